Background: an optimization exercise with open tools, aiming at small area, a short achievable clock period and few clock cycles per item. Do not read the settings as production practice. Where RTL was checked, it was by simulation tests only, not by an equivalence proof against the original. Runs are listed by start time; runs that overlapped did not see each other's results, and the first one shown may already differ from the original design. Not every run is shown, and edits may drop behaviour that the tests do not exercise. For runs 2, 3, 7 to 13 and 16 to 21, only the layout was checked, not whether the RTL still works.

### run.sh
#!/bin/bash
# synth_recipe.tcl (not shown) runs the flow's synth.tcl, then flattens the netlist and writes it again
# the make line also repeats each setting of config.mk as NAME=value (left out here)
make -C /OpenROAD-flow-scripts/flow DESIGN_CONFIG=/design/flow/config.mk WORK_HOME=/design/flow/orfs CLKGATE_MAP_FILE= SYNTH_SCRIPT=/design/flow/synth_recipe.tcl finish
### config.mk
export PLATFORM = sky130hd
export DESIGN_NAME = core_issue_top
export DESIGN_NICKNAME = core_issue_top
export VERILOG_FILES = /design/flow/design.v
export SDC_FILE = /design/flow/constraint.sdc
export NUM_CORES = 4
export LEC_CHECK = 0
export CAP_MARGIN = 20
export CORE_MARGIN = 2
export CORE_UTILIZATION = 40
export SLEW_MARGIN = 20
### constraint.sdc
create_clock -name core_clock -period 7.0 [get_ports {clk}]
set_input_delay 1.4000 -clock core_clock [delete_from_list [all_inputs] [get_ports {clk}]]
set_output_delay 1.4000 -clock core_clock [all_outputs]
set_load 0.01 [all_outputs]
### design.v
package core_pkg;
    typedef struct packed {
        logic                   alu;       
        logic                   mul;       
        logic                   div;       
        logic [2:0]             funct3;    
        logic                   sub;       
        logic                   use_imm;   
        logic [11:0]            imm;       
        logic [5-1:0] rs1;
        logic [5-1:0] rd;
    } dec_t;
endpackage
`timescale 1ns/10ps
import core_pkg::*;
module instr_decoder (
    input  logic [31:0]      instr_word,
    output logic             dec_ok,
    output core_pkg::dec_t   dec
);
    logic [6:0] opc;
    logic [6:0] f7;
    logic [2:0] f3;
    logic       is_op;
    logic       is_imm;
    logic       alu_f3;
    logic       alu_r;
    logic       sub_r;
    logic       mul_r;
    logic       div_r;
    assign opc    = instr_word[6:0];
    assign f7     = instr_word[31:25];
    assign f3     = instr_word[14:12];
    assign is_op  = (opc == 7'b0110011);
    assign is_imm = (opc == 7'b0010011);
    assign alu_f3 = (f3 == 3'b000) || (f3 == 3'b100) || (f3 == 3'b110) || (f3 == 3'b111);
    assign alu_r  = is_op && (f7 == 7'b0000000) && alu_f3;
    assign sub_r  = is_op && (f7 == 7'b0100000) && (f3 == 3'b000);
    assign mul_r  = is_op && (f7 == 7'b0000001) && (f3 == 3'b000);
    assign div_r  = is_op && (f7 == 7'b0000001) && (f3 == 3'b101 || f3 == 3'b111);
    assign dec.alu     = alu_r || sub_r || (is_imm && alu_f3);
    assign dec.mul     = mul_r;
    assign dec.div     = div_r;
    assign dec.funct3  = f3;
    assign dec.sub     = sub_r;
    assign dec.use_imm = is_imm;
    assign dec.imm     = instr_word[31:20];
    assign dec.rs1     = instr_word[19:15];
    assign dec.rd      = instr_word[11:7];
    assign dec_ok = (dec.alu || dec.mul || dec.div) && (instr_word[11:7] != 5'd0);
endmodule
`timescale 1ns/10ps
import core_pkg::*;
module instr_queue (
    input  logic           clk,
    input  logic           rst,
    input  logic           flush,
    input  logic           push,
    input  core_pkg::dec_t wr_data,
    input  logic           pop,
    output logic           head_valid,
    output core_pkg::dec_t head,
    output logic           stall
);
    core_pkg::dec_t skid;
    logic           skid_valid;
    assign stall = skid_valid;
    always_ff @(posedge clk) begin
        if (rst || flush) begin
            head_valid <= 1'b0;
            skid_valid <= 1'b0;
        end else if (skid_valid) begin
            if (pop) begin
                head_valid <= 1'b1;
                skid_valid <= 1'b0;
            end
        end else if (!head_valid || pop) begin
            head_valid <= push;
        end else begin
            skid_valid <= push;
        end
    end
    always_ff @(posedge clk) begin
        if (skid_valid) begin
            if (pop)
                head <= skid;
        end else if (!head_valid || pop) begin
            head <= wr_data;
        end
    end
    always_ff @(posedge clk) begin
        if (!skid_valid && head_valid && !pop)
            skid <= wr_data;
    end
endmodule
`timescale 1ns/10ps
import core_pkg::*;
module instruction_issue (
    input  logic                     clk,
    input  logic                     rst,
    input  logic                     head_valid,
    input  core_pkg::dec_t           head,
    output logic                     fire,
    output logic                     ex_alu,
    output logic                     ex_mul,
    output logic                     ex_div,
    output logic [5-1:0]   ex_rd,
    output logic [2:0]               ex_funct3,
    output logic                     ex_sub,
    output logic [32-1:0]         ex_a,
    output logic [32-1:0]         ex_b,
    input  logic [32-1:0]         alu_res,
    input  logic                     s2_valid,
    input  logic [5-1:0]   s2_rd,
    input  logic [32-1:0]         s2_res,
    input  logic                     div_busy,
    input  logic [5-1:0]   div_rd,
    input  logic                     div_resv,
    input  logic                     rf_we,
    input  logic [5-1:0]   rf_waddr,
    input  logic [32-1:0]         rf_wdata
);
    logic [32-1:1][32-1:0] rf;
    logic [32-1:0][32-1:0] rf_rd;
    logic [5-1:0] rs1;
    logic [5-1:0] rs2;
    logic                   use_rs2;
    logic [32-1:0]       rs1_val;
    logic [32-1:0]       rs2_val;
    logic                   haz_mul;
    logic                   haz_div;
    logic                   blk_div;
    logic                   blk_slot;
    genvar gi;
    generate
        for (gi = 1; gi < 32; gi++) begin : g_rf
            always_ff @(posedge clk) begin
                if (rf_we && rf_waddr == gi)
                    rf[gi] <= rf_wdata;
            end
        end
    endgenerate
    assign rf_rd = {rf, {32{1'b0}}};
    assign rs1     = head.rs1;
    assign rs2     = head.imm[4:0];
    assign use_rs2 = !head.use_imm;
    always_comb begin
        if (ex_alu && ex_rd == rs1)
            rs1_val = alu_res;
        else if (s2_valid && s2_rd == rs1)
            rs1_val = s2_res;
        else
            rs1_val = rf_rd[rs1];
    end
    always_comb begin
        if (ex_alu && ex_rd == rs2)
            rs2_val = alu_res;
        else if (s2_valid && s2_rd == rs2)
            rs2_val = s2_res;
        else
            rs2_val = rf_rd[rs2];
    end
    assign haz_mul  = ex_mul && (ex_rd == rs1 || (use_rs2 && ex_rd == rs2));
    assign haz_div  = div_busy && (div_rd == rs1 || (use_rs2 && div_rd == rs2) || div_rd == head.rd);
    assign blk_div  = head.div && div_busy;
    assign blk_slot = !head.div && div_resv;
    assign fire = head_valid && !haz_mul && !haz_div && !blk_div && !blk_slot;
    always_ff @(posedge clk) begin
        if (rst) begin
            ex_alu <= 1'b0;
            ex_mul <= 1'b0;
            ex_div <= 1'b0;
        end else begin
            ex_alu <= fire && head.alu;
            ex_mul <= fire && head.mul;
            ex_div <= fire && head.div;
        end
    end
    always_ff @(posedge clk) begin
        ex_rd     <= head.rd;
        ex_funct3 <= head.funct3;
        ex_sub    <= head.sub;
        ex_a      <= rs1_val;
        ex_b      <= head.use_imm ? {{(32-12){head.imm[11]}}, head.imm} : rs2_val;
    end
endmodule
`timescale 1ns/10ps
import core_pkg::*;
module execute_cluster (
    input  logic                   clk,
    input  logic                   rst,
    input  logic                   ex_alu,
    input  logic                   ex_mul,
    input  logic                   ex_div,
    input  logic [5-1:0] ex_rd,
    input  logic [2:0]             ex_funct3,
    input  logic                   ex_sub,
    input  logic [32-1:0]       ex_a,
    input  logic [32-1:0]       ex_b,
    output logic [32-1:0]       alu_res,
    input  logic                   issue_div,
    input  logic [5-1:0] issue_rd,
    input  logic                   issue_rem,
    output logic                   s2_valid,
    output logic [5-1:0] s2_rd,
    output logic [32-1:0]       s2_res,
    output logic                   div_busy,
    output logic [5-1:0] div_rd,
    output logic                   div_resv,
    output logic                   rf_we,
    output logic [5-1:0] rf_waddr,
    output logic [32-1:0]       rf_wdata,
    output logic                   wb_valid,
    output logic [5-1:0] wb_rd,
    output logic [32-1:0]       wb_data
);
    logic [32-1:0] alu_b;
    logic [32-1:0] alu_sum;
    assign alu_b   = ex_sub ? ~ex_b : ex_b;
    assign alu_sum = ex_a + alu_b + {{(32-1){1'b0}}, ex_sub};
    always_comb begin
        case (ex_funct3)
            3'b100:  alu_res = ex_a ^ ex_b;
            3'b110:  alu_res = ex_a | ex_b;
            3'b111:  alu_res = ex_a & ex_b;
            default: alu_res = alu_sum;
        endcase
    end
    logic [32-1:0] mul_s;
    logic [32-1:0] mul_c;
    mul_csa u_mul (
        .a (ex_a),
        .b (ex_b),
        .s (mul_s),
        .c (mul_c)
    );
    logic [32-1:0] s2_s;
    logic [32-1:0] s2_c;
    always_ff @(posedge clk) begin
        if (rst)
            s2_valid <= 1'b0;
        else
            s2_valid <= ex_alu || ex_mul;
    end
    always_ff @(posedge clk) begin
        s2_rd <= ex_rd;
        s2_s  <= ex_mul ? mul_s : alu_res;
        s2_c  <= ex_mul ? mul_c : '0;
    end
    assign s2_res = s2_s + s2_c;
    function automatic [5:0] clz32(input [31:0] x);
        integer i;
        begin
            clz32 = 6'd32;
            for (i = 0; i < 32; i = i + 1)
                if (x[i])
                    clz32 = 31 - i;
        end
    endfunction
    logic [5:0]       za;
    logic [5:0]       zb;
    logic             b_zero;
    logic             b_le;
    logic [5:0]       dsh;
    logic [5:0]       n_steps;
    logic             div_run;
    logic             div_done;
    logic             div_wr;
    logic             div_op_rem;
    logic [5:0]       div_cnt;
    logic [32-1:0] div_rem;
    logic [32-1:0] div_quot;
    logic [32-1:0] div_d;
    logic [32:0]   div_diff;
    logic [32-1:0] div_res;
    assign za      = clz32(ex_a);
    assign zb      = clz32(ex_b);
    assign b_zero  = (ex_b == '0);
    assign b_le    = !b_zero && (zb >= za);
    assign dsh     = zb - za;
    assign n_steps = b_le ? dsh + 6'd1 : 6'd0;
    assign div_diff = {1'b0, div_rem} - {1'b0, div_d};
    assign div_done = div_busy && !ex_div && !div_run;
    assign div_wr   = div_done && !s2_valid;
    assign div_res  = div_op_rem ? div_rem : div_quot;
    assign div_resv = (ex_div && b_le && zb == za) || (div_run && div_cnt == 6'd2) ||
                      (div_done && s2_valid);
    always_ff @(posedge clk) begin
        if (rst) begin
            div_busy <= 1'b0;
            div_run  <= 1'b0;
        end else begin
            if (issue_div)
                div_busy <= 1'b1;
            else if (div_wr)
                div_busy <= 1'b0;
            if (ex_div)
                div_run <= b_le;
            else if (div_run && div_cnt == 6'd1)
                div_run <= 1'b0;
        end
    end
    always_ff @(posedge clk) begin
        if (issue_div) begin
            div_rd     <= issue_rd;
            div_op_rem <= issue_rem;
        end
    end
    always_ff @(posedge clk) begin
        if (ex_div) begin
            div_cnt  <= n_steps;
            div_rem  <= ex_a;
            div_quot <= b_zero ? '1 : '0;
            div_d    <= ex_b << dsh[4:0];
        end else if (div_run) begin
            div_cnt  <= div_cnt - 6'd1;
            div_quot <= {div_quot[32-2:0], !div_diff[32]};
            div_d    <= div_d >> 1;
            if (!div_diff[32])
                div_rem <= div_diff[32-1:0];
        end
    end
    assign rf_we    = s2_valid || div_wr;
    assign rf_waddr = s2_valid ? s2_rd : div_rd;
    assign rf_wdata = s2_valid ? s2_res : div_res;
    always_ff @(posedge clk) begin
        if (rst)
            wb_valid <= 1'b0;
        else
            wb_valid <= rf_we;
    end
    always_ff @(posedge clk) begin
        wb_rd   <= rf_waddr;
        wb_data <= rf_wdata;
    end
endmodule
module mul_csa (
    input  logic [31:0] a,
    input  logic [31:0] b,
    output logic [31:0] s,
    output logic [31:0] c
);
    wire [2:0] bd0 = {b[1], b[0], 1'b0};
    wire one0 = bd0[1] ^ bd0[0];
    wire two0 = (bd0 == 3'b011) | (bd0 == 3'b100);
    wire neg0 = bd0[2];
    wire p1 = ((one0 & a[0]) | (two0 & 1'b0)) ^ neg0;
    wire p2 = ((one0 & a[1]) | (two0 & a[0])) ^ neg0;
    wire p3 = ((one0 & a[2]) | (two0 & a[1])) ^ neg0;
    wire p4 = ((one0 & a[3]) | (two0 & a[2])) ^ neg0;
    wire p5 = ((one0 & a[4]) | (two0 & a[3])) ^ neg0;
    wire p6 = ((one0 & a[5]) | (two0 & a[4])) ^ neg0;
    wire p7 = ((one0 & a[6]) | (two0 & a[5])) ^ neg0;
    wire p8 = ((one0 & a[7]) | (two0 & a[6])) ^ neg0;
    wire p9 = ((one0 & a[8]) | (two0 & a[7])) ^ neg0;
    wire p10 = ((one0 & a[9]) | (two0 & a[8])) ^ neg0;
    wire p11 = ((one0 & a[10]) | (two0 & a[9])) ^ neg0;
    wire p12 = ((one0 & a[11]) | (two0 & a[10])) ^ neg0;
    wire p13 = ((one0 & a[12]) | (two0 & a[11])) ^ neg0;
    wire p14 = ((one0 & a[13]) | (two0 & a[12])) ^ neg0;
    wire p15 = ((one0 & a[14]) | (two0 & a[13])) ^ neg0;
    wire p16 = ((one0 & a[15]) | (two0 & a[14])) ^ neg0;
    wire p17 = ((one0 & a[16]) | (two0 & a[15])) ^ neg0;
    wire p18 = ((one0 & a[17]) | (two0 & a[16])) ^ neg0;
    wire p19 = ((one0 & a[18]) | (two0 & a[17])) ^ neg0;
    wire p20 = ((one0 & a[19]) | (two0 & a[18])) ^ neg0;
    wire p21 = ((one0 & a[20]) | (two0 & a[19])) ^ neg0;
    wire p22 = ((one0 & a[21]) | (two0 & a[20])) ^ neg0;
    wire p23 = ((one0 & a[22]) | (two0 & a[21])) ^ neg0;
    wire p24 = ((one0 & a[23]) | (two0 & a[22])) ^ neg0;
    wire p25 = ((one0 & a[24]) | (two0 & a[23])) ^ neg0;
    wire p26 = ((one0 & a[25]) | (two0 & a[24])) ^ neg0;
    wire p27 = ((one0 & a[26]) | (two0 & a[25])) ^ neg0;
    wire p28 = ((one0 & a[27]) | (two0 & a[26])) ^ neg0;
    wire p29 = ((one0 & a[28]) | (two0 & a[27])) ^ neg0;
    wire p30 = ((one0 & a[29]) | (two0 & a[28])) ^ neg0;
    wire p31 = ((one0 & a[30]) | (two0 & a[29])) ^ neg0;
    wire p32 = ((one0 & a[31]) | (two0 & a[30])) ^ neg0;
    wire [2:0] bd1 = {b[3], b[2], b[1]};
    wire one1 = bd1[1] ^ bd1[0];
    wire two1 = (bd1 == 3'b011) | (bd1 == 3'b100);
    wire neg1 = bd1[2];
    wire p33 = ((one1 & a[0]) | (two1 & 1'b0)) ^ neg1;
    wire p34 = ((one1 & a[1]) | (two1 & a[0])) ^ neg1;
    wire p35 = ((one1 & a[2]) | (two1 & a[1])) ^ neg1;
    wire p36 = ((one1 & a[3]) | (two1 & a[2])) ^ neg1;
    wire p37 = ((one1 & a[4]) | (two1 & a[3])) ^ neg1;
    wire p38 = ((one1 & a[5]) | (two1 & a[4])) ^ neg1;
    wire p39 = ((one1 & a[6]) | (two1 & a[5])) ^ neg1;
    wire p40 = ((one1 & a[7]) | (two1 & a[6])) ^ neg1;
    wire p41 = ((one1 & a[8]) | (two1 & a[7])) ^ neg1;
    wire p42 = ((one1 & a[9]) | (two1 & a[8])) ^ neg1;
    wire p43 = ((one1 & a[10]) | (two1 & a[9])) ^ neg1;
    wire p44 = ((one1 & a[11]) | (two1 & a[10])) ^ neg1;
    wire p45 = ((one1 & a[12]) | (two1 & a[11])) ^ neg1;
    wire p46 = ((one1 & a[13]) | (two1 & a[12])) ^ neg1;
    wire p47 = ((one1 & a[14]) | (two1 & a[13])) ^ neg1;
    wire p48 = ((one1 & a[15]) | (two1 & a[14])) ^ neg1;
    wire p49 = ((one1 & a[16]) | (two1 & a[15])) ^ neg1;
    wire p50 = ((one1 & a[17]) | (two1 & a[16])) ^ neg1;
    wire p51 = ((one1 & a[18]) | (two1 & a[17])) ^ neg1;
    wire p52 = ((one1 & a[19]) | (two1 & a[18])) ^ neg1;
    wire p53 = ((one1 & a[20]) | (two1 & a[19])) ^ neg1;
    wire p54 = ((one1 & a[21]) | (two1 & a[20])) ^ neg1;
    wire p55 = ((one1 & a[22]) | (two1 & a[21])) ^ neg1;
    wire p56 = ((one1 & a[23]) | (two1 & a[22])) ^ neg1;
    wire p57 = ((one1 & a[24]) | (two1 & a[23])) ^ neg1;
    wire p58 = ((one1 & a[25]) | (two1 & a[24])) ^ neg1;
    wire p59 = ((one1 & a[26]) | (two1 & a[25])) ^ neg1;
    wire p60 = ((one1 & a[27]) | (two1 & a[26])) ^ neg1;
    wire p61 = ((one1 & a[28]) | (two1 & a[27])) ^ neg1;
    wire p62 = ((one1 & a[29]) | (two1 & a[28])) ^ neg1;
    wire [2:0] bd2 = {b[5], b[4], b[3]};
    wire one2 = bd2[1] ^ bd2[0];
    wire two2 = (bd2 == 3'b011) | (bd2 == 3'b100);
    wire neg2 = bd2[2];
    wire p63 = ((one2 & a[0]) | (two2 & 1'b0)) ^ neg2;
    wire p64 = ((one2 & a[1]) | (two2 & a[0])) ^ neg2;
    wire p65 = ((one2 & a[2]) | (two2 & a[1])) ^ neg2;
    wire p66 = ((one2 & a[3]) | (two2 & a[2])) ^ neg2;
    wire p67 = ((one2 & a[4]) | (two2 & a[3])) ^ neg2;
    wire p68 = ((one2 & a[5]) | (two2 & a[4])) ^ neg2;
    wire p69 = ((one2 & a[6]) | (two2 & a[5])) ^ neg2;
    wire p70 = ((one2 & a[7]) | (two2 & a[6])) ^ neg2;
    wire p71 = ((one2 & a[8]) | (two2 & a[7])) ^ neg2;
    wire p72 = ((one2 & a[9]) | (two2 & a[8])) ^ neg2;
    wire p73 = ((one2 & a[10]) | (two2 & a[9])) ^ neg2;
    wire p74 = ((one2 & a[11]) | (two2 & a[10])) ^ neg2;
    wire p75 = ((one2 & a[12]) | (two2 & a[11])) ^ neg2;
    wire p76 = ((one2 & a[13]) | (two2 & a[12])) ^ neg2;
    wire p77 = ((one2 & a[14]) | (two2 & a[13])) ^ neg2;
    wire p78 = ((one2 & a[15]) | (two2 & a[14])) ^ neg2;
    wire p79 = ((one2 & a[16]) | (two2 & a[15])) ^ neg2;
    wire p80 = ((one2 & a[17]) | (two2 & a[16])) ^ neg2;
    wire p81 = ((one2 & a[18]) | (two2 & a[17])) ^ neg2;
    wire p82 = ((one2 & a[19]) | (two2 & a[18])) ^ neg2;
    wire p83 = ((one2 & a[20]) | (two2 & a[19])) ^ neg2;
    wire p84 = ((one2 & a[21]) | (two2 & a[20])) ^ neg2;
    wire p85 = ((one2 & a[22]) | (two2 & a[21])) ^ neg2;
    wire p86 = ((one2 & a[23]) | (two2 & a[22])) ^ neg2;
    wire p87 = ((one2 & a[24]) | (two2 & a[23])) ^ neg2;
    wire p88 = ((one2 & a[25]) | (two2 & a[24])) ^ neg2;
    wire p89 = ((one2 & a[26]) | (two2 & a[25])) ^ neg2;
    wire p90 = ((one2 & a[27]) | (two2 & a[26])) ^ neg2;
    wire [2:0] bd3 = {b[7], b[6], b[5]};
    wire one3 = bd3[1] ^ bd3[0];
    wire two3 = (bd3 == 3'b011) | (bd3 == 3'b100);
    wire neg3 = bd3[2];
    wire p91 = ((one3 & a[0]) | (two3 & 1'b0)) ^ neg3;
    wire p92 = ((one3 & a[1]) | (two3 & a[0])) ^ neg3;
    wire p93 = ((one3 & a[2]) | (two3 & a[1])) ^ neg3;
    wire p94 = ((one3 & a[3]) | (two3 & a[2])) ^ neg3;
    wire p95 = ((one3 & a[4]) | (two3 & a[3])) ^ neg3;
    wire p96 = ((one3 & a[5]) | (two3 & a[4])) ^ neg3;
    wire p97 = ((one3 & a[6]) | (two3 & a[5])) ^ neg3;
    wire p98 = ((one3 & a[7]) | (two3 & a[6])) ^ neg3;
    wire p99 = ((one3 & a[8]) | (two3 & a[7])) ^ neg3;
    wire p100 = ((one3 & a[9]) | (two3 & a[8])) ^ neg3;
    wire p101 = ((one3 & a[10]) | (two3 & a[9])) ^ neg3;
    wire p102 = ((one3 & a[11]) | (two3 & a[10])) ^ neg3;
    wire p103 = ((one3 & a[12]) | (two3 & a[11])) ^ neg3;
    wire p104 = ((one3 & a[13]) | (two3 & a[12])) ^ neg3;
    wire p105 = ((one3 & a[14]) | (two3 & a[13])) ^ neg3;
    wire p106 = ((one3 & a[15]) | (two3 & a[14])) ^ neg3;
    wire p107 = ((one3 & a[16]) | (two3 & a[15])) ^ neg3;
    wire p108 = ((one3 & a[17]) | (two3 & a[16])) ^ neg3;
    wire p109 = ((one3 & a[18]) | (two3 & a[17])) ^ neg3;
    wire p110 = ((one3 & a[19]) | (two3 & a[18])) ^ neg3;
    wire p111 = ((one3 & a[20]) | (two3 & a[19])) ^ neg3;
    wire p112 = ((one3 & a[21]) | (two3 & a[20])) ^ neg3;
    wire p113 = ((one3 & a[22]) | (two3 & a[21])) ^ neg3;
    wire p114 = ((one3 & a[23]) | (two3 & a[22])) ^ neg3;
    wire p115 = ((one3 & a[24]) | (two3 & a[23])) ^ neg3;
    wire p116 = ((one3 & a[25]) | (two3 & a[24])) ^ neg3;
    wire [2:0] bd4 = {b[9], b[8], b[7]};
    wire one4 = bd4[1] ^ bd4[0];
    wire two4 = (bd4 == 3'b011) | (bd4 == 3'b100);
    wire neg4 = bd4[2];
    wire p117 = ((one4 & a[0]) | (two4 & 1'b0)) ^ neg4;
    wire p118 = ((one4 & a[1]) | (two4 & a[0])) ^ neg4;
    wire p119 = ((one4 & a[2]) | (two4 & a[1])) ^ neg4;
    wire p120 = ((one4 & a[3]) | (two4 & a[2])) ^ neg4;
    wire p121 = ((one4 & a[4]) | (two4 & a[3])) ^ neg4;
    wire p122 = ((one4 & a[5]) | (two4 & a[4])) ^ neg4;
    wire p123 = ((one4 & a[6]) | (two4 & a[5])) ^ neg4;
    wire p124 = ((one4 & a[7]) | (two4 & a[6])) ^ neg4;
    wire p125 = ((one4 & a[8]) | (two4 & a[7])) ^ neg4;
    wire p126 = ((one4 & a[9]) | (two4 & a[8])) ^ neg4;
    wire p127 = ((one4 & a[10]) | (two4 & a[9])) ^ neg4;
    wire p128 = ((one4 & a[11]) | (two4 & a[10])) ^ neg4;
    wire p129 = ((one4 & a[12]) | (two4 & a[11])) ^ neg4;
    wire p130 = ((one4 & a[13]) | (two4 & a[12])) ^ neg4;
    wire p131 = ((one4 & a[14]) | (two4 & a[13])) ^ neg4;
    wire p132 = ((one4 & a[15]) | (two4 & a[14])) ^ neg4;
    wire p133 = ((one4 & a[16]) | (two4 & a[15])) ^ neg4;
    wire p134 = ((one4 & a[17]) | (two4 & a[16])) ^ neg4;
    wire p135 = ((one4 & a[18]) | (two4 & a[17])) ^ neg4;
    wire p136 = ((one4 & a[19]) | (two4 & a[18])) ^ neg4;
    wire p137 = ((one4 & a[20]) | (two4 & a[19])) ^ neg4;
    wire p138 = ((one4 & a[21]) | (two4 & a[20])) ^ neg4;
    wire p139 = ((one4 & a[22]) | (two4 & a[21])) ^ neg4;
    wire p140 = ((one4 & a[23]) | (two4 & a[22])) ^ neg4;
    wire [2:0] bd5 = {b[11], b[10], b[9]};
    wire one5 = bd5[1] ^ bd5[0];
    wire two5 = (bd5 == 3'b011) | (bd5 == 3'b100);
    wire neg5 = bd5[2];
    wire p141 = ((one5 & a[0]) | (two5 & 1'b0)) ^ neg5;
    wire p142 = ((one5 & a[1]) | (two5 & a[0])) ^ neg5;
    wire p143 = ((one5 & a[2]) | (two5 & a[1])) ^ neg5;
    wire p144 = ((one5 & a[3]) | (two5 & a[2])) ^ neg5;
    wire p145 = ((one5 & a[4]) | (two5 & a[3])) ^ neg5;
    wire p146 = ((one5 & a[5]) | (two5 & a[4])) ^ neg5;
    wire p147 = ((one5 & a[6]) | (two5 & a[5])) ^ neg5;
    wire p148 = ((one5 & a[7]) | (two5 & a[6])) ^ neg5;
    wire p149 = ((one5 & a[8]) | (two5 & a[7])) ^ neg5;
    wire p150 = ((one5 & a[9]) | (two5 & a[8])) ^ neg5;
    wire p151 = ((one5 & a[10]) | (two5 & a[9])) ^ neg5;
    wire p152 = ((one5 & a[11]) | (two5 & a[10])) ^ neg5;
    wire p153 = ((one5 & a[12]) | (two5 & a[11])) ^ neg5;
    wire p154 = ((one5 & a[13]) | (two5 & a[12])) ^ neg5;
    wire p155 = ((one5 & a[14]) | (two5 & a[13])) ^ neg5;
    wire p156 = ((one5 & a[15]) | (two5 & a[14])) ^ neg5;
    wire p157 = ((one5 & a[16]) | (two5 & a[15])) ^ neg5;
    wire p158 = ((one5 & a[17]) | (two5 & a[16])) ^ neg5;
    wire p159 = ((one5 & a[18]) | (two5 & a[17])) ^ neg5;
    wire p160 = ((one5 & a[19]) | (two5 & a[18])) ^ neg5;
    wire p161 = ((one5 & a[20]) | (two5 & a[19])) ^ neg5;
    wire p162 = ((one5 & a[21]) | (two5 & a[20])) ^ neg5;
    wire [2:0] bd6 = {b[13], b[12], b[11]};
    wire one6 = bd6[1] ^ bd6[0];
    wire two6 = (bd6 == 3'b011) | (bd6 == 3'b100);
    wire neg6 = bd6[2];
    wire p163 = ((one6 & a[0]) | (two6 & 1'b0)) ^ neg6;
    wire p164 = ((one6 & a[1]) | (two6 & a[0])) ^ neg6;
    wire p165 = ((one6 & a[2]) | (two6 & a[1])) ^ neg6;
    wire p166 = ((one6 & a[3]) | (two6 & a[2])) ^ neg6;
    wire p167 = ((one6 & a[4]) | (two6 & a[3])) ^ neg6;
    wire p168 = ((one6 & a[5]) | (two6 & a[4])) ^ neg6;
    wire p169 = ((one6 & a[6]) | (two6 & a[5])) ^ neg6;
    wire p170 = ((one6 & a[7]) | (two6 & a[6])) ^ neg6;
    wire p171 = ((one6 & a[8]) | (two6 & a[7])) ^ neg6;
    wire p172 = ((one6 & a[9]) | (two6 & a[8])) ^ neg6;
    wire p173 = ((one6 & a[10]) | (two6 & a[9])) ^ neg6;
    wire p174 = ((one6 & a[11]) | (two6 & a[10])) ^ neg6;
    wire p175 = ((one6 & a[12]) | (two6 & a[11])) ^ neg6;
    wire p176 = ((one6 & a[13]) | (two6 & a[12])) ^ neg6;
    wire p177 = ((one6 & a[14]) | (two6 & a[13])) ^ neg6;
    wire p178 = ((one6 & a[15]) | (two6 & a[14])) ^ neg6;
    wire p179 = ((one6 & a[16]) | (two6 & a[15])) ^ neg6;
    wire p180 = ((one6 & a[17]) | (two6 & a[16])) ^ neg6;
    wire p181 = ((one6 & a[18]) | (two6 & a[17])) ^ neg6;
    wire p182 = ((one6 & a[19]) | (two6 & a[18])) ^ neg6;
    wire [2:0] bd7 = {b[15], b[14], b[13]};
    wire one7 = bd7[1] ^ bd7[0];
    wire two7 = (bd7 == 3'b011) | (bd7 == 3'b100);
    wire neg7 = bd7[2];
    wire p183 = ((one7 & a[0]) | (two7 & 1'b0)) ^ neg7;
    wire p184 = ((one7 & a[1]) | (two7 & a[0])) ^ neg7;
    wire p185 = ((one7 & a[2]) | (two7 & a[1])) ^ neg7;
    wire p186 = ((one7 & a[3]) | (two7 & a[2])) ^ neg7;
    wire p187 = ((one7 & a[4]) | (two7 & a[3])) ^ neg7;
    wire p188 = ((one7 & a[5]) | (two7 & a[4])) ^ neg7;
    wire p189 = ((one7 & a[6]) | (two7 & a[5])) ^ neg7;
    wire p190 = ((one7 & a[7]) | (two7 & a[6])) ^ neg7;
    wire p191 = ((one7 & a[8]) | (two7 & a[7])) ^ neg7;
    wire p192 = ((one7 & a[9]) | (two7 & a[8])) ^ neg7;
    wire p193 = ((one7 & a[10]) | (two7 & a[9])) ^ neg7;
    wire p194 = ((one7 & a[11]) | (two7 & a[10])) ^ neg7;
    wire p195 = ((one7 & a[12]) | (two7 & a[11])) ^ neg7;
    wire p196 = ((one7 & a[13]) | (two7 & a[12])) ^ neg7;
    wire p197 = ((one7 & a[14]) | (two7 & a[13])) ^ neg7;
    wire p198 = ((one7 & a[15]) | (two7 & a[14])) ^ neg7;
    wire p199 = ((one7 & a[16]) | (two7 & a[15])) ^ neg7;
    wire p200 = ((one7 & a[17]) | (two7 & a[16])) ^ neg7;
    wire [2:0] bd8 = {b[17], b[16], b[15]};
    wire one8 = bd8[1] ^ bd8[0];
    wire two8 = (bd8 == 3'b011) | (bd8 == 3'b100);
    wire neg8 = bd8[2];
    wire p201 = ((one8 & a[0]) | (two8 & 1'b0)) ^ neg8;
    wire p202 = ((one8 & a[1]) | (two8 & a[0])) ^ neg8;
    wire p203 = ((one8 & a[2]) | (two8 & a[1])) ^ neg8;
    wire p204 = ((one8 & a[3]) | (two8 & a[2])) ^ neg8;
    wire p205 = ((one8 & a[4]) | (two8 & a[3])) ^ neg8;
    wire p206 = ((one8 & a[5]) | (two8 & a[4])) ^ neg8;
    wire p207 = ((one8 & a[6]) | (two8 & a[5])) ^ neg8;
    wire p208 = ((one8 & a[7]) | (two8 & a[6])) ^ neg8;
    wire p209 = ((one8 & a[8]) | (two8 & a[7])) ^ neg8;
    wire p210 = ((one8 & a[9]) | (two8 & a[8])) ^ neg8;
    wire p211 = ((one8 & a[10]) | (two8 & a[9])) ^ neg8;
    wire p212 = ((one8 & a[11]) | (two8 & a[10])) ^ neg8;
    wire p213 = ((one8 & a[12]) | (two8 & a[11])) ^ neg8;
    wire p214 = ((one8 & a[13]) | (two8 & a[12])) ^ neg8;
    wire p215 = ((one8 & a[14]) | (two8 & a[13])) ^ neg8;
    wire p216 = ((one8 & a[15]) | (two8 & a[14])) ^ neg8;
    wire [2:0] bd9 = {b[19], b[18], b[17]};
    wire one9 = bd9[1] ^ bd9[0];
    wire two9 = (bd9 == 3'b011) | (bd9 == 3'b100);
    wire neg9 = bd9[2];
    wire p217 = ((one9 & a[0]) | (two9 & 1'b0)) ^ neg9;
    wire p218 = ((one9 & a[1]) | (two9 & a[0])) ^ neg9;
    wire p219 = ((one9 & a[2]) | (two9 & a[1])) ^ neg9;
    wire p220 = ((one9 & a[3]) | (two9 & a[2])) ^ neg9;
    wire p221 = ((one9 & a[4]) | (two9 & a[3])) ^ neg9;
    wire p222 = ((one9 & a[5]) | (two9 & a[4])) ^ neg9;
    wire p223 = ((one9 & a[6]) | (two9 & a[5])) ^ neg9;
    wire p224 = ((one9 & a[7]) | (two9 & a[6])) ^ neg9;
    wire p225 = ((one9 & a[8]) | (two9 & a[7])) ^ neg9;
    wire p226 = ((one9 & a[9]) | (two9 & a[8])) ^ neg9;
    wire p227 = ((one9 & a[10]) | (two9 & a[9])) ^ neg9;
    wire p228 = ((one9 & a[11]) | (two9 & a[10])) ^ neg9;
    wire p229 = ((one9 & a[12]) | (two9 & a[11])) ^ neg9;
    wire p230 = ((one9 & a[13]) | (two9 & a[12])) ^ neg9;
    wire [2:0] bd10 = {b[21], b[20], b[19]};
    wire one10 = bd10[1] ^ bd10[0];
    wire two10 = (bd10 == 3'b011) | (bd10 == 3'b100);
    wire neg10 = bd10[2];
    wire p231 = ((one10 & a[0]) | (two10 & 1'b0)) ^ neg10;
    wire p232 = ((one10 & a[1]) | (two10 & a[0])) ^ neg10;
    wire p233 = ((one10 & a[2]) | (two10 & a[1])) ^ neg10;
    wire p234 = ((one10 & a[3]) | (two10 & a[2])) ^ neg10;
    wire p235 = ((one10 & a[4]) | (two10 & a[3])) ^ neg10;
    wire p236 = ((one10 & a[5]) | (two10 & a[4])) ^ neg10;
    wire p237 = ((one10 & a[6]) | (two10 & a[5])) ^ neg10;
    wire p238 = ((one10 & a[7]) | (two10 & a[6])) ^ neg10;
    wire p239 = ((one10 & a[8]) | (two10 & a[7])) ^ neg10;
    wire p240 = ((one10 & a[9]) | (two10 & a[8])) ^ neg10;
    wire p241 = ((one10 & a[10]) | (two10 & a[9])) ^ neg10;
    wire p242 = ((one10 & a[11]) | (two10 & a[10])) ^ neg10;
    wire [2:0] bd11 = {b[23], b[22], b[21]};
    wire one11 = bd11[1] ^ bd11[0];
    wire two11 = (bd11 == 3'b011) | (bd11 == 3'b100);
    wire neg11 = bd11[2];
    wire p243 = ((one11 & a[0]) | (two11 & 1'b0)) ^ neg11;
    wire p244 = ((one11 & a[1]) | (two11 & a[0])) ^ neg11;
    wire p245 = ((one11 & a[2]) | (two11 & a[1])) ^ neg11;
    wire p246 = ((one11 & a[3]) | (two11 & a[2])) ^ neg11;
    wire p247 = ((one11 & a[4]) | (two11 & a[3])) ^ neg11;
    wire p248 = ((one11 & a[5]) | (two11 & a[4])) ^ neg11;
    wire p249 = ((one11 & a[6]) | (two11 & a[5])) ^ neg11;
    wire p250 = ((one11 & a[7]) | (two11 & a[6])) ^ neg11;
    wire p251 = ((one11 & a[8]) | (two11 & a[7])) ^ neg11;
    wire p252 = ((one11 & a[9]) | (two11 & a[8])) ^ neg11;
    wire [2:0] bd12 = {b[25], b[24], b[23]};
    wire one12 = bd12[1] ^ bd12[0];
    wire two12 = (bd12 == 3'b011) | (bd12 == 3'b100);
    wire neg12 = bd12[2];
    wire p253 = ((one12 & a[0]) | (two12 & 1'b0)) ^ neg12;
    wire p254 = ((one12 & a[1]) | (two12 & a[0])) ^ neg12;
    wire p255 = ((one12 & a[2]) | (two12 & a[1])) ^ neg12;
    wire p256 = ((one12 & a[3]) | (two12 & a[2])) ^ neg12;
    wire p257 = ((one12 & a[4]) | (two12 & a[3])) ^ neg12;
    wire p258 = ((one12 & a[5]) | (two12 & a[4])) ^ neg12;
    wire p259 = ((one12 & a[6]) | (two12 & a[5])) ^ neg12;
    wire p260 = ((one12 & a[7]) | (two12 & a[6])) ^ neg12;
    wire [2:0] bd13 = {b[27], b[26], b[25]};
    wire one13 = bd13[1] ^ bd13[0];
    wire two13 = (bd13 == 3'b011) | (bd13 == 3'b100);
    wire neg13 = bd13[2];
    wire p261 = ((one13 & a[0]) | (two13 & 1'b0)) ^ neg13;
    wire p262 = ((one13 & a[1]) | (two13 & a[0])) ^ neg13;
    wire p263 = ((one13 & a[2]) | (two13 & a[1])) ^ neg13;
    wire p264 = ((one13 & a[3]) | (two13 & a[2])) ^ neg13;
    wire p265 = ((one13 & a[4]) | (two13 & a[3])) ^ neg13;
    wire p266 = ((one13 & a[5]) | (two13 & a[4])) ^ neg13;
    wire [2:0] bd14 = {b[29], b[28], b[27]};
    wire one14 = bd14[1] ^ bd14[0];
    wire two14 = (bd14 == 3'b011) | (bd14 == 3'b100);
    wire neg14 = bd14[2];
    wire p267 = ((one14 & a[0]) | (two14 & 1'b0)) ^ neg14;
    wire p268 = ((one14 & a[1]) | (two14 & a[0])) ^ neg14;
    wire p269 = ((one14 & a[2]) | (two14 & a[1])) ^ neg14;
    wire p270 = ((one14 & a[3]) | (two14 & a[2])) ^ neg14;
    wire [2:0] bd15 = {b[31], b[30], b[29]};
    wire one15 = bd15[1] ^ bd15[0];
    wire two15 = (bd15 == 3'b011) | (bd15 == 3'b100);
    wire neg15 = bd15[2];
    wire p271 = ((one15 & a[0]) | (two15 & 1'b0)) ^ neg15;
    wire p272 = ((one15 & a[1]) | (two15 & a[0])) ^ neg15;
    wire s273 = p25 ^ p55;
    wire c274 = p25 & p55;
    wire s275 = p26 ^ p56;
    wire c276 = p26 & p56;
    wire s277 = p27 ^ p57 ^ p85;
    wire c278 = (p27 & p57) | (p27 & p85) | (p57 & p85);
    wire s279 = p111 ^ p135;
    wire c280 = p111 & p135;
    wire s281 = p28 ^ p58 ^ p86;
    wire c282 = (p28 & p58) | (p28 & p86) | (p58 & p86);
    wire s283 = p112 ^ p136;
    wire c284 = p112 & p136;
    wire s285 = p29 ^ p59 ^ p87;
    wire c286 = (p29 & p59) | (p29 & p87) | (p59 & p87);
    wire s287 = p113 ^ p137 ^ p159;
    wire c288 = (p113 & p137) | (p113 & p159) | (p137 & p159);
    wire s289 = p179 ^ p197;
    wire c290 = p179 & p197;
    wire s291 = p30 ^ p60 ^ p88;
    wire c292 = (p30 & p60) | (p30 & p88) | (p60 & p88);
    wire s293 = p114 ^ p138 ^ p160;
    wire c294 = (p114 & p138) | (p114 & p160) | (p138 & p160);
    wire s295 = p180 ^ p198;
    wire c296 = p180 & p198;
    wire s297 = p31 ^ p61 ^ p89;
    wire c298 = (p31 & p61) | (p31 & p89) | (p61 & p89);
    wire s299 = p115 ^ p139 ^ p161;
    wire c300 = (p115 & p139) | (p115 & p161) | (p139 & p161);
    wire s301 = p181 ^ p199 ^ p215;
    wire c302 = (p181 & p199) | (p181 & p215) | (p199 & p215);
    wire s303 = p229 ^ p241;
    wire c304 = p229 & p241;
    wire s305 = p32 ^ p62 ^ p90;
    wire c306 = (p32 & p62) | (p32 & p90) | (p62 & p90);
    wire s307 = p116 ^ p140 ^ p162;
    wire c308 = (p116 & p140) | (p116 & p162) | (p140 & p162);
    wire s309 = p182 ^ p200 ^ p216;
    wire c310 = (p182 & p200) | (p182 & p216) | (p200 & p216);
    wire s311 = p230 ^ p242;
    wire c312 = p230 & p242;
    wire s313 = p17 ^ p47;
    wire c314 = p17 & p47;
    wire s315 = p18 ^ p48;
    wire c316 = p18 & p48;
    wire s317 = p19 ^ p49 ^ p77;
    wire c318 = (p19 & p49) | (p19 & p77) | (p49 & p77);
    wire s319 = p103 ^ p127;
    wire c320 = p103 & p127;
    wire s321 = p20 ^ p50 ^ p78;
    wire c322 = (p20 & p50) | (p20 & p78) | (p50 & p78);
    wire s323 = p104 ^ p128;
    wire c324 = p104 & p128;
    wire s325 = p21 ^ p51 ^ p79;
    wire c326 = (p21 & p51) | (p21 & p79) | (p51 & p79);
    wire s327 = p105 ^ p129 ^ p151;
    wire c328 = (p105 & p129) | (p105 & p151) | (p129 & p151);
    wire s329 = p171 ^ p189;
    wire c330 = p171 & p189;
    wire s331 = p22 ^ p52 ^ p80;
    wire c332 = (p22 & p52) | (p22 & p80) | (p52 & p80);
    wire s333 = p106 ^ p130 ^ p152;
    wire c334 = (p106 & p130) | (p106 & p152) | (p130 & p152);
    wire s335 = p172 ^ p190;
    wire c336 = p172 & p190;
    wire s337 = p23 ^ p53 ^ p81;
    wire c338 = (p23 & p53) | (p23 & p81) | (p53 & p81);
    wire s339 = p107 ^ p131 ^ p153;
    wire c340 = (p107 & p131) | (p107 & p153) | (p131 & p153);
    wire s341 = p173 ^ p191 ^ p207;
    wire c342 = (p173 & p191) | (p173 & p207) | (p191 & p207);
    wire s343 = p221 ^ p233;
    wire c344 = p221 & p233;
    wire s345 = p24 ^ p54 ^ p82;
    wire c346 = (p24 & p54) | (p24 & p82) | (p54 & p82);
    wire s347 = p108 ^ p132 ^ p154;
    wire c348 = (p108 & p132) | (p108 & p154) | (p132 & p154);
    wire s349 = p174 ^ p192 ^ p208;
    wire c350 = (p174 & p192) | (p174 & p208) | (p192 & p208);
    wire s351 = p222 ^ p234;
    wire c352 = p222 & p234;
    wire s353 = s273 ^ p83 ^ p109;
    wire c354 = (s273 & p83) | (s273 & p109) | (p83 & p109);
    wire s355 = p133 ^ p155 ^ p175;
    wire c356 = (p133 & p155) | (p133 & p175) | (p155 & p175);
    wire s357 = p193 ^ p209 ^ p223;
    wire c358 = (p193 & p209) | (p193 & p223) | (p209 & p223);
    wire s359 = p235 ^ p245 ^ p253;
    wire c360 = (p235 & p245) | (p235 & p253) | (p245 & p253);
    wire s361 = s275 ^ p84 ^ p110;
    wire c362 = (s275 & p84) | (s275 & p110) | (p84 & p110);
    wire s363 = p134 ^ p156 ^ p176;
    wire c364 = (p134 & p156) | (p134 & p176) | (p156 & p176);
    wire s365 = p194 ^ p210 ^ p224;
    wire c366 = (p194 & p210) | (p194 & p224) | (p210 & p224);
    wire s367 = p236 ^ p246 ^ p254;
    wire c368 = (p236 & p246) | (p236 & p254) | (p246 & p254);
    wire s369 = s277 ^ s279 ^ p157;
    wire c370 = (s277 & s279) | (s277 & p157) | (s279 & p157);
    wire s371 = p177 ^ p195 ^ p211;
    wire c372 = (p177 & p195) | (p177 & p211) | (p195 & p211);
    wire s373 = p225 ^ p237 ^ p247;
    wire c374 = (p225 & p237) | (p225 & p247) | (p237 & p247);
    wire s375 = p255 ^ p261 ^ neg13;
    wire c376 = (p255 & p261) | (p255 & neg13) | (p261 & neg13);
    wire s377 = s281 ^ s283 ^ p158;
    wire c378 = (s281 & s283) | (s281 & p158) | (s283 & p158);
    wire s379 = p178 ^ p196 ^ p212;
    wire c380 = (p178 & p196) | (p178 & p212) | (p196 & p212);
    wire s381 = p226 ^ p238 ^ p248;
    wire c382 = (p226 & p238) | (p226 & p248) | (p238 & p248);
    wire s383 = p256 ^ p262 ^ c278;
    wire c384 = (p256 & p262) | (p256 & c278) | (p262 & c278);
    wire s385 = s285 ^ s287 ^ s289;
    wire c386 = (s285 & s287) | (s285 & s289) | (s287 & s289);
    wire s387 = p213 ^ p227 ^ p239;
    wire c388 = (p213 & p227) | (p213 & p239) | (p227 & p239);
    wire s389 = p249 ^ p257 ^ p263;
    wire c390 = (p249 & p257) | (p249 & p263) | (p257 & p263);
    wire s391 = p267 ^ neg14 ^ c282;
    wire c392 = (p267 & neg14) | (p267 & c282) | (neg14 & c282);
    wire s393 = s291 ^ s293 ^ s295;
    wire c394 = (s291 & s293) | (s291 & s295) | (s293 & s295);
    wire s395 = p214 ^ p228 ^ p240;
    wire c396 = (p214 & p228) | (p214 & p240) | (p228 & p240);
    wire s397 = p250 ^ p258 ^ p264;
    wire c398 = (p250 & p258) | (p250 & p264) | (p258 & p264);
    wire s399 = p268 ^ c286 ^ c288;
    wire c400 = (p268 & c286) | (p268 & c288) | (c286 & c288);
    wire s401 = s297 ^ s299 ^ s301;
    wire c402 = (s297 & s299) | (s297 & s301) | (s299 & s301);
    wire s403 = s303 ^ p251 ^ p259;
    wire c404 = (s303 & p251) | (s303 & p259) | (p251 & p259);
    wire s405 = p265 ^ p269 ^ p271;
    wire c406 = (p265 & p269) | (p265 & p271) | (p269 & p271);
    wire s407 = neg15 ^ c292 ^ c294;
    wire c408 = (neg15 & c292) | (neg15 & c294) | (c292 & c294);
    wire s409 = s305 ^ s307 ^ s309;
    wire c410 = (s305 & s307) | (s305 & s309) | (s307 & s309);
    wire s411 = s311 ^ p252 ^ p260;
    wire c412 = (s311 & p252) | (s311 & p260) | (p252 & p260);
    wire s413 = p266 ^ p270 ^ p272;
    wire c414 = (p266 & p270) | (p266 & p272) | (p270 & p272);
    wire s415 = c298 ^ c300 ^ c302;
    wire c416 = (c298 & c300) | (c298 & c302) | (c300 & c302);
    wire s417 = p11 ^ p41;
    wire c418 = p11 & p41;
    wire s419 = p12 ^ p42;
    wire c420 = p12 & p42;
    wire s421 = p13 ^ p43 ^ p71;
    wire c422 = (p13 & p43) | (p13 & p71) | (p43 & p71);
    wire s423 = p97 ^ p121;
    wire c424 = p97 & p121;
    wire s425 = p14 ^ p44 ^ p72;
    wire c426 = (p14 & p44) | (p14 & p72) | (p44 & p72);
    wire s427 = p98 ^ p122;
    wire c428 = p98 & p122;
    wire s429 = p15 ^ p45 ^ p73;
    wire c430 = (p15 & p45) | (p15 & p73) | (p45 & p73);
    wire s431 = p99 ^ p123 ^ p145;
    wire c432 = (p99 & p123) | (p99 & p145) | (p123 & p145);
    wire s433 = p165 ^ p183;
    wire c434 = p165 & p183;
    wire s435 = p16 ^ p46 ^ p74;
    wire c436 = (p16 & p46) | (p16 & p74) | (p46 & p74);
    wire s437 = p100 ^ p124 ^ p146;
    wire c438 = (p100 & p124) | (p100 & p146) | (p124 & p146);
    wire s439 = p166 ^ p184;
    wire c440 = p166 & p184;
    wire s441 = s313 ^ p75 ^ p101;
    wire c442 = (s313 & p75) | (s313 & p101) | (p75 & p101);
    wire s443 = p125 ^ p147 ^ p167;
    wire c444 = (p125 & p147) | (p125 & p167) | (p147 & p167);
    wire s445 = p185 ^ p201 ^ neg8;
    wire c446 = (p185 & p201) | (p185 & neg8) | (p201 & neg8);
    wire s447 = s315 ^ p76 ^ p102;
    wire c448 = (s315 & p76) | (s315 & p102) | (p76 & p102);
    wire s449 = p126 ^ p148 ^ p168;
    wire c450 = (p126 & p148) | (p126 & p168) | (p148 & p168);
    wire s451 = p186 ^ p202 ^ c314;
    wire c452 = (p186 & p202) | (p186 & c314) | (p202 & c314);
    wire s453 = s317 ^ s319 ^ p149;
    wire c454 = (s317 & s319) | (s317 & p149) | (s319 & p149);
    wire s455 = p169 ^ p187 ^ p203;
    wire c456 = (p169 & p187) | (p169 & p203) | (p187 & p203);
    wire s457 = p217 ^ neg9 ^ c316;
    wire c458 = (p217 & neg9) | (p217 & c316) | (neg9 & c316);
    wire s459 = s321 ^ s323 ^ p150;
    wire c460 = (s321 & s323) | (s321 & p150) | (s323 & p150);
    wire s461 = p170 ^ p188 ^ p204;
    wire c462 = (p170 & p188) | (p170 & p204) | (p188 & p204);
    wire s463 = p218 ^ c318 ^ c320;
    wire c464 = (p218 & c318) | (p218 & c320) | (c318 & c320);
    wire s465 = s325 ^ s327 ^ s329;
    wire c466 = (s325 & s327) | (s325 & s329) | (s327 & s329);
    wire s467 = p205 ^ p219 ^ p231;
    wire c468 = (p205 & p219) | (p205 & p231) | (p219 & p231);
    wire s469 = neg10 ^ c322 ^ c324;
    wire c470 = (neg10 & c322) | (neg10 & c324) | (c322 & c324);
    wire s471 = s331 ^ s333 ^ s335;
    wire c472 = (s331 & s333) | (s331 & s335) | (s333 & s335);
    wire s473 = p206 ^ p220 ^ p232;
    wire c474 = (p206 & p220) | (p206 & p232) | (p220 & p232);
    wire s475 = c326 ^ c328 ^ c330;
    wire c476 = (c326 & c328) | (c326 & c330) | (c328 & c330);
    wire s477 = s337 ^ s339 ^ s341;
    wire c478 = (s337 & s339) | (s337 & s341) | (s339 & s341);
    wire s479 = s343 ^ p243 ^ neg11;
    wire c480 = (s343 & p243) | (s343 & neg11) | (p243 & neg11);
    wire s481 = c332 ^ c334 ^ c336;
    wire c482 = (c332 & c334) | (c332 & c336) | (c334 & c336);
    wire s483 = s345 ^ s347 ^ s349;
    wire c484 = (s345 & s347) | (s345 & s349) | (s347 & s349);
    wire s485 = s351 ^ p244 ^ c338;
    wire c486 = (s351 & p244) | (s351 & c338) | (p244 & c338);
    wire s487 = c340 ^ c342 ^ c344;
    wire c488 = (c340 & c342) | (c340 & c344) | (c342 & c344);
    wire s489 = s353 ^ s355 ^ s357;
    wire c490 = (s353 & s355) | (s353 & s357) | (s355 & s357);
    wire s491 = s359 ^ neg12 ^ c346;
    wire c492 = (s359 & neg12) | (s359 & c346) | (neg12 & c346);
    wire s493 = c348 ^ c350 ^ c352;
    wire c494 = (c348 & c350) | (c348 & c352) | (c350 & c352);
    wire s495 = s361 ^ s363 ^ s365;
    wire c496 = (s361 & s363) | (s361 & s365) | (s363 & s365);
    wire s497 = s367 ^ c274 ^ c354;
    wire c498 = (s367 & c274) | (s367 & c354) | (c274 & c354);
    wire s499 = c356 ^ c358 ^ c360;
    wire c500 = (c356 & c358) | (c356 & c360) | (c358 & c360);
    wire s501 = s369 ^ s371 ^ s373;
    wire c502 = (s369 & s371) | (s369 & s373) | (s371 & s373);
    wire s503 = s375 ^ c276 ^ c362;
    wire c504 = (s375 & c276) | (s375 & c362) | (c276 & c362);
    wire s505 = c364 ^ c366 ^ c368;
    wire c506 = (c364 & c366) | (c364 & c368) | (c366 & c368);
    wire s507 = s377 ^ s379 ^ s381;
    wire c508 = (s377 & s379) | (s377 & s381) | (s379 & s381);
    wire s509 = s383 ^ c280 ^ c370;
    wire c510 = (s383 & c280) | (s383 & c370) | (c280 & c370);
    wire s511 = c372 ^ c374 ^ c376;
    wire c512 = (c372 & c374) | (c372 & c376) | (c374 & c376);
    wire s513 = s385 ^ s387 ^ s389;
    wire c514 = (s385 & s387) | (s385 & s389) | (s387 & s389);
    wire s515 = s391 ^ c284 ^ c378;
    wire c516 = (s391 & c284) | (s391 & c378) | (c284 & c378);
    wire s517 = c380 ^ c382 ^ c384;
    wire c518 = (c380 & c382) | (c380 & c384) | (c382 & c384);
    wire s519 = s393 ^ s395 ^ s397;
    wire c520 = (s393 & s395) | (s393 & s397) | (s395 & s397);
    wire s521 = s399 ^ c290 ^ c386;
    wire c522 = (s399 & c290) | (s399 & c386) | (c290 & c386);
    wire s523 = c388 ^ c390 ^ c392;
    wire c524 = (c388 & c390) | (c388 & c392) | (c390 & c392);
    wire s525 = s401 ^ s403 ^ s405;
    wire c526 = (s401 & s403) | (s401 & s405) | (s403 & s405);
    wire s527 = s407 ^ c296 ^ c394;
    wire c528 = (s407 & c296) | (s407 & c394) | (c296 & c394);
    wire s529 = c396 ^ c398 ^ c400;
    wire c530 = (c396 & c398) | (c396 & c400) | (c398 & c400);
    wire s531 = s409 ^ s411 ^ s413;
    wire c532 = (s409 & s411) | (s409 & s413) | (s411 & s413);
    wire s533 = s415 ^ c304 ^ c402;
    wire c534 = (s415 & c304) | (s415 & c402) | (c304 & c402);
    wire s535 = c404 ^ c406 ^ c408;
    wire c536 = (c404 & c406) | (c404 & c408) | (c406 & c408);
    wire s537 = p7 ^ p37;
    wire c538 = p7 & p37;
    wire s539 = p8 ^ p38;
    wire c540 = p8 & p38;
    wire s541 = p9 ^ p39 ^ p67;
    wire c542 = (p9 & p39) | (p9 & p67) | (p39 & p67);
    wire s543 = p93 ^ p117;
    wire c544 = p93 & p117;
    wire s545 = p10 ^ p40 ^ p68;
    wire c546 = (p10 & p40) | (p10 & p68) | (p40 & p68);
    wire s547 = p94 ^ p118;
    wire c548 = p94 & p118;
    wire s549 = s417 ^ p69 ^ p95;
    wire c550 = (s417 & p69) | (s417 & p95) | (p69 & p95);
    wire s551 = p119 ^ p141 ^ neg5;
    wire c552 = (p119 & p141) | (p119 & neg5) | (p141 & neg5);
    wire s553 = s419 ^ p70 ^ p96;
    wire c554 = (s419 & p70) | (s419 & p96) | (p70 & p96);
    wire s555 = p120 ^ p142 ^ c418;
    wire c556 = (p120 & p142) | (p120 & c418) | (p142 & c418);
    wire s557 = s421 ^ s423 ^ p143;
    wire c558 = (s421 & s423) | (s421 & p143) | (s423 & p143);
    wire s559 = p163 ^ neg6 ^ c420;
    wire c560 = (p163 & neg6) | (p163 & c420) | (neg6 & c420);
    wire s561 = s425 ^ s427 ^ p144;
    wire c562 = (s425 & s427) | (s425 & p144) | (s427 & p144);
    wire s563 = p164 ^ c422 ^ c424;
    wire c564 = (p164 & c422) | (p164 & c424) | (c422 & c424);
    wire s565 = s429 ^ s431 ^ s433;
    wire c566 = (s429 & s431) | (s429 & s433) | (s431 & s433);
    wire s567 = neg7 ^ c426 ^ c428;
    wire c568 = (neg7 & c426) | (neg7 & c428) | (c426 & c428);
    wire s569 = s435 ^ s437 ^ s439;
    wire c570 = (s435 & s437) | (s435 & s439) | (s437 & s439);
    wire s571 = c430 ^ c432 ^ c434;
    wire c572 = (c430 & c432) | (c430 & c434) | (c432 & c434);
    wire s573 = s441 ^ s443 ^ s445;
    wire c574 = (s441 & s443) | (s441 & s445) | (s443 & s445);
    wire s575 = c436 ^ c438 ^ c440;
    wire c576 = (c436 & c438) | (c436 & c440) | (c438 & c440);
    wire s577 = s447 ^ s449 ^ s451;
    wire c578 = (s447 & s449) | (s447 & s451) | (s449 & s451);
    wire s579 = c442 ^ c444 ^ c446;
    wire c580 = (c442 & c444) | (c442 & c446) | (c444 & c446);
    wire s581 = s453 ^ s455 ^ s457;
    wire c582 = (s453 & s455) | (s453 & s457) | (s455 & s457);
    wire s583 = c448 ^ c450 ^ c452;
    wire c584 = (c448 & c450) | (c448 & c452) | (c450 & c452);
    wire s585 = s459 ^ s461 ^ s463;
    wire c586 = (s459 & s461) | (s459 & s463) | (s461 & s463);
    wire s587 = c454 ^ c456 ^ c458;
    wire c588 = (c454 & c456) | (c454 & c458) | (c456 & c458);
    wire s589 = s465 ^ s467 ^ s469;
    wire c590 = (s465 & s467) | (s465 & s469) | (s467 & s469);
    wire s591 = c460 ^ c462 ^ c464;
    wire c592 = (c460 & c462) | (c460 & c464) | (c462 & c464);
    wire s593 = s471 ^ s473 ^ s475;
    wire c594 = (s471 & s473) | (s471 & s475) | (s473 & s475);
    wire s595 = c466 ^ c468 ^ c470;
    wire c596 = (c466 & c468) | (c466 & c470) | (c468 & c470);
    wire s597 = s477 ^ s479 ^ s481;
    wire c598 = (s477 & s479) | (s477 & s481) | (s479 & s481);
    wire s599 = c472 ^ c474 ^ c476;
    wire c600 = (c472 & c474) | (c472 & c476) | (c474 & c476);
    wire s601 = s483 ^ s485 ^ s487;
    wire c602 = (s483 & s485) | (s483 & s487) | (s485 & s487);
    wire s603 = c478 ^ c480 ^ c482;
    wire c604 = (c478 & c480) | (c478 & c482) | (c480 & c482);
    wire s605 = s489 ^ s491 ^ s493;
    wire c606 = (s489 & s491) | (s489 & s493) | (s491 & s493);
    wire s607 = c484 ^ c486 ^ c488;
    wire c608 = (c484 & c486) | (c484 & c488) | (c486 & c488);
    wire s609 = s495 ^ s497 ^ s499;
    wire c610 = (s495 & s497) | (s495 & s499) | (s497 & s499);
    wire s611 = c490 ^ c492 ^ c494;
    wire c612 = (c490 & c492) | (c490 & c494) | (c492 & c494);
    wire s613 = s501 ^ s503 ^ s505;
    wire c614 = (s501 & s503) | (s501 & s505) | (s503 & s505);
    wire s615 = c496 ^ c498 ^ c500;
    wire c616 = (c496 & c498) | (c496 & c500) | (c498 & c500);
    wire s617 = s507 ^ s509 ^ s511;
    wire c618 = (s507 & s509) | (s507 & s511) | (s509 & s511);
    wire s619 = c502 ^ c504 ^ c506;
    wire c620 = (c502 & c504) | (c502 & c506) | (c504 & c506);
    wire s621 = s513 ^ s515 ^ s517;
    wire c622 = (s513 & s515) | (s513 & s517) | (s515 & s517);
    wire s623 = c508 ^ c510 ^ c512;
    wire c624 = (c508 & c510) | (c508 & c512) | (c510 & c512);
    wire s625 = s519 ^ s521 ^ s523;
    wire c626 = (s519 & s521) | (s519 & s523) | (s521 & s523);
    wire s627 = c514 ^ c516 ^ c518;
    wire c628 = (c514 & c516) | (c514 & c518) | (c516 & c518);
    wire s629 = s525 ^ s527 ^ s529;
    wire c630 = (s525 & s527) | (s525 & s529) | (s527 & s529);
    wire s631 = c520 ^ c522 ^ c524;
    wire c632 = (c520 & c522) | (c520 & c524) | (c522 & c524);
    wire s633 = s531 ^ s533 ^ s535;
    wire c634 = (s531 & s533) | (s531 & s535) | (s533 & s535);
    wire s635 = c526 ^ c528 ^ c530;
    wire c636 = (c526 & c528) | (c526 & c530) | (c528 & c530);
    wire s637 = p5 ^ p35;
    wire c638 = p5 & p35;
    wire s639 = p6 ^ p36;
    wire c640 = p6 & p36;
    wire s641 = s537 ^ p65 ^ p91;
    wire c642 = (s537 & p65) | (s537 & p91) | (p65 & p91);
    wire s643 = s539 ^ p66 ^ p92;
    wire c644 = (s539 & p66) | (s539 & p92) | (p66 & p92);
    wire s645 = s541 ^ s543 ^ neg4;
    wire c646 = (s541 & s543) | (s541 & neg4) | (s543 & neg4);
    wire s647 = s545 ^ s547 ^ c542;
    wire c648 = (s545 & s547) | (s545 & c542) | (s547 & c542);
    wire s649 = s549 ^ s551 ^ c546;
    wire c650 = (s549 & s551) | (s549 & c546) | (s551 & c546);
    wire s651 = s553 ^ s555 ^ c550;
    wire c652 = (s553 & s555) | (s553 & c550) | (s555 & c550);
    wire s653 = s557 ^ s559 ^ c554;
    wire c654 = (s557 & s559) | (s557 & c554) | (s559 & c554);
    wire s655 = s561 ^ s563 ^ c558;
    wire c656 = (s561 & s563) | (s561 & c558) | (s563 & c558);
    wire s657 = s565 ^ s567 ^ c562;
    wire c658 = (s565 & s567) | (s565 & c562) | (s567 & c562);
    wire s659 = s569 ^ s571 ^ c566;
    wire c660 = (s569 & s571) | (s569 & c566) | (s571 & c566);
    wire s661 = s573 ^ s575 ^ c570;
    wire c662 = (s573 & s575) | (s573 & c570) | (s575 & c570);
    wire s663 = s577 ^ s579 ^ c574;
    wire c664 = (s577 & s579) | (s577 & c574) | (s579 & c574);
    wire s665 = s581 ^ s583 ^ c578;
    wire c666 = (s581 & s583) | (s581 & c578) | (s583 & c578);
    wire s667 = s585 ^ s587 ^ c582;
    wire c668 = (s585 & s587) | (s585 & c582) | (s587 & c582);
    wire s669 = s589 ^ s591 ^ c586;
    wire c670 = (s589 & s591) | (s589 & c586) | (s591 & c586);
    wire s671 = s593 ^ s595 ^ c590;
    wire c672 = (s593 & s595) | (s593 & c590) | (s595 & c590);
    wire s673 = s597 ^ s599 ^ c594;
    wire c674 = (s597 & s599) | (s597 & c594) | (s599 & c594);
    wire s675 = s601 ^ s603 ^ c598;
    wire c676 = (s601 & s603) | (s601 & c598) | (s603 & c598);
    wire s677 = s605 ^ s607 ^ c602;
    wire c678 = (s605 & s607) | (s605 & c602) | (s607 & c602);
    wire s679 = s609 ^ s611 ^ c606;
    wire c680 = (s609 & s611) | (s609 & c606) | (s611 & c606);
    wire s681 = s613 ^ s615 ^ c610;
    wire c682 = (s613 & s615) | (s613 & c610) | (s615 & c610);
    wire s683 = s617 ^ s619 ^ c614;
    wire c684 = (s617 & s619) | (s617 & c614) | (s619 & c614);
    wire s685 = s621 ^ s623 ^ c618;
    wire c686 = (s621 & s623) | (s621 & c618) | (s623 & c618);
    wire s687 = s625 ^ s627 ^ c622;
    wire c688 = (s625 & s627) | (s625 & c622) | (s627 & c622);
    wire s689 = s629 ^ s631 ^ c626;
    wire c690 = (s629 & s631) | (s629 & c626) | (s631 & c626);
    wire s691 = s633 ^ s635 ^ c630;
    wire c692 = (s633 & s635) | (s633 & c630) | (s635 & c630);
    wire s693 = p3 ^ p33;
    wire c694 = p3 & p33;
    wire s695 = p4 ^ p34;
    wire c696 = p4 & p34;
    wire s697 = s637 ^ p63 ^ neg2;
    wire c698 = (s637 & p63) | (s637 & neg2) | (p63 & neg2);
    wire s699 = s639 ^ p64 ^ c638;
    wire c700 = (s639 & p64) | (s639 & c638) | (p64 & c638);
    wire s701 = s641 ^ neg3 ^ c640;
    wire c702 = (s641 & neg3) | (s641 & c640) | (neg3 & c640);
    wire s703 = s643 ^ c538 ^ c642;
    wire c704 = (s643 & c538) | (s643 & c642) | (c538 & c642);
    wire s705 = s645 ^ c540 ^ c644;
    wire c706 = (s645 & c540) | (s645 & c644) | (c540 & c644);
    wire s707 = s647 ^ c544 ^ c646;
    wire c708 = (s647 & c544) | (s647 & c646) | (c544 & c646);
    wire s709 = s649 ^ c548 ^ c648;
    wire c710 = (s649 & c548) | (s649 & c648) | (c548 & c648);
    wire s711 = s651 ^ c552 ^ c650;
    wire c712 = (s651 & c552) | (s651 & c650) | (c552 & c650);
    wire s713 = s653 ^ c556 ^ c652;
    wire c714 = (s653 & c556) | (s653 & c652) | (c556 & c652);
    wire s715 = s655 ^ c560 ^ c654;
    wire c716 = (s655 & c560) | (s655 & c654) | (c560 & c654);
    wire s717 = s657 ^ c564 ^ c656;
    wire c718 = (s657 & c564) | (s657 & c656) | (c564 & c656);
    wire s719 = s659 ^ c568 ^ c658;
    wire c720 = (s659 & c568) | (s659 & c658) | (c568 & c658);
    wire s721 = s661 ^ c572 ^ c660;
    wire c722 = (s661 & c572) | (s661 & c660) | (c572 & c660);
    wire s723 = s663 ^ c576 ^ c662;
    wire c724 = (s663 & c576) | (s663 & c662) | (c576 & c662);
    wire s725 = s665 ^ c580 ^ c664;
    wire c726 = (s665 & c580) | (s665 & c664) | (c580 & c664);
    wire s727 = s667 ^ c584 ^ c666;
    wire c728 = (s667 & c584) | (s667 & c666) | (c584 & c666);
    wire s729 = s669 ^ c588 ^ c668;
    wire c730 = (s669 & c588) | (s669 & c668) | (c588 & c668);
    wire s731 = s671 ^ c592 ^ c670;
    wire c732 = (s671 & c592) | (s671 & c670) | (c592 & c670);
    wire s733 = s673 ^ c596 ^ c672;
    wire c734 = (s673 & c596) | (s673 & c672) | (c596 & c672);
    wire s735 = s675 ^ c600 ^ c674;
    wire c736 = (s675 & c600) | (s675 & c674) | (c600 & c674);
    wire s737 = s677 ^ c604 ^ c676;
    wire c738 = (s677 & c604) | (s677 & c676) | (c604 & c676);
    wire s739 = s679 ^ c608 ^ c678;
    wire c740 = (s679 & c608) | (s679 & c678) | (c608 & c678);
    wire s741 = s681 ^ c612 ^ c680;
    wire c742 = (s681 & c612) | (s681 & c680) | (c612 & c680);
    wire s743 = s683 ^ c616 ^ c682;
    wire c744 = (s683 & c616) | (s683 & c682) | (c616 & c682);
    wire s745 = s685 ^ c620 ^ c684;
    wire c746 = (s685 & c620) | (s685 & c684) | (c620 & c684);
    wire s747 = s687 ^ c624 ^ c686;
    wire c748 = (s687 & c624) | (s687 & c686) | (c624 & c686);
    wire s749 = s689 ^ c628 ^ c688;
    wire c750 = (s689 & c628) | (s689 & c688) | (c628 & c688);
    wire s751 = s691 ^ c632 ^ c690;
    wire c752 = (s691 & c632) | (s691 & c690) | (c632 & c690);
    assign s = {s751, s749, s747, s745, s743, s741, s739, s737, s735, s733, s731, s729, s727, s725, s723, s721, s719, s717, s715, s713, s711, s709, s707, s705, s703, s701, s699, s697, s695, s693, p2, p1};
    assign c = {c750, c748, c746, c744, c742, c740, c738, c736, c734, c732, c730, c728, c726, c724, c722, c720, c718, c716, c714, c712, c710, c708, c706, c704, c702, c700, c698, c696, c694, neg1, 1'b0, neg0};
endmodule
`timescale 1ns/10ps
import core_pkg::*;
module core_issue_top (
    input  logic                   clk,
    input  logic                   rst,
    input  logic                   instr_valid,
    input  logic [31:0]            instr_word,
    input  logic                   flush,
    output logic                   stall,
    output logic                   wb_valid,
    output logic [5-1:0] wb_rd,
    output logic [32-1:0]       wb_data
);
    logic                   dec_ok;
    core_pkg::dec_t         dec;
    logic                   head_valid;
    core_pkg::dec_t         head;
    logic                   fire;
    logic                   ex_alu, ex_mul, ex_div;
    logic [5-1:0] ex_rd;
    logic [2:0]             ex_funct3;
    logic                   ex_sub;
    logic [32-1:0]       ex_a, ex_b;
    logic [32-1:0]       alu_res;
    logic                   s2_valid;
    logic [5-1:0] s2_rd;
    logic [32-1:0]       s2_res;
    logic                   div_busy;
    logic [5-1:0] div_rd;
    logic                   div_resv;
    logic                   rf_we;
    logic [5-1:0] rf_waddr;
    logic [32-1:0]       rf_wdata;
    instr_decoder u_decoder (
        .instr_word (instr_word),
        .dec_ok     (dec_ok),
        .dec        (dec)
    );
    instr_queue u_queue (
        .clk        (clk),
        .rst        (rst),
        .flush      (flush),
        .push       (instr_valid && !flush && dec_ok),
        .wr_data    (dec),
        .pop        (fire),
        .head_valid (head_valid),
        .head       (head),
        .stall      (stall)
    );
    instruction_issue u_issue (
        .clk        (clk),
        .rst        (rst),
        .head_valid (head_valid),
        .head       (head),
        .fire       (fire),
        .ex_alu     (ex_alu),
        .ex_mul     (ex_mul),
        .ex_div     (ex_div),
        .ex_rd      (ex_rd),
        .ex_funct3  (ex_funct3),
        .ex_sub     (ex_sub),
        .ex_a       (ex_a),
        .ex_b       (ex_b),
        .alu_res    (alu_res),
        .s2_valid   (s2_valid),
        .s2_rd      (s2_rd),
        .s2_res     (s2_res),
        .div_busy   (div_busy),
        .div_rd     (div_rd),
        .div_resv   (div_resv),
        .rf_we      (rf_we),
        .rf_waddr   (rf_waddr),
        .rf_wdata   (rf_wdata)
    );
    execute_cluster u_execute (
        .clk        (clk),
        .rst        (rst),
        .ex_alu     (ex_alu),
        .ex_mul     (ex_mul),
        .ex_div     (ex_div),
        .ex_rd      (ex_rd),
        .ex_funct3  (ex_funct3),
        .ex_sub     (ex_sub),
        .ex_a       (ex_a),
        .ex_b       (ex_b),
        .alu_res    (alu_res),
        .issue_div  (fire && head.div),
        .issue_rd   (head.rd),
        .issue_rem  (head.funct3[1]),
        .s2_valid   (s2_valid),
        .s2_rd      (s2_rd),
        .s2_res     (s2_res),
        .div_busy   (div_busy),
        .div_rd     (div_rd),
        .div_resv   (div_resv),
        .rf_we      (rf_we),
        .rf_waddr   (rf_waddr),
        .rf_wdata   (rf_wdata),
        .wb_valid   (wb_valid),
        .wb_rd      (wb_rd),
        .wb_data    (wb_data)
    );
endmodule
==> impl_metrics.json, run 1 <==
{
  "ys_ff_latch": 1347,
  "synth_edf_count": 1160,
  "reg2reg_from": "u_issue.ex_b[23]",
  "gp_congestion": 0.967,
  "ios": 75,
  "overflow": 0,
  "hold_buffers": 0,
  "synthArstFlopShare": 0,
  "setup_viol": 0,
  "drive_gt1_frac": 0.211,
  "crit_end": "u_execute.s2_s[25]",
  "cts.sinks": 1347,
  "wirelength_um": 274000,
  "first_global_vias": 53369,
  "clkTransAtPathRegs_ns": 0.06,
  "final_common_cell": "edfxtp_1",
  "r2r_end": "u_execute.s2_s[25]",
  "worstRegToRegCells": 14,
  "grt.total_usage": 0.266,
  "fin_crit_sh": 0.854,
  "hold_viol_final": 0,
  "yosysTopAreaCell": "edfxtp_1",
  "wl_per_cell_um": 32.0,
  "critPathLaunch": "u_issue.ex_b[23]",
  "clock_skew_ns": 0.0796,
  "ff2ff_setup_slack_ns": 1.02,
  "cts_buffers": 150,
  "dp_hpwl_um": 180000,
  "drt_iter0_markers": 7424,
  "min_period_ns": 5.98,
  "max_freq_mhz": 167,
  "cp-end-kind": "register",
  "startpoint_type": "register",
  "die_h_um": 450,
  "synthTopCellsByArea": "edfxtp_1 (44%), mux4_2 (17%), fa_1 (4.8%)",
  "ant_nets": 0,
  "yosys_warnings": 3,
  "cts-resized-gates": 0,
  "synthCells": 5845,
  "crit_fanout": 14,
  "grt_pass1_wl_um": 392000,
  "min_path_type": "reg -> reg",
  "worstPathRequired_ns": 7.60,
  "via_per_inst": 6.28,
  "final_cell_mix": "edfxtp_1 (1,160), mux4_2 (585), nand2_1 (355), inv_1 (318), xnor2_1 (304)",
  "vias": 53873,
  "synth_top_area_frac": 0.437,
  "syn_to_final_growth_pct": 11.6,
  "cp_data_arrival_time_ns": 6.58,
  "tns_ns": 0,
  "grt_max_degree": 127,
  "start_util": 0.403,
  "drv_slew": 0,
  "firstDrtPassIters": 7,
  "outcome": "no timing/DRC/antenna violations",
  "fill_cells": 17618,
  "synth_nets": 6298,
  "rows": 163,
  "cts_tree": "built",
  "yosysSeqAreaShare": 0.484,
  "htreeDepth": 4,
  "worst_pin_slew_ns": 1.17,
  "dieArea_um2": 203000,
  "die_x_um": 450,
  "crit_type": "reg -> reg",
  "postCtsSetupBuffers": 0,
  "portBuffers": 74,
  "cts_root_buf": "clkbuf_16",
  "core_um2": 198000,
  "synth_area_um2": 79700,
  "remaining_drc_errors": 0,
  "antenna_found_initial": 15,
  "rsz0062_at_grt": "no",
  "nNetsFinal": 6272,
  "relSlewSlack": 0.198,
  "syn_area_per_cell_um2": 13.6,
  "synth_cell_types": 103,
  "maxCapViolCount": 0,
  "ys.flop_type": "edfxtp_1",
  "cts_buffer_depth": 3,
  "clock_latency_ns": 0.82
}
## worst min path at each step
stage | depth (start not counted) | slack, ns | start | end
after floorplan | 0 | 0.32 | u_queue.head[24] | u_issue.ex_funct3[0]
after global placement | 0 | 0.33 | u_queue.head[26] | u_issue.ex_funct3[2]
after detailed placement | 0 | 0.34 | u_queue.head[26] | u_issue.ex_funct3[2]
after CTS | 0 | 0.35 | u_queue.head[24] | u_issue.ex_funct3[0]
after global routing | 0 | 0.35 | u_queue.head[24] | u_issue.ex_funct3[0]
final | 0 | 0.35 | u_queue.head[24] | u_issue.ex_funct3[0]
## routing by layer
| layer | part of all wire | global-route usage |
|---|---|---|
| met5 | 0.00029 | 0 |
| met2 | 0.46 | 0.418 |
| met4 | 0.051 | 0.121 |
| met1 | 0.39 | 0.356 |
| met3 | 0.094 | 0.0552 |
## cells by family (layout without fill, tap and decap cells)
group,Yosys count,in the layout,share of synthesized area
AO/OA/AOI/OAI,1204,1204,0.102
XOR/XNOR,395,395,0.0435
adder cells (fa/ha/maj),417,417,0.0835
buffers and inverters,788,883,0.0390
flip-flops,1347,1347,0.484
multiplexers,842,842,0.200
other,0,1,0
AND/OR/NAND/NOR,852,852,0.0486
## sequential cells by signal (all words and copies together) (netlist names), 3 cells and up
signal	flops
u_execute.div_cnt	6
u_execute.div_d	32
u_execute.div_quot	32
u_execute.div_rd	5
u_execute.div_rem	32
u_execute.s2_c	31
u_execute.s2_rd	5
u_execute.s2_s	32
u_execute.wb_data	32
u_execute.wb_rd	5
u_issue.ex_a	32
u_issue.ex_b	32
u_issue.ex_funct3	3
u_issue.ex_rd	5
u_issue.rf	992
u_queue.head	30
u_queue.skid	30
## critical path, stage by stage (launching register included)
cell and delay (ns):
dfxtp_1 1.06, inv_2 0.44, ha_1 0.72, a22oi_1 0.16
o21ai_0 0.57, fa_1 0.52, inv_1 0.08, fa_1 0.40
inv_1 0.08, fa_1 0.41, inv_1 0.08, fa_1 0.45
fa_1 0.56, nand2_1 0.13, o21ai_0 0.10
## synth_stat cells (133+ instances only)
cell type and count:
nor2_1 224, inv_1 319, mux2i_1 133, xnor2_1 305
mux4_2 585, a22oi_1 229, clkbuf_1 286, edfxtp_1 1160
fa_1 191, a21oi_1 189, o21ai_0 241, nand2_1 355
ha_1 226, dfxtp_1 187
## through the flow
stage | cells | hold slack (ns) | utilization | setup WS, ns | instance area [um2]
finish | 8581 | 0.347 | 0.450 | 1.02 | 88900
global route | 8580 | 0.347 | 0.450 | 0.819 | 88900
CTS | 8580 | 0.349 | 0.450 | 1.13 | 88900
detailed placement | 8307 | 0.336 | 0.425 | 1.18 | 84000
global placement | 8305 | 0.327 | 0.425 | 1.20 | 84000
floorplan | 5845 | 0.323 | - | 0.738 | 79700
## layout make-up
type	count	area, um2	area share
well taps	2640	3300	0.0372
multi-input cells	3710	38500	0.433
inverters	333	1250	0.0141
clock inverters	80	811	0.00912
flip-flops and latches	1347	38600	0.434
clock buffers	193	4030	0.0453
repair buffers	277	2410	0.0271
diodes	1	2.50	0.0000281
Testbench counts, summed over its fixed seeds: cycles 18,614, instrs 16,000.
Power of run 1 is not shown: the default activity estimate is doubtful for this run.
==> run 2, diff against run 1 <==
--- a/design.v
+++ b/design.v
@@ -265,4 +265,5 @@
     logic [5:0]       n_steps;
     logic             div_run;
+    logic             div_first;
     logic             div_done;
     logic             div_wr;
@@ -284,6 +285,5 @@
     assign div_wr   = div_done && !s2_valid;
     assign div_res  = div_op_rem ? div_rem : div_quot;
-    assign div_resv = (ex_div && b_le && zb == za) || (div_run && div_cnt == 6'd2) ||
-                      (div_done && s2_valid);
+    assign div_resv = div_run && (div_cnt == 6'd2 || (div_cnt == 6'd1 && div_first));
     always_ff @(posedge clk) begin
         if (rst) begin
@@ -308,4 +308,5 @@
     end
     always_ff @(posedge clk) begin
+        div_first <= ex_div;
         if (ex_div) begin
             div_cnt  <= n_steps;
--- a/config.mk
+++ b/config.mk
@@ -6,6 +6,8 @@
 export NUM_CORES = 4
 export LEC_CHECK = 0
+export ABC_CLOCK_PERIOD_IN_PS = 3500
 export CAP_MARGIN = 20
 export CORE_MARGIN = 2
 export CORE_UTILIZATION = 40
+export SETUP_SLACK_MARGIN = 3.5
 export SLEW_MARGIN = 20
==> run 2 against run 1 <==
  * Non-clock buffer count up 264
  * Global-route usage is 1.6 points higher
  * Routed wire length increased by 6.7%
  * Now fails the layout checks on antenna rules
  * Largest cell class is now multi-input combinational cells
  * Critical endpoint is now u_execute.s2_s[24]
  * Highest routed layer unchanged
  * Worst setup slack improved by 0.95 ns
  * Fmax rose by 19%
  * Count of clock-buffer cells in the layout grew 4
  * Sequential cell count up 1
==> impl_metrics.json, run 2 <==
{
  "syn_to_final_growth_pct": 19.1,
  "synthArstFlopShare": 0,
  "synthCells": 5761,
  "cp_data_arrival_time_ns": 5.68,
  "startpoint_type": "register",
  "final_cell_mix": "edfxtp_1 (1,160), mux4_2 (585), buf_4 (339), xnor2_1 (304), nand2_1 (295)",
  "gp_congestion": 0.970,
  "cts_buffer_depth": 3,
  "outcome": "complete, but fails checks",
  "hold_path_depth": 0,
  "finish.utilization": 0.479,
  "yosys_warnings": 3,
  "die_h_um": 449,
  "final_common_cell": "edfxtp_1",
  "relSlewSlack": 0.165,
  "htreeDepth": 4,
  "dp_hpwl_um": 184000,
  "ys_ff_latch": 1348,
  "synthTopCellsByArea": "edfxtp_1 (44%), mux4_2 (17%), fa_1 (4.8%)",
  "rsz0062_at_grt": "yes",
  "start_util": 0.402,
  "cts_root_buf": "clkbuf_16",
  "worst_pin_slew_ns": 1.25,
  "yosysTopAreaCell": "edfxtp_1",
  "dp.cells": 8216,
  "drive_gt1_frac": 0.322,
  "finalNonFillerCells": 8785,
  "crit_fanout": 7,
  "yosysSeqAreaShare": 0.487,
  "cts_tree": "built",
  "crit_type": "reg -> reg",
  "tns_ns": 0,
  "setup_viol": 0,
  "grt.total_usage": 0.282,
  "worst-path-stages": 15,
  "grt_pass1_wl_um": 409000,
  "top_layer": "met5",
  "maxCapViolCount": 0,
  "wl_met2_um": 136000,
  "antenna_found_initial": 9,
  "ant_nets": 1,
  "min_period_ns": 5.03,
  "largest_register_ffs": 992,
  "rows": 163,
  "die_x_um": 449,
  "min_path_type": "reg -> reg",
  "wl_met1_um": 113000,
  "regMostFlops": "u_issue.rf",
  "cts_buffers": 148,
  "nNetsFinal": 6468,
  "fin_crit_sh": 0.718,
  "clock_latency_ns": 0.82,
  "remaining_drc_errors": 0,
  "cp-end-kind": "register",
  "core_um2": 197000,
  "via_per_inst": 6.31,
  "cts.sinks": 1348,
  "vias": 55458,
  "first_global_vias": 54539,
  "wl_met3_um": 27400,
  "wl_per_cell_um": 33.3,
  "worstRegToRegCells": 15,
  "slowest_stage": "fa_2",
  "crit_path_cell_trace": "clkinvlp_4 > ha_4 > mux2_8 > buf_12 > a22oi_2 > xnor2_1 > ha_1 > fa_2 > inv_2 > fa_1 > fa_1 > inv_2 > fa_2 > fa_2 > mux2_4",
  "synth_edf_count": 1160,
  "dieArea_um2": 202000,
  "synth_nets": 6214,
  "worstPathRequired_ns": 7.65,
  "portBuffers": 74,
  "synth_area_um2": 79300,
  "path_common_cell": "fa_2",
  "overflow": 0,
  "hold_viol_final": 0,
  "hold_buffers": 0,
  "ios": 75,
  "yosysMostFrequentCell": "edfxtp_1",
  "synth_common_cells": "edfxtp_1 (1,160), mux4_2 (585), xnor2_1 (334), nand2_1 (320), inv_1 (309)",
  "syn_area_per_cell_um2": 13.8,
  "cp_top_family": "adder cells",
  "worst-path-buf-inv": 4,
  "fill_cells": 17035,
  "design_area_um2": 94400,
  "slowest_delay_ns": 0.64,
  "clock_skew_ns": 0.0764,
  "drt_iter0_markers": 7581,
  "violatedChecks": "antenna rules",
  "synth_top_area_frac": 0.439,
  "place_area_um2": 84100,
  "clkTransAtPathRegs_ns": 0.07,
  "drv_slew": 0,
  "max_freq_mhz": 199,
  "ys.flop_type": "edfxtp_1",
  "wirelength_um": 292000,
  "synth_cell_types": 88,
  "grt_max_degree": 88,
  "firstDrtPassIters": 6
}
[run 2: cell types whose count changed after synthesis, moves of 14 or more]
cell and delta:
a21oi_1 +39, buf_2 +18, clkbuf_1 -18, mux2_2 +15, mux2i_1 -14, nand2_1 -35, o211a_1 -15, o211ai_1 -27
o21ai_0 +15, o21ai_1 -61, xnor2_1 +29
[run 2: path summary, 6_finish.rpt]
path | from | endpoint | slack [ns]
hold reg to reg | u_queue.head[23] | u_issue.ex_sub | 0.34
setup / recovery | u_issue.ex_b[2] | u_execute.s2_s[24] | 1.97
hold / removal | u_queue.head[23] | u_issue.ex_sub | 0.34
setup reg to reg | u_issue.ex_b[2] | u_execute.s2_s[24] | 1.97
[run 2: what timing repair did]
action,in CTS,in global routing
setup buffers,170,95
setup endpoints to repair,528,590
gates cloned,15,9
pin swaps,103,173
resized for setup,357,294
[run 2: logic make-up (layout without fill, tap and decap cells)]
| kind of cell | count (synthesis) | count (layout) | share of synthesized area |
|---|---|---|---|
| AOI/OAI and AO/OA | 1149 | 1151 | 0.0966 |
| xor gates and xnor gates | 435 | 435 | 0.0481 |
| and+or+nand+nor | 808 | 808 | 0.0461 |
| muxes | 840 | 845 | 0.201 |
| buffers and inverters | 764 | 1134 | 0.0379 |
| adders and majority gates | 417 | 417 | 0.0839 |
| other | 0 | 7 | 0 |
| DFF | 1348 | 1348 | 0.487 |
[run 2: per-layer routing]
metal	GRT usage	vias to the layer above
met5	0	-
met4	0.135	4
met3	0.0517	684
li1	-	22739
met1	0.378	28803
met2	0.444	3228
[run 2: cell type report]
cell class	count	area, um2	area share
repair buffers	541	5480	0.0581
inverters	320	1310	0.0139
well taps	2640	3300	0.0350
multi-input cells	3656	40700	0.431
clock buffers	197	4090	0.0434
diodes	7	17.5	0.000186
clock inverters	76	800	0.00847
flip-flops and latches	1348	38700	0.410
[run 2: metrics by stage]
stage	setup slack, ns	hold slack (ns)
floorplan	1.97	0.323
global route	1.91	0.347
detailed placement	1.16	0.328
finish	1.97	0.339
global placement	1.16	0.323
CTS	2.11	0.341
[run 2: worst reg2reg max path: cells and delay by family (launching register included)]
| kind | cells | cell delay, ns |
|---|---|---|
| mux | 2 | 0.62 |
| buf+inv | 4 | 0.38 |
| fa+ha+maj | 7 | 3.26 |
| flops | 1 | 0.41 |
| compound gates | 1 | 0.16 |
| xor+xnor | 1 | 0.10 |
Power of run 2 is not shown: the default activity estimate is doubtful for this run.
==> run 3, diff against run 2 <==
--- a/config.mk
+++ b/config.mk
@@ -6,8 +6,8 @@
 export NUM_CORES = 4
 export LEC_CHECK = 0
-export ABC_CLOCK_PERIOD_IN_PS = 3500
+export ABC_CLOCK_PERIOD_IN_PS = 4500
 export CAP_MARGIN = 20
 export CORE_MARGIN = 2
 export CORE_UTILIZATION = 40
-export SETUP_SLACK_MARGIN = 3.5
+export SETUP_SLACK_MARGIN = 2.5
 export SLEW_MARGIN = 20
==> run 3 against run 2 <==
  * Now clean on timing, DRC and antenna
  * First-iteration DRC count shrank 6.1%
  * Sequential cell count did not move
  * Design area shrank 3.6%
  * Worst setup slack improved by 0.074 ns
  * Clock skew rose by 0.014 ns
  * Non-clock buffer count fell by 167
  * Global-route usage decreased by 0.51 points
  * Critical path type unchanged
  * Largest cell class unchanged
==> impl_metrics.json, run 3 <==
{
  "ys.flop_type": "edfxtp_1",
  "synth_cell_types": 88,
  "startpoint_type": "register",
  "rsz0062_at_grt": "yes",
  "worst_pin_slew_ns": 1.17,
  "nNetsFinal": 6300,
  "dp.cells": 8229,
  "cts_root_buf": "clkbuf_16",
  "yosysSeqAreaShare": 0.487,
  "antenna_found_initial": 10,
  "syn_to_final_growth_pct": 14.7,
  "wl_per_cell_um": 33.0,
  "min_period_ns": 4.95,
  "largest_register_ffs": 992,
  "cp_top_family": "adder cells",
  "finalNonFillerCells": 8619,
  "cts_buffer_depth": 3,
  "synthTopCellsByArea": "edfxtp_1 (44%), mux4_2 (17%), fa_1 (4.8%)",
  "yosys_warnings": 3,
  "hold_buffers": 0,
  "worst-path-buf-inv": 2,
  "met2_usage": 0.438,
  "cts_buffers": 149,
  "hold_start": "u_queue.head[23]",
  "worstPathRequired_ns": 7.74,
  "synthArstFlopShare": 0,
  "ant_nets": 0,
  "crit_end": "u_execute.s2_s[31]",
  "rows": 163,
  "via_per_inst": 6.32,
  "critPathLaunch": "u_issue.ex_a[30]",
  "fin_crit_sh": 0.707,
  "crit_path_cell_trace": "xnor2_1 > a21oi_1 > fa_1 > inv_1 > fa_1 > fa_1 > fa_1 > inv_1 > fa_2 > xnor2_2 > xnor2_2 > xnor2_1 > xnor2_1 > xnor2_1 > xnor2_1 > nand2_1 > o21ai_1",
  "maxCapViolCount": 0,
  "clock_skew_ns": 0.0906,
  "cts_tree": "built",
  "path_common_cell": "xnor2_1",
  "met3_usage": 0.0480,
  "overflow": 0,
  "reg2reg_from": "u_issue.ex_a[30]",
  "remaining_drc_errors": 0,
  "drive_gt1_frac": 0.266,
  "outcome": "no timing/DRC/antenna violations",
  "slowest_stage": "dfxtp_1",
  "ys_ff_latch": 1348,
  "crit_type": "reg -> reg",
  "synth_edf_count": 1160,
  "place_ws_ns": 1.28,
  "setup_viol": 0,
  "grt.total_usage": 0.277,
  "final_common_cell": "edfxtp_1",
  "dp_hpwl_um": 187000,
  "first_global_vias": 53600,
  "cp-end-kind": "register",
  "grt_pass1_wl_um": 402000,
  "cts.sinks": 1348,
  "top_usage_layer": "met2",
  "yosysTopAreaCell": "edfxtp_1",
  "fin_ws_ns": 2.05,
  "synth_common_cells": "edfxtp_1 (1,160), mux4_2 (585), xnor2_1 (334), nand2_1 (320), inv_1 (309)",
  "ff2ff_setup_slack_ns": 2.05,
  "yosysMostFrequentCell": "edfxtp_1",
  "max_freq_mhz": 202,
  "dieArea_um2": 202000,
  "drv_slew": 0,
  "start_util": 0.402,
  "crit_fanout": 8,
  "hold_viol_final": 0,
  "clock_latency_ns": 0.82,
  "ios": 75,
  "slowest_delay_ns": 0.74,
  "syn_area_per_cell_um2": 13.8,
  "synth_area_um2": 79300,
  "portBuffers": 74,
  "cp_data_arrival_time_ns": 5.69,
  "synthCells": 5761,
  "wirelength_um": 285000,
  "vias": 54487,
  "clkTransAtPathRegs_ns": 0.07,
  "die_h_um": 449,
  "grt_max_degree": 123,
  "drt_iter0_markers": 7119,
  "regMostFlops": "u_issue.rf",
  "die_x_um": 449,
  "worst-path-stages": 17,
  "r2r_end": "u_execute.s2_s[31]",
  "worstRegToRegCells": 17,
  "min_path_type": "reg -> reg",
  "hold_slack_ns": 0.340,
  "firstDrtPassIters": 7,
  "gp_congestion": 0.965,
  "tns_ns": 0,
  "synth_top_area_frac": 0.439,
  "final_cell_mix": "edfxtp_1 (1,160), mux4_2 (585), nand2_1 (317), xnor2_1 (316), inv_1 (285)",
  "htreeDepth": 4,
  "core_um2": 197000,
  "relSlewSlack": 0.212,
  "synth_nets": 6214,
  "use_met1": 0.372
}
[run 3: cell types whose count changed in the layout (fill, tap and decap cells not counted), sizes merged, moves of 2 or more]
cell      delta
a21oi        -2
buf        -158
bufbuf       -2
bufinv       +8
clkbuf      -10
clkinv       +2
clkinvlp     -3
diode        -2
[run 3: what timing repair did]
action,in CTS,in global routing
resized for setup,222,73
setup endpoints to repair,76,99
pin swaps,74,46
setup buffers,73,26
cloned,7,1
[run 3: cell type report]
type,count,area (um2)
clock buffers,194,4000
inverters,320,1310
clock inverters,84,1030
fillers,17302,106000
diodes,5,12.5
flip-flops and latches,1348,38700
repair buffers,374,3440
well taps,2640,3300
multi-input cells,3654,39100
[run 3: per-stage QoR]
step	utilization	instance area [um2]
floorplan	-	79900
global placement	0.425	83900
detailed placement	0.425	83900
CTS	0.458	90400
global route	0.461	90900
finish	0.461	90900
[run 3: logic make-up (layout without fill, tap and decap cells)]
kind of cell               Yosys count  in the layout  synth area share
and+or+nand+nor                    808            808            0.0461
AOI/OAI and AO/OA                 1149           1149            0.0966
DFF                               1348           1348             0.487
other                                0              5                 0
muxes                              840            845             0.201
buffers and inverters              764            972            0.0379
xor gates and xnor gates           435            435            0.0481
adders and majority gates          417            417            0.0839
[run 3: worst register-to-register path: stages, from the launching register on]
cell	delay, ns
dfxtp_1	0.74
xnor2_1	0.16
a21oi_1	0.41
fa_1	0.52
inv_1	0.11
fa_1	0.43
fa_1	0.46
fa_1	0.49
inv_1	0.06
fa_2	0.37
xnor2_2	0.15
xnor2_2	0.14
xnor2_1	0.19
xnor2_1	0.18
xnor2_1	0.12
xnor2_1	0.21
nand2_1	0.07
o21ai_1	0.09
[run 3: worst min-delay path by stage]
stage / to / cells after the start
finish: u_issue.ex_sub / 0
global route: u_issue.ex_funct3[0] / 0
CTS: u_issue.ex_sub / 0
detailed placement: u_issue.ex_sub / 0
global placement: u_issue.ex_funct3[0] / 0
floorplan: u_issue.ex_funct3[0] / 0
[run 3: metal layers]
metal | routed length, um | part of all wire | vias to the layer above
met5 | 31 | 0.00011 | -
met4 | 16400 | 0.057 | 4
met3 | 24500 | 0.086 | 696
met2 | 132000 | 0.47 | 3061
met1 | 111000 | 0.39 | 28307
li1 | - | - | 22419
Power of run 3 is not shown: the default activity estimate is doubtful for this run.
==> run 4, diff against run 3 <==
--- a/design.v
+++ b/design.v
@@ -11,4 +11,5 @@
         logic [5-1:0] rd;
     } dec_t;
+    localparam int DEC_W = 3 + 3 + 1 + 1 + 12 + 2 * 5;
 endpackage
 `timescale 1ns/10ps
@@ -52,5 +53,7 @@
 `timescale 1ns/10ps
 import core_pkg::*;
-module instr_queue (
+module instr_queue #(
+    parameter int DEPTH = 3
+) (
     input  logic           clk,
     input  logic           rst,
@@ -63,34 +66,35 @@
     output logic           stall
 );
-    core_pkg::dec_t skid;
-    logic           skid_valid;
-    assign stall = skid_valid;
+    localparam int W = core_pkg::DEC_W;
+    logic [DEPTH-1:0][W-1:0] q;
+    logic [DEPTH-1:0]        v;
+    assign head       = q[0];
+    assign head_valid = v[0];
+    assign stall      = v[DEPTH-1];
     always_ff @(posedge clk) begin
         if (rst || flush) begin
-            head_valid <= 1'b0;
-            skid_valid <= 1'b0;
-        end else if (skid_valid) begin
-            if (pop) begin
-                head_valid <= 1'b1;
-                skid_valid <= 1'b0;
-            end
-        end else if (!head_valid || pop) begin
-            head_valid <= push;
+            v <= '0;
         end else begin
-            skid_valid <= push;
+            for (int i = 0; i < DEPTH; i++) begin
+                if (pop)
+                    v[i] <= (i + 1 < DEPTH ? v[(i + 1) % DEPTH] : 1'b0) || (push && v[i]) ||
+                            (push && i == 0 && !v[0]);
+                else
+                    v[i] <= v[i] || (push && (i == 0 || v[(i + DEPTH - 1) % DEPTH]));
+            end
         end
     end
     always_ff @(posedge clk) begin
-        if (skid_valid) begin
-            if (pop)
-                head <= skid;
-        end else if (!head_valid || pop) begin
-            head <= wr_data;
+        for (int i = 0; i < DEPTH; i++) begin
+            if (pop) begin
+                if (i + 1 < DEPTH && v[(i + 1) % DEPTH])
+                    q[i] <= q[(i + 1) % DEPTH];
+                else if (v[i] || i == 0)
+                    q[i] <= wr_data;
+            end else if (!v[i]) begin
+                q[i] <= wr_data;
+            end
         end
     end
-    always_ff @(posedge clk) begin
-        if (!skid_valid && head_valid && !pop)
-            skid <= wr_data;
-    end
 endmodule
 `timescale 1ns/10ps
@@ -110,4 +114,6 @@
     output logic [32-1:0]         ex_a,
     output logic [32-1:0]         ex_b,
+    output logic [32-1:0]         mul_a,
+    output logic [32-1:0]         mul_b,
     input  logic [32-1:0]         alu_res,
     input  logic                     s2_valid,
@@ -177,4 +183,6 @@
         end
     end
+    logic [32-1:0] op_b;
+    assign op_b = head.use_imm ? {{(32-12){head.imm[11]}}, head.imm} : rs2_val;
     always_ff @(posedge clk) begin
         ex_rd     <= head.rd;
@@ -182,5 +190,7 @@
         ex_sub    <= head.sub;
         ex_a      <= rs1_val;
-        ex_b      <= head.use_imm ? {{(32-12){head.imm[11]}}, head.imm} : rs2_val;
+        ex_b      <= op_b;
+        mul_a     <= head.mul ? rs1_val : '0;
+        mul_b     <= head.mul ? rs2_val : '0;
     end
 endmodule
@@ -198,4 +208,6 @@
     input  logic [32-1:0]       ex_a,
     input  logic [32-1:0]       ex_b,
+    input  logic [32-1:0]       mul_a,
+    input  logic [32-1:0]       mul_b,
     output logic [32-1:0]       alu_res,
     input  logic                   issue_div,
@@ -227,14 +239,24 @@
         endcase
     end
-    logic [32-1:0] mul_s;
-    logic [32-1:0] mul_c;
+    logic [32-1:0] mul_r0;
+    logic [32-1:0] mul_r1;
+    logic [32-1:0] mul_r2;
+    logic [32-1:0] mul_r3;
     mul_csa u_mul (
-        .a (ex_a),
-        .b (ex_b),
-        .s (mul_s),
-        .c (mul_c)
+        .a  (mul_a),
+        .b  (mul_b),
+        .r0 (mul_r0),
+        .r1 (mul_r1),
+        .r2 (mul_r2),
+        .r3 (mul_r3)
     );
-    logic [32-1:0] s2_s;
-    logic [32-1:0] s2_c;
+    logic [32-1:0] s2_r0;
+    logic [32-1:0] s2_r1;
+    logic [32-1:0] s2_r2;
+    logic [32-1:0] s2_r3;
+    logic [32-1:0] s2_t0;
+    logic [32-1:0] s2_t1;
+    logic [32-1:0] s2_u0;
+    logic [32-1:0] s2_u1;
     always_ff @(posedge clk) begin
         if (rst)
@@ -245,8 +267,16 @@
     always_ff @(posedge clk) begin
         s2_rd <= ex_rd;
-        s2_s  <= ex_mul ? mul_s : alu_res;
-        s2_c  <= ex_mul ? mul_c : '0;
+        s2_r0 <= ex_mul ? mul_r0 : alu_res;
+        s2_r1 <= ex_mul ? mul_r1 : '0;
+        s2_r2 <= ex_mul ? mul_r2 : '0;
+        s2_r3 <= ex_mul ? mul_r3 : '0;
     end
-    assign s2_res = s2_s + s2_c;
+    assign s2_t0  = s2_r0 ^ s2_r1 ^ s2_r2;
+    assign s2_t1  = {(s2_r0[32-2:0] & s2_r1[32-2:0]) | (s2_r0[32-2:0] & s2_r2[32-2:0]) |
+                     (s2_r1[32-2:0] & s2_r2[32-2:0]), 1'b0};
+    assign s2_u0  = s2_t0 ^ s2_t1 ^ s2_r3;
+    assign s2_u1  = {(s2_t0[32-2:0] & s2_t1[32-2:0]) | (s2_t0[32-2:0] & s2_r3[32-2:0]) |
+                     (s2_t1[32-2:0] & s2_r3[32-2:0]), 1'b0};
+    assign s2_res = s2_u0 + s2_u1;
     function automatic [5:0] clz32(input [31:0] x);
         integer i;
@@ -260,13 +290,13 @@
     logic [5:0]       za;
     logic [5:0]       zb;
+    logic [5:0]       zdiff;
     logic             b_zero;
     logic             b_le;
-    logic [5:0]       dsh;
-    logic [5:0]       n_steps;
     logic             div_run;
-    logic             div_first;
+    logic             div_align;
     logic             div_done;
     logic             div_wr;
     logic             div_op_rem;
+    logic [4:0]       div_sh;
     logic [5:0]       div_cnt;
     logic [32-1:0] div_rem;
@@ -275,19 +305,19 @@
     logic [32:0]   div_diff;
     logic [32-1:0] div_res;
-    assign za      = clz32(ex_a);
-    assign zb      = clz32(ex_b);
-    assign b_zero  = (ex_b == '0);
-    assign b_le    = !b_zero && (zb >= za);
-    assign dsh     = zb - za;
-    assign n_steps = b_le ? dsh + 6'd1 : 6'd0;
+    assign za     = clz32(ex_a);
+    assign zb     = clz32(ex_b);
+    assign zdiff  = zb - za;
+    assign b_zero = (ex_b == '0);
+    assign b_le   = !b_zero && (zb >= za);
     assign div_diff = {1'b0, div_rem} - {1'b0, div_d};
-    assign div_done = div_busy && !ex_div && !div_run;
+    assign div_done = div_busy && !ex_div && !div_align && !div_run;
     assign div_wr   = div_done && !s2_valid;
     assign div_res  = div_op_rem ? div_rem : div_quot;
-    assign div_resv = div_run && (div_cnt == 6'd2 || (div_cnt == 6'd1 && div_first));
+    assign div_resv = (div_align && div_cnt == 6'd1) || (div_run && div_cnt == 6'd2);
     always_ff @(posedge clk) begin
         if (rst) begin
-            div_busy <= 1'b0;
-            div_run  <= 1'b0;
+            div_busy  <= 1'b0;
+            div_align <= 1'b0;
+            div_run   <= 1'b0;
         end else begin
             if (issue_div)
@@ -295,6 +325,7 @@
             else if (div_wr)
                 div_busy <= 1'b0;
-            if (ex_div)
-                div_run <= b_le;
+            div_align <= ex_div && b_le;
+            if (div_align)
+                div_run <= 1'b1;
             else if (div_run && div_cnt == 6'd1)
                 div_run <= 1'b0;
@@ -308,10 +339,12 @@
     end
     always_ff @(posedge clk) begin
-        div_first <= ex_div;
         if (ex_div) begin
-            div_cnt  <= n_steps;
+            div_sh   <= zdiff[4:0];
+            div_cnt  <= zdiff + 6'd1;
             div_rem  <= ex_a;
             div_quot <= b_zero ? '1 : '0;
-            div_d    <= ex_b << dsh[4:0];
+            div_d    <= ex_b;
+        end else if (div_align) begin
+            div_d    <= div_d << div_sh;
         end else if (div_run) begin
             div_cnt  <= div_cnt - 6'd1;
@@ -339,6 +372,8 @@
     input  logic [31:0] a,
     input  logic [31:0] b,
-    output logic [31:0] s,
-    output logic [31:0] c
+    output logic [31:0] r0,
+    output logic [31:0] r1,
+    output logic [31:0] r2,
+    output logic [31:0] r3
 );
     wire [2:0] bd0 = {b[1], b[0], 1'b0};
@@ -1042,122 +1077,8 @@
     wire s635 = c526 ^ c528 ^ c530;
     wire c636 = (c526 & c528) | (c526 & c530) | (c528 & c530);
-    wire s637 = p5 ^ p35;
-    wire c638 = p5 & p35;
-    wire s639 = p6 ^ p36;
-    wire c640 = p6 & p36;
-    wire s641 = s537 ^ p65 ^ p91;
-    wire c642 = (s537 & p65) | (s537 & p91) | (p65 & p91);
-    wire s643 = s539 ^ p66 ^ p92;
-    wire c644 = (s539 & p66) | (s539 & p92) | (p66 & p92);
-    wire s645 = s541 ^ s543 ^ neg4;
-    wire c646 = (s541 & s543) | (s541 & neg4) | (s543 & neg4);
-    wire s647 = s545 ^ s547 ^ c542;
-    wire c648 = (s545 & s547) | (s545 & c542) | (s547 & c542);
-    wire s649 = s549 ^ s551 ^ c546;
-    wire c650 = (s549 & s551) | (s549 & c546) | (s551 & c546);
-    wire s651 = s553 ^ s555 ^ c550;
-    wire c652 = (s553 & s555) | (s553 & c550) | (s555 & c550);
-    wire s653 = s557 ^ s559 ^ c554;
-    wire c654 = (s557 & s559) | (s557 & c554) | (s559 & c554);
-    wire s655 = s561 ^ s563 ^ c558;
-    wire c656 = (s561 & s563) | (s561 & c558) | (s563 & c558);
-    wire s657 = s565 ^ s567 ^ c562;
-    wire c658 = (s565 & s567) | (s565 & c562) | (s567 & c562);
-    wire s659 = s569 ^ s571 ^ c566;
-    wire c660 = (s569 & s571) | (s569 & c566) | (s571 & c566);
-    wire s661 = s573 ^ s575 ^ c570;
-    wire c662 = (s573 & s575) | (s573 & c570) | (s575 & c570);
-    wire s663 = s577 ^ s579 ^ c574;
-    wire c664 = (s577 & s579) | (s577 & c574) | (s579 & c574);
-    wire s665 = s581 ^ s583 ^ c578;
-    wire c666 = (s581 & s583) | (s581 & c578) | (s583 & c578);
-    wire s667 = s585 ^ s587 ^ c582;
-    wire c668 = (s585 & s587) | (s585 & c582) | (s587 & c582);
-    wire s669 = s589 ^ s591 ^ c586;
-    wire c670 = (s589 & s591) | (s589 & c586) | (s591 & c586);
-    wire s671 = s593 ^ s595 ^ c590;
-    wire c672 = (s593 & s595) | (s593 & c590) | (s595 & c590);
-    wire s673 = s597 ^ s599 ^ c594;
-    wire c674 = (s597 & s599) | (s597 & c594) | (s599 & c594);
-    wire s675 = s601 ^ s603 ^ c598;
-    wire c676 = (s601 & s603) | (s601 & c598) | (s603 & c598);
-    wire s677 = s605 ^ s607 ^ c602;
-    wire c678 = (s605 & s607) | (s605 & c602) | (s607 & c602);
-    wire s679 = s609 ^ s611 ^ c606;
-    wire c680 = (s609 & s611) | (s609 & c606) | (s611 & c606);
-    wire s681 = s613 ^ s615 ^ c610;
-    wire c682 = (s613 & s615) | (s613 & c610) | (s615 & c610);
-    wire s683 = s617 ^ s619 ^ c614;
-    wire c684 = (s617 & s619) | (s617 & c614) | (s619 & c614);
-    wire s685 = s621 ^ s623 ^ c618;
-    wire c686 = (s621 & s623) | (s621 & c618) | (s623 & c618);
-    wire s687 = s625 ^ s627 ^ c622;
-    wire c688 = (s625 & s627) | (s625 & c622) | (s627 & c622);
-    wire s689 = s629 ^ s631 ^ c626;
-    wire c690 = (s629 & s631) | (s629 & c626) | (s631 & c626);
-    wire s691 = s633 ^ s635 ^ c630;
-    wire c692 = (s633 & s635) | (s633 & c630) | (s635 & c630);
-    wire s693 = p3 ^ p33;
-    wire c694 = p3 & p33;
-    wire s695 = p4 ^ p34;
-    wire c696 = p4 & p34;
-    wire s697 = s637 ^ p63 ^ neg2;
-    wire c698 = (s637 & p63) | (s637 & neg2) | (p63 & neg2);
-    wire s699 = s639 ^ p64 ^ c638;
-    wire c700 = (s639 & p64) | (s639 & c638) | (p64 & c638);
-    wire s701 = s641 ^ neg3 ^ c640;
-    wire c702 = (s641 & neg3) | (s641 & c640) | (neg3 & c640);
-    wire s703 = s643 ^ c538 ^ c642;
-    wire c704 = (s643 & c538) | (s643 & c642) | (c538 & c642);
-    wire s705 = s645 ^ c540 ^ c644;
-    wire c706 = (s645 & c540) | (s645 & c644) | (c540 & c644);
-    wire s707 = s647 ^ c544 ^ c646;
-    wire c708 = (s647 & c544) | (s647 & c646) | (c544 & c646);
-    wire s709 = s649 ^ c548 ^ c648;
-    wire c710 = (s649 & c548) | (s649 & c648) | (c548 & c648);
-    wire s711 = s651 ^ c552 ^ c650;
-    wire c712 = (s651 & c552) | (s651 & c650) | (c552 & c650);
-    wire s713 = s653 ^ c556 ^ c652;
-    wire c714 = (s653 & c556) | (s653 & c652) | (c556 & c652);
-    wire s715 = s655 ^ c560 ^ c654;
-    wire c716 = (s655 & c560) | (s655 & c654) | (c560 & c654);
-    wire s717 = s657 ^ c564 ^ c656;
-    wire c718 = (s657 & c564) | (s657 & c656) | (c564 & c656);
-    wire s719 = s659 ^ c568 ^ c658;
-    wire c720 = (s659 & c568) | (s659 & c658) | (c568 & c658);
-    wire s721 = s661 ^ c572 ^ c660;
-    wire c722 = (s661 & c572) | (s661 & c660) | (c572 & c660);
-    wire s723 = s663 ^ c576 ^ c662;
-    wire c724 = (s663 & c576) | (s663 & c662) | (c576 & c662);
-    wire s725 = s665 ^ c580 ^ c664;
-    wire c726 = (s665 & c580) | (s665 & c664) | (c580 & c664);
-    wire s727 = s667 ^ c584 ^ c666;
-    wire c728 = (s667 & c584) | (s667 & c666) | (c584 & c666);
-    wire s729 = s669 ^ c588 ^ c668;
-    wire c730 = (s669 & c588) | (s669 & c668) | (c588 & c668);
-    wire s731 = s671 ^ c592 ^ c670;
-    wire c732 = (s671 & c592) | (s671 & c670) | (c592 & c670);
-    wire s733 = s673 ^ c596 ^ c672;
-    wire c734 = (s673 & c596) | (s673 & c672) | (c596 & c672);
-    wire s735 = s675 ^ c600 ^ c674;
-    wire c736 = (s675 & c600) | (s675 & c674) | (c600 & c674);
-    wire s737 = s677 ^ c604 ^ c676;
-    wire c738 = (s677 & c604) | (s677 & c676) | (c604 & c676);
-    wire s739 = s679 ^ c608 ^ c678;
-    wire c740 = (s679 & c608) | (s679 & c678) | (c608 & c678);
-    wire s741 = s681 ^ c612 ^ c680;
-    wire c742 = (s681 & c612) | (s681 & c680) | (c612 & c680);
-    wire s743 = s683 ^ c616 ^ c682;
-    wire c744 = (s683 & c616) | (s683 & c682) | (c616 & c682);
-    wire s745 = s685 ^ c620 ^ c684;
-    wire c746 = (s685 & c620) | (s685 & c684) | (c620 & c684);
-    wire s747 = s687 ^ c624 ^ c686;
-    wire c748 = (s687 & c624) | (s687 & c686) | (c624 & c686);
-    wire s749 = s689 ^ c628 ^ c688;
-    wire c750 = (s689 & c628) | (s689 & c688) | (c628 & c688);
-    wire s751 = s691 ^ c632 ^ c690;
-    wire c752 = (s691 & c632) | (s691 & c690) | (c632 & c690);
-    assign s = {s751, s749, s747, s745, s743, s741, s739, s737, s735, s733, s731, s729, s727, s725, s723, s721, s719, s717, s715, s713, s711, s709, s707, s705, s703, s701, s699, s697, s695, s693, p2, p1};
-    assign c = {c750, c748, c746, c744, c742, c740, c738, c736, c734, c732, c730, c728, c726, c724, c722, c720, c718, c716, c714, c712, c710, c708, c706, c704, c702, c700, c698, c696, c694, neg1, 1'b0, neg0};
+    assign r0 = {s633, s629, s625, s621, s617, s613, s609, s605, s601, s597, s593, s589, s585, s581, s577, s573, s569, s565, s561, s557, s553, s549, s545, s541, s539, s537, p6, p5, p4, p3, p2, p1};
+    assign r1 = {s635, s631, s627, s623, s619, s615, s611, s607, s603, s599, s595, s591, s587, s583, s579, s575, s571, s567, s563, s559, s555, s551, s547, s543, p66, p65, p36, p35, p34, p33, 1'b0, neg0};
+    assign r2 = {c630, c626, c622, c618, c614, c610, c606, c602, c598, c594, c590, c586, c582, c578, c574, c570, c566, c562, c558, c554, c550, c546, c542, neg4, p92, p91, p64, p63, 1'b0, neg1, 1'b0, 1'b0};
+    assign r3 = {c632, c628, c624, c620, c616, c612, c608, c604, c600, c596, c592, c588, c584, c580, c576, c572, c568, c564, c560, c556, c552, c548, c544, c540, c538, neg3, 1'b0, neg2, 1'b0, 1'b0, 1'b0, 1'b0};
 endmodule
 `timescale 1ns/10ps
@@ -1184,4 +1105,5 @@
     logic                   ex_sub;
     logic [32-1:0]       ex_a, ex_b;
+    logic [32-1:0]       mul_a, mul_b;
     logic [32-1:0]       alu_res;
     logic                   s2_valid;
@@ -1224,4 +1146,6 @@
         .ex_a       (ex_a),
         .ex_b       (ex_b),
+        .mul_a      (mul_a),
+        .mul_b      (mul_b),
         .alu_res    (alu_res),
         .s2_valid   (s2_valid),
@@ -1246,4 +1170,6 @@
         .ex_a       (ex_a),
         .ex_b       (ex_b),
+        .mul_a      (mul_a),
+        .mul_b      (mul_b),
         .alu_res    (alu_res),
         .issue_div  (fire && head.div),
--- a/config.mk
+++ b/config.mk
@@ -6,8 +6,8 @@
 export NUM_CORES = 4
 export LEC_CHECK = 0
-export ABC_CLOCK_PERIOD_IN_PS = 4500
+export ABC_CLOCK_PERIOD_IN_PS = 2500
 export CAP_MARGIN = 20
 export CORE_MARGIN = 2
 export CORE_UTILIZATION = 40
-export SETUP_SLACK_MARGIN = 2.5
+export SETUP_SLACK_MARGIN = 4.0
 export SLEW_MARGIN = 20
==> run 4 against run 3 <==
  * Now fails the layout checks on capacitance limit, slew limit
  * Count of clock-buffer cells in the layout up 28
  * Sequential cell count grew 156
  * Worst hold slack improved by 0.022 ns
  * Fmax grew 20%
  * Clock skew decreased by 0.029 ns
  * Via count up 15%
  * Synthesized cell count rose by 9.2%
  * Non-clock buffer count grew 386
  * Register-to-register slack better by 0.83 ns
  * Global-route usage up 2.0 points
  * Design area increased by 18%
  * Sequential share of layout area shrank 3.3 points
==> impl_metrics.json, run 4 <==
{
  "outcome": "complete, but fails checks",
  "violatedChecks": "capacitance limit, slew limit",
  "ios": 75,
  "fin_ws_ns": 2.88,
  "worstRegToRegCells": 15,
  "synthCells": 6289,
  "dp.cells": 8856,
  "hold_start": "u_issue.ex_rd[4]",
  "grt_max_degree": 81,
  "clkTransAtPathRegs_ns": 0.06,
  "final_cell_mix": "edfxtp_1 (1,195), mux4_2 (578), buf_4 (318), nand2_1 (279), nor2_1 (270)",
  "drv_slew": 11,
  "first_global_vias": 60909,
  "relSlewSlack": -0.0758,
  "antenna_found_initial": 17,
  "tns_ns": 0,
  "grt_pass1_wl_um": 459000,
  "overflow": 0,
  "largest_register_ffs": 992,
  "maxCapViolCount": 3,
  "nNetsFinal": 7270,
  "die_x_um": 464,
  "firstDrtPassIters": 7,
  "portBuffers": 74,
  "yosysTopAreaCell": "edfxtp_1",
  "start_util": 0.403,
  "cts_buffer_depth": 3,
  "cp-end-kind": "register",
  "final_common_cell": "edfxtp_1",
  "design_area_um2": 107000,
  "gp_congestion": 0.940,
  "hold_buffers": 0,
  "ys.flop_type": "edfxtp_1",
  "synthTopCellsByArea": "edfxtp_1 (42%), mux4_2 (15%), dfxtp_1 (7.3%)",
  "fin_crit_sh": 0.588,
  "htreeDepth": 4,
  "reg.largest.list": "u_issue.rf x992, u_queue.q x90",
  "rsz0062_at_grt": "yes",
  "finalNonFillerCells": 9763,
  "cts_root_buf": "clkbuf_16",
  "place_ws_ns": 2.08,
  "hold_viol_final": 0,
  "cts.sinks": 1504,
  "cp_data_arrival_time_ns": 4.75,
  "startpoint_type": "register",
  "synth_area_um2": 84600,
  "synth_edf_count": 1195,
  "ys_ff_latch": 1504,
  "synthArstFlopShare": 0,
  "cts_tree": "built",
  "cts_buffers": 164,
  "wl_per_cell_um": 34.0,
  "dieArea_um2": 215000,
  "clock_latency_ns": 0.84,
  "crit_type": "reg -> reg",
  "reg2reg_from": "u_execute.s2_r2[4]",
  "place_area_um2": 89600,
  "drive_gt1_frac": 0.362,
  "syn_area_per_cell_um2": 13.5,
  "setup_viol": 0,
  "regMostFlops": "u_issue.rf",
  "ant_nets": 0,
  "via_per_inst": 6.40,
  "yosysSeqAreaShare": 0.497,
  "rows": 168,
  "synth_nets": 6744,
  "synth_top_area_frac": 0.424,
  "wirelength_um": 332000,
  "drt_iter0_markers": 8209,
  "synth_cell_types": 95,
  "synth_common_cells": "edfxtp_1 (1,195), mux4_2 (578), nor2_1 (353), nand2_1 (319), dfxtp_1 (309)",
  "hold_path_depth": 0,
  "worstPathRequired_ns": 7.64,
  "min_path_type": "reg -> reg",
  "fill_cells": 17355,
  "syn_to_final_growth_pct": 26.9,
  "yosys_warnings": 3,
  "critPathLaunch": "u_execute.s2_r2[4]",
  "remaining_drc_errors": 0,
  "yosysMostFrequentCell": "edfxtp_1",
  "max_freq_mhz": 243,
  "core_um2": 210000,
  "vias": 62464,
  "grt.total_usage": 0.297,
  "dp_hpwl_um": 192000,
  "min_period_ns": 4.12,
  "clock_skew_ns": 0.0617,
  "die_h_um": 464,
  "crit_fanout": 4,
  "worst_pin_slew_ns": 1.57
}
## run 4: cell count changes in the layout (fill, tap and decap cells not counted), sizes merged, moves of 28 or more
cell / before / now
dlygate4sd2: 0 / 36
o21ai: 263 / 326
inv: 323 / 291
edfxtp: 1160 / 1195
and2: 45 / 121
a21oi: 228 / 279
clkdlybuf4s50: 74 / 34
buf: 297 / 660
xnor2: 334 / 306
dfxtp: 188 / 309
clkbuf: 195 / 234
nor2: 224 / 355
## run 4: path summary, 6_finish.rpt
kind                         to  slack (ns)
max            u_issue.ex_b[21]        2.88
min          u_execute.s2_rd[4]        0.36
max reg2reg    u_issue.ex_b[21]        2.88
min reg2reg  u_execute.s2_rd[4]        0.36
## run 4: cell type report
type,instances,area (um2),area share
clock inverters,82,820,0.00763
diodes,5,12.5,0.000116
flip-flops and latches,1504,42200,0.393
clock buffers,222,4560,0.0424
inverters,295,1210,0.0113
well taps,2805,3510,0.0327
repair buffers,760,9400,0.0875
multi-input cells,4090,45700,0.426
## run 4: what timing repair did
item	CTS	global route
cloned	91	33
setup endpoints to repair	2380	1473
gates resized for setup	913	391
setup buffers	362	106
pin swaps	255	211
## run 4: critical path, stage by stage, from the launching register on
cell	delay [ns]
dfxtp_2	0.32
fa_1	0.54
inv_1	0.05
fa_1	0.49
inv_2	0.05
ha_4	0.23
nand4_1	0.13
a21oi_2	0.11
or4_4	0.58
a31o_4	0.25
o21ai_4	0.17
buf_6	0.14
xnor2_4	0.19
a211oi_4	0.41
o21bai_4	0.20
o21ai_2	0.06
## run 4: routing by layer
metal	up-vias	part of all wire	track usage
li1	25342	-	-
met1	32278	0.38	0.392
met2	3939	0.45	0.448
met3	895	0.11	0.0747
met4	10	0.065	0.165
met5	-	0.00066	0
## run 4: cells by family after synthesis
logic type      synth area share
flops                      0.497
buf+inv                   0.0353
fa+ha+maj                 0.0791
compound gates            0.0998
xor+xnor                  0.0440
mux                        0.186
simple gates              0.0586
## run 4: per-stage QoR
stage / util / hold slack (ns)
final: 0.512 / 0.362
after global routing: 0.512 / 0.364
after CTS: 0.496 / 0.364
after detailed placement: 0.427 / 0.387
after global placement: 0.426 / 0.391
after floorplan: - / 0.323
Testbench counts for the RTL of run 4, summed over its fixed seeds: cycles 18,202, instrs 16,000.
Power of run 4 is not shown: the default activity estimate is doubtful for this run.
==> run 5, diff against run 4 <==
--- a/config.mk
+++ b/config.mk
@@ -6,8 +6,8 @@
 export NUM_CORES = 4
 export LEC_CHECK = 0
-export ABC_CLOCK_PERIOD_IN_PS = 2500
+export ABC_CLOCK_PERIOD_IN_PS = 3000
 export CAP_MARGIN = 20
 export CORE_MARGIN = 2
 export CORE_UTILIZATION = 40
-export SETUP_SLACK_MARGIN = 4.0
+export SETUP_SLACK_MARGIN = 3.0
 export SLEW_MARGIN = 20
==> run 5 against run 4 <==
  * The run now finishes clean
  * Synthesized cell count did not move
  * Sequential share of layout area rose by 4.2 points
  * First-iteration DRC count fell by 3.8%
  * Worst hold slack got worse by 0.023 ns
==> impl_metrics.json, run 5 <==
{
  "nNetsFinal": 6787,
  "cp-end-kind": "register",
  "cp_data_arrival_time_ns": 4.80,
  "ys.flop_type": "edfxtp_1",
  "slowest_delay_ns": 0.73,
  "grt.total_usage": 0.263,
  "synthArstFlopShare": 0,
  "yosysMostFrequentCell": "edfxtp_1",
  "synth_edf_count": 1195,
  "final_common_cell": "edfxtp_1",
  "drive_gt1_frac": 0.230,
  "clock_skew_ns": 0.0578,
  "final_cell_mix": "edfxtp_1 (1,195), mux4_2 (578), nor2_1 (317), nand2_1 (311), xnor2_1 (295)",
  "antenna_found_initial": 12,
  "synthTopCellsByArea": "edfxtp_1 (42%), mux4_2 (15%), dfxtp_1 (7.3%)",
  "slowest_stage": "edfxtp_1",
  "finalNonFillerCells": 9278,
  "crit_type": "reg -> reg",
  "wl_met3_um": 28200,
  "clkTransAtPathRegs_ns": 0.06,
  "relSlewSlack": 0.162,
  "first_global_vias": 56676,
  "synth_area_um2": 84600,
  "critPathLaunch": "u_queue.q[6]",
  "grt_pass1_wl_um": 413000,
  "top_layer": "met5",
  "crit_fanout": 85,
  "dp.cells": 8872,
  "via_per_inst": 6.26,
  "ff2ff_setup_slack_ns": 2.91,
  "setup_viol": 0,
  "portBuffers": 74,
  "cts_buffer_depth": 3,
  "wl_met2_um": 132000,
  "syn_to_final_growth_pct": 14.4,
  "maxCapViolCount": 0,
  "drv_slew": 0,
  "fill_cells": 18367,
  "cts_tree": "built",
  "r2r_end": "u_issue.mul_a[25]",
  "min_path_type": "reg -> reg",
  "ant_nets": 0,
  "firstDrtPassIters": 6,
  "vias": 58061,
  "synth_common_cells": "edfxtp_1 (1,195), mux4_2 (578), nor2_1 (353), nand2_1 (319), dfxtp_1 (309)",
  "yosys_warnings": 3,
  "remaining_drc_errors": 0,
  "dieArea_um2": 215000,
  "largest_register_ffs": 992,
  "synth_top_area_frac": 0.424,
  "htreeDepth": 4,
  "crit_path_cell_trace": "buf_12 > mux2_2 > a22o_1 > mux4_2 > mux2i_1 > nor2_1 > a211oi_1 > a21oi_1 > and2_1",
  "hold_buffers": 0,
  "cts.sinks": 1504,
  "drt_iter0_markers": 7897,
  "max_freq_mhz": 245,
  "rows": 168,
  "cts_root_buf": "clkbuf_16",
  "min_period_ns": 4.09,
  "start_util": 0.403,
  "worstRegToRegCells": 9,
  "worstPathRequired_ns": 7.71,
  "core_um2": 210000,
  "overflow": 0,
  "wl_per_cell_um": 31.2,
  "tns_ns": 0,
  "startpoint_type": "register",
  "reg.largest.list": "u_issue.rf x992, u_queue.q x90",
  "gp_congestion": 0.956,
  "yosysTopAreaCell": "edfxtp_1",
  "cts_buffers": 164,
  "outcome": "no timing/DRC/antenna violations",
  "reg2reg_from": "u_queue.q[6]",
  "die_x_um": 464,
  "clock_latency_ns": 0.84,
  "wl_met1_um": 115000,
  "synth_cell_types": 95,
  "die_h_um": 464,
  "wirelength_um": 289000,
  "regMostFlops": "u_issue.rf",
  "fin_crit_sh": 0.584,
  "yosysSeqAreaShare": 0.497,
  "crit_end": "u_issue.mul_a[25]",
  "synthCells": 6289,
  "ios": 75,
  "ys_ff_latch": 1504,
  "worst_pin_slew_ns": 1.24,
  "grt_max_degree": 88,
  "dp_hpwl_um": 188000,
  "rsz0062_at_grt": "yes",
  "synth_nets": 6744,
  "syn_area_per_cell_um2": 13.5,
  "hold_viol_final": 0
}
-- run 5: cell counts after synthesis --
Identical to the previous run, type by type.
-- run 5: worst min path at each step --
stage	from	endpoint	slack, ns	cells after the start
final	u_queue.q[24]	u_issue.ex_funct3[0]	0.34	0
after global routing	u_queue.q[23]	u_issue.ex_sub	0.35	0
after CTS	u_queue.q[24]	u_issue.ex_funct3[0]	0.34	0
after detailed placement	u_queue.q[24]	u_issue.ex_funct3[0]	0.33	0
after global placement	u_queue.q[23]	u_issue.ex_sub	0.33	0
after floorplan	u_queue.q[24]	u_issue.ex_funct3[0]	0.32	0
-- run 5: kinds of logic after synthesis --
| group | Yosys count | synth area share |
|---|---|---|
| AO/OA/AOI/OAI | 1281 | 0.0998 |
| adder cells (fa/ha/maj) | 419 | 0.0791 |
| multiplexers | 835 | 0.186 |
| AND/OR/NAND/NOR | 1071 | 0.0586 |
| flip-flops | 1504 | 0.497 |
| buffers and inverters | 754 | 0.0353 |
| XOR/XNOR | 425 | 0.0440 |
-- run 5: layout make-up --
| cell class | instances | area [um2] | share of cell area |
|---|---|---|---|
| sequential | 1504 | 42100 | 0.435 |
| tap | 2805 | 3510 | 0.0362 |
| clock inverter | 76 | 901 | 0.00930 |
| clock buffer | 227 | 4640 | 0.0479 |
| inverter | 295 | 1150 | 0.0118 |
| timing repair buffer | 320 | 3260 | 0.0336 |
| multi-input combinational | 4047 | 41300 | 0.426 |
| antenna | 4 | 10.0 | 0.000103 |
-- run 5: what timing repair did --
item                                    CTS  global route
cloned                                   14             8
endpoints found under the setup margin  808           611
pin swaps                                27            30
setup buffers                            31            46
gates resized for setup                 154           136
-- run 5: routing by layer --
metal	vias to the layer above	track usage
met4	6	0.109
met3	576	0.0515
met1	29976	0.365
met5	-	0
met2	3280	0.406
li1	24223	-
-- run 5: stage by stage --
step	hold slack [ns]	setup slack, ns	area, um2	util
final	0.339	2.91	96900	0.461
after global routing	0.350	2.89	96900	0.461
after CTS	0.342	2.94	95700	0.456
after detailed placement	0.328	2.19	89000	0.424
after global placement	0.326	2.24	88800	0.423
after floorplan	0.323	3.01	84900	-
-- run 5: worst max-delay path, delay by kind of cell (launching register included) --
| family | cells | cell delay [ns] |
|---|---|---|
| buf+inv | 1 | 0.48 |
| compound gates | 3 | 0.85 |
| simple gates | 2 | 0.47 |
| flops | 1 | 0.73 |
| mux | 3 | 1.41 |
Power of run 5 is not shown: the default activity estimate is doubtful for this run.
==> run 6, diff against run 5 <==
--- a/config.mk
+++ b/config.mk
@@ -6,5 +6,5 @@
 export NUM_CORES = 4
 export LEC_CHECK = 0
-export ABC_CLOCK_PERIOD_IN_PS = 3000
+export ABC_AREA = 1
 export CAP_MARGIN = 20
 export CORE_MARGIN = 2
==> run 6 against run 5 <==
  * Worst hold slack gained 0.0070 ns
  * Design area increased by 1.2%
  * Synthesized area up 0.19%
  * Die area up 0.18%
  * First-iteration DRC count is 50% higher
  * Utilization is 0.24 points higher
  * Critical path depth grew 19
  * Routed wire length rose by 22%
  * Global-route usage increased by 4.6 points
  * Critical path type unchanged
  * Synthesized cell count grew 43%
==> impl_metrics.json, run 6 <==
{
  "outcome": "no timing/DRC/antenna violations",
  "yosys_warnings": 3,
  "synth_area_um2": 84800,
  "fin_crit_sh": 0.602,
  "first_global_vias": 70668,
  "drt_iter0_markers": 11844,
  "yosysSeqAreaShare": 0.496,
  "relSlewSlack": 0.139,
  "regMostFlops": "u_issue.rf",
  "yosysMostFrequentCell": "edfxtp_1",
  "core_um2": 211000,
  "syn_area_per_cell_um2": 9.40,
  "min_path_type": "reg -> reg",
  "setup_viol": 0,
  "maxCapViolCount": 0,
  "vias": 75539,
  "wl_per_cell_um": 29.5,
  "slowest_delay_ns": 0.54,
  "cp_data_arrival_time_ns": 4.90,
  "antenna_found_initial": 24,
  "ant_nets": 0,
  "htreeDepth": 4,
  "crit_fanout": 8,
  "start_util": 0.401,
  "clock_skew_ns": 0.0651,
  "synth_common_cells": "edfxtp_1 (1,195), nand2_1 (1,171), o21ai_0 (993), a21oi_1 (766), inv_1 (762)",
  "drive_gt1_frac": 0.114,
  "cts_root_buf": "clkbuf_16",
  "dieArea_um2": 216000,
  "firstDrtPassIters": 9,
  "grt_max_degree": 195,
  "ios": 75,
  "place_area_um2": 88900,
  "largest_register_ffs": 992,
  "die_h_um": 464,
  "crit_type": "reg -> reg",
  "synthTopCellsByArea": "edfxtp_1 (42%), dfxtp_1 (7.3%), o21ai_0 (5.9%)",
  "worstPathRequired_ns": 7.68,
  "gp_congestion": 1.00,
  "cts_buffer_depth": 3,
  "via_per_inst": 6.32,
  "overflow": 0,
  "synth_nets": 9476,
  "grt.total_usage": 0.309,
  "syn_to_final_growth_pct": 15.6,
  "rsz0062_at_grt": "yes",
  "cts.sinks": 1504,
  "rows": 169,
  "synthCells": 9021,
  "startpoint_type": "register",
  "synth_cell_types": 64,
  "die_x_um": 464,
  "grt_pass1_wl_um": 493000,
  "yosysTopAreaCell": "edfxtp_1",
  "reg.largest.list": "u_issue.rf x992, u_queue.q x90",
  "ys.flop_type": "edfxtp_1",
  "ys_ff_latch": 1504,
  "max_freq_mhz": 237,
  "synthArstFlopShare": 0,
  "tns_ns": 0,
  "cts_buffers": 167,
  "hold_viol_final": 0,
  "worst_pin_slew_ns": 1.28,
  "fill_cells": 19542,
  "final_cell_mix": "edfxtp_1 (1,195), nand2_1 (1,120), o21ai_0 (957), a21oi_1 (742), inv_1 (730)",
  "min_period_ns": 4.22,
  "path_common_cell": "nand2_2",
  "nNetsFinal": 9440,
  "cts_tree": "built",
  "portBuffers": 74,
  "dp_hpwl_um": 213000,
  "design_area_um2": 98000,
  "wirelength_um": 353000,
  "synth_top_area_frac": 0.423,
  "cp-end-kind": "register",
  "clock_latency_ns": 0.85,
  "clkTransAtPathRegs_ns": 0.06,
  "slowest_stage": "fa_1",
  "drv_slew": 0,
  "synth_edf_count": 1195,
  "final_common_cell": "edfxtp_1",
  "remaining_drc_errors": 0
}
run 6: cell count changes after synthesis, sizes merged, moves of 264 or more:
cell / before / now
nor2: 353 / 687
clkbuf: 273 / 537
mux4: 578 / 0
a21oi: 271 / 768
o221ai: 4 / 276
o21ai: 299 / 1061
inv: 290 / 778
nand2: 321 / 1181
o22ai: 57 / 334
xnor2: 306 / 39
run 6: repair_timing:
action,in CTS,in global routing
endpoints found under the setup margin,780,830
cloned,10,24
pin swaps,28,55
gates resized for setup,186,263
hold buffers,0,0
setup buffers,63,75
run 6: final timing paths:
kind,startpoint,to,slack [ns],depth (start not counted)
min reg2reg,u_queue.q[26],u_issue.ex_funct3[2],0.35,0
max,u_execute.s2_r0[4],u_issue.rf[987],2.78,28
min,u_queue.q[26],u_issue.ex_funct3[2],0.35,0
max reg2reg,u_execute.s2_r0[4],u_issue.rf[987],2.78,28
run 6: layout make-up:
cell class / count / area (um2) / area share
clock inverter: 79 / 973 / 0.00993
timing repair buffer: 459 / 4840 / 0.0494
inverter: 800 / 3170 / 0.0324
multi-input combinational: 6050 / 38700 / 0.395
timing repair inverter: 3 / 25.0 / 0.000255
tap: 2821 / 3530 / 0.0360
clock buffer: 231 / 4630 / 0.0473
sequential: 1504 / 42100 / 0.430
antenna: 14 / 35.0 / 0.000357
run 6: logic make-up after synthesis:
logic type,after synthesis,synth area share
AOI/OAI and AO/OA,2912,0.205
xor gates and xnor gates,379,0.0391
adders and majority gates,419,0.0790
buffers and inverters,1467,0.0658
DFF,1504,0.496
muxes,33,0.00397
and+or+nand+nor,2307,0.111
run 6: worst max-delay path, delay by kind of cell (launching register included):
family / cells / cell delay (ns)
XOR/XNOR: 1 / 0.26
buffers and inverters: 6 / 0.62
adder cells (fa/ha/maj): 3 / 1.31
AND/OR/NAND/NOR: 16 / 1.28
flip-flops: 1 / 0.32
AO/OA/AOI/OAI: 2 / 0.26
run 6: per-stage QoR:
step,setup WS (ns),instances,hold slack (ns),utilization
after global placement,2.01,11458,0.334,0.420
final,2.78,11961,0.346,0.464
after CTS,2.86,11847,0.355,0.453
after detailed placement,1.92,11464,0.342,0.420
after floorplan,3.00,9021,0.323,-
after global routing,2.68,11954,0.362,0.464
run 6: layer usage:
metal	vias up	wire length, um	global-route usage
li1	32107	-	-
met1	36462	128000	0.397
met2	5670	154000	0.468
met3	1288	45500	0.0791
met4	12	25500	0.187
met5	-	264	0
Power of run 6 is not shown: the default activity estimate is doubtful for this run.
==> run 7, diff against run 6 <==
--- a/design.v
+++ b/design.v
@@ -123,4 +123,6 @@
     input  logic [5-1:0]   div_rd,
     input  logic                     div_resv,
+    input  logic                     div_wr,
+    input  logic [32-1:0]         div_res,
     input  logic                     rf_we,
     input  logic [5-1:0]   rf_waddr,
@@ -151,23 +153,22 @@
     assign rs2     = head.imm[4:0];
     assign use_rs2 = !head.use_imm;
-    always_comb begin
-        if (ex_alu && ex_rd == rs1)
-            rs1_val = alu_res;
-        else if (s2_valid && s2_rd == rs1)
-            rs1_val = s2_res;
-        else
-            rs1_val = rf_rd[rs1];
-    end
-    always_comb begin
-        if (ex_alu && ex_rd == rs2)
-            rs2_val = alu_res;
-        else if (s2_valid && s2_rd == rs2)
-            rs2_val = s2_res;
-        else
-            rs2_val = rf_rd[rs2];
-    end
+    logic f1_alu, f1_s2, f1_div, f1_rf;
+    logic f2_alu, f2_s2, f2_div, f2_rf;
+    assign f1_alu = ex_alu && ex_rd == rs1;
+    assign f1_s2  = !f1_alu && s2_valid && s2_rd == rs1;
+    assign f1_div = !f1_alu && !f1_s2 && div_wr && div_rd == rs1;
+    assign f1_rf  = !f1_alu && !f1_s2 && !f1_div;
+    assign f2_alu = ex_alu && ex_rd == rs2;
+    assign f2_s2  = !f2_alu && s2_valid && s2_rd == rs2;
+    assign f2_div = !f2_alu && !f2_s2 && div_wr && div_rd == rs2;
+    assign f2_rf  = !f2_alu && !f2_s2 && !f2_div;
+    assign rs1_val = ({32{f1_alu}} & alu_res) | ({32{f1_s2}} & s2_res) |
+                     ({32{f1_div}} & div_res) | ({32{f1_rf}} & rf_rd[rs1]);
+    assign rs2_val = ({32{f2_alu}} & alu_res) | ({32{f2_s2}} & s2_res) |
+                     ({32{f2_div}} & div_res) | ({32{f2_rf}} & rf_rd[rs2]);
     assign haz_mul  = ex_mul && (ex_rd == rs1 || (use_rs2 && ex_rd == rs2));
-    assign haz_div  = div_busy && (div_rd == rs1 || (use_rs2 && div_rd == rs2) || div_rd == head.rd);
-    assign blk_div  = head.div && div_busy;
+    assign haz_div  = div_busy && !div_wr &&
+                      (div_rd == rs1 || (use_rs2 && div_rd == rs2) || div_rd == head.rd);
+    assign blk_div  = head.div && div_busy && !div_wr;
     assign blk_slot = !head.div && div_resv;
     assign fire = head_valid && !haz_mul && !haz_div && !blk_div && !blk_slot;
@@ -183,6 +184,18 @@
         end
     end
+    logic             m_on;
+    logic             b_reg;
     logic [32-1:0] op_b;
-    assign op_b = head.use_imm ? {{(32-12){head.imm[11]}}, head.imm} : rs2_val;
+    logic [32-1:0] op_ma;
+    logic [32-1:0] op_mb;
+    assign m_on  = head.mul;
+    assign b_reg = !head.use_imm;
+    assign op_b  = ({32{head.use_imm}} & {{(32-12){head.imm[11]}}, head.imm}) |
+                   ({32{b_reg && f2_alu}} & alu_res) | ({32{b_reg && f2_s2}} & s2_res) |
+                   ({32{b_reg && f2_div}} & div_res) | ({32{b_reg && f2_rf}} & rf_rd[rs2]);
+    assign op_ma = ({32{m_on && f1_alu}} & alu_res) | ({32{m_on && f1_s2}} & s2_res) |
+                   ({32{m_on && f1_div}} & div_res) | ({32{m_on && f1_rf}} & rf_rd[rs1]);
+    assign op_mb = ({32{m_on && f2_alu}} & alu_res) | ({32{m_on && f2_s2}} & s2_res) |
+                   ({32{m_on && f2_div}} & div_res) | ({32{m_on && f2_rf}} & rf_rd[rs2]);
     always_ff @(posedge clk) begin
         ex_rd     <= head.rd;
@@ -191,6 +204,6 @@
         ex_a      <= rs1_val;
         ex_b      <= op_b;
-        mul_a     <= head.mul ? rs1_val : '0;
-        mul_b     <= head.mul ? rs2_val : '0;
+        mul_a     <= op_ma;
+        mul_b     <= op_mb;
     end
 endmodule
@@ -220,4 +233,6 @@
     output logic [5-1:0] div_rd,
     output logic                   div_resv,
+    output logic                   div_wr,
+    output logic [32-1:0]       div_res,
     output logic                   rf_we,
     output logic [5-1:0] rf_waddr,
@@ -290,5 +305,4 @@
     logic [5:0]       za;
     logic [5:0]       zb;
-    logic [5:0]       zdiff;
     logic             b_zero;
     logic             b_le;
@@ -296,7 +310,8 @@
     logic             div_align;
     logic             div_done;
-    logic             div_wr;
     logic             div_op_rem;
-    logic [4:0]       div_sh;
+    logic [5:0]       div_za;
+    logic [5:0]       div_zb;
+    logic [5:0]       div_k;
     logic [5:0]       div_cnt;
     logic [32-1:0] div_rem;
@@ -304,15 +319,14 @@
     logic [32-1:0] div_d;
     logic [32:0]   div_diff;
-    logic [32-1:0] div_res;
     assign za     = clz32(ex_a);
     assign zb     = clz32(ex_b);
-    assign zdiff  = zb - za;
     assign b_zero = (ex_b == '0);
     assign b_le   = !b_zero && (zb >= za);
+    assign div_k  = div_zb - div_za;
     assign div_diff = {1'b0, div_rem} - {1'b0, div_d};
     assign div_done = div_busy && !ex_div && !div_align && !div_run;
     assign div_wr   = div_done && !s2_valid;
     assign div_res  = div_op_rem ? div_rem : div_quot;
-    assign div_resv = (div_align && div_cnt == 6'd1) || (div_run && div_cnt == 6'd2);
+    assign div_resv = (div_align && div_za == div_zb) || (div_run && div_cnt == 6'd2);
     always_ff @(posedge clk) begin
         if (rst) begin
@@ -340,11 +354,12 @@
     always_ff @(posedge clk) begin
         if (ex_div) begin
-            div_sh   <= zdiff[4:0];
-            div_cnt  <= zdiff + 6'd1;
+            div_za   <= za;
+            div_zb   <= zb;
             div_rem  <= ex_a;
             div_quot <= b_zero ? '1 : '0;
             div_d    <= ex_b;
         end else if (div_align) begin
-            div_d    <= div_d << div_sh;
+            div_cnt  <= div_k + 6'd1;
+            div_d    <= div_d << div_k[4:0];
         end else if (div_run) begin
             div_cnt  <= div_cnt - 6'd1;
@@ -1113,4 +1128,6 @@
     logic [5-1:0] div_rd;
     logic                   div_resv;
+    logic                   div_wr;
+    logic [32-1:0]       div_res;
     logic                   rf_we;
     logic [5-1:0] rf_waddr;
@@ -1155,4 +1172,6 @@
         .div_rd     (div_rd),
         .div_resv   (div_resv),
+        .div_wr     (div_wr),
+        .div_res    (div_res),
         .rf_we      (rf_we),
         .rf_waddr   (rf_waddr),
@@ -1182,4 +1201,6 @@
         .div_rd     (div_rd),
         .div_resv   (div_resv),
+        .div_wr     (div_wr),
+        .div_res    (div_res),
         .rf_we      (rf_we),
         .rf_waddr   (rf_waddr),
--- a/config.mk
+++ b/config.mk
@@ -6,5 +6,5 @@
 export NUM_CORES = 4
 export LEC_CHECK = 0
-export ABC_AREA = 1
+export ABC_CLOCK_PERIOD_IN_PS = 3000
 export CAP_MARGIN = 20
 export CORE_MARGIN = 2
==> run 7 against run 6 <==
  * Sequential share of layout area is 0.36 points lower
  * Final cell count is 20% lower
  * Critical path type unchanged
  * Critical path depth is 14 lower
  * Via count is 19% lower
  * Fmax is 1.4% lower
  * Synthesized cell count is 29% lower
  * Synthesized area is 0.99% higher
  * Global-route usage is 2.8 points lower
==> impl_metrics.json, run 7 <==
{
  "synth_nets": 6881,
  "portBuffers": 74,
  "synth_top_area_frac": 0.421,
  "worstRegToRegCells": 14,
  "yosysSeqAreaShare": 0.494,
  "via_per_inst": 6.39,
  "wl_met3_um": 35100,
  "rows": 169,
  "syn_to_final_growth_pct": 16.0,
  "dieArea_um2": 218000,
  "crit_type": "reg -> reg",
  "wirelength_um": 315000,
  "hold_slack_ns": 0.321,
  "cts_root_buf": "clkbuf_16",
  "cts_buffers": 166,
  "worst_pin_slew_ns": 1.27,
  "ant_nets": 0,
  "min_period_ns": 4.28,
  "hold_buffers": 0,
  "clock_skew_ns": 0.0939,
  "hold_path_depth": 0,
  "grt.total_usage": 0.281,
  "synthTopCellsByArea": "edfxtp_1 (42%), mux4_2 (15%), dfxtp_1 (7.2%)",
  "clkTransAtPathRegs_ns": 0.06,
  "rsz0062_at_grt": "yes",
  "ys_ff_latch": 1511,
  "core_um2": 213000,
  "remaining_drc_errors": 0,
  "first_global_vias": 58901,
  "reg.largest.list": "u_issue.rf x992, u_queue.q x90",
  "cts_buffer_depth": 3,
  "htreeDepth": 4,
  "drv_slew": 0,
  "setup_viol": 0,
  "ys.flop_type": "edfxtp_1",
  "cp-end-kind": "register",
  "fin_crit_sh": 0.611,
  "drive_gt1_frac": 0.238,
  "place_ws_ns": 1.95,
  "hold_viol_final": 0,
  "synthArstFlopShare": 0,
  "largest_register_ffs": 992,
  "final_cell_mix": "edfxtp_1 (1,202), mux4_2 (586), nand2_1 (401), inv_1 (318), o21ai_0 (317)",
  "cp_data_arrival_time_ns": 4.89,
  "synth_cell_types": 83,
  "synth_area_um2": 85600,
  "overflow": 0,
  "outcome": "no timing/DRC/antenna violations",
  "tns_ns": 0,
  "fill_cells": 18502,
  "relSlewSlack": 0.129,
  "die_h_um": 467,
  "synthCells": 6421,
  "vias": 60974,
  "max_freq_mhz": 234,
  "regMostFlops": "u_issue.rf",
  "worstPathRequired_ns": 7.61,
  "start_util": 0.403,
  "crit_fanout": 8,
  "startpoint_type": "register",
  "die_x_um": 467,
  "grt_max_degree": 103,
  "yosysTopAreaCell": "edfxtp_1",
  "ios": 75,
  "syn_area_per_cell_um2": 13.3,
  "clock_latency_ns": 0.87,
  "wl_met2_um": 142000,
  "grt_pass1_wl_um": 438000,
  "cts_tree": "built",
  "antenna_found_initial": 15,
  "min_path_type": "reg -> reg",
  "synth_edf_count": 1202,
  "top_layer": "met5",
  "firstDrtPassIters": 7,
  "gp_congestion": 1.04,
  "synth_common_cells": "edfxtp_1 (1,202), mux4_2 (586), nand2_1 (404), o21ai_0 (338), inv_1 (322)",
  "nNetsFinal": 7022,
  "drt_iter0_markers": 8781,
  "dp_hpwl_um": 204000,
  "fin_ws_ns": 2.72,
  "wl_per_cell_um": 33.0,
  "yosys_warnings": 3,
  "yosysMostFrequentCell": "edfxtp_1",
  "cts.sinks": 1511,
  "wl_met1_um": 119000,
  "final_common_cell": "edfxtp_1",
  "maxCapViolCount": 0
}
run 7: cell count changes after synthesis, sizes merged, moves of 280 or more:
cell / change
mux4: +586
nand2: -777
a21oi: -478
xnor2: +280
nor2: -447
o21ai: -696
inv: -450
run 7: worst paths after layout:
check | startpoint | endpoint | slack, ns
worst max-delay path | u_execute.s2_r2[12] | u_issue.rf[926] | 2.72
worst min-delay path | u_queue.q[26] | u_issue.ex_funct3[2] | 0.32
worst max register to register | u_execute.s2_r2[12] | u_issue.rf[926] | 2.72
worst min register to register | u_queue.q[26] | u_issue.ex_funct3[2] | 0.32
run 7: cells by family after synthesis:
group,count (synthesis),share of synthesized area
flops,1511,0.494
compound gates,1400,0.107
simple gates,1007,0.0537
mux,825,0.184
buf+inv,809,0.0374
xor+xnor,445,0.0456
fa+ha+maj,424,0.0790
run 7: metal layers:
metal,vias to the layer above,global-route usage
met5,-,0
li1,24933,-
met2,3818,0.428
met3,793,0.0685
met4,14,0.144
met1,31416,0.373
run 7: through the flow:
stage | util | std cells | area [um2]
floorplan | - | 6421 | 85800
global placement | 0.424 | 9024 | 90000
detailed placement | 0.424 | 9028 | 90100
CTS | 0.460 | 9446 | 97700
global route | 0.467 | 9528 | 99300
finish | 0.467 | 9537 | 99300
run 7: final cells by class:
cell class / instances / area, um2 / share of cell area
tap: 2821 / 3530 / 0.0355
inverter: 333 / 1300 / 0.0131
timing repair buffer: 430 / 4390 / 0.0443
sequential: 1511 / 42300 / 0.426
antenna: 9 / 22.5 / 0.000227
multi-input combinational: 4120 / 42100 / 0.424
clock inverter: 94 / 1130 / 0.0114
clock buffer: 219 / 4530 / 0.0456
run 7: critical path, stage by stage, from the launching register on:
cell and delay [ns]:
dfxtp_1 0.32, fa_1 0.57, fa_1 0.46, ha_4 0.34, and3_4 0.20, buf_4 0.11, nand2_1 0.09, o211a_4 0.29
o31a_1 0.36, o31ai_4 0.37, a21oi_4 0.12, xnor2_4 0.21, mux2_4 0.33, buf_6 0.13, buf_12 0.12
run 7: repair_timing:
| item | CTS | global route |
|---|---|---|
| hold endpoints to repair | 0 | 0 |
| setup buffers | 92 | 60 |
| pin swaps | 67 | 58 |
| gates cloned | 13 | 18 |
| endpoints found under the setup margin | 1314 | 774 |
| resized for setup | 180 | 157 |
Power of run 7 is not shown: the default activity estimate is doubtful for this run.
==> run 8, diff against run 7 <==
--- a/design.v
+++ b/design.v
@@ -153,18 +153,24 @@
     assign rs2     = head.imm[4:0];
     assign use_rs2 = !head.use_imm;
-    logic f1_alu, f1_s2, f1_div, f1_rf;
-    logic f2_alu, f2_s2, f2_div, f2_rf;
-    assign f1_alu = ex_alu && ex_rd == rs1;
-    assign f1_s2  = !f1_alu && s2_valid && s2_rd == rs1;
-    assign f1_div = !f1_alu && !f1_s2 && div_wr && div_rd == rs1;
-    assign f1_rf  = !f1_alu && !f1_s2 && !f1_div;
-    assign f2_alu = ex_alu && ex_rd == rs2;
-    assign f2_s2  = !f2_alu && s2_valid && s2_rd == rs2;
-    assign f2_div = !f2_alu && !f2_s2 && div_wr && div_rd == rs2;
-    assign f2_rf  = !f2_alu && !f2_s2 && !f2_div;
-    assign rs1_val = ({32{f1_alu}} & alu_res) | ({32{f1_s2}} & s2_res) |
-                     ({32{f1_div}} & div_res) | ({32{f1_rf}} & rf_rd[rs1]);
-    assign rs2_val = ({32{f2_alu}} & alu_res) | ({32{f2_s2}} & s2_res) |
-                     ({32{f2_div}} & div_res) | ({32{f2_rf}} & rf_rd[rs2]);
+    always_comb begin
+        if (ex_alu && ex_rd == rs1)
+            rs1_val = alu_res;
+        else if (s2_valid && s2_rd == rs1)
+            rs1_val = s2_res;
+        else if (div_wr && div_rd == rs1)
+            rs1_val = div_res;
+        else
+            rs1_val = rf_rd[rs1];
+    end
+    always_comb begin
+        if (ex_alu && ex_rd == rs2)
+            rs2_val = alu_res;
+        else if (s2_valid && s2_rd == rs2)
+            rs2_val = s2_res;
+        else if (div_wr && div_rd == rs2)
+            rs2_val = div_res;
+        else
+            rs2_val = rf_rd[rs2];
+    end
     assign haz_mul  = ex_mul && (ex_rd == rs1 || (use_rs2 && ex_rd == rs2));
     assign haz_div  = div_busy && !div_wr &&
@@ -184,18 +190,6 @@
         end
     end
-    logic             m_on;
-    logic             b_reg;
     logic [32-1:0] op_b;
-    logic [32-1:0] op_ma;
-    logic [32-1:0] op_mb;
-    assign m_on  = head.mul;
-    assign b_reg = !head.use_imm;
-    assign op_b  = ({32{head.use_imm}} & {{(32-12){head.imm[11]}}, head.imm}) |
-                   ({32{b_reg && f2_alu}} & alu_res) | ({32{b_reg && f2_s2}} & s2_res) |
-                   ({32{b_reg && f2_div}} & div_res) | ({32{b_reg && f2_rf}} & rf_rd[rs2]);
-    assign op_ma = ({32{m_on && f1_alu}} & alu_res) | ({32{m_on && f1_s2}} & s2_res) |
-                   ({32{m_on && f1_div}} & div_res) | ({32{m_on && f1_rf}} & rf_rd[rs1]);
-    assign op_mb = ({32{m_on && f2_alu}} & alu_res) | ({32{m_on && f2_s2}} & s2_res) |
-                   ({32{m_on && f2_div}} & div_res) | ({32{m_on && f2_rf}} & rf_rd[rs2]);
+    assign op_b = head.use_imm ? {{(32-12){head.imm[11]}}, head.imm} : rs2_val;
     always_ff @(posedge clk) begin
         ex_rd     <= head.rd;
@@ -204,6 +198,6 @@
         ex_a      <= rs1_val;
         ex_b      <= op_b;
-        mul_a     <= op_ma;
-        mul_b     <= op_mb;
+        mul_a     <= head.mul ? rs1_val : '0;
+        mul_b     <= head.mul ? rs2_val : '0;
     end
 endmodule
--- a/config.mk
+++ b/config.mk
@@ -9,5 +9,6 @@
 export CAP_MARGIN = 20
 export CORE_MARGIN = 2
-export CORE_UTILIZATION = 40
+export CORE_UTILIZATION = 65
+export PLACE_DENSITY = 0.75
 export SETUP_SLACK_MARGIN = 3.0
 export SLEW_MARGIN = 20
==> run 8 against run 7 <==
  * Synthesized cell count grew 1.7%
  * Fmax grew 2.2%
  * Routed wire length grew 0.98%
  * Die area shrank 38%
  * Sequential share of layout area grew 0.77 points
  * Global-route usage grew 18 points
  * Critical endpoint is now u_issue.mul_b[11]
  * Design area shrank 1.8%
  * Via count grew 5.4%
  * Final cell count shrank 11%
  * Count of clock-buffer cells in the layout grew 1
  * Synthesized area grew 0.73%
  * The layout now fails its checks (capacitance limit, slew limit)
==> impl_metrics.json, run 8 <==
{
  "hold_slack_ns": 0.349,
  "nNetsFinal": 7020,
  "wl_met3_um": 46900,
  "regMostFlops": "u_issue.rf",
  "yosysMostFrequentCell": "edfxtp_1",
  "remaining_drc_errors": 0,
  "synthAdderAreaFrac": 0.0785,
  "synth_edf_count": 1202,
  "dp_hpwl_um": 195000,
  "worst_pin_slew_ns": 1.50,
  "ios": 75,
  "wl_met2_um": 142000,
  "startpoint_type": "register",
  "final_common_cell": "edfxtp_1",
  "worstPathRequired_ns": 7.61,
  "final_cell_mix": "edfxtp_1 (1,202), mux4_2 (587), nand2_1 (360), inv_1 (307), nor2_1 (293)",
  "grt_pass1_wl_um": 447000,
  "core_um2": 132000,
  "synth_area_um2": 86300,
  "rows": 133,
  "synth_cell_types": 83,
  "syn_to_final_growth_pct": 13.1,
  "crit_type": "reg -> reg",
  "wirelength_um": 318000,
  "worstRegToRegCells": 13,
  "syn_area_per_cell_um2": 13.2,
  "rsz0062_at_grt": "yes",
  "antenna_found_initial": 20,
  "tns_ns": 0,
  "setup_viol": 0,
  "gp_congestion": 1.07,
  "min_period_ns": 4.18,
  "drv_slew": 1,
  "hold_path_depth": 0,
  "ys_ff_latch": 1511,
  "wl_met1_um": 101000,
  "wl_per_cell_um": 37.6,
  "outcome": "complete, but fails checks",
  "ys.flop_type": "edfxtp_1",
  "maxCapViolCount": 1,
  "cp-end-kind": "register",
  "ff2ff_setup_slack_ns": 2.82,
  "htreeDepth": 4,
  "hold_viol_final": 0,
  "synth_common_cells": "edfxtp_1 (1,202), mux4_2 (587), nand2_1 (365), nor2_1 (336), clkbuf_1 (327)",
  "yosysTopAreaCell": "edfxtp_1",
  "synth_nets": 6992,
  "cts_tree": "built",
  "top_layer": "met5",
  "synthCells": 6531,
  "reg2reg_from": "u_execute.s2_r2[4]",
  "crit_end": "u_issue.mul_b[11]",
  "violatedChecks": "capacitance limit, slew limit",
  "cts_buffers": 156,
  "overflow": 0,
  "crit_fanout": 6,
  "synthSimpleGateAreaFrac": 0.0653,
  "max_freq_mhz": 239,
  "yosys_warnings": 3,
  "yosysSeqAreaShare": 0.490,
  "first_global_vias": 62361,
  "relSlewSlack": -0.00935,
  "portBuffers": 74,
  "ant_nets": 0,
  "start_util": 0.655,
  "r2r_end": "u_issue.mul_b[11]",
  "drive_gt1_frac": 0.226,
  "synth_comb_area_leader": "multiplexers",
  "fin_crit_sh": 0.598,
  "cts_buffer_depth": 3,
  "die_h_um": 368,
  "via_per_inst": 7.60,
  "grt.total_usage": 0.463,
  "synth_mux_area_frac": 0.186,
  "cts.sinks": 1511,
  "min_path_type": "reg -> reg",
  "synthArstFlopShare": 0,
  "reg.largest.list": "u_issue.rf x992, u_queue.q x90",
  "critPathLaunch": "u_execute.s2_r2[4]",
  "vias": 64238,
  "synth_compound_area_frac": 0.101,
  "die_x_um": 368,
  "fin_ws_ns": 2.82,
  "clock_skew_ns": 0.0672,
  "synth_xor_area_frac": 0.0424,
  "clock_latency_ns": 0.83,
  "drt_iter0_markers": 11135,
  "dieArea_um2": 136000,
  "cp_data_arrival_time_ns": 4.80,
  "cts_root_buf": "clkbuf_16",
  "firstDrtPassIters": 7,
  "synthTopCellsByArea": "edfxtp_1 (42%), mux4_2 (15%), dfxtp_1 (7.2%)",
  "synth_top_area_frac": 0.418,
  "hold_buffers": 0,
  "largest_register_ffs": 992,
  "grt_max_degree": 101,
  "place_ws_ns": 1.94,
  "clkTransAtPathRegs_ns": 0.06
}
run 8: worst max-delay path: stages (launching register included):
cell and delay [ns]:
dfxtp_2 0.32, fa_1 0.55, inv_1 0.05, fa_1 0.51, inv_2 0.06, ha_4 0.29
nand4_1 0.17, a21oi_4 0.32, o21ai_0 0.14, nand2b_1 0.10, a21oi_1 0.08, xnor2_1 0.37
o22ai_1 0.39, o22ai_1 0.62
run 8: worst min-delay path by stage:
stage | from | end | slack, ns
floorplan | u_queue.q[24] | u_issue.ex_funct3[0] | 0.32
global placement | u_queue.q[26] | u_issue.ex_funct3[2] | 0.33
detailed placement | u_queue.q[26] | u_issue.ex_funct3[2] | 0.34
CTS | u_queue.q[26] | u_issue.ex_funct3[2] | 0.35
global route | u_queue.q[26] | u_issue.ex_funct3[2] | 0.36
finish | u_queue.q[26] | u_issue.ex_funct3[2] | 0.35
run 8: per-layer routing:
| layer | vias up | global-route usage |
|---|---|---|
| met5 | - | 0 |
| met4 | 30 | 0.328 |
| met3 | 1556 | 0.167 |
| met2 | 5979 | 0.689 |
| met1 | 31565 | 0.563 |
| li1 | 25108 | - |
run 8: cell families (layout without fill, tap and decap cells):
family | after synthesis | after routing
other | 0 | 5
adder cells (fa/ha/maj) | 425 | 425
buffers and inverters | 804 | 946
XOR/XNOR | 418 | 418
flip-flops | 1511 | 1511
multiplexers | 851 | 856
AND/OR/NAND/NOR | 1200 | 1207
AO/OA/AOI/OAI | 1322 | 1329
run 8: cell type report:
class / instances / area [um2]
multi-input combinational: 4235 / 42700
sequential: 1511 / 42300
fill: 8110 / 34100
clock buffer: 220 / 4480
timing repair buffer: 330 / 3470
tap: 1755 / 2200
inverter: 324 / 1260
clock inverter: 71 / 1070
antenna: 5 / 12.5
timing repair inverter: 1 / 5.00
run 8: what timing repair did:
item / CTS / global route
pin swaps: 22 / 28
setup endpoints to repair: 976 / 681
setup buffers: 41 / 35
cloned: 18 / 7
resized for setup: 192 / 123
run 8: metrics by stage:
| step | cells | util | instance area [um2] |
|---|---|---|---|
| after floorplan | 6531 | - | 86400 |
| after global placement | 8043 | 0.676 | 89000 |
| after detailed placement | 8049 | 0.678 | 89200 |
| after CTS | 8399 | 0.732 | 96400 |
| after global routing | 8447 | 0.741 | 97500 |
| final | 8452 | 0.741 | 97500 |
Power of run 8 is not shown: the default activity estimate is doubtful for this run.
==> run 9, diff against run 8 <==
--- a/config.mk
+++ b/config.mk
@@ -9,6 +9,5 @@
 export CAP_MARGIN = 20
 export CORE_MARGIN = 2
-export CORE_UTILIZATION = 65
-export PLACE_DENSITY = 0.75
+export CORE_UTILIZATION = 40
 export SETUP_SLACK_MARGIN = 3.0
 export SLEW_MARGIN = 20
==> run 9 against run 8 <==
  * Now clean on timing, DRC and antenna
  * Fmax up 2.0%
  * Synthesized cell count unchanged
  * Final cell count up 13%
  * Global-route usage down 18 points
  * Clock skew down 0.0030 ns
  * Routed wire length down 2.0%
  * Non-clock buffer count up 35
  * Synthesized area unchanged
  * Register-to-register slack better by 0.08 ns
  * Sequential share of layout area down 0.59 points
  * Worst setup slack better by 0.081 ns
  * Critical path type unchanged
  * Highest routed layer unchanged
==> impl_metrics.json, run 9 <==
{
  "worst_pin_slew_ns": 1.19,
  "cp-end-kind": "register",
  "relSlewSlack": 0.204,
  "setup_viol": 0,
  "clock_latency_ns": 0.84,
  "clkTransAtPathRegs_ns": 0.08,
  "final_cell_mix": "edfxtp_1 (1,202), mux4_2 (587), nand2_1 (359), inv_1 (307), nor2_1 (293)",
  "remaining_drc_errors": 0,
  "cts_buffers": 160,
  "grt_pass1_wl_um": 439000,
  "worstPathRequired_ns": 7.56,
  "yosysMostFrequentCell": "edfxtp_1",
  "cp_data_arrival_time_ns": 4.66,
  "clock_skew_ns": 0.0642,
  "synth_nets": 6992,
  "maxCapViolCount": 0,
  "synthTopCellsByArea": "edfxtp_1 (42%), mux4_2 (15%), dfxtp_1 (7.2%)",
  "crit_type": "reg -> reg",
  "tns_ns": 0,
  "hold_path_depth": 0,
  "rsz0062_at_grt": "yes",
  "gp_congestion": 0.949,
  "first_global_vias": 58927,
  "startpoint_type": "register",
  "design_area_um2": 98900,
  "min_period_ns": 4.10,
  "nNetsFinal": 7056,
  "ant_nets": 0,
  "grt_max_degree": 98,
  "synth_cell_types": 83,
  "htreeDepth": 4,
  "synth_area_um2": 86300,
  "dieArea_um2": 219000,
  "drive_gt1_frac": 0.229,
  "yosys_warnings": 3,
  "rows": 170,
  "overflow": 0,
  "yosysTopAreaCell": "edfxtp_1",
  "cts.sinks": 1511,
  "ys_ff_latch": 1511,
  "vias": 61135,
  "worstRegToRegCells": 12,
  "via_per_inst": 6.38,
  "regMostFlops": "u_issue.rf",
  "die_x_um": 468,
  "hold_viol_final": 0,
  "firstDrtPassIters": 6,
  "reg.largest.list": "u_issue.rf x992, u_queue.q x90",
  "grt.total_usage": 0.279,
  "portBuffers": 74,
  "wl_per_cell_um": 32.5,
  "syn_area_per_cell_um2": 13.2,
  "hold_buffers": 0,
  "yosysSeqAreaShare": 0.490,
  "drt_iter0_markers": 8882,
  "synth_common_cells": "edfxtp_1 (1,202), mux4_2 (587), nand2_1 (365), nor2_1 (336), clkbuf_1 (327)",
  "fin_crit_sh": 0.586,
  "fill_cells": 18915,
  "cts_root_buf": "clkbuf_16",
  "place_area_um2": 90600,
  "dp_hpwl_um": 203000,
  "synth_edf_count": 1202,
  "max_freq_mhz": 244,
  "start_util": 0.402,
  "antenna_found_initial": 15,
  "ys.flop_type": "edfxtp_1",
  "crit_fanout": 8,
  "cts_buffer_depth": 3,
  "min_path_type": "reg -> reg",
  "synthArstFlopShare": 0,
  "wirelength_um": 311000,
  "die_h_um": 468,
  "drv_slew": 0,
  "final_common_cell": "edfxtp_1",
  "outcome": "no timing/DRC/antenna violations",
  "ios": 75,
  "core_um2": 214000,
  "cts_tree": "built",
  "synthCells": 6531,
  "syn_to_final_growth_pct": 14.6,
  "finish.utilization": 0.461,
  "largest_register_ffs": 992,
  "synth_top_area_frac": 0.418
}
==> run 9: cell types whose count changed in the layout (fill, tap and decap cells not counted), sizes merged <==
cell	delta
clkinvlp	+1
clkinv	+15
bufbuf	-2
clkdlybuf4s50	-1
clkbuf	+4
buf	+37
inv	-2
a21oi	-1
mux2	-2
bufinv	-7
==> run 9: area by class of cell <==
class | count | area [um2] | share of cell area
repair buffers | 365 | 3670 | 0.0371
well taps | 2838 | 3550 | 0.0359
flip-flops and latches | 1511 | 42300 | 0.428
diodes | 5 | 12.5 | 0.000127
repair inverters | 1 | 5.00 | 0.0000506
inverters | 324 | 1250 | 0.0127
clock inverters | 78 | 895 | 0.00905
multi-input cells | 4232 | 42700 | 0.431
clock buffers | 223 | 4500 | 0.0455
==> run 9: repair_timing <==
action,CTS,global route
setup buffers,50,60
gates resized for setup,200,134
endpoints found under the hold margin,0,0
setup endpoints to repair,1286,737
pin swaps,29,43
gates cloned,15,5
==> run 9: metrics by stage <==
step | setup slack, ns | hold WS (ns) | std cells
2_1_floorplan | 3.00 | 0.323 | 6531
3_3_place_gp | 1.57 | 0.326 | 9138
3_5_place_dp | 1.61 | 0.333 | 9140
4_1_cts | 2.91 | 0.347 | 9506
5_1_grt | 2.84 | 0.352 | 9572
6_report | 2.90 | 0.344 | 9577
==> run 9: layer usage <==
| metal | wire length (um) | vias up | part of all wire | global-route usage |
|---|---|---|---|---|
| li1 | - | 25185 | - | - |
| met1 | 118000 | 31408 | 0.38 | 0.370 |
| met2 | 141000 | 3728 | 0.45 | 0.428 |
| met3 | 31900 | 806 | 0.10 | 0.0614 |
| met4 | 20000 | 8 | 0.064 | 0.150 |
| met5 | 39 | - | 0.00013 | 0 |
==> run 9: cells by family (layout without fill, tap and decap cells) <==
group | after synthesis | after routing | synth area share
mux | 851 | 854 | 0.186
buf+inv | 804 | 991 | 0.0368
other cells | 0 | 5 | 0
compound gates | 1322 | 1328 | 0.101
flops | 1511 | 1511 | 0.490
fa+ha+maj | 425 | 425 | 0.0785
xor+xnor | 418 | 418 | 0.0424
simple gates | 1200 | 1207 | 0.0653
==> run 9: worst max-delay path: stages (launching register included) <==
cell	delay, ns
dfxtp_2	0.33
fa_2	0.58
fa_2	0.49
ha_4	0.26
buf_12	0.14
nor2b_4	0.13
a211oi_2	0.39
nand4_1	0.22
o211a_1	0.28
or3_4	0.41
a21oi_4	0.26
nor2_4	0.12
clkbuf_16	0.21
==> run 9: worst paths after layout <==
kind | startpoint | slack, ns | endpoint
worst max register to register | u_execute.s2_r2[24] | 2.90 | u_issue.rf[863]
worst max-delay path | u_execute.s2_r2[24] | 2.90 | u_issue.rf[863]
worst min register to register | u_queue.q[26] | 0.34 | u_issue.ex_funct3[2]
worst min-delay path | u_queue.q[26] | 0.34 | u_issue.ex_funct3[2]
Power of run 9 is not shown: the default activity estimate is doubtful for this run.
==> run 10, diff against run 9 <==
--- a/design.v
+++ b/design.v
@@ -114,6 +114,4 @@
     output logic [32-1:0]         ex_a,
     output logic [32-1:0]         ex_b,
-    output logic [32-1:0]         mul_a,
-    output logic [32-1:0]         mul_b,
     input  logic [32-1:0]         alu_res,
     input  logic                     s2_valid,
@@ -198,6 +196,4 @@
         ex_a      <= rs1_val;
         ex_b      <= op_b;
-        mul_a     <= head.mul ? rs1_val : '0;
-        mul_b     <= head.mul ? rs2_val : '0;
     end
 endmodule
@@ -1114,5 +1110,4 @@
     logic                   ex_sub;
     logic [32-1:0]       ex_a, ex_b;
-    logic [32-1:0]       mul_a, mul_b;
     logic [32-1:0]       alu_res;
     logic                   s2_valid;
@@ -1157,6 +1152,4 @@
         .ex_a       (ex_a),
         .ex_b       (ex_b),
-        .mul_a      (mul_a),
-        .mul_b      (mul_b),
         .alu_res    (alu_res),
         .s2_valid   (s2_valid),
@@ -1183,6 +1176,6 @@
         .ex_a       (ex_a),
         .ex_b       (ex_b),
-        .mul_a      (mul_a),
-        .mul_b      (mul_b),
+        .mul_a      (ex_a),
+        .mul_b      (ex_b),
         .alu_res    (alu_res),
         .issue_div  (fire && head.div),
==> run 10 against run 9 <==
  * Now fails the layout checks on capacitance limit, slew limit
  * Worst setup slack got worse by 0.015 ns
  * Synthesized area decreased by 3.4%
  * Sequential share of layout area rose by 0.11 points
  * Non-clock buffer count is 29 higher
  * Via count decreased by 5.6%
  * Utilization is 0.080 points higher
  * Die area decreased by 3.4%
  * Synthesized cell count fell by 5.1%
  * Count of clock-buffer cells in the layout fell by 18
  * Largest cell class is now registers
==> impl_metrics.json, run 10 <==
{
  "outcome": "complete, but fails checks",
  "violatedChecks": "capacitance limit, slew limit",
  "cts.sinks": 1447,
  "clock_skew_ns": 0.0608,
  "cts_buffer_depth": 3,
  "wl_per_cell_um": 31.5,
  "htreeDepth": 4,
  "die_h_um": 460,
  "ios": 75,
  "reg.largest.list": "u_issue.rf x992, u_queue.q x90",
  "min_period_ns": 4.12,
  "finish.utilization": 0.462,
  "die_x_um": 460,
  "start_util": 0.403,
  "max_freq_mhz": 243,
  "portBuffers": 74,
  "cts_buffers": 154,
  "hold_buffers": 0,
  "yosysTopAreaCell": "edfxtp_1",
  "grt_pass1_wl_um": 408000,
  "antenna_found_initial": 13,
  "cts_root_buf": "clkbuf_16",
  "gp_congestion": 0.949,
  "firstDrtPassIters": 7,
  "worst_pin_slew_ns": 2.01,
  "ys_ff_latch": 1447,
  "first_global_vias": 56524,
  "drv_slew": 98,
  "cp_data_arrival_time_ns": 4.65,
  "nNetsFinal": 6751,
  "ant_nets": 0,
  "final_common_cell": "edfxtp_1",
  "grt.total_usage": 0.266,
  "regArea_um2": 41100,
  "syn_area_per_cell_um2": 13.5,
  "multi_input_area_um2": 40800,
  "grt_max_degree": 98,
  "core_um2": 207000,
  "tns_ns": 0,
  "slowest_delay_ns": 0.57,
  "maxCapViolCount": 5,
  "synthTopCellsByArea": "edfxtp_1 (43%), mux4_2 (16%), dfxtp_1 (5.9%)",
  "setup_viol": 0,
  "synthCells": 6195,
  "synthArstFlopShare": 0,
  "remaining_drc_errors": 0,
  "regMostFlops": "u_issue.rf",
  "dp_hpwl_um": 180000,
  "via_per_inst": 6.27,
  "relSlewSlack": -0.354,
  "synth_cell_types": 80,
  "crit_type": "reg -> reg",
  "hold_viol_final": 0,
  "clock_latency_ns": 0.82,
  "cts_tree": "built",
  "synth_top_area_frac": 0.433,
  "dieArea_um2": 212000,
  "synth_common_cells": "edfxtp_1 (1,202), mux4_2 (581), nand2_1 (380), o21ai_0 (349), xnor2_1 (314)",
  "drt_iter0_markers": 7464,
  "fill_cells": 18195,
  "final_cell_mix": "edfxtp_1 (1,202), mux4_2 (581), nand2_1 (378), o21ai_0 (324), xnor2_1 (301)",
  "yosysMostFrequentCell": "edfxtp_1",
  "largest_register_ffs": 992,
  "vias": 57735,
  "drive_gt1_frac": 0.235,
  "synth_nets": 6656,
  "crit_fanout": 8,
  "synth_edf_count": 1202,
  "slowest_stage": "fa_1",
  "overflow": 0,
  "worstPathRequired_ns": 7.53,
  "crit_path_cell_trace": "fa_1 > fa_1 > ha_4 > a21o_1 > a21o_1 > a211o_1 > o2111a_1 > a221o_1 > buf_4 > buf_6 > nor2_4 > xnor2_4 > buf_6 > mux2_4",
  "rsz0062_at_grt": "yes",
  "cp-end-kind": "register",
  "min_path_type": "reg -> reg",
  "fin_crit_sh": 0.588,
  "synth_area_um2": 83300,
  "ys.flop_type": "edfxtp_1",
  "clkTransAtPathRegs_ns": 0.06,
  "rows": 167,
  "yosysSeqAreaShare": 0.492,
  "syn_to_final_growth_pct": 14.8,
  "wirelength_um": 290000,
  "yosys_warnings": 3,
  "startpoint_type": "register"
}
## run 10: changes by cell type after synthesis, moves of 22 or more
cell / previous run / this run
inv_1: 311 / 286
nor2_1: 336 / 259
a22o_1: 38 / 68
o211ai_1: 25 / 77
dfxtp_1: 309 / 245
and2_1: 141 / 100
nand3_1: 67 / 45
nor3_1: 85 / 63
clkbuf_1: 327 / 288
o22ai_1: 75 / 39
o21ai_0: 299 / 349
mux2i_1: 147 / 125
buf_2: 74 / 96
o31ai_1: 40 / 17
## run 10: final timing paths
path	startpoint	end	slack, ns	cells past startpoint
worst max register to register	u_execute.s2_r2[13]	u_issue.rf[477]	2.88	14
worst min-delay path	u_queue.q[24]	u_issue.ex_funct3[0]	0.34	0
worst min register to register	u_queue.q[24]	u_issue.ex_funct3[0]	0.34	0
worst max-delay path	u_execute.s2_r2[13]	u_issue.rf[477]	2.88	14
## run 10: kinds of logic (layout without fill, tap and decap cells)
group | after synthesis | after routing | share of synthesized area
buf+inv | 783 | 981 | 0.0379
fa+ha+maj | 425 | 425 | 0.0813
xor+xnor | 412 | 412 | 0.0433
flops | 1447 | 1447 | 0.492
compound gates | 1327 | 1329 | 0.104
simple gates | 972 | 972 | 0.0526
mux | 829 | 856 | 0.189
other cells | 0 | 3 | 0
## run 10: final cells by class
cell class              instances  share of cell area
flip-flops and latches       1447               0.429
multi-input cells            3994               0.427
clock buffers                 205              0.0441
repair buffers                394              0.0412
well taps                    2788              0.0365
inverters                     299              0.0123
clock inverters                83             0.00999
diodes                          3           0.0000785
## run 10: critical path: cells and delay by family (launching register included)
family,cells,cell delay (ns)
simple gates,1,0.13
buf+inv,3,0.44
flops,1,0.32
mux,1,0.32
xor+xnor,1,0.18
fa+ha+maj,3,1.23
compound gates,5,1.20
## run 10: what timing repair did
action	CTS	global route
setup buffers	44	90
cloned	8	25
endpoints found under the setup margin	968	840
hold endpoints to repair	0	0
pin swaps	25	45
resized for setup	143	149
## run 10: per-stage QoR
step	cells	worst slack [ns]	instance area (um2)	hold slack, ns
finish	9213	2.88	95700	0.339
global route	9210	2.77	95700	0.353
CTS	9092	2.85	93900	0.342
detailed placement	8752	2.22	87500	0.328
global placement	8750	2.21	87500	0.329
floorplan	6195	2.95	83400	0.323
## run 10: routing by layer
layer  track usage  vias to the layer above  wire length (um)
met5             0                        -                95
met4         0.111                       14             14000
met3        0.0593                      662             30800
met2         0.418                     3350            133000
met1         0.357                    29662            112000
li1              -                    24047                 -
Power of run 10 is not shown: the default activity estimate is doubtful for this run.
==> run 11, diff against run 10 <==
--- a/design.v
+++ b/design.v
@@ -114,4 +114,6 @@
     output logic [32-1:0]         ex_a,
     output logic [32-1:0]         ex_b,
+    output logic [32-1:0]         mul_a,
+    output logic [32-1:0]         mul_b,
     input  logic [32-1:0]         alu_res,
     input  logic                     s2_valid,
@@ -128,5 +130,4 @@
 );
     logic [32-1:1][32-1:0] rf;
-    logic [32-1:0][32-1:0] rf_rd;
     logic [5-1:0] rs1;
     logic [5-1:0] rs2;
@@ -147,5 +148,20 @@
         end
     endgenerate
-    assign rf_rd = {rf, {32{1'b0}}};
+    logic [32-1:0] rs1_oh;
+    logic [32-1:0] rs2_oh;
+    logic [32-1:0]     rf_rs1;
+    logic [32-1:0]     rf_rs2;
+    always_comb begin
+        rf_rs1 = '0;
+        rf_rs2 = '0;
+        for (int r = 1; r < 32; r++) begin
+            rs1_oh[r] = (rs1 == r);
+            rs2_oh[r] = (rs2 == r);
+            rf_rs1 = rf_rs1 | ({32{rs1_oh[r]}} & rf[r]);
+            rf_rs2 = rf_rs2 | ({32{rs2_oh[r]}} & rf[r]);
+        end
+        rs1_oh[0] = 1'b0;
+        rs2_oh[0] = 1'b0;
+    end
     assign rs1     = head.rs1;
     assign rs2     = head.imm[4:0];
@@ -159,5 +175,5 @@
             rs1_val = div_res;
         else
-            rs1_val = rf_rd[rs1];
+            rs1_val = rf_rs1;
     end
     always_comb begin
@@ -169,5 +185,5 @@
             rs2_val = div_res;
         else
-            rs2_val = rf_rd[rs2];
+            rs2_val = rf_rs2;
     end
     assign haz_mul  = ex_mul && (ex_rd == rs1 || (use_rs2 && ex_rd == rs2));
@@ -196,4 +212,6 @@
         ex_a      <= rs1_val;
         ex_b      <= op_b;
+        mul_a     <= head.mul ? rs1_val : '0;
+        mul_b     <= head.mul ? rs2_val : '0;
     end
 endmodule
@@ -1110,4 +1128,5 @@
     logic                   ex_sub;
     logic [32-1:0]       ex_a, ex_b;
+    logic [32-1:0]       mul_a, mul_b;
     logic [32-1:0]       alu_res;
     logic                   s2_valid;
@@ -1152,4 +1171,6 @@
         .ex_a       (ex_a),
         .ex_b       (ex_b),
+        .mul_a      (mul_a),
+        .mul_b      (mul_b),
         .alu_res    (alu_res),
         .s2_valid   (s2_valid),
@@ -1176,6 +1197,6 @@
         .ex_a       (ex_a),
         .ex_b       (ex_b),
-        .mul_a      (ex_a),
-        .mul_b      (ex_b),
+        .mul_a      (mul_a),
+        .mul_b      (mul_b),
         .alu_res    (alu_res),
         .issue_div  (fire && head.div),
==> run 11 against run 10 <==
  * The run now finishes clean
  * Critical endpoint is now u_issue.mul_a[11]
  * Via count rose by 23%
  * Synthesized area fell by 1.6%
  * Register-to-register slack got worse by 0.09 ns
  * Critical path depth fell by 2
  * Synthesized cell count rose by 18%
  * Worst hold slack improved by 0.0066 ns
  * Worst setup slack got worse by 0.088 ns
  * First-iteration DRC count rose by 98%
  * Die area fell by 1.5%
  * Critical path type unchanged
  * Final cell count rose by 11%
  * Non-clock buffer count rose by 52
==> impl_metrics.json, run 11 <==
{
  "ios": 75,
  "drive_gt1_frac": 0.144,
  "wl_per_cell_um": 36.7,
  "cts_buffer_depth": 3,
  "firstDrtPassIters": 14,
  "tns_ns": 0,
  "yosysTopAreaCell": "edfxtp_1",
  "largest_register_ffs": 992,
  "drt_iter0_markers": 14796,
  "slowest_delay_ns": 0.67,
  "gp_congestion": 0.988,
  "yosysMostFrequentCell": "edfxtp_1",
  "die_x_um": 457,
  "worst_pin_slew_ns": 1.31,
  "slowest_stage": "nor3_1",
  "regMostFlops": "u_issue.rf",
  "clock_skew_ns": 0.0697,
  "synthAdderAreaFrac": 0.0824,
  "ys_ff_latch": 1511,
  "min_period_ns": 4.21,
  "dp.cells": 9779,
  "final_common_cell": "edfxtp_1",
  "relSlewSlack": 0.117,
  "reg.largest.list": "u_issue.rf x992, u_queue.q x90",
  "min_path_type": "reg -> reg",
  "clkTransAtPathRegs_ns": 0.06,
  "wirelength_um": 377000,
  "clock_latency_ns": 0.87,
  "synth_xor_area_frac": 0.0460,
  "synth_cell_types": 97,
  "cp_data_arrival_time_ns": 4.92,
  "vias": 70980,
  "rsz0062_at_grt": "yes",
  "drv_slew": 0,
  "synth_compound_area_frac": 0.182,
  "antenna_found_initial": 24,
  "synthCells": 7331,
  "cp-end-kind": "register",
  "synthArstFlopShare": 0,
  "synth_edf_count": 1202,
  "hold_buffers": 0,
  "max_freq_mhz": 238,
  "remaining_drc_errors": 0,
  "ys.flop_type": "edfxtp_1",
  "portBuffers": 74,
  "hold_slack_ns": 0.345,
  "synth_common_cells": "edfxtp_1 (1,202), a22oi_1 (996), nand2_1 (556), clkbuf_1 (323), nor2_1 (323)",
  "crit_fanout": 17,
  "start_util": 0.402,
  "dieArea_um2": 209000,
  "cts.sinks": 1511,
  "cts_tree": "built",
  "maxCapViolCount": 0,
  "core_um2": 204000,
  "grt_max_degree": 81,
  "worstPathRequired_ns": 7.71,
  "path_common_cell": "buf_4",
  "first_global_vias": 66552,
  "dp_hpwl_um": 236000,
  "grt_pass1_wl_um": 514000,
  "synth_mux_area_frac": 0.0221,
  "nNetsFinal": 7869,
  "rows": 166,
  "htreeDepth": 4,
  "via_per_inst": 6.92,
  "crit_path_cell_trace": "buf_12 > nor3b_2 > buf_4 > and2_2 > buf_4 > a22oi_1 > nand4_1 > nor3_1 > a31o_2 > mux2i_1 > mux2_2 > and2_1",
  "hold_viol_final": 0,
  "finalNonFillerCells": 10255,
  "syn_to_final_growth_pct": 15.7,
  "synth_nets": 7791,
  "crit_type": "reg -> reg",
  "ant_nets": 0,
  "final_cell_mix": "edfxtp_1 (1,202), a22oi_1 (986), nand2_1 (553), inv_1 (309), buf_4 (309)",
  "overflow": 0,
  "setup_viol": 0,
  "synthSimpleGateAreaFrac": 0.108,
  "fin_crit_sh": 0.601,
  "synth_comb_area_leader": "compound AO/OA/AOI/OAI gates",
  "startpoint_type": "register",
  "die_h_um": 457,
  "synthTopCellsByArea": "edfxtp_1 (44%), a22oi_1 (9.1%), dfxtp_1 (7.5%)",
  "cts_buffers": 161,
  "grt.total_usage": 0.345,
  "cts_root_buf": "clkbuf_16",
  "syn_area_per_cell_um2": 11.2,
  "synth_top_area_frac": 0.440,
  "outcome": "no timing/DRC/antenna violations",
  "yosys_warnings": 3,
  "synth_area_um2": 82100,
  "yosysSeqAreaShare": 0.515
}
[run 11: cell families (layout without fill, tap and decap cells)]
group,count (synthesis),in the layout
buffers and inverters,877,1072
other,0,21
xor gates and xnor gates,430,430
adders and majority gates,424,424
DFF,1511,1511
AOI/OAI and AO/OA,2121,2123
and+or+nand+nor,1807,1816
muxes,161,170
[run 11: path summary, 6_finish.rpt]
kind / startpoint / to / slack [ns] / cells after the start
max: u_queue.q[8] / u_issue.mul_a[11] / 2.79 / 12
min: u_queue.q[26] / u_issue.ex_funct3[2] / 0.35 / 0
max reg2reg: u_queue.q[8] / u_issue.mul_a[11] / 2.79 / 12
min reg2reg: u_queue.q[26] / u_issue.ex_funct3[2] / 0.35 / 0
[run 11: area by class of cell]
class	count	area, um2
fillers	18342	109000
flip-flops and latches	1511	42300
multi-input cells	4963	38300
clock buffers	217	4420
repair buffers	446	4170
well taps	2688	3360
inverters	326	1270
clock inverters	83	1040
diodes	21	52.6
[run 11: through the flow]
| stage | utilization | area [um2] | worst slack (ns) |
|---|---|---|---|
| 3_5_place_dp | 0.422 | 86200 | 1.83 |
| 5_1_grt | 0.465 | 94900 | 2.82 |
| 2_1_floorplan | - | 82200 | 3.00 |
| 3_3_place_gp | 0.422 | 86200 | 1.72 |
| 6_report | 0.465 | 95000 | 2.79 |
| 4_1_cts | 0.457 | 93300 | 2.94 |
[run 11: repair_timing]
item	in CTS	in global routing
setup buffers	67	56
cloned	13	14
resized for setup	201	204
pin swaps	44	63
endpoints found under the setup margin	807	652
[run 11: worst max-delay path: cells and delay by family, from the launching register on]
| family | cells | cell delay, ns |
|---|---|---|
| and+or+nand+nor | 5 | 1.64 |
| AOI/OAI and AO/OA | 2 | 0.50 |
| muxes | 2 | 0.51 |
| buffers and inverters | 3 | 0.85 |
| DFF | 1 | 0.54 |
[run 11: layer usage]
metal  up-vias  part of all wire  wire length, um  GRT usage
met5         -            0.0014              529    0.00597
met3      1960              0.15            55900      0.139
met1     34512              0.35           131000      0.420
li1      27955                 -                -          -
met2      6523              0.41           156000      0.503
met4        30             0.088            33100      0.228
Power of run 11 is not shown: the default activity estimate is doubtful for this run.
==> run 12, diff against run 11 <==
--- a/design.v
+++ b/design.v
@@ -174,4 +174,6 @@
         else if (div_wr && div_rd == rs1)
             rs1_val = div_res;
+        else if (rf_we && rf_waddr == rs1)
+            rs1_val = rf_wdata;
         else
             rs1_val = rf_rs1;
@@ -184,4 +186,6 @@
         else if (div_wr && div_rd == rs2)
             rs2_val = div_res;
+        else if (rf_we && rf_waddr == rs2)
+            rs2_val = rf_wdata;
         else
             rs2_val = rf_rs2;
@@ -378,17 +382,23 @@
         end
     end
-    assign rf_we    = s2_valid || div_wr;
-    assign rf_waddr = s2_valid ? s2_rd : div_rd;
-    assign rf_wdata = s2_valid ? s2_res : div_res;
+    logic                   res_we;
+    logic [5-1:0] res_rd;
+    logic [32-1:0]       res_data;
+    assign res_we   = s2_valid || div_wr;
+    assign res_rd   = s2_valid ? s2_rd : div_rd;
+    assign res_data = s2_valid ? s2_res : div_res;
     always_ff @(posedge clk) begin
         if (rst)
             wb_valid <= 1'b0;
         else
-            wb_valid <= rf_we;
+            wb_valid <= res_we;
     end
     always_ff @(posedge clk) begin
-        wb_rd   <= rf_waddr;
-        wb_data <= rf_wdata;
+        wb_rd   <= res_rd;
+        wb_data <= res_data;
     end
+    assign rf_we    = wb_valid;
+    assign rf_waddr = wb_rd;
+    assign rf_wdata = wb_data;
 endmodule
 module mul_csa (
==> run 12 against run 11 <==
  * Still clean on timing, DRC and antenna
  * Largest cell class unchanged
  * Design area about the same
  * Fmax decreased by 2.4%
  * Synthesized area grew 0.83%
  * Global-route usage grew 1.9 points
  * Sequential share of layout area about the same
  * Critical path depth unchanged
  * Sequential cell count is the same
  * Die area increased by 0.82%
  * Via count rose by 3.9%
  * Worst hold slack improved by 0.0025 ns
  * Utilization shrank 0.26 points
  * Worst setup slack worse by 0.10 ns
  * Critical endpoint is now u_issue.mul_a[5]
==> impl_metrics.json, run 12 <==
{
  "cts_root_buf": "clkbuf_16",
  "synth_cell_types": 93,
  "portBuffers": 74,
  "slowest_stage": "and2_2",
  "largest_register_ffs": 992,
  "yosys_warnings": 3,
  "yosysTopAreaCell": "edfxtp_1",
  "dp.cells": 9932,
  "path_common_cell": "buf_4",
  "regMostFlops": "u_issue.rf",
  "reg.largest.list": "u_issue.rf x992, u_queue.q x90",
  "grt_pass1_wl_um": 539000,
  "wirelength_um": 397000,
  "ff2ff_setup_slack_ns": 2.69,
  "first_global_vias": 67317,
  "rsz0062_at_grt": "yes",
  "remaining_drc_errors": 0,
  "cp_top_family": "compound AO/OA/AOI/OAI gates",
  "vias": 73738,
  "crit_type": "reg -> reg",
  "worstRegToRegCells": 12,
  "dp_hpwl_um": 250000,
  "syn_to_final_growth_pct": 14.7,
  "tns_ns": 0,
  "synth_common_cells": "edfxtp_1 (1,202), a22oi_1 (931), nand2_1 (545), clkbuf_1 (372), o21ai_0 (332)",
  "ant_nets": 0,
  "final_cell_mix": "edfxtp_1 (1,202), a22oi_1 (925), nand2_1 (539), buf_4 (356), o21ai_0 (310)",
  "r2r_end": "u_issue.mul_a[5]",
  "drv_slew": 0,
  "startpoint_type": "register",
  "worst-path-buf-inv": 3,
  "place_ws_ns": 1.86,
  "overflow": 0,
  "grt_max_degree": 95,
  "synth_compound_area_frac": 0.185,
  "setup_viol": 0,
  "relSlewSlack": 0.118,
  "hold_viol_final": 0,
  "ys_ff_latch": 1511,
  "cts_tree": "built",
  "clock_skew_ns": 0.0798,
  "cp_data_arrival_time_ns": 5.09,
  "finalNonFillerCells": 10357,
  "start_util": 0.403,
  "reg2reg_from": "u_queue.q[7]",
  "clkTransAtPathRegs_ns": 0.06,
  "worstPathRequired_ns": 7.78,
  "core_um2": 205000,
  "min_path_type": "reg -> reg",
  "grt.total_usage": 0.364,
  "fin_ws_ns": 2.69,
  "dieArea_um2": 210000,
  "via_per_inst": 7.12,
  "synthArstFlopShare": 0,
  "hold_path_depth": 0,
  "slowest_delay_ns": 0.85,
  "maxCapViolCount": 0,
  "synth_mux_area_frac": 0.0190,
  "final_common_cell": "edfxtp_1",
  "yosysSeqAreaShare": 0.511,
  "max_freq_mhz": 232,
  "ys.flop_type": "edfxtp_1",
  "synthAdderAreaFrac": 0.0817,
  "critPathLaunch": "u_queue.q[7]",
  "synthSimpleGateAreaFrac": 0.113,
  "drive_gt1_frac": 0.141,
  "fill_cells": 18655,
  "crit_path_cell_trace": "buf_4 > nor3_2 > buf_4 > and2_2 > buf_4 > a22oi_1 > nand2_1 > nor4_1 > a31oi_1 > a211oi_1 > o22ai_1 > and2_1",
  "cts_buffer_depth": 3,
  "firstDrtPassIters": 22,
  "synthTopCellsByArea": "edfxtp_1 (44%), a22oi_1 (8.4%), dfxtp_1 (7.5%)",
  "worst_pin_slew_ns": 1.29,
  "antenna_found_initial": 31,
  "synth_area_um2": 82700,
  "finish.utilization": 0.463,
  "fin_crit_sh": 0.616,
  "crit_end": "u_issue.mul_a[5]",
  "synth_xor_area_frac": 0.0476,
  "ios": 75,
  "cp-end-kind": "register",
  "crit_fanout": 16,
  "nNetsFinal": 7967,
  "rows": 166,
  "min_period_ns": 4.31,
  "drt_iter0_markers": 17346,
  "synth_top_area_frac": 0.436,
  "die_h_um": 459,
  "synth_edf_count": 1202,
  "cts_buffers": 157,
  "outcome": "no timing/DRC/antenna violations",
  "synthCells": 7449,
  "yosysMostFrequentCell": "edfxtp_1",
  "synth_comb_area_leader": "compound AO/OA/AOI/OAI gates",
  "syn_area_per_cell_um2": 11.1,
  "wl_per_cell_um": 38.3,
  "htreeDepth": 4,
  "cts.sinks": 1511,
  "clock_latency_ns": 0.89,
  "die_x_um": 459,
  "worst-path-stages": 12,
  "gp_congestion": 1.02,
  "synth_nets": 7909
}
==> run 12: cell count changes in the layout (fill, tap and decap cells not counted), moves of 17 or more <==
| cell | previous run | this run |
|---|---|---|
| and3_1 | 128 | 201 |
| a22oi_1 | 986 | 925 |
| a21oi_1 | 214 | 271 |
| buf_4 | 309 | 356 |
| a22o_1 | 23 | 50 |
| o21ai_0 | 287 | 310 |
| and2_1 | 141 | 163 |
| nor3_1 | 90 | 69 |
| mux2i_1 | 77 | 57 |
| and2_4 | 44 | 26 |
| a222oi_1 | 59 | 42 |
==> run 12: through the flow <==
stage	hold slack, ns	cell area (um2)
after floorplan	0.323	82900
after global placement	0.333	87200
after detailed placement	0.330	87300
final	0.348	94900
after CTS	0.349	93800
after global routing	0.359	94900
==> run 12: layout make-up <==
cell class              count  area, um2  share of cell area
clock buffers             201       4210              0.0444
inverters                 315       1220              0.0128
clock inverters            90        982              0.0103
repair buffers            463       3990              0.0420
multi-input cells        5059      38700               0.408
flip-flops and latches   1511      42400               0.446
well taps                2688       3360              0.0354
diodes                     30       75.1            0.000791
==> run 12: cell families after synthesis <==
kind of cell    after synthesis
compound gates             2178
xor+xnor                    450
fa+ha+maj                   424
buf+inv                     885
flops                      1511
mux                         136
simple gates               1865
==> run 12: worst min path at each step <==
stage | slack (ns) | startpoint | end
finish | 0.35 | u_queue.q[24] | u_issue.ex_funct3[0]
global route | 0.36 | u_queue.q[26] | u_issue.ex_funct3[2]
CTS | 0.35 | u_queue.q[24] | u_issue.ex_funct3[0]
detailed placement | 0.33 | u_queue.q[24] | u_issue.ex_funct3[0]
global placement | 0.33 | u_queue.q[24] | u_issue.ex_funct3[0]
floorplan | 0.32 | u_queue.q[24] | u_issue.ex_funct3[0]
==> run 12: metal layers <==
| layer | wire [um] | GRT usage | part of all wire | vias to the layer above |
|---|---|---|---|---|
| met4 | 34500 | 0.231 | 0.087 | 24 |
| met1 | 142000 | 0.476 | 0.36 | 35713 |
| met3 | 67700 | 0.160 | 0.17 | 2131 |
| li1 | - | - | - | 28365 |
| met5 | 487 | 0.0147 | 0.0012 | - |
| met2 | 153000 | 0.486 | 0.38 | 7505 |
==> run 12: worst reg2reg max path, stage by stage, from the launching register on <==
cell	delay (ns)
edfxtp_1	0.51
buf_4	0.20
nor3_2	0.14
buf_4	0.30
and2_2	0.85
buf_4	0.51
a22oi_1	0.14
nand2_1	0.10
nor4_1	0.05
a31oi_1	0.84
a211oi_1	0.23
o22ai_1	0.21
and2_1	0.15
==> run 12: what timing repair did <==
item                                    CTS  global route
setup buffers                            46            49
gates resized for setup                 189           144
pin swaps                                19            57
hold buffers                              0             0
endpoints found under the setup margin  244           162
cloned                                    5             2
Power of run 12 is not shown: the default activity estimate is doubtful for this run.
==> run 13, diff against run 12 <==
--- a/design.v
+++ b/design.v
@@ -64,4 +64,8 @@
     output logic           head_valid,
     output core_pkg::dec_t head,
+    output logic [3:0]     head_rs1_lo,
+    output logic [7:0]     head_rs1_hi,
+    output logic [3:0]     head_rs2_lo,
+    output logic [7:0]     head_rs2_hi,
     output logic           stall
 );
@@ -85,4 +89,18 @@
         end
     end
+    core_pkg::dec_t     nxt;
+    logic               ld0;
+    logic [4:0]         nrs2;
+    assign nxt  = (pop && v[1]) ? core_pkg::dec_t'(q[1]) : wr_data;
+    assign ld0  = pop || !v[0];
+    assign nrs2 = nxt.imm[4:0];
+    always_ff @(posedge clk) begin
+        if (ld0) begin
+            head_rs1_lo <= 4'b0001 << nxt.rs1[1:0];
+            head_rs1_hi <= 8'b00000001 << nxt.rs1[4:2];
+            head_rs2_lo <= 4'b0001 << nrs2[1:0];
+            head_rs2_hi <= 8'b00000001 << nrs2[4:2];
+        end
+    end
     always_ff @(posedge clk) begin
         for (int i = 0; i < DEPTH; i++) begin
@@ -105,4 +123,8 @@
     input  logic                     head_valid,
     input  core_pkg::dec_t           head,
+    input  logic [3:0]               head_rs1_lo,
+    input  logic [7:0]               head_rs1_hi,
+    input  logic [3:0]               head_rs2_lo,
+    input  logic [7:0]               head_rs2_hi,
     output logic                     fire,
     output logic                     ex_alu,
@@ -156,6 +178,6 @@
         rf_rs2 = '0;
         for (int r = 1; r < 32; r++) begin
-            rs1_oh[r] = (rs1 == r);
-            rs2_oh[r] = (rs2 == r);
+            rs1_oh[r] = head_rs1_lo[r % 4] && head_rs1_hi[r / 4];
+            rs2_oh[r] = head_rs2_lo[r % 4] && head_rs2_hi[r / 4];
             rf_rs1 = rf_rs1 | ({32{rs1_oh[r]}} & rf[r]);
             rf_rs2 = rf_rs2 | ({32{rs2_oh[r]}} & rf[r]);
@@ -1132,4 +1154,6 @@
     logic                   head_valid;
     core_pkg::dec_t         head;
+    logic [3:0]             head_rs1_lo, head_rs2_lo;
+    logic [7:0]             head_rs1_hi, head_rs2_hi;
     logic                   fire;
     logic                   ex_alu, ex_mul, ex_div;
@@ -1165,4 +1189,8 @@
         .head_valid (head_valid),
         .head       (head),
+        .head_rs1_lo (head_rs1_lo),
+        .head_rs1_hi (head_rs1_hi),
+        .head_rs2_lo (head_rs2_lo),
+        .head_rs2_hi (head_rs2_hi),
         .stall      (stall)
     );
@@ -1172,4 +1200,8 @@
         .head_valid (head_valid),
         .head       (head),
+        .head_rs1_lo (head_rs1_lo),
+        .head_rs1_hi (head_rs1_hi),
+        .head_rs2_lo (head_rs2_lo),
+        .head_rs2_hi (head_rs2_hi),
         .fire       (fire),
         .ex_alu     (ex_alu),
==> run 13 against run 12 <==
  * Still clean
  * Synthesized cell count shrank 0.66%
  * Sequential share of layout area grew 0.24 points
  * Sequential cell count grew 24
  * Utilization shrank 0.36 points
  * Clock skew shrank 0.022 ns
  * Design area grew 1.1%
  * Routed wire length shrank 1.4%
  * First-iteration DRC count shrank 0.76%
  * Worst hold slack lost 0.0031 ns
  * Critical endpoint is now u_issue.ex_b[7]
==> impl_metrics.json, run 13 <==
{
  "outcome": "no timing/DRC/antenna violations",
  "synthCells": 7400,
  "final_common_cell": "edfxtp_1",
  "synth_top_area_frac": 0.438,
  "ios": 75,
  "startpoint_type": "register",
  "syn_area_per_cell_um2": 11.4,
  "maxCapViolCount": 0,
  "drt_iter0_markers": 17215,
  "min_path_type": "reg -> reg",
  "ys_ff_latch": 1535,
  "vias": 73198,
  "synth_nets": 7860,
  "relSlewSlack": 0.138,
  "cts_buffer_depth": 3,
  "yosysTopAreaCell": "edfxtp_1",
  "gp_congestion": 0.993,
  "synth_edf_count": 1226,
  "die_x_um": 462,
  "rsz0062_at_grt": "yes",
  "synth_cell_types": 108,
  "nNetsFinal": 7851,
  "synth_area_um2": 84000,
  "min_period_ns": 4.27,
  "regMostFlops": "u_issue.rf",
  "overflow": 0,
  "yosysMostFrequentCell": "edfxtp_1",
  "ant_nets": 0,
  "crit_type": "reg -> reg",
  "first_global_vias": 68068,
  "worstPathRequired_ns": 7.75,
  "worst_pin_slew_ns": 1.28,
  "hold_buffers": 0,
  "final_cell_mix": "edfxtp_1 (1,226), a22oi_1 (662), nand2_1 (518), nor2_1 (361), a21oi_1 (319)",
  "dp_hpwl_um": 245000,
  "via_per_inst": 7.06,
  "grt_pass1_wl_um": 534000,
  "regArea_um2": 43100,
  "syn_to_final_growth_pct": 14.3,
  "start_util": 0.402,
  "htreeDepth": 4,
  "ys.flop_type": "edfxtp_1",
  "reg.largest.list": "u_issue.rf x992, u_queue.q x90",
  "antenna_found_initial": 31,
  "fin_ws_ns": 2.73,
  "synthTopCellsByArea": "edfxtp_1 (44%), dfxtp_1 (7.4%), a22oi_1 (6.0%)",
  "wirelength_um": 392000,
  "crit_fanout": 28,
  "largest_register_ffs": 992,
  "clock_skew_ns": 0.0581,
  "clkTransAtPathRegs_ns": 0.06,
  "die_h_um": 462,
  "grt.total_usage": 0.355,
  "cts.sinks": 1535,
  "remaining_drc_errors": 0,
  "cp-end-kind": "register",
  "wl_per_cell_um": 37.8,
  "synthArstFlopShare": 0,
  "dieArea_um2": 214000,
  "portBuffers": 74,
  "firstDrtPassIters": 13,
  "synth_common_cells": "edfxtp_1 (1,226), a22oi_1 (676), nand2_1 (519), nor2_1 (394), clkbuf_1 (331)",
  "place_ws_ns": 2.08,
  "setup_viol": 0,
  "clock_latency_ns": 0.87,
  "ff2ff_setup_slack_ns": 2.73,
  "yosysSeqAreaShare": 0.512,
  "yosys_warnings": 3,
  "grt_max_degree": 102,
  "rows": 168,
  "fin_crit_sh": 0.610,
  "cp_data_arrival_time_ns": 5.02,
  "max_freq_mhz": 234,
  "drv_slew": 0,
  "multi_input_area_um2": 38800,
  "cts_root_buf": "clkbuf_16",
  "fill_cells": 18964,
  "core_um2": 209000,
  "tns_ns": 0,
  "cts_buffers": 166,
  "drive_gt1_frac": 0.131,
  "cts_tree": "built",
  "hold_viol_final": 0
}
==> run 13: cell count changes in the layout (fill, tap and decap cells not counted), sizes merged, moves of 39 or more <==
cell     previous run  this run
nand3             225        88
a32oi               7        83
a21oi             288       330
a221oi             44        90
o21ai             342       300
a22oi             931       677
a222oi             42       164
nor2              305       396
a22o               50       184
buf               387       342
and3              205        44
a2111oi            66        16
mux2i              57        96
==> run 13: cell families after synthesis <==
group | synth area share
AOI/OAI and AO/OA | 0.208
adders and majority gates | 0.0805
xor gates and xnor gates | 0.0461
buffers and inverters | 0.0445
muxes | 0.0223
DFF | 0.512
and+or+nand+nor | 0.0863
==> run 13: layout make-up <==
class | count | area share
clock inverters | 93 | 0.0104
flip-flops and latches | 1535 | 0.449
clock buffers | 213 | 0.0463
diodes | 34 | 0.000886
well taps | 2805 | 0.0366
inverters | 317 | 0.0130
repair buffers | 420 | 0.0397
multi-input cells | 4951 | 0.405
==> run 13: worst max-delay path, cell delays in order (launching register included) <==
cell      delay, ns
edfxtp_1       0.32
buf_4          0.51
clkinv_2       0.72
buf_4          0.47
o21ai_0        0.22
nor4_1         0.10
a311oi_1       0.97
a211oi_1       0.11
a21oi_1        0.25
a21oi_1        0.23
a21oi_1        0.23
==> run 13: layer usage <==
metal,vias to the layer above,track usage,part of all wire
met1,35613,0.461,0.36
met3,1910,0.142,0.16
met2,7209,0.483,0.40
met5,-,0.00113,0.00047
li1,28448,-,-
met4,18,0.236,0.085
==> run 13: through the flow <==
step	area [um2]	hold slack [ns]	cells	utilization
after floorplan	84100	0.323	7400	-
after CTS	94800	0.340	10272	0.453
after global routing	95900	0.363	10336	0.459
after detailed placement	88300	0.327	9945	0.422
final	96000	0.345	10368	0.459
after global placement	88300	0.329	9942	0.422
==> run 13: repair_timing <==
item	in CTS	in global routing
pin swaps	12	31
gates resized for setup	166	127
cloned	6	4
setup buffers	15	58
endpoints found under the setup margin	198	219
==> run 13: final timing paths <==
kind	from	end	cells after the start
min reg2reg	u_queue.q[24]	u_issue.ex_funct3[0]	0
max	u_queue.head_rs2_lo[1]	u_issue.ex_b[7]	10
min	u_queue.q[24]	u_issue.ex_funct3[0]	0
max reg2reg	u_queue.head_rs2_lo[1]	u_issue.ex_b[7]	10
Power of run 13 is not shown: the default activity estimate is doubtful for this run.
==> run 14, diff against run 13 <==
--- a/design.v
+++ b/design.v
@@ -64,8 +64,4 @@
     output logic           head_valid,
     output core_pkg::dec_t head,
-    output logic [3:0]     head_rs1_lo,
-    output logic [7:0]     head_rs1_hi,
-    output logic [3:0]     head_rs2_lo,
-    output logic [7:0]     head_rs2_hi,
     output logic           stall
 );
@@ -89,18 +85,4 @@
         end
     end
-    core_pkg::dec_t     nxt;
-    logic               ld0;
-    logic [4:0]         nrs2;
-    assign nxt  = (pop && v[1]) ? core_pkg::dec_t'(q[1]) : wr_data;
-    assign ld0  = pop || !v[0];
-    assign nrs2 = nxt.imm[4:0];
-    always_ff @(posedge clk) begin
-        if (ld0) begin
-            head_rs1_lo <= 4'b0001 << nxt.rs1[1:0];
-            head_rs1_hi <= 8'b00000001 << nxt.rs1[4:2];
-            head_rs2_lo <= 4'b0001 << nrs2[1:0];
-            head_rs2_hi <= 8'b00000001 << nrs2[4:2];
-        end
-    end
     always_ff @(posedge clk) begin
         for (int i = 0; i < DEPTH; i++) begin
@@ -123,8 +105,4 @@
     input  logic                     head_valid,
     input  core_pkg::dec_t           head,
-    input  logic [3:0]               head_rs1_lo,
-    input  logic [7:0]               head_rs1_hi,
-    input  logic [3:0]               head_rs2_lo,
-    input  logic [7:0]               head_rs2_hi,
     output logic                     fire,
     output logic                     ex_alu,
@@ -152,4 +130,5 @@
 );
     logic [32-1:1][32-1:0] rf;
+    logic [32-1:0][32-1:0] rf_rd;
     logic [5-1:0] rs1;
     logic [5-1:0] rs2;
@@ -170,20 +149,5 @@
         end
     endgenerate
-    logic [32-1:0] rs1_oh;
-    logic [32-1:0] rs2_oh;
-    logic [32-1:0]     rf_rs1;
-    logic [32-1:0]     rf_rs2;
-    always_comb begin
-        rf_rs1 = '0;
-        rf_rs2 = '0;
-        for (int r = 1; r < 32; r++) begin
-            rs1_oh[r] = head_rs1_lo[r % 4] && head_rs1_hi[r / 4];
-            rs2_oh[r] = head_rs2_lo[r % 4] && head_rs2_hi[r / 4];
-            rf_rs1 = rf_rs1 | ({32{rs1_oh[r]}} & rf[r]);
-            rf_rs2 = rf_rs2 | ({32{rs2_oh[r]}} & rf[r]);
-        end
-        rs1_oh[0] = 1'b0;
-        rs2_oh[0] = 1'b0;
-    end
+    assign rf_rd = {rf, {32{1'b0}}};
     assign rs1     = head.rs1;
     assign rs2     = head.imm[4:0];
@@ -199,5 +163,5 @@
             rs1_val = rf_wdata;
         else
-            rs1_val = rf_rs1;
+            rs1_val = rf_rd[rs1];
     end
     always_comb begin
@@ -211,5 +175,5 @@
             rs2_val = rf_wdata;
         else
-            rs2_val = rf_rs2;
+            rs2_val = rf_rd[rs2];
     end
     assign haz_mul  = ex_mul && (ex_rd == rs1 || (use_rs2 && ex_rd == rs2));
@@ -1154,6 +1118,4 @@
     logic                   head_valid;
     core_pkg::dec_t         head;
-    logic [3:0]             head_rs1_lo, head_rs2_lo;
-    logic [7:0]             head_rs1_hi, head_rs2_hi;
     logic                   fire;
     logic                   ex_alu, ex_mul, ex_div;
@@ -1189,8 +1151,4 @@
         .head_valid (head_valid),
         .head       (head),
-        .head_rs1_lo (head_rs1_lo),
-        .head_rs1_hi (head_rs1_hi),
-        .head_rs2_lo (head_rs2_lo),
-        .head_rs2_hi (head_rs2_hi),
         .stall      (stall)
     );
@@ -1200,8 +1158,4 @@
         .head_valid (head_valid),
         .head       (head),
-        .head_rs1_lo (head_rs1_lo),
-        .head_rs1_hi (head_rs1_hi),
-        .head_rs2_lo (head_rs2_lo),
-        .head_rs2_hi (head_rs2_hi),
         .fire       (fire),
         .ex_alu     (ex_alu),
--- a/config.mk
+++ b/config.mk
@@ -10,4 +10,5 @@
 export CORE_MARGIN = 2
 export CORE_UTILIZATION = 40
+export CTS_BUF_LIST = sky130_fd_sc_hd__clkbuf_4 sky130_fd_sc_hd__clkbuf_8
 export SETUP_SLACK_MARGIN = 3.0
 export SLEW_MARGIN = 20
==> run 14 against run 13 <==
  * Still clean
  * Final cell count is 6.9% lower
  * Clock skew is 0.016 ns higher
  * Global-route usage is 7.8 points lower
  * Non-clock buffer count is 91 lower
  * Critical path depth is 3 higher
  * Critical endpoint is now u_issue.ex_b[29]
==> impl_metrics.json, run 14 <==
{
  "outcome": "no timing/DRC/antenna violations",
  "portBuffers": 74,
  "cts.sinks": 1511,
  "hold_buffers": 0,
  "slowest_delay_ns": 0.54,
  "synthArstFlopShare": 0,
  "hold_start": "u_queue.q[24]",
  "wl_per_cell_um": 31.7,
  "remaining_drc_errors": 0,
  "crit_type": "reg -> reg",
  "final_common_cell": "edfxtp_1",
  "cts_root_buf": "clkbuf_8",
  "clkTransAtPathRegs_ns": 0.06,
  "grt_pass1_wl_um": 433000,
  "drive_gt1_frac": 0.236,
  "syn_area_per_cell_um2": 13.1,
  "htreeDepth": 5,
  "startpoint_type": "register",
  "rsz0062_at_grt": "yes",
  "yosysTopAreaCell": "edfxtp_1",
  "multi_input_area_um2": 41500,
  "core_um2": 213000,
  "gp_congestion": 1.01,
  "die_x_um": 467,
  "fin_crit_sh": 0.590,
  "synth_common_cells": "edfxtp_1 (1,202), mux4_2 (585), nand2_1 (374), o21ai_0 (357), a21oi_1 (329)",
  "ant_nets": 0,
  "yosysMostFrequentCell": "edfxtp_1",
  "worstPathRequired_ns": 7.88,
  "hold_path_depth": 0,
  "nNetsFinal": 7104,
  "relSlewSlack": 0.223,
  "regMostFlops": "u_issue.rf",
  "cp-end-kind": "register",
  "overflow": 0,
  "cp_top_family": "adder cells",
  "cts_buffers": 279,
  "wirelength_um": 306000,
  "hold_viol_final": 0,
  "clock_latency_ns": 1.06,
  "final_cell_mix": "edfxtp_1 (1,202), mux4_2 (585), nand2_1 (372), o21ai_0 (345), a21oi_1 (318)",
  "vias": 60010,
  "synth_cell_types": 85,
  "fill_cells": 19127,
  "slowest_stage": "fa_1",
  "firstDrtPassIters": 6,
  "synth_nets": 6988,
  "yosys_warnings": 3,
  "ys_ff_latch": 1511,
  "setup_viol": 0,
  "synth_area_um2": 85800,
  "max_freq_mhz": 242,
  "synth_top_area_frac": 0.421,
  "drv_slew": 0,
  "worstRegToRegCells": 13,
  "tns_ns": 0,
  "yosysSeqAreaShare": 0.493,
  "cp_data_arrival_time_ns": 5.01,
  "synthCells": 6528,
  "largest_register_ffs": 992,
  "clock_skew_ns": 0.0736,
  "r2r_end": "u_issue.ex_b[29]",
  "grt_max_degree": 122,
  "critPathLaunch": "u_execute.s2_r0[23]",
  "syn_to_final_growth_pct": 13.1,
  "synthTopCellsByArea": "edfxtp_1 (42%), mux4_2 (15%), dfxtp_1 (7.2%)",
  "min_path_type": "reg -> reg",
  "dieArea_um2": 218000,
  "via_per_inst": 6.21,
  "crit_path_cell_trace": "fa_1 > fa_1 > ha_2 > nand3_2 > nor2_1 > a221o_1 > o21ai_4 > and4b_1 > nor4_2 > buf_4 > nor2_1 > nor3_2 > o31ai_1",
  "rows": 169,
  "dp_hpwl_um": 195000,
  "reg2reg_from": "u_execute.s2_r0[23]",
  "ff2ff_setup_slack_ns": 2.87,
  "cts_tree": "built",
  "first_global_vias": 60292,
  "die_h_um": 467,
  "drt_iter0_markers": 7877,
  "worst_pin_slew_ns": 1.15,
  "regArea_um2": 42300,
  "cts_buffer_depth": 4,
  "worst-path-buf-inv": 1,
  "crit_fanout": 6,
  "ios": 75,
  "worstHoldEndpoint": "u_issue.ex_funct3[0]",
  "min_period_ns": 4.13,
  "ys.flop_type": "edfxtp_1",
  "grt.total_usage": 0.277,
  "synth_edf_count": 1202,
  "antenna_found_initial": 17,
  "start_util": 0.403,
  "reg.largest.list": "u_issue.rf x992, u_queue.q x90",
  "maxCapViolCount": 0
}
==> run 14: cell types whose count changed after synthesis, moves of 81 or more <==
cell	delta
mux4_2	+575
nand2_1	-145
a32oi_1	-83
buf_2	-114
a22oi_1	-444
a222oi_1	-163
nor2_1	-81
a22o_1	-113
==> run 14: cell type report <==
cell class,instances,area share
Sequential cell,1511,0.436
Clock inverter,84,0.00526
Tap cell,2821,0.0364
Multi-Input combinational cell,4201,0.428
Clock buffer,378,0.0484
Inverter,322,0.0129
Timing Repair Buffer,329,0.0325
Antenna cell,10,0.000258
==> run 14: per-stage QoR <==
step	instances	area [um2]	utilization	hold slack [ns]	setup slack [ns]
3_5_place_dp	9113	90000	0.423	0.338	1.93
2_1_floorplan	6528	85900	-	0.323	3.00
5_1_grt	9649	97000	0.456	0.359	2.82
4_1_cts	9606	96100	0.452	0.351	2.89
6_report	9656	97100	0.456	0.345	2.87
3_3_place_gp	9111	90000	0.423	0.328	1.91
==> run 14: logic make-up after synthesis <==
kind of cell               after synthesis  synth area share
muxes                                  805             0.181
buffers and inverters                  820            0.0370
adders and majority gates              424            0.0788
AOI/OAI and AO/OA                     1443             0.107
DFF                                   1511             0.493
xor gates and xnor gates               450            0.0459
and+or+nand+nor                       1075            0.0575
==> run 14: how the worst max path moves through the flow <==
| stage | slack [ns] | to | depth (start not counted) |
|---|---|---|---|
| floorplan | 3.00 | u_execute.s2_r0[27] | 16 |
| global placement | 1.91 | u_execute.s2_r0[30] | 10 |
| detailed placement | 1.93 | u_execute.s2_r0[30] | 10 |
| CTS | 2.89 | u_issue.ex_b[29] | 14 |
| global route | 2.82 | u_issue.ex_b[29] | 16 |
| finish | 2.87 | u_issue.ex_b[29] | 13 |
==> run 14: routing by layer <==
| metal | up-vias | track usage | wire, um | share of wire |
|---|---|---|---|---|
| li1 | 25096 | - | - | - |
| met1 | 30623 | 0.361 | 118000 | 0.38 |
| met2 | 3497 | 0.421 | 138000 | 0.45 |
| met3 | 784 | 0.0813 | 33800 | 0.11 |
| met4 | 10 | 0.138 | 16600 | 0.054 |
| met5 | - | 0 | 235 | 0.00077 |
==> run 14: timing repair <==
item,4_1_cts,5_1_grt
setup endpoints to repair,261,183
setup buffers,25,37
gates resized for setup,128,129
gates cloned,6,3
pin swaps,21,47
Testbench counts for the RTL of run 14, summed over its fixed seeds: cycles 17,895, instrs 16,000.
Power of run 14 is not shown: the default activity estimate is doubtful for this run.
==> run 15, diff against run 14 <==
--- a/config.mk
+++ b/config.mk
@@ -10,5 +10,4 @@
 export CORE_MARGIN = 2
 export CORE_UTILIZATION = 40
-export CTS_BUF_LIST = sky130_fd_sc_hd__clkbuf_4 sky130_fd_sc_hd__clkbuf_8
 export SETUP_SLACK_MARGIN = 3.0
 export SLEW_MARGIN = 20
==> run 15 against run 14 <==
  * Still clean
  * Sequential cell count unchanged
  * Via count decreased by 0.81%
  * Clock skew is 0.011 ns lower
  * Global-route usage decreased by 0.21 points
  * Final cell count fell by 1.8%
  * Synthesized cell count is the same
  * Synthesized area unchanged
  * Critical path depth unchanged
  * Fmax grew 1.1%
  * Die area did not move
  * Utilization about the same
  * Critical endpoint unchanged
==> impl_metrics.json, run 15 <==
{
  "grt_pass1_wl_um": 430000,
  "outcome": "no timing/DRC/antenna violations",
  "startpoint_type": "register",
  "worst_pin_slew_ns": 1.24,
  "synthTopCellsByArea": "edfxtp_1 (42%), mux4_2 (15%), dfxtp_1 (7.2%)",
  "firstDrtPassIters": 14,
  "synthArstFlopShare": 0,
  "yosys_warnings": 3,
  "path_common_cell": "fa_1",
  "vias": 59524,
  "crit_type": "reg -> reg",
  "synth_edf_count": 1202,
  "final_cell_mix": "edfxtp_1 (1,202), mux4_2 (585), nand2_1 (371), o21ai_0 (347), a21oi_1 (321)",
  "slowest_delay_ns": 0.53,
  "drt_iter0_markers": 7942,
  "start_util": 0.403,
  "clock_latency_ns": 0.87,
  "largest_register_ffs": 992,
  "slowest_stage": "fa_1",
  "grt_max_degree": 122,
  "crit_fanout": 6,
  "ys_ff_latch": 1511,
  "setup_viol": 0,
  "min_path_type": "reg -> reg",
  "fin_crit_sh": 0.583,
  "regMostFlops": "u_issue.rf",
  "synth_top_area_frac": 0.421,
  "hold_viol_final": 0,
  "drv_slew": 0,
  "first_global_vias": 59094,
  "fin_ws_ns": 2.92,
  "clkTransAtPathRegs_ns": 0.07,
  "final_common_cell": "edfxtp_1",
  "grt.total_usage": 0.274,
  "cts_root_buf": "clkbuf_16",
  "ys.flop_type": "edfxtp_1",
  "clock_skew_ns": 0.0624,
  "max_freq_mhz": 245,
  "fill_cells": 18989,
  "die_x_um": 467,
  "place_ws_ns": 1.93,
  "synth_cell_types": 85,
  "yosysTopAreaCell": "edfxtp_1",
  "min_period_ns": 4.08,
  "drive_gt1_frac": 0.214,
  "portBuffers": 74,
  "yosysMostFrequentCell": "edfxtp_1",
  "synthCells": 6528,
  "worstPathRequired_ns": 7.69,
  "maxCapViolCount": 0,
  "synth_common_cells": "edfxtp_1 (1,202), mux4_2 (585), nand2_1 (374), o21ai_0 (357), a21oi_1 (329)",
  "yosysSeqAreaShare": 0.493,
  "dp_hpwl_um": 195000,
  "crit_path_cell_trace": "fa_1 > fa_1 > ha_2 > nand3_2 > nor2_2 > a221o_1 > o21ai_4 > and4b_1 > nor4_2 > buf_4 > nor2_1 > nor3_2 > o31ai_1",
  "rsz0062_at_grt": "yes",
  "wl_per_cell_um": 32.2,
  "syn_to_final_growth_pct": 13.1,
  "wirelength_um": 306000,
  "synth_area_um2": 85800,
  "ant_nets": 0,
  "remaining_drc_errors": 0,
  "cp-end-kind": "register",
  "gp_congestion": 1.01,
  "die_h_um": 467,
  "cts_buffers": 164,
  "overflow": 0,
  "tns_ns": 0,
  "cp_data_arrival_time_ns": 4.78,
  "ios": 75,
  "hold_buffers": 0,
  "htreeDepth": 4,
  "cts_buffer_depth": 3,
  "cts.sinks": 1511,
  "dieArea_um2": 218000,
  "relSlewSlack": 0.165,
  "nNetsFinal": 6980,
  "antenna_found_initial": 17,
  "reg.largest.list": "u_issue.rf x992, u_queue.q x90",
  "core_um2": 213000,
  "via_per_inst": 6.28,
  "rows": 169,
  "syn_area_per_cell_um2": 13.1,
  "cts_tree": "built",
  "synth_nets": 6988
}
-- run 15: layout make-up --
type / instances / area [um2] / area share
Antenna cell: 5 / 12.5 / 0.000129
Tap cell: 2821 / 3530 / 0.0364
Sequential cell: 1511 / 42300 / 0.436
Inverter: 322 / 1240 / 0.0128
Clock inverter: 92 / 893 / 0.00921
Multi-Input combinational cell: 4201 / 41500 / 0.428
Timing Repair Buffer: 320 / 3110 / 0.0321
Clock buffer: 211 / 4400 / 0.0453
-- run 15: worst paths after layout --
kind	from	end	slack (ns)	cells after the start
setup reg to reg	u_execute.s2_r0[23]	u_issue.ex_b[29]	2.92	13
hold reg to reg	u_queue.q[24]	u_issue.ex_funct3[0]	0.35	0
setup / recovery	u_execute.s2_r0[23]	u_issue.ex_b[29]	2.92	13
hold / removal	u_queue.q[24]	u_issue.ex_funct3[0]	0.35	0
-- run 15: repair_timing --
action / 4_1_cts / 5_1_grt
pin swaps: 12 / 32
gates cloned: 4 / 7
setup endpoints to repair: 258 / 179
setup buffers: 19 / 31
gates resized for setup: 115 / 127
-- run 15: cells by family (layout without fill, tap and decap cells) --
logic type,after synthesis,count (layout),synth area share
muxes,805,809,0.181
other,0,5,0
buffers and inverters,820,945,0.0370
DFF,1511,1511,0.493
AOI/OAI and AO/OA,1443,1443,0.107
xor gates and xnor gates,450,450,0.0459
adders and majority gates,424,424,0.0788
and+or+nand+nor,1075,1075,0.0575
-- run 15: metrics by stage --
step	area (um2)	utilization	hold slack [ns]	std cells
floorplan	85900	-	0.323	6528
global placement	90000	0.423	0.328	9111
detailed placement	90000	0.423	0.338	9113
CTS	96100	0.452	0.354	9439
global route	97000	0.456	0.363	9479
finish	97100	0.456	0.351	9483
-- run 15: critical path: cells and delay by family, from the launching register on --
kind	cells	cell delay (ns)
buf+inv	1	0.19
fa+ha+maj	3	1.48
compound gates	3	0.61
flops	1	0.45
simple gates	6	1.20
-- run 15: routing by layer --
layer | part of all wire | GRT usage
met5 | 0.0013 | 0.00329
met3 | 0.11 | 0.0754
met2 | 0.45 | 0.420
met1 | 0.39 | 0.361
met4 | 0.056 | 0.131
Power of run 15 is not shown: the default activity estimate is doubtful for this run.
==> run 16, diff against run 15 <==
--- a/design.v
+++ b/design.v
@@ -71,5 +71,5 @@
     assign head       = q[0];
     assign head_valid = v[0];
-    assign stall      = v[DEPTH-1];
+    assign stall      = v[DEPTH-1] && !pop;
     always_ff @(posedge clk) begin
         if (rst || flush) begin
==> run 16 against run 15 <==
  * Worst hold slack lost 0.012 ns
  * Critical path depth fell by 3
  * Via count is 2.7% higher
  * Register-to-register slack worse by 0.06 ns
  * Routed wire length grew 5.3%
  * Largest cell class unchanged
  * Highest routed layer unchanged
==> impl_metrics.json, run 16 <==
{
  "die_h_um": 469,
  "gp_congestion": 1.01,
  "synth_edf_count": 1202,
  "grt_pass1_wl_um": 448000,
  "yosysMostFrequentCell": "edfxtp_1",
  "crit_path_cell_trace": "clkbuf_16 > buf_4 > xor2_1 > nor3_2 > a21o_1 > nand2_1 > o2111ai_2 > buf_6 > ha_4 > buf_6",
  "overflow": 0,
  "grt_max_degree": 95,
  "wl_met3_um": 34100,
  "max_freq_mhz": 241,
  "cts_buffers": 164,
  "place_ws_ns": 1.82,
  "setup_viol": 0,
  "hold_viol_final": 0,
  "yosysTopAreaCell": "edfxtp_1",
  "wl_met2_um": 145000,
  "synth_top_area_frac": 0.417,
  "ios": 75,
  "ys.flop_type": "edfxtp_1",
  "final_cell_mix": "edfxtp_1 (1,202), mux4_2 (586), nand2_1 (410), o21ai_0 (337), inv_1 (314)",
  "startpoint_type": "register",
  "crit_type": "reg -> out",
  "clkTransAtPathRegs_ns": 0.06,
  "yosys_warnings": 3,
  "dp_hpwl_um": 206000,
  "portBuffers": 74,
  "fin_crit_sh": 0.592,
  "yosysSeqAreaShare": 0.489,
  "wirelength_um": 322000,
  "slowest_delay_ns": 0.42,
  "cts.sinks": 1511,
  "synthCells": 6573,
  "min_period_ns": 4.15,
  "cts_tree": "built",
  "slowest_stage": "edfxtp_1",
  "antenna_found_initial": 16,
  "ant_nets": 0,
  "regMostFlops": "u_issue.rf",
  "final_common_cell": "edfxtp_1",
  "largest_register_ffs": 992,
  "synthTopCellsByArea": "edfxtp_1 (42%), mux4_2 (15%), dfxtp_1 (7.2%)",
  "ys_ff_latch": 1511,
  "htreeDepth": 4,
  "tns_ns": 0,
  "cp-end-kind": "output pin",
  "clock_skew_ns": 0.0475,
  "syn_to_final_growth_pct": 14.3,
  "crit_fanout": 3,
  "synth_common_cells": "edfxtp_1 (1,202), mux4_2 (586), nand2_1 (410), o21ai_0 (367), inv_1 (321)",
  "synth_area_um2": 86500,
  "worstPathRequired_ns": 5.60,
  "worst_pin_slew_ns": 1.28,
  "cp_data_arrival_time_ns": 2.75,
  "via_per_inst": 6.36,
  "top_layer": "met5",
  "cts_buffer_depth": 3,
  "fin_ws_ns": 2.85,
  "wl_met1_um": 122000,
  "core_um2": 215000,
  "rsz0062_at_grt": "yes",
  "maxCapViolCount": 0,
  "remaining_drc_errors": 0,
  "reg.largest.list": "u_issue.rf x992, u_queue.q x90",
  "wl_per_cell_um": 33.5,
  "synth_cell_types": 83,
  "syn_area_per_cell_um2": 13.2,
  "nNetsFinal": 7098,
  "synthArstFlopShare": 0,
  "relSlewSlack": 0.144,
  "path_common_cell": "buf_6",
  "die_x_um": 469,
  "rows": 170,
  "vias": 61142,
  "min_path_type": "reg -> reg",
  "start_util": 0.403,
  "drt_iter0_markers": 8047,
  "grt.total_usage": 0.287,
  "drv_slew": 0,
  "first_global_vias": 59587,
  "firstDrtPassIters": 8,
  "synth_nets": 7034,
  "dieArea_um2": 220000,
  "clock_latency_ns": 0.85,
  "outcome": "no timing/DRC/antenna violations",
  "drive_gt1_frac": 0.227,
  "cts_root_buf": "clkbuf_16"
}
[run 16: cell count changes after synthesis, moves of 38 or more]
| cell | change |
|---|---|
| a21oi_1 | -45 |
| buf_1 | -44 |
| buf_2 | +49 |
| nor2_1 | -38 |
| o211ai_1 | +43 |
| o21ai_1 | -50 |
[run 16: cells by family after synthesis]
| logic type | count (synthesis) | share of synthesized area |
|---|---|---|
| fa+ha+maj | 425 | 0.0783 |
| buf+inv | 835 | 0.0402 |
| simple gates | 1114 | 0.0594 |
| flops | 1511 | 0.489 |
| mux | 802 | 0.179 |
| compound gates | 1448 | 0.110 |
| xor+xnor | 438 | 0.0444 |
[run 16: path summary, 6_finish.rpt]
check	endpoint	cells after the start	from	slack, ns
setup reg to reg	u_issue.mul_a[24]	12	u_execute.s2_r2[12]	2.86
hold reg to reg	u_issue.ex_funct3[0]	0	u_queue.q[24]	0.34
setup / recovery	stall	10	u_queue.q[13]	2.85
hold / removal	u_issue.ex_funct3[0]	0	u_queue.q[24]	0.34
[run 16: cell type report]
type                    count  area [um2]
fillers                 18959      116000
flip-flops and latches   1511       42300
multi-input cells        4232       42200
clock buffers             207        4400
repair buffers            392        4070
well taps                2838        3550
inverters                 335        1310
clock inverters            91         975
diodes                      7        17.5
repair inverters            1        5.00
[run 16: worst max-delay path, delay by kind of cell, from the launching register on]
kind	cells	cell delay, ns
buffers and inverters	4	0.58
DFF	1	0.42
and+or+nand+nor	2	0.32
AOI/OAI and AO/OA	2	0.31
xor gates and xnor gates	1	0.16
adders and majority gates	1	0.13
[run 16: per-stage QoR]
| stage | instance area [um2] | hold WS (ns) | util | cells |
|---|---|---|---|---|
| 2_1_floorplan | 86500 | 0.323 | - | 6573 |
| 5_1_grt | 98800 | 0.343 | 0.460 | 9607 |
| 6_report | 98900 | 0.340 | 0.460 | 9614 |
| 3_5_place_dp | 90700 | 0.327 | 0.422 | 9188 |
| 4_1_cts | 97500 | 0.341 | 0.454 | 9547 |
| 3_3_place_gp | 90600 | 0.329 | 0.422 | 9185 |
[run 16: timing repair]
action | 4_1_cts | 5_1_grt
hold buffers | 0 | 0
endpoints found under the setup margin | 255 | 137
cloned | 18 | 4
endpoints found under the hold margin | 0 | 0
pin swaps | 24 | 69
setup buffers | 43 | 53
resized for setup | 156 | 180
[run 16: metal layers]
layer,track usage,up-vias
met5,0,-
met4,0.158,8
met3,0.0805,787
met2,0.437,3500
met1,0.371,31615
li1,-,25232
Power of run 16 is not shown: the default activity estimate is doubtful for this run.
==> run 17, diff against run 16 <==
--- a/config.mk
+++ b/config.mk
@@ -6,8 +6,8 @@
 export NUM_CORES = 4
 export LEC_CHECK = 0
-export ABC_CLOCK_PERIOD_IN_PS = 3000
+export ABC_CLOCK_PERIOD_IN_PS = 3200
 export CAP_MARGIN = 20
 export CORE_MARGIN = 2
 export CORE_UTILIZATION = 40
-export SETUP_SLACK_MARGIN = 3.0
+export SETUP_SLACK_MARGIN = 2.8
 export SLEW_MARGIN = 20
==> run 17 against run 16 <==
  * Synthesized area unchanged
  * Clock skew is 0.0096 ns lower
  * Via count is 0.92% lower
  * Critical path type unchanged
  * Highest routed layer unchanged
==> impl_metrics.json, run 17 <==
{
  "final_cell_mix": "edfxtp_1 (1,202), mux4_2 (586), nand2_1 (408), o21ai_0 (357), inv_1 (315)",
  "cts_buffer_depth": 3,
  "outcome": "no timing/DRC/antenna violations",
  "wl_met1_um": 121000,
  "cp_data_arrival_time_ns": 2.92,
  "synthTopCellsByArea": "edfxtp_1 (42%), mux4_2 (15%), dfxtp_1 (7.2%)",
  "min_period_ns": 4.32,
  "nNetsFinal": 7041,
  "clkTransAtPathRegs_ns": 0.06,
  "drive_gt1_frac": 0.204,
  "die_h_um": 469,
  "ff2ff_setup_slack_ns": 2.76,
  "wl_per_cell_um": 32.6,
  "crit_fanout": 2,
  "firstDrtPassIters": 8,
  "htreeDepth": 4,
  "yosysMostFrequentCell": "edfxtp_1",
  "worstPathRequired_ns": 5.60,
  "drt_iter0_markers": 8363,
  "relSlewSlack": 0.131,
  "start_util": 0.403,
  "yosysSeqAreaShare": 0.489,
  "yosys_warnings": 3,
  "finish.utilization": 0.453,
  "synth_nets": 7034,
  "core_um2": 215000,
  "ios": 75,
  "antenna_found_initial": 14,
  "largest_register_ffs": 992,
  "fin_crit_sh": 0.618,
  "clock_skew_ns": 0.0379,
  "final_common_cell": "edfxtp_1",
  "synthCells": 6573,
  "wirelength_um": 312000,
  "remaining_drc_errors": 0,
  "cts_tree": "built",
  "ys_ff_latch": 1511,
  "syn_area_per_cell_um2": 13.2,
  "rows": 170,
  "hold_viol_final": 0,
  "yosysTopAreaCell": "edfxtp_1",
  "regMostFlops": "u_issue.rf",
  "maxCapViolCount": 0,
  "grt_max_degree": 110,
  "cts_buffers": 166,
  "worst_pin_slew_ns": 1.29,
  "cts_root_buf": "clkbuf_16",
  "wl_met2_um": 142000,
  "ant_nets": 0,
  "top_layer": "met5",
  "reg.largest.list": "u_issue.rf x992, u_queue.q x90",
  "synth_area_um2": 86500,
  "die_x_um": 469,
  "crit_type": "reg -> out",
  "first_global_vias": 58726,
  "cts.sinks": 1511,
  "clock_latency_ns": 0.86,
  "grt.total_usage": 0.279,
  "max_freq_mhz": 231,
  "syn_to_final_growth_pct": 12.4,
  "min_path_type": "reg -> reg",
  "dieArea_um2": 220000,
  "synth_common_cells": "edfxtp_1 (1,202), mux4_2 (586), nand2_1 (410), o21ai_0 (367), inv_1 (321)",
  "rsz0062_at_grt": "yes",
  "dp_hpwl_um": 205000,
  "startpoint_type": "register",
  "overflow": 0,
  "drv_slew": 0,
  "tns_ns": 0,
  "synth_top_area_frac": 0.417,
  "synth_edf_count": 1202,
  "synth_cell_types": 83,
  "ys.flop_type": "edfxtp_1",
  "via_per_inst": 6.34,
  "vias": 60582,
  "synthArstFlopShare": 0,
  "grt_pass1_wl_um": 437000,
  "wl_met3_um": 30500,
  "setup_viol": 0,
  "hold_buffers": 0,
  "portBuffers": 74,
  "gp_congestion": 1.00,
  "cp-end-kind": "output pin"
}
-- run 17: cell counts after synthesis --
Identical to the previous run, type by type.
-- run 17: cell type report --
cell class,count,area [um2]
Clock inverter,106,1090
Clock buffer,201,4350
Tap cell,2838,3550
Multi-Input combinational cell,4231,41500
Timing Repair Buffer,334,3170
Fill cell,19170,118000
Antenna cell,2,5.00
Timing Repair inverter,1,5.00
Sequential cell,1511,42300
Inverter,335,1280
-- run 17: cells by family (layout without fill, tap and decap cells) --
kind of cell,after synthesis,in the layout,share of synthesized area
mux,802,805,0.179
fa+ha+maj,425,425,0.0783
simple gates,1114,1115,0.0594
buf+inv,835,977,0.0402
compound gates,1448,1448,0.110
flops,1511,1511,0.489
xor+xnor,438,438,0.0444
other cells,0,2,0
-- run 17: final timing paths --
check                 startpoint  cells past startpoint              endpoint
max          u_execute.div_za[0]                      9                 stall
min                u_queue.q[24]                      0  u_issue.ex_funct3[0]
max reg2reg       u_issue.ex_sub                     11     u_issue.mul_a[13]
min reg2reg        u_queue.q[24]                      0  u_issue.ex_funct3[0]
-- run 17: per-layer routing --
layer | GRT usage | up-vias
met2 | 0.430 | 3485
li1 | - | 25136
met3 | 0.0590 | 691
met5 | 0 | -
met1 | 0.370 | 31262
met4 | 0.147 | 8
-- run 17: timing repair --
action	4_1_cts	5_1_grt
setup buffers	22	22
pin swaps	9	12
resized for setup	62	67
setup endpoints to repair	165	115
cloned	6	4
-- run 17: critical path: stages (launching register included) --
cell and delay [ns]:
edfxtp_1 0.42, ha_4 0.30, buf_12 0.09, nand4_1 0.10
nor4_2 0.31, a31oi_2 0.12, o2111ai_2 0.29, buf_6 0.15
ha_1 0.15, buf_2 0.15
-- run 17: stage by stage --
step           hold WS [ns]  instance area [um2]  cells  setup slack, ns
3_5_place_dp          0.327                90800   9196             2.23
3_3_place_gp          0.332                90600   9188             2.19
6_report              0.345                97200   9559             2.68
4_1_cts               0.345                96700   9531             2.60
5_1_grt               0.355                97200   9557             2.53
2_1_floorplan         0.323                86500   6573             2.82
Power of run 17 is not shown: the default activity estimate is doubtful for this run.
==> run 18, diff against run 17 <==
--- a/design.v
+++ b/design.v
@@ -114,6 +114,4 @@
     output logic [32-1:0]         ex_a,
     output logic [32-1:0]         ex_b,
-    output logic [32-1:0]         mul_a,
-    output logic [32-1:0]         mul_b,
     input  logic [32-1:0]         alu_res,
     input  logic                     s2_valid,
@@ -202,6 +200,4 @@
         ex_a      <= rs1_val;
         ex_b      <= op_b;
-        mul_a     <= head.mul ? rs1_val : '0;
-        mul_b     <= head.mul ? rs2_val : '0;
     end
 endmodule
@@ -1124,5 +1120,4 @@
     logic                   ex_sub;
     logic [32-1:0]       ex_a, ex_b;
-    logic [32-1:0]       mul_a, mul_b;
     logic [32-1:0]       alu_res;
     logic                   s2_valid;
@@ -1167,6 +1162,4 @@
         .ex_a       (ex_a),
         .ex_b       (ex_b),
-        .mul_a      (mul_a),
-        .mul_b      (mul_b),
         .alu_res    (alu_res),
         .s2_valid   (s2_valid),
@@ -1193,6 +1186,6 @@
         .ex_a       (ex_a),
         .ex_b       (ex_b),
-        .mul_a      (mul_a),
-        .mul_b      (mul_b),
+        .mul_a      (ex_a),
+        .mul_b      (ex_b),
         .alu_res    (alu_res),
         .issue_div  (fire && head.div),
--- a/config.mk
+++ b/config.mk
@@ -6,8 +6,8 @@
 export NUM_CORES = 4
 export LEC_CHECK = 0
-export ABC_CLOCK_PERIOD_IN_PS = 3200
+export ABC_CLOCK_PERIOD_IN_PS = 3000
 export CAP_MARGIN = 20
 export CORE_MARGIN = 2
 export CORE_UTILIZATION = 40
-export SETUP_SLACK_MARGIN = 2.8
+export SETUP_SLACK_MARGIN = 3.0
 export SLEW_MARGIN = 20
==> run 18 against run 17 <==
  * Still clean on timing, DRC and antenna
  * Worst hold slack got worse by 0.0068 ns
  * Utilization increased by 0.66 points
  * Clock skew grew 0.014 ns
  * First-iteration DRC count grew 1.7%
  * Via count down 1.5%
  * Count of clock-buffer cells in the layout is 6 higher
  * Fmax increased by 2.1%
  * Critical path type unchanged
  * Largest cell class is now multi-input combinational cells
==> impl_metrics.json, run 18 <==
{
  "outcome": "no timing/DRC/antenna violations",
  "cts.sinks": 1447,
  "relSlewSlack": 0.144,
  "vias": 59700,
  "synth_common_cells": "edfxtp_1 (1,202), mux4_2 (586), nand2_1 (384), o21ai_0 (340), xnor2_1 (331)",
  "cts_tree": "built",
  "clock_skew_ns": 0.0516,
  "hold_viol_final": 0,
  "htreeDepth": 4,
  "synthArstFlopShare": 0,
  "grt_pass1_wl_um": 432000,
  "max_freq_mhz": 236,
  "ys_ff_latch": 1447,
  "maxCapViolCount": 0,
  "dieArea_um2": 215000,
  "antenna_found_initial": 12,
  "rows": 168,
  "drive_gt1_frac": 0.229,
  "clkTransAtPathRegs_ns": 0.06,
  "ys.flop_type": "edfxtp_1",
  "grt.total_usage": 0.278,
  "portBuffers": 74,
  "regMostFlops": "u_issue.rf",
  "gp_congestion": 0.991,
  "wl_per_cell_um": 32.9,
  "crit_type": "reg -> out",
  "yosys_warnings": 3,
  "core_um2": 210000,
  "synthCells": 6388,
  "cts_buffer_depth": 3,
  "fin_crit_sh": 0.605,
  "synth_cell_types": 89,
  "cp_data_arrival_time_ns": 2.83,
  "crit_fanout": 2,
  "grt_max_degree": 113,
  "startpoint_type": "register",
  "remaining_drc_errors": 0,
  "min_path_type": "reg -> reg",
  "largest_register_ffs": 992,
  "worstPathRequired_ns": 5.60,
  "synth_nets": 6849,
  "wirelength_um": 308000,
  "syn_to_final_growth_pct": 14.1,
  "yosysTopAreaCell": "edfxtp_1",
  "synth_area_um2": 84400,
  "yosysMostFrequentCell": "edfxtp_1",
  "dp.cells": 8971,
  "nNetsFinal": 6888,
  "synth_edf_count": 1202,
  "final_cell_mix": "edfxtp_1 (1,202), mux4_2 (586), nand2_1 (382), xnor2_1 (317), o21ai_0 (316)",
  "cts_root_buf": "clkbuf_16",
  "ant_nets": 0,
  "hold_buffers": 0,
  "min_period_ns": 4.23,
  "final_common_cell": "edfxtp_1",
  "firstDrtPassIters": 6,
  "rsz0062_at_grt": "yes",
  "synthTopCellsByArea": "edfxtp_1 (43%), mux4_2 (16%), dfxtp_1 (5.8%)",
  "drv_slew": 0,
  "worst_pin_slew_ns": 1.28,
  "drt_iter0_markers": 8501,
  "fin_ws_ns": 2.77,
  "syn_area_per_cell_um2": 13.2,
  "yosysSeqAreaShare": 0.486,
  "tns_ns": 0,
  "setup_viol": 0,
  "reg.largest.list": "u_issue.rf x992, u_queue.q x90",
  "first_global_vias": 58376,
  "overflow": 0,
  "via_per_inst": 6.38,
  "cts_buffers": 157,
  "place_ws_ns": 2.19,
  "die_x_um": 463,
  "dp_hpwl_um": 191000,
  "clock_latency_ns": 0.83,
  "start_util": 0.402,
  "die_h_um": 463,
  "finalNonFillerCells": 9357,
  "cp-end-kind": "output pin",
  "synth_top_area_frac": 0.428,
  "ios": 75
}
run 18: cell count changes after synthesis, moves of 26 or more:
cell / change
and2_1: -48
dfxtp_1: -64
o21ai_0: -27
nor2_1: +46
nand2_1: -26
a21oi_1: +42
inv_1: -32
run 18: cell families after synthesis:
| logic type | synth area share |
|---|---|
| muxes | 0.183 |
| and+or+nand+nor | 0.0563 |
| DFF | 0.486 |
| AOI/OAI and AO/OA | 0.109 |
| buffers and inverters | 0.0393 |
| xor gates and xnor gates | 0.0455 |
| adders and majority gates | 0.0803 |
run 18: stage by stage:
stage,cell area (um2),utilization,hold WS [ns]
finish,96200,0.459,0.338
global route,96200,0.459,0.348
CTS,95000,0.454,0.339
detailed placement,88500,0.423,0.328
global placement,88500,0.422,0.329
floorplan,84700,-,0.323
run 18: final timing paths:
kind,startpoint,end,slack [ns],cells past startpoint
worst max-delay path,u_execute.div_za[0],stall,2.77,10
worst min-delay path,u_queue.q[26],u_issue.ex_funct3[2],0.34,0
worst max register to register,u_execute.s2_r2[7],u_issue.ex_a[31],3.02,13
worst min register to register,u_queue.q[26],u_issue.ex_funct3[2],0.34,0
run 18: cell type report:
class | count | area [um2]
inverters | 303 | 1210
multi-input cells | 4142 | 41600
well taps | 2805 | 3510
clock inverters | 76 | 763
clock buffers | 207 | 4210
fillers | 18518 | 113000
repair buffers | 376 | 3890
diodes | 1 | 2.50
flip-flops and latches | 1447 | 41100
run 18: worst max-delay path, stage by stage, from the launching register on:
cell	delay, ns
edfxtp_1	0.43
ha_4	0.27
nand4_1	0.15
nor4_4	0.08
a31oi_4	0.30
o21ai_2	0.11
a311oi_2	0.27
buf_6	0.16
inv_4	0.04
ha_4	0.14
buf_6	0.11
run 18: repair_timing:
action / 4_1_cts / 5_1_grt
pin swaps: 17 / 38
setup endpoints to repair: 170 / 114
cloned: 12 / 8
resized for setup: 206 / 146
setup buffers: 36 / 45
run 18: metal layers:
| layer | GRT usage | share of wire |
|---|---|---|
| met5 | 0 | 0.00012 |
| met4 | 0.153 | 0.064 |
| met3 | 0.0650 | 0.11 |
| met2 | 0.427 | 0.46 |
| met1 | 0.363 | 0.37 |
Power of run 18 is not shown: the default activity estimate is doubtful for this run.
==> run 19, diff against run 18 <==
--- a/design.v
+++ b/design.v
@@ -114,4 +114,5 @@
     output logic [32-1:0]         ex_a,
     output logic [32-1:0]         ex_b,
+    output logic [32-1:0]         mul_a,
     input  logic [32-1:0]         alu_res,
     input  logic                     s2_valid,
@@ -200,4 +201,5 @@
         ex_a      <= rs1_val;
         ex_b      <= op_b;
+        mul_a     <= head.mul ? rs1_val : '0;
     end
 endmodule
@@ -1120,4 +1122,5 @@
     logic                   ex_sub;
     logic [32-1:0]       ex_a, ex_b;
+    logic [32-1:0]       mul_a;
     logic [32-1:0]       alu_res;
     logic                   s2_valid;
@@ -1162,4 +1165,5 @@
         .ex_a       (ex_a),
         .ex_b       (ex_b),
+        .mul_a      (mul_a),
         .alu_res    (alu_res),
         .s2_valid   (s2_valid),
@@ -1186,5 +1190,5 @@
         .ex_a       (ex_a),
         .ex_b       (ex_b),
-        .mul_a      (ex_a),
+        .mul_a      (mul_a),
         .mul_b      (ex_b),
         .alu_res    (alu_res),
==> run 19 against run 18 <==
  * Still clean
  * Worst setup slack got worse by 0.011 ns
  * Global-route usage grew 0.21 points
  * Synthesized area grew 0.76%
  * Clock skew rose by 0.022 ns
  * Utilization increased by 0.14 points
  * Non-clock buffer count rose by 33
  * Sequential share of layout area rose by 0.11 points
  * Synthesized cell count rose by 0.36%
  * Register-to-register slack is essentially flat
  * Routed wire length increased by 1.3%
  * Sequential cell count increased by 32
  * Worst hold slack gained 0.0047 ns
  * Critical path type unchanged
==> impl_metrics.json, run 19 <==
{
  "wl_per_cell_um": 33.0,
  "yosysSeqAreaShare": 0.490,
  "dp_hpwl_um": 195000,
  "first_global_vias": 58300,
  "antenna_found_initial": 13,
  "maxCapViolCount": 0,
  "cp-end-kind": "output pin",
  "core_um2": 212000,
  "die_x_um": 465,
  "syn_to_final_growth_pct": 14.7,
  "nNetsFinal": 6954,
  "worstPathRequired_ns": 5.60,
  "crit_fanout": 2,
  "synthCells": 6411,
  "overflow": 0,
  "crit_type": "reg -> out",
  "final_common_cell": "edfxtp_1",
  "fill_cells": 18603,
  "yosysMostFrequentCell": "edfxtp_1",
  "vias": 59803,
  "worstRegToRegCells": 11,
  "clock_latency_ns": 0.84,
  "ys_ff_latch": 1479,
  "htreeDepth": 4,
  "min_path_type": "reg -> reg",
  "cts_root_buf": "clkbuf_16",
  "min_period_ns": 4.24,
  "regMostFlops": "u_issue.rf",
  "ant_nets": 0,
  "relSlewSlack": 0.216,
  "final_cell_mix": "edfxtp_1 (1,202), mux4_2 (584), nand2_1 (359), xnor2_1 (328), o21ai_0 (324)",
  "regArea_um2": 41700,
  "grt_max_degree": 102,
  "hold_buffers": 0,
  "die_h_um": 465,
  "synth_nets": 6872,
  "synth_common_cells": "edfxtp_1 (1,202), mux4_2 (584), nand2_1 (361), o21ai_0 (340), xnor2_1 (338)",
  "cts_tree": "built",
  "rows": 169,
  "rsz0062_at_grt": "yes",
  "cts_buffers": 161,
  "multi_input_area_um2": 41600,
  "drt_iter0_markers": 8168,
  "drv_slew": 0,
  "outcome": "no timing/DRC/antenna violations",
  "firstDrtPassIters": 8,
  "drive_gt1_frac": 0.229,
  "synthTopCellsByArea": "edfxtp_1 (42%), mux4_2 (15%), dfxtp_1 (6.5%)",
  "max_freq_mhz": 236,
  "gp_congestion": 1.00,
  "synthArstFlopShare": 0,
  "fin_crit_sh": 0.606,
  "clkTransAtPathRegs_ns": 0.06,
  "remaining_drc_errors": 0,
  "clock_skew_ns": 0.0732,
  "synth_top_area_frac": 0.425,
  "reg.largest.list": "u_issue.rf x992, u_queue.q x90",
  "yosys_warnings": 3,
  "ys.flop_type": "edfxtp_1",
  "ios": 75,
  "yosysTopAreaCell": "edfxtp_1",
  "worst_pin_slew_ns": 1.16,
  "largest_register_ffs": 992,
  "portBuffers": 74,
  "wirelength_um": 312000,
  "cp_data_arrival_time_ns": 2.84,
  "cts_buffer_depth": 3,
  "cts.sinks": 1479,
  "dieArea_um2": 216000,
  "via_per_inst": 6.33,
  "synth_edf_count": 1202,
  "tns_ns": 0,
  "grt.total_usage": 0.280,
  "syn_area_per_cell_um2": 13.3,
  "start_util": 0.402,
  "startpoint_type": "register",
  "synth_area_um2": 85000,
  "grt_pass1_wl_um": 436000,
  "hold_path_depth": 0,
  "setup_viol": 0,
  "synth_cell_types": 80,
  "hold_viol_final": 0
}
run 19: cell types whose count changed after synthesis, moves of 11 or more:
cell / delta
nand3_1: +11
a21o_1: +16
dfxtp_1: +32
nor2_1: -38
and2_1: +40
nand2_1: -23
run 19: worst max-delay path, cell delays in order, from the launching register on:
cell and delay, ns:
edfxtp_1 0.43, ha_4 0.27, nand4_1 0.09, nor4_2 0.05, a31oi_1 0.20, buf_4 0.27
o21ai_4 0.07, a311oi_2 0.22, buf_6 0.16, inv_6 0.03, ha_4 0.15, buf_6 0.11
run 19: logic make-up (layout without fill, tap and decap cells):
kind of cell,after synthesis,after routing,synth area share
buffers and inverters,798,1003,0.0379
DFF,1479,1479,0.490
and+or+nand+nor,1048,1048,0.0571
muxes,793,798,0.181
adders and majority gates,425,425,0.0797
xor gates and xnor gates,446,446,0.0460
AOI/OAI and AO/OA,1422,1422,0.108
other,0,3,0
run 19: path summary, 6_finish.rpt:
check	endpoint	start	slack, ns
worst max-delay path	stall	u_execute.div_zb[1]	2.76
worst min-delay path	u_issue.ex_funct3[0]	u_queue.q[24]	0.34
worst max register to register	u_issue.ex_b[26]	u_queue.q[11]	3.03
worst min register to register	u_issue.ex_funct3[0]	u_queue.q[24]	0.34
run 19: layout make-up:
| class | instances | area share |
|---|---|---|
| Sequential cell | 1479 | 0.428 |
| Multi-Input combinational cell | 4139 | 0.426 |
| Clock buffer | 204 | 0.0442 |
| Timing Repair Buffer | 409 | 0.0440 |
| Tap cell | 2821 | 0.0362 |
| Inverter | 302 | 0.0124 |
| Clock inverter | 87 | 0.00876 |
| Antenna cell | 3 | 0.0000770 |
| Timing Repair inverter | 1 | 0.0000513 |
run 19: timing repair:
item                       in CTS  in global routing
setup endpoints to repair     198                105
pin swaps                      22                 54
setup buffers                  58                 52
resized for setup             199                164
cloned                         17                 10
run 19: metal layers:
layer | share of wire | global-route usage | up-vias
met2 | 0.46 | 0.435 | 3513
met1 | 0.38 | 0.368 | 30730
met5 | 0.00021 | 0 | -
met3 | 0.099 | 0.0621 | 788
li1 | - | - | 24762
met4 | 0.062 | 0.143 | 10
run 19: stage by stage:
stage	hold slack [ns]	setup WS (ns)	cell area, um2	utilization	cells
after global placement	0.327	2.40	89200	0.421	9013
after CTS	0.348	2.68	96100	0.454	9379
after global routing	0.356	2.67	97500	0.461	9442
after floorplan	0.323	2.94	85100	-	6411
after detailed placement	0.334	2.37	89200	0.421	9013
final	0.343	2.76	97500	0.461	9445
Power of run 19 is not shown: the default activity estimate is doubtful for this run.
==> run 20, diff against run 19 <==
--- a/design.v
+++ b/design.v
@@ -114,5 +114,4 @@
     output logic [32-1:0]         ex_a,
     output logic [32-1:0]         ex_b,
-    output logic [32-1:0]         mul_a,
     input  logic [32-1:0]         alu_res,
     input  logic                     s2_valid,
@@ -201,5 +200,4 @@
         ex_a      <= rs1_val;
         ex_b      <= op_b;
-        mul_a     <= head.mul ? rs1_val : '0;
     end
 endmodule
@@ -1122,5 +1120,4 @@
     logic                   ex_sub;
     logic [32-1:0]       ex_a, ex_b;
-    logic [32-1:0]       mul_a;
     logic [32-1:0]       alu_res;
     logic                   s2_valid;
@@ -1165,5 +1162,4 @@
         .ex_a       (ex_a),
         .ex_b       (ex_b),
-        .mul_a      (mul_a),
         .alu_res    (alu_res),
         .s2_valid   (s2_valid),
@@ -1190,5 +1186,5 @@
         .ex_a       (ex_a),
         .ex_b       (ex_b),
-        .mul_a      (mul_a),
+        .mul_a      (ex_a),
         .mul_b      (ex_b),
         .alu_res    (alu_res),
--- a/config.mk
+++ b/config.mk
@@ -10,4 +10,4 @@
 export CORE_MARGIN = 2
 export CORE_UTILIZATION = 40
-export SETUP_SLACK_MARGIN = 3.0
+export SETUP_SLACK_MARGIN = 3.3
 export SLEW_MARGIN = 20
==> run 20 against run 19 <==
  * Still clean
  * Worst setup slack got worse by 0.053 ns
  * Fmax fell by 1.2%
  * Design area up 0.79%
  * Worst hold slack got worse by 0.0044 ns
  * Critical path depth down 3
  * Die area decreased by 0.75%
  * Utilization is 0.83 points higher
  * Count of clock-buffer cells in the layout down 1
  * Non-clock buffer count grew 55
  * Clock skew increased by 0.0091 ns
  * Synthesized cell count fell by 0.36%
  * Critical endpoint unchanged
  * Largest cell class is now multi-input combinational cells
==> impl_metrics.json, run 20 <==
{
  "outcome": "no timing/DRC/antenna violations",
  "synthTopCellsByArea": "edfxtp_1 (43%), mux4_2 (16%), dfxtp_1 (5.8%)",
  "ys_ff_latch": 1447,
  "first_global_vias": 59547,
  "min_path_type": "reg -> reg",
  "dp_hpwl_um": 190000,
  "nNetsFinal": 6974,
  "yosysMostFrequentCell": "edfxtp_1",
  "synth_nets": 6849,
  "grt.total_usage": 0.282,
  "drive_gt1_frac": 0.260,
  "design_area_um2": 98300,
  "cts.sinks": 1447,
  "portBuffers": 74,
  "reg.largest.list": "u_issue.rf x992, u_queue.q x90",
  "cts_buffers": 155,
  "crit_type": "reg -> out",
  "worst_pin_slew_ns": 1.35,
  "ios": 75,
  "cts_root_buf": "clkbuf_16",
  "die_x_um": 463,
  "synth_area_um2": 84400,
  "start_util": 0.402,
  "min_period_ns": 4.30,
  "worstPathRequired_ns": 5.60,
  "clock_skew_ns": 0.0824,
  "vias": 60477,
  "synthCells": 6388,
  "cp-end-kind": "output pin",
  "hold_buffers": 0,
  "rows": 168,
  "synth_common_cells": "edfxtp_1 (1,202), mux4_2 (586), nand2_1 (384), o21ai_0 (340), xnor2_1 (331)",
  "syn_to_final_growth_pct": 16.5,
  "setup_viol": 0,
  "place_area_um2": 88600,
  "core_um2": 210000,
  "cts_buffer_depth": 3,
  "clkTransAtPathRegs_ns": 0.06,
  "syn_area_per_cell_um2": 13.2,
  "maxCapViolCount": 0,
  "rsz0062_at_grt": "yes",
  "yosysTopAreaCell": "edfxtp_1",
  "firstDrtPassIters": 9,
  "drt_iter0_markers": 8789,
  "ant_nets": 0,
  "ys.flop_type": "edfxtp_1",
  "antenna_found_initial": 10,
  "cp_data_arrival_time_ns": 2.90,
  "remaining_drc_errors": 0,
  "dieArea_um2": 215000,
  "htreeDepth": 4,
  "synth_edf_count": 1202,
  "yosys_warnings": 3,
  "max_freq_mhz": 233,
  "tns_ns": 0,
  "wl_per_cell_um": 33.0,
  "final_common_cell": "edfxtp_1",
  "cts_tree": "built",
  "synth_top_area_frac": 0.428,
  "fin_crit_sh": 0.614,
  "drv_slew": 0,
  "hold_viol_final": 0,
  "wirelength_um": 311000,
  "die_h_um": 463,
  "synth_cell_types": 89,
  "crit_fanout": 53,
  "via_per_inst": 6.41,
  "largest_register_ffs": 992,
  "overflow": 0,
  "yosysSeqAreaShare": 0.486,
  "regMostFlops": "u_issue.rf",
  "clock_latency_ns": 0.83,
  "synthArstFlopShare": 0,
  "final_cell_mix": "edfxtp_1 (1,202), mux4_2 (586), nand2_1 (380), xnor2_1 (308), o21ai_0 (307)",
  "relSlewSlack": 0.0952,
  "grt_max_degree": 108,
  "gp_congestion": 0.980,
  "grt_pass1_wl_um": 437000,
  "startpoint_type": "register"
}
## run 20: critical path, stage by stage (launching register included)
cell      delay [ns]
dfxtp_2         0.32
buf_6           0.24
inv_2           0.41
nand3_1         0.31
a311oi_2        0.34
buf_6           0.16
inv_4           0.04
ha_4            0.15
buf_6           0.11
## run 20: metrics by stage
stage,hold slack (ns),setup WS [ns],instances,util
final,0.338,2.70,9433,0.469
after global routing,0.357,2.62,9430,0.469
after CTS,0.341,2.67,9377,0.462
after detailed placement,0.329,2.29,8966,0.423
after global placement,0.327,2.20,8966,0.423
after floorplan,0.323,3.01,6388,-
## run 20: cell type report
type / instances / area [um2]
Sequential cell: 1447 / 41100
Clock inverter: 66 / 663
Tap cell: 2805 / 3510
Fill cell: 18324 / 111000
Timing Repair Buffer: 464 / 5050
Clock buffer: 203 / 4220
Inverter: 303 / 1240
Multi-Input combinational cell: 4142 / 42500
Antenna cell: 3 / 7.51
## run 20: layer usage
| metal | track usage | vias to the layer above | part of all wire |
|---|---|---|---|
| met5 | 0 | - | 0.00012 |
| met4 | 0.156 | 6 | 0.067 |
| met3 | 0.0668 | 918 | 0.11 |
| met2 | 0.429 | 3910 | 0.45 |
| met1 | 0.370 | 30892 | 0.37 |
| li1 | - | 24751 | - |
## run 20: cell families (layout without fill, tap and decap cells)
kind of cell	Yosys count	after routing	synth area share
buf+inv	804	1036	0.0393
other cells	0	3	0
mux	797	802	0.183
compound gates	1426	1426	0.109
xor+xnor	438	438	0.0455
fa+ha+maj	425	425	0.0803
flops	1447	1447	0.486
simple gates	1051	1051	0.0563
## run 20: what timing repair did
action,CTS,global route
resized for setup,415,178
setup buffers,120,46
pin swaps,116,106
endpoints found under the setup margin,268,144
gates cloned,22,7
## run 20: path summary, 6_finish.rpt
| path | slack [ns] | to | cells past startpoint | startpoint |
|---|---|---|---|---|
| max | 2.70 | stall | 8 | u_execute.s2_valid |
| min | 0.34 | u_issue.ex_funct3[2] | 0 | u_queue.q[26] |
| max reg2reg | 2.91 | u_issue.ex_a[31] | 14 | u_execute.s2_r0[22] |
| min reg2reg | 0.34 | u_issue.ex_funct3[2] | 0 | u_queue.q[26] |
Power of run 20 is not shown: the default activity estimate is doubtful for this run.
==> run 21, diff against run 20 <==
--- a/config.mk
+++ b/config.mk
@@ -6,8 +6,8 @@
 export NUM_CORES = 4
 export LEC_CHECK = 0
-export ABC_CLOCK_PERIOD_IN_PS = 3000
+export ABC_CLOCK_PERIOD_IN_PS = 2800
 export CAP_MARGIN = 20
 export CORE_MARGIN = 2
 export CORE_UTILIZATION = 40
-export SETUP_SLACK_MARGIN = 3.3
+export SETUP_SLACK_MARGIN = 3.1
 export SLEW_MARGIN = 20
==> run 21 against run 20 <==
  * Count of clock-buffer cells in the layout is 2 higher
  * Still clean
  * Register-to-register slack better by 0.16 ns
  * Sequential cell count stayed put
==> impl_metrics.json, run 21 <==
{
  "cts_buffers": 154,
  "syn_area_per_cell_um2": 13.2,
  "ant_nets": 0,
  "yosys_warnings": 3,
  "tns_ns": 0,
  "min_period_ns": 4.26,
  "grt_pass1_wl_um": 440000,
  "worst-path-stages": 11,
  "worstPathRequired_ns": 5.60,
  "outcome": "no timing/DRC/antenna violations",
  "hold_path_depth": 0,
  "hold_slack_ns": 0.344,
  "die_x_um": 463,
  "synthTopCellsByArea": "edfxtp_1 (43%), mux4_2 (16%), dfxtp_1 (5.8%)",
  "worst_pin_slew_ns": 1.16,
  "reg.largest.list": "u_issue.rf x992, u_queue.q x90",
  "yosysTopAreaCell": "edfxtp_1",
  "dp_hpwl_um": 191000,
  "antenna_found_initial": 7,
  "synth_top_area_frac": 0.428,
  "grt_max_degree": 114,
  "core_um2": 210000,
  "relSlewSlack": 0.221,
  "drive_gt1_frac": 0.242,
  "cts_buffer_depth": 3,
  "worstRegToRegCells": 12,
  "min_path_type": "reg -> reg",
  "vias": 59995,
  "crit_type": "reg -> out",
  "synth_area_um2": 84400,
  "cts_root_buf": "clkbuf_16",
  "final_cell_mix": "edfxtp_1 (1,202), mux4_2 (586), nand2_1 (383), o21ai_0 (315), xnor2_1 (311)",
  "cts_tree": "built",
  "htreeDepth": 4,
  "yosysMostFrequentCell": "edfxtp_1",
  "ys_ff_latch": 1447,
  "clkTransAtPathRegs_ns": 0.07,
  "overflow": 0,
  "firstDrtPassIters": 6,
  "synthCells": 6388,
  "fin_ws_ns": 2.74,
  "startpoint_type": "register",
  "wirelength_um": 315000,
  "remaining_drc_errors": 0,
  "rsz0062_at_grt": "yes",
  "hold_buffers": 0,
  "synth_common_cells": "edfxtp_1 (1,202), mux4_2 (586), nand2_1 (384), o21ai_0 (340), xnor2_1 (331)",
  "clock_skew_ns": 0.0926,
  "cp_top_family": "simple AND/OR/NAND/NOR gates",
  "first_global_vias": 58471,
  "wl_per_cell_um": 33.5,
  "largest_register_ffs": 992,
  "setup_viol": 0,
  "slowest_delay_ns": 0.41,
  "synthArstFlopShare": 0,
  "final_common_cell": "edfxtp_1",
  "synth_edf_count": 1202,
  "gp_congestion": 0.976,
  "cp-end-kind": "output pin",
  "grt.total_usage": 0.285,
  "rows": 168,
  "drv_slew": 0,
  "crit_path_cell_trace": "buf_12 > xnor2_1 > nand3_2 > nor3_4 > a21oi_2 > nor2_4 > a311oi_2 > buf_6 > inv_4 > ha_4 > buf_6",
  "crit_fanout": 3,
  "ios": 75,
  "portBuffers": 74,
  "via_per_inst": 6.38,
  "drt_iter0_markers": 8413,
  "hold_viol_final": 0,
  "slowest_stage": "edfxtp_1",
  "fin_crit_sh": 0.608,
  "clock_latency_ns": 0.85,
  "synth_cell_types": 89,
  "nNetsFinal": 6939,
  "yosysSeqAreaShare": 0.486,
  "max_freq_mhz": 235,
  "path_common_cell": "buf_6",
  "place_ws_ns": 1.92,
  "worst-path-buf-inv": 4,
  "cp_data_arrival_time_ns": 2.86,
  "die_h_um": 463,
  "cts.sinks": 1447,
  "regMostFlops": "u_issue.rf",
  "start_util": 0.402,
  "syn_to_final_growth_pct": 15.5,
  "maxCapViolCount": 0,
  "dieArea_um2": 215000,
  "synth_nets": 6849,
  "ys.flop_type": "edfxtp_1"
}
-- run 21: cell counts after synthesis --
Identical to the previous run, type by type.
-- run 21: final timing paths --
path                            slack, ns           startpoint                    to
worst min-delay path                 0.34        u_queue.q[26]  u_issue.ex_funct3[2]
worst max-delay path                 2.74        u_queue.q[14]                 stall
worst max register to register       3.07  u_execute.s2_r0[18]      u_issue.ex_b[29]
worst min register to register       0.34        u_queue.q[26]  u_issue.ex_funct3[2]
-- run 21: final cells by class --
class	count	area, um2
fill	18528	112000
multi-input combinational	4142	41900
sequential	1447	41100
timing repair buffer	430	4560
clock buffer	205	4210
tap	2805	3510
inverter	303	1230
clock inverter	74	855
antenna	3	7.51
-- run 21: logic make-up after synthesis --
group	share of synthesized area
AO/OA/AOI/OAI	0.109
buffers and inverters	0.0393
AND/OR/NAND/NOR	0.0563
adder cells (fa/ha/maj)	0.0803
flip-flops	0.486
XOR/XNOR	0.0455
multiplexers	0.183
-- run 21: routing by layer --
layer / GRT usage / share of wire / vias to the layer above
li1: - / - / 24649
met1: 0.380 / 0.38 / 30740
met2: 0.440 / 0.45 / 3768
met3: 0.0613 / 0.11 / 836
met4: 0.145 / 0.061 / 2
met5: 0 / 0.000038 / -
-- run 21: worst reg2reg max path, cell delays in order (launching register included) --
cell	delay, ns
dfxtp_1	0.39
fa_1	0.47
fa_1	0.51
ha_2	0.45
nand4_1	0.20
nor3_4	0.27
and2_4	0.20
o31a_1	0.21
nand4bb_4	0.21
and2_4	0.21
xor2_4	0.33
a21oi_2	0.16
nor3_1	0.19
-- run 21: repair_timing --
action	in CTS	in global routing
pin swaps	43	80
setup endpoints to repair	227	101
cloned	19	6
gates resized for setup	252	179
setup buffers	79	55
-- run 21: per-stage QoR --
stage                     instances  instance area, um2  utilization
final                          9409               97400        0.465
after global routing           9406               97400        0.465
after CTS                      9344               95900        0.458
after detailed placement       8967               88600        0.423
after global placement         8967               88600        0.423
after floorplan                6388               84900            -
Power of run 21 is not shown: the default activity estimate is doubtful for this run.
==> run 22, diff against run 21 <==
--- a/design.v
+++ b/design.v
@@ -303,4 +303,5 @@
     logic             div_run;
     logic             div_align;
+    logic             div_short;
     logic             div_done;
     logic             div_op_rem;
@@ -322,5 +323,6 @@
     assign div_wr   = div_done && !s2_valid;
     assign div_res  = div_op_rem ? div_rem : div_quot;
-    assign div_resv = (div_align && div_za == div_zb) || (div_run && div_cnt == 6'd2);
+    assign div_resv = (div_run && div_cnt == 6'd2) ||
+                      (div_run && div_cnt == 6'd1 && div_short && (ex_alu || ex_mul));
     always_ff @(posedge clk) begin
         if (rst) begin
@@ -333,6 +335,6 @@
             else if (div_wr)
                 div_busy <= 1'b0;
-            div_align <= ex_div && b_le;
-            if (div_align)
+            div_align <= ex_div && b_le && za != zb;
+            if (div_align || (ex_div && b_le && za == zb))
                 div_run <= 1'b1;
             else if (div_run && div_cnt == 6'd1)
@@ -347,7 +349,9 @@
     end
     always_ff @(posedge clk) begin
+        div_short <= ex_div;
         if (ex_div) begin
             div_za   <= za;
             div_zb   <= zb;
+            div_cnt  <= 6'd1;
             div_rem  <= ex_a;
             div_quot <= b_zero ? '1 : '0;
--- a/config.mk
+++ b/config.mk
@@ -6,8 +6,8 @@
 export NUM_CORES = 4
 export LEC_CHECK = 0
-export ABC_CLOCK_PERIOD_IN_PS = 2800
+export ABC_CLOCK_PERIOD_IN_PS = 3000
 export CAP_MARGIN = 20
 export CORE_MARGIN = 2
 export CORE_UTILIZATION = 40
-export SETUP_SLACK_MARGIN = 3.1
+export SETUP_SLACK_MARGIN = 3.0
 export SLEW_MARGIN = 20
==> run 22 against run 21 <==
  * Final cell count shrank 0.80%
  * Die area shrank 0.66%
  * Sequential cell count grew 1
  * Count of clock-buffer cells in the layout shrank 10
  * Largest cell class unchanged
==> impl_metrics.json, run 22 <==
{
  "fin_crit_sh": 0.596,
  "first_global_vias": 57718,
  "synth_top_area_frac": 0.429,
  "cts_tree": "built",
  "clkTransAtPathRegs_ns": 0.06,
  "start_util": 0.401,
  "worstPathRequired_ns": 5.60,
  "yosysTopAreaCell": "edfxtp_1",
  "ff2ff_setup_slack_ns": 2.86,
  "rows": 168,
  "overflow": 0,
  "rsz0062_at_grt": "yes",
  "cts_buffers": 158,
  "cp-end-kind": "output pin",
  "hold_viol_final": 0,
  "relSlewSlack": 0.206,
  "yosys_warnings": 3,
  "crit_path_cell_trace": "buf_16 > xor2_2 > nor3_2 > nand3_1 > nor2_2 > nor4_4 > o2111ai_2 > buf_4 > ha_4 > buf_6",
  "regMostFlops": "u_issue.rf",
  "clock_latency_ns": 0.84,
  "hold_buffers": 0,
  "yosysMostFrequentCell": "edfxtp_1",
  "antenna_found_initial": 6,
  "cts_root_buf": "clkbuf_16",
  "synth_nets": 6751,
  "startpoint_type": "register",
  "setup_viol": 0,
  "syn_to_final_growth_pct": 15.0,
  "synth_cell_types": 93,
  "wl_per_cell_um": 33.3,
  "ys.flop_type": "edfxtp_1",
  "dieArea_um2": 213000,
  "outcome": "no timing/DRC/antenna violations",
  "synthTopCellsByArea": "edfxtp_1 (43%), mux4_2 (16%), dfxtp_1 (6.0%)",
  "worst_pin_slew_ns": 1.19,
  "firstDrtPassIters": 7,
  "synth_edf_count": 1196,
  "crit_fanout": 2,
  "largest_register_ffs": 992,
  "yosysSeqAreaShare": 0.489,
  "grt_max_degree": 122,
  "die_h_um": 462,
  "ios": 75,
  "ys_ff_latch": 1448,
  "min_period_ns": 4.17,
  "slowest_stage": "edfxtp_1",
  "crit_type": "reg -> out",
  "max_freq_mhz": 240,
  "htreeDepth": 4,
  "nNetsFinal": 6848,
  "final_cell_mix": "edfxtp_1 (1,196), mux4_2 (585), nand2_1 (351), xnor2_1 (332), nor2_1 (325)",
  "cp_data_arrival_time_ns": 2.77,
  "tns_ns": 0,
  "core_um2": 209000,
  "via_per_inst": 6.38,
  "synthCells": 6290,
  "synth_common_cells": "edfxtp_1 (1,196), mux4_2 (585), nor2_1 (361), nand2_1 (357), xnor2_1 (341)",
  "die_x_um": 462,
  "fill_cells": 18410,
  "slowest_delay_ns": 0.46,
  "clock_skew_ns": 0.0389,
  "drv_slew": 0,
  "reg.largest.list": "u_issue.rf x992, u_queue.q x90",
  "wirelength_um": 311000,
  "grt_pass1_wl_um": 432000,
  "cts_buffer_depth": 3,
  "cts.sinks": 1448,
  "gp_congestion": 0.999,
  "drt_iter0_markers": 9270,
  "dp_hpwl_um": 190000,
  "drive_gt1_frac": 0.240,
  "min_path_type": "reg -> reg",
  "final_common_cell": "edfxtp_1",
  "synthArstFlopShare": 0,
  "grt.total_usage": 0.284,
  "portBuffers": 74,
  "remaining_drc_errors": 0,
  "maxCapViolCount": 0,
  "syn_area_per_cell_um2": 13.3,
  "vias": 59527,
  "ant_nets": 0,
  "synth_area_um2": 83800
}
## run 22: logic make-up after synthesis
| group | share of synthesized area |
|---|---|
| buffers and inverters | 0.0362 |
| adder cells (fa/ha/maj) | 0.0808 |
| flip-flops | 0.489 |
| AO/OA/AOI/OAI | 0.104 |
| multiplexers | 0.190 |
| AND/OR/NAND/NOR | 0.0528 |
| XOR/XNOR | 0.0479 |
## run 22: cell type report
class / instances / area (um2) / share of cell area
multi-input combinational: 4074 / 41100 / 0.426
sequential: 1448 / 41000 / 0.426
timing repair buffer: 439 / 4330 / 0.0449
clock buffer: 195 / 4200 / 0.0435
tap: 2805 / 3510 / 0.0364
clock inverter: 98 / 1120 / 0.0117
inverter: 266 / 1090 / 0.0113
antenna: 9 / 22.5 / 0.000234
## run 22: what timing repair did
action	CTS	global route
gates resized for setup	161	145
setup endpoints to repair	190	108
pin swaps	38	57
cloned	12	10
setup buffers	62	65
endpoints found under the hold margin	0	0
## run 22: worst paths after layout
path	to	startpoint	cells after the start
worst min register to register	u_issue.ex_funct3[0]	u_queue.q[24]	0
worst max-delay path	stall	u_queue.q[10]	10
worst min-delay path	u_issue.ex_funct3[0]	u_queue.q[24]	0
worst max register to register	u_issue.ex_a[30]	u_execute.s2_r2[13]	15
## run 22: per-layer routing
layer  GRT usage  share of wire  vias up  routed length [um]
met5           0        0.00013        -                  41
met4       0.176          0.074        6               23100
met3      0.0692           0.11      974               33500
met2       0.436           0.45     3918              141000
met1       0.362           0.36    30368              113000
li1            -              -    24261                   -
## run 22: worst max-delay path, delay by kind of cell (launching register included)
kind,cells,cell delay [ns]
AND/OR/NAND/NOR,4,0.60
flip-flops,1,0.46
buffers and inverters,3,0.45
AO/OA/AOI/OAI,1,0.16
adder cells (fa/ha/maj),1,0.16
XOR/XNOR,1,0.12
## run 22: through the flow
stage	std cells	hold WS, ns	setup slack, ns	area [um2]	util
after detailed placement	8883	0.327	1.79	88200	0.422
after global placement	8880	0.325	1.40	88100	0.422
after floorplan	6290	0.323	3.00	84100	-
final	9334	0.340	2.83	96400	0.461
after CTS	9250	0.340	2.77	95000	0.455
after global routing	9325	0.345	2.71	96300	0.461
Testbench counts for the RTL of run 22, summed over its fixed seeds: cycles 17,617, instrs 16,000.
Power of run 22 is not shown: the default activity estimate is doubtful for this run.
==> run 23, diff against run 22 <==
--- a/design.v
+++ b/design.v
@@ -62,4 +62,5 @@
     input  core_pkg::dec_t wr_data,
     input  logic           pop,
+    input  logic           pop_sure,
     output logic           head_valid,
     output core_pkg::dec_t head,
@@ -71,5 +72,5 @@
     assign head       = q[0];
     assign head_valid = v[0];
-    assign stall      = v[DEPTH-1] && !pop;
+    assign stall      = v[DEPTH-1] && !pop_sure;
     always_ff @(posedge clk) begin
         if (rst || flush) begin
@@ -1148,4 +1149,5 @@
         .wr_data    (dec),
         .pop        (fire),
+        .pop_sure   (!ex_mul && !div_busy),
         .head_valid (head_valid),
         .head       (head),
==> run 23 against run 22 <==
  * Routed wire length shrank 5.5%
  * Highest routed layer unchanged
  * Fmax grew 2.4%
  * Global-route usage down 1.6 points
  * Via count decreased by 3.2%
  * Register-to-register slack improved by 0.06 ns
==> impl_metrics.json, run 23 <==
{
  "wirelength_um": 294000,
  "synthArstFlopShare": 0,
  "synth_edf_count": 1196,
  "grt.total_usage": 0.268,
  "max_freq_mhz": 245,
  "first_global_vias": 56993,
  "die_h_um": 462,
  "htreeDepth": 4,
  "cts.sinks": 1448,
  "ys.flop_type": "edfxtp_1",
  "wl_per_cell_um": 32.0,
  "yosys_warnings": 3,
  "gp_congestion": 0.970,
  "min_period_ns": 4.08,
  "dieArea_um2": 214000,
  "antenna_found_initial": 8,
  "rows": 168,
  "final_cell_mix": "edfxtp_1 (1,196), mux4_2 (586), xnor2_1 (342), nand2_1 (327), o21ai_0 (307)",
  "clock_skew_ns": 0.0605,
  "reg.largest.list": "u_issue.rf x992, u_queue.q x90",
  "synth_nets": 6718,
  "vias": 57608,
  "syn_to_final_growth_pct": 12.9,
  "synthTopCellsByArea": "edfxtp_1 (43%), mux4_2 (16%), dfxtp_1 (6.0%)",
  "ios": 75,
  "yosysSeqAreaShare": 0.487,
  "slowest_stage": "fa_1",
  "final_common_cell": "edfxtp_1",
  "portBuffers": 74,
  "die_x_um": 462,
  "regArea_um2": 41000,
  "clkTransAtPathRegs_ns": 0.06,
  "ant_nets": 0,
  "min_path_type": "reg -> reg",
  "outcome": "no timing/DRC/antenna violations",
  "path_common_cell": "fa_1",
  "overflow": 0,
  "maxCapViolCount": 0,
  "nNetsFinal": 6722,
  "hold_buffers": 0,
  "grt_pass1_wl_um": 418000,
  "setup_viol": 0,
  "yosysMostFrequentCell": "edfxtp_1",
  "worst_pin_slew_ns": 1.25,
  "fill_cells": 18459,
  "core_um2": 209000,
  "worstPathRequired_ns": 7.62,
  "rsz0062_at_grt": "yes",
  "regMostFlops": "u_issue.rf",
  "cp_data_arrival_time_ns": 4.70,
  "synth_cell_types": 87,
  "cts_tree": "built",
  "synth_top_area_frac": 0.427,
  "start_util": 0.402,
  "tns_ns": 0,
  "grt_max_degree": 122,
  "crit_fanout": 17,
  "ys_ff_latch": 1448,
  "syn_area_per_cell_um2": 13.4,
  "hold_viol_final": 0,
  "drv_slew": 0,
  "synthCells": 6258,
  "cts_buffers": 158,
  "cp-end-kind": "register",
  "multi_input_area_um2": 40900,
  "synth_common_cells": "edfxtp_1 (1,196), mux4_2 (586), xnor2_1 (353), nand2_1 (331), o21ai_0 (320)",
  "slowest_delay_ns": 0.57,
  "crit_path_cell_trace": "inv_1 > ha_4 > mux2_4 > a22oi_1 > xnor2_1 > fa_1 > inv_1 > fa_1 > fa_1 > fa_1 > nand2_1 > o21ai_0",
  "remaining_drc_errors": 0,
  "synth_area_um2": 84000,
  "clock_latency_ns": 0.82,
  "drt_iter0_markers": 7521,
  "dp_hpwl_um": 189000,
  "largest_register_ffs": 992,
  "crit_type": "reg -> reg",
  "cts_buffer_depth": 3,
  "cts_root_buf": "clkbuf_16",
  "firstDrtPassIters": 6,
  "via_per_inst": 6.26,
  "yosysTopAreaCell": "edfxtp_1",
  "relSlewSlack": 0.163,
  "fin_crit_sh": 0.582,
  "startpoint_type": "register",
  "drive_gt1_frac": 0.224
}
==> run 23: timing repair <==
item / in CTS / in global routing
gates resized for setup: 118 / 107
pin swaps: 11 / 20
hold endpoints to repair: 0 / 0
setup endpoints to repair: 191 / 118
cloned: 4 / 4
setup buffers: 28 / 37
==> run 23: layout make-up <==
cell class	count	area share
inverters	272	0.0114
diodes	1	0.0000264
clock buffers	214	0.0453
clock inverters	74	0.00879
flip-flops and latches	1448	0.432
well taps	2805	0.0370
repair buffers	336	0.0337
multi-input cells	4046	0.431
==> run 23: cells by family after synthesis <==
group | synth area share
adder cells (fa/ha/maj) | 0.0804
flip-flops | 0.487
buffers and inverters | 0.0382
XOR/XNOR | 0.0471
AND/OR/NAND/NOR | 0.0517
AO/OA/AOI/OAI | 0.106
multiplexers | 0.190
==> run 23: path summary, 6_finish.rpt <==
| path | start | to | slack, ns | cells after the start |
|---|---|---|---|---|
| setup / recovery | u_issue.ex_b[14] | u_execute.s2_r0[30] | 2.92 | 12 |
| hold / removal | u_queue.q[26] | u_issue.ex_funct3[2] | 0.33 | 0 |
| setup reg to reg | u_issue.ex_b[14] | u_execute.s2_r0[30] | 2.92 | 12 |
| hold reg to reg | u_queue.q[26] | u_issue.ex_funct3[2] | 0.33 | 0 |
==> run 23: layer usage <==
metal	track usage	share of wire	vias to the layer above
met3	0.0487	0.089	667
met1	0.362	0.39	29734
met2	0.419	0.46	3147
met5	0	0.00019	-
met4	0.126	0.055	10
li1	-	-	24050
==> run 23: per-stage QoR <==
stage                     cell area [um2]  setup slack (ns)  instances  hold WS [ns]  utilization
final                               94900              2.92       9196         0.329        0.454
after global routing                94900              2.87       9195         0.341        0.454
after CTS                           94100              2.89       9153         0.321        0.450
after detailed placement            88100              1.97       8833         0.328        0.421
after global placement              88000              2.07       8829         0.328        0.421
after floorplan                     84200              2.97       6258         0.323            -
==> run 23: worst max-delay path: cells and delay by family (launching register included) <==
family | cells | cell delay (ns)
adder cells (fa/ha/maj) | 5 | 2.20
AO/OA/AOI/OAI | 2 | 0.31
XOR/XNOR | 1 | 0.12
multiplexers | 1 | 0.35
buffers and inverters | 2 | 0.37
AND/OR/NAND/NOR | 1 | 0.07
flip-flops | 1 | 0.47
Testbench counts for the RTL of run 23, summed over its fixed seeds: cycles 17,756, instrs 16,000.
Power of run 23 is not shown: the default activity estimate is doubtful for this run.
==> run 24, diff against run 23 <==
--- a/design.v
+++ b/design.v
@@ -1149,5 +1149,5 @@
         .wr_data    (dec),
         .pop        (fire),
-        .pop_sure   (!ex_mul && !div_busy),
+        .pop_sure   (!div_busy && !(ex_mul && (ex_rd == head.rs1 || ex_rd == head.imm[4:0]))),
         .head_valid (head_valid),
         .head       (head),
==> run 24 against run 23 <==
  * Final cell count is 1.4% higher
  * First-iteration DRC count up 5.5%
  * Global-route usage increased by 0.43 points
  * Utilization increased by 0.39 points
  * Register-to-register slack gained 0.07 ns
  * Synthesized area increased by 0.12%
  * Count of clock-buffer cells in the layout down 14
  * Sequential cell count unchanged
  * Highest routed layer unchanged
==> impl_metrics.json, run 24 <==
{
  "hold_path_depth": 0,
  "path_common_cell": "a21oi_1",
  "ant_nets": 0,
  "cp_data_arrival_time_ns": 4.66,
  "fin_crit_sh": 0.573,
  "final_cell_mix": "edfxtp_1 (1,196), mux4_2 (585), nand2_1 (379), xnor2_1 (333), o21ai_0 (322)",
  "worstRegToRegCells": 11,
  "yosysTopAreaCell": "edfxtp_1",
  "min_path_type": "reg -> reg",
  "via_per_inst": 6.26,
  "startpoint_type": "register",
  "yosys_warnings": 3,
  "start_util": 0.402,
  "vias": 58385,
  "worst_pin_slew_ns": 1.23,
  "portBuffers": 74,
  "slowest_stage": "buf_12",
  "tns_ns": 0,
  "use_met1": 0.357,
  "synthCells": 6346,
  "met3_usage": 0.0564,
  "htreeDepth": 4,
  "gp_congestion": 0.992,
  "nNetsFinal": 6837,
  "dieArea_um2": 214000,
  "synth_top_area_frac": 0.427,
  "reg2reg_from": "u_queue.q[11]",
  "ff2ff_setup_slack_ns": 2.99,
  "drive_gt1_frac": 0.228,
  "hold_buffers": 0,
  "crit_fanout": 82,
  "max_freq_mhz": 249,
  "rows": 168,
  "worstHoldEndpoint": "u_issue.ex_funct3[0]",
  "wl_per_cell_um": 32.0,
  "drt_iter0_markers": 7938,
  "drv_slew": 0,
  "grt_max_degree": 103,
  "yosysMostFrequentCell": "edfxtp_1",
  "worstPathRequired_ns": 7.65,
  "cts_tree": "built",
  "remaining_drc_errors": 0,
  "rsz0062_at_grt": "yes",
  "core_um2": 209000,
  "synth_nets": 6806,
  "reg.largest.list": "u_issue.rf x992, u_queue.q x90",
  "cts_root_buf": "clkbuf_16",
  "synth_common_cells": "edfxtp_1 (1,196), mux4_2 (585), nand2_1 (380), xnor2_1 (346), o21ai_0 (338)",
  "slowest_delay_ns": 0.50,
  "first_global_vias": 57487,
  "synth_area_um2": 84200,
  "cts_buffer_depth": 3,
  "wirelength_um": 298000,
  "ios": 75,
  "die_x_um": 463,
  "fill_cells": 18632,
  "top_usage_layer": "met2",
  "clock_skew_ns": 0.0690,
  "synthArstFlopShare": 0,
  "hold_start": "u_queue.q[24]",
  "cts.sinks": 1448,
  "maxCapViolCount": 0,
  "yosysSeqAreaShare": 0.487,
  "syn_to_final_growth_pct": 13.9,
  "grt_pass1_wl_um": 424000,
  "firstDrtPassIters": 7,
  "cts_buffers": 159,
  "syn_area_per_cell_um2": 13.3,
  "final_common_cell": "edfxtp_1",
  "clkTransAtPathRegs_ns": 0.06,
  "dp_hpwl_um": 191000,
  "synthTopCellsByArea": "edfxtp_1 (43%), mux4_2 (16%), dfxtp_1 (6.0%)",
  "crit_type": "reg -> reg",
  "r2r_end": "u_issue.ex_b[9]",
  "synth_edf_count": 1196,
  "clock_latency_ns": 0.84,
  "die_h_um": 463,
  "setup_viol": 0,
  "cp-end-kind": "register",
  "finish.utilization": 0.458,
  "outcome": "no timing/DRC/antenna violations",
  "largest_register_ffs": 992,
  "antenna_found_initial": 7,
  "overflow": 0,
  "ys_ff_latch": 1448,
  "met2_usage": 0.422,
  "regMostFlops": "u_issue.rf",
  "grt.total_usage": 0.272,
  "synth_cell_types": 83,
  "hold_viol_final": 0,
  "min_period_ns": 4.01,
  "crit_path_cell_trace": "clkbuf_16 > buf_12 > mux2_2 > a22o_1 > mux4_2 > mux2i_1 > nor2_1 > a21oi_1 > a21oi_1 > o21ai_0 > a21oi_1",
  "ys.flop_type": "edfxtp_1",
  "relSlewSlack": 0.169
}
run 24: final cells by class:
type                            count  area, um2  area share
Sequential cell                  1448      41000       0.428
Inverter                          279       1110      0.0116
Tap cell                         2805       3510      0.0366
Clock inverter                     94       1130      0.0118
Antenna cell                        9       22.5    0.000235
Clock buffer                      200       4260      0.0445
Multi-Input combinational cell   4125      41200       0.430
Timing Repair Buffer              364       3550      0.0371
run 24: critical path: cells and delay by family, from the launching register on:
kind | cells | cell delay (ns)
AOI/OAI and AO/OA | 5 | 1.19
buffers and inverters | 2 | 0.82
DFF | 1 | 0.41
and+or+nand+nor | 1 | 0.10
muxes | 3 | 1.22
run 24: worst max-delay path by stage:
stage / startpoint / end / slack, ns / cells after the start
final: u_queue.q[11] / u_issue.ex_b[9] / 2.99 / 11
after global routing: u_execute.s2_r2[4] / u_issue.ex_b[29] / 2.93 / 16
after CTS: u_queue.q[8] / stall / 2.77 / 7
after detailed placement: u_issue.ex_b[7] / u_execute.s2_r0[30] / 2.13 / 10
after global placement: u_issue.ex_b[17] / u_execute.s2_r0[30] / 2.16 / 12
after floorplan: u_issue.ex_b[11] / u_execute.s2_r0[30] / 2.83 / 13
run 24: cell families after synthesis:
kind of cell | synth area share
compound gates | 0.106
xor+xnor | 0.0475
fa+ha+maj | 0.0803
buf+inv | 0.0371
flops | 0.487
mux | 0.189
simple gates | 0.0534
run 24: stage by stage:
stage	worst slack [ns]	std cells	instance area (um2)	hold WS (ns)
floorplan	2.83	6346	84300	0.323
global placement	2.16	8937	88400	0.331
detailed placement	2.13	8939	88500	0.334
CTS	2.77	9266	94800	0.348
global route	2.93	9319	95800	0.359
finish	2.99	9324	95800	0.343
run 24: what timing repair did:
action | CTS | global route
gates resized for setup | 145 | 128
pin swaps | 13 | 37
setup buffers | 27 | 42
gates cloned | 6 | 6
endpoints found under the setup margin | 145 | 132
run 24: per-layer routing:
metal	vias up	part of all wire	wire [um]
li1	24329	-	-
met1	29942	0.38	115000
met2	3337	0.46	136000
met3	775	0.094	28000
met4	2	0.065	19500
met5	-	0.000040	12
Testbench counts for the RTL of run 24, summed over its fixed seeds: cycles 17,691, instrs 16,000.
Power of run 24 is not shown: the default activity estimate is doubtful for this run.
==> run 25, diff against run 24 <==
--- a/design.v
+++ b/design.v
@@ -1149,5 +1149,5 @@
         .wr_data    (dec),
         .pop        (fire),
-        .pop_sure   (!div_busy && !(ex_mul && (ex_rd == head.rs1 || ex_rd == head.imm[4:0]))),
+        .pop_sure   (!ex_mul && !div_busy),
         .head_valid (head_valid),
         .head       (head),
--- a/config.mk
+++ b/config.mk
@@ -10,4 +10,6 @@
 export CORE_MARGIN = 2
 export CORE_UTILIZATION = 40
+export CTS_CLUSTER_DIAMETER = 80
+export CTS_CLUSTER_SIZE = 30
 export SETUP_SLACK_MARGIN = 3.0
 export SLEW_MARGIN = 20
==> run 25 against run 24 <==
  * Synthesized area down 0.12%
  * Sequential share of layout area increased by 1.2 points
  * Final cell count decreased by 2.6%
  * Non-clock buffer count fell by 21
  * Largest cell class is now registers
==> impl_metrics.json, run 25 <==
{
  "min_period_ns": 4.02,
  "multi_input_area_um2": 40900,
  "relSlewSlack": 0.145,
  "synthTopCellsByArea": "edfxtp_1 (43%), mux4_2 (16%), dfxtp_1 (6.0%)",
  "remaining_drc_errors": 0,
  "nNetsFinal": 6661,
  "final_cell_mix": "edfxtp_1 (1,196), mux4_2 (586), xnor2_1 (342), nand2_1 (327)",
  "synth_edf_count": 1196,
  "worst-path-stages": 12,
  "min_path_type": "reg -> reg",
  "gp_congestion": 0.970,
  "fill_cells": 18617,
  "rsz0062_at_grt": "yes",
  "portBuffers": 74,
  "setup_viol": 0,
  "slowest_delay_ns": 0.57,
  "maxCapViolCount": 0,
  "ff2ff_setup_slack_ns": 2.98,
  "firstDrtPassIters": 6,
  "drt_iter0_markers": 7985,
  "crit_end": "u_execute.s2_r0[30]",
  "ant_nets": 0,
  "hold_buffers": 0,
  "synth_top_area_frac": 0.427,
  "drv_slew": 0,
  "hold_viol_final": 0,
  "synth_common_cells": "edfxtp_1 (1,196), mux4_2 (586), xnor2_1 (353), nand2_1 (331), o21ai_0 (320)",
  "ys.flop_type": "edfxtp_1",
  "synth_area_um2": 84000,
  "place_ws_ns": 1.97,
  "wl_per_cell_um": 32.2,
  "r2r_end": "u_execute.s2_r0[30]",
  "synthArstFlopShare": 0,
  "core_um2": 209000,
  "drive_gt1_frac": 0.220,
  "cts_buffer_depth": 3,
  "dieArea_um2": 214000,
  "synth_nets": 6718,
  "wirelength_um": 293000,
  "final_common_cell": "edfxtp_1",
  "reg.largest.list": "u_issue.rf x992, u_queue.q x90",
  "fin_crit_sh": 0.574,
  "crit_type": "reg -> reg",
  "fin_ws_ns": 2.98,
  "antenna_found_initial": 11,
  "worst-path-buf-inv": 2,
  "worstRegToRegCells": 12,
  "cts.sinks": 1448,
  "synth_cell_types": 87,
  "ios": 75,
  "cts_buffers": 88,
  "grt.total_usage": 0.266,
  "path_common_cell": "fa_1",
  "ys_ff_latch": 1448,
  "via_per_inst": 6.30,
  "first_global_vias": 56378,
  "crit_fanout": 15,
  "max_freq_mhz": 249,
  "clock_skew_ns": 0.0721,
  "yosysSeqAreaShare": 0.487,
  "synthCells": 6258,
  "hold_slack_ns": 0.353,
  "yosys_warnings": 3,
  "die_x_um": 462,
  "clkTransAtPathRegs_ns": 0.10,
  "vias": 57210,
  "tns_ns": 0,
  "htreeDepth": 3,
  "reg2reg_from": "u_issue.ex_b[16]",
  "regArea_um2": 41000,
  "outcome": "no timing/DRC/antenna violations",
  "start_util": 0.402,
  "syn_area_per_cell_um2": 13.4,
  "dp_hpwl_um": 189000,
  "syn_to_final_growth_pct": 10.8,
  "crit_path_cell_trace": "inv_1 > ha_2 > mux2_2 > a22oi_2 > xnor2_1 > fa_1 > inv_1 > fa_1 > fa_1 > fa_1 > nand2_1 > o21ai_0",
  "overflow": 0,
  "clock_latency_ns": 0.79,
  "grt_max_degree": 98,
  "cp_data_arrival_time_ns": 4.60,
  "die_h_um": 462,
  "grt_pass1_wl_um": 415000,
  "yosysTopAreaCell": "edfxtp_1",
  "critPathLaunch": "u_issue.ex_b[16]",
  "startpoint_type": "register",
  "cp_top_family": "adder cells",
  "finish.utilization": 0.445,
  "cts_root_buf": "clkbuf_16",
  "regMostFlops": "u_issue.rf",
  "cts_tree": "built",
  "worstPathRequired_ns": 7.58,
  "rows": 168,
  "cp-end-kind": "register",
  "slowest_stage": "fa_1",
  "yosysMostFrequentCell": "edfxtp_1",
  "worst_pin_slew_ns": 1.28,
  "largest_register_ffs": 992
}
run 25: changes by cell type in the layout (fill, tap and decap cells not counted), moves of 20 or more:
| cell | previous run | this run |
|---|---|---|
| clkbuf_16 | 167 | 91 |
| clkbuf_1 | 29 | 2 |
| a21o_1 | 54 | 29 |
| and2_1 | 80 | 100 |
| nand2_1 | 379 | 327 |
| clkinv_2 | 26 | 6 |
| clkinv_1 | 27 | 3 |
run 25: layout make-up:
| cell class | instances | area share |
|---|---|---|
| Clock inverter | 73 | 0.0109 |
| Tap cell | 2805 | 0.0377 |
| Inverter | 272 | 0.0116 |
| Clock buffer | 92 | 0.0243 |
| Timing Repair Buffer | 343 | 0.0352 |
| Multi-Input combinational cell | 4048 | 0.440 |
| Antenna cell | 3 | 0.0000806 |
| Sequential cell | 1448 | 0.441 |
run 25: worst reg2reg max path: stages (launching register included):
cell,delay (ns)
dfxtp_2,0.52
inv_1,0.17
ha_2,0.20
mux2_2,0.40
a22oi_2,0.18
xnor2_1,0.12
fa_1,0.55
inv_1,0.08
fa_1,0.57
fa_1,0.44
fa_1,0.44
nand2_1,0.07
o21ai_0,0.10
run 25: cell families (layout without fill, tap and decap cells):
family,after synthesis,in the layout,share of synthesized area
mux,843,849,0.190
buf+inv,769,780,0.0382
flops,1448,1448,0.487
other cells,0,3,0
compound gates,1362,1362,0.106
simple gates,960,961,0.0517
fa+ha+maj,424,424,0.0804
xor+xnor,452,452,0.0471
run 25: routing by layer:
layer,share of wire,global-route usage
met5,0.00025,0
met4,0.056,0.123
met3,0.091,0.0469
met2,0.46,0.419
met1,0.39,0.359
run 25: stage by stage:
step / area [um2] / cells
after floorplan: 84200 / 6258
after global placement: 88000 / 8829
after detailed placement: 88100 / 8833
after CTS: 92400 / 9039
after global routing: 93100 / 9081
final: 93100 / 9084
run 25: worst min-delay path by stage:
stage                  startpoint                    to  slack, ns  cells past startpoint
finish              u_queue.q[26]  u_issue.ex_funct3[2]       0.35                      0
global route        u_queue.q[24]  u_issue.ex_funct3[0]       0.36                      0
CTS                 u_queue.q[26]  u_issue.ex_funct3[2]       0.35                      0
detailed placement  u_queue.q[26]  u_issue.ex_funct3[2]       0.33                      0
global placement    u_queue.q[26]  u_issue.ex_funct3[2]       0.33                      0
floorplan           u_queue.q[24]  u_issue.ex_funct3[0]       0.32                      0
run 25: what timing repair did:
| action | CTS | global route |
|---|---|---|
| gates resized for setup | 122 | 101 |
| setup endpoints to repair | 195 | 120 |
| pin swaps | 11 | 19 |
| cloned | 4 | 7 |
| setup buffers | 37 | 34 |
Testbench counts for the RTL of run 25, summed over its fixed seeds: cycles 17,756, instrs 16,000.
Power of run 25 is not shown: the default activity estimate is doubtful for this run.
==> run 26, diff against run 25 <==
--- a/config.mk
+++ b/config.mk
@@ -10,6 +10,6 @@
 export CORE_MARGIN = 2
 export CORE_UTILIZATION = 40
-export CTS_CLUSTER_DIAMETER = 80
-export CTS_CLUSTER_SIZE = 30
+export CTS_CLUSTER_DIAMETER = 60
+export CTS_CLUSTER_SIZE = 20
 export SETUP_SLACK_MARGIN = 3.0
 export SLEW_MARGIN = 20
==> run 26 against run 25 <==
  * Still clean
  * Via count increased by 0.18%
  * Global-route usage about the same
  * Utilization increased by 0.28 points
  * Synthesized area unchanged
  * Register-to-register slack improved by 0.02 ns
  * Worst setup slack improved by 0.021 ns
  * Largest cell class unchanged
  * Highest routed layer unchanged
==> impl_metrics.json, run 26 <==
{
  "hold_path_depth": 0,
  "final_cell_mix": "edfxtp_1 (1,196), mux4_2 (586), xnor2_1 (343), nand2_1 (327), o21ai_0 (306)",
  "crit_path_cell_trace": "buf_8 > inv_4 > ha_2 > mux2_2 > a22oi_1 > xnor2_1 > ha_1 > inv_1 > fa_1 > inv_1 > fa_1 > fa_1 > nand2_1 > o21ai_0",
  "drv_slew": 0,
  "cts_buffer_depth": 3,
  "worst-path-buf-inv": 4,
  "portBuffers": 74,
  "rows": 168,
  "via_per_inst": 6.28,
  "dieArea_um2": 214000,
  "cts.sinks": 1448,
  "vias": 57312,
  "synth_top_area_frac": 0.427,
  "synth_area_um2": 84000,
  "hold_viol_final": 0,
  "synthCells": 6258,
  "cp_top_family": "adder cells",
  "antenna_found_initial": 7,
  "synthTopCellsByArea": "edfxtp_1 (43%), mux4_2 (16%), dfxtp_1 (6.0%)",
  "ios": 75,
  "remaining_drc_errors": 0,
  "nNetsFinal": 6684,
  "min_period_ns": 4.00,
  "slowest_delay_ns": 0.53,
  "max_freq_mhz": 250,
  "synth_cell_types": 87,
  "rsz0062_at_grt": "yes",
  "cts_tree": "built",
  "worstPathRequired_ns": 7.61,
  "yosysMostFrequentCell": "edfxtp_1",
  "syn_area_per_cell_um2": 13.4,
  "clock_latency_ns": 0.83,
  "ys_ff_latch": 1448,
  "hold_start": "u_queue.q[24]",
  "outcome": "no timing/DRC/antenna violations",
  "worst_pin_slew_ns": 1.21,
  "drt_iter0_markers": 7691,
  "synthArstFlopShare": 0,
  "path_common_cell": "fa_1",
  "overflow": 0,
  "htreeDepth": 3,
  "worstRegToRegCells": 14,
  "synth_common_cells": "edfxtp_1 (1,196), mux4_2 (586), xnor2_1 (353), nand2_1 (331), o21ai_0 (320)",
  "cp-end-kind": "register",
  "cp_data_arrival_time_ns": 4.61,
  "worst-path-stages": 14,
  "core_um2": 209000,
  "yosysTopAreaCell": "edfxtp_1",
  "grt_max_degree": 122,
  "final_common_cell": "edfxtp_1",
  "yosysSeqAreaShare": 0.487,
  "syn_to_final_growth_pct": 11.5,
  "critPathLaunch": "u_issue.ex_b[19]",
  "fin_crit_sh": 0.571,
  "clkTransAtPathRegs_ns": 0.08,
  "clock_skew_ns": 0.0784,
  "relSlewSlack": 0.190,
  "wl_per_cell_um": 32.0,
  "tns_ns": 0,
  "reg.largest.list": "u_issue.rf x992, u_queue.q x90",
  "reg2reg_from": "u_issue.ex_b[19]",
  "yosys_warnings": 3,
  "synth_nets": 6718,
  "dp_hpwl_um": 189000,
  "die_h_um": 462,
  "design_area_um2": 93700,
  "crit_fanout": 14,
  "wirelength_um": 292000,
  "slowest_stage": "fa_1",
  "gp_congestion": 0.970,
  "ys.flop_type": "edfxtp_1",
  "maxCapViolCount": 0,
  "startpoint_type": "register",
  "cts_buffers": 117,
  "firstDrtPassIters": 6,
  "die_x_um": 462,
  "place_area_um2": 88100,
  "min_path_type": "reg -> reg",
  "hold_buffers": 0,
  "start_util": 0.402,
  "drive_gt1_frac": 0.223,
  "synth_edf_count": 1196,
  "setup_viol": 0,
  "first_global_vias": 56692,
  "cts_root_buf": "clkbuf_16",
  "crit_type": "reg -> reg",
  "ant_nets": 0,
  "grt_pass1_wl_um": 415000,
  "largest_register_ffs": 992,
  "grt.total_usage": 0.266,
  "regMostFlops": "u_issue.rf"
}
-- run 26: final timing paths --
kind	slack [ns]	endpoint
worst max-delay path	3.00	u_execute.s2_r0[30]
worst min-delay path	0.35	u_issue.ex_funct3[0]
worst max register to register	3.00	u_execute.s2_r0[30]
worst min register to register	0.35	u_issue.ex_funct3[0]
-- run 26: repair_timing --
| action | in CTS | in global routing |
|---|---|---|
| endpoints found under the setup margin | 194 | 130 |
| resized for setup | 113 | 104 |
| gates cloned | 1 | 6 |
| pin swaps | 15 | 23 |
| setup buffers | 33 | 36 |
-- run 26: layout make-up --
cell class / instances / area [um2]
timing repair buffer: 339 / 3160
antenna: 4 / 10.0
clock buffer: 125 / 2960
clock inverter: 81 / 1060
sequential: 1448 / 41000
fill: 18560 / 115000
tap: 2805 / 3510
multi-input combinational: 4046 / 40900
inverter: 272 / 1090
-- run 26: kinds of logic (layout without fill, tap and decap cells) --
family          Yosys count  count (layout)  share of synthesized area
other cells               0               4                          0
flops                  1448            1448                      0.487
xor+xnor                452             452                     0.0471
buf+inv                 769             817                     0.0382
fa+ha+maj               424             424                     0.0804
compound gates         1362            1362                      0.106
simple gates            960             960                     0.0517
mux                     843             848                      0.190
-- run 26: routing by layer --
| metal | part of all wire | up-vias | track usage |
|---|---|---|---|
| li1 | - | 23942 | - |
| met1 | 0.39 | 29622 | 0.359 |
| met2 | 0.46 | 3101 | 0.417 |
| met3 | 0.092 | 641 | 0.0486 |
| met5 | 0.00012 | - | 0 |
| met4 | 0.057 | 6 | 0.123 |
-- run 26: per-stage QoR --
step | worst slack [ns] | std cells | util | hold slack [ns]
after CTS | 2.86 | 9073 | 0.444 | 0.352
after detailed placement | 1.97 | 8833 | 0.421 | 0.328
after global placement | 2.07 | 8829 | 0.421 | 0.328
after floorplan | 2.97 | 6258 | - | 0.323
after global routing | 2.92 | 9116 | 0.448 | 0.353
final | 3.00 | 9120 | 0.448 | 0.349
Power of run 26 is not shown: the default activity estimate is doubtful for this run.

-- re-timing with driven ports --
The results above use ideal ports. As a check the final layouts listed here were re-extracted and re-timed, cells and wires unchanged. Step 1 assumes that a clkbuf_16 drives the clock port and a buf_2 every other input. Step 2, shift: input delay + t, output delay - t, t = (earliest + latest rising clock arrival at the registers) / 2. This alone moves slack from input paths to output paths. Three values: no drivers, after step 1, after step 2; two values: the first two.
| run | t, ns | setup slack, ns | worst setup path at the end | worst data-port slew with drivers (ns) | pins driven straight from the clock port |
|---|---|---|---|---|---|
| run 1 | 0.871 | 1.023 / 1.023 / 1.023 | register to register | 0.04 | 1 |
| run 2 | 0.872 | 1.975 / 1.975 / 1.975 | register to register | 0.06 | 1 |
| run 3 | 0.864 | 2.049 / 2.049 / 2.049 | register to register | 0.04 | 1 |
| run 4 | 0.899 | 2.884 / 2.884 / 2.884 | register to register | 0.05 | 1 |
| run 5 | 0.896 | 2.910 / 2.910 / 2.910 | register to register | 0.05 | 1 |
| run 6 | 0.913 | 2.785 / 2.785 / 2.785 | register to register | 0.04 | 1 |
| run 7 | 0.920 | 2.725 / 2.725 / 2.725 | register to register | 0.11 | 1 |
| run 8 | 0.881 | 2.816 / 2.816 / 2.638 | input to register | 0.04 | 1 |
| run 9 | 0.903 | 2.896 / 2.896 / 2.753 | input to register | 0.04 | 1 |
| run 10 | 0.881 | 2.881 / 2.881 / 2.881 | register to register | 0.04 | 1 |
| run 11 | 0.926 | 2.793 / 2.793 / 2.793 | register to register | 0.04 | 1 |
| run 12 | 0.950 | 2.691 / 2.691 / 2.691 | register to register | 0.05 | 1 |
| run 13 | 0.942 | 2.729 / 2.729 / 2.729 | register to register | 0.04 | 1 |
| run 14 | 1.109 | 2.871 / 2.871 / 2.871 | register to register | 0.05 | 1 |
| run 15 | 0.918 | 2.918 / 2.918 / 2.918 | register to register | 0.05 | 1 |
| run 16 | 0.923 | 2.854 / 2.760 / 2.865 | register to register | 0.08 | 1 |
| run 17 | 0.928 | 2.677 / 2.592 / 2.761 | register to register | 0.06 | 1 |
| run 18 | 0.889 | 2.768 / 2.678 / 3.016 | register to register | 0.04 | 1 |
| run 19 | 0.889 | 2.757 / 2.669 / 3.032 | register to register | 0.05 | 1 |
| run 20 | 0.877 | 2.703 / 2.611 / 2.906 | register to register | 0.04 | 1 |
| run 21 | 0.898 | 2.744 / 2.652 / 3.073 | register to register | 0.04 | 1 |
| run 22 | 0.900 | 2.828 / 2.743 / 2.860 | register to register | 0.04 | 1 |
| run 23 | 0.889 | 2.924 / 2.924 / 2.758 | input to register | 0.05 | 1 |
| run 24 | 0.893 | 2.991 / 2.991 / 2.991 | register to register | 0.04 | 1 |
| run 25 | 0.846 | 2.980 / 2.980 / 2.738 | input to register | 0.06 | 1 |
| run 26 | 0.878 | 3.001 / 3.001 / 2.758 | input to register | 0.05 | 1 |
For run 26, which loses most, drivers alone change the setup slack by 0.000 ns; drivers and shift together by -0.243 ns.
